Background: an optimization exercise with open tools, aiming at small area and a short achievable clock period. Do not read the settings as production practice. At most, simulation tests tie the RTL to the original design; equivalence was not proved. Runs are listed by start time; runs that overlapped did not see each other's results, and the first one shown may already differ from the original design. The series may have gaps, and a smaller design here may also do less where the tests do not look. No functional check of the RTL was part of runs 2 to 10, 28 and 39 to 41. Power is estimated from default activity; no workload was simulated.

$ cat flow/run.sh
#!/bin/bash
# synth_recipe.tcl (not shown) runs the flow's synth.tcl, then flattens the netlist and writes it again
# the make line also repeats each setting of config.mk as NAME=value (left out here)
make -C /OpenROAD-flow-scripts/flow DESIGN_CONFIG=/design/flow/config.mk WORK_HOME=/design/flow/orfs CLKGATE_MAP_FILE= SYNTH_SCRIPT=/design/flow/synth_recipe.tcl finish
$ cat flow/config.mk
export PLATFORM = sky130hd
export DESIGN_NAME = ternary_matmul_top
export DESIGN_NICKNAME = ternary_matmul_top
export VERILOG_FILES = /design/flow/design.v
export SDC_FILE = /design/flow/constraint.sdc
export NUM_CORES = 4
export LEC_CHECK = 0
export CAP_MARGIN = 20
export CORE_MARGIN = 2
export CORE_UTILIZATION = 40
export SLEW_MARGIN = 20
$ cat flow/constraint.sdc
create_clock -name core_clock -period 14.0 [get_ports {clk}]
set_input_delay 2.8000 -clock core_clock [delete_from_list [all_inputs] [get_ports {clk}]]
set_output_delay 2.8000 -clock core_clock [all_outputs]
set_load 0.01 [all_outputs]
$ cat flow/design.v
package ternary_pkg;
    localparam int compute_slices = 2;
    localparam int slice_bits = (compute_slices > 1) ? $clog2(compute_slices) : 1;
    localparam int lanes_per_byte = 5;
    localparam int array_rows = lanes_per_byte * compute_slices;
    localparam int acc_count = array_rows * compute_slices;
    localparam int acc_width = 17;
    localparam int byte_width = 8;
    localparam int result_shift = 8;
    localparam int max_weight_code = 242;
    typedef logic signed [acc_width-1:0] acc_t;
    typedef logic [lanes_per_byte-1:0] lane_mask_t;
    typedef logic [array_rows-1:0] row_mask_t;
    typedef logic [compute_slices*byte_width-1:0] frame_t;
    typedef logic [slice_bits-1:0] slice_t;
endpackage
`timescale 1ns/1ps
module weight_unpacker (
    input  logic [ternary_pkg::byte_width-1:0] packed_weights,
    output ternary_pkg::lane_mask_t            weight_zero,
    output ternary_pkg::lane_mask_t            weight_sign
);
    always_comb begin
        logic [ternary_pkg::byte_width-1:0] remainder;
        logic [1:0]                         digit;
        remainder = packed_weights;
        digit = 2'd0;
        weight_zero = '0;
        weight_sign = '0;
        for (int k = 0; k < ternary_pkg::lanes_per_byte; k++) begin
            digit = 2'(remainder % 8'd3);
            remainder = remainder / 8'd3;
            weight_zero[ternary_pkg::lanes_per_byte-1-k] = (digit == 2'd0);
            weight_sign[ternary_pkg::lanes_per_byte-1-k] = (digit == 2'd2);
        end
        if (packed_weights > ternary_pkg::max_weight_code) begin
            weight_zero = '0;
            weight_sign = '0;
        end
    end
endmodule
`timescale 1ns/1ps
module input_stager (
    input  logic                               clk,
    input  logic                               reset,
    input  logic                               compute,
    input  ternary_pkg::lane_mask_t            weight_zero,
    input  ternary_pkg::lane_mask_t            weight_sign,
    input  logic [ternary_pkg::byte_width-1:0] activation,
    output ternary_pkg::row_mask_t             row_zero,
    output ternary_pkg::row_mask_t             row_sign,
    output ternary_pkg::frame_t                frame,
    output ternary_pkg::slice_t                slice
);
    ternary_pkg::row_mask_t next_zero;
    ternary_pkg::row_mask_t next_sign;
    ternary_pkg::frame_t    next_frame;
    logic slice_last;
    assign slice_last = (slice == ternary_pkg::slice_t'(ternary_pkg::compute_slices - 1));
    always_ff @(posedge clk) begin
        if (reset || !compute || slice_last) begin
            slice <= '0;
        end else begin
            slice <= slice + 1'b1;
        end
    end
    always_ff @(posedge clk) begin
        if (reset) begin
            next_zero  <= '0;
            next_sign  <= '0;
            next_frame <= '0;
        end else begin
            next_zero[slice*ternary_pkg::lanes_per_byte +: ternary_pkg::lanes_per_byte]
                <= weight_zero;
            next_sign[slice*ternary_pkg::lanes_per_byte +: ternary_pkg::lanes_per_byte]
                <= weight_sign;
            next_frame[slice*ternary_pkg::byte_width +: ternary_pkg::byte_width]
                <= activation;
        end
    end
    always_ff @(posedge clk) begin
        if (slice == '0) begin
            row_zero <= next_zero;
            row_sign <= next_sign;
            frame    <= next_frame;
        end
    end
endmodule
`timescale 1ns/1ps
module mac_array (
    input  logic                   clk,
    input  logic                   reset,
    input  logic                   compute,
    input  ternary_pkg::row_mask_t row_zero,
    input  ternary_pkg::row_mask_t row_sign,
    input  ternary_pkg::frame_t    frame,
    input  ternary_pkg::slice_t    slice,
    output ternary_pkg::acc_t [ternary_pkg::acc_count-1:0] acc_next
);
    ternary_pkg::acc_t acc_q [ternary_pkg::acc_count];
    logic [ternary_pkg::byte_width-1:0] act_byte;
    ternary_pkg::acc_t addend;
    assign act_byte = frame[slice*ternary_pkg::byte_width +: ternary_pkg::byte_width];
    assign addend = {{(ternary_pkg::acc_width - ternary_pkg::byte_width)
                      {act_byte[ternary_pkg::byte_width-1]}}, act_byte};
    for (genvar r = 0; r < ternary_pkg::array_rows; r++) begin : g_row
        ternary_pkg::acc_t head;
        ternary_pkg::acc_t head_sum;
        assign head = acc_q[r*ternary_pkg::compute_slices];
        always_comb begin
            if (row_zero[r]) begin
                head_sum = head;
            end else if (row_sign[r]) begin
                head_sum = head - addend;
            end else begin
                head_sum = head + addend;
            end
        end
        assign acc_next[r*ternary_pkg::compute_slices + ternary_pkg::compute_slices - 1] =
            head_sum;
        for (genvar c = 0; c < ternary_pkg::compute_slices - 1; c++) begin : g_col
            assign acc_next[r*ternary_pkg::compute_slices + c] =
                acc_q[r*ternary_pkg::compute_slices + c + 1];
        end
    end
    always_ff @(posedge clk) begin
        for (int n = 0; n < ternary_pkg::acc_count; n++) begin
            if (reset || !compute) begin
                acc_q[n] <= '0;
            end else begin
                acc_q[n] <= acc_next[n];
            end
        end
    end
endmodule
`timescale 1ns/1ps
module readout_queue (
    input  logic                               clk,
    input  logic                               reset,
    input  logic                               compute,
    input  ternary_pkg::acc_t [ternary_pkg::acc_count-1:0] acc_next,
    output logic [ternary_pkg::byte_width-1:0] result_out
);
    ternary_pkg::acc_t queue_q [ternary_pkg::acc_count];
    always_ff @(posedge clk) begin
        if (reset) begin
            for (int n = 0; n < ternary_pkg::acc_count; n++) begin
                queue_q[n] <= '0;
            end
        end else if (!compute) begin
            for (int n = 0; n < ternary_pkg::acc_count; n++) begin
                queue_q[n] <= acc_next[n];
            end
        end else begin
            for (int n = 0; n < ternary_pkg::acc_count - 1; n++) begin
                queue_q[n] <= queue_q[n+1];
            end
        end
    end
    assign result_out = queue_q[0][ternary_pkg::result_shift +: ternary_pkg::byte_width];
endmodule
`timescale 1ns/1ps
module ternary_matmul_top (
    input  logic                               clk,
    input  logic                               reset,
    input  logic [ternary_pkg::byte_width-1:0] weights_in,
    input  logic [ternary_pkg::byte_width-1:0] activations_in,
    input  logic                               compute,
    output logic [ternary_pkg::byte_width-1:0] result_out
);
    ternary_pkg::lane_mask_t weight_zero;
    ternary_pkg::lane_mask_t weight_sign;
    ternary_pkg::row_mask_t row_zero;
    ternary_pkg::row_mask_t row_sign;
    ternary_pkg::frame_t    frame;
    ternary_pkg::slice_t    slice;
    ternary_pkg::acc_t [ternary_pkg::acc_count-1:0] acc_next;
    weight_unpacker u_weight_unpacker (
        .packed_weights (weights_in),
        .weight_zero    (weight_zero),
        .weight_sign    (weight_sign)
    );
    input_stager u_input_stager (
        .clk         (clk),
        .reset       (reset),
        .compute     (compute),
        .weight_zero (weight_zero),
        .weight_sign (weight_sign),
        .activation  (activations_in),
        .row_zero    (row_zero),
        .row_sign    (row_sign),
        .frame       (frame),
        .slice       (slice)
    );
    mac_array u_mac_array (
        .clk      (clk),
        .reset    (reset),
        .compute  (compute),
        .row_zero (row_zero),
        .row_sign (row_sign),
        .frame    (frame),
        .slice    (slice),
        .acc_next (acc_next)
    );
    readout_queue u_readout_queue (
        .clk        (clk),
        .reset      (reset),
        .compute    (compute),
        .acc_next   (acc_next),
        .result_out (result_out)
    );
endmodule
==> results of run 1 <==
==> cell type report <==
class / count / area, um2 / area share
repair buffers: 96 / 792 / 0.0250
clock buffers: 87 / 1700 / 0.0539
multi-input cells: 2385 / 15700 / 0.495
inverters: 150 / 567 / 0.0179
well taps: 940 / 1180 / 0.0372
flip-flops and latches: 553 / 11400 / 0.362
clock inverters: 25 / 295 / 0.00934
==> final timing paths <==
kind / startpoint / end / slack (ns) / depth (start not counted)
max: weights_in[7] / flop / 0.69 / 56
min: u_mac_array.acc_q[9][2] / u_mac_array.acc_q[8][2] / 0.41 / 1
max reg2reg: u_input_stager.slice / u_readout_queue.queue_q[17][14] / 7.27 / 20
min reg2reg: u_mac_array.acc_q[9][2] / u_mac_array.acc_q[8][2] / 0.41 / 1
==> timing repair <==
item                                    CTS  global route
setup buffers                             0             5
gates resized for setup                   0            11
endpoints found under the setup margin    0             4
==> cells by family after synthesis <==
group / share of synthesized area
xor gates and xnor gates: 0.0399
buffers and inverters: 0.0474
AOI/OAI and AO/OA: 0.175
adders and majority gates: 0.0841
muxes: 0.0511
and+or+nand+nor: 0.198
DFF: 0.404
==> synthesized netlist by cell type, types with 8 or more instances <==
cell,count,share of area
a211oi_1,79,0.021
a21o_1,71,0.019
a21oi_1,283,0.050
a31oi_1,13,0.0029
and2_1,180,0.040
and3_1,43,0.0095
buf_1,24,0.0032
clkbuf_1,159,0.021
dfxtp_1,517,0.37
edfxtp_1,36,0.038
fa_1,10,0.0071
ha_1,174,0.077
inv_1,139,0.018
mux2i_1,142,0.050
nand2_1,165,0.022
nand2b_1,19,0.0042
nand3_1,18,0.0032
nand4_1,8,0.0018
nor2_1,511,0.068
nor2b_1,23,0.0051
nor3_1,87,0.015
nor3b_1,20,0.0053
nor4b_1,9,0.0028
o211ai_1,29,0.0077
o21a_1,63,0.017
o21ai_0,124,0.022
o311ai_0,11,0.0034
o31ai_1,18,0.0048
or2_2,14,0.0031
or4_1,11,0.0029
xnor2_1,62,0.019
xor2_1,65,0.020
==> power groups by stage <==
stage	sequential (mW)	clock [mW]	combinational, mW
detailed placement	1.90	0	1.77
CTS	1.87	1.64	1.78
global route	1.89	1.70	2.04
global placement	1.90	0	1.76
finish	1.87	1.60	1.80
floorplan	1.84	0	1.44
==> registers in the layout (all words and copies together), names as in the netlist, named ones only <==
name,count
u_input_stager.slice,1
u_mac_array.acc_q,320
u_input_stager.row_zero,10
u_input_stager.row_sign,10
u_input_stager.frame,16
u_readout_queue.queue_q,160
==> per-stage QoR <==
stage | std cells | hold WS [ns] | setup WS, ns
floorplan | 3284 | 0.400 | 0.0161
global placement | 4119 | 0.406 | 0.0878
detailed placement | 4119 | 0.411 | -0.139
CTS | 4231 | 0.412 | 0.528
global route | 4236 | 0.419 | -0.00363
finish | 4236 | 0.408 | 0.692
==> per-layer routing <==
layer	track usage	part of all wire	vias to the layer above
met5	0	0	-
met2	0.303	0.47	297
met1	0.228	0.48	10200
li1	-	-	11300
met3	0.0256	0.036	88
met4	0.0442	0.021	0
==> reports/qor.yml, run 1 <==
status: "no timing/DRC/antenna violations"
cts_buffers: 60
crit_path_frequent_cell: "ha_2"
grt_max_degree: 106
syn_inst: 3284
coreArea_mm2: 0.0700
switching_share: 0.342
pwr-share-comb: 0.342
synthArstFlopShare: 0
final.min_clock_period_ns: 13.31
irDropWorstVdd_mv: 0.120
finalSetupViolCount: 0
area_growth_pct: 11.9
fmaxAchievable_ghz: 0.0751
dieArea_mm2: 0.0728
synth-seq-cells: 553
dr.pass1.iters: 5
gp_congestion: 0.838
synth_edf_count: 36
cap_violations: 0
rows: 97
design_area_mm2: 0.0316
antennaDiodeCount: 0
fin_crit_sh: 0.951
setup_tns_ns: 0
crit_required_ns: 14.55
viasPerCell: 5.17
num_vias: 21900
post-dp-hpwl_um: 42300
layout_commonest_cell: "dfxtp_1"
final_cell_mix: "dfxtp_1 (516), nor2_1 (507), a21oi_1 (281)"
slew_headroom: 0.326
path_buf_inv: 5
cts.path.max_buffers: 3
antenna_found_initial: 1
crit_path_end_kind: "flop"
htree_num_levels: 2
ys.flop_type: "dfxtp_1"
io_pins: 27
skew_ns: 0.0274
yosysSeqAreaShare: 0.404
netlist_area_mm2: 0.0283
placed_cell_area_mm2: 0.0295
fillCellCount: 6848
cts_root_buffer: "clkbuf_16"
insertion_delay_ns: 0.64
path_clk_slew_ns: 0.06
power_density_mw_per_mm2: 166
die_y_um: 270
drive_above_1_share: 0.0780
drt.antenna.violating_nets: 0
worstSetupPathType: "input pin to flop"
grt_pass1_vias: 20800
fin_nets: 3449
gr-total-overflow: 0
worstMarginPinSlew_ns: 1.01
cp.arrival_ns: 13.86
worst-path-max-fanout: 10
initial_core_util: 0.404
route.detailed.drc: 0
port_buffers: 26
syn_nets: 3487
cts.sinks: 553
routedWlPerCell_um: 15.2
syn_area_per_cell_um2: 8.61
cts_tree: "done"
grtUsageTotal: 0.175
ys_warn_count: 6
grt_first_pass_wirelength_um: 106000
slew_viol_final: 0
cellLeakagePower_nw: 13.4
worst_path_largest_cell_delay_ns: 0.57
drt_wl_total_um: 64400
critPathSlowestCell: "or4_4"
drt_iter0_drc: 1122
yosysUniqueCellTypes: 95
p_sw_mw: 1.80
p_clk_frac: 0.303
min_path_type: "flop to flop"
power_mw: 5.26
ctsHoldBuffers: 0
p_int_mw: 3.46
p_seq_frac: 0.355
crit_family: "simple AND/OR/NAND/NOR gates"
start_kind: "input pin"
die_w_um: 270
final_core_util: 0.452
finalHoldViolations: 0
==> inputs of run 2 (changes only) <==
==> flow/design.v (replaced) <==
package ternary_pkg;
    localparam int compute_slices = 2;
    localparam int lanes_per_byte = 5;
    localparam int array_rows = lanes_per_byte * compute_slices;
    localparam int acc_count = array_rows * compute_slices;
    localparam int acc_width = 16;
    localparam int byte_width = 8;
    localparam int result_shift = 8;
    typedef logic [acc_width-1:0] acc_t;
    typedef logic [byte_width-1:0] byte_t;
endpackage
module weight_unpacker(packed_weights, en, neg);
  input [7:0] packed_weights;
  wire [7:0] packed_weights;
  output [4:0] en;
  wire [4:0] en;
  output [4:0] neg;
  wire [4:0] neg;
  wire _000_;
  wire _001_;
  wire _002_;
  wire _003_;
  wire _004_;
  wire _005_;
  wire _006_;
  wire _007_;
  wire _008_;
  wire _009_;
  wire _010_;
  wire _011_;
  wire _012_;
  wire _013_;
  wire _014_;
  wire _015_;
  wire _016_;
  wire _017_;
  wire _018_;
  wire _019_;
  wire _020_;
  wire _021_;
  wire _022_;
  wire _023_;
  wire _024_;
  wire _025_;
  wire _026_;
  wire _027_;
  wire _028_;
  wire _029_;
  wire _030_;
  wire _031_;
  wire _032_;
  wire _033_;
  wire _034_;
  wire _035_;
  wire _036_;
  wire _037_;
  wire _038_;
  wire _039_;
  wire _040_;
  wire _041_;
  wire _042_;
  wire _043_;
  wire _044_;
  wire _045_;
  wire _046_;
  wire _047_;
  wire _048_;
  wire _049_;
  wire _050_;
  wire _051_;
  wire _052_;
  wire _053_;
  wire _054_;
  wire _055_;
  wire _056_;
  wire _057_;
  wire _058_;
  wire _059_;
  wire _060_;
  wire _061_;
  wire _062_;
  wire _063_;
  wire _064_;
  wire _065_;
  wire _066_;
  wire _067_;
  wire _068_;
  wire _069_;
  wire _070_;
  wire _071_;
  wire _072_;
  wire _073_;
  wire _074_;
  wire _075_;
  wire _076_;
  wire _077_;
  wire _078_;
  wire _079_;
  wire _080_;
  wire _081_;
  wire _082_;
  wire _083_;
  wire _084_;
  wire _085_;
  wire _086_;
  wire _087_;
  wire _088_;
  wire _089_;
  wire _090_;
  wire _091_;
  wire _092_;
  wire _093_;
  wire _094_;
  wire _095_;
  wire _096_;
  wire _097_;
  wire _098_;
  wire _099_;
  wire _100_;
  wire _101_;
  wire _102_;
  wire _103_;
  wire _104_;
  wire _105_;
  wire _106_;
  wire _107_;
  wire _108_;
  wire _109_;
  wire _110_;
  wire _111_;
  wire _112_;
  wire _113_;
  wire _114_;
  wire _115_;
  wire _116_;
  wire _117_;
  wire _118_;
  assign _039_ = 4'h2 >> packed_weights[7:6];
  assign _040_ = 4'h4 >> { packed_weights[4], packed_weights[1] };
  assign _041_ = 4'h8 >> { packed_weights[5], packed_weights[2] };
  assign _042_ = 4'h1 >> { packed_weights[5], packed_weights[2] };
  assign _043_ = 4'h1 >> { _042_, _041_ };
  assign _044_ = 4'h4 >> { _043_, _040_ };
  assign _045_ = 4'h2 >> { packed_weights[4], packed_weights[1] };
  assign _046_ = 4'h2 >> { packed_weights[5], packed_weights[2] };
  assign _047_ = 4'h1 >> { _046_, _045_ };
  assign _048_ = 4'h1 >> { _047_, _044_ };
  assign _049_ = 4'h8 >> { _047_, _044_ };
  assign _050_ = 4'h1 >> { _049_, _048_ };
  assign _051_ = 4'h4 >> { packed_weights[0], packed_weights[3] };
  assign _052_ = 4'h2 >> { packed_weights[0], packed_weights[3] };
  assign _053_ = 4'h1 >> { _052_, _051_ };
  assign _054_ = 4'h4 >> { _053_, _050_ };
  assign _055_ = 4'h4 >> { packed_weights[5], packed_weights[2] };
  assign _056_ = 4'h1 >> { _055_, _045_ };
  assign _057_ = 4'h1 >> { _046_, _040_ };
  assign _058_ = 4'h2 >> { _057_, _056_ };
  assign _059_ = 4'h4 >> { _057_, _056_ };
  assign _060_ = 4'h1 >> { _059_, _058_ };
  assign _061_ = 4'h2 >> { _060_, _051_ };
  assign _062_ = 4'h8 >> { _061_, _050_ };
  assign _063_ = 4'h8 >> { _060_, _052_ };
  assign _064_ = 4'h1 >> { _063_, _062_ };
  assign _065_ = 4'h4 >> { _064_, _054_ };
  assign _066_ = 4'h2 >> { _065_, _039_ };
  assign _067_ = 4'h8 >> { _052_, _050_ };
  assign _068_ = 4'h1 >> { _067_, _061_ };
  assign _069_ = 4'h2 >> { _060_, _050_ };
  assign _070_ = 4'h2 >> { _069_, _053_ };
  assign _071_ = 4'h2 >> { _070_, _068_ };
  assign _072_ = 4'h2 >> { _071_, _065_ };
  assign _073_ = 4'h1 >> { _072_, _039_ };
  assign _074_ = 4'h4 >> packed_weights[7:6];
  assign _075_ = 4'h1 >> { _074_, _071_ };
  assign _076_ = 4'h1 >> { _075_, _073_ };
  assign _077_ = 4'h2 >> { _076_, packed_weights[7] };
  assign _078_ = 4'h1 >> { _077_, _066_ };
  assign _079_ = 4'h1 >> { _052_, _040_ };
  assign _080_ = 4'h1 >> { _079_, _045_ };
  assign _081_ = 4'h2 >> { _080_, _043_ };
  assign _082_ = 4'h4 >> { _080_, _043_ };
  assign _083_ = 4'h1 >> { _082_, _081_ };
  assign _084_ = 4'h2 >> { _083_, _078_ };
  assign _085_ = 4'h2 >> { _069_, _068_ };
  assign _086_ = 4'h2 >> { _085_, _046_ };
  assign _087_ = 4'h8 >> { _085_, _055_ };
  assign _088_ = 4'h8 >> { _051_, _048_ };
  assign _089_ = 4'h1 >> { _088_, _087_ };
  assign _090_ = 4'h4 >> { _089_, _086_ };
  assign _091_ = 4'h4 >> { _090_, _084_ };
  assign _092_ = 4'h2 >> { _090_, _078_ };
  assign _093_ = 4'h1 >> { _092_, _091_ };
  assign _094_ = 4'h8 >> packed_weights[7:6];
  assign _095_ = 4'h4 >> { packed_weights[6], packed_weights[4] };
  assign _096_ = 4'h2 >> { packed_weights[7], packed_weights[5] };
  assign _097_ = 4'h4 >> { packed_weights[7], packed_weights[5] };
  assign _098_ = 4'h1 >> { _097_, _096_ };
  assign _099_ = 4'h4 >> { _098_, _095_ };
  assign _100_ = 4'h2 >> { _039_, packed_weights[4] };
  assign _101_ = 4'h1 >> { _098_, _074_ };
  assign _102_ = 4'h4 >> { _101_, _100_ };
  assign _103_ = 4'h1 >> { _102_, _099_ };
  assign _104_ = 4'h2 >> { _091_, _042_ };
  assign _105_ = 4'h2 >> { _104_, packed_weights[3] };
  assign _106_ = 4'h1 >> { _105_, _041_ };
  assign _107_ = 4'h1 >> { _106_, packed_weights[4] };
  assign _108_ = 4'h8 >> { _091_, packed_weights[5] };
  assign _109_ = 4'h2 >> { _108_, packed_weights[4] };
  assign _110_ = 4'h4 >> { _109_, _105_ };
  assign _111_ = 4'h8 >> { _099_, _094_ };
  assign _112_ = 4'h4 >> { _083_, _078_ };
  assign _113_ = 4'h1 >> { _112_, _111_ };
  assign en[3] = 4'h7 >> { _113_, _091_ };
  assign _114_ = 4'h1 >> { _043_, packed_weights[3] };
  assign _115_ = 4'h2 >> { _041_, packed_weights[3] };
  assign _116_ = 4'h1 >> { _115_, _114_ };
  assign _117_ = 4'h4 >> { _116_, en[3] };
  assign _118_ = 4'h1 >> { _117_, _110_ };
  assign _000_ = 4'h4 >> { _118_, _107_ };
  assign _001_ = 4'h4 >> { _000_, _074_ };
  assign _002_ = 4'h4 >> { _042_, packed_weights[3] };
  assign _003_ = 4'h2 >> { _002_, _109_ };
  assign _004_ = 4'h2 >> packed_weights[4:3];
  assign _005_ = 4'h4 >> { _004_, _042_ };
  assign _006_ = 4'h1 >> { _005_, _002_ };
  assign _007_ = 4'h2 >> { _006_, _091_ };
  assign _008_ = 4'h1 >> { _007_, _003_ };
  assign _009_ = 4'h8 >> { _008_, packed_weights[7] };
  assign _010_ = 4'h1 >> { _008_, packed_weights[7] };
  assign _011_ = 4'h1 >> { _010_, _009_ };
  assign _012_ = 4'h8 >> { _011_, packed_weights[6] };
  assign _013_ = 4'h1 >> packed_weights[7:6];
  assign _014_ = 4'h4 >> { _013_, _008_ };
  assign _015_ = 4'h1 >> { _014_, _000_ };
  assign _016_ = 4'h4 >> { _015_, _012_ };
  assign neg[2] = 4'h1 >> { _016_, _001_ };
  assign _017_ = 4'h4 >> { neg[2], packed_weights[3] };
  assign _018_ = 4'h8 >> { _017_, _093_ };
  assign _019_ = 4'h1 >> { _018_, _103_ };
  assign _020_ = 4'h8 >> { _017_, _103_ };
  assign neg[1] = 4'h1 >> { _020_, _019_ };
  assign _021_ = 4'h2 >> { neg[1], packed_weights[5] };
  assign _022_ = 4'h8 >> { _021_, _094_ };
  assign neg[3] = 4'h2 >> { _022_, _093_ };
  assign _023_ = 4'h8 >> { _021_, _074_ };
  assign _024_ = 4'h2 >> { _021_, _094_ };
  assign neg[0] = 4'he >> { _024_, _023_ };
  assign _025_ = 4'h1 >> { _024_, _013_ };
  assign _026_ = 4'h2 >> { _025_, _072_ };
  assign _027_ = 4'h8 >> { _074_, _071_ };
  assign _028_ = 4'h1 >> { _027_, _066_ };
  assign en[4] = 4'h4 >> { _028_, _026_ };
  assign _029_ = 4'h4 >> { _025_, _011_ };
  assign _030_ = 4'h1 >> { _029_, _000_ };
  assign _031_ = 4'h8 >> { _025_, _000_ };
  assign en[2] = 4'he >> { _031_, _030_ };
  assign _032_ = 4'h2 >> { _100_, _098_ };
  assign _033_ = 4'h4 >> { en[2], _094_ };
  assign _034_ = 4'h1 >> { _033_, _032_ };
  assign _035_ = 4'h1 >> { _098_, _095_ };
  assign _036_ = 4'h1 >> { _035_, neg[1] };
  assign en[1] = 4'hb >> { _036_, _034_ };
  assign _037_ = 4'h2 >> { neg[1], packed_weights[6] };
  assign en[0] = 4'he >> { _037_, packed_weights[7] };
  assign _038_ = 4'h1 >> { _025_, _065_ };
  assign neg[4] = 4'he >> { _038_, _076_ };
endmodule
`timescale 1ns/1ps
module input_stager (
    input  logic       clk,
    input  logic       reset,
    input  logic       compute,
    input  logic [7:0] weights_in,
    input  logic [7:0] activations_in,
    output logic [9:0] row_en,
    output logic [9:0] row_neg,
    output logic [7:0] act
);
    logic       slice;
    logic       slice_next;
    logic [7:0] fill_w0, fill_w1, fill_a0, fill_a1;
    logic [4:0] en0, neg0, en1, neg1;
    logic [7:0] frame0;
    assign slice_next = !reset && compute && !slice;
    always_ff @(posedge clk) begin
        slice <= slice_next;
    end
    always_ff @(posedge clk) begin
        if (reset) begin
            fill_w0 <= 8'hff;
            fill_w1 <= 8'hff;
            fill_a0 <= 8'h00;
            fill_a1 <= 8'h00;
        end else if (slice) begin
            fill_w1 <= weights_in;
            fill_a1 <= activations_in;
        end else begin
            fill_w0 <= weights_in;
            fill_a0 <= activations_in;
        end
    end
    weight_unpacker u_dec0 (.packed_weights(fill_w0), .en(en0), .neg(neg0));
    weight_unpacker u_dec1 (.packed_weights(fill_w1), .en(en1), .neg(neg1));
    always_ff @(posedge clk) begin
        if (!slice) begin
            row_en  <= {en1, en0};
            row_neg <= {neg1, neg0};
            frame0  <= fill_a0;
        end
    end
    always_ff @(posedge clk) begin
        if (slice) begin
            act <= frame0;
        end else if (slice_next) begin
            act <= fill_a1;
        end else begin
            act <= fill_a0;
        end
    end
endmodule
`timescale 1ns/1ps
module mac_array (
    input  logic                   clk,
    input  logic                   clr_head,
    input  logic [9:0]             row_en,
    input  logic [9:0]             row_neg,
    input  logic [7:0]             act,
    output ternary_pkg::acc_t [ternary_pkg::acc_count-1:0] acc_q
);
    for (genvar r = 0; r < ternary_pkg::array_rows; r++) begin : g_row
        logic [15:0] h, sum;
        logic [7:0]  t;
        logic [8:0]  c;
        logic [8:0]  ones, zeros;
        logic        inc, dec;
        assign h = clr_head ? 16'h0000 : acc_q[2*r];
        assign t    = {8{row_en[r]}} & (act ^ {8{row_neg[r]}});
        assign c[0] = row_en[r] & row_neg[r];
        for (genvar i = 0; i < 8; i++) begin : g_lo
            assign sum[i]  = h[i] ^ t[i] ^ c[i];
            assign c[i+1]  = (h[i] & t[i]) | (c[i] & (h[i] ^ t[i]));
        end
        assign inc = c[8] & !t[7];
        assign dec = !c[8] & t[7];
        assign ones[0]  = 1'b1;
        assign zeros[0] = 1'b1;
        for (genvar i = 0; i < 8; i++) begin : g_hi
            assign ones[i+1]  = ones[i] & h[8+i];
            assign zeros[i+1] = zeros[i] & !h[8+i];
            assign sum[8+i]   = h[8+i] ^ ((inc & ones[i]) | (dec & zeros[i]));
        end
        always_ff @(posedge clk) begin
            acc_q[2*r]   <= acc_q[2*r+1];
            acc_q[2*r+1] <= sum;
        end
    end
endmodule
`timescale 1ns/1ps
module readout_queue (
    input  logic       clk,
    input  logic       reset,
    input  logic       compute,
    input  logic       clr,
    input  logic       clr_prev,
    input  logic       cap,
    input  logic       zero,
    input  ternary_pkg::acc_t [ternary_pkg::acc_count-1:0] acc_q,
    output logic [7:0] result_out
);
    localparam int N = ternary_pkg::acc_count;
    ternary_pkg::byte_t q [1:N-1];
    ternary_pkg::byte_t e [1:N-1];
    for (genvar n = 1; n < N; n++) begin : g_e
        if (n % 2 == 0) begin : g_head
            assign e[n] = cap ? (clr_prev ? 8'h00 : acc_q[n][15:8]) : q[n];
        end else begin : g_tail
            assign e[n] = cap ? acc_q[n][15:8] : q[n];
        end
    end
    always_ff @(posedge clk) begin
        for (int n = 1; n < N - 1; n++) begin
            q[n] <= e[n+1];
        end
        q[N-1] <= e[N-1];
    end
    always_ff @(posedge clk) begin
        if (reset) begin
            result_out <= '0;
        end else if (!compute) begin
            result_out <= clr ? 8'h00 : acc_q[1][15:8];
        end else begin
            result_out <= zero ? 8'h00 : e[1];
        end
    end
endmodule
`timescale 1ns/1ps
module ternary_matmul_top (
    input  logic       clk,
    input  logic       reset,
    input  logic [7:0] weights_in,
    input  logic [7:0] activations_in,
    input  logic       compute,
    output logic [7:0] result_out
);
    logic [9:0] row_en, row_neg;
    logic [7:0] act;
    logic clr, clr_prev, clr_head, cap, zero;
    ternary_pkg::acc_t [ternary_pkg::acc_count-1:0] acc_q;
    always_ff @(posedge clk) begin
        clr      <= reset || !compute;
        clr_prev <= clr;
        clr_head <= reset || !compute || clr;
        cap      <= !reset && !compute;
        zero     <= reset || (zero && compute);
    end
    input_stager u_input_stager (
        .clk            (clk),
        .reset          (reset),
        .compute        (compute),
        .weights_in     (weights_in),
        .activations_in (activations_in),
        .row_en         (row_en),
        .row_neg        (row_neg),
        .act            (act)
    );
    mac_array u_mac_array (
        .clk      (clk),
        .clr_head (clr_head),
        .row_en   (row_en),
        .row_neg  (row_neg),
        .act      (act),
        .acc_q    (acc_q)
    );
    readout_queue u_readout_queue (
        .clk        (clk),
        .reset      (reset),
        .compute    (compute),
        .clr        (clr),
        .clr_prev   (clr_prev),
        .cap        (cap),
        .zero       (zero),
        .acc_q      (acc_q),
        .result_out (result_out)
    );
endmodule
==> run 2 against run 1 <==
Sequential share of layout area rose by 9.4 points. Via count fell by 35%. Final area fell by 22%. Combinational power fell by 57%. Non-clock buffer count fell by 60. Clock skew rose by 0.037 ns. Synthesized cell count fell by 34%. Die area fell by 22%. Highest routed layer unchanged. Setup slack improved by 6.8 ns.
==> reports/qor.yml, run 2 <==
cellLeakagePower_nw: 10.3
power_density_mw_per_mm2: 189
grt_pass1_vias: 14700
num_vias: 14200
routedWlPerCell_um: 14.4
final_cell_mix: "dfxtp_1 (507), nand2_1 (218), o21ai_0 (165)"
irDropWorstVdd_mv: 0.121
netlist_area_mm2: 0.0221
finalHoldViolations: 0
synth-seq-cells: 546
rr_worst_depth: 18
slew_headroom: 0.302
dieArea_mm2: 0.0571
yosysSeqAreaShare: 0.511
critPathSlowestCell: "clkinv_1"
worst_path_largest_cell_delay_ns: 0.87
gr-total-overflow: 0
coreArea_mm2: 0.0549
area_growth_pct: 12.2
final_core_util: 0.452
pwr-share-comb: 0.164
rows: 86
crit_path_end_kind: "flop"
r2r-end: "u_mac_array.acc_q[286]"
fin_crit_sh: 0.468
port_buffers: 26
drt_wl_total_um: 41700
slew_viol_final: 0
drive_above_1_share: 0.0882
worstHoldStart: "u_mac_array.acc_q[212]"
die_y_um: 239
viasPerCell: 4.92
min_path_type: "flop to flop"
skew_ns: 0.0645
cap_violations: 0
initial_core_util: 0.403
fin_hold_ws_ns: 0.286
insertion_delay_ns: 0.63
setup_tns_ns: 0
synthArstFlopShare: 0
die_w_um: 239
path_cells: "clkinv_1 > nand2_1 > fa_1 > inv_1 > fa_1 > fa_1 > fa_1 > fa_1 > fa_1 > fa_1 > fa_1 > inv_1 > ha_1 > o21ai_0 > or3_1 > nand3_1 > o21a_1 > o221ai_1"
p_sw_mw: 1.32
whs_path_depth: 0
ys.flop_type: "dfxtp_1"
io_pins: 27
fmaxAchievable_ghz: 0.153
cts_root_buffer: "clkbuf_16"
fillCellCount: 5098
worstMarginPinSlew_ns: 1.05
status: "no timing/DRC/antenna violations"
syn_nets: 2298
cts.sinks: 546
p_seq_frac: 0.515
design_area_mm2: 0.0248
seq_area_mm2: 0.0113
drt_iter0_drc: 490
drt.antenna.violating_nets: 0
cts_buffers: 55
cts.path.max_buffers: 3
cts_tree: "done"
cp.arrival_ns: 7.00
worstSetupPathType: "flop to flop"
p_clk_frac: 0.321
synth_area_leaders: "dfxtp_1 (46%), fa_1 (7.2%), edfxtp_1 (4.9%), o21ai_0 (3.7%), nand2_1 (3.7%)"
regMostFlops: "u_mac_array.acc_q"
p_int_mw: 3.36
antennaDiodeCount: 0
yosysTopAreaCellShare: 0.462
path_clk_slew_ns: 0.06
final.min_clock_period_ns: 6.55
layout_commonest_cell: "dfxtp_1"
synth.largest_area_cell: "dfxtp_1"
synth_edf_count: 36
synthMostInstantiatedCell: "dfxtp_1"
layout.cells.non_filler: 2892
post-dp-hpwl_um: 27200
gp_congestion: 0.804
largest_registers: "u_mac_array.acc_q (320), u_readout_queue.q (144)"
worst-path-max-fanout: 69
ys_warn_count: 6
cts_resized: 0
rsz0062_at_grt: "false"
crit_path_frequent_cell: "fa_1"
syn_area_per_cell_um2: 10.2
synth_common_cells: "dfxtp_1 (510), nand2_1 (218), o21ai_0 (165)"
route.detailed.drc: 0
placed_cells: 2789
fin_nets: 2275
yosysUniqueCellTypes: 84
finalSetupViolCount: 0
dr.pass1.iters: 5
min_to: "u_mac_array.acc_q[196]"
grtUsageTotal: 0.150
r2r_slack_ns: 7.45
grt_first_pass_wirelength_um: 71200
htree_num_levels: 2
largest_reg_flops: 320
ctsHoldBuffers: 0
multiInputGateArea_mm2: 0.00980
antenna_found_initial: 0
crit_required_ns: 14.45
grt_max_degree: 94
post-cts-setup-buffer-count: 0
r2r-start: "clr_head"
start_kind: "flop"
switching_share: 0.282
syn_inst: 2165
placed_cell_area_mm2: 0.0229
-- run 2: changes by cell type after synthesis, sizes merged, moves of 61 or more --
cell	previous run	this run
and2	182	67
mux2	2	68
ha	174	34
a21oi	284	58
nor2b	23	96
a21o	71	6
clkbuf	159	98
fa	10	80
nor2	511	98
a211oi	79	5
mux2i	142	45
-- run 2: cell type report --
| class | instances | area share |
|---|---|---|
| clock buffer | 85 | 0.0674 |
| clock inverter | 18 | 0.00954 |
| inverter | 153 | 0.0232 |
| multi-input combinational | 1350 | 0.395 |
| sequential | 546 | 0.456 |
| tap | 704 | 0.0355 |
| timing repair buffer | 36 | 0.0135 |
-- run 2: through the flow --
stage,worst slack [ns],power (mW)
2_1_floorplan,8.45,2.98
3_3_place_gp,7.58,3.17
3_5_place_dp,7.38,3.21
4_1_cts,7.35,4.74
5_1_grt,6.94,4.98
6_report,7.45,4.68
-- run 2: cells by family after synthesis --
group	share of synthesized area
muxes	0.0550
and+or+nand+nor	0.143
xor gates and xnor gates	0.0476
buffers and inverters	0.0463
adders and majority gates	0.0926
DFF	0.511
AOI/OAI and AO/OA	0.104
-- run 2: power groups by stage --
stage          Sequential, mW  Clock (mW)  Combinational (mW)
3_5_place_dp             2.44           0               0.765
5_1_grt                  2.48        1.61               0.888
3_3_place_gp             2.43           0               0.741
6_report                 2.41        1.50               0.769
4_1_cts                  2.42        1.55               0.776
2_1_floorplan            2.27           0               0.713
-- run 2: metal layers --
metal / global-route usage / vias to the layer above / wire length (um)
li1: - / 7164 / -
met1: 0.186 / 6827 / 19100
met2: 0.265 / 176 / 20300
met3: 0.0246 / 74 / 1290
met4: 0.0517 / 0 / 953
met5: 0 / - / 0
-- run 2: how the worst max path moves through the flow --
stage               startpoint  slack [ns]                     end
floorplan             clr_head        8.45  u_mac_array.acc_q[286]
global placement      clr_head        7.58  u_mac_array.acc_q[287]
detailed placement    clr_head        7.38  u_mac_array.acc_q[286]
CTS                   clr_head        7.35  u_mac_array.acc_q[286]
global route          clr_head        6.94  u_mac_array.acc_q[286]
finish                clr_head        7.45  u_mac_array.acc_q[286]
-- run 2: worst max-delay path, delay by kind of cell, from the launching register on --
kind,cells,cell delay (ns)
DFF,1,0.81
and+or+nand+nor,3,0.84
buffers and inverters,3,0.99
adders and majority gates,9,3.23
AOI/OAI and AO/OA,3,0.47
==> inputs of run 3 (changes only) <==
--- a/flow/config.mk
+++ b/flow/config.mk
@@ -7,2 +7,3 @@
 export LEC_CHECK = 0
+export ABC_AREA = 1
 export CAP_MARGIN = 20
==> run 3 against run 2 <==
Non-clock buffer count grew 1. Wire length is 5.6% lower. Total power shrank 3.3%. Core utilization up 0.62 points. Combinational power is 2% lower. Critical path type unchanged. Critical endpoint is now u_mac_array.acc_q[159]. Highest routed layer unchanged.
==> reports/qor.yml, run 3 <==
status: "no timing/DRC/antenna violations"
drt.antenna.violating_nets: 0
cts.sinks: 546
synthMostInstantiatedCell: "nand2_1"
synth-seq-cells: 546
die_w_um: 233
gr-total-overflow: 0
routedWlPerCell_um: 12.6
die_y_um: 233
path_clk_slew_ns: 0.06
placed_cells: 3012
fin_hold_ws_ns: 0.314
start_kind: "flop"
cp.arrival_ns: 6.36
grt_first_pass_wirelength_um: 67400
cellLeakagePower_nw: 11.1
synth_common_cells: "nand2_1 (557), dfxtp_1 (510), nor2_1 (343)"
synth_edf_count: 36
cts_buffers: 54
drt_iter0_drc: 753
synth_area_leaders: "dfxtp_1 (49%), nand2_1 (10%), fa_1 (7.6%), nor2_1 (6.1%), edfxtp_1 (5.1%)"
syn_inst: 2395
ctsHoldBuffers: 0
dr.pass1.iters: 5
synth_simple_gate_area_frac: 0.190
grtUsageTotal: 0.152
design_area_mm2: 0.0236
slew_headroom: 0.346
cts.path.max_buffers: 3
fin_nets: 2521
setup_tns_ns: 0
final_cell_mix: "nand2_1 (557), dfxtp_1 (508), nor2_1 (343)"
synth.area.mux_share: 0.00143
syn_nets: 2528
dp_slack_ns: 8.07
fin_crit_sh: 0.417
cap_violations: 0
route.detailed.drc: 0
coreArea_mm2: 0.0516
yosysSeqAreaShare: 0.537
htree_num_levels: 2
largest_registers: "u_mac_array.acc_q (320), u_readout_queue.q (144)"
min_path_type: "flop to flop"
crit_required_ns: 14.52
antenna_found_initial: 0
yosysTopAreaCellShare: 0.486
finalSetupViolCount: 0
antennaDiodeCount: 0
syn_area_per_cell_um2: 8.77
largest_reg_flops: 320
ys.flop_type: "dfxtp_1"
post-dp-hpwl_um: 25600
grt_max_degree: 73
power_density_mw_per_mm2: 192
synth_comb_area_leader: "simple AND/OR/NAND/NOR gates"
layout_commonest_cell: "nand2_1"
synth.largest_area_cell: "dfxtp_1"
port_buffers: 26
drive_above_1_share: 0.0559
final.min_clock_period_ns: 5.84
synth_fa_ha_area_frac: 0.0965
crit_path_end_kind: "flop"
rsz0062_at_grt: "false"
grt_pass1_vias: 14100
skew_ns: 0.0192
rows: 83
initial_core_util: 0.407
post-cts-setup-buffer-count: 0
worst-path-max-fanout: 59
regMostFlops: "u_mac_array.acc_q"
yosysUniqueCellTypes: 38
area_growth_pct: 12.5
layout.cells.non_filler: 3111
dieArea_mm2: 0.0544
cts_resized: 0
fmaxAchievable_ghz: 0.171
drt_wl_total_um: 39300
synth_compound_area_frac: 0.0597
worstMarginPinSlew_ns: 0.980
postLayoutSetupSlackWorst_ns: 8.16
viasPerCell: 4.54
synth-xor-area-share: 0.0471
finalHoldViolations: 0
netlist_area_mm2: 0.0210
num_vias: 14100
insertion_delay_ns: 0.60
synthArstFlopShare: 0
gp_congestion: 0.778
ys_warn_count: 6
cts_tree: "done"
io_pins: 27
irDropWorstVdd_mv: 0.100
placed_cell_area_mm2: 0.0218
slew_viol_final: 0
cts_root_buffer: "clkbuf_16"
worstSetupPathType: "flop to flop"
## run 3: changes by cell type in the layout (fill, tap and decap cells not counted), sizes merged, moves of 17 or more
cell   before  now
nor3       32   14
a21oi      58   22
nand3      34   53
nor2b      96    0
nand2     218  577
nor2       98  347
mux2       68    0
inv       153  283
xor2       87   70
mux2i      45    3
and2       67    2
## run 3: path summary, 6_finish.rpt
| check | startpoint | to | slack (ns) | depth (start not counted) |
|---|---|---|---|---|
| max | clr_head | u_mac_array.acc_q[159] | 8.16 | 20 |
| max reg2reg | clr_head | u_mac_array.acc_q[159] | 8.16 | 20 |
| min reg2reg | u_mac_array.acc_q[275] | u_mac_array.acc_q[259] | 0.31 | 0 |
| min | u_mac_array.acc_q[275] | u_mac_array.acc_q[259] | 0.31 | 0 |
## run 3: stage by stage
step | utilization | total power, mW
6_report | 0.458 | 4.53
5_1_grt | 0.458 | 4.84
4_1_cts | 0.458 | 4.59
3_5_place_dp | 0.423 | 3.12
3_3_place_gp | 0.423 | 3.09
2_1_floorplan | - | 2.90
## run 3: routing by layer
layer,global-route usage,share of wire,vias up
met3,0.0258,0.039,79
met4,0.0490,0.023,0
met5,0,0,-
li1,-,-,7282
met2,0.259,0.47,212
met1,0.195,0.47,6542
## run 3: layout make-up
type | instances | area (um2)
Fill cell | 4878 | 28000
Sequential cell | 546 | 11300
Multi-Input combinational cell | 1467 | 8280
Clock buffer | 86 | 1670
Inverter | 282 | 1060
Tap cell | 680 | 851
Timing Repair Buffer | 37 | 355
Clock inverter | 13 | 125
## run 3: cell families after synthesis
family,count (synthesis)
and+or+nand+nor,1006
buffers and inverters,382
DFF,546
muxes,3
xor gates and xnor gates,113
adders and majority gates,114
AOI/OAI and AO/OA,231
## run 3: worst max-delay path, cell delays in order, from the launching register on
cell and delay, ns:
dfxtp_4 0.79, buf_4 0.62, nor2_1 0.15, fa_1 0.46, fa_1 0.39, fa_1 0.39
fa_1 0.39, fa_1 0.42, fa_1 0.40, fa_1 0.42, inv_1 0.07, ha_1 0.14
inv_1 0.05, nor3_1 0.18, inv_1 0.10, nor2_1 0.08, o21ai_0 0.11, nor2_1 0.22
nand3_1 0.09, o21ai_0 0.10, xor2_1 0.15
## run 3: where the power goes
group / switching [mW] / total, mW / internal [mW]
Combinational: 0.459 / 0.756 / 0.297
Sequential: 0.220 / 2.33 / 2.11
Clock: 0.590 / 1.44 / 0.849
==> inputs of run 4 (changes only) <==
==> flow/flow/run.sh (new file) <==
#!/bin/bash
# Own layout flow: the standard steps, with Yosys's full-adder
# extraction left out of synthesis and more setup margin for repair.
set -euo pipefail
bash standard.sh ADDER_MAP_FILE= synth > synth.log 2>&1
bash standard.sh SETUP_SLACK_MARGIN=10 finish > layout.log 2>&1
==> flow/standard.sh (new file) <==
#!/bin/bash
# synth_recipe.tcl (not shown) runs the flow's synth.tcl, then flattens the netlist and writes it again
# the make line also repeats each setting of config.mk as NAME=value (left out here)
make -C /OpenROAD-flow-scripts/flow DESIGN_CONFIG=/design/flow/config.mk WORK_HOME=/design/flow/orfs CLKGATE_MAP_FILE= SYNTH_SCRIPT=/design/flow/synth_recipe.tcl "${@:-finish}"
removed: flow/run.sh
==> run 4 against run 3 <==
Register-to-register slack gained 2.3 ns. Critical path depth shrank 19. Sequential share of layout area shrank 2.7 points. Area after synthesis grew 5.7%. Sequential power is essentially flat. Flip-flop and latch count is the same. Combinational power grew 18%. Highest routed layer unchanged.
==> reports/qor.yml, run 4 <==
status: "no timing/DRC/antenna violations"
drt.antenna.violating_nets: 0
path_buf_inv: 1
antenna_found_initial: 0
cellLeakagePower_nw: 12.3
final_cell_mix: "nand2_1 (792), dfxtp_1 (508), nor2_1 (353)"
yosysTopAreaCellShare: 0.460
largest_registers: "u_mac_array.acc_q (320), u_readout_queue.q (144)"
layout_commonest_cell: "nand2_1"
grt_first_pass_wirelength_um: 76800
gp_congestion: 0.841
regMostFlops: "u_mac_array.acc_q"
coreArea_mm2: 0.0550
crit_family: "flip-flops"
worst_path_largest_cell_delay_ns: 0.32
path_cells: "buf_2"
slew_headroom: 0.298
fin_hold_ws_ns: 0.323
syn_nets: 2862
cts.path.max_buffers: 3
cts.sinks: 546
worstSetupPathType: "flop to output pin"
setup_tns_ns: 0
viasPerCell: 4.56
dr.pass1.iters: 5
crit_required_ns: 11.20
rows: 86
syn_inst: 2843
io_pins: 27
antennaDiodeCount: 0
fin_crit_sh: 0.279
cts_root_buffer: "clkbuf_16"
crit_path_end_kind: "output pin"
synth_edf_count: 36
dieArea_mm2: 0.0574
synth_common_cells: "nand2_1 (792), dfxtp_1 (510), nor2_1 (355)"
gr-total-overflow: 0
ys_warn_count: 6
critPathSlowestCell: "dfxtp_1"
fin_nets: 2867
area_growth_pct: 12.8
routedWlPerCell_um: 12.4
initial_core_util: 0.404
port_buffers: 26
cts_tree: "done"
skew_ns: 0.0175
power_density_mw_per_mm2: 189
start_kind: "flop"
die_w_um: 240
yosysUniqueCellTypes: 54
worstMarginPinSlew_ns: 1.05
irDropWorstVdd_mv: 0.0999
finalSetupViolCount: 0
largest_reg_flops: 320
worst-path-max-fanout: 1
yosysSeqAreaShare: 0.508
route.detailed.drc: 0
slew_viol_final: 0
grtUsageTotal: 0.162
cap_violations: 0
ctsHoldBuffers: 0
cp.arrival_ns: 1.10
insertion_delay_ns: 0.62
final.min_clock_period_ns: 3.90
multiInputGateArea_mm2: 0.00918
path_clk_slew_ns: 0.07
seq_area_mm2: 0.0113
drive_above_1_share: 0.0988
synth_area_leaders: "dfxtp_1 (46%), nand2_1 (13%), xor2_1 (6.6%), nor2_1 (6.0%), inv_1 (5.4%)"
die_y_um: 240
num_vias: 16600
netlist_area_mm2: 0.0222
synthMostInstantiatedCell: "nand2_1"
fmaxAchievable_ghz: 0.256
power_mw: 4.73
cts_buffers: 57
drt_wl_total_um: 45300
synth-seq-cells: 546
finalHoldViolations: 0
grt_max_degree: 77
grt_pass1_vias: 16000
synth.largest_area_cell: "dfxtp_1"
htree_num_levels: 2
drt_iter0_drc: 836
post-dp-hpwl_um: 29400
ys.flop_type: "dfxtp_1"
synthArstFlopShare: 0
min_path_type: "flop to flop"
rsz0062_at_grt: "false"
syn_area_per_cell_um2: 7.81
fillCellCount: 5298
run 4: cell types whose count changed after synthesis, sizes merged, moves of 24 or more:
cell    delta
xor2     +101
nand2    +283
inv       +56
buf       +35
fa        -80
ha        -34
clkbuf    -28
nand3     +24
run 4: final cells by class:
type / instances / area share
Sequential cell: 546 / 0.451
Multi-Input combinational cell: 1850 / 0.366
Clock buffer: 69 / 0.0633
Inverter: 340 / 0.0513
Tap cell: 748 / 0.0373
Timing Repair Buffer: 53 / 0.0181
Clock inverter: 37 / 0.0130
run 4: stage by stage:
stage	instances	setup WS (ns)	util	instance area (um2)
6_report	3643	10.10	0.456	25100
5_1_grt	3643	10.02	0.456	25100
4_1_cts	3628	9.99	0.453	24900
3_5_place_dp	3522	8.71	0.419	23000
3_3_place_gp	3522	8.83	0.419	23000
2_1_floorplan	2843	10.07	-	22200
run 4: repair_timing:
item | 4_1_cts | 5_1_grt
resized for setup | 37 | 6
pin swaps | 0 | 2
setup endpoints to repair | 18 | 18
setup buffers | 0 | 15
run 4: power by group:
group	total [mW]	internal [mW]	switching [mW]
Sequential	2.31	2.09	0.221
Clock	1.53	0.883	0.642
Combinational	0.890	0.339	0.551
Total	4.73	3.32	1.41
run 4: cells by family after synthesis:
logic type	Yosys count	synth area share
xor gates and xnor gates	224	0.0897
AOI/OAI and AO/OA	257	0.0660
muxes	1	0.000451
and+or+nand+nor	1368	0.256
DFF	546	0.508
buffers and inverters	447	0.0796
run 4: routing by layer:
metal,share of wire,global-route usage,wire length (um)
met1,0.48,0.211,21700
met2,0.46,0.276,21000
met3,0.038,0.0270,1720
met4,0.021,0.0449,935
met5,0,0,0
run 4: path summary, 6_finish.rpt:
check	from	end	slack (ns)	depth (start not counted)
worst max-delay path	u_readout_queue.result_out[1]	result_out[1]	10.10	1
worst min-delay path	u_mac_array.acc_q[278]	u_mac_array.acc_q[262]	0.32	0
worst max register to register	u_input_stager.row_neg[4]	u_mac_array.acc_q[159]	10.50	24
worst min register to register	u_mac_array.acc_q[278]	u_mac_array.acc_q[262]	0.32	0
==> inputs of run 5 (changes only) <==
==> flow/flow/run.sh (replaced) <==
#!/bin/bash
set -euo pipefail
bash standard.sh synth > synth.log 2>&1
bash standard.sh SETUP_SLACK_MARGIN=10 finish > layout.log 2>&1
==> run 5 against run 4 <==
Still clean. Final cell count down 12%. Global-route usage down 0.42 points. First-iteration DRC count down 27%. Non-clock buffer count up 72. Register-to-register slack worse by 1.2 ns. Critical path type is now flop to flop. Critical endpoint is now u_mac_array.acc_q[31]. Largest cell class unchanged. Largest power group unchanged.
==> reports/qor.yml, run 5 <==
ctsHoldBuffers: 0
yosysTopAreaCellShare: 0.486
gr-total-overflow: 0
synth_edf_count: 36
synth_compound_area_frac: 0.0597
synth_common_cells: "nand2_1 (557), dfxtp_1 (510), nor2_1 (343)"
cellLeakagePower_nw: 11.6
area_growth_pct: 21.3
antennaDiodeCount: 0
route.detailed.drc: 0
die_w_um: 233
dieArea_mm2: 0.0544
cts_tree: "done"
synth.largest_area_cell: "dfxtp_1"
post-dp-hpwl_um: 24900
coreArea_mm2: 0.0516
yosysUniqueCellTypes: 38
busiest_layer: "met2"
worstMarginPinSlew_ns: 0.954
worstSetupPathType: "flop to flop"
drt.antenna.violating_nets: 0
finalSetupViolCount: 0
insertion_delay_ns: 0.61
synthArstFlopShare: 0
slew_viol_final: 0
dr.pass1.iters: 5
synthMostInstantiatedCell: "nand2_1"
rsz0062_at_grt: "true"
fin_crit_sh: 0.336
synth_simple_gate_area_frac: 0.190
final.min_clock_period_ns: 4.71
cts.sinks: 546
drt_iter0_drc: 612
slew_headroom: 0.363
fmaxAchievable_ghz: 0.212
largest_reg_flops: 320
synth-seq-cells: 546
layout_commonest_cell: "nand2_1"
syn_nets: 2528
grtUsageMet3: 0.0258
netlist_area_mm2: 0.0210
htree_num_levels: 2
synth.area.mux_share: 0.00143
placed_cells: 3009
grt_pass1_vias: 14900
gp_congestion: 0.827
crit_path_end_kind: "flop"
drive_above_1_share: 0.193
initial_core_util: 0.407
layout.cells.non_filler: 3194
worst-path-max-fanout: 6
finalHoldViolations: 0
synth-xor-area-share: 0.0471
power_density_mw_per_mm2: 182
syn_inst: 2395
synth_fa_ha_area_frac: 0.0965
antenna_found_initial: 0
rows: 83
io_pins: 27
use_met2: 0.271
rr_worst_depth: 20
port_buffers: 26
fillCellCount: 4665
viasPerCell: 4.58
setup_tns_ns: 0
whs_path_depth: 0
syn_area_per_cell_um2: 8.77
met1_usage: 0.200
cts_buffers: 53
yosysSeqAreaShare: 0.537
fin_nets: 2608
cts_root_buffer: "clkbuf_16"
synth_area_leaders: "dfxtp_1 (49%), nand2_1 (10%), fa_1 (7.6%), nor2_1 (6.1%), edfxtp_1 (5.1%)"
grt_first_pass_wirelength_um: 70200
grtUsageTotal: 0.158
cp.arrival_ns: 5.25
die_y_um: 233
cap_violations: 0
min_path_type: "flop to flop"
num_vias: 14600
ys_warn_count: 6
crit_required_ns: 14.54
grt_max_degree: 75
start_kind: "flop"
largest_registers: "u_mac_array.acc_q (320), u_readout_queue.q (144)"
regMostFlops: "u_mac_array.acc_q"
final_cell_mix: "nand2_1 (529), dfxtp_1 (499), nor2_1 (313)"
routedWlPerCell_um: 13.1
synth_comb_area_leader: "simple AND/OR/NAND/NOR gates"
path_clk_slew_ns: 0.06
cts.path.max_buffers: 3
irDropWorstVdd_mv: 0.0981
skew_ns: 0.0258
status: "no timing/DRC/antenna violations"
drt_wl_total_um: 41800
ys.flop_type: "dfxtp_1"
## run 5: timing repair
item,CTS,global route
gates resized for setup,174,113
endpoints found under the setup margin,130,87
setup buffers,64,24
gates cloned,3,0
pin swaps,52,49
## run 5: power breakdown
group          leakage (nW)  internal, mW  switching, mW
sequential             4.63          2.11          0.206
clock                 0.827         0.762          0.592
combinational          6.14         0.412          0.562
total                  11.6          3.29           1.36
## run 5: logic make-up (layout without fill, tap and decap cells)
kind of cell,after synthesis,count (layout)
XOR/XNOR,113,113
flip-flops,546,546
AO/OA/AOI/OAI,231,231
adder cells (fa/ha/maj),114,114
AND/OR/NAND/NOR,1006,1006
buffers and inverters,382,501
multiplexers,3,3
## run 5: path summary, 6_finish.rpt
| kind | from | to | slack, ns |
|---|---|---|---|
| setup / recovery | u_input_stager.act[0] | u_mac_array.acc_q[31] | 9.29 |
| hold / removal | u_mac_array.acc_q[246] | u_mac_array.acc_q[230] | 0.31 |
| setup reg to reg | u_input_stager.act[0] | u_mac_array.acc_q[31] | 9.29 |
| hold reg to reg | u_mac_array.acc_q[246] | u_mac_array.acc_q[230] | 0.31 |
## run 5: area by class of cell
type	count	area [um2]	share of cell area
clock buffers	72	1490	0.0584
clock inverters	22	166	0.00653
inverters	282	1070	0.0420
multi-input cells	1467	9300	0.365
flip-flops and latches	546	11300	0.444
well taps	680	851	0.0334
repair buffers	125	1310	0.0512
## run 5: layer usage
metal  vias up  part of all wire
met2       221              0.47
met1      6863              0.47
met5         -                 0
met3        81             0.036
met4         0             0.024
li1       7462                 -
## run 5: critical path, stage by stage, from the launching register on
cell and delay, ns:
dfxtp_4 0.40, buf_8 0.17, xor2_1 0.16, nand2_1 0.09
fa_2 0.22, inv_2 0.04, fa_2 0.33, fa_2 0.34
fa_2 0.35, fa_2 0.35, fa_2 0.34, fa_2 0.34
fa_2 0.38, inv_2 0.08, ha_4 0.12, o211ai_1 0.12
or3_4 0.38, nor2_4 0.14, nand3_1 0.07, o21ai_1 0.10
xnor2_1 0.13
## run 5: through the flow
stage | area (um2) | setup WS (ns) | util | hold slack, ns | power (mW)
2_1_floorplan | 21500 | 9.30 | - | 0.310 | 2.94
3_3_place_gp | 22100 | 7.93 | 0.429 | 0.310 | 3.11
3_5_place_dp | 22100 | 7.96 | 0.429 | 0.312 | 3.15
4_1_cts | 25000 | 9.27 | 0.484 | 0.303 | 4.63
5_1_grt | 25500 | 9.07 | 0.494 | 0.317 | 4.96
6_report | 25500 | 9.29 | 0.494 | 0.308 | 4.65
==> inputs of run 6 (changes only) <==
==> flow/flow/run.sh (replaced) <==
#!/bin/bash
# Own layout flow: the standard steps, except that synthesis maps
# with an area-oriented ABC script (flow/abc_area.script, see
# flow/synth.tcl) and leaves out Yosys's full-adder extraction, and
# timing repair aims for more setup margin.
set -euo pipefail
export MY_ABC_SCRIPT=$PWD/flow/abc_area.script
bash standard.sh ADDER_MAP_FILE= SYNTH_SCRIPT=$PWD/flow/synth.tcl synth > synth.log 2>&1
bash standard.sh SETUP_SLACK_MARGIN=10 finish > layout.log 2>&1
==> flow/flow/abc_area.script (new file) <==
strash
dch
map -a
topo
==> flow/flow/synth.tcl (new file) <==
# The standard flow's synthesis script with ABC's mapping script replaced by the one
# named in MY_ABC_SCRIPT; everything else, registers included, is as in
# the standard synthesis.
proc synth {args} { yosys synth -nofsm -noshare {*}$args }
proc my_abc_args {name1 name2 op} {
  set i [lsearch -exact $::abc_args -script]
  if {$i >= 0 && [lindex $::abc_args [expr {$i + 1}]] ne $::env(MY_ABC_SCRIPT)} {
    set ::abc_args [lreplace $::abc_args [expr {$i + 1}] [expr {$i + 1}] $::env(MY_ABC_SCRIPT)]
  }
}
trace add variable ::abc_args write my_abc_args
source $::env(SCRIPTS_DIR)/synth.tcl
# left out here: clear keep_hierarchy, flatten, clean up, hide names made inside functions, write 1_2_yosys.v
--- a/flow/config.mk
+++ b/flow/config.mk
@@ -7,3 +7,2 @@
 export LEC_CHECK = 0
-export ABC_AREA = 1
 export CAP_MARGIN = 20
==> run 6 against run 5 <==
Fmax fell by 5.0%. Largest cell class unchanged. Critical endpoint is now u_input_stager.row_en[2]. Final area grew 3.1%. Critical path depth rose by 13. Die area shrank 1.9%. Clock skew down 0.010 ns. Via count rose by 19%. First-iteration DRC count increased by 62%. Setup slack got worse by 0.25 ns.
==> reports/qor.yml, run 6 <==
status: "no timing/DRC/antenna violations"
finalSetupViolCount: 0
num_vias: 17300
synth_common_cells: "nor2_1 (512), dfxtp_1 (510), nand2_1 (507)"
area_growth_pct: 27.6
wl_met2_um: 24300
route.detailed.drc: 0
grt_max_degree: 81
slew_viol_final: 0
synthArstFlopShare: 0
rows: 83
critPathSlowestCell: "dfxtp_4"
synth-seq-cells: 546
routedWlPerCell_um: 14.1
drt.antenna.violating_nets: 0
p_seq_frac: 0.461
p_int_mw: 3.47
yosysUniqueCellTypes: 31
regMostFlops: "u_mac_array.acc_q"
worstMarginPinSlew_ns: 0.863
crit_required_ns: 14.37
cap_violations: 0
irDropWorstVdd_mv: 0.0983
finalHoldViolations: 0
netlist_area_mm2: 0.0206
syn_area_per_cell_um2: 7.94
cts_tree: "done"
die_y_um: 231
cts_root_buffer: "clkbuf_16"
met1Wirelength_um: 21900
io_pins: 27
ys_warn_count: 6
port_buffers: 26
met3_length_um: 2330
gr-total-overflow: 0
p_clk_frac: 0.288
antennaDiodeCount: 0
coreArea_mm2: 0.0511
dr.pass1.iters: 8
gp_congestion: 0.786
antenna_found_initial: 0
syn_nets: 2614
grtUsageTotal: 0.177
cellLeakagePower_nw: 11.0
p_sw_mw: 1.49
drt_iter0_drc: 990
fillCellCount: 4716
crit_path_frequent_cell: "o21ai_2"
cp.arrival_ns: 5.33
worst-path-max-fanout: 5
postLayoutSetupSlackWorst_ns: 9.04
final_cell_mix: "dfxtp_1 (499), nand2_1 (480), nor2_1 (450)"
fmaxAchievable_ghz: 0.202
layout_commonest_cell: "dfxtp_1"
synth_edf_count: 36
rsz0062_at_grt: "true"
start_kind: "flop"
largest_reg_flops: 320
drt_wl_total_um: 50700
yosysSeqAreaShare: 0.548
yosysTopAreaCellShare: 0.495
synthMostInstantiatedCell: "nor2_1"
grt_first_pass_wirelength_um: 77800
highest_layer: "met4"
cts.sinks: 546
crit_path_end_kind: "flop"
pwr-share-comb: 0.251
path_buf_inv: 9
largest_registers: "u_mac_array.acc_q (320), u_readout_queue.q (144)"
setup_tns_ns: 0
synth_area_leaders: "dfxtp_1 (50%), nor2_1 (9.3%), nand2_1 (9.2%), clkinv_1 (6.1%), o21ai_0 (6.0%)"
min_path_type: "flop to flop"
viasPerCell: 4.82
initial_core_util: 0.403
synth.largest_area_cell: "dfxtp_1"
slew_headroom: 0.420
skew_ns: 0.0158
dieArea_mm2: 0.0533
worstSetupPathType: "flop to flop"
crit_family: "compound AO/OA/AOI/OAI gates"
drive_above_1_share: 0.186
power_density_mw_per_mm2: 188
switching_share: 0.300
insertion_delay_ns: 0.62
fin_crit_sh: 0.354
grt_pass1_vias: 16200
final.min_clock_period_ns: 4.96
worst_path_largest_cell_delay_ns: 0.37
post-dp-hpwl_um: 27100
path_clk_slew_ns: 0.06
cts.path.max_buffers: 3
ys.flop_type: "dfxtp_1"
dp_slack_ns: 8.73
cts_buffers: 55
htree_num_levels: 2
fin_nets: 2896
die_w_um: 231
syn_inst: 2595
-- run 6: cell types whose count changed after synthesis, moves of 26 or more --
cell,before,now
clkinv_1,0,333
ha_1,34,0
nor2_1,343,512
o21ai_0,177,248
clkbuf_1,92,0
nand2_1,557,507
xor2_1,70,96
inv_1,276,0
nand3_1,50,21
fa_1,80,0
nor3_1,14,71
a21oi_1,18,120
-- run 6: final cells by class --
cell class                      count  area (um2)  share of cell area
Timing Repair inverter              1        5.00            0.000190
Timing Repair Buffer              224        2050              0.0780
Sequential cell                   546       11300               0.431
Inverter                          333        1360              0.0518
Tap cell                          680         851              0.0324
Multi-Input combinational cell   1716        8910               0.339
Clock buffer                       86        1670              0.0637
Clock inverter                     15         116             0.00443
-- run 6: logic make-up (layout without fill, tap and decap cells) --
family	Yosys count	in the layout	share of synthesized area
AO/OA/AOI/OAI	432	432	0.113
adder cells (fa/ha/maj)	3	3	0.00146
flip-flops	546	546	0.548
AND/OR/NAND/NOR	1154	1154	0.223
buffers and inverters	333	659	0.0607
XOR/XNOR	127	127	0.0540
-- run 6: timing repair --
item | in CTS | in global routing
hold buffers | 0 | 0
setup endpoints to repair | 112 | 77
pin swaps | 36 | 63
setup buffers | 128 | 60
gates resized for setup | 129 | 209
gates cloned | 0 | 1
-- run 6: power groups by stage --
stage / sequential, mW / clock [mW] / combinational, mW
floorplan: 2.26 / 0 / 0.693
global placement: 2.30 / 0 / 0.837
detailed placement: 2.32 / 0 / 0.860
CTS: 2.29 / 1.47 / 1.05
global route: 2.33 / 1.53 / 1.39
finish: 2.28 / 1.43 / 1.24
-- run 6: path summary, 6_finish.rpt --
kind	startpoint	end	slack [ns]	depth (start not counted)
max	u_input_stager.fill_w0[5]	u_input_stager.row_en[2]	9.04	33
min	u_mac_array.acc_q[182]	u_mac_array.acc_q[166]	0.32	0
max reg2reg	u_input_stager.fill_w0[5]	u_input_stager.row_en[2]	9.04	33
min reg2reg	u_mac_array.acc_q[182]	u_mac_array.acc_q[166]	0.32	0
-- run 6: per-layer routing --
metal,global-route usage,vias up
li1,-,8828
met4,0.0774,0
met1,0.219,7957
met5,0,-
met2,0.300,403
met3,0.0331,157
-- run 6: through the flow --
step,std cells,utilization,power [mW],hold WS (ns),instance area [um2]
6_report,3601,0.514,4.95,0.318,26300
3_3_place_gp,3311,0.431,3.14,0.310,22000
3_5_place_dp,3311,0.431,3.18,0.312,22000
4_1_cts,3540,0.492,4.80,0.315,25200
2_1_floorplan,2595,-,2.96,0.310,20900
5_1_grt,3601,0.514,5.24,0.320,26300
==> inputs of run 7 (changes only) <==
--- a/flow/config.mk
+++ b/flow/config.mk
@@ -10,2 +10,3 @@
 export CORE_UTILIZATION = 40
+export CTS_BUF_LIST = sky130_fd_sc_hd__clkbuf_8
 export SLEW_MARGIN = 20
==> run 7 against run 6 <==
Still clean on timing, DRC and antenna. Fmax is 4.2% higher. Setup slack better by 0.20 ns. Sequential power hardly changed. Flip-flop and latch count stayed put. Total power is 1.9% lower. Via count is 1.2% higher. Combinational power hardly changed. Worst hold slack worse by 0.0037 ns. Clock skew is 0.0050 ns higher. Final area is 0.34% lower. Sequential share of layout area is 0.15 points higher. Non-clock buffer count is 5 lower. Critical endpoint is now u_input_stager.row_neg[2].
==> reports/qor.yml, run 7 <==
status: "no timing/DRC/antenna violations"
power_mw: 4.86
worst_path_largest_cell_delay_ns: 0.53
fin_nets: 2924
grt_max_degree: 81
antenna_found_initial: 1
slew_viol_final: 0
insertion_delay_ns: 0.66
layout_commonest_cell: "dfxtp_1"
slew_headroom: 0.448
synth_edf_count: 36
p_seq_frac: 0.470
synth_area_leaders: "dfxtp_1 (50%), nor2_1 (9.3%), nand2_1 (9.2%), clkinv_1 (6.1%), o21ai_0 (6.0%)"
rows: 83
initial_core_util: 0.403
cts.sinks: 546
rsz0062_at_grt: "true"
yosysTopAreaCellShare: 0.495
crit_family: "buffers and inverters"
drt.antenna.violating_nets: 0
seq_area_mm2: 0.0113
dr.pass1.iters: 5
crit_cells: 28
start_kind: "flop"
die_w_um: 231
drt_wl_total_um: 50900
crit_required_ns: 14.42
syn_area_per_cell_um2: 7.94
yosysUniqueCellTypes: 31
area_growth_pct: 27.1
fin_crit_sh: 0.340
gr-total-overflow: 0
multiInputGateArea_mm2: 0.00891
use_met2: 0.300
cts.path.max_buffers: 3
worst-path-max-fanout: 8
fmaxAchievable_ghz: 0.210
htree_num_levels: 3
dieArea_mm2: 0.0533
io_pins: 27
grtUsageMet3: 0.0374
met1_usage: 0.219
p_clk_frac: 0.274
finalHoldViolations: 0
route.detailed.drc: 0
p_int_mw: 3.36
synth_common_cells: "nor2_1 (512), dfxtp_1 (510), nand2_1 (507)"
cts_tree: "done"
drt_iter0_drc: 1003
worstMarginPinSlew_ns: 0.822
synthArstFlopShare: 0
cap_violations: 0
num_vias: 17600
post-dp-hpwl_um: 27100
p_sw_mw: 1.51
port_buffers: 26
synth-seq-cells: 546
path_buf_inv: 17
cts_buffers: 88
syn_nets: 2614
drive_above_1_share: 0.196
synthMostInstantiatedCell: "nor2_1"
pwr-share-comb: 0.257
rr_worst_depth: 28
grt_pass1_vias: 16500
irDropWorstVdd_mv: 0.0834
final.min_clock_period_ns: 4.76
gp_congestion: 0.786
critPathSlowestCell: "nor2_2"
crit_path_end_kind: "flop"
largest_reg_flops: 320
regMostFlops: "u_mac_array.acc_q"
die_y_um: 231
switching_share: 0.310
whs_path_depth: 0
syn_inst: 2595
coreArea_mm2: 0.0511
grt_first_pass_wirelength_um: 78500
finalSetupViolCount: 0
ctsHoldBuffers: 0
skew_ns: 0.0208
netlist_area_mm2: 0.0206
viasPerCell: 4.80
cp.arrival_ns: 5.18
yosysSeqAreaShare: 0.548
setup_tns_ns: 0
fillCellCount: 4716
path_clk_slew_ns: 0.07
largest_registers: "u_mac_array.acc_q (320), u_readout_queue.q (144)"
cellLeakagePower_nw: 11.1
final_cell_mix: "dfxtp_1 (498), nand2_1 (481), nor2_1 (449)"
ys.flop_type: "dfxtp_1"
fin_hold_ws_ns: 0.314
power_density_mw_per_mm2: 186
synth.largest_area_cell: "dfxtp_1"
cts_root_buffer: "clkbuf_8"
min_path_type: "flop to flop"
worstSetupPathType: "flop to flop"
routedWlPerCell_um: 13.9
grtUsageTotal: 0.179
busiest_layer: "met2"
ys_warn_count: 6
run 7: power by group through the flow:
stage | clock network (mW) | logic (mW) | registers, mW
6_report | 1.33 | 1.25 | 2.28
5_1_grt | 1.44 | 1.39 | 2.33
4_1_cts | 1.36 | 1.06 | 2.29
3_5_place_dp | 0 | 0.860 | 2.32
3_3_place_gp | 0 | 0.837 | 2.30
2_1_floorplan | 0 | 0.693 | 2.26
run 7: cells by family after synthesis:
kind of cell / count (synthesis) / share of synthesized area
AO/OA/AOI/OAI: 432 / 0.113
XOR/XNOR: 127 / 0.0540
adder cells (fa/ha/maj): 3 / 0.00146
buffers and inverters: 333 / 0.0607
flip-flops: 546 / 0.548
AND/OR/NAND/NOR: 1154 / 0.223
run 7: routing by layer:
metal | wire (um) | part of all wire | up-vias
met5 | 0 | 0 | -
met4 | 2390 | 0.047 | 0
met3 | 2450 | 0.048 | 202
met2 | 24000 | 0.47 | 457
met1 | 22000 | 0.43 | 8002
li1 | - | - | 8897
run 7: per-stage QoR:
stage | worst slack (ns) | utilization | cells | cell area (um2)
after floorplan | 9.75 | - | 2595 | 20900
after global placement | 8.90 | 0.431 | 3311 | 22000
after detailed placement | 8.73 | 0.431 | 3311 | 22000
after CTS | 9.65 | 0.492 | 3604 | 25100
after global routing | 9.08 | 0.513 | 3656 | 26200
final | 9.24 | 0.513 | 3656 | 26200
run 7: cell type report:
cell class | instances | area share
Clock buffer | 108 | 0.0567
Timing Repair Buffer | 219 | 0.0764
Antenna cell | 1 | 0.0000955
Timing Repair inverter | 1 | 0.000191
Tap cell | 680 | 0.0325
Clock inverter | 52 | 0.00989
Sequential cell | 546 | 0.432
Multi-Input combinational cell | 1716 | 0.340
Inverter | 333 | 0.0520
run 7: final timing paths:
| path | startpoint | end | slack, ns |
|---|---|---|---|
| worst max-delay path | u_input_stager.fill_w0[7] | u_input_stager.row_neg[2] | 9.24 |
| worst min-delay path | u_mac_array.acc_q[182] | u_mac_array.acc_q[166] | 0.31 |
| worst max register to register | u_input_stager.fill_w0[7] | u_input_stager.row_neg[2] | 9.24 |
| worst min register to register | u_mac_array.acc_q[182] | u_mac_array.acc_q[166] | 0.31 |
run 7: timing repair:
item / in CTS / in global routing
pin swaps: 36 / 49
gates resized for setup: 143 / 206
endpoints found under the setup margin: 106 / 64
gates cloned: 0 / 1
setup buffers: 133 / 50
==> inputs of run 8 (changes only) <==
==> flow/flow/abc_area.script (replaced) <==
strash
dch
map -D 2000
topo
stime
--- a/flow/config.mk
+++ b/flow/config.mk
@@ -10,3 +10,2 @@
 export CORE_UTILIZATION = 40
-export CTS_BUF_LIST = sky130_fd_sc_hd__clkbuf_8
 export SLEW_MARGIN = 20
==> run 8 against run 7 <==
Via count is 4.8% lower. Final cell count is 5.2% lower. Sequential share of layout area is 3.4 points higher. Die area is 2.8% higher.
==> reports/qor.yml, run 8 <==
worst-path-max-fanout: 1
r2r-end: "u_input_stager.row_en[4]"
num_vias: 16700
routedWlPerCell_um: 13.3
cellLeakagePower_nw: 10.5
path_clk_slew_ns: 0.06
dr.pass1.iters: 5
grtUsageMet3: 0.0261
syn_nets: 2665
final.min_clock_period_ns: 3.95
grt_max_degree: 76
layout.cells.non_filler: 3467
layout_commonest_cell: "nand2_1"
fin_nets: 2756
critPathSlowestCell: "dfxtp_1"
worstHoldStart: "u_mac_array.acc_q[279]"
ys.flop_type: "dfxtp_1"
drt.antenna.violating_nets: 0
regMostFlops: "u_mac_array.acc_q"
irDropWorstVdd_mv: 0.0851
die_y_um: 234
setup_tns_ns: 0
fmaxAchievable_ghz: 0.253
area_growth_pct: 14.3
grt_pass1_vias: 15700
placed_cells: 3368
grt_first_pass_wirelength_um: 76200
viasPerCell: 4.82
ctsHoldBuffers: 0
worstMarginPinSlew_ns: 1.09
antennaDiodeCount: 0
htree_num_levels: 2
power_density_mw_per_mm2: 187
drt_iter0_drc: 905
cts.sinks: 546
r2r_slack_ns: 10.23
route.detailed.drc: 0
whs_path_depth: 0
grtUsageTotal: 0.170
gp_congestion: 0.849
design_area_mm2: 0.0242
syn_inst: 2646
busiest_layer: "met2"
synth_edf_count: 36
cap_violations: 0
cts_root_buffer: "clkbuf_16"
met1_usage: 0.223
cts.path.max_buffers: 3
min_to: "u_mac_array.acc_q[263]"
worstSetupPathType: "flop to output pin"
slew_viol_final: 0
fillCellCount: 5089
insertion_delay_ns: 0.61
path_buf_inv: 1
largest_registers: "u_mac_array.acc_q (320), u_readout_queue.q (144)"
synth_area_leaders: "dfxtp_1 (48%), nand2_1 (12%), xor2_1 (7.0%), nor2_1 (5.9%), o21ai_0 (5.4%)"
seq_area_mm2: 0.0113
synthMostInstantiatedCell: "nand2_1"
crit_path_end_kind: "output pin"
gr-total-overflow: 0
placed_cell_area_mm2: 0.0224
rows: 84
rsz0062_at_grt: "true"
drt_wl_total_um: 46200
multiInputGateArea_mm2: 0.00884
fin_crit_sh: 0.282
drive_above_1_share: 0.0511
crit_required_ns: 11.20
cp.arrival_ns: 1.15
crit_family: "flip-flops"
r2r-start: "u_input_stager.fill_w0[5]"
post-cts-setup-buffer-count: 0
yosysSeqAreaShare: 0.533
initial_core_util: 0.404
cts_tree: "done"
start_kind: "flop"
ys_warn_count: 6
dieArea_mm2: 0.0548
status: "no timing/DRC/antenna violations"
yosysUniqueCellTypes: 37
cts_buffers: 55
worst_path_largest_cell_delay_ns: 0.32
netlist_area_mm2: 0.0212
antenna_found_initial: 0
slew_headroom: 0.268
die_w_um: 234
syn_area_per_cell_um2: 8.01
synth_common_cells: "nand2_1 (651), dfxtp_1 (510), nor2_1 (335)"
coreArea_mm2: 0.0524
yosysTopAreaCellShare: 0.482
largest_reg_flops: 320
min_path_type: "flop to flop"
finalHoldViolations: 0
path_cells: "clkdlybuf4s15_1"
post-dp-hpwl_um: 30700
final_cell_mix: "nand2_1 (650), dfxtp_1 (505), nor2_1 (332)"
port_buffers: 26
skew_ns: 0.0202
synth-seq-cells: 546
rr_worst_depth: 18
finalSetupViolCount: 0
use_met2: 0.287
synthArstFlopShare: 0
io_pins: 27
synth.largest_area_cell: "dfxtp_1"
-- run 8: what timing repair did --
item,CTS,global route
setup endpoints to repair,61,79
pin swaps,0,1
resized for setup,24,30
-- run 8: stage by stage --
stage	setup WS [ns]	utilization	hold WS [ns]	total power, mW
after detailed placement	8.87	0.427	0.312	3.14
after global placement	8.94	0.427	0.311	3.10
after floorplan	10.09	-	0.310	2.90
after CTS	10.01	0.461	0.320	4.57
final	10.05	0.462	0.314	4.53
after global routing	9.90	0.462	0.314	4.81
-- run 8: area by class of cell --
| type | count | area share |
|---|---|---|
| clock buffers | 90 | 0.0694 |
| multi-input cells | 1798 | 0.365 |
| well taps | 688 | 0.0355 |
| inverters | 302 | 0.0479 |
| clock inverters | 9 | 0.00263 |
| flip-flops and latches | 546 | 0.466 |
| repair buffers | 34 | 0.0129 |
-- run 8: cells by family after synthesis --
kind of cell / Yosys count / synth area share
compound gates: 416 / 0.109
xor+xnor: 184 / 0.0761
flops: 546 / 0.533
buf+inv: 302 / 0.0535
simple gates: 1198 / 0.228
-- run 8: worst max path at each step --
stage	endpoint	cells past startpoint	start	slack [ns]
2_1_floorplan	u_readout_queue.result_out[0]	6	compute	10.09
3_3_place_gp	u_readout_queue.result_out[5]	6	reset	8.94
3_5_place_dp	u_readout_queue.result_out[3]	6	reset	8.87
4_1_cts	result_out[7]	1	u_readout_queue.result_out[7]	10.01
5_1_grt	u_input_stager.row_en[4]	17	u_input_stager.fill_w0[5]	9.90
6_report	result_out[0]	1	u_readout_queue.result_out[0]	10.05
-- run 8: power by group --
group | switching, mW | leakage [nW] | internal [mW]
clock | 0.600 | 0.860 | 0.818
combinational | 0.535 | 4.99 | 0.306
sequential | 0.200 | 4.63 | 2.08
-- run 8: worst reg2reg max path: stages (launching register included) --
cell        delay [ns]
dfxtp_2           0.49
clkinvlp_4        0.22
nand2_2           0.16
nand3_1           0.13
nand2_1           0.13
nand4_1           0.14
nand2_1           0.09
nand3_1           0.17
a31o_2            0.30
nand3_1           0.14
nand2_1           0.08
a21oi_1           0.14
o21ai_0           0.17
nand3_1           0.14
a21boi_1          0.24
nand4_1           0.17
a31oi_1           0.21
nor2_1            0.10
o221a_2           0.28
-- run 8: metal layers --
layer	vias to the layer above	wire length (um)
met2	276	21200
met4	0	1100
met1	7604	22200
met5	-	0
li1	8751	-
met3	76	1680
==> inputs of run 9 (changes only) <==
==> flow/flow/abc_area.script (replaced) <==
strash
dch
map -D 2500
topo
stime
==> run 9 against run 8 <==
Critical path type unchanged. Combinational power up 9.9%. Final cell count decreased by 0.55%. Largest power group unchanged. Setup slack worse by 0.013 ns.
==> reports/qor.yml, run 9 <==
drt_wl_total_um: 46100
area_growth_pct: 20.4
worst-path-max-fanout: 1
num_vias: 16300
cts_root_buffer: "clkbuf_16"
fillCellCount: 4897
cellLeakagePower_nw: 10.6
synthArstFlopShare: 0
layout_commonest_cell: "nand2_1"
status: "no timing/DRC/antenna violations"
design_area_mm2: 0.0250
worstHoldStart: "u_mac_array.acc_q[149]"
dr.pass1.iters: 5
synth_area_leaders: "dfxtp_1 (49%), nand2_1 (10%), nor2_1 (7.2%), xor2_1 (6.5%), o21ai_0 (5.8%)"
synth-seq-cells: 546
rsz0062_at_grt: "true"
largest_registers: "u_mac_array.acc_q (320), u_readout_queue.q (144)"
path_clk_slew_ns: 0.07
syn_nets: 2584
seq_area_mm2: 0.0113
grtUsageMet3: 0.0230
startpoint: "u_readout_queue.result_out[1]"
initial_core_util: 0.404
r2r_slack_ns: 10.24
route.detailed.drc: 0
grt_pass1_vias: 15200
use_met2: 0.279
fin_nets: 2741
grt_max_degree: 80
start_kind: "flop"
rows: 83
busiest_layer: "met2"
fin_hold_ws_ns: 0.320
dp_slack_ns: 8.72
setup_tns_ns: 0
largest_reg_flops: 320
synth_common_cells: "nand2_1 (566), dfxtp_1 (510), nor2_1 (400)"
cts_tree: "done"
finalHoldViolations: 0
placed_cell_area_mm2: 0.0219
syn_area_per_cell_um2: 8.08
coreArea_mm2: 0.0513
drt_iter0_drc: 911
drive_above_1_share: 0.111
routedWlPerCell_um: 13.4
post-dp-hpwl_um: 28700
viasPerCell: 4.72
die_w_um: 232
cts_buffers: 53
syn_inst: 2565
rr_worst_depth: 23
path_buf_inv: 1
yosysUniqueCellTypes: 37
crit_family: "flip-flops"
final_core_util: 0.487
finalSetupViolCount: 0
critPathSlowestCell: "dfxtp_1"
cts.sinks: 546
min_path_type: "flop to flop"
placed_cells: 3281
power_mw: 4.69
power_density_mw_per_mm2: 188
multiInputGateArea_mm2: 0.00870
gp_congestion: 0.834
ctsHoldBuffers: 0
ys.flop_type: "dfxtp_1"
yosysTopAreaCellShare: 0.493
netlist_area_mm2: 0.0207
synth_edf_count: 36
worstSetupPathType: "flop to output pin"
crit_required_ns: 11.20
min_to: "u_mac_array.acc_q[133]"
drt.antenna.violating_nets: 0
final.min_clock_period_ns: 3.96
yosysSeqAreaShare: 0.545
port_buffers: 26
whs_path_depth: 0
r2r-end: "u_input_stager.row_en[1]"
grt_first_pass_wirelength_um: 74200
regMostFlops: "u_mac_array.acc_q"
ys_warn_count: 6
cp.arrival_ns: 1.16
crit_path_end_kind: "output pin"
met1_usage: 0.223
synth.largest_area_cell: "dfxtp_1"
r2r-start: "u_input_stager.fill_w0[2]"
worstMarginPinSlew_ns: 0.968
htree_num_levels: 2
die_y_um: 232
insertion_delay_ns: 0.61
layout.cells.non_filler: 3448
gr-total-overflow: 0
io_pins: 27
synthMostInstantiatedCell: "nand2_1"
cap_violations: 0
dieArea_mm2: 0.0537
postLayoutSetupSlackWorst_ns: 10.04
fin_crit_sh: 0.283
irDropWorstVdd_mv: 0.120
skew_ns: 0.0221
final_cell_mix: "nand2_1 (554), dfxtp_1 (499), nor2_1 (379)"
slew_headroom: 0.350
grtUsageTotal: 0.167
worst_path_largest_cell_delay_ns: 0.30
antenna_found_initial: 0
path_cells: "dlygate4sd2_1"
cts.path.max_buffers: 3
slew_viol_final: 0
fmaxAchievable_ghz: 0.252
==> run 9: changes by cell type after synthesis, sizes merged, moves of 8 or more <==
cell,previous run,this run
a21oi,97,105
a22oi,9,1
clkinv,302,317
nand2,651,566
nand3,103,40
nand4,25,15
nor2,335,400
o21ai,230,239
xor2,169,155
==> run 9: worst max-delay path by stage <==
stage / end / slack, ns / cells past startpoint
after CTS: u_mac_array.acc_q[95] / 9.87 / 24
after detailed placement: u_readout_queue.result_out[3] / 8.72 / 6
final: result_out[1] / 10.04 / 1
after global routing: u_mac_array.acc_q[319] / 9.90 / 25
after floorplan: u_mac_array.acc_q[287] / 9.99 / 22
after global placement: u_readout_queue.result_out[5] / 8.93 / 6
==> run 9: kinds of logic (layout without fill, tap and decap cells) <==
logic type                 Yosys count  after routing  share of synthesized area
AOI/OAI and AO/OA                  419            419                      0.111
xor gates and xnor gates           174            174                     0.0735
adders and majority gates            6              6                    0.00290
buffers and inverters              317            519                     0.0574
DFF                                546            546                      0.545
other                                0              1                          0
and+or+nand+nor                   1103           1103                      0.210
==> run 9: power breakdown <==
part / internal [mW] / switching [mW]
clock: 0.886 / 0.614
sequential: 2.08 / 0.193
combinational: 0.360 / 0.563
total: 3.32 / 1.37
==> run 9: metal layers <==
layer / up-vias / share of wire
met2: 246 / 0.46
met3: 76 / 0.033
li1: 8526 / -
met1: 7410 / 0.48
met4: 0 / 0.023
met5: - / 0
==> run 9: area by class of cell <==
class	count	area share
diodes	1	0.000100
repair buffers	102	0.0386
flip-flops and latches	546	0.453
well taps	680	0.0341
multi-input cells	1702	0.349
clock buffers	74	0.0604
inverters	317	0.0517
clock inverters	26	0.0135
==> run 9: what timing repair did <==
action,4_1_cts,5_1_grt
pin swaps,3,26
cloned,2,2
resized for setup,62,126
setup buffers,5,57
setup endpoints to repair,113,80
==> run 9: worst reg2reg max path: stages (launching register included) <==
cell and delay (ns):
dfxtp_2 0.37, inv_2 0.07, nor2_4 0.12, nor2_2 0.06, a22o_2 0.23, and2_2 0.21
nand2_1 0.10, nand3_1 0.11, nand3_1 0.08, o21ai_0 0.07, nor2_1 0.20, inv_2 0.06
a21oi_2 0.17, o221ai_2 0.14, o32a_2 0.33, nand2_1 0.13, o211ai_1 0.13, a31o_2 0.31
a31oi_4 0.22, nor2_2 0.08, nand2_1 0.06, nand3_1 0.05, o21ai_0 0.07, nand4_1 0.11
==> inputs of run 10 (changes only) <==
==> flow/flow/abc_area.script (replaced) <==
strash
dch
map -D 2000
topo
stime
--- a/flow/config.mk
+++ b/flow/config.mk
@@ -10,2 +10,4 @@
 export CORE_UTILIZATION = 40
+export CTS_CLUSTER_DIAMETER = 100
+export CTS_CLUSTER_SIZE = 30
 export SLEW_MARGIN = 20
==> run 10 against run 9 <==
Combinational power fell by 9.1%. Register-to-register slack improved by 0.11 ns. Setup slack gained 0.023 ns. Fmax up 0.58%. Die area rose by 2.2%. Clock power down 48%. Final cell count decreased by 1.4%. Synthesized cell count rose by 3.2%. Critical path depth did not move. Flip-flop and latch count did not move. Critical endpoint is now result_out[7]. Clock skew rose by 0.010 ns. Sequential share of layout area is 3.6 points higher.
==> reports/qor.yml, run 10 <==
drt.antenna.violating_nets: 0
route.detailed.drc: 0
yosysTopAreaCellShare: 0.482
grtUsageTotal: 0.165
grt_max_degree: 76
cp.arrival_ns: 1.14
final_core_util: 0.441
placed_cell_area_mm2: 0.0224
insertion_delay_ns: 0.58
r2r-start: "u_input_stager.fill_w0[2]"
cts.path.max_buffers: 3
fillCellCount: 5176
crit_family: "flip-flops"
finalHoldViolations: 0
r2r_slack_ns: 10.35
whs_path_depth: 0
finalSetupViolCount: 0
dieArea_mm2: 0.0548
cts_tree: "done"
drive_above_1_share: 0.0339
io_pins: 27
p_clk_frac: 0.200
min_path_type: "flop to flop"
synth.largest_area_cell: "dfxtp_1"
crit_path_end_kind: "output pin"
layout_commonest_cell: "nand2_1"
cts.sinks: 546
ctsHoldBuffers: 0
path_buf_inv: 1
final_cell_mix: "nand2_1 (649), dfxtp_1 (505), nor2_1 (331)"
placed_cells: 3368
grt_pass1_vias: 15400
num_vias: 16400
netlist_area_mm2: 0.0212
gr-total-overflow: 0
synthMostInstantiatedCell: "nand2_1"
antenna_found_initial: 0
fin_nets: 2723
switching_share: 0.310
worstMarginPinSlew_ns: 1.05
drt_wl_total_um: 45000
synth_common_cells: "nand2_1 (651), dfxtp_1 (510), nor2_1 (335)"
htree_num_levels: 1
irDropWorstVdd_mv: 0.0875
p_seq_frac: 0.584
largest_reg_flops: 320
fin_crit_sh: 0.282
drt_iter0_drc: 940
p_sw_mw: 1.20
cellLeakagePower_nw: 9.93
setup_tns_ns: 0
viasPerCell: 4.83
worst_path_largest_cell_delay_ns: 0.33
synthArstFlopShare: 0
cts_buffers: 22
synth-seq-cells: 546
regMostFlops: "u_mac_array.acc_q"
path_cells: "clkdlybuf4s15_1"
gp_congestion: 0.849
yosysSeqAreaShare: 0.533
antennaDiodeCount: 0
critPathSlowestCell: "dfxtp_1"
power_mw: 3.88
slew_viol_final: 0
coreArea_mm2: 0.0524
worstSetupPathType: "flop to output pin"
dr.pass1.iters: 5
slew_headroom: 0.293
die_y_um: 234
worst-path-max-fanout: 1
crit_required_ns: 11.20
routedWlPerCell_um: 13.2
skew_ns: 0.0322
ys.flop_type: "dfxtp_1"
grt_first_pass_wirelength_um: 74600
layout.cells.non_filler: 3400
synth_area_leaders: "dfxtp_1 (48%), nand2_1 (12%), xor2_1 (7.0%), nor2_1 (5.9%), o21ai_0 (5.4%)"
port_buffers: 26
rsz0062_at_grt: "true"
cap_violations: 0
final.min_clock_period_ns: 3.94
syn_nets: 2665
rr_worst_depth: 18
ys_warn_count: 6
min_to: "u_mac_array.acc_q[34]"
fmaxAchievable_ghz: 0.254
pwr-share-comb: 0.216
path_clk_slew_ns: 0.11
synth_edf_count: 36
status: "no timing/DRC/antenna violations"
power_density_mw_per_mm2: 168
largest_registers: "u_mac_array.acc_q (320), u_readout_queue.q (144)"
yosysUniqueCellTypes: 37
design_area_mm2: 0.0231
initial_core_util: 0.404
p_int_mw: 2.68
post-cts-setup-buffer-count: 0
r2r-end: "u_input_stager.row_en[4]"
worstHoldStart: "u_mac_array.acc_q[50]"
start_kind: "flop"
rows: 84
die_w_um: 234
area_growth_pct: 9.15
syn_area_per_cell_um2: 8.01
post-dp-hpwl_um: 30700
cts_root_buffer: "clkbuf_16"
syn_inst: 2646
-- run 10: changes by cell type after synthesis, sizes merged, moves of 10 or more --
| cell | before | now |
|---|---|---|
| nand2 | 566 | 651 |
| nor2 | 400 | 335 |
| nand3 | 40 | 103 |
| clkinv | 317 | 302 |
| xor2 | 155 | 169 |
| nand4 | 15 | 25 |
-- run 10: cell type report --
type                       instances  area (um2)  area share
sequential                       546       11300       0.489
timing repair buffer              34         318      0.0137
clock buffer                      29         587      0.0254
tap                              688         861      0.0372
inverter                         302        1160      0.0503
multi-input combinational       1798        8850       0.383
clock inverter                     3        43.8     0.00189
-- run 10: how the worst max path moves through the flow --
stage	start	end	slack (ns)	cells past startpoint
finish	u_readout_queue.result_out[7]	result_out[7]	10.06	1
global placement	reset	u_readout_queue.result_out[5]	8.94	6
global route	u_input_stager.act[3]	u_mac_array.acc_q[127]	9.95	17
detailed placement	reset	u_readout_queue.result_out[3]	8.87	6
floorplan	compute	u_readout_queue.result_out[0]	10.09	6
CTS	compute	u_readout_queue.result_out[3]	9.99	7
-- run 10: power groups by stage --
stage	sequential (mW)	combinational [mW]	clock, mW
after floorplan	2.25	0.651	0
after global placement	2.29	0.809	0
after detailed placement	2.31	0.827	0
after CTS	2.27	0.835	0.809
after global routing	2.32	0.970	0.862
final	2.27	0.839	0.776
-- run 10: cells by family (layout without fill, tap and decap cells) --
group / count (synthesis) / after routing / share of synthesized area
AO/OA/AOI/OAI: 416 / 416 / 0.109
XOR/XNOR: 184 / 184 / 0.0761
buffers and inverters: 302 / 368 / 0.0535
flip-flops: 546 / 546 / 0.533
AND/OR/NAND/NOR: 1198 / 1198 / 0.228
-- run 10: repair_timing --
item / in CTS / in global routing
hold endpoints to repair: 0 / 0
pin swaps: 0 / 1
setup endpoints to repair: 65 / 57
gates resized for setup: 24 / 35
-- run 10: per-stage QoR --
| step | hold slack (ns) | setup WS (ns) |
|---|---|---|
| 5_1_grt | 0.321 | 9.95 |
| 6_report | 0.315 | 10.06 |
| 3_3_place_gp | 0.311 | 8.94 |
| 4_1_cts | 0.313 | 9.99 |
| 2_1_floorplan | 0.310 | 10.09 |
| 3_5_place_dp | 0.312 | 8.87 |
-- run 10: per-layer routing --
metal | global-route usage | wire length [um] | up-vias
met5 | 0 | 0 | -
met4 | 0.0374 | 863 | 0
met3 | 0.0201 | 1340 | 45
met2 | 0.285 | 20800 | 217
met1 | 0.219 | 22000 | 7525
li1 | - | - | 8644
==> inputs of run 11 (changes only) <==
--- a/flow/design.v
+++ b/flow/design.v
@@ -11,2 +11,3 @@
 endpackage
+`timescale 1ns/1ps
 module weight_unpacker(packed_weights, en, neg);
@@ -125,143 +126,119 @@
   wire _106_;
-  wire _107_;
-  wire _108_;
-  wire _109_;
-  wire _110_;
-  wire _111_;
-  wire _112_;
-  wire _113_;
-  wire _114_;
-  wire _115_;
-  wire _116_;
-  wire _117_;
-  wire _118_;
-  assign _039_ = 4'h2 >> packed_weights[7:6];
-  assign _040_ = 4'h4 >> { packed_weights[4], packed_weights[1] };
-  assign _041_ = 4'h8 >> { packed_weights[5], packed_weights[2] };
-  assign _042_ = 4'h1 >> { packed_weights[5], packed_weights[2] };
-  assign _043_ = 4'h1 >> { _042_, _041_ };
-  assign _044_ = 4'h4 >> { _043_, _040_ };
-  assign _045_ = 4'h2 >> { packed_weights[4], packed_weights[1] };
-  assign _046_ = 4'h2 >> { packed_weights[5], packed_weights[2] };
-  assign _047_ = 4'h1 >> { _046_, _045_ };
-  assign _048_ = 4'h1 >> { _047_, _044_ };
-  assign _049_ = 4'h8 >> { _047_, _044_ };
-  assign _050_ = 4'h1 >> { _049_, _048_ };
-  assign _051_ = 4'h4 >> { packed_weights[0], packed_weights[3] };
-  assign _052_ = 4'h2 >> { packed_weights[0], packed_weights[3] };
-  assign _053_ = 4'h1 >> { _052_, _051_ };
-  assign _054_ = 4'h4 >> { _053_, _050_ };
-  assign _055_ = 4'h4 >> { packed_weights[5], packed_weights[2] };
-  assign _056_ = 4'h1 >> { _055_, _045_ };
-  assign _057_ = 4'h1 >> { _046_, _040_ };
-  assign _058_ = 4'h2 >> { _057_, _056_ };
-  assign _059_ = 4'h4 >> { _057_, _056_ };
-  assign _060_ = 4'h1 >> { _059_, _058_ };
-  assign _061_ = 4'h2 >> { _060_, _051_ };
-  assign _062_ = 4'h8 >> { _061_, _050_ };
-  assign _063_ = 4'h8 >> { _060_, _052_ };
-  assign _064_ = 4'h1 >> { _063_, _062_ };
-  assign _065_ = 4'h4 >> { _064_, _054_ };
-  assign _066_ = 4'h2 >> { _065_, _039_ };
-  assign _067_ = 4'h8 >> { _052_, _050_ };
-  assign _068_ = 4'h1 >> { _067_, _061_ };
-  assign _069_ = 4'h2 >> { _060_, _050_ };
-  assign _070_ = 4'h2 >> { _069_, _053_ };
-  assign _071_ = 4'h2 >> { _070_, _068_ };
-  assign _072_ = 4'h2 >> { _071_, _065_ };
-  assign _073_ = 4'h1 >> { _072_, _039_ };
-  assign _074_ = 4'h4 >> packed_weights[7:6];
-  assign _075_ = 4'h1 >> { _074_, _071_ };
-  assign _076_ = 4'h1 >> { _075_, _073_ };
-  assign _077_ = 4'h2 >> { _076_, packed_weights[7] };
-  assign _078_ = 4'h1 >> { _077_, _066_ };
-  assign _079_ = 4'h1 >> { _052_, _040_ };
-  assign _080_ = 4'h1 >> { _079_, _045_ };
-  assign _081_ = 4'h2 >> { _080_, _043_ };
-  assign _082_ = 4'h4 >> { _080_, _043_ };
-  assign _083_ = 4'h1 >> { _082_, _081_ };
-  assign _084_ = 4'h2 >> { _083_, _078_ };
-  assign _085_ = 4'h2 >> { _069_, _068_ };
-  assign _086_ = 4'h2 >> { _085_, _046_ };
-  assign _087_ = 4'h8 >> { _085_, _055_ };
-  assign _088_ = 4'h8 >> { _051_, _048_ };
-  assign _089_ = 4'h1 >> { _088_, _087_ };
-  assign _090_ = 4'h4 >> { _089_, _086_ };
-  assign _091_ = 4'h4 >> { _090_, _084_ };
-  assign _092_ = 4'h2 >> { _090_, _078_ };
-  assign _093_ = 4'h1 >> { _092_, _091_ };
-  assign _094_ = 4'h8 >> packed_weights[7:6];
-  assign _095_ = 4'h4 >> { packed_weights[6], packed_weights[4] };
-  assign _096_ = 4'h2 >> { packed_weights[7], packed_weights[5] };
-  assign _097_ = 4'h4 >> { packed_weights[7], packed_weights[5] };
-  assign _098_ = 4'h1 >> { _097_, _096_ };
-  assign _099_ = 4'h4 >> { _098_, _095_ };
-  assign _100_ = 4'h2 >> { _039_, packed_weights[4] };
-  assign _101_ = 4'h1 >> { _098_, _074_ };
-  assign _102_ = 4'h4 >> { _101_, _100_ };
-  assign _103_ = 4'h1 >> { _102_, _099_ };
-  assign _104_ = 4'h2 >> { _091_, _042_ };
-  assign _105_ = 4'h2 >> { _104_, packed_weights[3] };
-  assign _106_ = 4'h1 >> { _105_, _041_ };
-  assign _107_ = 4'h1 >> { _106_, packed_weights[4] };
-  assign _108_ = 4'h8 >> { _091_, packed_weights[5] };
-  assign _109_ = 4'h2 >> { _108_, packed_weights[4] };
-  assign _110_ = 4'h4 >> { _109_, _105_ };
-  assign _111_ = 4'h8 >> { _099_, _094_ };
-  assign _112_ = 4'h4 >> { _083_, _078_ };
-  assign _113_ = 4'h1 >> { _112_, _111_ };
-  assign en[3] = 4'h7 >> { _113_, _091_ };
-  assign _114_ = 4'h1 >> { _043_, packed_weights[3] };
-  assign _115_ = 4'h2 >> { _041_, packed_weights[3] };
-  assign _116_ = 4'h1 >> { _115_, _114_ };
-  assign _117_ = 4'h4 >> { _116_, en[3] };
-  assign _118_ = 4'h1 >> { _117_, _110_ };
-  assign _000_ = 4'h4 >> { _118_, _107_ };
-  assign _001_ = 4'h4 >> { _000_, _074_ };
-  assign _002_ = 4'h4 >> { _042_, packed_weights[3] };
-  assign _003_ = 4'h2 >> { _002_, _109_ };
-  assign _004_ = 4'h2 >> packed_weights[4:3];
-  assign _005_ = 4'h4 >> { _004_, _042_ };
-  assign _006_ = 4'h1 >> { _005_, _002_ };
-  assign _007_ = 4'h2 >> { _006_, _091_ };
-  assign _008_ = 4'h1 >> { _007_, _003_ };
-  assign _009_ = 4'h8 >> { _008_, packed_weights[7] };
-  assign _010_ = 4'h1 >> { _008_, packed_weights[7] };
-  assign _011_ = 4'h1 >> { _010_, _009_ };
-  assign _012_ = 4'h8 >> { _011_, packed_weights[6] };
-  assign _013_ = 4'h1 >> packed_weights[7:6];
-  assign _014_ = 4'h4 >> { _013_, _008_ };
-  assign _015_ = 4'h1 >> { _014_, _000_ };
-  assign _016_ = 4'h4 >> { _015_, _012_ };
-  assign neg[2] = 4'h1 >> { _016_, _001_ };
-  assign _017_ = 4'h4 >> { neg[2], packed_weights[3] };
-  assign _018_ = 4'h8 >> { _017_, _093_ };
-  assign _019_ = 4'h1 >> { _018_, _103_ };
-  assign _020_ = 4'h8 >> { _017_, _103_ };
-  assign neg[1] = 4'h1 >> { _020_, _019_ };
-  assign _021_ = 4'h2 >> { neg[1], packed_weights[5] };
-  assign _022_ = 4'h8 >> { _021_, _094_ };
-  assign neg[3] = 4'h2 >> { _022_, _093_ };
-  assign _023_ = 4'h8 >> { _021_, _074_ };
-  assign _024_ = 4'h2 >> { _021_, _094_ };
-  assign neg[0] = 4'he >> { _024_, _023_ };
-  assign _025_ = 4'h1 >> { _024_, _013_ };
-  assign _026_ = 4'h2 >> { _025_, _072_ };
-  assign _027_ = 4'h8 >> { _074_, _071_ };
-  assign _028_ = 4'h1 >> { _027_, _066_ };
-  assign en[4] = 4'h4 >> { _028_, _026_ };
-  assign _029_ = 4'h4 >> { _025_, _011_ };
-  assign _030_ = 4'h1 >> { _029_, _000_ };
-  assign _031_ = 4'h8 >> { _025_, _000_ };
-  assign en[2] = 4'he >> { _031_, _030_ };
-  assign _032_ = 4'h2 >> { _100_, _098_ };
-  assign _033_ = 4'h4 >> { en[2], _094_ };
-  assign _034_ = 4'h1 >> { _033_, _032_ };
-  assign _035_ = 4'h1 >> { _098_, _095_ };
-  assign _036_ = 4'h1 >> { _035_, neg[1] };
-  assign en[1] = 4'hb >> { _036_, _034_ };
-  assign _037_ = 4'h2 >> { neg[1], packed_weights[6] };
-  assign en[0] = 4'he >> { _037_, packed_weights[7] };
-  assign _038_ = 4'h1 >> { _025_, _065_ };
-  assign neg[4] = 4'he >> { _038_, _076_ };
+  assign _028_ = packed_weights[2] & ~(packed_weights[5]);
+  assign _029_ = ~_028_;
+  assign _030_ = packed_weights[4] & ~(packed_weights[1]);
+  assign _031_ = packed_weights[0] & ~(packed_weights[3]);
+  assign _032_ = _030_ & ~(_031_);
+  assign _033_ = packed_weights[0] | ~(packed_weights[3]);
+  assign _034_ = _033_ & ~(_031_);
+  assign _035_ = packed_weights[4] | ~(packed_weights[1]);
+  assign _036_ = _035_ & ~(_030_);
+  assign _037_ = _036_ | ~(_034_);
+  assign _038_ = _035_ & ~(_033_);
+  assign _039_ = _038_ | _030_;
+  assign _040_ = _037_ & ~(_039_);
+  assign _041_ = _040_ | _032_;
+  assign _042_ = _041_ | _029_;
+  assign _043_ = _033_ & ~(_035_);
+  assign _044_ = _043_ | _032_;
+  assign _045_ = _034_ ? _036_ : _044_;
+  assign _046_ = _045_ | ~(_041_);
+  assign _047_ = packed_weights[2] | ~(packed_weights[5]);
+  assign _048_ = ~(_047_ | _046_);
+  assign _049_ = packed_weights[5] & packed_weights[2];
+  assign _050_ = ~(packed_weights[5] | packed_weights[2]);
+  assign _051_ = ~(_050_ | _049_);
+  assign _052_ = _045_ & ~(_051_);
+  assign _053_ = _052_ | _048_;
+  assign _054_ = _053_ | ~(_042_);
+  assign _055_ = packed_weights[7] & ~(packed_weights[6]);
+  assign _056_ = _055_ & _054_;
+  assign _057_ = ~packed_weights[7];
+  assign _058_ = _045_ & ~(_029_);
+  assign _059_ = ~(_051_ & _041_);
+  assign _060_ = _047_ & _046_;
+  assign _061_ = _059_ & ~(_060_);
+  assign _062_ = _061_ | _058_;
+  assign _063_ = ~(_062_ | _054_);
+  assign _064_ = _063_ | _055_;
+  assign _065_ = packed_weights[6] & ~(packed_weights[7]);
+  assign _066_ = ~(_065_ | _062_);
+  assign _067_ = _064_ & ~(_066_);
+  assign _068_ = _057_ & ~(_067_);
+  assign _069_ = ~(_068_ | _056_);
+  assign _070_ = ~_051_;
+  assign _071_ = _070_ ^ _039_;
+  assign _072_ = ~(_071_ | _069_);
+  assign _073_ = _070_ | _044_;
+  assign _074_ = ~(_073_ | _048_);
+  assign _075_ = _036_ | ~(_033_);
+  assign _076_ = _053_ & ~(_075_);
+  assign _077_ = _076_ | _074_;
+  assign _078_ = ~packed_weights[4];
+  assign _079_ = ~packed_weights[3];
+  assign _080_ = ~(_077_ | _072_);
+  assign _081_ = _079_ & ~(_080_);
+  assign _082_ = _081_ | _078_;
+  assign _083_ = packed_weights[5] & ~(_082_);
+  assign _084_ = packed_weights[7] & ~(_083_);
+  assign _085_ = _084_ | _055_;
+  assign _086_ = packed_weights[7] & ~(_085_);
+  assign _087_ = _069_ & ~(_086_);
+  assign neg[3] = _077_ ? _087_ : _072_;
+  assign _088_ = packed_weights[5] | packed_weights[3];
+  assign _089_ = _088_ & ~(_082_);
+  assign _090_ = ~(_080_ & packed_weights[3]);
+  assign _091_ = _090_ ? _050_ : _049_;
+  assign _092_ = _089_ & ~(_091_);
+  assign _093_ = _090_ & _050_;
+  assign _094_ = _093_ | _081_;
+  assign _095_ = _049_ | packed_weights[4];
+  assign _096_ = _094_ & ~(_095_);
+  assign _097_ = ~(_096_ | _092_);
+  assign _098_ = _050_ & ~(_080_);
+  assign _099_ = _098_ | _078_;
+  assign _100_ = ~(_080_ ^ _050_);
+  assign _101_ = packed_weights[3] & ~(_100_);
+  assign _102_ = _101_ ^ _099_;
+  assign _103_ = ~(_065_ | _055_);
+  assign _104_ = _102_ ? _065_ : _103_;
+  assign neg[2] = _097_ ? _104_ : _055_;
+  assign _105_ = packed_weights[6] & ~(_092_);
+  assign _106_ = ~(_105_ | _096_);
+  assign _000_ = packed_weights[7] & ~(packed_weights[5]);
+  assign _001_ = _000_ & _106_;
+  assign _002_ = ~packed_weights[5];
+  assign _003_ = _102_ ? _055_ : _065_;
+  assign _004_ = packed_weights[6] ? _084_ : _057_;
+  assign _005_ = _097_ ? _003_ : _004_;
+  assign _006_ = _002_ & ~(_005_);
+  assign _007_ = ~(_006_ | _084_);
+  assign _008_ = ~(_007_ | _106_);
+  assign _009_ = _008_ & ~(_000_);
+  assign _010_ = _004_ & _083_;
+  assign _011_ = _010_ | _009_;
+  assign neg[1] = _011_ | _001_;
+  assign _012_ = neg[3] | _079_;
+  assign _013_ = _005_ & ~(_012_);
+  assign _014_ = packed_weights[4] | ~(packed_weights[6]);
+  assign _015_ = _055_ | _002_;
+  assign _016_ = _014_ & ~(_015_);
+  assign _017_ = _016_ | _000_;
+  assign _018_ = _017_ | _013_;
+  assign en[1] = _018_ | _011_;
+  assign _019_ = _083_ | packed_weights[6];
+  assign _020_ = en[1] & ~(_019_);
+  assign neg[0] = _085_ & ~(_020_);
+  assign _021_ = ~(_004_ & _054_);
+  assign en[4] = _021_ & ~(_067_);
+  assign _022_ = _071_ & _069_;
+  assign _023_ = _022_ | ~(_080_);
+  assign en[3] = _023_ | _086_;
+  assign en[2] = ~_005_;
+  assign _024_ = packed_weights[6] & ~(_008_);
+  assign en[0] = _024_ | packed_weights[7];
+  assign _025_ = _004_ & _063_;
+  assign _026_ = _065_ & _062_;
+  assign _027_ = _026_ | _056_;
+  assign neg[4] = _027_ | _025_;
 endmodule
==> flow/flow/run.sh (replaced) <==
#!/bin/bash
# Own layout flow: the standard steps (standard.sh), except that
#  - synthesis leaves out Yosys's full-adder extraction (ADDER_MAP_FILE
#    empty) and maps with flow/abc_area.script, a delay-targeted ABC
#    mapping with area recovery, in place of ORFS's ABC script
#    (flow/synth.tcl swaps the script; the registers are unchanged);
#  - timing repair aims for a larger setup margin.
# Each step's full output goes to its own log file here.
set -euo pipefail
export MY_ABC_SCRIPT=$PWD/flow/abc_area.script
bash standard.sh ADDER_MAP_FILE= SYNTH_SCRIPT=$PWD/flow/synth.tcl synth > synth.log 2>&1
bash standard.sh SETUP_SLACK_MARGIN=10 finish > layout.log 2>&1
==> run 11 against run 10 <==
Setup slack worse by 0.010 ns. Clock power hardly changed. Critical path type unchanged. Clock-buffer cell count increased by 1. Core utilization grew 0.10 points. Clock skew up 0.011 ns. Sequential share of layout area is essentially flat. Largest power group unchanged.
==> reports/qor.yml, run 11 <==
setup_tns_ns: 0
area_growth_pct: 9.58
placed_cells: 3353
path_clk_slew_ns: 0.11
start_kind: "flop"
synth_common_cells: "nand2_1 (636), dfxtp_1 (510), nor2_1 (336)"
gr-total-overflow: 0
post-dp-hpwl_um: 29700
cap_violations: 0
layout_commonest_cell: "nand2_1"
cts.sinks: 546
synthMostInstantiatedCell: "nand2_1"
drt_wl_total_um: 44500
cellLeakagePower_nw: 9.84
antenna_found_initial: 0
largest_registers: "u_mac_array.acc_q (320), u_readout_queue.q (144)"
layout.cells.non_filler: 3393
grt_pass1_vias: 15400
die_y_um: 234
cp.arrival_ns: 1.15
cts_root_buffer: "clkbuf_16"
initial_core_util: 0.403
syn_nets: 2650
yosysUniqueCellTypes: 33
slew_headroom: 0.356
netlist_area_mm2: 0.0211
path_cells: "clkdlybuf4s15_1"
syn_inst: 2631
route.detailed.drc: 0
final.min_clock_period_ns: 3.95
power_density_mw_per_mm2: 168
worstSetupPathType: "flop to output pin"
drive_above_1_share: 0.0381
min_path_type: "flop to flop"
fin_crit_sh: 0.282
cts_tree: "done"
synth_edf_count: 36
finalHoldViolations: 0
regMostFlops: "u_mac_array.acc_q"
skew_ns: 0.0433
fillCellCount: 5139
critPathSlowestCell: "dfxtp_1"
drt.antenna.violating_nets: 0
slew_viol_final: 0
port_buffers: 26
grt_first_pass_wirelength_um: 74000
power_mw: 3.90
crit_family: "flip-flops"
ys.flop_type: "dfxtp_1"
dr.pass1.iters: 5
coreArea_mm2: 0.0523
irDropWorstVdd_mv: 0.102
rsz0062_at_grt: "true"
yosysSeqAreaShare: 0.535
path_buf_inv: 1
grt_max_degree: 88
ctsHoldBuffers: 0
fmaxAchievable_ghz: 0.253
grtUsageTotal: 0.162
cts.path.max_buffers: 3
synth.largest_area_cell: "dfxtp_1"
crit_path_end_kind: "output pin"
worst-path-max-fanout: 1
worstMarginPinSlew_ns: 0.959
multiInputGateArea_mm2: 0.00877
htree_num_levels: 1
insertion_delay_ns: 0.59
synthArstFlopShare: 0
ys_warn_count: 6
finalSetupViolCount: 0
viasPerCell: 4.84
cts_buffers: 22
io_pins: 27
status: "no timing/DRC/antenna violations"
crit_required_ns: 11.20
seq_area_mm2: 0.0113
yosysTopAreaCellShare: 0.484
synth-seq-cells: 546
die_w_um: 234
gp_congestion: 0.848
synth_area_leaders: "dfxtp_1 (48%), nand2_1 (11%), xor2_1 (7.1%), nor2_1 (6.0%), o21ai_0 (5.5%)"
routedWlPerCell_um: 13.1
final_cell_mix: "nand2_1 (634), dfxtp_1 (503), nor2_1 (334)"
largest_reg_flops: 320
drt_iter0_drc: 1024
syn_area_per_cell_um2: 8.02
fin_nets: 2714
num_vias: 16400
rows: 84
worst_path_largest_cell_delay_ns: 0.33
dieArea_mm2: 0.0546
antennaDiodeCount: 0
==> run 11: cell types whose count changed after synthesis, sizes merged, moves of 4 or more <==
cell    previous run  this run
nand3            103        78
clkinv           302       307
a21boi             5         9
nor3              59        66
nand2            651       636
a31oi             16         7
o22ai              6        11
a21oi             97       112
==> run 11: logic make-up (layout without fill, tap and decap cells) <==
| family | Yosys count | count (layout) | synth area share |
|---|---|---|---|
| xor gates and xnor gates | 183 | 183 | 0.0759 |
| and+or+nand+nor | 1165 | 1165 | 0.222 |
| AOI/OAI and AO/OA | 430 | 430 | 0.113 |
| buffers and inverters | 307 | 381 | 0.0546 |
| DFF | 546 | 546 | 0.535 |
==> run 11: path summary, 6_finish.rpt <==
check	endpoint	start	slack (ns)	cells after the start
worst min-delay path	u_mac_array.acc_q[165]	u_mac_array.acc_q[181]	0.30	0
worst max-delay path	result_out[7]	u_readout_queue.result_out[7]	10.05	1
worst min register to register	u_mac_array.acc_q[165]	u_mac_array.acc_q[181]	0.30	0
worst max register to register	u_input_stager.row_neg[0]	u_input_stager.fill_w0[4]	10.30	20
==> run 11: final cells by class <==
class / count / area share
clock buffers: 30 / 0.0251
clock inverters: 4 / 0.00200
inverters: 307 / 0.0512
multi-input cells: 1778 / 0.379
flip-flops and latches: 546 / 0.489
well taps: 688 / 0.0372
repair buffers: 40 / 0.0167
==> run 11: power by group <==
group,switching [mW],internal (mW),total (mW)
logic,0.543,0.308,0.850
registers,0.197,2.07,2.27
clock network,0.474,0.301,0.774
==> run 11: timing repair <==
action / CTS / global route
gates resized for setup: 28 / 37
setup buffers: 1 / 5
endpoints found under the setup margin: 88 / 119
gates cloned: 0 / 0
pin swaps: 1 / 0
==> run 11: routing by layer <==
metal | up-vias | global-route usage | share of wire | wire length, um
met2 | 219 | 0.278 | 0.46 | 20500
met5 | - | 0 | 0 | 0
li1 | 8589 | - | - | -
met1 | 7572 | 0.218 | 0.49 | 21700
met3 | 54 | 0.0195 | 0.035 | 1560
met4 | 0 | 0.0384 | 0.019 | 868
==> run 11: stage by stage <==
step	area [um2]	worst slack [ns]	utilization	hold slack, ns
after global routing	23100	9.94	0.442	0.323
after global placement	22300	8.86	0.426	0.311
after CTS	23000	10.00	0.439	0.311
final	23100	10.05	0.442	0.297
after detailed placement	22300	8.73	0.426	0.312
after floorplan	21100	10.09	-	0.310
==> inputs of run 12 (changes only) <==
--- a/flow/flow/run.sh
+++ b/flow/flow/run.sh
@@ -11,2 +11,2 @@
 bash standard.sh ADDER_MAP_FILE= SYNTH_SCRIPT=$PWD/flow/synth.tcl synth > synth.log 2>&1
-bash standard.sh SETUP_SLACK_MARGIN=10 finish > layout.log 2>&1
+bash standard.sh SETUP_SLACK_MARGIN=10 "BUFFER_PORTS_ARGS=-buffer_cell sky130_fd_sc_hd__buf_4" finish > layout.log 2>&1
==> run 12 against run 11 <==
Clock-buffer cell count shrank 1. Core utilization shrank 0.25 points. Final cell count shrank 0.21%. Critical path depth is the same. Combinational power shrank 1%. Sequential share of layout area grew 0.28 points. Fmax grew 2.7%. Clock power is essentially flat. Largest power group unchanged. Still clean on timing, DRC and antenna. Critical path type unchanged. Non-clock buffer count shrank 5. First-iteration DRC count shrank 3.7%. Setup slack gained 0.10 ns. Clock skew shrank 0.012 ns.
==> reports/qor.yml, run 12 <==
synth_edf_count: 36
grt_max_degree: 82
htree_num_levels: 1
syn_area_per_cell_um2: 8.02
drt_iter0_drc: 986
cap_violations: 0
die_y_um: 234
skew_ns: 0.0309
initial_core_util: 0.403
coreArea_mm2: 0.0523
num_vias: 16200
layout_commonest_cell: "nand2_1"
syn_inst: 2631
synthArstFlopShare: 0
rsz0062_at_grt: "false"
ys_warn_count: 6
fin_crit_sh: 0.275
largest_registers: "u_mac_array.acc_q (320), u_readout_queue.q (144)"
fillCellCount: 5210
final_cell_mix: "nand2_1 (634), dfxtp_1 (504), nor2_1 (334)"
path_buf_inv: 1
worst_path_largest_cell_delay_ns: 0.35
yosysTopAreaCellShare: 0.484
syn_nets: 2650
dr.pass1.iters: 5
synth.area.mux_share: 0
status: "no timing/DRC/antenna violations"
antenna_found_initial: 0
path_clk_slew_ns: 0.11
die_w_um: 234
power_density_mw_per_mm2: 169
routedWlPerCell_um: 12.8
synth_area_leaders: "dfxtp_1 (48%), nand2_1 (11%), xor2_1 (7.1%), nor2_1 (6.0%), o21ai_0 (5.5%)"
min_path_type: "flop to flop"
route.detailed.drc: 0
synth_simple_gate_area_frac: 0.222
grtUsageTotal: 0.158
synth_fa_ha_area_frac: 0
antennaDiodeCount: 0
worstMarginPinSlew_ns: 1.01
synth-xor-area-share: 0.0759
viasPerCell: 4.80
start_kind: "flop"
io_pins: 27
crit_family: "flip-flops"
ys.flop_type: "dfxtp_1"
seq_area_mm2: 0.0113
gr-total-overflow: 0
largest_reg_flops: 320
final.min_clock_period_ns: 3.85
worstSetupPathType: "flop to output pin"
synth_compound_area_frac: 0.113
gp_congestion: 0.807
cellLeakagePower_nw: 9.83
drive_above_1_share: 0.0448
post-dp-hpwl_um: 28800
netlist_area_mm2: 0.0211
area_growth_pct: 8.96
cts_root_buffer: "clkbuf_16"
cts.path.max_buffers: 3
drt_wl_total_um: 43300
synth-seq-cells: 546
slew_viol_final: 0
synth.largest_area_cell: "dfxtp_1"
insertion_delay_ns: 0.58
critPathSlowestCell: "dfxtp_1"
yosysSeqAreaShare: 0.535
path_cells: "buf_4"
grt_first_pass_wirelength_um: 72200
dieArea_mm2: 0.0546
grt_pass1_vias: 15000
cts.sinks: 546
finalSetupViolCount: 0
slew_headroom: 0.324
ctsHoldBuffers: 0
cts_buffers: 22
placed_cells: 3351
fin_nets: 2709
multiInputGateArea_mm2: 0.00876
drt.antenna.violating_nets: 0
regMostFlops: "u_mac_array.acc_q"
synth_comb_area_leader: "simple AND/OR/NAND/NOR gates"
cts_tree: "done"
setup_tns_ns: 0
cp.arrival_ns: 1.05
fmaxAchievable_ghz: 0.260
irDropWorstVdd_mv: 0.0804
synth_common_cells: "nand2_1 (636), dfxtp_1 (510), nor2_1 (336)"
worst-path-max-fanout: 1
crit_required_ns: 11.20
rows: 84
port_buffers: 26
crit_path_end_kind: "output pin"
layout.cells.non_filler: 3386
synthMostInstantiatedCell: "nand2_1"
yosysUniqueCellTypes: 33
finalHoldViolations: 0
run 12: kinds of logic after synthesis:
group / count (synthesis)
flops: 546
xor+xnor: 183
buf+inv: 307
simple gates: 1165
compound gates: 430
run 12: repair_timing:
action / CTS / global route
endpoints found under the setup margin: 18 / 82
pin swaps: 0 / 0
resized for setup: 9 / 29
setup buffers: 0 / 3
cloned: 0 / 0
run 12: per-stage QoR:
step	power (mW)	hold WS, ns	worst slack, ns	utilization	cell area, um2
after floorplan	2.91	0.310	10.09	-	21100
after global placement	3.10	0.311	9.57	0.425	22200
after detailed placement	3.14	0.312	9.42	0.425	22200
after CTS	3.92	0.330	10.01	0.437	22900
after global routing	4.16	0.341	10.0	0.439	23000
final	3.88	0.321	10.15	0.439	23000
run 12: cell type report:
class                   count  area share
clock buffers              29      0.0255
inverters                 307      0.0510
well taps                 688      0.0374
repair buffers             35      0.0120
clock inverters             3     0.00180
flip-flops and latches    546       0.491
multi-input cells        1778       0.381
run 12: power breakdown:
part	switching [mW]	internal, mW	leakage [nW]
Clock	0.470	0.303	0.304
Combinational	0.535	0.304	4.90
Sequential	0.195	2.07	4.63
run 12: final timing paths:
kind / start / slack (ns) / to / cells past startpoint
hold / removal: u_mac_array.acc_q[247] / 0.32 / u_mac_array.acc_q[231] / 0
setup / recovery: u_readout_queue.result_out[1] / 10.15 / result_out[1] / 1
setup reg to reg: clr_head / 10.33 / u_mac_array.acc_q[189] / 18
hold reg to reg: u_mac_array.acc_q[247] / 0.32 / u_mac_array.acc_q[231] / 0
run 12: metal layers:
layer  GRT usage  up-vias  share of wire
met1       0.218     7377           0.50
met5           0        -              0
met2       0.266      210           0.45
li1            -     8599              -
met3      0.0178       54          0.030
met4      0.0354        0          0.018
==> inputs of run 13 (changes only) <==
--- a/flow/flow/run.sh
+++ b/flow/flow/run.sh
@@ -11,2 +11,2 @@
 bash standard.sh ADDER_MAP_FILE= SYNTH_SCRIPT=$PWD/flow/synth.tcl synth > synth.log 2>&1
-bash standard.sh SETUP_SLACK_MARGIN=10 "BUFFER_PORTS_ARGS=-buffer_cell sky130_fd_sc_hd__buf_4" finish > layout.log 2>&1
+bash standard.sh SETUP_SLACK_MARGIN=10.3 "BUFFER_PORTS_ARGS=-buffer_cell sky130_fd_sc_hd__buf_4" finish > layout.log 2>&1
==> run 13 against run 12 <==
Clock power rose by 3.8%. Largest cell class unchanged. Core utilization rose by 0.81 points. Largest power group unchanged. Fmax rose by 0.51%. Flip-flop and latch count did not move. Total power rose by 1.9%. Synthesized cell count did not move. Wire length rose by 3.0%. Non-clock buffer count rose by 18. Final area rose by 1.8%. Sequential share of layout area fell by 0.84 points. Critical endpoint is now result_out[7]. Sequential power barely moved. Still clean.
==> reports/qor.yml, run 13 <==
fmaxAchievable_ghz: 0.261
yosysUniqueCellTypes: 33
cts.sinks: 546
syn_nets: 2650
htree_num_levels: 1
design_area_mm2: 0.0234
fillCellCount: 5130
num_vias: 16500
io_pins: 27
path_cells: "buf_6"
ys.flop_type: "dfxtp_1"
p_sw_mw: 1.24
synthMostInstantiatedCell: "nand2_1"
r2r-start: "u_input_stager.fill_w1[3]"
rsz0062_at_grt: "true"
worst-path-max-fanout: 1
critPathSlowestCell: "dfxtp_2"
skew_ns: 0.0354
status: "no timing/DRC/antenna violations"
slew_viol_final: 0
area_growth_pct: 11.0
synth_area_leaders: "dfxtp_1 (48%), nand2_1 (11%), xor2_1 (7.1%), nor2_1 (6.0%), o21ai_0 (5.5%)"
cellLeakagePower_nw: 9.99
drt.antenna.violating_nets: 0
synth-seq-cells: 546
antenna_found_initial: 0
placed_cell_area_mm2: 0.0223
antennaDiodeCount: 0
drive_above_1_share: 0.0640
whs_path_depth: 0
power_density_mw_per_mm2: 169
crit_required_ns: 11.20
ctsHoldBuffers: 0
final.min_clock_period_ns: 3.83
irDropWorstVdd_mv: 0.0949
route.detailed.drc: 0
drt_iter0_drc: 936
p_int_mw: 2.71
finalSetupViolCount: 0
worstMarginPinSlew_ns: 1.20
final_cell_mix: "nand2_1 (634), dfxtp_1 (495), nor2_1 (330)"
gp_congestion: 0.838
post-dp-hpwl_um: 29900
synth_common_cells: "nand2_1 (636), dfxtp_1 (510), nor2_1 (336)"
syn_inst: 2631
cap_violations: 0
die_w_um: 234
gr-total-overflow: 0
yosysTopAreaCellShare: 0.484
cts.path.max_buffers: 3
finalHoldViolations: 0
regMostFlops: "u_mac_array.acc_q"
crit_family: "flip-flops"
syn_area_per_cell_um2: 8.02
cts_tree: "done"
r2r_slack_ns: 10.55
largest_reg_flops: 320
setup_tns_ns: 0
rr_worst_depth: 17
grt_pass1_vias: 15100
drt_wl_total_um: 44600
cts_buffers: 23
cts_root_buffer: "clkbuf_16"
rows: 84
port_buffers: 26
pwr-share-comb: 0.224
fin_crit_sh: 0.273
initial_core_util: 0.403
ys_warn_count: 6
fin_nets: 2728
layout_commonest_cell: "nand2_1"
worstSetupPathType: "flop to output pin"
cp.arrival_ns: 1.03
netlist_area_mm2: 0.0211
synthArstFlopShare: 0
worstHoldStart: "u_mac_array.acc_q[278]"
routedWlPerCell_um: 13.1
synth_edf_count: 36
p_clk_frac: 0.203
die_y_um: 234
switching_share: 0.314
start_kind: "flop"
dr.pass1.iters: 5
yosysSeqAreaShare: 0.535
crit_cells: 1
p_seq_frac: 0.573
dieArea_mm2: 0.0546
path_buf_inv: 1
crit_path_end_kind: "output pin"
synth.largest_area_cell: "dfxtp_1"
largest_registers: "u_mac_array.acc_q (320), u_readout_queue.q (144)"
min_path_type: "flop to flop"
slew_headroom: 0.193
grt_max_degree: 82
viasPerCell: 4.85
path_clk_slew_ns: 0.11
grtUsageTotal: 0.161
insertion_delay_ns: 0.58
startpoint: "u_readout_queue.result_out[7]"
worst_path_largest_cell_delay_ns: 0.34
grt_first_pass_wirelength_um: 73600
coreArea_mm2: 0.0523
[run 13: worst register-to-register path: stages, from the launching register on]
cell      delay (ns)
dfxtp_2         0.43
nand2_1         0.15
nand2_1         0.10
nand2_1         0.10
a21o_2          0.24
nand3_1         0.09
o21ai_1         0.10
a31oi_1         0.30
a41oi_2         0.20
o21ai_2         0.26
nand2_4         0.14
a21oi_1         0.32
o21ai_2         0.13
o211ai_1        0.12
nand2_1         0.12
a21oi_1         0.17
nand4_1         0.13
a22oi_1         0.17
[run 13: path summary, 6_finish.rpt]
check / to
max: result_out[7]
min: u_mac_array.acc_q[262]
max reg2reg: u_input_stager.row_neg[5]
min reg2reg: u_mac_array.acc_q[262]
[run 13: kinds of logic after synthesis]
kind of cell,synth area share
AND/OR/NAND/NOR,0.222
flip-flops,0.535
AO/OA/AOI/OAI,0.113
buffers and inverters,0.0546
XOR/XNOR,0.0759
[run 13: cell type report]
type	instances	area, um2	area share
clock buffers	27	591	0.0252
inverters	307	1200	0.0514
well taps	688	861	0.0368
multi-input cells	1778	8910	0.380
clock inverters	7	75.1	0.00321
repair buffers	53	472	0.0201
flip-flops and latches	546	11300	0.483
[run 13: routing by layer]
layer	global-route usage	part of all wire	vias up
li1	-	-	8616
met1	0.221	0.49	7600
met2	0.275	0.46	235
met3	0.0164	0.029	54
met4	0.0366	0.017	0
met5	0	0	-
[run 13: power by group through the flow]
stage	registers, mW	logic (mW)	clock network [mW]
2_1_floorplan	2.25	0.657	0
3_3_place_gp	2.29	0.819	0
3_5_place_dp	2.31	0.839	0
4_1_cts	2.27	0.851	0.835
5_1_grt	2.32	1.02	0.895
6_report	2.27	0.886	0.802
[run 13: timing repair]
action,4_1_cts,5_1_grt
setup buffers,0,19
endpoints found under the setup margin,68,96
pin swaps,0,6
gates resized for setup,36,61
[run 13: per-stage QoR]
| step | hold slack [ns] | utilization | setup slack, ns | cells | total power, mW |
|---|---|---|---|---|---|
| detailed placement | 0.312 | 0.426 | 9.82 | 3353 | 3.15 |
| CTS | 0.304 | 0.440 | 10.13 | 3387 | 3.96 |
| global placement | 0.310 | 0.426 | 9.95 | 3353 | 3.11 |
| global route | 0.304 | 0.448 | 10.12 | 3406 | 4.24 |
| floorplan | 0.310 | - | 10.29 | 2631 | 2.91 |
| finish | 0.311 | 0.448 | 10.17 | 3406 | 3.96 |
==> inputs of run 14 (changes only) <==
==> flow/design.v (replaced) <==
package ternary_pkg;
    localparam int compute_slices = 2;
    localparam int lanes_per_byte = 5;
    localparam int array_rows = lanes_per_byte * compute_slices;
    localparam int acc_count = array_rows * compute_slices;
    localparam int acc_width = 16;
    localparam int byte_width = 8;
    localparam int result_shift = 8;
    typedef logic [acc_width-1:0] acc_t;
    typedef logic [byte_width-1:0] byte_t;
endpackage
`timescale 1ns/1ps
module weight_unpacker(packed_weights, pos, neg);
  input [7:0] packed_weights;
  wire [7:0] packed_weights;
  output [4:0] pos;
  wire [4:0] pos;
  output [4:0] neg;
  wire [4:0] neg;
  wire _000_;
  wire _001_;
  wire _002_;
  wire _003_;
  wire _004_;
  wire _005_;
  wire _006_;
  wire _007_;
  wire _008_;
  wire _009_;
  wire _010_;
  wire _011_;
  wire _012_;
  wire _013_;
  wire _014_;
  wire _015_;
  wire _016_;
  wire _017_;
  wire _018_;
  wire _019_;
  wire _020_;
  wire _021_;
  wire _022_;
  wire _023_;
  wire _024_;
  wire _025_;
  wire _026_;
  wire _027_;
  wire _028_;
  wire _029_;
  wire _030_;
  wire _031_;
  wire _032_;
  wire _033_;
  wire _034_;
  wire _035_;
  wire _036_;
  wire _037_;
  wire _038_;
  wire _039_;
  wire _040_;
  wire _041_;
  wire _042_;
  wire _043_;
  wire _044_;
  wire _045_;
  wire _046_;
  wire _047_;
  wire _048_;
  wire _049_;
  wire _050_;
  wire _051_;
  wire _052_;
  wire _053_;
  wire _054_;
  wire _055_;
  wire _056_;
  wire _057_;
  wire _058_;
  wire _059_;
  wire _060_;
  wire _061_;
  wire _062_;
  wire _063_;
  wire _064_;
  wire _065_;
  wire _066_;
  wire _067_;
  wire _068_;
  wire _069_;
  wire _070_;
  wire _071_;
  wire _072_;
  wire _073_;
  wire _074_;
  wire _075_;
  wire _076_;
  wire _077_;
  wire _078_;
  wire _079_;
  wire _080_;
  wire _081_;
  wire _082_;
  wire _083_;
  wire _084_;
  wire _085_;
  wire _086_;
  wire _087_;
  wire _088_;
  wire _089_;
  wire _090_;
  wire _091_;
  wire _092_;
  wire _093_;
  wire _094_;
  wire _095_;
  wire _096_;
  wire _097_;
  wire _098_;
  wire _099_;
  wire _100_;
  wire _101_;
  wire _102_;
  wire _103_;
  wire _104_;
  wire _105_;
  wire _106_;
  wire _107_;
  wire _108_;
  wire _109_;
  wire _110_;
  wire _111_;
  wire _112_;
  wire _113_;
  wire _114_;
  wire _115_;
  wire _116_;
  wire _117_;
  wire _118_;
  wire _119_;
  wire _120_;
  wire _121_;
  wire _122_;
  wire _123_;
  wire _124_;
  wire _125_;
  wire _126_;
  wire _127_;
  wire _128_;
  wire _129_;
  wire _130_;
  wire _131_;
  wire _132_;
  wire _133_;
  wire _134_;
  wire _135_;
  wire _136_;
  wire _137_;
  wire _138_;
  assign _058_ = ~packed_weights[6];
  assign _059_ = packed_weights[7] & ~(packed_weights[5]);
  assign _060_ = packed_weights[5] & ~(packed_weights[7]);
  assign _061_ = ~packed_weights[3];
  assign _062_ = packed_weights[1] & ~(packed_weights[4]);
  assign _063_ = ~(_062_ & packed_weights[5]);
  assign _064_ = ~(packed_weights[5] | packed_weights[2]);
  assign _065_ = packed_weights[4] & ~(packed_weights[1]);
  assign _066_ = _065_ & ~(packed_weights[0]);
  assign _067_ = _066_ & _064_;
  assign _068_ = _063_ & ~(_067_);
  assign _069_ = _061_ & ~(_068_);
  assign _070_ = packed_weights[5] & packed_weights[2];
  assign _071_ = _061_ & ~(_070_);
  assign _072_ = _070_ & ~(_061_);
  assign _073_ = ~(_072_ | _071_);
  assign _074_ = ~(packed_weights[1] & packed_weights[0]);
  assign _075_ = packed_weights[5] | ~(packed_weights[2]);
  assign _076_ = ~(_075_ | _074_);
  assign _077_ = _076_ | packed_weights[4];
  assign _078_ = _077_ | _073_;
  assign _079_ = packed_weights[4] & ~(_072_);
  assign _080_ = _079_ | _066_;
  assign _081_ = _078_ & ~(_080_);
  assign _082_ = _081_ | _069_;
  assign _083_ = ~packed_weights[4];
  assign _084_ = packed_weights[5] & ~(_074_);
  assign _085_ = _071_ & ~(_084_);
  assign _086_ = _083_ & ~(_085_);
  assign _087_ = ~packed_weights[1];
  assign _088_ = _087_ ? _064_ : _070_;
  assign _089_ = packed_weights[4] & ~(_070_);
  assign _090_ = _089_ | _066_;
  assign _091_ = packed_weights[3] ? _088_ : _090_;
  assign _092_ = _091_ | _086_;
  assign _093_ = packed_weights[3] & ~(packed_weights[0]);
  assign _094_ = packed_weights[0] & ~(packed_weights[3]);
  assign _095_ = _094_ & ~(_065_);
  assign _096_ = _062_ ? _093_ : _095_;
  assign _097_ = packed_weights[1] | ~(packed_weights[4]);
  assign _098_ = ~(_094_ | _093_);
  assign _099_ = _098_ & ~(_097_);
  assign _100_ = _099_ | _096_;
  assign _101_ = _100_ | _075_;
  assign _102_ = ~(_095_ | _062_);
  assign _103_ = _098_ | _066_;
  assign _104_ = _102_ & ~(_103_);
  assign _105_ = _062_ & ~(_093_);
  assign _106_ = _105_ & ~(_094_);
  assign _107_ = _106_ | _104_;
  assign _108_ = _101_ & ~(_107_);
  assign _109_ = _070_ | _064_;
  assign _110_ = _109_ & _100_;
  assign _111_ = _110_ | ~(_108_);
  assign _112_ = packed_weights[5] & ~(packed_weights[2]);
  assign _113_ = _107_ & ~(_112_);
  assign _114_ = _111_ & ~(_113_);
  assign _115_ = _070_ & ~(packed_weights[1]);
  assign _116_ = _063_ & ~(_115_);
  assign _117_ = _116_ | _061_;
  assign _118_ = ~packed_weights[7];
  assign _119_ = _076_ | _118_;
  assign _120_ = _119_ | _085_;
  assign _121_ = _117_ & ~(_120_);
  assign _122_ = _121_ & _114_;
  assign _123_ = _092_ & ~(_122_);
  assign _124_ = _100_ & ~(packed_weights[2]);
  assign _125_ = _124_ | _109_;
  assign _126_ = _125_ ? _107_ : _108_;
  assign _127_ = _118_ & ~(_126_);
  assign _128_ = _109_ | ~(_102_);
  assign _129_ = _112_ | _102_;
  assign _130_ = _101_ & ~(_129_);
  assign _131_ = _128_ & ~(_130_);
  assign _132_ = _118_ & ~(_131_);
  assign _133_ = _132_ | _127_;
  assign _134_ = ~(_133_ ^ _123_);
  assign _135_ = _134_ & ~(_082_);
  assign _136_ = _135_ | packed_weights[6];
  assign _137_ = _121_ | _058_;
  assign _138_ = _092_ & ~(_137_);
  assign _000_ = _118_ & ~(_082_);
  assign _001_ = _138_ & ~(_000_);
  assign _002_ = packed_weights[4] & ~(_001_);
  assign _003_ = _136_ & ~(_002_);
  assign _004_ = _060_ | ~(_003_);
  assign _005_ = _004_ & ~(_059_);
  assign pos[0] = _005_ ^ _058_;
  assign _006_ = ~(packed_weights[5] & packed_weights[4]);
  assign _007_ = _006_ | ~(pos[0]);
  assign _008_ = packed_weights[7] & ~(_007_);
  assign _009_ = _103_ | _096_;
  assign _010_ = ~_109_;
  assign _011_ = _097_ ? _010_ : _125_;
  assign _012_ = _009_ & ~(_011_);
  assign _013_ = ~_127_;
  assign _014_ = _114_ & ~(_058_);
  assign _015_ = _014_ | _013_;
  assign _016_ = _058_ & ~(_126_);
  assign _017_ = packed_weights[7] & ~(_016_);
  assign _018_ = _015_ & ~(_017_);
  assign _019_ = _114_ | packed_weights[6];
  assign _020_ = _019_ & ~(_014_);
  assign _021_ = _018_ & ~(_020_);
  assign _022_ = _013_ & ~(_021_);
  assign _023_ = ~(_022_ | _131_);
  assign _024_ = _023_ | _012_;
  assign _025_ = _024_ | _008_;
  assign _026_ = _022_ & _131_;
  assign _027_ = _026_ | _025_;
  assign neg[3] = ~_027_;
  assign _028_ = _135_ & ~(packed_weights[6]);
  assign neg[2] = _028_ | _001_;
  assign _029_ = _027_ | ~(_135_);
  assign _030_ = ~(packed_weights[3] | packed_weights[2]);
  assign _031_ = _083_ & ~(_030_);
  assign _032_ = _059_ & ~(_031_);
  assign _033_ = _032_ | _058_;
  assign _034_ = _123_ & ~(_136_);
  assign _035_ = _033_ & ~(_034_);
  assign _036_ = _082_ & ~(_019_);
  assign _037_ = _036_ & ~(_133_);
  assign _038_ = _037_ | _138_;
  assign _039_ = _038_ | _035_;
  assign pos[2] = _029_ & ~(_039_);
  assign _040_ = _060_ | _083_;
  assign _041_ = _040_ | _136_;
  assign _042_ = _041_ | pos[2];
  assign _043_ = packed_weights[4] & ~(_135_);
  assign _044_ = _060_ & ~(packed_weights[6]);
  assign _045_ = _044_ & ~(_043_);
  assign _046_ = ~_072_;
  assign _047_ = packed_weights[7] ? packed_weights[5] : _046_;
  assign _048_ = _003_ & ~(_047_);
  assign _049_ = _048_ | _045_;
  assign _050_ = _042_ & ~(_049_);
  assign _051_ = _005_ & ~(_044_);
  assign neg[1] = _050_ & ~(_051_);
  assign neg[0] = packed_weights[7] & ~(pos[0]);
  assign _052_ = _005_ | _058_;
  assign _053_ = packed_weights[7] & ~(_052_);
  assign _054_ = ~(_053_ | _016_);
  assign _055_ = _054_ | _114_;
  assign pos[4] = _055_ & ~(_018_);
  assign _056_ = _012_ & ~(_022_);
  assign pos[3] = _025_ & ~(_056_);
  assign pos[1] = ~(_050_ & _007_);
  assign _057_ = _053_ & _126_;
  assign neg[4] = _057_ | _021_;
endmodule
`timescale 1ns/1ps
module input_stager (
    input  logic       clk,
    input  logic       reset,
    input  logic       compute,
    input  logic [7:0] weights_in,
    input  logic [7:0] activations_in,
    output logic [9:0] row_pos,
    output logic [9:0] row_neg,
    output logic [7:0] act
);
    logic       slice;
    logic       slice_next;
    logic [7:0] fill_w0, fill_w1, fill_a0, held;
    logic [4:0] pos0, neg0, pos1, neg1;
    assign slice_next = !reset && compute && !slice;
    always_ff @(posedge clk) begin
        slice <= slice_next;
    end
    always_ff @(posedge clk) begin
        if (reset) begin
            fill_w0 <= 8'hff;
            fill_w1 <= 8'hff;
            fill_a0 <= 8'h00;
        end else if (slice) begin
            fill_w1 <= weights_in;
        end else begin
            fill_w0 <= weights_in;
            fill_a0 <= activations_in;
        end
    end
    always_ff @(posedge clk) begin
        if (slice) begin
            held <= reset ? 8'h00 : activations_in;
        end else if (slice_next) begin
            held <= fill_a0;
        end else if (reset) begin
            held <= 8'h00;
        end
    end
    always_ff @(posedge clk) begin
        if (slice || slice_next) begin
            act <= held;
        end else begin
            act <= fill_a0;
        end
    end
    weight_unpacker u_dec0 (.packed_weights(fill_w0), .pos(pos0), .neg(neg0));
    weight_unpacker u_dec1 (.packed_weights(fill_w1), .pos(pos1), .neg(neg1));
    always_ff @(posedge clk) begin
        if (!slice) begin
            row_pos <= {pos1, pos0};
            row_neg <= {neg1, neg0};
        end
    end
endmodule
`timescale 1ns/1ps
module mac_array (
    input  logic                   clk,
    input  logic                   clr_head,
    input  logic [9:0]             row_pos,
    input  logic [9:0]             row_neg,
    input  logic [7:0]             act,
    output ternary_pkg::acc_t [ternary_pkg::acc_count-1:0] acc_q
);
    for (genvar r = 0; r < ternary_pkg::array_rows; r++) begin : g_row
        logic [15:0] h, sum;
        logic [7:0]  t;
        logic [8:0]  c;
        logic [8:0]  ones, zeros;
        logic        inc, dec;
        assign h = clr_head ? 16'h0000 : acc_q[2*r];
        assign t    = ({8{row_pos[r]}} & act) | ({8{row_neg[r]}} & ~act);
        assign c[0] = row_neg[r];
        for (genvar i = 0; i < 8; i++) begin : g_lo
            assign sum[i]  = h[i] ^ t[i] ^ c[i];
            assign c[i+1]  = (h[i] & t[i]) | (c[i] & (h[i] ^ t[i]));
        end
        assign inc = c[8] & !t[7];
        assign dec = !c[8] & t[7];
        assign ones[0]  = 1'b1;
        assign zeros[0] = 1'b1;
        for (genvar i = 0; i < 8; i++) begin : g_hi
            assign ones[i+1]  = ones[i] & h[8+i];
            assign zeros[i+1] = zeros[i] & !h[8+i];
            assign sum[8+i]   = h[8+i] ^ ((inc & ones[i]) | (dec & zeros[i]));
        end
        always_ff @(posedge clk) begin
            acc_q[2*r]   <= acc_q[2*r+1];
            acc_q[2*r+1] <= sum;
        end
    end
endmodule
`timescale 1ns/1ps
module readout_queue (
    input  logic       clk,
    input  logic       reset,
    input  logic       compute,
    input  logic       clr,
    input  logic       clr_prev,
    input  logic       cap,
    input  logic       zero,
    input  ternary_pkg::acc_t [ternary_pkg::acc_count-1:0] acc_q,
    output logic [7:0] result_out
);
    localparam int N = ternary_pkg::acc_count;
    ternary_pkg::byte_t q [1:N-1];
    ternary_pkg::byte_t e [1:N-1];
    for (genvar n = 1; n < N; n++) begin : g_e
        if (n % 2 == 0) begin : g_head
            assign e[n] = cap ? (clr_prev ? 8'h00 : acc_q[n][15:8]) : q[n];
        end else begin : g_tail
            assign e[n] = cap ? acc_q[n][15:8] : q[n];
        end
    end
    always_ff @(posedge clk) begin
        for (int n = 1; n < N - 1; n++) begin
            q[n] <= e[n+1];
        end
        q[N-1] <= e[N-1];
    end
    always_ff @(posedge clk) begin
        if (reset) begin
            result_out <= '0;
        end else if (!compute) begin
            result_out <= clr ? 8'h00 : acc_q[1][15:8];
        end else begin
            result_out <= zero ? 8'h00 : e[1];
        end
    end
endmodule
`timescale 1ns/1ps
module ternary_matmul_top (
    input  logic       clk,
    input  logic       reset,
    input  logic [7:0] weights_in,
    input  logic [7:0] activations_in,
    input  logic       compute,
    output logic [7:0] result_out
);
    logic [9:0] row_pos, row_neg;
    logic [7:0] act;
    logic clr, clr_prev, clr_head, cap, zero;
    ternary_pkg::acc_t [ternary_pkg::acc_count-1:0] acc_q;
    always_ff @(posedge clk) begin
        clr      <= reset || !compute;
        clr_prev <= clr;
        clr_head <= reset || !compute || clr;
        cap      <= !reset && !compute;
        zero     <= reset || (zero && compute);
    end
    input_stager u_input_stager (
        .clk            (clk),
        .reset          (reset),
        .compute        (compute),
        .weights_in     (weights_in),
        .activations_in (activations_in),
        .row_pos         (row_pos),
        .row_neg        (row_neg),
        .act            (act)
    );
    mac_array u_mac_array (
        .clk      (clk),
        .clr_head (clr_head),
        .row_pos   (row_pos),
        .row_neg  (row_neg),
        .act      (act),
        .acc_q    (acc_q)
    );
    readout_queue u_readout_queue (
        .clk        (clk),
        .reset      (reset),
        .compute    (compute),
        .clr        (clr),
        .clr_prev   (clr_prev),
        .cap        (cap),
        .zero       (zero),
        .acc_q      (acc_q),
        .result_out (result_out)
    );
endmodule
--- a/flow/flow/run.sh
+++ b/flow/flow/run.sh
@@ -6,3 +6,4 @@
 #    (flow/synth.tcl swaps the script; the registers are unchanged);
-#  - timing repair aims for a larger setup margin.
+#  - ports are buffered with buf_4 cells and timing repair aims for a
+#    larger setup margin.
 # Each step's full output goes to its own log file here.
@@ -11,2 +12,2 @@
 bash standard.sh ADDER_MAP_FILE= SYNTH_SCRIPT=$PWD/flow/synth.tcl synth > synth.log 2>&1
-bash standard.sh SETUP_SLACK_MARGIN=10.3 "BUFFER_PORTS_ARGS=-buffer_cell sky130_fd_sc_hd__buf_4" finish > layout.log 2>&1
+bash standard.sh SETUP_SLACK_MARGIN=10 "BUFFER_PORTS_ARGS=-buffer_cell sky130_fd_sc_hd__buf_4" finish > layout.log 2>&1
==> run 14 against run 13 <==
Core utilization shrank 0.52 points. Fmax shrank 0.15%. Still clean. Synthesized cell count is 8.1% lower. Critical path depth unchanged. Final area decreased by 5.3%.
==> reports/qor.yml, run 14 <==
status: "no timing/DRC/antenna violations"
drt.antenna.violating_nets: 0
syn_inst: 2417
dieArea_mm2: 0.0527
worst_path_largest_cell_delay_ns: 0.35
syn_area_per_cell_um2: 8.42
initial_core_util: 0.406
power_density_mw_per_mm2: 167
synthMostInstantiatedCell: "nand2_1"
rows: 82
synthArstFlopShare: 0
largest_registers: "u_mac_array.acc_q (320), u_readout_queue.q (144)"
dr.pass1.iters: 5
yosysTopAreaCellShare: 0.494
cts_root_buffer: "clkbuf_16"
viasPerCell: 4.84
path_cells: "buf_4"
layout_commonest_cell: "nand2_1"
path_clk_slew_ns: 0.11
placed_cells: 3121
port_buffers: 26
placed_cell_area_mm2: 0.0215
area_growth_pct: 9.04
cp.arrival_ns: 1.03
cts.sinks: 538
fin_hold_ws_ns: 0.327
crit_path_end_kind: "output pin"
start_kind: "flop"
grtUsageTotal: 0.154
final.min_clock_period_ns: 3.83
path_buf_inv: 1
irDropWorstVdd_mv: 0.0918
num_vias: 15300
post-dp-hpwl_um: 26800
die_w_um: 230
drt_iter0_drc: 909
die_y_um: 230
worstSetupPathType: "flop to output pin"
insertion_delay_ns: 0.58
setup_tns_ns: 0
ys.flop_type: "dfxtp_1"
htree_num_levels: 1
io_pins: 27
routedWlPerCell_um: 13.1
synth_edf_count: 36
final_core_util: 0.442
slew_headroom: 0.351
crit_required_ns: 11.20
grt_max_degree: 160
gr-total-overflow: 0
fin_crit_sh: 0.274
synth_area_leaders: "dfxtp_1 (49%), nand2_1 (13%), xor2_1 (6.2%), o21ai_0 (5.7%), edfxtp_1 (5.3%)"
r2r-start: "clr_head"
netlist_area_mm2: 0.0203
regMostFlops: "u_mac_array.acc_q"
gp_congestion: 0.831
synth.largest_area_cell: "dfxtp_1"
cap_violations: 0
min_path_type: "flop to flop"
synth_common_cells: "nand2_1 (715), dfxtp_1 (502), o21ai_0 (233)"
rsz0062_at_grt: "false"
yosysUniqueCellTypes: 34
worstHoldStart: "u_mac_array.acc_q[243]"
grt_first_pass_wirelength_um: 69100
cts.path.max_buffers: 3
worstMarginPinSlew_ns: 0.974
critPathSlowestCell: "dfxtp_1"
crit_family: "flip-flops"
yosysSeqAreaShare: 0.547
drt_wl_total_um: 41200
worst-path-max-fanout: 1
finalHoldViolations: 0
fmaxAchievable_ghz: 0.261
antennaDiodeCount: 0
layout.cells.non_filler: 3157
ys_warn_count: 6
coreArea_mm2: 0.0502
grt_pass1_vias: 14200
design_area_mm2: 0.0222
final_cell_mix: "nand2_1 (715), dfxtp_1 (498), o21ai_0 (231)"
skew_ns: 0.0427
finalSetupViolCount: 0
startpoint: "u_readout_queue.result_out[0]"
cellLeakagePower_nw: 9.26
fin_nets: 2494
drive_above_1_share: 0.0326
syn_nets: 2436
synth-seq-cells: 538
largest_reg_flops: 320
cts_buffers: 22
antenna_found_initial: 0
cts_tree: "done"
route.detailed.drc: 0
ctsHoldBuffers: 0
slew_viol_final: 0
## run 14: worst paths after layout
kind                            endpoint  slack [ns]  depth (start not counted)
setup / recovery           result_out[0]       10.17                          1
hold / removal    u_mac_array.acc_q[227]        0.33                          0
setup reg to reg  u_mac_array.acc_q[191]       10.40                         21
hold reg to reg   u_mac_array.acc_q[227]        0.33                          0
## run 14: area by class of cell
cell class                      count  area (um2)
Fill cell                        4884       28000
Sequential cell                   538       11100
Multi-Input combinational cell   1666        8450
Tap cell                          672         841
Inverter                          213         830
Clock buffer                       32         609
Timing Repair Buffer               33         255
Clock inverter                      2        60.1
Timing Repair inverter              1        11.3
## run 14: worst reg2reg max path: stages, from the launching register on
cell and delay [ns]:
dfxtp_4 0.61, clkinv_16 0.24, nand2_1 0.25, xnor2_1 0.11, nand2_1 0.07, nand2_1 0.09
nand2_1 0.07, nand2_1 0.07, nand2_1 0.07, nand2_1 0.08, nand2_1 0.07, nand2_1 0.08
nand2_1 0.06, nand2_1 0.07, nand2_1 0.06, nand2_1 0.09, a21boi_0 0.36, nand3_1 0.37
nand3b_1 0.30, o21bai_1 0.18, o211ai_1 0.11, nand2_1 0.07
## run 14: logic make-up (layout without fill, tap and decap cells)
logic type | count (synthesis) | in the layout | share of synthesized area
AO/OA/AOI/OAI | 371 | 371 | 0.103
XOR/XNOR | 234 | 234 | 0.101
buffers and inverters | 213 | 281 | 0.0393
flip-flops | 538 | 538 | 0.547
AND/OR/NAND/NOR | 1061 | 1061 | 0.210
## run 14: timing repair
item / 4_1_cts / 5_1_grt
resized for setup: 2 / 10
setup buffers: 0 / 1
endpoints found under the setup margin: 18 / 77
hold endpoints to repair: 0 / 0
cloned: 0 / 1
## run 14: per-layer routing
| metal | vias to the layer above | global-route usage | share of wire |
|---|---|---|---|
| met4 | 0 | 0.0274 | 0.015 |
| met1 | 7099 | 0.217 | 0.51 |
| met3 | 38 | 0.0168 | 0.027 |
| met2 | 173 | 0.256 | 0.45 |
| met5 | - | 0 | 0 |
| li1 | 7955 | - | - |
## run 14: stage by stage
stage / power (mW) / setup slack, ns
detailed placement: 2.93 / 9.47
global route: 3.94 / 10.01
floorplan: 2.74 / 10.04
global placement: 2.91 / 9.58
CTS: 3.73 / 10.02
finish: 3.70 / 10.17
## run 14: power breakdown
part / switching (mW) / total [mW] / internal (mW)
clock network: 0.461 / 0.791 / 0.329
registers: 0.211 / 2.23 / 2.02
logic: 0.418 / 0.678 / 0.260
==> inputs of run 15 (changes only) <==
--- a/flow/design.v
+++ b/flow/design.v
@@ -414,3 +414,3 @@
     localparam int N = ternary_pkg::acc_count;
-    ternary_pkg::byte_t q [1:N-1];
+    ternary_pkg::byte_t q [1:N-2];
     ternary_pkg::byte_t e [1:N-1];
@@ -419,4 +419,6 @@
             assign e[n] = cap ? (clr_prev ? 8'h00 : acc_q[n][15:8]) : q[n];
-        end else begin : g_tail
+        end else if (n < N - 1) begin : g_tail
             assign e[n] = cap ? acc_q[n][15:8] : q[n];
+        end else begin : g_last
+            assign e[n] = cap ? acc_q[n][15:8] : q[n-1];
         end
@@ -427,3 +429,2 @@
         end
-        q[N-1] <= e[N-1];
     end
==> run 15 against run 14 <==
Global-route usage stayed put. Clock skew is the same. Synthesized cell count stayed put. Setup slack did not move. Register-to-register slack hardly changed. Final cell count is the same. Via count is the same. Sequential share of layout area stayed put. Total power stayed put. Clock-buffer cell count did not move. Core utilization unchanged.
==> reports/qor.yml, run 15 <==
crit_end: "result_out[0]"
worst_path_largest_cell_delay_ns: 0.35
path_buf_inv: 1
rsz0062_at_grt: "false"
power_mw: 3.70
skew_ns: 0.0427
startpoint: "u_readout_queue.result_out[0]"
layout.cells.non_filler: 3157
critPathSlowestCell: "dfxtp_1"
cellLeakagePower_nw: 9.26
largest_registers: "u_mac_array.acc_q (320), u_readout_queue.q (144)"
syn_area_per_cell_um2: 8.42
rr_worst_depth: 21
syn_inst: 2417
start_kind: "flop"
slew_viol_final: 0
antenna_found_initial: 0
dieArea_mm2: 0.0527
path_cells: "buf_4"
synth_common_cells: "nand2_1 (715), dfxtp_1 (502), o21ai_0 (233)"
ctsHoldBuffers: 0
yosysTopAreaCellShare: 0.494
synth.largest_area_cell: "dfxtp_1"
wl_met2_um: 18600
crit_cells: 1
route.detailed.drc: 0
fin_hold_ws_ns: 0.327
io_pins: 27
layout_commonest_cell: "nand2_1"
cap_violations: 0
synthMostInstantiatedCell: "nand2_1"
cts_root_buffer: "clkbuf_16"
die_y_um: 230
cts_buffers: 22
grt_max_degree: 160
r2r-start: "clr_head"
drive_above_1_share: 0.0326
synth-seq-cells: 538
syn_nets: 2436
final.min_clock_period_ns: 3.83
drt_iter0_drc: 909
largest_reg_flops: 320
cts.sinks: 538
drt_wl_total_um: 41200
antennaDiodeCount: 0
finalHoldViolations: 0
crit_path_end_kind: "output pin"
setup_tns_ns: 0
netlist_area_mm2: 0.0203
ys_warn_count: 6
routedWlPerCell_um: 13.1
worst-path-max-fanout: 1
drt.antenna.violating_nets: 0
viasPerCell: 4.84
final_cell_mix: "nand2_1 (715), dfxtp_1 (498), o21ai_0 (231)"
r2r-end: "u_mac_array.acc_q[191]"
dr.pass1.iters: 5
slew_headroom: 0.351
power_density_mw_per_mm2: 167
cp.arrival_ns: 1.03
finalSetupViolCount: 0
highest_layer: "met4"
crit_required_ns: 11.20
worstMarginPinSlew_ns: 0.974
area_growth_pct: 9.04
crit_family: "flip-flops"
synth_edf_count: 36
yosysUniqueCellTypes: 34
grtUsageTotal: 0.154
met1Wirelength_um: 20900
fin_crit_sh: 0.274
port_buffers: 26
met3_length_um: 1110
cts.path.max_buffers: 3
irDropWorstVdd_mv: 0.0918
insertion_delay_ns: 0.58
ys.flop_type: "dfxtp_1"
fmaxAchievable_ghz: 0.261
htree_num_levels: 1
cts_tree: "done"
path_clk_slew_ns: 0.11
fin_nets: 2494
worstSetupPathType: "flop to output pin"
status: "no timing/DRC/antenna violations"
synth_area_leaders: "dfxtp_1 (49%), nand2_1 (13%), xor2_1 (6.2%), o21ai_0 (5.7%), edfxtp_1 (5.3%)"
gp_congestion: 0.831
synthArstFlopShare: 0
gr-total-overflow: 0
r2r_slack_ns: 10.40
grt_first_pass_wirelength_um: 69100
placed_cells: 3121
rows: 82
num_vias: 15300
grt_pass1_vias: 14200
min_path_type: "flop to flop"
post-dp-hpwl_um: 26800
regMostFlops: "u_mac_array.acc_q"
die_w_um: 230
initial_core_util: 0.406
yosysSeqAreaShare: 0.547
coreArea_mm2: 0.0502
-- run 15: worst min-delay path by stage --
stage	from	endpoint	slack, ns	cells after the start
global route	u_mac_array.acc_q[243]	u_mac_array.acc_q[227]	0.34	0
finish	u_mac_array.acc_q[243]	u_mac_array.acc_q[227]	0.33	0
global placement	u_mac_array.acc_q[279]	u_mac_array.acc_q[263]	0.31	0
detailed placement	u_mac_array.acc_q[177]	u_mac_array.acc_q[161]	0.31	0
CTS	u_mac_array.acc_q[243]	u_mac_array.acc_q[227]	0.33	0
floorplan	u_mac_array.acc_q[16]	u_mac_array.acc_q[0]	0.31	0
-- run 15: area by class of cell --
| type | instances | area [um2] |
|---|---|---|
| clock buffers | 32 | 609 |
| well taps | 672 | 841 |
| inverters | 213 | 830 |
| clock inverters | 2 | 60.1 |
| repair inverters | 1 | 11.3 |
| fillers | 4884 | 28000 |
| repair buffers | 33 | 255 |
| flip-flops and latches | 538 | 11100 |
| multi-input cells | 1666 | 8450 |
-- run 15: timing repair --
action | in CTS | in global routing
resized for setup | 2 | 10
setup endpoints to repair | 18 | 77
setup buffers | 0 | 1
cloned | 0 | 1
-- run 15: where the power goes --
part           switching (mW)  internal (mW)  leakage, nW
registers               0.211           2.02         4.59
clock network           0.461          0.329        0.320
logic                   0.418          0.260         4.35
-- run 15: per-layer routing --
metal / global-route usage / vias up
met5: 0 / -
met4: 0.0274 / 0
met3: 0.0168 / 38
met2: 0.256 / 173
met1: 0.217 / 7099
li1: - / 7955
-- run 15: worst register-to-register path, delay by kind of cell, from the launching register on --
family                 cells  cell delay, ns
AND/OR/NAND/NOR           16            1.87
AO/OA/AOI/OAI              3            0.65
flip-flops                 1            0.61
buffers and inverters      1            0.24
XOR/XNOR                   1            0.11
-- run 15: cell families (layout without fill, tap and decap cells) --
family	after synthesis	in the layout	share of synthesized area
and+or+nand+nor	1061	1061	0.210
DFF	538	538	0.547
AOI/OAI and AO/OA	371	371	0.103
xor gates and xnor gates	234	234	0.101
buffers and inverters	213	281	0.0393
-- run 15: stage by stage --
stage	util	instance area, um2	setup slack (ns)
2_1_floorplan	-	20400	10.04
3_3_place_gp	0.428	21500	9.58
5_1_grt	0.442	22200	10.01
6_report	0.442	22200	10.17
3_5_place_dp	0.428	21500	9.47
4_1_cts	0.441	22100	10.02
==> inputs of run 16 (changes only) <==
--- a/flow/config.mk
+++ b/flow/config.mk
@@ -11,3 +11,3 @@
 export CTS_CLUSTER_DIAMETER = 100
-export CTS_CLUSTER_SIZE = 30
+export CTS_CLUSTER_SIZE = 20
 export SLEW_MARGIN = 20
==> run 16 against run 15 <==
Clock skew fell by 0.0068 ns. Register-to-register slack improved by 0.03 ns. First-iteration DRC count fell by 11%. Fmax fell by 1.1%. Sequential share of layout area fell by 0.40 points. Area after synthesis did not move. Via count rose by 0.64%. Core utilization rose by 0.36 points. Clock-buffer cell count rose by 11. Sequential power barely moved. Global-route usage rose by 0.17 points. Critical path depth did not move. Largest cell class unchanged.
==> reports/qor.yml, run 16 <==
fin_hold_ws_ns: 0.297
slew_viol_final: 0
setup_tns_ns: 0
regMostFlops: "u_mac_array.acc_q"
antennaDiodeCount: 0
gr-total-overflow: 0
routedWlPerCell_um: 13.1
cp.arrival_ns: 1.08
layout_commonest_cell: "nand2_1"
coreArea_mm2: 0.0502
slew_headroom: 0.357
final_core_util: 0.446
viasPerCell: 4.85
synthArstFlopShare: 0
layout.cells.non_filler: 3167
crit_required_ns: 11.20
grt_max_degree: 160
placed_cells: 3121
r2r-start: "u_input_stager.fill_w0[1]"
dr.pass1.iters: 5
cts_root_buffer: "clkbuf_16"
worst-path-max-fanout: 1
critPathSlowestCell: "dfxtp_1"
cts.sinks: 538
io_pins: 27
die_y_um: 230
placed_cell_area_mm2: 0.0215
synth.largest_area_cell: "dfxtp_1"
rows: 82
syn_nets: 2436
synth_area_leaders: "dfxtp_1 (49%), nand2_1 (13%), xor2_1 (6.2%), o21ai_0 (5.7%), edfxtp_1 (5.3%)"
postLayoutSetupSlackWorst_ns: 10.12
syn_inst: 2417
power_density_mw_per_mm2: 169
skew_ns: 0.0359
final_cell_mix: "nand2_1 (715), dfxtp_1 (498), o21ai_0 (231)"
antenna_found_initial: 0
crit_path_end_kind: "output pin"
r2r-end: "u_input_stager.row_neg[1]"
crit_family: "flip-flops"
synthMostInstantiatedCell: "nand2_1"
syn_area_per_cell_um2: 8.42
grtUsageTotal: 0.156
final.min_clock_period_ns: 3.88
ys.flop_type: "dfxtp_1"
synth-seq-cells: 538
drive_above_1_share: 0.0361
yosysTopAreaCellShare: 0.494
design_area_mm2: 0.0224
grt_pass1_vias: 14300
cap_violations: 0
power_mw: 3.79
status: "no timing/DRC/antenna violations"
drt.antenna.violating_nets: 0
worst_path_largest_cell_delay_ns: 0.34
post-dp-hpwl_um: 26800
irDropWorstVdd_mv: 0.100
min_to: "u_mac_array.acc_q[132]"
finalSetupViolCount: 0
fin_nets: 2502
fillCellCount: 4884
largest_registers: "u_mac_array.acc_q (320), u_readout_queue.q (144)"
path_clk_slew_ns: 0.08
worstSetupPathType: "flop to output pin"
whs_path_depth: 0
insertion_delay_ns: 0.62
drt_iter0_drc: 813
yosysUniqueCellTypes: 34
largest_reg_flops: 320
yosysSeqAreaShare: 0.547
htree_num_levels: 1
cts_tree: "done"
dieArea_mm2: 0.0527
route.detailed.drc: 0
area_growth_pct: 9.93
fin_crit_sh: 0.277
worstMarginPinSlew_ns: 0.964
synth_common_cells: "nand2_1 (715), dfxtp_1 (502), o21ai_0 (233)"
port_buffers: 26
cts_buffers: 30
min_path_type: "flop to flop"
grt_first_pass_wirelength_um: 69600
rr_worst_depth: 20
cellLeakagePower_nw: 9.34
path_buf_inv: 1
rsz0062_at_grt: "false"
start_kind: "flop"
drt_wl_total_um: 41400
ys_warn_count: 6
netlist_area_mm2: 0.0203
die_w_um: 230
gp_congestion: 0.831
synth_edf_count: 36
path_cells: "buf_4"
dp_slack_ns: 9.47
finalHoldViolations: 0
r2r_slack_ns: 10.43
num_vias: 15400
fmaxAchievable_ghz: 0.258
initial_core_util: 0.406
worstHoldStart: "u_mac_array.acc_q[148]"
cts.path.max_buffers: 3
ctsHoldBuffers: 0
-- run 16: worst max-delay path by stage --
stage / start / slack [ns] / cells past startpoint / end
2_1_floorplan: reset / 10.04 / 3 / u_input_stager.act[0]
3_3_place_gp: reset / 9.58 / 6 / u_readout_queue.result_out[6]
3_5_place_dp: reset / 9.47 / 6 / u_readout_queue.result_out[5]
4_1_cts: u_readout_queue.result_out[2] / 10.07 / 1 / result_out[2]
5_1_grt: u_input_stager.fill_w1[1] / 10.02 / 20 / u_input_stager.row_neg[6]
6_report: u_readout_queue.result_out[0] / 10.12 / 1 / result_out[0]
-- run 16: cells by family after synthesis --
group	Yosys count	share of synthesized area
XOR/XNOR	234	0.101
flip-flops	538	0.547
AO/OA/AOI/OAI	371	0.103
AND/OR/NAND/NOR	1061	0.210
buffers and inverters	213	0.0393
-- run 16: layout make-up --
cell class	instances	area, um2	area share
flip-flops and latches	538	11100	0.498
multi-input cells	1666	8460	0.378
well taps	672	841	0.0376
repair buffers	33	255	0.0114
inverters	213	830	0.0371
repair inverters	1	11.3	0.000503
clock inverters	1	30.0	0.00134
clock buffers	43	810	0.0362
-- run 16: repair_timing --
item	CTS	global route
gates resized for setup	2	12
setup buffers	0	1
endpoints found under the setup margin	7	70
gates cloned	0	1
-- run 16: report_power, final --
| group | switching, mW | internal (mW) |
|---|---|---|
| registers | 0.211 | 2.02 |
| logic | 0.418 | 0.260 |
| clock network | 0.481 | 0.401 |
-- run 16: per-layer routing --
| metal | track usage | wire length (um) |
|---|---|---|
| met5 | 0 | 0 |
| met4 | 0.0349 | 817 |
| met3 | 0.0182 | 1310 |
| met2 | 0.255 | 18500 |
| met1 | 0.219 | 20800 |
==> inputs of run 17 (changes only) <==
==> flow/flow/abc_area.script (replaced) <==
strash
dc2
dch
map -D 2000
topo
stime
--- a/flow/config.mk
+++ b/flow/config.mk
@@ -11,3 +11,3 @@
 export CTS_CLUSTER_DIAMETER = 100
-export CTS_CLUSTER_SIZE = 20
+export CTS_CLUSTER_SIZE = 30
 export SLEW_MARGIN = 20
==> run 17 against run 16 <==
Non-clock buffer count rose by 1. Via count down 1.4%. Die area shrank 0.82%. Area after synthesis shrank 0.84%. Total power down 4.7%. First-iteration DRC count up 10%. Critical path depth is the same. Core utilization is 0.37 points lower. Combinational power is 2% lower. Global-route usage fell by 0.075 points. Register-to-register slack worse by 0.10 ns. Wire length fell by 0.66%. Critical path type unchanged.
==> reports/qor.yml, run 17 <==
ys_warn_count: 6
final_cell_mix: "nand2_1 (673), dfxtp_1 (496), o21ai_0 (239)"
syn_inst: 2397
viasPerCell: 4.84
gr-total-overflow: 0
power_density_mw_per_mm2: 163
rsz0062_at_grt: "true"
largest_registers: "u_mac_array.acc_q (320), u_readout_queue.q (144)"
yosysUniqueCellTypes: 38
synth_area_leaders: "dfxtp_1 (50%), nand2_1 (13%), xor2_1 (6.4%), o21ai_0 (6.0%), edfxtp_1 (5.4%)"
critPathSlowestCell: "dfxtp_1"
layout_commonest_cell: "nand2_1"
startpoint: "u_readout_queue.result_out[0]"
dieArea_mm2: 0.0523
slew_headroom: 0.370
fin_crit_sh: 0.273
grt_first_pass_wirelength_um: 69200
cp.arrival_ns: 1.02
slew_viol_final: 0
r2r-start: "u_input_stager.row_neg[9]"
min_path_type: "flop to flop"
rows: 82
synth.largest_area_cell: "dfxtp_1"
fmaxAchievable_ghz: 0.262
initial_core_util: 0.404
ys.flop_type: "dfxtp_1"
path_cells: "buf_4"
synth_edf_count: 36
irDropWorstVdd_mv: 0.0779
syn_area_per_cell_um2: 8.42
worst_path_largest_cell_delay_ns: 0.35
coreArea_mm2: 0.0500
post-dp-hpwl_um: 26800
routedWlPerCell_um: 13.1
worstMarginPinSlew_ns: 0.944
cap_violations: 0
port_buffers: 26
gp_congestion: 0.845
insertion_delay_ns: 0.57
finalHoldViolations: 0
drt_wl_total_um: 41100
drt_iter0_drc: 897
die_y_um: 229
num_vias: 15200
antenna_found_initial: 0
final.min_clock_period_ns: 3.82
yosysSeqAreaShare: 0.552
setup_tns_ns: 0
cts_buffers: 21
drive_above_1_share: 0.0479
status: "no timing/DRC/antenna violations"
yosysTopAreaCellShare: 0.498
fillCellCount: 4936
worst-path-max-fanout: 1
rr_worst_depth: 20
crit_required_ns: 11.20
synthMostInstantiatedCell: "nand2_1"
whs_path_depth: 0
worstSetupPathType: "flop to output pin"
cts.path.max_buffers: 3
synthArstFlopShare: 0
crit_path_end_kind: "output pin"
finalSetupViolCount: 0
largest_reg_flops: 320
fin_nets: 2474
worstHoldStart: "u_mac_array.acc_q[240]"
drt.antenna.violating_nets: 0
io_pins: 27
grt_pass1_vias: 14300
start_kind: "flop"
dp_slack_ns: 9.28
skew_ns: 0.0152
cts_tree: "done"
netlist_area_mm2: 0.0202
grt_max_degree: 146
cts_root_buffer: "clkbuf_16"
area_growth_pct: 9.49
syn_nets: 2416
regMostFlops: "u_mac_array.acc_q"
route.detailed.drc: 0
die_w_um: 229
crit_cells: 1
path_clk_slew_ns: 0.11
synth-seq-cells: 538
synth_common_cells: "nand2_1 (673), dfxtp_1 (502), o21ai_0 (243)"
grtUsageTotal: 0.155
crit_family: "flip-flops"
cts.sinks: 538
cellLeakagePower_nw: 8.98
path_buf_inv: 1
antennaDiodeCount: 0
htree_num_levels: 1
dr.pass1.iters: 5
postLayoutSetupSlackWorst_ns: 10.18
-- run 17: report_power, final --
part	switching (mW)	internal (mW)
Clock	0.451	0.286
Sequential	0.205	2.00
Combinational	0.414	0.252
-- run 17: stage by stage --
step | hold WS [ns] | instance area (um2) | std cells | power (mW) | utilization
detailed placement | 0.312 | 21300 | 3102 | 2.90 | 0.426
finish | 0.331 | 22100 | 3133 | 3.61 | 0.442
CTS | 0.336 | 21900 | 3131 | 3.64 | 0.438
global route | 0.344 | 22100 | 3133 | 3.85 | 0.442
global placement | 0.311 | 21300 | 3102 | 2.86 | 0.426
floorplan | 0.310 | 20200 | 2397 | 2.70 | -
-- run 17: final timing paths --
path                                 end  slack [ns]
setup / recovery           result_out[0]       10.18
hold / removal    u_mac_array.acc_q[224]        0.33
setup reg to reg  u_mac_array.acc_q[319]       10.33
hold reg to reg   u_mac_array.acc_q[224]        0.33
-- run 17: layer usage --
metal / wire [um] / global-route usage
met5: 0 / 0
met2: 19100 / 0.266
met1: 20200 / 0.211
met4: 699 / 0.0325
met3: 1070 / 0.0163
-- run 17: cell type report --
type / count / area [um2] / area share
inverter: 223 / 867 / 0.0392
multi-input combinational: 1636 / 8390 / 0.380
sequential: 538 / 11100 / 0.504
clock inverter: 1 / 8.76 / 0.000396
timing repair buffer: 34 / 275 / 0.0125
tap: 672 / 841 / 0.0381
timing repair inverter: 1 / 11.3 / 0.000510
clock buffer: 28 / 562 / 0.0254
-- run 17: cells by family (layout without fill, tap and decap cells) --
group	after synthesis	in the layout	synth area share
AND/OR/NAND/NOR	1049	1049	0.215
flip-flops	538	538	0.552
AO/OA/AOI/OAI	383	383	0.103
buffers and inverters	223	287	0.0415
XOR/XNOR	200	200	0.0868
multiplexers	4	4	0.00198
-- run 17: worst register-to-register path: cells and delay by family, from the launching register on --
kind	cells	cell delay, ns
and+or+nand+nor	14	2.08
AOI/OAI and AO/OA	5	0.91
DFF	1	0.39
buffers and inverters	1	0.26
-- run 17: what timing repair did --
| action | in CTS | in global routing |
|---|---|---|
| gates cloned | 0 | 1 |
| setup buffers | 0 | 1 |
| resized for setup | 8 | 36 |
| hold buffers | 0 | 0 |
| endpoints found under the setup margin | 37 | 48 |
==> inputs of run 18 (changes only) <==
==> flow/flow/abc_area.script (replaced) <==
strash
dch
map -D 1750
topo
stime
==> run 18 against run 17 <==
Fmax down 0.17%. Combinational power up 14%. Largest cell class unchanged. Global-route usage up 0.81 points. Sequential share of layout area down 2.9 points. Area after synthesis up 6.6%. Core utilization down 0.41 points. Final area up 6.1%. Largest power group unchanged. Still clean. Register-to-register slack better by 0.07 ns. Via count up 16%. Clock-buffer cell count up 1.
==> reports/qor.yml, run 18 <==
cap_violations: 0
critPathSlowestCell: "dfxtp_1"
rows: 85
insertion_delay_ns: 0.58
final_cell_mix: "nand2_1 (833), dfxtp_1 (500), clkinv_1 (263)"
drive_above_1_share: 0.0392
viasPerCell: 5.07
placed_cells: 3444
min_path_type: "flop to flop"
dieArea_mm2: 0.0557
ys_warn_count: 6
irDropWorstVdd_mv: 0.122
yosysSeqAreaShare: 0.517
grt_pass1_vias: 17000
die_y_um: 236
routedWlPerCell_um: 13.1
cts_tree: "done"
path_clk_slew_ns: 0.11
ys.flop_type: "dfxtp_1"
worst_path_largest_cell_delay_ns: 0.33
route.detailed.drc: 0
initial_core_util: 0.402
layout_commonest_cell: "nand2_1"
path_cells: "buf_4"
largest_reg_flops: 320
slew_viol_final: 0
crit_path_end_kind: "output pin"
antenna_found_initial: 0
layout.cells.non_filler: 3480
area_growth_pct: 8.94
post-dp-hpwl_um: 30000
grt_first_pass_wirelength_um: 78400
power_density_mw_per_mm2: 160
yosysTopAreaCellShare: 0.467
startpoint: "u_readout_queue.result_out[7]"
crit_family: "flip-flops"
crit_required_ns: 11.20
worst-path-max-fanout: 1
synth-seq-cells: 538
syn_area_per_cell_um2: 7.95
status: "no timing/DRC/antenna violations"
coreArea_mm2: 0.0535
gp_congestion: 0.810
regMostFlops: "u_mac_array.acc_q"
cts_root_buffer: "clkbuf_16"
ctsHoldBuffers: 0
drt.antenna.violating_nets: 0
fin_nets: 2794
final.min_clock_period_ns: 3.83
dp_slack_ns: 9.48
rsz0062_at_grt: "false"
fin_crit_sh: 0.273
path_buf_inv: 1
largest_registers: "u_mac_array.acc_q (320), u_readout_queue.q (144)"
io_pins: 27
antennaDiodeCount: 0
syn_inst: 2707
htree_num_levels: 1
drt_wl_total_um: 45700
worstSetupPathType: "flop to output pin"
synthArstFlopShare: 0
cellLeakagePower_nw: 9.80
finalSetupViolCount: 0
synth.largest_area_cell: "dfxtp_1"
cts.path.max_buffers: 3
cp.arrival_ns: 1.03
design_area_mm2: 0.0234
grt_max_degree: 89
placed_cell_area_mm2: 0.0227
fillCellCount: 5351
worstHoldStart: "u_mac_array.acc_q[245]"
yosysUniqueCellTypes: 30
fin_hold_ws_ns: 0.331
synth_edf_count: 36
netlist_area_mm2: 0.0215
gr-total-overflow: 0
worstMarginPinSlew_ns: 1.05
synth_common_cells: "nand2_1 (833), dfxtp_1 (502), clkinv_1 (267)"
port_buffers: 26
grtUsageTotal: 0.163
cts.sinks: 538
skew_ns: 0.0222
slew_headroom: 0.300
setup_tns_ns: 0
num_vias: 17600
cts_buffers: 22
r2r-start: "u_input_stager.fill_w1[4]"
die_w_um: 236
final_core_util: 0.438
postLayoutSetupSlackWorst_ns: 10.17
synth_area_leaders: "dfxtp_1 (47%), nand2_1 (15%), edfxtp_1 (5.0%), o21ai_0 (4.8%), clkinv_1 (4.7%)"
drt_iter0_drc: 1074
start_kind: "flop"
fmaxAchievable_ghz: 0.261
power_mw: 3.75
dr.pass1.iters: 6
syn_nets: 2726
synthMostInstantiatedCell: "nand2_1"
finalHoldViolations: 0
-- run 18: logic make-up after synthesis --
kind of cell              count (synthesis)  synth area share
xor gates and xnor gates                160            0.0651
buffers and inverters                   267            0.0466
DFF                                     538             0.517
and+or+nand+nor                        1373             0.270
AOI/OAI and AO/OA                       369             0.101
-- run 18: layer usage --
layer  part of all wire  vias to the layer above  wire, um  global-route usage
li1                   -                     9125         -                   -
met2               0.48                      287     21800               0.290
met5                  0                        -         0                   0
met4              0.020                        0       901              0.0481
met1               0.47                     8167     21600               0.206
met3              0.031                       61      1400              0.0207
-- run 18: layout make-up --
class / count / area, um2 / share of cell area
well taps: 696 / 871 / 0.0372
clock inverters: 4 / 38.8 / 0.00165
clock buffers: 29 / 598 / 0.0255
flip-flops and latches: 538 / 11100 / 0.475
inverters: 267 / 1020 / 0.0436
repair buffers: 44 / 350 / 0.0149
multi-input cells: 1902 / 9420 / 0.402
-- run 18: final timing paths --
kind                                to  slack [ns]  depth (start not counted)
min reg2reg     u_mac_array.acc_q[229]        0.33                          0
max reg2reg  u_input_stager.row_pos[6]       10.40                         18
max                      result_out[7]       10.17                          1
min             u_mac_array.acc_q[229]        0.33                          0
-- run 18: power breakdown --
part	switching [mW]	total (mW)	internal [mW]
logic	0.471	0.756	0.286
clock network	0.469	0.779	0.310
registers	0.203	2.21	2.01
total	1.14	3.75	2.60
-- run 18: what timing repair did --
action / CTS / global route
pin swaps: 0 / 2
gates resized for setup: 2 / 15
setup buffers: 1 / 2
setup endpoints to repair: 60 / 71
==> inputs of run 19 (changes only) <==
==> flow/flow/abc_area.script (replaced) <==
strash
dc2
dch
map -D 2250
topo
stime
==> run 19 against run 18 <==
Sequential power hardly changed. Register-to-register slack got worse by 0.06 ns. Wire length down 14%. Highest routed layer unchanged.
==> reports/qor.yml, run 19 <==
status: "no timing/DRC/antenna violations"
regMostFlops: "u_mac_array.acc_q"
finalHoldViolations: 0
cts.sinks: 538
drt_wl_total_um: 39400
port_buffers: 26
synth_edf_count: 36
start_kind: "flop"
final_cell_mix: "nand2_1 (641), dfxtp_1 (492), o21ai_0 (219)"
die_w_um: 227
synthMostInstantiatedCell: "nand2_1"
crit_family: "flip-flops"
min_path_type: "flop to flop"
drive_above_1_share: 0.0570
multiInputGateArea_mm2: 0.00815
fillCellCount: 4821
antennaDiodeCount: 0
cp.arrival_ns: 1.03
slew_headroom: 0.405
critPathSlowestCell: "dfxtp_1"
grt_first_pass_wirelength_um: 66000
path_clk_slew_ns: 0.11
power_density_mw_per_mm2: 165
viasPerCell: 4.77
worstSetupPathType: "flop to output pin"
ys_warn_count: 6
syn_area_per_cell_um2: 8.56
cts.path.max_buffers: 3
largest_reg_flops: 320
crit_required_ns: 11.20
largest_registers: "u_mac_array.acc_q (320), u_readout_queue.q (144)"
path_cells: "buf_4"
yosysSeqAreaShare: 0.561
rows: 81
skew_ns: 0.0172
synth_area_leaders: "dfxtp_1 (51%), nand2_1 (12%), xor2_1 (7.7%), o21ai_0 (5.8%), edfxtp_1 (5.4%)"
ys.flop_type: "dfxtp_1"
routedWlPerCell_um: 12.9
netlist_area_mm2: 0.0198
gr-total-overflow: 0
slew_viol_final: 0
drt.antenna.violating_nets: 0
yosysTopAreaCellShare: 0.506
post-dp-hpwl_um: 25300
area_growth_pct: 9.89
grt_max_degree: 140
num_vias: 14600
syn_nets: 2337
grtUsageTotal: 0.154
setup_tns_ns: 0
die_y_um: 227
rsz0062_at_grt: "true"
synth-seq-cells: 538
cap_violations: 0
cellLeakagePower_nw: 8.87
synthArstFlopShare: 0
seq_area_mm2: 0.0111
insertion_delay_ns: 0.57
p_int_mw: 2.54
yosysUniqueCellTypes: 35
dieArea_mm2: 0.0514
worst_path_largest_cell_delay_ns: 0.34
layout_commonest_cell: "nand2_1"
crit_path_end_kind: "output pin"
htree_num_levels: 1
antenna_found_initial: 0
p_sw_mw: 1.05
cts_root_buffer: "clkbuf_16"
fin_nets: 2400
io_pins: 27
final_core_util: 0.445
dr.pass1.iters: 5
power_mw: 3.59
cts_tree: "done"
grt_pass1_vias: 13800
finalSetupViolCount: 0
p_seq_frac: 0.613
irDropWorstVdd_mv: 0.0794
drt_iter0_drc: 894
fin_crit_sh: 0.273
synth_common_cells: "nand2_1 (641), dfxtp_1 (502), o21ai_0 (230)"
initial_core_util: 0.405
synth.largest_area_cell: "dfxtp_1"
cts_buffers: 21
route.detailed.drc: 0
gp_congestion: 0.775
fin_hold_ws_ns: 0.333
final.min_clock_period_ns: 3.83
fmaxAchievable_ghz: 0.261
switching_share: 0.292
worstMarginPinSlew_ns: 0.891
p_clk_frac: 0.205
worst-path-max-fanout: 1
coreArea_mm2: 0.0490
path_buf_inv: 1
pwr-share-comb: 0.182
syn_inst: 2318
==> run 19: cell count changes after synthesis, sizes merged, moves of 9 or more <==
cell     delta
and3       +10
clkinv     -73
o211ai     -21
nand4     -140
a21oi      +32
nand3      -95
o2bb2ai    -37
o22ai      +12
nand2     -192
a21o        -9
xnor2      -14
o21ai      +22
nor3       +26
xor2       +84
==> run 19: per-stage QoR <==
stage	setup WS [ns]	cells	instance area, um2
floorplan	10.09	2318	19900
global placement	9.26	3013	20900
detailed placement	9.10	3013	20900
CTS	10.00	3045	21600
global route	9.87	3052	21800
finish	10.17	3052	21800
==> run 19: routing by layer <==
layer  wire, um  up-vias  GRT usage  part of all wire
met4        650        0     0.0327             0.016
met5          0        -          0                 0
met2      17800      164      0.258              0.45
li1           -     7617          -                 -
met1      19900     6727      0.212              0.51
met3       1060       42     0.0197             0.027
==> run 19: what timing repair did <==
| action | 4_1_cts | 5_1_grt |
|---|---|---|
| setup endpoints to repair | 53 | 61 |
| setup buffers | 2 | 6 |
| gates resized for setup | 8 | 55 |
| gates cloned | 0 | 1 |
| hold buffers | 0 | 0 |
==> run 19: power groups by stage <==
| stage | clock, mW | sequential, mW | combinational [mW] |
|---|---|---|---|
| 6_report | 0.735 | 2.20 | 0.653 |
| 5_1_grt | 0.820 | 2.25 | 0.754 |
| 4_1_cts | 0.768 | 2.21 | 0.642 |
| 3_5_place_dp | 0 | 2.24 | 0.634 |
| 3_3_place_gp | 0 | 2.22 | 0.617 |
| 2_1_floorplan | 0 | 2.18 | 0.513 |
==> run 19: kinds of logic after synthesis <==
group	Yosys count	synth area share
AND/OR/NAND/NOR	979	0.199
flip-flops	538	0.561
AO/OA/AOI/OAI	375	0.101
XOR/XNOR	230	0.102
buffers and inverters	194	0.0367
multiplexers	2	0.00101
==> run 19: area by class of cell <==
class / count / area share
timing repair buffer: 39 / 0.0153
clock inverter: 1 / 0.000402
clock buffer: 29 / 0.0256
multi-input combinational: 1586 / 0.374
sequential: 538 / 0.511
timing repair inverter: 1 / 0.000516
tap: 664 / 0.0381
inverter: 194 / 0.0352
==> run 19: path summary, 6_finish.rpt <==
| path | from | endpoint | slack (ns) | depth (start not counted) |
|---|---|---|---|---|
| worst max-delay path | u_readout_queue.result_out[1] | result_out[1] | 10.17 | 1 |
| worst min-delay path | u_mac_array.acc_q[52] | u_mac_array.acc_q[36] | 0.33 | 0 |
| worst max register to register | u_input_stager.fill_w1[4] | u_input_stager.row_pos[6] | 10.34 | 19 |
| worst min register to register | u_mac_array.acc_q[52] | u_mac_array.acc_q[36] | 0.33 | 0 |
==> run 19: worst reg2reg max path, stage by stage (launching register included) <==
cell and delay [ns]:
dfxtp_2 0.44, clkinv_2 0.18, nor2_2 0.21, a21oi_1 0.10, a32oi_2 0.25, o21ai_1 0.14, mux2i_1 0.23, nand2_1 0.12
o21ai_0 0.17, or2_2 0.18, nand3_1 0.09, a22oi_1 0.22, nand2_1 0.12, nand2_1 0.10, nor2_1 0.04, nor2_1 0.20
nand3_1 0.12, and3_2 0.20, a21oi_1 0.20, o211ai_1 0.10
==> inputs of run 20 (changes only) <==
==> flow/flow/abc_area.script (replaced) <==
strash
dch
map -D 2250
topo
stime
==> run 20 against run 19 <==
Still clean. Clock-buffer cell count grew 1. Synthesized cell count increased by 1.4%. Fmax fell by 0.18%. Total power up 1.7%. Final area is 0.14% higher. Worst hold slack better by 0.0022 ns. Critical path depth did not move. First-iteration DRC count fell by 9.6%. Critical path type unchanged. Largest cell class unchanged.
==> reports/qor.yml, run 20 <==
slew_viol_final: 0
routedWlPerCell_um: 12.7
drive_above_1_share: 0.0377
cts_root_buffer: "clkbuf_16"
r2r-start: "u_input_stager.fill_w0[3]"
synthMostInstantiatedCell: "nand2_1"
die_y_um: 228
worstSetupPathType: "flop to output pin"
grt_max_degree: 161
cts.sinks: 538
whs_path_depth: 0
cts_buffers: 21
viasPerCell: 4.78
r2r_slack_ns: 10.31
die_w_um: 228
grtUsageTotal: 0.150
rows: 81
syn_area_per_cell_um2: 8.52
final.min_clock_period_ns: 3.83
initial_core_util: 0.407
netlist_area_mm2: 0.0200
synth.largest_area_cell: "dfxtp_1"
rr_worst_depth: 17
gr-total-overflow: 0
crit_cells: 1
cp.arrival_ns: 1.03
coreArea_mm2: 0.0492
ctsHoldBuffers: 0
yosysSeqAreaShare: 0.556
drt.antenna.violating_nets: 0
grt_first_pass_wirelength_um: 66800
fmaxAchievable_ghz: 0.261
min_path_type: "flop to flop"
finalSetupViolCount: 0
num_vias: 14700
path_cells: "buf_4"
critPathSlowestCell: "dfxtp_1"
cellLeakagePower_nw: 9.12
area_growth_pct: 9.09
grt_pass1_vias: 13900
synth_area_leaders: "dfxtp_1 (50%), nand2_1 (13%), xor2_1 (6.7%), o21ai_0 (5.8%), edfxtp_1 (5.4%)"
crit_family: "flip-flops"
setup_tns_ns: 0
gp_congestion: 0.785
port_buffers: 26
dr.pass1.iters: 5
dieArea_mm2: 0.0519
regMostFlops: "u_mac_array.acc_q"
worst-path-max-fanout: 1
placed_cell_area_mm2: 0.0211
r2r-end: "u_input_stager.row_pos[1]"
io_pins: 27
route.detailed.drc: 0
drt_wl_total_um: 39200
worstHoldStart: "u_mac_array.acc_q[272]"
cap_violations: 0
yosysUniqueCellTypes: 30
layout.cells.non_filler: 3078
placed_cells: 3046
irDropWorstVdd_mv: 0.0983
ys.flop_type: "dfxtp_1"
htree_num_levels: 1
worstMarginPinSlew_ns: 0.964
final_cell_mix: "nand2_1 (685), dfxtp_1 (495), o21ai_0 (231)"
synthArstFlopShare: 0
design_area_mm2: 0.0218
fin_crit_sh: 0.274
worst_path_largest_cell_delay_ns: 0.35
syn_nets: 2369
yosysTopAreaCellShare: 0.502
fin_nets: 2425
min_to: "u_mac_array.acc_q[256]"
insertion_delay_ns: 0.57
slew_headroom: 0.357
layout_commonest_cell: "nand2_1"
largest_registers: "u_mac_array.acc_q (320), u_readout_queue.q (144)"
finalHoldViolations: 0
post-cts-setup-buffer-count: 0
skew_ns: 0.0147
synth_edf_count: 36
largest_reg_flops: 320
ys_warn_count: 6
status: "no timing/DRC/antenna violations"
rsz0062_at_grt: "true"
antenna_found_initial: 0
cts_tree: "done"
antennaDiodeCount: 0
power_density_mw_per_mm2: 167
cts.path.max_buffers: 3
fillCellCount: 4836
drt_iter0_drc: 808
path_buf_inv: 1
crit_required_ns: 11.20
crit_path_end_kind: "output pin"
post-dp-hpwl_um: 25300
path_clk_slew_ns: 0.11
synth-seq-cells: 538
syn_inst: 2350
synth_common_cells: "nand2_1 (685), dfxtp_1 (502), o21ai_0 (233)"
start_kind: "flop"
==> run 20: cells by family (layout without fill, tap and decap cells) <==
logic type      Yosys count  in the layout  share of synthesized area
simple gates           1025           1025                      0.205
buf+inv                 189            253                     0.0354
xor+xnor                242            242                      0.106
flops                   538            538                      0.556
compound gates          356            356                     0.0976
==> run 20: cell type report <==
class / instances / area [um2] / share of cell area
Timing Repair inverter: 1 / 11.3 / 0.000516
Sequential cell: 538 / 11100 / 0.510
Timing Repair Buffer: 32 / 260 / 0.0119
Multi-Input combinational cell: 1623 / 8280 / 0.379
Clock inverter: 1 / 8.76 / 0.000401
Clock buffer: 30 / 569 / 0.0261
Tap cell: 664 / 831 / 0.0380
Inverter: 189 / 739 / 0.0339
==> run 20: layer usage <==
layer	part of all wire	GRT usage	up-vias
li1	-	-	7715
met1	0.51	0.212	6790
met3	0.030	0.0171	36
met4	0.017	0.0294	0
met5	0	0	-
met2	0.45	0.246	185
==> run 20: worst max path at each step <==
stage / startpoint / endpoint / slack, ns
finish: u_readout_queue.result_out[1] / result_out[1] / 10.17
global route: u_input_stager.fill_w1[1] / u_input_stager.row_pos[6] / 9.93
CTS: reset / u_input_stager.act[4] / 10.06
detailed placement: reset / u_readout_queue.result_out[3] / 9.30
global placement: reset / u_readout_queue.result_out[7] / 9.45
floorplan: reset / u_input_stager.act[0] / 10.04
==> run 20: repair_timing <==
action                                  in CTS  in global routing
resized for setup                            7                 28
endpoints found under the setup margin      14                 41
cloned                                       0                  1
==> run 20: through the flow <==
step,total power [mW],utilization,hold slack (ns),setup slack (ns)
after floorplan,2.74,-,0.310,10.04
after global placement,2.91,0.429,0.311,9.45
after detailed placement,2.94,0.430,0.312,9.30
after CTS,3.68,0.442,0.337,10.06
after global routing,3.90,0.444,0.343,9.93
final,3.65,0.444,0.335,10.17
==> run 20: power breakdown <==
part,leakage (nW),internal [mW],total (mW),switching (mW)
clock,0.280,0.288,0.741,0.452
combinational,4.25,0.261,0.676,0.415
sequential,4.59,2.02,2.23,0.211
==> inputs of run 21 (changes only) <==
==> flow/flow/abc_area.script (replaced) <==
strash
dc2
dch
map -D 2500
topo
stime
==> run 21 against run 20 <==
Register-to-register slack got worse by 0.02 ns. Area after synthesis fell by 0.90%. Core utilization rose by 0.37 points. Worst hold slack got worse by 0.0045 ns. Clock-buffer cell count fell by 2.
==> reports/qor.yml, run 21 <==
insertion_delay_ns: 0.55
num_vias: 14400
antennaDiodeCount: 0
cts_tree: "done"
grt_first_pass_wirelength_um: 65500
synth_area_leaders: "dfxtp_1 (51%), nand2_1 (12%), xor2_1 (7.4%), o21ai_0 (5.8%), edfxtp_1 (5.4%)"
synth.largest_area_cell: "dfxtp_1"
cellLeakagePower_nw: 8.89
route.detailed.drc: 0
largest_registers: "u_mac_array.acc_q (320), u_readout_queue.q (144)"
cap_violations: 0
crit_family: "flip-flops"
slew_headroom: 0.391
coreArea_mm2: 0.0490
fin_hold_ws_ns: 0.330
viasPerCell: 4.70
path_buf_inv: 1
crit_path_end_kind: "output pin"
area_growth_pct: 10.5
rsz0062_at_grt: "true"
use_met2: 0.254
regMostFlops: "u_mac_array.acc_q"
slew_viol_final: 0
cts.sinks: 538
syn_nets: 2347
cts.path.max_buffers: 3
worstMarginPinSlew_ns: 0.913
grtUsageTotal: 0.151
finalHoldViolations: 0
synth-seq-cells: 538
die_y_um: 227
grt_pass1_vias: 13800
dieArea_mm2: 0.0514
syn_inst: 2328
synthArstFlopShare: 0
synth_common_cells: "nand2_1 (639), dfxtp_1 (502), o21ai_0 (231)"
yosysUniqueCellTypes: 32
worstSetupPathType: "flop to output pin"
syn_area_per_cell_um2: 8.52
cts_root_buffer: "clkbuf_16"
synth_edf_count: 36
crit_required_ns: 11.20
yosysSeqAreaShare: 0.561
drt_wl_total_um: 38600
netlist_area_mm2: 0.0198
critPathSlowestCell: "dfxtp_1"
io_pins: 27
cts_buffers: 21
path_cells: "buf_4"
ys_warn_count: 6
grtUsageMet3: 0.0203
cp.arrival_ns: 1.04
fillCellCount: 4766
post-dp-hpwl_um: 25500
status: "no timing/DRC/antenna violations"
synthMostInstantiatedCell: "nand2_1"
rows: 81
htree_num_levels: 1
dr.pass1.iters: 5
antenna_found_initial: 0
met1_usage: 0.210
busiest_layer: "met2"
fin_crit_sh: 0.274
power_mw: 3.61
fmaxAchievable_ghz: 0.261
grt_max_degree: 73
gr-total-overflow: 0
initial_core_util: 0.405
port_buffers: 26
gp_congestion: 0.781
final_cell_mix: "nand2_1 (637), dfxtp_1 (492), o21ai_0 (213)"
routedWlPerCell_um: 12.6
skew_ns: 0.0127
final.min_clock_period_ns: 3.84
worst-path-max-fanout: 1
finalSetupViolCount: 0
drive_above_1_share: 0.0646
min_path_type: "flop to flop"
yosysTopAreaCellShare: 0.507
irDropWorstVdd_mv: 0.115
die_w_um: 227
drt_iter0_drc: 762
path_clk_slew_ns: 0.11
largest_reg_flops: 320
layout_commonest_cell: "nand2_1"
power_density_mw_per_mm2: 165
setup_tns_ns: 0
worst_path_largest_cell_delay_ns: 0.36
drt.antenna.violating_nets: 0
start_kind: "flop"
fin_nets: 2412
ys.flop_type: "dfxtp_1"
run 21: changes by cell type after synthesis, sizes merged, moves of 6 or more:
cell / change
a21boi: -10
o32ai: -6
a21oi: +41
nor3: +10
o211ai: -9
xor2: +15
o22ai: +6
xnor2: -26
nand4: -6
nand3: -33
nand2: -46
nor2: +16
clkinv: +16
run 21: kinds of logic (layout without fill, tap and decap cells):
family	after synthesis	after routing	share of synthesized area
mux	1	1	0.000505
simple gates	976	976	0.197
compound gates	377	377	0.101
xor+xnor	231	231	0.102
buf+inv	205	276	0.0388
flops	538	538	0.561
run 21: area by class of cell:
class | instances | area [um2] | share of cell area
Clock buffer | 28 | 562 | 0.0256
Timing Repair Buffer | 41 | 335 | 0.0153
Multi-Input combinational cell | 1585 | 8210 | 0.374
Clock inverter | 1 | 8.76 | 0.000399
Tap cell | 664 | 831 | 0.0379
Timing Repair inverter | 1 | 16.3 | 0.000742
Inverter | 205 | 818 | 0.0373
Sequential cell | 538 | 11100 | 0.508
run 21: metal layers:
| layer | up-vias | part of all wire | routed length (um) |
|---|---|---|---|
| met2 | 141 | 0.45 | 17500 |
| met4 | 0 | 0.013 | 518 |
| met5 | - | 0 | 0 |
| met3 | 29 | 0.030 | 1150 |
| li1 | 7620 | - | - |
| met1 | 6599 | 0.50 | 19400 |
run 21: final timing paths:
check	from	slack (ns)	cells past startpoint	to
setup / recovery	u_readout_queue.result_out[1]	10.16	1	result_out[1]
hold / removal	u_mac_array.acc_q[177]	0.33	0	u_mac_array.acc_q[161]
setup reg to reg	u_input_stager.fill_w0[1]	10.29	21	u_input_stager.row_neg[1]
hold reg to reg	u_mac_array.acc_q[177]	0.33	0	u_mac_array.acc_q[161]
run 21: stage by stage:
| stage | util | cells | setup WS, ns | cell area, um2 |
|---|---|---|---|---|
| floorplan | - | 2328 | 10.04 | 19900 |
| finish | 0.448 | 3063 | 10.16 | 21900 |
| CTS | 0.441 | 3056 | 10.00 | 21600 |
| global route | 0.448 | 3063 | 9.96 | 21900 |
| global placement | 0.428 | 3025 | 9.27 | 20900 |
| detailed placement | 0.428 | 3025 | 9.16 | 20900 |
run 21: worst reg2reg max path: stages, from the launching register on:
cell and delay [ns]:
dfxtp_1 0.37, inv_2 0.11, nor2_4 0.05, o21ai_2 0.21
clkinv_1 0.13, a32oi_2 0.22, nand2_1 0.13, a21oi_1 0.17
a21o_2 0.14, nand2_1 0.11, o21ai_2 0.10, o21ai_0 0.12
a21oi_2 0.21, nor2_1 0.08, a21oi_2 0.15, nand2_1 0.06
nand2_1 0.11, xor2_1 0.21, nor3_1 0.10, a211oi_2 0.30
a31oi_2 0.16, o221a_2 0.25
run 21: what timing repair did:
action / in CTS / in global routing
gates cloned: 1 / 0
setup buffers: 1 / 7
endpoints found under the setup margin: 55 / 47
gates resized for setup: 15 / 79
pin swaps: 0 / 4
hold buffers: 0 / 0
run 21: power breakdown:
group	leakage, nW	total (mW)	internal (mW)	switching [mW]
Sequential	4.58	2.21	2.01	0.203
Combinational	4.04	0.672	0.262	0.411
Clock	0.278	0.727	0.286	0.441
Total	8.89	3.61	2.56	1.05
==> inputs of run 22 (changes only) <==
==> flow/flow/abc_area.script (replaced) <==
strash
dc2
dch
map -D 3000
topo
stime
==> run 22 against run 21 <==
Non-clock buffer count increased by 56. Total power up 1.7%. Highest routed layer unchanged. Core utilization increased by 1.4 points. Largest cell class unchanged.
==> reports/qor.yml, run 22 <==
p_int_mw: 2.58
crit_path_frequent_cell: "buf_4"
ctsHoldBuffers: 0
pwr-share-comb: 0.198
largest_registers: "u_mac_array.acc_q (320), u_readout_queue.q (144)"
worst_path_largest_cell_delay_ns: 0.38
rows: 81
final_core_util: 0.462
r2r-end: "u_input_stager.row_pos[6]"
worstSetupPathType: "flop to flop"
p_clk_frac: 0.202
grtUsageTotal: 0.156
ys.flop_type: "dfxtp_1"
gp_congestion: 0.808
largest_reg_flops: 320
ys_warn_count: 6
status: "no timing/DRC/antenna violations"
met1_usage: 0.214
slew_viol_final: 0
dr.pass1.iters: 5
antenna_found_initial: 0
syn_area_per_cell_um2: 8.39
finalSetupViolCount: 0
regMostFlops: "u_mac_array.acc_q"
cts_buffers: 21
path_cells: "clkinv_4 > nor2_4 > nor2_2 > nor2_2 > nand2_2 > buf_4 > buf_4 > buf_4 > buf_4 > buf_4 > buf_4 > buf_4 > buf_4 > buf_4 > buf_4 > buf_4 > a221oi_2 > nor2_1 > nand2_1 > a21oi_1 > a2111oi_4 > o221ai_2 > or2_2"
p_sw_mw: 1.09
fillCellCount: 4798
post-dp-hpwl_um: 25200
drive_above_1_share: 0.101
crit_path_end_kind: "flop"
fmaxAchievable_ghz: 0.251
dieArea_mm2: 0.0516
synth-seq-cells: 538
synth_area_leaders: "dfxtp_1 (50%), nand2_1 (13%), xor2_1 (7.3%), o21ai_0 (6.0%), edfxtp_1 (5.4%)"
antennaDiodeCount: 0
cap_violations: 0
die_w_um: 227
cts_root_buffer: "clkbuf_16"
die_y_um: 227
crit_end: "u_input_stager.row_pos[6]"
synthArstFlopShare: 0
gr-total-overflow: 0
synthMostInstantiatedCell: "nand2_1"
coreArea_mm2: 0.0491
worstMarginPinSlew_ns: 0.855
path_clk_slew_ns: 0.11
synth_edf_count: 36
power_density_mw_per_mm2: 162
fin_crit_sh: 0.285
cp.arrival_ns: 4.31
drt.antenna.violating_nets: 0
viasPerCell: 4.71
yosysTopAreaCellShare: 0.505
postLayoutSetupSlackWorst_ns: 10.02
grtUsageMet3: 0.0178
cts.sinks: 538
r2r-start: "u_input_stager.fill_w1[1]"
htree_num_levels: 1
initial_core_util: 0.406
switching_share: 0.297
grt_first_pass_wirelength_um: 67200
fin_nets: 2514
startpoint: "u_input_stager.fill_w1[1]"
use_met2: 0.263
layout_commonest_cell: "nand2_1"
grt_pass1_vias: 13900
routedWlPerCell_um: 12.9
syn_inst: 2374
port_buffers: 26
route.detailed.drc: 0
rsz0062_at_grt: "true"
cts_tree: "done"
cts.path.max_buffers: 3
dp_slack_ns: 9.21
synth_common_cells: "nand2_1 (683), dfxtp_1 (502), o21ai_0 (237)"
busiest_layer: "met2"
drt_iter0_drc: 824
yosysUniqueCellTypes: 30
critPathSlowestCell: "dfxtp_4"
skew_ns: 0.0111
insertion_delay_ns: 0.57
final.min_clock_period_ns: 3.98
final_cell_mix: "nand2_1 (668), dfxtp_1 (487), o21ai_0 (214)"
setup_tns_ns: 0
crit_required_ns: 14.32
irDropWorstVdd_mv: 0.0979
num_vias: 14900
area_growth_pct: 13.8
p_seq_frac: 0.600
yosysSeqAreaShare: 0.559
synth.largest_area_cell: "dfxtp_1"
rr_worst_depth: 23
r2r_slack_ns: 10.02
start_kind: "flop"
slew_headroom: 0.426
finalHoldViolations: 0
netlist_area_mm2: 0.0199
drt_wl_total_um: 40800
grt_max_degree: 78
worst-path-max-fanout: 5
cellLeakagePower_nw: 9.43
min_path_type: "flop to flop"
syn_nets: 2393
io_pins: 27
run 22: cell count changes after synthesis, sizes merged, moves of 4 or more:
cell | before | now
nor3 | 42 | 38
nor2 | 174 | 188
clkinv | 205 | 228
o21ai | 231 | 237
o22ai | 11 | 7
nand2 | 639 | 683
a211oi | 4 | 0
nand3 | 98 | 111
a21oi | 101 | 76
and3 | 4 | 0
run 22: cell families (layout without fill, tap and decap cells):
group	count (synthesis)	count (layout)	synth area share
simple gates	1032	1032	0.205
flops	538	538	0.559
buf+inv	228	356	0.0430
xor+xnor	230	230	0.101
compound gates	346	346	0.0913
run 22: cell type report:
cell class / count / area [um2] / share of cell area
Clock buffer: 29 / 566 / 0.0250
Clock inverter: 1 / 8.76 / 0.000386
Inverter: 228 / 958 / 0.0423
Multi-Input combinational cell: 1608 / 8360 / 0.369
Sequential cell: 538 / 11200 / 0.493
Tap cell: 664 / 831 / 0.0367
Timing Repair Buffer: 97 / 756 / 0.0333
Timing Repair inverter: 1 / 16.3 / 0.000718
run 22: worst min-delay path by stage:
stage | startpoint | endpoint | slack [ns] | depth (start not counted)
after floorplan | u_mac_array.acc_q[16] | u_mac_array.acc_q[0] | 0.31 | 0
after global placement | u_mac_array.acc_q[176] | u_mac_array.acc_q[160] | 0.31 | 0
after detailed placement | u_mac_array.acc_q[16] | u_mac_array.acc_q[0] | 0.31 | 0
after CTS | u_mac_array.acc_q[273] | u_mac_array.acc_q[257] | 0.34 | 0
after global routing | u_mac_array.acc_q[243] | u_mac_array.acc_q[227] | 0.34 | 0
final | u_mac_array.acc_q[151] | u_mac_array.acc_q[135] | 0.34 | 0
run 22: critical path: cells and delay by family (launching register included):
family | cells | cell delay (ns)
buffers and inverters | 12 | 1.43
AND/OR/NAND/NOR | 7 | 0.98
AO/OA/AOI/OAI | 4 | 0.96
flip-flops | 1 | 0.38
run 22: metal layers:
metal	vias to the layer above	wire length [um]
li1	7821	-
met1	6814	19900
met2	208	18900
met3	57	1150
met4	0	833
met5	-	0
run 22: power groups by stage:
stage / registers (mW) / clock network (mW) / logic [mW]
2_1_floorplan: 2.18 / 0 / 0.511
3_3_place_gp: 2.22 / 0 / 0.612
3_5_place_dp: 2.24 / 0 / 0.632
4_1_cts: 2.21 / 0.771 / 0.672
5_1_grt: 2.26 / 0.826 / 0.832
6_report: 2.20 / 0.741 / 0.728
run 22: timing repair:
item,in CTS,in global routing
setup buffers,34,30
pin swaps,16,24
gates resized for setup,67,109
cloned,1,0
setup endpoints to repair,50,50
run 22: stage by stage:
step / total power, mW / hold WS (ns) / cells / area (um2)
final: 3.67 / 0.338 / 3166 / 22700
after global placement: 2.83 / 0.311 / 3071 / 21000
after CTS: 3.65 / 0.339 / 3136 / 22100
after floorplan: 2.69 / 0.310 / 2374 / 19900
after global routing: 3.91 / 0.340 / 3166 / 22700
after detailed placement: 2.87 / 0.312 / 3071 / 21000
==> inputs of run 23 (changes only) <==
==> flow/flow/abc_area.script (replaced) <==
strash
dc2
dch
map -D 2250
topo
stime
--- a/flow/config.mk
+++ b/flow/config.mk
@@ -9,5 +9,6 @@
 export CORE_MARGIN = 2
-export CORE_UTILIZATION = 40
+export CORE_UTILIZATION = 60
 export CTS_CLUSTER_DIAMETER = 100
 export CTS_CLUSTER_SIZE = 30
+export PLACE_DENSITY = 0.75
 export SLEW_MARGIN = 20
==> run 23 against run 22 <==
Still clean. Wire length decreased by 9.5%. Critical path depth decreased by 17. Total power decreased by 2.7%. First-iteration DRC count increased by 1.9%. Clock power decreased by 3.1%. Area after synthesis decreased by 0.33%. Largest cell class unchanged.
==> reports/qor.yml, run 23 <==
min_path_type: "flop to flop"
power_mw: 3.57
die_y_um: 186
yosysSeqAreaShare: 0.561
rr_worst_depth: 19
ys.flop_type: "dfxtp_1"
grt_pass1_vias: 13900
syn_area_per_cell_um2: 8.56
synth_edf_count: 36
synthMostInstantiatedCell: "nand2_1"
min_to: "u_mac_array.acc_q[98]"
dp_slack_ns: 9.30
initial_core_util: 0.610
drt.antenna.violating_nets: 0
rsz0062_at_grt: "true"
crit_required_ns: 14.46
viasPerCell: 5.20
die_w_um: 186
slew_viol_final: 0
placed_cells: 2791
worstMarginPinSlew_ns: 0.984
cellLeakagePower_nw: 8.85
area_growth_pct: 8.18
synth.largest_area_cell: "dfxtp_1"
dieArea_mm2: 0.0345
cts.path.max_buffers: 3
r2r_slack_ns: 10.24
coreArea_mm2: 0.0325
regMostFlops: "u_mac_array.acc_q"
syn_inst: 2318
synth_area_leaders: "dfxtp_1 (51%), nand2_1 (12%), xor2_1 (7.7%), o21ai_0 (5.8%), edfxtp_1 (5.4%)"
r2r-start: "u_input_stager.fill_w1[4]"
whs_path_depth: 0
final_core_util: 0.660
gr-total-overflow: 0
irDropWorstVdd_mv: 0.117
yosysTopAreaCellShare: 0.506
rows: 66
gp_congestion: 0.836
skew_ns: 0.0138
grtUsageTotal: 0.213
layout_commonest_cell: "nand2_1"
insertion_delay_ns: 0.54
crit_path_end_kind: "flop"
cts_tree: "done"
drive_above_1_share: 0.0557
yosysUniqueCellTypes: 35
drt_wl_total_um: 36900
fin_nets: 2400
cts_root_buffer: "clkbuf_16"
grt_max_degree: 140
largest_reg_flops: 320
antenna_found_initial: 0
num_vias: 14700
cap_violations: 0
path_clk_slew_ns: 0.11
routedWlPerCell_um: 13.0
layout.cells.non_filler: 2829
cts.sinks: 538
cp.arrival_ns: 4.27
setup_tns_ns: 0
ctsHoldBuffers: 0
status: "no timing/DRC/antenna violations"
syn_nets: 2337
synth-seq-cells: 538
worst-path-max-fanout: 19
largest_registers: "u_mac_array.acc_q (320), u_readout_queue.q (144)"
final.min_clock_period_ns: 3.82
synth_common_cells: "nand2_1 (641), dfxtp_1 (502), o21ai_0 (230)"
route.detailed.drc: 0
worstHoldStart: "u_mac_array.acc_q[114]"
port_buffers: 26
ys_warn_count: 6
drt_iter0_drc: 840
worstSetupPathType: "input pin to flop"
finalHoldViolations: 0
fin_crit_sh: 0.273
synthArstFlopShare: 0
startpoint: "reset"
dr.pass1.iters: 5
io_pins: 27
placed_cell_area_mm2: 0.0207
postLayoutSetupSlackWorst_ns: 10.18
finalSetupViolCount: 0
design_area_mm2: 0.0215
fin_hold_ws_ns: 0.334
grt_first_pass_wirelength_um: 61900
start_kind: "input pin"
netlist_area_mm2: 0.0198
post-dp-hpwl_um: 23100
cts_buffers: 21
htree_num_levels: 1
slew_headroom: 0.343
power_density_mw_per_mm2: 166
final_cell_mix: "nand2_1 (641), dfxtp_1 (491), o21ai_0 (223)"
r2r-end: "u_input_stager.row_pos[6]"
fmaxAchievable_ghz: 0.262
==> run 23: cell count changes in the layout (fill, tap and decap cells not counted), moves of 9 or more <==
cell / change
buf_4: -59
nor2_1: -9
o21ai_2: -9
a21oi_1: +21
nor3_2: -9
nand2_1: -27
nand2_2: -13
clkinv_1: -14
nand3_1: -14
and3_2: +12
nor3_1: +17
o21ai_0: +9
==> run 23: worst max-delay path by stage <==
| stage | endpoint | slack (ns) | cells after the start |
|---|---|---|---|
| 6_report | u_readout_queue.result_out[5] | 10.18 | 6 |
| 5_1_grt | u_input_stager.row_neg[1] | 9.92 | 19 |
| 4_1_cts | u_mac_array.acc_q[127] | 9.97 | 20 |
| 3_5_place_dp | u_readout_queue.result_out[5] | 9.30 | 6 |
| 3_3_place_gp | u_readout_queue.result_out[7] | 9.39 | 6 |
| 2_1_floorplan | u_readout_queue.result_out[0] | 10.09 | 5 |
==> run 23: routing by layer <==
metal  global-route usage  part of all wire
met5                    0                 0
met4               0.0639             0.023
met3               0.0235             0.035
met2                0.370              0.47
met1                0.280              0.48
==> run 23: logic make-up (layout without fill, tap and decap cells) <==
group / count (synthesis) / in the layout / share of synthesized area
simple gates: 979 / 979 / 0.199
flops: 538 / 538 / 0.561
compound gates: 375 / 375 / 0.101
xor+xnor: 230 / 230 / 0.102
buf+inv: 194 / 262 / 0.0367
mux: 2 / 2 / 0.00101
other cells: 0 / 1 / 0
==> run 23: critical path, stage by stage <==
cell and delay [ns]:
buf_4 0.18, clkinvlp_4 0.24, nand2_1 0.15, nor2_2 0.47, a21oi_2 0.20, o21ai_0 0.22
==> run 23: final cells by class <==
cell class                 instances  area (um2)
antenna                            1        2.50
sequential                       538       11200
timing repair buffer              39         304
clock buffer                      28         562
timing repair inverter             1        11.3
multi-input combinational       1586        8110
tap                              442         553
inverter                         194         768
fill                            2710       11100
==> run 23: report_power, final <==
part / internal (mW) / switching, mW / leakage, nW / total [mW]
Clock: 0.285 / 0.433 / 0.273 / 0.718
Combinational: 0.252 / 0.398 / 4.00 / 0.650
Sequential: 2.00 / 0.200 / 4.58 / 2.20
Total: 2.54 / 1.03 / 8.85 / 3.57
==> run 23: repair_timing <==
| item | in CTS | in global routing |
|---|---|---|
| resized for setup | 5 | 46 |
| endpoints found under the setup margin | 38 | 67 |
| pin swaps | 0 | 2 |
| setup buffers | 1 | 7 |
| cloned | 0 | 1 |
==> inputs of run 24 (changes only) <==
--- a/flow/config.mk
+++ b/flow/config.mk
@@ -12,3 +12,2 @@
 export CTS_CLUSTER_SIZE = 30
-export PLACE_DENSITY = 0.75
 export SLEW_MARGIN = 20
==> run 24 against run 23 <==
Critical path depth shrank 5. Clock skew rose by 0.0038 ns. Wire length is 3.2% higher. First-iteration DRC count rose by 18%. Global-route usage rose by 0.87 points. Largest cell class unchanged.
==> reports/qor.yml, run 24 <==
r2r-end: "u_mac_array.acc_q[127]"
rows: 66
r2r_slack_ns: 10.33
synth_area_leaders: "dfxtp_1 (51%), nand2_1 (12%), xor2_1 (7.7%), o21ai_0 (5.8%), edfxtp_1 (5.4%)"
grt_first_pass_wirelength_um: 63200
min_path_type: "flop to flop"
status: "no timing/DRC/antenna violations"
drt.antenna.violating_nets: 0
slew_viol_final: 0
area_growth_pct: 8.43
final.min_clock_period_ns: 3.80
cellLeakagePower_nw: 8.86
pwr-share-comb: 0.184
setup_tns_ns: 0
ys_warn_count: 6
grt_pass1_vias: 13900
whs_path_depth: 0
finalSetupViolCount: 0
drt_iter0_drc: 990
rr_worst_depth: 21
coreArea_mm2: 0.0325
p_clk_frac: 0.202
crit_family: "flip-flops"
gp_congestion: 0.843
syn_area_per_cell_um2: 8.56
port_buffers: 26
path_cells: "buf_4"
synth_common_cells: "nand2_1 (641), dfxtp_1 (502), o21ai_0 (230)"
final_cell_mix: "nand2_1 (641), dfxtp_1 (493), o21ai_0 (223)"
num_vias: 14600
finalHoldViolations: 0
routedWlPerCell_um: 13.5
io_pins: 27
fin_nets: 2399
synthArstFlopShare: 0
p_int_mw: 2.54
dp_slack_ns: 9.21
p_seq_frac: 0.614
fin_crit_sh: 0.271
power_density_mw_per_mm2: 166
path_buf_inv: 1
irDropWorstVdd_mv: 0.101
route.detailed.drc: 0
viasPerCell: 5.16
switching_share: 0.289
fmaxAchievable_ghz: 0.263
antenna_found_initial: 0
gr-total-overflow: 0
largest_registers: "u_mac_array.acc_q (320), u_readout_queue.q (144)"
grtUsageTotal: 0.222
crit_path_end_kind: "output pin"
rsz0062_at_grt: "true"
worst-path-max-fanout: 1
htree_num_levels: 1
netlist_area_mm2: 0.0198
worstMarginPinSlew_ns: 0.984
cp.arrival_ns: 1.00
cts_buffers: 21
worstSetupPathType: "flop to output pin"
postLayoutSetupSlackWorst_ns: 10.20
largest_reg_flops: 320
cts.sinks: 538
min_to: "u_mac_array.acc_q[196]"
syn_inst: 2318
crit_required_ns: 11.20
layout_commonest_cell: "nand2_1"
synthMostInstantiatedCell: "nand2_1"
path_clk_slew_ns: 0.12
synth_edf_count: 36
insertion_delay_ns: 0.54
die_y_um: 186
dr.pass1.iters: 5
worst_path_largest_cell_delay_ns: 0.35
dieArea_mm2: 0.0345
antennaDiodeCount: 0
yosysSeqAreaShare: 0.561
post-dp-hpwl_um: 23700
drive_above_1_share: 0.0566
start_kind: "flop"
cts_root_buffer: "clkbuf_16"
p_sw_mw: 1.03
critPathSlowestCell: "dfxtp_1"
cts_tree: "done"
startpoint: "u_readout_queue.result_out[3]"
skew_ns: 0.0176
grt_max_degree: 140
worstHoldStart: "u_mac_array.acc_q[212]"
die_w_um: 186
synth-seq-cells: 538
syn_nets: 2337
r2r-start: "u_input_stager.act[0]"
ys.flop_type: "dfxtp_1"
synth.largest_area_cell: "dfxtp_1"
drt_wl_total_um: 38100
yosysUniqueCellTypes: 35
initial_core_util: 0.610
regMostFlops: "u_mac_array.acc_q"
slew_headroom: 0.343
yosysTopAreaCellShare: 0.506
cap_violations: 0
cts.path.max_buffers: 3
## run 24: kinds of logic (layout without fill, tap and decap cells)
logic type,Yosys count,after routing,share of synthesized area
XOR/XNOR,230,230,0.102
AND/OR/NAND/NOR,979,979,0.199
AO/OA/AOI/OAI,375,375,0.101
flip-flops,538,538,0.561
multiplexers,2,2,0.00101
buffers and inverters,194,261,0.0367
## run 24: worst max-delay path by stage
stage | slack (ns) | depth (start not counted) | end
2_1_floorplan | 10.09 | 5 | u_readout_queue.result_out[0]
5_1_grt | 9.93 | 21 | u_mac_array.acc_q[287]
3_3_place_gp | 9.39 | 6 | u_readout_queue.result_out[7]
6_report | 10.20 | 1 | result_out[3]
4_1_cts | 9.93 | 20 | u_mac_array.acc_q[159]
3_5_place_dp | 9.21 | 6 | u_readout_queue.result_out[7]
## run 24: timing repair
item | in CTS | in global routing
setup buffers | 1 | 2
hold buffers | 0 | 0
resized for setup | 7 | 56
pin swaps | 0 | 1
cloned | 0 | 1
endpoints found under the setup margin | 48 | 55
## run 24: final cells by class
type	count	area [um2]
flip-flops and latches	538	11100
multi-input cells	1586	8160
well taps	442	553
repair buffers	38	320
fillers	2796	11000
inverters	194	767
repair inverters	1	11.3
clock buffers	28	562
## run 24: worst register-to-register path, stage by stage (launching register included)
cell      delay [ns]
dfxtp_2         0.43
buf_6           0.21
mux2i_1         0.28
o21ai_0         0.17
a21oi_1         0.25
o21ai_0         0.16
nand2_1         0.09
nand2_1         0.08
nand2_1         0.07
nand2_1         0.07
nand2_1         0.06
nand2_1         0.07
nand2_1         0.06
nand2_1         0.08
a21oi_2         0.19
and3_2          0.22
nand2_1         0.08
or3_2           0.46
nor3_2          0.19
o211ai_1        0.12
o21ai_0         0.11
xor2_1          0.16
## run 24: power groups by stage
| stage | Sequential, mW | Combinational, mW | Clock, mW |
|---|---|---|---|
| after floorplan | 2.18 | 0.513 | 0 |
| after global placement | 2.21 | 0.620 | 0 |
| after CTS | 2.20 | 0.650 | 0.744 |
| after global routing | 2.25 | 0.763 | 0.792 |
| after detailed placement | 2.23 | 0.640 | 0 |
| final | 2.19 | 0.658 | 0.721 |
## run 24: per-stage QoR
step | hold slack (ns) | cells | power (mW) | utilization | area, um2
after floorplan | 0.310 | 2318 | 2.69 | - | 19900
after global placement | 0.310 | 2795 | 2.83 | 0.636 | 20700
after detailed placement | 0.313 | 2795 | 2.87 | 0.636 | 20700
after CTS | 0.337 | 2824 | 3.59 | 0.654 | 21300
after global routing | 0.342 | 2827 | 3.80 | 0.661 | 21500
final | 0.328 | 2827 | 3.57 | 0.661 | 21500
## run 24: layer usage
metal,global-route usage,vias up,share of wire
li1,-,7603,-
met1,0.284,6762,0.46
met2,0.403,184,0.48
met3,0.0221,42,0.033
met4,0.0494,0,0.023
met5,0,-,0
==> inputs of run 25 (changes only) <==
--- a/flow/config.mk
+++ b/flow/config.mk
@@ -9,3 +9,3 @@
 export CORE_MARGIN = 2
-export CORE_UTILIZATION = 60
+export CORE_UTILIZATION = 75
 export CTS_CLUSTER_DIAMETER = 100
==> run 25 against run 24 <==
Combinational power up 2%. Critical endpoint is now result_out[0]. Synthesized cell count is the same. Clock skew rose by 0.00093 ns. Die area is 20% lower. Wire length rose by 4.8%.
==> reports/qor.yml, run 25 <==
status: "no timing/DRC/antenna violations"
final_cell_mix: "nand2_1 (641), dfxtp_1 (490), o21ai_0 (220)"
routedWlPerCell_um: 14.7
fillCellCount: 1654
slew_headroom: 0.360
gr-total-overflow: 0
ctsHoldBuffers: 0
viasPerCell: 5.52
irDropWorstVdd_mv: 0.156
cts.path.max_buffers: 3
antennaDiodeCount: 0
final.min_clock_period_ns: 3.84
largest_registers: "u_mac_array.acc_q (320), u_readout_queue.q (144)"
finalSetupViolCount: 0
start_kind: "flop"
cellLeakagePower_nw: 8.89
synth.largest_area_cell: "dfxtp_1"
startpoint: "u_readout_queue.result_out[0]"
route.detailed.drc: 0
syn_area_per_cell_um2: 8.56
worst-path-max-fanout: 1
path_clk_slew_ns: 0.11
setup_tns_ns: 0
layout_commonest_cell: "nand2_1"
rsz0062_at_grt: "true"
drt.antenna.violating_nets: 0
rows: 59
syn_nets: 2337
syn_inst: 2318
worstSetupPathType: "flop to output pin"
drt_iter0_drc: 1205
htree_num_levels: 1
ys_warn_count: 6
largest_reg_flops: 320
synth_area_leaders: "dfxtp_1 (51%), nand2_1 (12%), xor2_1 (7.7%), o21ai_0 (5.8%), edfxtp_1 (5.4%)"
path_buf_inv: 1
worst_path_largest_cell_delay_ns: 0.37
fin_nets: 2401
gp_congestion: 0.885
grtUsageTotal: 0.282
power_mw: 3.60
grt_first_pass_wirelength_um: 66400
drive_above_1_share: 0.0549
cp.arrival_ns: 1.04
worstMarginPinSlew_ns: 0.959
crit_path_end_kind: "output pin"
num_vias: 15000
drt_wl_total_um: 39900
die_y_um: 167
yosysUniqueCellTypes: 35
synth_common_cells: "nand2_1 (641), dfxtp_1 (502), o21ai_0 (230)"
grt_max_degree: 90
worstHoldStart: "u_mac_array.acc_q[215]"
fmaxAchievable_ghz: 0.260
post-dp-hpwl_um: 24600
netlist_area_mm2: 0.0198
synthArstFlopShare: 0
placed_cells: 2687
postLayoutSetupSlackWorst_ns: 10.16
fin_crit_sh: 0.275
cap_violations: 0
dieArea_mm2: 0.0278
regMostFlops: "u_mac_array.acc_q"
critPathSlowestCell: "dfxtp_1"
yosysTopAreaCellShare: 0.506
yosysSeqAreaShare: 0.561
cts_buffers: 21
slew_viol_final: 0
synth-seq-cells: 538
finalHoldViolations: 0
io_pins: 27
skew_ns: 0.0185
dr.pass1.iters: 5
layout.cells.non_filler: 2723
synth_edf_count: 36
min_path_type: "flop to flop"
area_growth_pct: 7.74
synthMostInstantiatedCell: "nand2_1"
dp_slack_ns: 9.26
cts_tree: "done"
coreArea_mm2: 0.0260
crit_family: "flip-flops"
grt_pass1_vias: 14800
port_buffers: 26
crit_required_ns: 11.20
die_w_um: 167
insertion_delay_ns: 0.55
path_cells: "buf_4"
cts_root_buffer: "clkbuf_16"
fin_hold_ws_ns: 0.324
r2r-start: "u_input_stager.fill_w1[4]"
initial_core_util: 0.764
ys.flop_type: "dfxtp_1"
power_density_mw_per_mm2: 168
cts.sinks: 538
antenna_found_initial: 0
==> run 25: cell types whose count changed in the layout (fill, tap and decap cells not counted), moves of 2 or more <==
| cell | before | now |
|---|---|---|
| nor2_4 | 3 | 0 |
| nor3_1 | 25 | 28 |
| a21oi_1 | 84 | 89 |
| nor2_2 | 3 | 5 |
| dfxtp_2 | 8 | 10 |
| nor3_2 | 14 | 12 |
| o21ai_1 | 7 | 10 |
| a21oi_2 | 9 | 4 |
| o21ai_0 | 223 | 220 |
| dfxtp_1 | 493 | 490 |
==> run 25: power breakdown <==
part | internal [mW] | leakage [nW] | switching, mW
registers | 2.00 | 4.58 | 0.202
logic | 0.252 | 4.04 | 0.422
clock network | 0.286 | 0.278 | 0.435
==> run 25: worst paths after layout <==
path	to	slack [ns]	cells past startpoint
setup reg to reg	u_input_stager.row_pos[6]	10.27	19
hold / removal	u_mac_array.acc_q[199]	0.32	0
setup / recovery	result_out[0]	10.16	1
hold reg to reg	u_mac_array.acc_q[199]	0.32	0
==> run 25: layout make-up <==
class | instances | area [um2] | area share
clock buffer | 28 | 562 | 0.0263
multi-input combinational | 1586 | 8090 | 0.379
inverter | 194 | 764 | 0.0358
tap | 335 | 419 | 0.0196
timing repair inverter | 1 | 16.3 | 0.000761
clock inverter | 1 | 8.76 | 0.000410
timing repair buffer | 40 | 365 | 0.0171
sequential | 538 | 11200 | 0.522
==> run 25: metrics by stage <==
stage / area, um2 / utilization
final: 21400 / 0.823
after global routing: 21400 / 0.823
after CTS: 21200 / 0.815
after detailed placement: 20500 / 0.791
after global placement: 20500 / 0.791
after floorplan: 19900 / -
==> run 25: cells by family after synthesis <==
family / share of synthesized area
muxes: 0.00101
DFF: 0.561
xor gates and xnor gates: 0.102
AOI/OAI and AO/OA: 0.101
buffers and inverters: 0.0367
and+or+nand+nor: 0.199
==> run 25: timing repair <==
action,in CTS,in global routing
setup buffers,2,3
setup endpoints to repair,49,43
gates cloned,1,1
resized for setup,10,45
==> run 25: per-layer routing <==
layer / up-vias / GRT usage / wire length (um)
li1: 7629 / - / -
met1: 6982 / 0.352 / 17000
met2: 347 / 0.523 / 20200
met3: 75 / 0.0280 / 1910
met4: 0 / 0.0780 / 855
met5: - / 0 / 0
==> inputs of run 26 (changes only) <==
--- a/flow/config.mk
+++ b/flow/config.mk
@@ -9,5 +9,6 @@
 export CORE_MARGIN = 2
-export CORE_UTILIZATION = 75
+export CORE_UTILIZATION = 60
+export CTS_BUF_LIST = sky130_fd_sc_hd__clkbuf_8
 export CTS_CLUSTER_DIAMETER = 100
-export CTS_CLUSTER_SIZE = 30
+export CTS_CLUSTER_SIZE = 20
 export SLEW_MARGIN = 20
==> run 26 against run 25 <==
Still clean. Sequential power about the same. Fmax shrank 1.5%. Combinational power fell by 2%. Global-route usage is 6.0 points lower. Total power down 2.9%. Critical path type unchanged. Largest power group unchanged.
==> reports/qor.yml, run 26 <==
finalHoldViolations: 0
crit_path_end_kind: "output pin"
min_path_type: "flop to flop"
fillCellCount: 2801
ys.flop_type: "dfxtp_1"
synthMostInstantiatedCell: "nand2_1"
critPathSlowestCell: "dfxtp_1"
worst_path_largest_cell_delay_ns: 0.35
viasPerCell: 5.15
placed_cell_area_mm2: 0.0207
ys_warn_count: 6
grt_first_pass_wirelength_um: 63200
synth_common_cells: "nand2_1 (641), dfxtp_1 (502), o21ai_0 (230)"
placed_cells: 2795
fin_hold_ws_ns: 0.329
grt_pass1_vias: 13800
worstSetupPathType: "flop to output pin"
path_clk_slew_ns: 0.13
slew_viol_final: 0
irDropWorstVdd_mv: 0.113
skew_ns: 0.0165
cts.path.max_buffers: 3
post-dp-hpwl_um: 23700
final_cell_mix: "nand2_1 (641), dfxtp_1 (492), o21ai_0 (223)"
synth.area.mux_share: 0.00101
synth_comb_area_leader: "simple AND/OR/NAND/NOR gates"
postLayoutSetupSlackWorst_ns: 10.10
synth-xor-area-share: 0.102
yosysTopAreaCellShare: 0.506
die_y_um: 186
cts_root_buffer: "clkbuf_8"
synth_fa_ha_area_frac: 0
insertion_delay_ns: 0.64
num_vias: 14600
htree_num_levels: 1
synth-seq-cells: 538
power_mw: 3.50
area_growth_pct: 8.02
path_buf_inv: 1
status: "no timing/DRC/antenna violations"
drt.antenna.violating_nets: 0
setup_tns_ns: 0
gr-total-overflow: 0
gp_congestion: 0.843
fmaxAchievable_ghz: 0.256
synth_area_leaders: "dfxtp_1 (51%), nand2_1 (12%), xor2_1 (7.7%), o21ai_0 (5.8%), edfxtp_1 (5.4%)"
r2r_slack_ns: 10.30
port_buffers: 26
largest_registers: "u_mac_array.acc_q (320), u_readout_queue.q (144)"
crit_required_ns: 11.20
drt_iter0_drc: 1009
regMostFlops: "u_mac_array.acc_q"
drive_above_1_share: 0.0604
crit_family: "flip-flops"
dp_slack_ns: 9.21
cts_buffers: 30
slew_headroom: 0.312
layout_commonest_cell: "nand2_1"
rr_worst_depth: 21
worst-path-max-fanout: 1
io_pins: 27
cts_tree: "done"
yosysUniqueCellTypes: 35
crit_cells: 1
path_cells: "buf_4"
synth_compound_area_frac: 0.101
drt_wl_total_um: 38600
synth_simple_gate_area_frac: 0.199
antenna_found_initial: 0
layout.cells.non_filler: 2843
final.min_clock_period_ns: 3.90
power_density_mw_per_mm2: 163
fin_nets: 2411
dieArea_mm2: 0.0345
synthArstFlopShare: 0
yosysSeqAreaShare: 0.561
synth.largest_area_cell: "dfxtp_1"
startpoint: "u_readout_queue.result_out[3]"
cellLeakagePower_nw: 8.88
largest_reg_flops: 320
initial_core_util: 0.610
worstMarginPinSlew_ns: 1.03
dr.pass1.iters: 5
grtUsageTotal: 0.222
rows: 66
finalSetupViolCount: 0
cts.sinks: 538
cp.arrival_ns: 1.10
crit_end: "result_out[3]"
start_kind: "flop"
syn_nets: 2337
rsz0062_at_grt: "true"
netlist_area_mm2: 0.0198
route.detailed.drc: 0
grt_max_degree: 140
syn_area_per_cell_um2: 8.56
coreArea_mm2: 0.0325
cap_violations: 0
design_area_mm2: 0.0214
final_core_util: 0.659
fin_crit_sh: 0.279
synth_edf_count: 36
antennaDiodeCount: 0
r2r-start: "u_input_stager.act[0]"
routedWlPerCell_um: 13.6
die_w_um: 186
syn_inst: 2318
r2r-end: "u_mac_array.acc_q[127]"
[run 26: cell counts after synthesis]
No cell type changed its count.
[run 26: final cells by class]
type,count,area (um2),area share
multi-input cells,1586,8130,0.379
clock inverters,10,42.5,0.00198
inverters,194,769,0.0359
repair buffers,41,358,0.0167
repair inverters,1,11.3,0.000525
well taps,442,553,0.0258
clock buffers,31,427,0.0199
flip-flops and latches,538,11100,0.520
[run 26: kinds of logic after synthesis]
logic type	after synthesis
compound gates	375
xor+xnor	230
buf+inv	194
flops	538
mux	2
simple gates	979
[run 26: routing by layer]
layer / track usage / up-vias / routed length [um]
met5: 0 / - / 0
met4: 0.0435 / 0 / 514
met3: 0.0250 / 41 / 1350
met2: 0.400 / 197 / 18600
met1: 0.289 / 6767 / 18200
li1: - / 7635 / -
[run 26: worst min-delay path by stage]
stage                                start                endpoint  slack, ns  cells past startpoint
floorplan            u_mac_array.acc_q[16]    u_mac_array.acc_q[0]       0.31                      0
global placement    u_mac_array.acc_q[247]  u_mac_array.acc_q[231]       0.31                      0
detailed placement   u_mac_array.acc_q[84]   u_mac_array.acc_q[68]       0.31                      0
CTS                  u_mac_array.acc_q[20]    u_mac_array.acc_q[4]       0.33                      0
global route        u_mac_array.acc_q[116]  u_mac_array.acc_q[100]       0.34                      0
finish               u_mac_array.acc_q[20]    u_mac_array.acc_q[4]       0.33                      0
[run 26: where the power goes]
part | internal (mW) | switching, mW
Sequential | 2.00 | 0.194
Combinational | 0.252 | 0.405
Clock | 0.203 | 0.440
[run 26: timing repair]
action                                  CTS  global route
setup buffers                             1             4
hold buffers                              0             0
pin swaps                                 0             1
resized for setup                         5            52
endpoints found under the setup margin   48            56
cloned                                    0             2
==> inputs of run 27 (changes only) <==
--- a/flow/config.mk
+++ b/flow/config.mk
@@ -10,5 +10,5 @@
 export CORE_UTILIZATION = 60
-export CTS_BUF_LIST = sky130_fd_sc_hd__clkbuf_8
 export CTS_CLUSTER_DIAMETER = 100
-export CTS_CLUSTER_SIZE = 20
+export CTS_CLUSTER_SIZE = 30
+export GPL_TIMING_DRIVEN = 1
 export SLEW_MARGIN = 20
==> run 27 against run 26 <==
Highest routed layer unchanged. Area after synthesis is the same. Combinational power is essentially flat. Register-to-register slack improved by 0.03 ns. First-iteration DRC count decreased by 1.9%. Final cell count decreased by 0.56%. Clock skew increased by 0.0011 ns. Still clean on timing, DRC and antenna. Largest cell class unchanged.
==> reports/qor.yml, run 27 <==
gp_congestion: 0.843
cap_violations: 0
final_cell_mix: "nand2_1 (641), dfxtp_1 (493), o21ai_0 (223)"
power_density_mw_per_mm2: 166
route.detailed.drc: 0
syn_nets: 2337
drt_iter0_drc: 990
yosysTopAreaCellShare: 0.506
drt_wl_total_um: 38100
dp_slack_ns: 9.21
slew_headroom: 0.343
synth_edf_count: 36
grt_first_pass_wirelength_um: 63200
start_kind: "flop"
dieArea_mm2: 0.0345
antennaDiodeCount: 0
syn_area_per_cell_um2: 8.56
worstSetupPathType: "flop to output pin"
min_path_type: "flop to flop"
viasPerCell: 5.16
min_to: "u_mac_array.acc_q[196]"
cts_tree: "done"
rr_worst_depth: 21
fin_crit_sh: 0.271
r2r_slack_ns: 10.33
final.min_clock_period_ns: 3.80
cts_root_buffer: "clkbuf_16"
rsz0062_at_grt: "true"
path_buf_inv: 1
area_growth_pct: 8.43
yosysSeqAreaShare: 0.561
antenna_found_initial: 0
path_clk_slew_ns: 0.12
cp.arrival_ns: 1.00
synthArstFlopShare: 0
grtUsageTotal: 0.222
insertion_delay_ns: 0.54
layout.cells.non_filler: 2827
finalHoldViolations: 0
ys.flop_type: "dfxtp_1"
drive_above_1_share: 0.0566
slew_viol_final: 0
largest_registers: "u_mac_array.acc_q (320), u_readout_queue.q (144)"
power_mw: 3.57
dr.pass1.iters: 5
cellLeakagePower_nw: 8.86
netlist_area_mm2: 0.0198
post-dp-hpwl_um: 23700
yosysUniqueCellTypes: 35
num_vias: 14600
synth.largest_area_cell: "dfxtp_1"
fin_nets: 2399
largest_reg_flops: 320
seq_area_mm2: 0.0111
rows: 66
finalSetupViolCount: 0
synth_area_leaders: "dfxtp_1 (51%), nand2_1 (12%), xor2_1 (7.7%), o21ai_0 (5.8%), edfxtp_1 (5.4%)"
routedWlPerCell_um: 13.5
r2r-end: "u_mac_array.acc_q[127]"
fillCellCount: 2796
die_w_um: 186
grt_max_degree: 140
grt_pass1_vias: 13900
coreArea_mm2: 0.0325
r2r-start: "u_input_stager.act[0]"
worstHoldStart: "u_mac_array.acc_q[212]"
die_y_um: 186
worst_path_largest_cell_delay_ns: 0.35
ctsHoldBuffers: 0
status: "no timing/DRC/antenna violations"
layout_commonest_cell: "nand2_1"
htree_num_levels: 1
worst-path-max-fanout: 1
syn_inst: 2318
whs_path_depth: 0
initial_core_util: 0.610
setup_tns_ns: 0
cts_buffers: 21
ys_warn_count: 6
cts.path.max_buffers: 3
postLayoutSetupSlackWorst_ns: 10.20
synth-seq-cells: 538
crit_required_ns: 11.20
fmaxAchievable_ghz: 0.263
crit_path_end_kind: "output pin"
placed_cells: 2795
gr-total-overflow: 0
skew_ns: 0.0176
drt.antenna.violating_nets: 0
cts.sinks: 538
synthMostInstantiatedCell: "nand2_1"
final_core_util: 0.661
multiInputGateArea_mm2: 0.00816
port_buffers: 26
io_pins: 27
path_cells: "buf_4"
regMostFlops: "u_mac_array.acc_q"
critPathSlowestCell: "dfxtp_1"
irDropWorstVdd_mv: 0.101
worstMarginPinSlew_ns: 0.984
crit_family: "flip-flops"
synth_common_cells: "nand2_1 (641), dfxtp_1 (502), o21ai_0 (230)"
-- run 27: cell counts after synthesis --
Identical to the previous run, type by type.
-- run 27: per-stage QoR --
stage	hold slack [ns]	instance area, um2
detailed placement	0.313	20700
finish	0.328	21500
global route	0.342	21500
global placement	0.310	20700
CTS	0.337	21300
floorplan	0.310	19900
-- run 27: cells by family (layout without fill, tap and decap cells) --
family | Yosys count | count (layout) | synth area share
simple gates | 979 | 979 | 0.199
flops | 538 | 538 | 0.561
compound gates | 375 | 375 | 0.101
xor+xnor | 230 | 230 | 0.102
buf+inv | 194 | 261 | 0.0367
mux | 2 | 2 | 0.00101
-- run 27: what timing repair did --
item | 4_1_cts | 5_1_grt
gates resized for setup | 7 | 56
cloned | 0 | 1
pin swaps | 0 | 1
setup buffers | 1 | 2
setup endpoints to repair | 48 | 55
-- run 27: metal layers --
metal | part of all wire | GRT usage | routed length [um] | vias up
met4 | 0.023 | 0.0494 | 858 | 0
met1 | 0.46 | 0.284 | 17700 | 6762
met3 | 0.033 | 0.0221 | 1270 | 42
met5 | 0 | 0 | 0 | -
li1 | - | - | - | 7603
met2 | 0.48 | 0.403 | 18200 | 184
-- run 27: how the worst max path moves through the flow --
| stage | cells after the start | slack [ns] | endpoint | from |
|---|---|---|---|---|
| global route | 21 | 9.93 | u_mac_array.acc_q[287] | clr_head |
| detailed placement | 6 | 9.21 | u_readout_queue.result_out[7] | reset |
| finish | 1 | 10.20 | result_out[3] | u_readout_queue.result_out[3] |
| global placement | 6 | 9.39 | u_readout_queue.result_out[7] | reset |
| floorplan | 5 | 10.09 | u_readout_queue.result_out[0] | reset |
| CTS | 20 | 9.93 | u_mac_array.acc_q[159] | clr_head |
-- run 27: final cells by class --
class / count / area share
timing repair buffer: 38 / 0.0149
sequential: 538 / 0.518
inverter: 194 / 0.0356
timing repair inverter: 1 / 0.000523
tap: 442 / 0.0257
multi-input combinational: 1586 / 0.379
clock buffer: 28 / 0.0261
-- run 27: power breakdown --
group / internal [mW] / leakage (nW) / switching [mW]
Combinational: 0.252 / 4.02 / 0.406
Clock: 0.285 / 0.273 / 0.436
Sequential: 2.00 / 4.58 / 0.192
==> inputs of run 28 (changes only) <==
--- a/flow/design.v
+++ b/flow/design.v
@@ -141,168 +141,134 @@
   wire _121_;
-  wire _122_;
-  wire _123_;
-  wire _124_;
-  wire _125_;
-  wire _126_;
-  wire _127_;
-  wire _128_;
-  wire _129_;
-  wire _130_;
-  wire _131_;
-  wire _132_;
-  wire _133_;
-  wire _134_;
-  wire _135_;
-  wire _136_;
-  wire _137_;
-  wire _138_;
-  assign _058_ = ~packed_weights[6];
-  assign _059_ = packed_weights[7] & ~(packed_weights[5]);
-  assign _060_ = packed_weights[5] & ~(packed_weights[7]);
-  assign _061_ = ~packed_weights[3];
-  assign _062_ = packed_weights[1] & ~(packed_weights[4]);
-  assign _063_ = ~(_062_ & packed_weights[5]);
-  assign _064_ = ~(packed_weights[5] | packed_weights[2]);
-  assign _065_ = packed_weights[4] & ~(packed_weights[1]);
-  assign _066_ = _065_ & ~(packed_weights[0]);
-  assign _067_ = _066_ & _064_;
-  assign _068_ = _063_ & ~(_067_);
-  assign _069_ = _061_ & ~(_068_);
-  assign _070_ = packed_weights[5] & packed_weights[2];
-  assign _071_ = _061_ & ~(_070_);
-  assign _072_ = _070_ & ~(_061_);
-  assign _073_ = ~(_072_ | _071_);
-  assign _074_ = ~(packed_weights[1] & packed_weights[0]);
-  assign _075_ = packed_weights[5] | ~(packed_weights[2]);
-  assign _076_ = ~(_075_ | _074_);
-  assign _077_ = _076_ | packed_weights[4];
-  assign _078_ = _077_ | _073_;
-  assign _079_ = packed_weights[4] & ~(_072_);
-  assign _080_ = _079_ | _066_;
-  assign _081_ = _078_ & ~(_080_);
-  assign _082_ = _081_ | _069_;
-  assign _083_ = ~packed_weights[4];
-  assign _084_ = packed_weights[5] & ~(_074_);
-  assign _085_ = _071_ & ~(_084_);
-  assign _086_ = _083_ & ~(_085_);
-  assign _087_ = ~packed_weights[1];
-  assign _088_ = _087_ ? _064_ : _070_;
-  assign _089_ = packed_weights[4] & ~(_070_);
-  assign _090_ = _089_ | _066_;
-  assign _091_ = packed_weights[3] ? _088_ : _090_;
-  assign _092_ = _091_ | _086_;
-  assign _093_ = packed_weights[3] & ~(packed_weights[0]);
-  assign _094_ = packed_weights[0] & ~(packed_weights[3]);
-  assign _095_ = _094_ & ~(_065_);
-  assign _096_ = _062_ ? _093_ : _095_;
-  assign _097_ = packed_weights[1] | ~(packed_weights[4]);
-  assign _098_ = ~(_094_ | _093_);
-  assign _099_ = _098_ & ~(_097_);
-  assign _100_ = _099_ | _096_;
-  assign _101_ = _100_ | _075_;
-  assign _102_ = ~(_095_ | _062_);
-  assign _103_ = _098_ | _066_;
-  assign _104_ = _102_ & ~(_103_);
-  assign _105_ = _062_ & ~(_093_);
-  assign _106_ = _105_ & ~(_094_);
-  assign _107_ = _106_ | _104_;
-  assign _108_ = _101_ & ~(_107_);
-  assign _109_ = _070_ | _064_;
-  assign _110_ = _109_ & _100_;
-  assign _111_ = _110_ | ~(_108_);
-  assign _112_ = packed_weights[5] & ~(packed_weights[2]);
-  assign _113_ = _107_ & ~(_112_);
-  assign _114_ = _111_ & ~(_113_);
-  assign _115_ = _070_ & ~(packed_weights[1]);
-  assign _116_ = _063_ & ~(_115_);
-  assign _117_ = _116_ | _061_;
-  assign _118_ = ~packed_weights[7];
-  assign _119_ = _076_ | _118_;
-  assign _120_ = _119_ | _085_;
-  assign _121_ = _117_ & ~(_120_);
-  assign _122_ = _121_ & _114_;
-  assign _123_ = _092_ & ~(_122_);
-  assign _124_ = _100_ & ~(packed_weights[2]);
-  assign _125_ = _124_ | _109_;
-  assign _126_ = _125_ ? _107_ : _108_;
-  assign _127_ = _118_ & ~(_126_);
-  assign _128_ = _109_ | ~(_102_);
-  assign _129_ = _112_ | _102_;
-  assign _130_ = _101_ & ~(_129_);
-  assign _131_ = _128_ & ~(_130_);
-  assign _132_ = _118_ & ~(_131_);
-  assign _133_ = _132_ | _127_;
-  assign _134_ = ~(_133_ ^ _123_);
-  assign _135_ = _134_ & ~(_082_);
-  assign _136_ = _135_ | packed_weights[6];
-  assign _137_ = _121_ | _058_;
-  assign _138_ = _092_ & ~(_137_);
-  assign _000_ = _118_ & ~(_082_);
-  assign _001_ = _138_ & ~(_000_);
-  assign _002_ = packed_weights[4] & ~(_001_);
-  assign _003_ = _136_ & ~(_002_);
-  assign _004_ = _060_ | ~(_003_);
-  assign _005_ = _004_ & ~(_059_);
-  assign pos[0] = _005_ ^ _058_;
-  assign _006_ = ~(packed_weights[5] & packed_weights[4]);
-  assign _007_ = _006_ | ~(pos[0]);
-  assign _008_ = packed_weights[7] & ~(_007_);
-  assign _009_ = _103_ | _096_;
-  assign _010_ = ~_109_;
-  assign _011_ = _097_ ? _010_ : _125_;
-  assign _012_ = _009_ & ~(_011_);
-  assign _013_ = ~_127_;
-  assign _014_ = _114_ & ~(_058_);
-  assign _015_ = _014_ | _013_;
-  assign _016_ = _058_ & ~(_126_);
-  assign _017_ = packed_weights[7] & ~(_016_);
-  assign _018_ = _015_ & ~(_017_);
-  assign _019_ = _114_ | packed_weights[6];
-  assign _020_ = _019_ & ~(_014_);
-  assign _021_ = _018_ & ~(_020_);
-  assign _022_ = _013_ & ~(_021_);
-  assign _023_ = ~(_022_ | _131_);
-  assign _024_ = _023_ | _012_;
-  assign _025_ = _024_ | _008_;
-  assign _026_ = _022_ & _131_;
-  assign _027_ = _026_ | _025_;
-  assign neg[3] = ~_027_;
-  assign _028_ = _135_ & ~(packed_weights[6]);
-  assign neg[2] = _028_ | _001_;
-  assign _029_ = _027_ | ~(_135_);
-  assign _030_ = ~(packed_weights[3] | packed_weights[2]);
-  assign _031_ = _083_ & ~(_030_);
-  assign _032_ = _059_ & ~(_031_);
-  assign _033_ = _032_ | _058_;
-  assign _034_ = _123_ & ~(_136_);
-  assign _035_ = _033_ & ~(_034_);
-  assign _036_ = _082_ & ~(_019_);
-  assign _037_ = _036_ & ~(_133_);
-  assign _038_ = _037_ | _138_;
-  assign _039_ = _038_ | _035_;
-  assign pos[2] = _029_ & ~(_039_);
-  assign _040_ = _060_ | _083_;
-  assign _041_ = _040_ | _136_;
-  assign _042_ = _041_ | pos[2];
-  assign _043_ = packed_weights[4] & ~(_135_);
-  assign _044_ = _060_ & ~(packed_weights[6]);
-  assign _045_ = _044_ & ~(_043_);
-  assign _046_ = ~_072_;
-  assign _047_ = packed_weights[7] ? packed_weights[5] : _046_;
-  assign _048_ = _003_ & ~(_047_);
-  assign _049_ = _048_ | _045_;
-  assign _050_ = _042_ & ~(_049_);
-  assign _051_ = _005_ & ~(_044_);
-  assign neg[1] = _050_ & ~(_051_);
-  assign neg[0] = packed_weights[7] & ~(pos[0]);
-  assign _052_ = _005_ | _058_;
-  assign _053_ = packed_weights[7] & ~(_052_);
-  assign _054_ = ~(_053_ | _016_);
-  assign _055_ = _054_ | _114_;
-  assign pos[4] = _055_ & ~(_018_);
-  assign _056_ = _012_ & ~(_022_);
-  assign pos[3] = _025_ & ~(_056_);
-  assign pos[1] = ~(_050_ & _007_);
-  assign _057_ = _053_ & _126_;
-  assign neg[4] = _057_ | _021_;
+  assign _042_ = ~packed_weights[6];
+  assign _043_ = packed_weights[2] | ~(packed_weights[5]);
+  assign _044_ = packed_weights[1] & ~(packed_weights[4]);
+  assign _045_ = packed_weights[3] & ~(packed_weights[0]);
+  assign _046_ = packed_weights[1] | ~(packed_weights[4]);
+  assign _047_ = packed_weights[3] | ~(packed_weights[0]);
+  assign _048_ = _046_ & ~(_047_);
+  assign _049_ = _044_ ? _045_ : _048_;
+  assign _050_ = packed_weights[0] | ~(packed_weights[3]);
+  assign _051_ = packed_weights[0] & ~(packed_weights[3]);
+  assign _052_ = _051_ | _046_;
+  assign _053_ = _050_ & ~(_052_);
+  assign _054_ = _053_ | _049_;
+  assign _055_ = ~_046_;
+  assign _056_ = packed_weights[4] | ~(packed_weights[1]);
+  assign _057_ = _056_ & ~(_050_);
+  assign _058_ = _055_ ? _051_ : _057_;
+  assign _059_ = _044_ & ~(_045_);
+  assign _060_ = _059_ & ~(_051_);
+  assign _061_ = _060_ | _058_;
+  assign _062_ = _061_ | _054_;
+  assign _063_ = _062_ | _043_;
+  assign _064_ = packed_weights[5] | ~(packed_weights[2]);
+  assign _065_ = _054_ & ~(_064_);
+  assign _066_ = _043_ & _064_;
+  assign _067_ = ~_066_;
+  assign _068_ = _061_ & ~(_067_);
+  assign _069_ = _068_ | _065_;
+  assign _070_ = _063_ & ~(_069_);
+  assign _071_ = _070_ | _042_;
+  assign _072_ = packed_weights[7] & ~(packed_weights[6]);
+  assign _073_ = ~(_067_ | _062_);
+  assign _074_ = _064_ | ~(_061_);
+  assign _075_ = _043_ | ~(_054_);
+  assign _076_ = ~(_075_ & _074_);
+  assign _077_ = _076_ | _073_;
+  assign _078_ = _077_ & _072_;
+  assign _079_ = packed_weights[7] & ~(_078_);
+  assign _080_ = _071_ & ~(_079_);
+  assign _081_ = ~(_057_ | _055_);
+  assign _082_ = _081_ & ~(_067_);
+  assign _083_ = _048_ | _044_;
+  assign _084_ = ~(_083_ & packed_weights[5]);
+  assign _085_ = _066_ | _059_;
+  assign _086_ = _084_ & ~(_085_);
+  assign _087_ = _086_ | _082_;
+  assign _088_ = ~_087_;
+  assign _089_ = _047_ | _056_;
+  assign _090_ = ~packed_weights[3];
+  assign _091_ = ~(packed_weights[5] | packed_weights[2]);
+  assign _092_ = ~(_091_ | _086_);
+  assign _093_ = _090_ & ~(_092_);
+  assign _094_ = packed_weights[7] & packed_weights[4];
+  assign _095_ = packed_weights[6] & packed_weights[5];
+  assign _096_ = ~(_095_ & _094_);
+  assign _097_ = _096_ | _093_;
+  assign _098_ = _066_ | _052_;
+  assign _099_ = _075_ & ~(_098_);
+  assign _100_ = _099_ | _082_;
+  assign _101_ = _097_ & ~(_100_);
+  assign _102_ = _089_ & ~(_101_);
+  assign _103_ = _087_ & ~(_102_);
+  assign neg[3] = _080_ ? _088_ : _103_;
+  assign _104_ = _092_ & ~(neg[3]);
+  assign _105_ = _104_ & ~(packed_weights[7]);
+  assign _106_ = packed_weights[3] & ~(_105_);
+  assign _107_ = packed_weights[7] & ~(_104_);
+  assign _108_ = neg[3] & _091_;
+  assign _109_ = _094_ | packed_weights[3];
+  assign _110_ = ~(_109_ | _108_);
+  assign _111_ = _110_ & ~(_107_);
+  assign _112_ = _111_ | _106_;
+  assign _113_ = packed_weights[3] & ~(_108_);
+  assign _114_ = packed_weights[7] | ~(_113_);
+  assign _115_ = ~packed_weights[4];
+  assign _116_ = _104_ | _115_;
+  assign _117_ = _114_ & ~(_116_);
+  assign _118_ = _117_ ^ packed_weights[6];
+  assign _119_ = _118_ | ~(_112_);
+  assign _120_ = ~_095_;
+  assign _121_ = _115_ & ~(_112_);
+  assign _000_ = _121_ | packed_weights[6];
+  assign _001_ = _094_ ? _120_ : _000_;
+  assign _002_ = ~(packed_weights[7] ^ packed_weights[4]);
+  assign _003_ = _002_ & _113_;
+  assign _004_ = _093_ & ~(_002_);
+  assign _005_ = _090_ & ~(_002_);
+  assign _006_ = _104_ & ~(_005_);
+  assign _007_ = _006_ | _004_;
+  assign _008_ = _007_ | _003_;
+  assign _009_ = _118_ & ~(_008_);
+  assign _010_ = _118_ & _110_;
+  assign _011_ = _008_ & ~(_010_);
+  assign pos[2] = _001_ ? _009_ : _011_;
+  assign _012_ = _119_ & ~(pos[2]);
+  assign _013_ = _121_ & ~(_042_);
+  assign neg[2] = _012_ & ~(_013_);
+  assign _014_ = packed_weights[4] & ~(_012_);
+  assign _015_ = packed_weights[7] ^ packed_weights[5];
+  assign _016_ = packed_weights[6] & ~(packed_weights[7]);
+  assign _017_ = _016_ | _072_;
+  assign _018_ = _017_ | ~(_097_);
+  assign _019_ = packed_weights[5] & ~(_000_);
+  assign _020_ = _018_ & ~(_019_);
+  assign _021_ = _020_ | ~(_015_);
+  assign _022_ = _014_ & ~(_021_);
+  assign _023_ = _012_ | _115_;
+  assign _024_ = _023_ & ~(_015_);
+  assign _025_ = _000_ ? _024_ : _020_;
+  assign neg[1] = _025_ | _022_;
+  assign neg[0] = packed_weights[7] & ~(_020_);
+  assign _026_ = ~(_072_ & _070_);
+  assign _027_ = _072_ | _070_;
+  assign _028_ = _016_ ^ _077_;
+  assign _029_ = _027_ & ~(_028_);
+  assign _030_ = _097_ & ~(_029_);
+  assign pos[4] = _026_ & ~(_030_);
+  assign pos[3] = _080_ ? _103_ : _102_;
+  assign _031_ = _016_ | _015_;
+  assign _032_ = _112_ & ~(_031_);
+  assign _033_ = _032_ | _095_;
+  assign _034_ = _017_ & _112_;
+  assign _035_ = _015_ & ~(_034_);
+  assign pos[1] = _014_ ? _033_ : _035_;
+  assign _036_ = packed_weights[7] | packed_weights[5];
+  assign _037_ = _023_ & ~(_036_);
+  assign pos[0] = _020_ & ~(_037_);
+  assign _038_ = ~(_027_ | _020_);
+  assign _039_ = _077_ | ~(_016_);
+  assign _040_ = _070_ & ~(_039_);
+  assign _041_ = _040_ | _078_;
+  assign neg[4] = _041_ | _038_;
 endmodule
--- a/flow/config.mk
+++ b/flow/config.mk
@@ -12,3 +12,2 @@
 export CTS_CLUSTER_SIZE = 30
-export GPL_TIMING_DRIVEN = 1
 export SLEW_MARGIN = 20
==> run 28 against run 27 <==
Final area hardly changed. Sequential power is 3% higher. Combinational power is 7.9% higher. Wire length is 0.29% lower. Die area is 0.38% lower. Flip-flop and latch count stayed put. Highest routed layer unchanged.
==> reports/qor.yml, run 28 <==
setup_tns_ns: 0
slew_viol_final: 0
area_growth_pct: 8.79
fmaxAchievable_ghz: 0.263
irDropWorstVdd_mv: 0.0896
cts_root_buffer: "clkbuf_16"
synthArstFlopShare: 0
rsz0062_at_grt: "true"
largest_reg_flops: 320
final_core_util: 0.663
antennaDiodeCount: 0
synth_common_cells: "nand2_1 (650), dfxtp_1 (502), o21ai_0 (227)"
r2r_slack_ns: 10.21
die_w_um: 186
synth.largest_area_cell: "dfxtp_1"
crit_required_ns: 11.20
final.min_clock_period_ns: 3.81
cellLeakagePower_nw: 8.89
initial_core_util: 0.609
coreArea_mm2: 0.0325
num_vias: 14500
seq_area_mm2: 0.0112
routedWlPerCell_um: 13.5
fin_nets: 2388
min_path_type: "flop to flop"
placed_cell_area_mm2: 0.0206
synth-seq-cells: 538
cap_violations: 0
gp_congestion: 0.881
skew_ns: 0.0200
r2r-end: "u_input_stager.row_neg[6]"
layout_commonest_cell: "nand2_1"
gr-total-overflow: 0
syn_nets: 2324
crit_path_end_kind: "output pin"
startpoint: "u_readout_queue.result_out[2]"
cts.path.max_buffers: 3
yosysSeqAreaShare: 0.563
cts.sinks: 538
critPathSlowestCell: "dfxtp_1"
worst_path_largest_cell_delay_ns: 0.35
synth_edf_count: 36
worstSetupPathType: "flop to output pin"
drt.antenna.violating_nets: 0
htree_num_levels: 1
rows: 66
fin_crit_sh: 0.272
netlist_area_mm2: 0.0198
slew_headroom: 0.368
finalHoldViolations: 0
cts_tree: "done"
multiInputGateArea_mm2: 0.00813
rr_worst_depth: 16
grt_max_degree: 144
dr.pass1.iters: 5
yosysUniqueCellTypes: 32
synthMostInstantiatedCell: "nand2_1"
worstMarginPinSlew_ns: 0.949
status: "no timing/DRC/antenna violations"
design_area_mm2: 0.0215
crit_cells: 1
drt_wl_total_um: 38000
crit_family: "flip-flops"
fillCellCount: 2817
worst-path-max-fanout: 1
regMostFlops: "u_mac_array.acc_q"
crit_end: "result_out[2]"
path_clk_slew_ns: 0.12
grt_pass1_vias: 13600
power_density_mw_per_mm2: 171
cts_buffers: 21
r2r-start: "u_input_stager.fill_w1[3]"
start_kind: "flop"
layout.cells.non_filler: 2818
viasPerCell: 5.16
grt_first_pass_wirelength_um: 62300
synth_area_leaders: "dfxtp_1 (51%), nand2_1 (12%), xor2_1 (7.6%), o21ai_0 (5.7%), edfxtp_1 (5.5%)"
yosysTopAreaCellShare: 0.508
grtUsageTotal: 0.217
final_cell_mix: "nand2_1 (649), dfxtp_1 (491), o21ai_0 (216)"
ys_warn_count: 6
die_y_um: 186
largest_registers: "u_mac_array.acc_q (320), u_readout_queue.q (144)"
syn_inst: 2305
post-dp-hpwl_um: 23800
finalSetupViolCount: 0
dieArea_mm2: 0.0344
placed_cells: 2778
drt_iter0_drc: 891
insertion_delay_ns: 0.55
path_buf_inv: 1
power_mw: 3.68
cp.arrival_ns: 1.01
route.detailed.drc: 0
antenna_found_initial: 0
path_cells: "buf_4"
ys.flop_type: "dfxtp_1"
syn_area_per_cell_um2: 8.58
io_pins: 27
drive_above_1_share: 0.0581
port_buffers: 26
-- run 28: cell types whose count changed after synthesis, moves of 3 or more --
cell and change:
o21ai_0 -3, xor2_1 -3, xnor2_1 +4, a32oi_1 -3, a21oi_1 -21, clkinv_1 -5
nor3_1 -6, and3_2 -4, nor2_1 +8, nand2_1 +9, o211ai_1 +9
-- run 28: per-layer routing --
metal  vias up  part of all wire  global-route usage
met5         -                 0                   0
li1       7573                 -                   -
met1      6746              0.48               0.283
met2       178              0.47               0.390
met3        43             0.028              0.0235
met4         0             0.019              0.0460
-- run 28: logic make-up after synthesis --
| group | after synthesis | synth area share |
|---|---|---|
| compound gates | 353 | 0.0958 |
| xor+xnor | 231 | 0.102 |
| buf+inv | 189 | 0.0359 |
| flops | 538 | 0.563 |
| mux | 5 | 0.00260 |
| simple gates | 989 | 0.200 |
-- run 28: worst min path at each step --
stage / end / from / slack, ns / cells past startpoint
2_1_floorplan: u_mac_array.acc_q[0] / u_mac_array.acc_q[16] / 0.31 / 0
6_report: u_mac_array.acc_q[96] / u_mac_array.acc_q[112] / 0.33 / 0
3_5_place_dp: u_mac_array.acc_q[198] / u_mac_array.acc_q[214] / 0.31 / 0
3_3_place_gp: u_mac_array.acc_q[129] / u_mac_array.acc_q[145] / 0.31 / 0
4_1_cts: u_mac_array.acc_q[39] / u_mac_array.acc_q[55] / 0.34 / 0
5_1_grt: u_mac_array.acc_q[6] / u_mac_array.acc_q[22] / 0.34 / 0
-- run 28: metrics by stage --
step,worst slack (ns),hold WS (ns)
2_1_floorplan,10.09,0.310
5_1_grt,9.91,0.342
3_5_place_dp,9.28,0.312
6_report,10.19,0.333
3_3_place_gp,9.41,0.310
4_1_cts,10.02,0.339
-- run 28: area by class of cell --
| class | count | share of cell area |
|---|---|---|
| Clock inverter | 1 | 0.000407 |
| Tap cell | 442 | 0.0257 |
| Timing Repair inverter | 1 | 0.000524 |
| Clock buffer | 29 | 0.0263 |
| Inverter | 189 | 0.0349 |
| Timing Repair Buffer | 40 | 0.0156 |
| Multi-Input combinational cell | 1578 | 0.378 |
| Sequential cell | 538 | 0.519 |
-- run 28: what timing repair did --
action	4_1_cts	5_1_grt
resized for setup	18	60
cloned	0	1
pin swaps	1	7
endpoints found under the setup margin	47	47
setup buffers	1	8
hold buffers	0	0
-- run 28: report_power, final --
part / internal [mW] / switching, mW / total (mW)
sequential: 2.04 / 0.209 / 2.25
clock: 0.287 / 0.438 / 0.725
combinational: 0.276 / 0.434 / 0.710
==> inputs of run 29 (changes only) <==
==> flow/design.v: back to that of run 15 <==
--- a/flow/flow/run.sh
+++ b/flow/flow/run.sh
@@ -12,2 +12,2 @@
 bash standard.sh ADDER_MAP_FILE= SYNTH_SCRIPT=$PWD/flow/synth.tcl synth > synth.log 2>&1
-bash standard.sh SETUP_SLACK_MARGIN=10 "BUFFER_PORTS_ARGS=-buffer_cell sky130_fd_sc_hd__buf_4" finish > layout.log 2>&1
+bash standard.sh SETUP_SLACK_MARGIN=9.8 "BUFFER_PORTS_ARGS=-buffer_cell sky130_fd_sc_hd__buf_4" finish > layout.log 2>&1
==> run 29 against run 28 <==
Global-route usage hardly changed. Area after synthesis is 0.39% higher. Critical path depth is 5 higher. Sequential share of layout area is 0.23 points higher. Setup slack worse by 0.26 ns. Final cell count is 0.28% higher. Largest cell class unchanged. Highest routed layer unchanged.
==> reports/qor.yml, run 29 <==
dr.pass1.iters: 5
grt_pass1_vias: 13500
status: "no timing/DRC/antenna violations"
antennaDiodeCount: 0
path_buf_inv: 2
rsz0062_at_grt: "false"
fin_crit_sh: 0.291
synthMostInstantiatedCell: "nand2_1"
final_core_util: 0.657
coreArea_mm2: 0.0325
htree_num_levels: 1
p_seq_frac: 0.616
syn_inst: 2318
crit_path_end_kind: "flop"
r2r-start: "u_input_stager.act[0]"
largest_reg_flops: 320
viasPerCell: 5.13
wl_met2_um: 17800
whs_path_depth: 0
setup_tns_ns: 0
worstSetupPathType: "input pin to flop"
postLayoutSetupSlackWorst_ns: 9.93
worstMarginPinSlew_ns: 1.01
p_clk_frac: 0.201
path_cells: "buf_4 > clkinv_1 > nand2_1 > nor2_1 > a21oi_2 > o21ai_0"
placed_cell_area_mm2: 0.0207
yosysTopAreaCellShare: 0.506
drive_above_1_share: 0.0466
min_path_type: "flop to flop"
largest_registers: "u_mac_array.acc_q (320), u_readout_queue.q (144)"
pwr-share-comb: 0.183
r2r_slack_ns: 10.17
switching_share: 0.287
synth_edf_count: 36
dieArea_mm2: 0.0345
fmaxAchievable_ghz: 0.246
layout.cells.non_filler: 2826
cts_buffers: 21
r2r-end: "u_mac_array.acc_q[127]"
die_y_um: 186
netlist_area_mm2: 0.0198
finalHoldViolations: 0
synth-seq-cells: 538
syn_nets: 2337
routedWlPerCell_um: 13.2
skew_ns: 0.0164
final.min_clock_period_ns: 4.07
layout_commonest_cell: "nand2_1"
met3_length_um: 1020
ctsHoldBuffers: 0
fillCellCount: 2781
start_kind: "input pin"
worst_path_largest_cell_delay_ns: 0.66
cts_tree: "done"
port_buffers: 26
worst-path-max-fanout: 19
synth_area_leaders: "dfxtp_1 (51%), nand2_1 (12%), xor2_1 (7.7%), o21ai_0 (5.8%), edfxtp_1 (5.4%)"
path_clk_slew_ns: 0.11
ys_warn_count: 6
cellLeakagePower_nw: 8.83
crit_end: "u_readout_queue.result_out[3]"
final_cell_mix: "nand2_1 (641), dfxtp_1 (495), o21ai_0 (228)"
synth_common_cells: "nand2_1 (641), dfxtp_1 (502), o21ai_0 (230)"
critPathSlowestCell: "nor2_1"
rr_worst_depth: 21
cts.path.max_buffers: 3
synth_fa_ha_area_frac: 0
p_int_mw: 2.54
crit_family: "simple AND/OR/NAND/NOR gates"
ys.flop_type: "dfxtp_1"
gp_congestion: 0.834
rows: 66
io_pins: 27
yosysSeqAreaShare: 0.561
num_vias: 14500
grtUsageTotal: 0.218
synth_simple_gate_area_frac: 0.199
synthArstFlopShare: 0
power_density_mw_per_mm2: 166
synth.area.mux_share: 0.00101
slew_headroom: 0.324
grt_first_pass_wirelength_um: 62400
finalSetupViolCount: 0
grt_max_degree: 140
cp.arrival_ns: 4.53
synth_comb_area_leader: "simple AND/OR/NAND/NOR gates"
synth_compound_area_frac: 0.101
gr-total-overflow: 0
antenna_found_initial: 0
p_sw_mw: 1.02
drt.antenna.violating_nets: 0
insertion_delay_ns: 0.55
irDropWorstVdd_mv: 0.115
drt_wl_total_um: 37200
cap_violations: 0
yosysUniqueCellTypes: 35
met1Wirelength_um: 17800
regMostFlops: "u_mac_array.acc_q"
highest_layer: "met4"
synth-xor-area-share: 0.102
initial_core_util: 0.610
post-dp-hpwl_um: 23600
synth.largest_area_cell: "dfxtp_1"
die_w_um: 186
area_growth_pct: 7.76
syn_area_per_cell_um2: 8.56
placed_cells: 2795
drt_iter0_drc: 989
design_area_mm2: 0.0214
route.detailed.drc: 0
slew_viol_final: 0
cts_root_buffer: "clkbuf_16"
crit_required_ns: 14.46
fin_nets: 2398
cts.sinks: 538
dp_slack_ns: 9.30
startpoint: "reset"
crit_cells: 6
run 29: changes by cell type after synthesis, moves of 5 or more:
cell	before	now
a21oi_1	72	93
nor3_1	34	40
nor2_1	181	173
o211ai_1	13	4
clkinv_1	189	194
nand2_1	650	641
run 29: layer usage:
layer / up-vias / track usage
met1: 6657 / 0.292
met3: 44 / 0.0202
met4: 0 / 0.0450
met2: 172 / 0.385
met5: - / 0
li1: 7616 / -
run 29: area by class of cell:
cell class / count / area, um2 / area share
Timing Repair Buffer: 37 / 302 / 0.0141
Inverter: 194 / 764 / 0.0357
Timing Repair inverter: 1 / 11.3 / 0.000527
Sequential cell: 538 / 11100 / 0.521
Multi-Input combinational cell: 1586 / 8050 / 0.376
Clock buffer: 28 / 562 / 0.0263
Tap cell: 442 / 553 / 0.0259
run 29: repair_timing:
item,4_1_cts,5_1_grt
setup buffers,0,2
endpoints found under the setup margin,11,62
resized for setup,2,28
cloned,0,1
run 29: per-stage QoR:
stage | hold WS, ns | power, mW
detailed placement | 0.312 | 2.87
global route | 0.338 | 3.80
finish | 0.330 | 3.56
global placement | 0.310 | 2.83
floorplan | 0.310 | 2.69
CTS | 0.332 | 3.59
run 29: worst min-delay path by stage:
stage / from / endpoint / slack (ns)
6_report: u_mac_array.acc_q[150] / u_mac_array.acc_q[134] / 0.33
3_5_place_dp: u_mac_array.acc_q[214] / u_mac_array.acc_q[198] / 0.31
3_3_place_gp: u_mac_array.acc_q[85] / u_mac_array.acc_q[69] / 0.31
2_1_floorplan: u_mac_array.acc_q[16] / u_mac_array.acc_q[0] / 0.31
4_1_cts: u_mac_array.acc_q[150] / u_mac_array.acc_q[134] / 0.33
5_1_grt: u_mac_array.acc_q[180] / u_mac_array.acc_q[164] / 0.34
run 29: kinds of logic (layout without fill, tap and decap cells):
family	count (synthesis)	count (layout)
mux	2	2
flops	538	538
buf+inv	194	260
xor+xnor	230	230
simple gates	979	979
compound gates	375	375
run 29: power groups by stage:
stage | sequential, mW | combinational, mW | clock (mW)
2_1_floorplan | 2.18 | 0.513 | 0
3_3_place_gp | 2.21 | 0.620 | 0
3_5_place_dp | 2.23 | 0.642 | 0
4_1_cts | 2.20 | 0.650 | 0.743
5_1_grt | 2.24 | 0.757 | 0.796
6_report | 2.19 | 0.651 | 0.715
run 29: worst register-to-register path, stage by stage, from the launching register on:
cell      delay, ns
dfxtp_1        0.33
buf_4          0.25
mux2i_1        0.27
o21ai_0        0.14
a21oi_1        0.27
o21ai_0        0.17
nand2_1        0.09
nand2_1        0.08
nand2_1        0.07
nand2_1        0.07
nand2_1        0.06
nand2_1        0.07
nand2_1        0.06
nand2_1        0.07
a21oi_1        0.27
and3_2         0.25
nand2_1        0.08
or3_2          0.46
nor3_1         0.30
o211ai_1       0.13
o21ai_0        0.12
xor2_1         0.15
==> inputs of run 30 (changes only) <==
--- a/flow/flow/run.sh
+++ b/flow/flow/run.sh
@@ -12,2 +12,2 @@
 bash standard.sh ADDER_MAP_FILE= SYNTH_SCRIPT=$PWD/flow/synth.tcl synth > synth.log 2>&1
-bash standard.sh SETUP_SLACK_MARGIN=9.8 "BUFFER_PORTS_ARGS=-buffer_cell sky130_fd_sc_hd__buf_4" finish > layout.log 2>&1
+bash standard.sh SETUP_SLACK_MARGIN=10.1 "BUFFER_PORTS_ARGS=-buffer_cell sky130_fd_sc_hd__buf_4" finish > layout.log 2>&1
==> run 30 against run 29 <==
Setup slack gained 0.26 ns. Total power increased by 0.67%. Clock power rose by 1%. Sequential share of layout area down 0.52 points. Via count rose by 1.2%. Clock-buffer cell count is the same. Global-route usage up 0.61 points. Wire length increased by 3.8%. Core utilization grew 0.75 points.
==> reports/qor.yml, run 30 <==
ctsHoldBuffers: 0
num_vias: 14700
drt.antenna.violating_nets: 0
gp_congestion: 0.843
coreArea_mm2: 0.0325
p_int_mw: 2.54
crit_required_ns: 11.20
worstMarginPinSlew_ns: 1.01
drt_iter0_drc: 980
synth_area_leaders: "dfxtp_1 (51%), nand2_1 (12%), xor2_1 (7.7%), o21ai_0 (5.8%), edfxtp_1 (5.4%)"
fmaxAchievable_ghz: 0.263
fillCellCount: 2786
skew_ns: 0.0171
yosysTopAreaCellShare: 0.506
multiInputGateArea_mm2: 0.00821
cts.path.max_buffers: 3
synthArstFlopShare: 0
crit_family: "flip-flops"
syn_inst: 2318
dp_slack_ns: 9.21
grt_pass1_vias: 14000
rows: 66
slew_viol_final: 0
drt_wl_total_um: 38700
cts_buffers: 21
postLayoutSetupSlackWorst_ns: 10.19
drive_above_1_share: 0.0632
worst-path-max-fanout: 1
placed_cell_area_mm2: 0.0207
synthMostInstantiatedCell: "nand2_1"
insertion_delay_ns: 0.54
min_path_type: "flop to flop"
power_mw: 3.58
fin_nets: 2403
pwr-share-comb: 0.186
fin_crit_sh: 0.272
finalHoldViolations: 0
final_cell_mix: "nand2_1 (641), dfxtp_1 (490), o21ai_0 (217)"
synth.largest_area_cell: "dfxtp_1"
p_clk_frac: 0.201
viasPerCell: 5.18
layout_commonest_cell: "nand2_1"
grtUsageTotal: 0.224
initial_core_util: 0.610
power_density_mw_per_mm2: 166
p_sw_mw: 1.04
critPathSlowestCell: "dfxtp_1"
route.detailed.drc: 0
ys.flop_type: "dfxtp_1"
htree_num_levels: 1
cellLeakagePower_nw: 8.90
status: "no timing/DRC/antenna violations"
dieArea_mm2: 0.0345
path_clk_slew_ns: 0.11
synth_edf_count: 36
slew_headroom: 0.328
grt_max_degree: 81
yosysUniqueCellTypes: 35
switching_share: 0.291
cap_violations: 0
p_seq_frac: 0.613
die_y_um: 186
netlist_area_mm2: 0.0198
yosysSeqAreaShare: 0.561
cp.arrival_ns: 1.01
rsz0062_at_grt: "true"
cts.sinks: 538
synth-seq-cells: 538
path_buf_inv: 1
grt_first_pass_wirelength_um: 63700
crit_path_end_kind: "output pin"
syn_nets: 2337
design_area_mm2: 0.0216
post-dp-hpwl_um: 23700
synth_common_cells: "nand2_1 (641), dfxtp_1 (502), o21ai_0 (230)"
largest_registers: "u_mac_array.acc_q (320), u_readout_queue.q (144)"
antenna_found_initial: 0
start_kind: "flop"
ys_warn_count: 6
gr-total-overflow: 0
setup_tns_ns: 0
port_buffers: 26
finalSetupViolCount: 0
irDropWorstVdd_mv: 0.101
io_pins: 27
cts_tree: "done"
area_growth_pct: 8.99
routedWlPerCell_um: 13.7
path_cells: "buf_4"
cts_root_buffer: "clkbuf_16"
worstSetupPathType: "flop to output pin"
syn_area_per_cell_um2: 8.56
final.min_clock_period_ns: 3.81
antennaDiodeCount: 0
regMostFlops: "u_mac_array.acc_q"
seq_area_mm2: 0.0112
worst_path_largest_cell_delay_ns: 0.35
largest_reg_flops: 320
dr.pass1.iters: 5
die_w_um: 186
## run 30: cell count changes in the layout (fill, tap and decap cells not counted), sizes merged
cell	before	now
clkbuf	28	30
clkinv	190	192
inv	3	2
clkinvlp	2	1
buf	37	40
## run 30: power by group through the flow
stage	clock (mW)	sequential (mW)	combinational [mW]
after CTS	0.744	2.20	0.651
after global placement	0	2.21	0.620
after detailed placement	0	2.23	0.640
final	0.722	2.20	0.665
after floorplan	0	2.18	0.513
after global routing	0.791	2.25	0.770
## run 30: repair_timing
action,4_1_cts,5_1_grt
endpoints found under the setup margin,55,57
resized for setup,12,73
setup buffers,1,5
pin swaps,0,3
cloned,1,1
## run 30: logic make-up (layout without fill, tap and decap cells)
kind of cell              Yosys count  after routing  share of synthesized area
AOI/OAI and AO/OA                 375            375                      0.101
and+or+nand+nor                   979            979                      0.199
muxes                               2              2                    0.00101
DFF                               538            538                      0.561
buffers and inverters             194            265                     0.0367
xor gates and xnor gates          230            230                      0.102
## run 30: final timing paths
kind / end / slack [ns] / cells after the start / start
hold / removal: u_mac_array.acc_q[196] / 0.33 / 0 / u_mac_array.acc_q[212]
hold reg to reg: u_mac_array.acc_q[196] / 0.33 / 0 / u_mac_array.acc_q[212]
setup / recovery: result_out[3] / 10.19 / 1 / u_readout_queue.result_out[3]
setup reg to reg: u_mac_array.acc_q[127] / 10.42 / 21 / u_input_stager.act[0]
## run 30: routing by layer
metal / GRT usage / vias to the layer above / part of all wire
met5: 0 / - / 0
met4: 0.0510 / 0 / 0.019
met3: 0.0221 / 38 / 0.034
met2: 0.409 / 205 / 0.48
met1: 0.286 / 6817 / 0.46
li1: - / 7605 / -
## run 30: area by class of cell
type | instances | share of cell area
sequential | 538 | 0.516
timing repair inverter | 1 | 0.000752
tap | 442 | 0.0256
timing repair buffer | 42 | 0.0170
clock buffer | 28 | 0.0260
multi-input combinational | 1586 | 0.380
inverter | 194 | 0.0353
## run 30: metrics by stage
| stage | hold slack (ns) | instances | util |
|---|---|---|---|
| 6_report | 0.328 | 2831 | 0.665 |
| 4_1_cts | 0.337 | 2825 | 0.655 |
| 5_1_grt | 0.342 | 2831 | 0.665 |
| 3_3_place_gp | 0.310 | 2795 | 0.636 |
| 2_1_floorplan | 0.310 | 2318 | - |
| 3_5_place_dp | 0.313 | 2795 | 0.636 |
==> inputs of run 31 (changes only) <==
--- a/flow/flow/run.sh
+++ b/flow/flow/run.sh
@@ -12,2 +12,2 @@
 bash standard.sh ADDER_MAP_FILE= SYNTH_SCRIPT=$PWD/flow/synth.tcl synth > synth.log 2>&1
-bash standard.sh SETUP_SLACK_MARGIN=10.1 "BUFFER_PORTS_ARGS=-buffer_cell sky130_fd_sc_hd__buf_4" finish > layout.log 2>&1
+bash standard.sh SETUP_SLACK_MARGIN=10 "BUFFER_PORTS_ARGS=-buffer_cell sky130_fd_sc_hd__buf_4" finish > layout.log 2>&1
--- a/flow/config.mk
+++ b/flow/config.mk
@@ -9,3 +9,3 @@
 export CORE_MARGIN = 2
-export CORE_UTILIZATION = 60
+export CORE_UTILIZATION = 50
 export CTS_CLUSTER_DIAMETER = 100
==> run 31 against run 30 <==
Critical endpoint is now result_out[4]. Synthesized cell count is the same. Die area grew 20%. Via count decreased by 1.5%. Highest routed layer unchanged. Sequential power barely moved. Critical path type unchanged. Largest cell class unchanged. Flip-flop and latch count unchanged.
==> reports/qor.yml, run 31 <==
rsz0062_at_grt: "true"
cap_violations: 0
whs_path_depth: 0
dieArea_mm2: 0.0413
synth.largest_area_cell: "dfxtp_1"
htree_num_levels: 1
slew_headroom: 0.286
finalHoldViolations: 0
syn_inst: 2318
critPathSlowestCell: "dfxtp_1"
met1Wirelength_um: 19000
drt_iter0_drc: 624
grt_pass1_vias: 13500
seq_area_mm2: 0.0111
status: "no timing/DRC/antenna violations"
worstMarginPinSlew_ns: 1.07
ys.flop_type: "dfxtp_1"
switching_share: 0.289
initial_core_util: 0.510
coreArea_mm2: 0.0389
p_seq_frac: 0.614
syn_nets: 2337
layout_commonest_cell: "nand2_1"
fin_crit_sh: 0.271
final.min_clock_period_ns: 3.80
power_density_mw_per_mm2: 165
netlist_area_mm2: 0.0198
antennaDiodeCount: 0
grtUsageTotal: 0.187
die_y_um: 203
r2r-start: "u_input_stager.act[4]"
crit_cells: 1
area_growth_pct: 9.17
route.detailed.drc: 0
cts_tree: "done"
io_pins: 27
cts.sinks: 538
grt_first_pass_wirelength_um: 64400
final_cell_mix: "nand2_1 (641), dfxtp_1 (491), o21ai_0 (222)"
drive_above_1_share: 0.0577
synth_common_cells: "nand2_1 (641), dfxtp_1 (502), o21ai_0 (230)"
syn_area_per_cell_um2: 8.56
largest_reg_flops: 320
ys_warn_count: 6
p_sw_mw: 1.03
design_area_mm2: 0.0217
r2r-end: "u_mac_array.acc_q[159]"
cts_buffers: 21
cellLeakagePower_nw: 8.90
gr-total-overflow: 0
placed_cells: 2869
crit_family: "flip-flops"
regMostFlops: "u_mac_array.acc_q"
fin_nets: 2404
power_mw: 3.58
finalSetupViolCount: 0
rows: 72
antenna_found_initial: 0
synth_area_leaders: "dfxtp_1 (51%), nand2_1 (12%), xor2_1 (7.7%), o21ai_0 (5.8%), edfxtp_1 (5.4%)"
placed_cell_area_mm2: 0.0208
slew_viol_final: 0
multiInputGateArea_mm2: 0.00813
pwr-share-comb: 0.182
min_to: "u_mac_array.acc_q[257]"
path_clk_slew_ns: 0.11
drt.antenna.violating_nets: 0
port_buffers: 26
synthMostInstantiatedCell: "nand2_1"
cts.path.max_buffers: 3
wl_met2_um: 17600
rr_worst_depth: 14
drt_wl_total_um: 38400
gp_congestion: 0.850
synth_edf_count: 36
viasPerCell: 4.96
r2r_slack_ns: 10.37
met3_length_um: 1030
die_w_um: 203
fillCellCount: 3654
highest_layer: "met4"
cts_root_buffer: "clkbuf_16"
routedWlPerCell_um: 13.2
synth-seq-cells: 538
cp.arrival_ns: 1.00
setup_tns_ns: 0
worstHoldStart: "u_mac_array.acc_q[273]"
fmaxAchievable_ghz: 0.263
largest_registers: "u_mac_array.acc_q (320), u_readout_queue.q (144)"
synthArstFlopShare: 0
start_kind: "flop"
crit_required_ns: 11.20
dr.pass1.iters: 6
path_buf_inv: 1
grt_max_degree: 75
min_path_type: "flop to flop"
layout.cells.non_filler: 2909
num_vias: 14400
post-dp-hpwl_um: 23900
p_clk_frac: 0.204
worst_path_largest_cell_delay_ns: 0.33
insertion_delay_ns: 0.55
p_int_mw: 2.54
worstSetupPathType: "flop to output pin"
skew_ns: 0.0154
worst-path-max-fanout: 1
irDropWorstVdd_mv: 0.0776
yosysSeqAreaShare: 0.561
yosysUniqueCellTypes: 35
crit_path_end_kind: "output pin"
yosysTopAreaCellShare: 0.506
path_cells: "buf_4"
## run 31: cell counts after synthesis
No cell type changed its count.
## run 31: worst max-delay path by stage
stage                                        startpoint                            end  slack (ns)
after global routing          u_input_stager.fill_w1[1]      u_input_stager.row_neg[6]        9.99
after detailed placement                          reset  u_readout_queue.result_out[2]        9.22
after CTS                                      clr_head         u_mac_array.acc_q[127]        9.99
after floorplan                                   reset  u_readout_queue.result_out[0]       10.09
after global placement                            reset  u_readout_queue.result_out[7]        9.35
final                     u_readout_queue.result_out[4]                  result_out[4]       10.20
## run 31: metrics by stage
step	util	hold WS, ns	worst slack, ns
2_1_floorplan	-	0.310	10.09
3_3_place_gp	0.534	0.310	9.35
3_5_place_dp	0.534	0.312	9.22
4_1_cts	0.551	0.335	9.99
5_1_grt	0.557	0.336	9.99
6_report	0.557	0.336	10.20
## run 31: per-layer routing
layer,up-vias,global-route usage
li1,7610,-
met1,6638,0.251
met2,151,0.319
met3,42,0.0211
met4,0,0.0524
met5,-,0
## run 31: cells by family (layout without fill, tap and decap cells)
kind of cell    after synthesis  in the layout  synth area share
flops                       538            538             0.561
simple gates                979            979             0.199
xor+xnor                    230            230             0.102
buf+inv                     194            267            0.0367
mux                           2              2           0.00101
compound gates              375            375             0.101
## run 31: cell type report
class                      count  share of cell area
sequential                   538               0.515
multi-input combinational   1586               0.375
inverter                     194              0.0351
tap                          518              0.0299
clock buffer                  28              0.0259
timing repair buffer          43              0.0178
timing repair inverter         1            0.000751
clock inverter                 1            0.000404
## run 31: power by group through the flow
stage | registers, mW | clock network [mW] | logic (mW)
after floorplan | 2.18 | 0 | 0.513
after global placement | 2.22 | 0 | 0.618
after detailed placement | 2.23 | 0 | 0.633
after CTS | 2.20 | 0.762 | 0.643
after global routing | 2.25 | 0.813 | 0.755
final | 2.20 | 0.729 | 0.651
## run 31: timing repair
item,CTS,global route
cloned,1,1
setup endpoints to repair,53,55
pin swaps,0,1
endpoints found under the hold margin,0,0
resized for setup,9,48
hold buffers,0,0
setup buffers,2,7
==> inputs of run 32 (changes only) <==
--- a/flow/config.mk
+++ b/flow/config.mk
@@ -9,3 +9,3 @@
 export CORE_MARGIN = 2
-export CORE_UTILIZATION = 50
+export CORE_UTILIZATION = 65
 export CTS_CLUSTER_DIAMETER = 100
==> run 32 against run 31 <==
Critical path type unchanged. Combinational power grew 1%. Total power grew 0.11%. Global-route usage grew 5.1 points. Clock skew grew 0.0023 ns. Core utilization grew 16 points. Register-to-register slack lost 0.12 ns.
==> reports/qor.yml, run 32 <==
gr-total-overflow: 0
cap_violations: 0
syn_nets: 2337
final_cell_mix: "nand2_1 (641), dfxtp_1 (492), o21ai_0 (220)"
synthArstFlopShare: 0
crit_required_ns: 11.20
grt_first_pass_wirelength_um: 62900
rows: 63
pwr-share-comb: 0.184
power_mw: 3.58
min_path_type: "flop to flop"
initial_core_util: 0.664
p_clk_frac: 0.201
p_sw_mw: 1.04
p_int_mw: 2.54
cts_buffers: 21
finalHoldViolations: 0
ctsHoldBuffers: 0
cts.path.max_buffers: 3
cp.arrival_ns: 1.01
placed_cells: 2741
synth_common_cells: "nand2_1 (641), dfxtp_1 (502), o21ai_0 (230)"
die_y_um: 179
ys_warn_count: 6
drt_wl_total_um: 38100
die_w_um: 179
setup_tns_ns: 0
drive_above_1_share: 0.0561
largest_reg_flops: 320
yosysSeqAreaShare: 0.561
drt_iter0_drc: 914
fin_nets: 2401
worstMarginPinSlew_ns: 1.02
synth_area_leaders: "dfxtp_1 (51%), nand2_1 (12%), xor2_1 (7.7%), o21ai_0 (5.8%), edfxtp_1 (5.4%)"
cts.sinks: 538
slew_viol_final: 0
irDropWorstVdd_mv: 0.147
yosysTopAreaCellShare: 0.506
cellLeakagePower_nw: 8.88
insertion_delay_ns: 0.55
syn_area_per_cell_um2: 8.56
area_growth_pct: 8.20
skew_ns: 0.0177
critPathSlowestCell: "dfxtp_1"
worstSetupPathType: "flop to output pin"
start_kind: "flop"
dieArea_mm2: 0.0319
io_pins: 27
ys.flop_type: "dfxtp_1"
layout_commonest_cell: "nand2_1"
path_cells: "buf_4"
worst_path_largest_cell_delay_ns: 0.35
port_buffers: 26
num_vias: 14600
route.detailed.drc: 0
htree_num_levels: 1
cts_root_buffer: "clkbuf_16"
p_seq_frac: 0.614
largest_registers: "u_mac_array.acc_q (320), u_readout_queue.q (144)"
coreArea_mm2: 0.0299
syn_inst: 2318
gp_congestion: 0.907
viasPerCell: 5.25
synth_edf_count: 36
rsz0062_at_grt: "true"
synth.largest_area_cell: "dfxtp_1"
cts_tree: "done"
grt_max_degree: 140
fin_crit_sh: 0.272
status: "no timing/DRC/antenna violations"
r2r_slack_ns: 10.25
final.min_clock_period_ns: 3.80
slew_headroom: 0.319
grtUsageTotal: 0.238
path_buf_inv: 1
switching_share: 0.290
finalSetupViolCount: 0
antenna_found_initial: 0
yosysUniqueCellTypes: 35
crit_path_end_kind: "output pin"
dr.pass1.iters: 5
fmaxAchievable_ghz: 0.263
synth-seq-cells: 538
regMostFlops: "u_mac_array.acc_q"
grt_pass1_vias: 13700
netlist_area_mm2: 0.0198
fillCellCount: 2353
layout.cells.non_filler: 2779
path_clk_slew_ns: 0.11
drt.antenna.violating_nets: 0
post-dp-hpwl_um: 23300
crit_family: "flip-flops"
routedWlPerCell_um: 13.7
power_density_mw_per_mm2: 167
worst-path-max-fanout: 1
synthMostInstantiatedCell: "nand2_1"
run 32: metrics by stage:
step / cell area, um2 / hold slack, ns / utilization / setup WS, ns
floorplan: 19900 / 0.310 / - / 10.09
global placement: 20600 / 0.310 / 0.690 / 9.41
detailed placement: 20600 / 0.312 / 0.690 / 9.25
CTS: 21200 / 0.332 / 0.711 / 9.96
global route: 21500 / 0.343 / 0.719 / 9.92
finish: 21500 / 0.332 / 0.719 / 10.20
run 32: final cells by class:
class                   count  area [um2]  area share
multi-input cells        1586        8140       0.379
repair buffers             40         345      0.0161
diodes                      1        2.50    0.000117
well taps                 390         488      0.0227
repair inverters            1        11.3    0.000524
flip-flops and latches    538       11200       0.519
inverters                 194         766      0.0357
clock buffers              29         566      0.0263
run 32: path summary, 6_finish.rpt:
path,start,end,cells past startpoint
worst max-delay path,u_readout_queue.result_out[0],result_out[0],1
worst min-delay path,u_mac_array.acc_q[48],u_mac_array.acc_q[32],0
worst max register to register,u_input_stager.fill_w0[4],u_input_stager.row_neg[1],18
worst min register to register,u_mac_array.acc_q[48],u_mac_array.acc_q[32],0
run 32: cells by family after synthesis:
family / share of synthesized area
flops: 0.561
buf+inv: 0.0367
simple gates: 0.199
compound gates: 0.101
mux: 0.00101
xor+xnor: 0.102
run 32: power by group through the flow:
| stage | Combinational (mW) | Clock (mW) | Sequential, mW |
|---|---|---|---|
| final | 0.660 | 0.720 | 2.20 |
| after global routing | 0.762 | 0.782 | 2.25 |
| after CTS | 0.649 | 0.739 | 2.20 |
| after detailed placement | 0.637 | 0 | 2.23 |
| after global placement | 0.615 | 0 | 2.21 |
| after floorplan | 0.513 | 0 | 2.18 |
run 32: repair_timing:
item	CTS	global route
setup buffers	2	5
cloned	0	1
endpoints found under the setup margin	54	45
resized for setup	10	50
run 32: routing by layer:
layer / global-route usage / part of all wire / vias to the layer above
met2: 0.430 / 0.49 / 171
met3: 0.0208 / 0.026 / 54
li1: - / - / 7621
met1: 0.309 / 0.47 / 6755
met5: 0 / 0 / -
met4: 0.0572 / 0.021 / 0
==> inputs of run 33 (changes only) <==
--- a/flow/config.mk
+++ b/flow/config.mk
@@ -9,4 +9,4 @@
 export CORE_MARGIN = 2
-export CORE_UTILIZATION = 65
-export CTS_CLUSTER_DIAMETER = 100
+export CORE_UTILIZATION = 60
+export CTS_CLUSTER_DIAMETER = 60
 export CTS_CLUSTER_SIZE = 30
==> run 33 against run 32 <==
Worst hold slack got worse by 0.016 ns. First-iteration DRC count rose by 11%. Die area rose by 8.1%. Clock skew rose by 0.011 ns. Critical path type unchanged. Clock power rose by 57%. Wire length rose by 1.5%. Combinational power barely moved. Setup slack improved by 0.011 ns. Critical path depth did not move. Largest power group unchanged. Sequential share of layout area fell by 1.8 points.
==> reports/qor.yml, run 33 <==
setup_tns_ns: 0
grt_max_degree: 140
ys_warn_count: 6
placed_cell_area_mm2: 0.0207
start_kind: "flop"
regMostFlops: "u_mac_array.acc_q"
rows: 66
rr_worst_depth: 19
path_cells: "buf_4"
cp.arrival_ns: 0.99
routedWlPerCell_um: 13.5
yosysSeqAreaShare: 0.561
multiInputGateArea_mm2: 0.00813
post-dp-hpwl_um: 23700
netlist_area_mm2: 0.0198
coreArea_mm2: 0.0325
initial_core_util: 0.610
final.min_clock_period_ns: 3.79
area_growth_pct: 12.0
dp_slack_ns: 9.21
synth_common_cells: "nand2_1 (641), dfxtp_1 (502), o21ai_0 (230)"
cts_root_buffer: "clkbuf_16"
layout_commonest_cell: "nand2_1"
postLayoutSetupSlackWorst_ns: 10.21
min_path_type: "flop to flop"
fin_nets: 2416
cts.path.max_buffers: 3
whs_path_depth: 0
layout.cells.non_filler: 2865
grt_first_pass_wirelength_um: 64000
fillCellCount: 2725
cellLeakagePower_nw: 9.23
crit_path_end_kind: "output pin"
worstHoldStart: "u_mac_array.acc_q[275]"
cap_violations: 0
insertion_delay_ns: 0.54
cts_tree: "done"
status: "no timing/DRC/antenna violations"
r2r-end: "u_input_stager.row_pos[6]"
yosysUniqueCellTypes: 35
final_cell_mix: "nand2_1 (641), dfxtp_1 (493), o21ai_0 (221)"
viasPerCell: 5.14
switching_share: 0.287
p_seq_frac: 0.551
drt_iter0_drc: 1017
worst-path-max-fanout: 1
route.detailed.drc: 0
io_pins: 27
antennaDiodeCount: 0
finalSetupViolCount: 0
ys.flop_type: "dfxtp_1"
design_area_mm2: 0.0222
synthArstFlopShare: 0
port_buffers: 26
path_clk_slew_ns: 0.09
use_met2: 0.405
path_buf_inv: 1
grtUsageTotal: 0.226
fin_crit_sh: 0.271
power_density_mw_per_mm2: 179
irDropWorstVdd_mv: 0.129
drt.antenna.violating_nets: 0
gr-total-overflow: 0
syn_area_per_cell_um2: 8.56
synthMostInstantiatedCell: "nand2_1"
cts_buffers: 36
r2r_slack_ns: 10.33
syn_nets: 2337
slew_headroom: 0.300
drive_above_1_share: 0.0718
dieArea_mm2: 0.0345
critPathSlowestCell: "dfxtp_1"
worstMarginPinSlew_ns: 1.05
crit_family: "flip-flops"
finalHoldViolations: 0
met1_usage: 0.290
p_clk_frac: 0.284
pwr-share-comb: 0.165
ctsHoldBuffers: 0
worstSetupPathType: "flop to output pin"
rsz0062_at_grt: "false"
fmaxAchievable_ghz: 0.264
seq_area_mm2: 0.0111
dr.pass1.iters: 6
synth_edf_count: 36
yosysTopAreaCellShare: 0.506
cts.sinks: 538
p_int_mw: 2.84
busiest_layer: "met2"
gp_congestion: 0.843
power_mw: 3.99
num_vias: 14700
r2r-start: "u_input_stager.fill_w1[3]"
antenna_found_initial: 0
largest_reg_flops: 320
synth-seq-cells: 538
synth_area_leaders: "dfxtp_1 (51%), nand2_1 (12%), xor2_1 (7.7%), o21ai_0 (5.8%), edfxtp_1 (5.4%)"
drt_wl_total_um: 38700
min_to: "u_mac_array.acc_q[259]"
synth.largest_area_cell: "dfxtp_1"
htree_num_levels: 2
crit_required_ns: 11.20
die_y_um: 186
syn_inst: 2318
p_sw_mw: 1.14
die_w_um: 186
largest_registers: "u_mac_array.acc_q (320), u_readout_queue.q (144)"
placed_cells: 2795
grt_pass1_vias: 14000
skew_ns: 0.0283
worst_path_largest_cell_delay_ns: 0.34
grtUsageMet3: 0.0276
slew_viol_final: 0
run 33: cell counts after synthesis:
No cell type changed its count.
run 33: per-layer routing:
layer / up-vias / routed length, um / share of wire
met5: - / 0 / 0
met4: 0 / 736 / 0.019
met3: 57 / 1340 / 0.035
met2: 201 / 18700 / 0.48
met1: 6788 / 17900 / 0.46
li1: 7675 / - / -
run 33: cells by family after synthesis:
logic type / after synthesis / synth area share
AOI/OAI and AO/OA: 375 / 0.101
xor gates and xnor gates: 230 / 0.102
buffers and inverters: 194 / 0.0367
DFF: 538 / 0.561
muxes: 2 / 0.00101
and+or+nand+nor: 979 / 0.199
run 33: cell type report:
type / count / share of cell area
multi-input cells: 1586 / 0.366
well taps: 442 / 0.0249
flip-flops and latches: 538 / 0.502
repair buffers: 40 / 0.0151
inverters: 194 / 0.0346
clock inverters: 22 / 0.0127
clock buffers: 42 / 0.0448
repair inverters: 1 / 0.000507
run 33: worst max path at each step:
stage / startpoint / end / slack [ns] / cells past startpoint
floorplan: reset / u_readout_queue.result_out[0] / 10.09 / 5
global placement: reset / u_readout_queue.result_out[7] / 9.39 / 6
detailed placement: reset / u_readout_queue.result_out[7] / 9.21 / 6
CTS: clr_head / u_mac_array.acc_q[159] / 9.96 / 20
global route: u_input_stager.fill_w1[3] / u_input_stager.row_neg[6] / 9.91 / 20
finish: u_readout_queue.result_out[3] / result_out[3] / 10.21 / 1
run 33: power groups by stage:
| stage | clock [mW] | sequential [mW] | combinational [mW] |
|---|---|---|---|
| 6_report | 1.13 | 2.20 | 0.659 |
| 5_1_grt | 1.21 | 2.25 | 0.763 |
| 4_1_cts | 1.16 | 2.20 | 0.651 |
| 3_5_place_dp | 0 | 2.23 | 0.640 |
| 3_3_place_gp | 0 | 2.21 | 0.620 |
| 2_1_floorplan | 0 | 2.18 | 0.513 |
run 33: what timing repair did:
| item | in CTS | in global routing |
|---|---|---|
| resized for setup | 6 | 53 |
| endpoints found under the setup margin | 48 | 66 |
| setup buffers | 1 | 4 |
| pin swaps | 0 | 1 |
| cloned | 0 | 1 |
run 33: metrics by stage:
| stage | hold WS [ns] | util |
|---|---|---|
| finish | 0.316 | 0.683 |
| global route | 0.322 | 0.683 |
| CTS | 0.317 | 0.676 |
| detailed placement | 0.313 | 0.636 |
| global placement | 0.310 | 0.636 |
| floorplan | 0.310 | - |
==> inputs of run 34 (changes only) <==
--- a/flow/config.mk
+++ b/flow/config.mk
@@ -10,4 +10,4 @@
 export CORE_UTILIZATION = 60
-export CTS_CLUSTER_DIAMETER = 60
-export CTS_CLUSTER_SIZE = 30
+export CTS_CLUSTER_DIAMETER = 100
+export CTS_CLUSTER_SIZE = 25
 export SLEW_MARGIN = 20
==> run 34 against run 33 <==
Critical endpoint unchanged. Synthesized cell count is the same. Area after synthesis did not move. Total power down 8.7%. Global-route usage is 0.13 points lower. Flip-flop and latch count unchanged. First-iteration DRC count shrank 10%.
==> reports/qor.yml, run 34 <==
fmaxAchievable_ghz: 0.261
final_core_util: 0.664
worst_path_largest_cell_delay_ns: 0.35
routedWlPerCell_um: 13.5
path_clk_slew_ns: 0.09
largest_reg_flops: 320
dr.pass1.iters: 5
io_pins: 27
syn_inst: 2318
synthMostInstantiatedCell: "nand2_1"
cts.path.max_buffers: 3
p_seq_frac: 0.603
dieArea_mm2: 0.0345
drt_wl_total_um: 38400
final_cell_mix: "nand2_1 (641), dfxtp_1 (493), o21ai_0 (222)"
finalSetupViolCount: 0
fin_nets: 2403
r2r-end: "u_input_stager.row_pos[6]"
synth.largest_area_cell: "dfxtp_1"
synthArstFlopShare: 0
whs_path_depth: 0
area_growth_pct: 8.93
start_kind: "flop"
final.min_clock_period_ns: 3.84
ys_warn_count: 6
dp_slack_ns: 9.21
cap_violations: 0
port_buffers: 26
power_density_mw_per_mm2: 168
cp.arrival_ns: 1.04
min_to: "u_mac_array.acc_q[224]"
status: "no timing/DRC/antenna violations"
layout_commonest_cell: "nand2_1"
fin_hold_ws_ns: 0.334
die_w_um: 186
worstSetupPathType: "flop to output pin"
antennaDiodeCount: 0
insertion_delay_ns: 0.57
yosysSeqAreaShare: 0.561
switching_share: 0.289
synth_area_leaders: "dfxtp_1 (51%), nand2_1 (12%), xor2_1 (7.7%), o21ai_0 (5.8%), edfxtp_1 (5.4%)"
cts.sinks: 538
gp_congestion: 0.843
worst-path-max-fanout: 1
critPathSlowestCell: "dfxtp_1"
synth_common_cells: "nand2_1 (641), dfxtp_1 (502), o21ai_0 (230)"
r2r_slack_ns: 10.33
synth_edf_count: 36
route.detailed.drc: 0
num_vias: 14600
rr_worst_depth: 19
antenna_found_initial: 0
worstHoldStart: "u_mac_array.acc_q[240]"
cellLeakagePower_nw: 8.92
p_sw_mw: 1.05
pwr-share-comb: 0.181
rsz0062_at_grt: "true"
p_int_mw: 2.59
syn_nets: 2337
drive_above_1_share: 0.0564
worstMarginPinSlew_ns: 1.01
finalHoldViolations: 0
regMostFlops: "u_mac_array.acc_q"
fillCellCount: 2795
power_mw: 3.64
crit_cells: 1
cts_buffers: 25
ctsHoldBuffers: 0
yosysTopAreaCellShare: 0.506
skew_ns: 0.0135
gr-total-overflow: 0
largest_registers: "u_mac_array.acc_q (320), u_readout_queue.q (144)"
synth-seq-cells: 538
p_clk_frac: 0.216
htree_num_levels: 1
cts_root_buffer: "clkbuf_16"
multiInputGateArea_mm2: 0.00813
r2r-start: "u_input_stager.fill_w1[3]"
irDropWorstVdd_mv: 0.117
grt_first_pass_wirelength_um: 63800
postLayoutSetupSlackWorst_ns: 10.16
cts_tree: "done"
initial_core_util: 0.610
drt_iter0_drc: 911
ys.flop_type: "dfxtp_1"
grt_pass1_vias: 14000
slew_headroom: 0.324
netlist_area_mm2: 0.0198
grt_max_degree: 81
syn_area_per_cell_um2: 8.56
setup_tns_ns: 0
crit_path_end_kind: "output pin"
path_buf_inv: 1
path_cells: "buf_4"
rows: 66
drt.antenna.violating_nets: 0
post-dp-hpwl_um: 23700
coreArea_mm2: 0.0325
grtUsageTotal: 0.225
viasPerCell: 5.15
die_y_um: 186
crit_family: "flip-flops"
min_path_type: "flop to flop"
yosysUniqueCellTypes: 35
slew_viol_final: 0
crit_required_ns: 11.20
fin_crit_sh: 0.274
seq_area_mm2: 0.0111
## run 34: cell counts after synthesis
Identical to the previous run, type by type.
## run 34: area by class of cell
cell class | count | area share
inverter | 194 | 0.0355
clock inverter | 2 | 0.00116
timing repair inverter | 1 | 0.000752
multi-input combinational | 1586 | 0.376
timing repair buffer | 38 | 0.0150
clock buffer | 33 | 0.0303
tap | 442 | 0.0256
sequential | 538 | 0.516
## run 34: metrics by stage
| stage | area (um2) | instances |
|---|---|---|
| 2_1_floorplan | 19900 | 2318 |
| 3_3_place_gp | 20700 | 2795 |
| 3_5_place_dp | 20700 | 2795 |
| 4_1_cts | 21400 | 2832 |
| 5_1_grt | 21600 | 2834 |
| 6_report | 21600 | 2834 |
## run 34: worst max path at each step
stage / start / end / slack (ns)
floorplan: reset / u_readout_queue.result_out[0] / 10.09
global placement: reset / u_readout_queue.result_out[7] / 9.39
detailed placement: reset / u_readout_queue.result_out[7] / 9.21
CTS: u_input_stager.act[0] / u_mac_array.acc_q[127] / 10.01
global route: clr_head / u_mac_array.acc_q[287] / 9.93
finish: u_readout_queue.result_out[3] / result_out[3] / 10.16
## run 34: logic make-up (layout without fill, tap and decap cells)
kind of cell,count (synthesis),in the layout,synth area share
AND/OR/NAND/NOR,979,979,0.199
flip-flops,538,538,0.561
AO/OA/AOI/OAI,375,375,0.101
XOR/XNOR,230,230,0.102
buffers and inverters,194,268,0.0367
multiplexers,2,2,0.00101
## run 34: power groups by stage
stage	logic, mW	registers, mW	clock network, mW
3_5_place_dp	0.640	2.23	0
3_3_place_gp	0.620	2.21	0
6_report	0.658	2.20	0.785
5_1_grt	0.762	2.25	0.863
2_1_floorplan	0.513	2.18	0
4_1_cts	0.650	2.20	0.816
## run 34: routing by layer
layer | global-route usage | wire [um]
met1 | 0.286 | 18000
met2 | 0.410 | 18500
met3 | 0.0258 | 1230
met4 | 0.0479 | 636
met5 | 0 | 0
## run 34: timing repair
action,in CTS,in global routing
cloned,1,0
setup endpoints to repair,47,47
setup buffers,1,2
pin swaps,0,1
resized for setup,7,50
==> inputs of run 35 (changes only) <==
--- a/flow/config.mk
+++ b/flow/config.mk
@@ -11,3 +11,3 @@
 export CTS_CLUSTER_DIAMETER = 100
-export CTS_CLUSTER_SIZE = 25
+export CTS_CLUSTER_SIZE = 34
 export SLEW_MARGIN = 20
==> run 35 against run 34 <==
Total power fell by 2.2%. Core utilization fell by 0.42 points. Wire length fell by 0.78%. Area after synthesis did not move. Global-route usage fell by 0.18 points. Clock-buffer cell count fell by 7. Critical path depth rose by 5. Register-to-register slack got worse by 0.03 ns. Clock power fell by about 10%. Fmax fell by 0.26%. Critical path type is now input pin to flop. Critical endpoint is now u_readout_queue.result_out[1].
==> reports/qor.yml, run 35 <==
layout_commonest_cell: "nand2_1"
num_vias: 14600
fmaxAchievable_ghz: 0.260
initial_core_util: 0.610
irDropWorstVdd_mv: 0.120
final.min_clock_period_ns: 3.85
min_to: "u_mac_array.acc_q[196]"
dp_slack_ns: 9.21
largest_reg_flops: 320
skew_ns: 0.0220
synthMostInstantiatedCell: "nand2_1"
cp.arrival_ns: 4.25
crit_required_ns: 14.40
r2r-start: "u_input_stager.act[0]"
ys_warn_count: 6
dieArea_mm2: 0.0345
synth.largest_area_cell: "dfxtp_1"
post-dp-hpwl_um: 23700
syn_area_per_cell_um2: 8.56
coreArea_mm2: 0.0325
path_buf_inv: 2
grt_first_pass_wirelength_um: 63500
setup_tns_ns: 0
cts.path.max_buffers: 3
syn_nets: 2337
largest_registers: "u_mac_array.acc_q (320), u_readout_queue.q (144)"
cap_violations: 0
r2r-end: "u_mac_array.acc_q[127]"
ctsHoldBuffers: 0
p_clk_frac: 0.198
finalHoldViolations: 0
crit_path_end_kind: "flop"
htree_num_levels: 1
slew_viol_final: 0
worstHoldStart: "u_mac_array.acc_q[212]"
drive_above_1_share: 0.0545
synthArstFlopShare: 0
p_sw_mw: 1.03
insertion_delay_ns: 0.56
drt_iter0_drc: 1066
pwr-share-comb: 0.185
port_buffers: 26
final_cell_mix: "nand2_1 (641), dfxtp_1 (493), o21ai_0 (223)"
min_path_type: "flop to flop"
grt_max_degree: 81
io_pins: 27
synth-seq-cells: 538
netlist_area_mm2: 0.0198
rr_worst_depth: 21
die_w_um: 186
yosysSeqAreaShare: 0.561
path_cells: "buf_4 > clkinv_2 > nand2_1 > nor2_4 > a21oi_1 > o21ai_0"
worst-path-max-fanout: 19
critPathSlowestCell: "a21oi_1"
worstMarginPinSlew_ns: 1.03
viasPerCell: 5.17
regMostFlops: "u_mac_array.acc_q"
synth_common_cells: "nand2_1 (641), dfxtp_1 (502), o21ai_0 (230)"
layout.cells.non_filler: 2827
cts_tree: "done"
worstSetupPathType: "input pin to flop"
slew_headroom: 0.310
drt_wl_total_um: 38100
gr-total-overflow: 0
grt_pass1_vias: 13900
syn_inst: 2318
crit_family: "compound AO/OA/AOI/OAI gates"
synth_edf_count: 36
whs_path_depth: 0
die_y_um: 186
antenna_found_initial: 0
yosysUniqueCellTypes: 35
drt.antenna.violating_nets: 0
postLayoutSetupSlackWorst_ns: 10.15
route.detailed.drc: 0
cts.sinks: 538
cts_buffers: 19
area_growth_pct: 8.23
cellLeakagePower_nw: 8.86
power_density_mw_per_mm2: 166
status: "no timing/DRC/antenna violations"
fillCellCount: 2801
grtUsageTotal: 0.223
r2r_slack_ns: 10.30
dr.pass1.iters: 5
ys.flop_type: "dfxtp_1"
rsz0062_at_grt: "true"
switching_share: 0.290
placed_cells: 2795
yosysTopAreaCellShare: 0.506
start_kind: "input pin"
rows: 66
routedWlPerCell_um: 13.5
startpoint: "reset"
fin_nets: 2397
cts_root_buffer: "clkbuf_16"
synth_area_leaders: "dfxtp_1 (51%), nand2_1 (12%), xor2_1 (7.7%), o21ai_0 (5.8%), edfxtp_1 (5.4%)"
fin_crit_sh: 0.275
p_seq_frac: 0.617
finalSetupViolCount: 0
gp_congestion: 0.843
p_int_mw: 2.53
worst_path_largest_cell_delay_ns: 0.44
path_clk_slew_ns: 0.12
==> run 35: cell counts after synthesis <==
No cell type changed its count.
==> run 35: through the flow <==
stage / instance area, um2 / util / hold slack [ns] / total power, mW
floorplan: 19900 / - / 0.310 / 2.69
global placement: 20700 / 0.636 / 0.310 / 2.83
detailed placement: 20700 / 0.636 / 0.313 / 2.87
CTS: 21300 / 0.654 / 0.338 / 3.58
global route: 21500 / 0.660 / 0.333 / 3.79
finish: 21500 / 0.660 / 0.332 / 3.56
==> run 35: kinds of logic (layout without fill, tap and decap cells) <==
group,Yosys count,count (layout),share of synthesized area
AOI/OAI and AO/OA,375,375,0.101
muxes,2,2,0.00101
other,0,1,0
buffers and inverters,194,260,0.0367
DFF,538,538,0.561
xor gates and xnor gates,230,230,0.102
and+or+nand+nor,979,979,0.199
==> run 35: worst max path at each step <==
stage	to	slack, ns	depth (start not counted)
after CTS	u_mac_array.acc_q[127]	10.00	21
after detailed placement	u_readout_queue.result_out[7]	9.21	6
after floorplan	u_readout_queue.result_out[0]	10.09	5
after global routing	u_mac_array.acc_q[287]	9.94	21
after global placement	u_readout_queue.result_out[7]	9.39	6
final	u_readout_queue.result_out[1]	10.15	6
==> run 35: metal layers <==
layer  global-route usage  part of all wire  wire length [um]  vias up
li1                     -                 -                 -     7604
met1                0.285              0.47             18000     6806
met2                0.410              0.48             18400      171
met3               0.0225             0.029              1090       41
met4               0.0435             0.015               566        0
met5                    0                 0                 0        -
==> run 35: area by class of cell <==
type / instances / area (um2) / share of cell area
antenna: 1 / 2.50 / 0.000117
clock buffer: 26 / 533 / 0.0248
clock inverter: 1 / 8.76 / 0.000408
inverter: 194 / 767 / 0.0357
multi-input combinational: 1586 / 8130 / 0.379
sequential: 538 / 11100 / 0.519
tap: 442 / 553 / 0.0257
timing repair buffer: 38 / 320 / 0.0149
timing repair inverter: 1 / 16.3 / 0.000757
==> run 35: power by group through the flow <==
stage / Combinational [mW] / Sequential, mW / Clock, mW
after global placement: 0.620 / 2.21 / 0
after floorplan: 0.513 / 2.18 / 0
after CTS: 0.650 / 2.20 / 0.734
final: 0.657 / 2.19 / 0.705
after global routing: 0.762 / 2.25 / 0.777
after detailed placement: 0.640 / 2.23 / 0
==> run 35: repair_timing <==
action / in CTS / in global routing
gates cloned: 1 / 0
pin swaps: 0 / 1
setup endpoints to repair: 47 / 50
gates resized for setup: 7 / 49
setup buffers: 1 / 2
==> inputs of run 36 (changes only) <==
--- a/flow/config.mk
+++ b/flow/config.mk
@@ -10,4 +10,4 @@
 export CORE_UTILIZATION = 60
-export CTS_CLUSTER_DIAMETER = 100
-export CTS_CLUSTER_SIZE = 34
+export CTS_CLUSTER_DIAMETER = 150
+export CTS_CLUSTER_SIZE = 30
 export SLEW_MARGIN = 20
==> run 36 against run 35 <==
Still clean on timing, DRC and antenna. Highest routed layer unchanged. Area after synthesis did not move. Register-to-register slack improved by 0.03 ns. Clock power rose by 2%. Combinational power barely moved.
==> reports/qor.yml, run 36 <==
routedWlPerCell_um: 13.5
ctsHoldBuffers: 0
largest_reg_flops: 320
synth_edf_count: 36
path_clk_slew_ns: 0.12
layout.cells.non_filler: 2827
largest_registers: "u_mac_array.acc_q (320), u_readout_queue.q (144)"
drt_wl_total_um: 38100
syn_nets: 2337
port_buffers: 26
dp_slack_ns: 9.21
placed_cell_area_mm2: 0.0207
start_kind: "flop"
min_path_type: "flop to flop"
cts_root_buffer: "clkbuf_16"
met3_length_um: 1270
fillCellCount: 2796
insertion_delay_ns: 0.54
whs_path_depth: 0
viasPerCell: 5.16
cellLeakagePower_nw: 8.86
irDropWorstVdd_mv: 0.101
drt_iter0_drc: 990
finalHoldViolations: 0
final_core_util: 0.661
grt_pass1_vias: 13900
io_pins: 27
finalSetupViolCount: 0
synth_simple_gate_area_frac: 0.199
cts_tree: "done"
die_w_um: 186
critPathSlowestCell: "dfxtp_1"
ys.flop_type: "dfxtp_1"
yosysTopAreaCellShare: 0.506
gr-total-overflow: 0
post-dp-hpwl_um: 23700
yosysUniqueCellTypes: 35
antennaDiodeCount: 0
cts.path.max_buffers: 3
syn_inst: 2318
dr.pass1.iters: 5
crit_cells: 1
r2r-start: "u_input_stager.act[0]"
cap_violations: 0
synth_common_cells: "nand2_1 (641), dfxtp_1 (502), o21ai_0 (230)"
power_mw: 3.57
startpoint: "u_readout_queue.result_out[3]"
rows: 66
netlist_area_mm2: 0.0198
coreArea_mm2: 0.0325
die_y_um: 186
initial_core_util: 0.610
wl_met2_um: 18200
synth.largest_area_cell: "dfxtp_1"
postLayoutSetupSlackWorst_ns: 10.20
rsz0062_at_grt: "true"
multiInputGateArea_mm2: 0.00816
placed_cells: 2795
final_cell_mix: "nand2_1 (641), dfxtp_1 (493), o21ai_0 (223)"
worst_path_largest_cell_delay_ns: 0.35
synthArstFlopShare: 0
cts_buffers: 21
path_buf_inv: 1
highest_layer: "met4"
grt_max_degree: 140
design_area_mm2: 0.0215
worstMarginPinSlew_ns: 0.984
path_cells: "buf_4"
setup_tns_ns: 0
synth.area.mux_share: 0.00101
status: "no timing/DRC/antenna violations"
regMostFlops: "u_mac_array.acc_q"
fin_hold_ws_ns: 0.328
grt_first_pass_wirelength_um: 63200
synth-xor-area-share: 0.102
fin_crit_sh: 0.271
antenna_found_initial: 0
syn_area_per_cell_um2: 8.56
gp_congestion: 0.843
crit_required_ns: 11.20
dieArea_mm2: 0.0345
rr_worst_depth: 21
crit_path_end_kind: "output pin"
synth_area_leaders: "dfxtp_1 (51%), nand2_1 (12%), xor2_1 (7.7%), o21ai_0 (5.8%), edfxtp_1 (5.4%)"
synth_comb_area_leader: "simple AND/OR/NAND/NOR gates"
crit_end: "result_out[3]"
cp.arrival_ns: 1.00
crit_family: "flip-flops"
synthMostInstantiatedCell: "nand2_1"
worstSetupPathType: "flop to output pin"
route.detailed.drc: 0
worst-path-max-fanout: 1
power_density_mw_per_mm2: 166
skew_ns: 0.0176
ys_warn_count: 6
drt.antenna.violating_nets: 0
final.min_clock_period_ns: 3.80
seq_area_mm2: 0.0111
met1Wirelength_um: 17700
r2r_slack_ns: 10.33
fmaxAchievable_ghz: 0.263
layout_commonest_cell: "nand2_1"
slew_viol_final: 0
cts.sinks: 538
synth_compound_area_frac: 0.101
grtUsageTotal: 0.222
slew_headroom: 0.343
num_vias: 14600
fin_nets: 2399
area_growth_pct: 8.43
synth-seq-cells: 538
drive_above_1_share: 0.0566
yosysSeqAreaShare: 0.561
r2r-end: "u_mac_array.acc_q[127]"
synth_fa_ha_area_frac: 0
htree_num_levels: 1
==> run 36: changes by cell type in the layout (fill, tap and decap cells not counted), sizes merged <==
cell,previous run,this run
clkbuf,26,28
clkinv,191,190
diode,1,0
==> run 36: logic make-up after synthesis <==
| kind of cell | after synthesis |
|---|---|
| flops | 538 |
| buf+inv | 194 |
| xor+xnor | 230 |
| mux | 2 |
| simple gates | 979 |
| compound gates | 375 |
==> run 36: cell type report <==
class | count | area share
clock buffers | 28 | 0.0261
inverters | 194 | 0.0356
multi-input cells | 1586 | 0.379
flip-flops and latches | 538 | 0.518
well taps | 442 | 0.0257
repair buffers | 38 | 0.0149
repair inverters | 1 | 0.000523
==> run 36: per-layer routing <==
layer | global-route usage | vias to the layer above
met4 | 0.0494 | 0
li1 | - | 7603
met2 | 0.403 | 184
met1 | 0.284 | 6762
met3 | 0.0221 | 42
met5 | 0 | -
==> run 36: worst min path at each step <==
stage	start	endpoint	slack, ns
after global routing	u_mac_array.acc_q[183]	u_mac_array.acc_q[167]	0.34
after global placement	u_mac_array.acc_q[247]	u_mac_array.acc_q[231]	0.31
after detailed placement	u_mac_array.acc_q[84]	u_mac_array.acc_q[68]	0.31
after CTS	u_mac_array.acc_q[304]	u_mac_array.acc_q[288]	0.34
final	u_mac_array.acc_q[212]	u_mac_array.acc_q[196]	0.33
after floorplan	u_mac_array.acc_q[16]	u_mac_array.acc_q[0]	0.31
==> run 36: power by group <==
| part | internal (mW) | switching (mW) |
|---|---|---|
| registers | 2.00 | 0.192 |
| logic | 0.252 | 0.406 |
| clock network | 0.285 | 0.436 |
==> run 36: what timing repair did <==
action	4_1_cts	5_1_grt
resized for setup	7	56
pin swaps	0	1
gates cloned	0	1
endpoints found under the setup margin	48	55
setup buffers	1	2
==> inputs of run 37 (changes only) <==
--- a/flow/config.mk
+++ b/flow/config.mk
@@ -10,3 +10,4 @@
 export CORE_UTILIZATION = 60
-export CTS_CLUSTER_DIAMETER = 150
+export CTS_BUF_LIST = sky130_fd_sc_hd__clkbuf_4 sky130_fd_sc_hd__clkbuf_8 sky130_fd_sc_hd__clkbuf_16
+export CTS_CLUSTER_DIAMETER = 100
 export CTS_CLUSTER_SIZE = 30
==> run 37 against run 36 <==
Final area is 0.12% higher. Fmax barely moved. Clock skew barely moved. Critical path type unchanged. Critical endpoint unchanged. Largest cell class unchanged.
==> reports/qor.yml, run 37 <==
syn_nets: 2337
io_pins: 27
fin_crit_sh: 0.271
worstSetupPathType: "flop to output pin"
cts_tree: "done"
coreArea_mm2: 0.0325
cts.sinks: 538
slew_headroom: 0.323
post-dp-hpwl_um: 23700
final.min_clock_period_ns: 3.80
met1_usage: 0.285
dieArea_mm2: 0.0345
antenna_found_initial: 0
synth_area_leaders: "dfxtp_1 (51%), nand2_1 (12%), xor2_1 (7.7%), o21ai_0 (5.8%), edfxtp_1 (5.4%)"
cts.path.max_buffers: 3
drt_iter0_drc: 986
fin_hold_ws_ns: 0.329
gp_congestion: 0.843
drt.antenna.violating_nets: 0
finalHoldViolations: 0
crit_family: "flip-flops"
whs_path_depth: 0
path_clk_slew_ns: 0.11
crit_cells: 1
irDropWorstVdd_mv: 0.100
drt_wl_total_um: 38000
synth-seq-cells: 538
status: "no timing/DRC/antenna violations"
min_path_type: "flop to flop"
port_buffers: 26
final_cell_mix: "nand2_1 (641), dfxtp_1 (493), o21ai_0 (223)"
fin_nets: 2399
path_buf_inv: 1
worstMarginPinSlew_ns: 1.01
start_kind: "flop"
grt_max_degree: 140
insertion_delay_ns: 0.54
crit_required_ns: 11.20
viasPerCell: 5.16
use_met2: 0.406
synth_edf_count: 36
ys.flop_type: "dfxtp_1"
yosysTopAreaCellShare: 0.506
crit_path_end_kind: "output pin"
worst_path_largest_cell_delay_ns: 0.35
ctsHoldBuffers: 0
num_vias: 14600
yosysUniqueCellTypes: 35
cellLeakagePower_nw: 8.88
route.detailed.drc: 0
initial_core_util: 0.610
critPathSlowestCell: "dfxtp_1"
grt_first_pass_wirelength_um: 63400
fmaxAchievable_ghz: 0.263
drive_above_1_share: 0.0591
routedWlPerCell_um: 13.5
cp.arrival_ns: 1.00
grtUsageMet3: 0.0237
synth_common_cells: "nand2_1 (641), dfxtp_1 (502), o21ai_0 (230)"
path_cells: "buf_4"
gr-total-overflow: 0
rr_worst_depth: 21
netlist_area_mm2: 0.0198
regMostFlops: "u_mac_array.acc_q"
setup_tns_ns: 0
syn_inst: 2318
rsz0062_at_grt: "true"
busiest_layer: "met2"
largest_registers: "u_mac_array.acc_q (320), u_readout_queue.q (144)"
worst-path-max-fanout: 1
finalSetupViolCount: 0
rows: 66
skew_ns: 0.0174
syn_area_per_cell_um2: 8.56
antennaDiodeCount: 0
synthMostInstantiatedCell: "nand2_1"
die_y_um: 186
ys_warn_count: 6
final_core_util: 0.662
synth.largest_area_cell: "dfxtp_1"
layout_commonest_cell: "nand2_1"
htree_num_levels: 1
die_w_um: 186
cts_buffers: 21
area_growth_pct: 8.56
grtUsageTotal: 0.222
cap_violations: 0
largest_reg_flops: 320
dr.pass1.iters: 5
power_density_mw_per_mm2: 166
slew_viol_final: 0
synthArstFlopShare: 0
yosysSeqAreaShare: 0.561
grt_pass1_vias: 13900
cts_root_buffer: "clkbuf_16"
run 37: through the flow:
step           total power, mW  setup slack, ns  std cells  area (um2)
3_3_place_gp              2.83             9.39       2795       20700
4_1_cts                   3.60             9.93       2824       21300
3_5_place_dp              2.87             9.21       2795       20700
6_report                  3.58            10.20       2827       21500
2_1_floorplan             2.69            10.09       2318       19900
5_1_grt                   3.82             9.93       2827       21500
run 37: cell families (layout without fill, tap and decap cells):
| kind of cell | after synthesis | count (layout) | synth area share |
|---|---|---|---|
| compound gates | 375 | 375 | 0.101 |
| xor+xnor | 230 | 230 | 0.102 |
| buf+inv | 194 | 261 | 0.0367 |
| flops | 538 | 538 | 0.561 |
| mux | 2 | 2 | 0.00101 |
| simple gates | 979 | 979 | 0.199 |
run 37: area by class of cell:
type                            count  area (um2)
Clock buffer                       28         584
Multi-Input combinational cell   1586        8160
Fill cell                        2795       11000
Inverter                          194         767
Timing Repair Buffer               38         320
Timing Repair inverter              1        11.3
Sequential cell                   538       11100
Tap cell                          442         553
run 37: per-layer routing:
| layer | routed length (um) | share of wire |
|---|---|---|
| met5 | 0 | 0 |
| met4 | 642 | 0.017 |
| met2 | 18500 | 0.49 |
| met1 | 17600 | 0.46 |
| met3 | 1240 | 0.033 |
run 37: worst paths after layout:
check | from | endpoint | slack, ns
setup / recovery | u_readout_queue.result_out[3] | result_out[3] | 10.20
hold reg to reg | u_mac_array.acc_q[212] | u_mac_array.acc_q[196] | 0.33
hold / removal | u_mac_array.acc_q[212] | u_mac_array.acc_q[196] | 0.33
setup reg to reg | u_input_stager.act[0] | u_mac_array.acc_q[127] | 10.33
run 37: what timing repair did:
item                                    4_1_cts  5_1_grt
endpoints found under the setup margin       48       55
pin swaps                                     0        1
setup buffers                                 1        2
gates resized for setup                       7       57
cloned                                        0        1
run 37: power breakdown:
| part | internal (mW) | switching (mW) |
|---|---|---|
| clock network | 0.296 | 0.434 |
| registers | 2.00 | 0.193 |
| logic | 0.252 | 0.406 |
==> inputs of run 38 (changes only) <==
--- a/flow/config.mk
+++ b/flow/config.mk
@@ -10,3 +10,3 @@
 export CORE_UTILIZATION = 60
-export CTS_BUF_LIST = sky130_fd_sc_hd__clkbuf_4 sky130_fd_sc_hd__clkbuf_8 sky130_fd_sc_hd__clkbuf_16
+export CTS_BUF_LIST = sky130_fd_sc_hd__clkbuf_8 sky130_fd_sc_hd__clkbuf_16
 export CTS_CLUSTER_DIAMETER = 100
==> run 38 against run 37 <==
Critical path depth unchanged. Largest power group unchanged. Setup slack gained 0.0027 ns. Die area did not move.
==> reports/qor.yml, run 38 <==
status: "no timing/DRC/antenna violations"
skew_ns: 0.0175
route.detailed.drc: 0
initial_core_util: 0.610
gp_congestion: 0.843
drt_wl_total_um: 38100
yosysSeqAreaShare: 0.561
worstMarginPinSlew_ns: 0.999
grt_first_pass_wirelength_um: 63200
post-dp-hpwl_um: 23700
drive_above_1_share: 0.0566
ys_warn_count: 6
cap_violations: 0
yosysUniqueCellTypes: 35
dieArea_mm2: 0.0345
insertion_delay_ns: 0.55
pwr-share-comb: 0.184
start_kind: "flop"
fillCellCount: 2796
largest_reg_flops: 320
die_w_um: 186
worst_path_largest_cell_delay_ns: 0.35
coreArea_mm2: 0.0325
synthArstFlopShare: 0
path_cells: "buf_4"
ctsHoldBuffers: 0
path_buf_inv: 1
cellLeakagePower_nw: 8.89
antennaDiodeCount: 0
synth_edf_count: 36
ys.flop_type: "dfxtp_1"
path_clk_slew_ns: 0.12
dr.pass1.iters: 5
crit_required_ns: 11.20
worst-path-max-fanout: 1
routedWlPerCell_um: 13.5
setup_tns_ns: 0
p_int_mw: 2.53
p_seq_frac: 0.615
synth_common_cells: "nand2_1 (641), dfxtp_1 (502), o21ai_0 (230)"
slew_headroom: 0.333
rows: 66
htree_num_levels: 1
synth_area_leaders: "dfxtp_1 (51%), nand2_1 (12%), xor2_1 (7.7%), o21ai_0 (5.8%), edfxtp_1 (5.4%)"
critPathSlowestCell: "dfxtp_1"
grt_max_degree: 140
grt_pass1_vias: 13900
switching_share: 0.290
viasPerCell: 5.15
min_path_type: "flop to flop"
crit_path_end_kind: "output pin"
die_y_um: 186
crit_family: "flip-flops"
num_vias: 14600
power_density_mw_per_mm2: 166
cts.path.max_buffers: 3
design_area_mm2: 0.0215
synth.largest_area_cell: "dfxtp_1"
largest_registers: "u_mac_array.acc_q (320), u_readout_queue.q (144)"
syn_nets: 2337
finalHoldViolations: 0
yosysTopAreaCellShare: 0.506
finalSetupViolCount: 0
drt_iter0_drc: 980
synthMostInstantiatedCell: "nand2_1"
slew_viol_final: 0
io_pins: 27
fin_crit_sh: 0.271
cts_root_buffer: "clkbuf_16"
placed_cell_area_mm2: 0.0207
final_cell_mix: "nand2_1 (641), dfxtp_1 (493), o21ai_0 (223)"
fin_nets: 2399
cts_tree: "done"
syn_area_per_cell_um2: 8.56
fmaxAchievable_ghz: 0.263
synth-seq-cells: 538
cts_buffers: 21
p_sw_mw: 1.03
area_growth_pct: 8.43
gr-total-overflow: 0
final.min_clock_period_ns: 3.80
layout_commonest_cell: "nand2_1"
cp.arrival_ns: 1.00
grtUsageTotal: 0.222
regMostFlops: "u_mac_array.acc_q"
cts.sinks: 538
netlist_area_mm2: 0.0198
syn_inst: 2318
port_buffers: 26
drt.antenna.violating_nets: 0
rsz0062_at_grt: "true"
antenna_found_initial: 0
p_clk_frac: 0.201
irDropWorstVdd_mv: 0.101
worstSetupPathType: "flop to output pin"
-- run 38: power by group through the flow --
stage | clock [mW] | combinational [mW] | sequential [mW]
after floorplan | 0 | 0.513 | 2.18
after global placement | 0 | 0.620 | 2.21
after detailed placement | 0 | 0.640 | 2.23
after CTS | 0.740 | 0.650 | 2.20
after global routing | 0.788 | 0.763 | 2.25
final | 0.716 | 0.658 | 2.19
-- run 38: area by class of cell --
class | instances | area [um2] | share of cell area
Inverter | 194 | 767 | 0.0356
Clock buffer | 22 | 539 | 0.0251
Multi-Input combinational cell | 1586 | 8160 | 0.379
Clock inverter | 6 | 22.5 | 0.00105
Sequential cell | 538 | 11100 | 0.518
Tap cell | 442 | 553 | 0.0257
Timing Repair Buffer | 38 | 320 | 0.0149
Timing Repair inverter | 1 | 11.3 | 0.000523
-- run 38: what timing repair did --
item                                   CTS  global route
setup endpoints to repair               48            55
setup buffers                            1             2
endpoints found under the hold margin    0             0
gates resized for setup                  7            56
cloned                                   0             1
pin swaps                                0             1
-- run 38: path summary, 6_finish.rpt --
| kind | startpoint | slack, ns | cells after the start | endpoint |
|---|---|---|---|---|
| setup / recovery | u_readout_queue.result_out[3] | 10.20 | 1 | result_out[3] |
| hold / removal | u_mac_array.acc_q[212] | 0.33 | 0 | u_mac_array.acc_q[196] |
| setup reg to reg | u_input_stager.act[0] | 10.33 | 21 | u_mac_array.acc_q[127] |
| hold reg to reg | u_mac_array.acc_q[212] | 0.33 | 0 | u_mac_array.acc_q[196] |
-- run 38: cell families (layout without fill, tap and decap cells) --
| group | Yosys count | count (layout) | share of synthesized area |
|---|---|---|---|
| xor+xnor | 230 | 230 | 0.102 |
| buf+inv | 194 | 261 | 0.0367 |
| mux | 2 | 2 | 0.00101 |
| flops | 538 | 538 | 0.561 |
| compound gates | 375 | 375 | 0.101 |
| simple gates | 979 | 979 | 0.199 |
-- run 38: layer usage --
layer  routed length (um)  up-vias  GRT usage
met3                 1340       41     0.0221
met1                17600     6724      0.284
li1                     -     7596          -
met4                  835        0     0.0494
met2                18300      200      0.403
met5                    0        -          0
-- run 38: through the flow --
| stage | cells | utilization | hold slack [ns] | setup WS (ns) | total power [mW] |
|---|---|---|---|---|---|
| after floorplan | 2318 | - | 0.310 | 10.09 | 2.69 |
| after global routing | 2827 | 0.661 | 0.342 | 9.93 | 3.80 |
| after global placement | 2795 | 0.636 | 0.310 | 9.39 | 2.83 |
| final | 2827 | 0.661 | 0.328 | 10.20 | 3.57 |
| after detailed placement | 2795 | 0.636 | 0.313 | 9.21 | 2.87 |
| after CTS | 2824 | 0.654 | 0.337 | 9.93 | 3.59 |
==> inputs of run 39 (changes only) <==
--- a/flow/design.v
+++ b/flow/design.v
@@ -373,2 +373,4 @@
 );
+    ternary_pkg::acc_t [ternary_pkg::acc_count-1:0] acc_n;
+    assign acc_q = ~acc_n;
     for (genvar r = 0; r < ternary_pkg::array_rows; r++) begin : g_row
@@ -379,3 +381,3 @@
         logic        inc, dec;
-        assign h = clr_head ? 16'h0000 : acc_q[2*r];
+        assign h = clr_head ? 16'h0000 : ~acc_n[2*r];
         assign t    = ({8{row_pos[r]}} & act) | ({8{row_neg[r]}} & ~act);
@@ -396,4 +398,4 @@
         always_ff @(posedge clk) begin
-            acc_q[2*r]   <= acc_q[2*r+1];
-            acc_q[2*r+1] <= sum;
+            acc_n[2*r]   <= acc_n[2*r+1];
+            acc_n[2*r+1] <= ~sum;
         end
--- a/flow/config.mk
+++ b/flow/config.mk
@@ -10,3 +10,2 @@
 export CORE_UTILIZATION = 60
-export CTS_BUF_LIST = sky130_fd_sc_hd__clkbuf_8 sky130_fd_sc_hd__clkbuf_16
 export CTS_CLUSTER_DIAMETER = 100
==> run 39 against run 38 <==
Non-clock buffer count rose by 13. Register-to-register slack got worse by 0.02 ns. Combinational power fell by 6.7%. Largest power group unchanged. Setup slack got worse by 0.019 ns. Still clean on timing, DRC and antenna. Final cell count fell by 2.4%.
==> reports/qor.yml, run 39 <==
ys_warn_count: 6
r2r_slack_ns: 10.31
insertion_delay_ns: 0.56
gp_congestion: 0.868
r2r-end: "u_input_stager.row_neg[1]"
area_growth_pct: 9.57
crit_cells: 1
syn_area_per_cell_um2: 8.75
synth.largest_area_cell: "dfxtp_1"
r2r-start: "u_input_stager.fill_w0[4]"
rr_worst_depth: 24
startpoint: "u_readout_queue.result_out[0]"
die_y_um: 185
final_cell_mix: "dfxtp_1 (491), nand2_1 (467), nor2_1 (325)"
cts_root_buffer: "clkbuf_16"
pwr-share-comb: 0.172
initial_core_util: 0.605
fmaxAchievable_ghz: 0.262
yosysUniqueCellTypes: 28
largest_registers: "u_mac_array.acc_n (320), u_readout_queue.q (144)"
routedWlPerCell_um: 12.8
fillCellCount: 2677
num_vias: 13900
cellLeakagePower_nw: 8.88
cts.sinks: 538
synth_area_leaders: "dfxtp_1 (51%), nand2_1 (9.0%), xor2_1 (7.2%), nor2_1 (6.3%), edfxtp_1 (5.5%)"
route.detailed.drc: 0
worstSetupPathType: "flop to output pin"
synth_simple_gate_area_frac: 0.178
synthArstFlopShare: 0
htree_num_levels: 1
cts.path.max_buffers: 3
grt_pass1_vias: 13000
postLayoutSetupSlackWorst_ns: 10.18
drt_iter0_drc: 775
path_clk_slew_ns: 0.11
p_int_mw: 2.56
dieArea_mm2: 0.0341
critPathSlowestCell: "dfxtp_1"
post-dp-hpwl_um: 22900
largest_reg_flops: 320
synth_comb_area_leader: "simple AND/OR/NAND/NOR gates"
drive_above_1_share: 0.0587
multiInputGateArea_mm2: 0.00797
synth.area.mux_share: 0
worst-path-max-fanout: 1
die_w_um: 185
synth_edf_count: 36
synth_fa_ha_area_frac: 0.0102
yosysTopAreaCellShare: 0.513
syn_nets: 2255
drt.antenna.violating_nets: 0
syn_inst: 2236
irDropWorstVdd_mv: 0.118
layout.cells.non_filler: 2760
crit_end: "result_out[0]"
crit_family: "flip-flops"
netlist_area_mm2: 0.0196
viasPerCell: 5.04
grt_first_pass_wirelength_um: 59700
switching_share: 0.282
cp.arrival_ns: 1.02
skew_ns: 0.0221
finalSetupViolCount: 0
finalHoldViolations: 0
worstMarginPinSlew_ns: 0.979
power_mw: 3.57
fin_crit_sh: 0.273
placed_cells: 2710
dr.pass1.iters: 5
antennaDiodeCount: 0
rsz0062_at_grt: "true"
regMostFlops: "u_mac_array.acc_n"
final.min_clock_period_ns: 3.82
path_cells: "buf_4"
fin_nets: 2330
cts_tree: "done"
p_sw_mw: 1.00
status: "no timing/DRC/antenna violations"
start_kind: "flop"
crit_required_ns: 11.20
worst_path_largest_cell_delay_ns: 0.34
synth_common_cells: "dfxtp_1 (502), nand2_1 (470), nor2_1 (328)"
grtUsageTotal: 0.209
cts_buffers: 22
io_pins: 27
coreArea_mm2: 0.0324
cap_violations: 0
slew_headroom: 0.347
crit_path_end_kind: "output pin"
port_buffers: 26
path_buf_inv: 1
seq_area_mm2: 0.0112
synthMostInstantiatedCell: "dfxtp_1"
antenna_found_initial: 0
ctsHoldBuffers: 0
ys.flop_type: "dfxtp_1"
synth-seq-cells: 538
p_seq_frac: 0.614
slew_viol_final: 0
dp_slack_ns: 8.64
synth_compound_area_frac: 0.109
setup_tns_ns: 0
drt_wl_total_um: 35400
grt_max_degree: 82
p_clk_frac: 0.214
rows: 66
yosysSeqAreaShare: 0.569
layout_commonest_cell: "dfxtp_1"
min_path_type: "flop to flop"
power_density_mw_per_mm2: 166
gr-total-overflow: 0
synth-xor-area-share: 0.103
-- run 39: cell count changes after synthesis, moves of 15 or more --
| cell | previous run | this run |
|---|---|---|
| nand2_1 | 641 | 470 |
| nor2_1 | 173 | 328 |
| nand3_1 | 96 | 42 |
| a21oi_1 | 93 | 125 |
| clkinv_1 | 194 | 162 |
| maj3_1 | 0 | 20 |
| o21ai_0 | 230 | 215 |
-- run 39: final cells by class --
class                           count  share of cell area
Inverter                          162              0.0290
Clock inverter                      2             0.00216
Timing Repair Buffer               51              0.0236
Multi-Input combinational cell   1536               0.371
Tap cell                          442              0.0258
Clock buffer                       29              0.0279
Sequential cell                   538               0.520
-- run 39: worst min path at each step --
| stage | startpoint | end | slack (ns) | depth (start not counted) |
|---|---|---|---|---|
| floorplan | u_mac_array.acc_n[16] | u_mac_array.acc_n[0] | 0.31 | 0 |
| global placement | u_mac_array.acc_n[247] | u_mac_array.acc_n[231] | 0.31 | 0 |
| detailed placement | u_mac_array.acc_n[183] | u_mac_array.acc_n[167] | 0.31 | 0 |
| CTS | u_mac_array.acc_n[183] | u_mac_array.acc_n[167] | 0.33 | 0 |
| global route | u_mac_array.acc_n[208] | u_mac_array.acc_n[192] | 0.34 | 0 |
| finish | u_mac_array.acc_n[183] | u_mac_array.acc_n[167] | 0.33 | 0 |
-- run 39: power by group through the flow --
stage	Combinational [mW]	Clock, mW	Sequential (mW)
global placement	0.563	0	2.22
CTS	0.593	0.788	2.20
floorplan	0.475	0	2.17
detailed placement	0.583	0	2.23
finish	0.614	0.764	2.19
global route	0.709	0.842	2.24
-- run 39: metrics by stage --
step | hold WS [ns] | utilization | instance area (um2)
finish | 0.329 | 0.663 | 21400
global route | 0.338 | 0.663 | 21400
CTS | 0.329 | 0.653 | 21200
detailed placement | 0.312 | 0.630 | 20400
global placement | 0.310 | 0.630 | 20400
floorplan | 0.310 | - | 19600
-- run 39: what timing repair did --
item / CTS / global route
gates resized for setup: 22 / 47
gates cloned: 1 / 2
pin swaps: 0 / 2
setup buffers: 2 / 14
endpoints found under the setup margin: 72 / 49
-- run 39: cell families (layout without fill, tap and decap cells) --
group	after synthesis	after routing
compound gates	397	397
fa+ha+maj	20	20
simple gates	888	888
xor+xnor	231	231
buf+inv	162	244
flops	538	538
-- run 39: routing by layer --
| layer | global-route usage | up-vias | routed length, um |
|---|---|---|---|
| met2 | 0.370 | 143 | 16500 |
| met4 | 0.0390 | 0 | 524 |
| met1 | 0.280 | 6340 | 17400 |
| li1 | - | 7395 | - |
| met3 | 0.0211 | 34 | 972 |
| met5 | 0 | - | 0 |
==> inputs of run 40 (changes only) <==
==> flow/flow/abc_area.script (replaced) <==
strash
dc2
dch
map -D 2500
topo
stime
==> run 40 against run 39 <==
Clock skew shrank 0.0050 ns. Worst hold slack got worse by 0.0044 ns. Setup slack better by 0.0099 ns. Critical endpoint is now u_mac_array.acc_n[31]. Sequential share of layout area shrank 0.99 points. Die area shrank 1.2%. Combinational power increased by 13%. Largest power group unchanged.
==> reports/qor.yml, run 40 <==
setup_tns_ns: 0
die_w_um: 184
dr.pass1.iters: 7
yosysSeqAreaShare: 0.575
initial_core_util: 0.611
crit_path_end_kind: "flop"
finalSetupViolCount: 0
fin_nets: 2244
die_y_um: 184
synth_common_cells: "dfxtp_1 (502), nand2_1 (339), nor2_1 (300)"
syn_area_per_cell_um2: 9.19
cts_buffers: 21
path_buf_inv: 1
final_cell_mix: "dfxtp_1 (492), nand2_1 (331), nor2_1 (283)"
slew_viol_final: 0
grtUsageTotal: 0.220
num_vias: 13900
synthArstFlopShare: 0
yosysUniqueCellTypes: 28
fillCellCount: 2551
netlist_area_mm2: 0.0193
regMostFlops: "u_mac_array.acc_n"
drive_above_1_share: 0.136
p_int_mw: 2.59
ys.flop_type: "dfxtp_1"
synth-seq-cells: 538
critPathSlowestCell: "dfxtp_4"
cap_violations: 0
crit_required_ns: 14.48
p_sw_mw: 1.02
cts.sinks: 538
routedWlPerCell_um: 14.4
gp_congestion: 0.861
worst-path-max-fanout: 10
dieArea_mm2: 0.0337
cts_tree: "done"
gr-total-overflow: 0
worst_path_largest_cell_delay_ns: 0.37
p_clk_frac: 0.201
wl_met2_um: 18400
ys_warn_count: 6
largest_reg_flops: 320
ctsHoldBuffers: 0
antennaDiodeCount: 0
fmaxAchievable_ghz: 0.263
htree_num_levels: 1
area_growth_pct: 13.0
cp.arrival_ns: 4.29
synth_edf_count: 36
status: "no timing/DRC/antenna violations"
fin_crit_sh: 0.272
highest_layer: "met4"
rsz0062_at_grt: "true"
placed_cell_area_mm2: 0.0202
synthMostInstantiatedCell: "dfxtp_1"
syn_nets: 2124
layout_commonest_cell: "dfxtp_1"
synth_area_leaders: "dfxtp_1 (52%), xor2_1 (6.8%), o21ai_0 (6.6%), nand2_1 (6.6%), nor2_1 (5.8%)"
p_seq_frac: 0.608
drt_iter0_drc: 693
placed_cells: 2540
yosysTopAreaCellShare: 0.520
worstSetupPathType: "flop to flop"
post-dp-hpwl_um: 23500
port_buffers: 26
antenna_found_initial: 0
met1Wirelength_um: 17800
drt_wl_total_um: 38000
start_kind: "flop"
power_mw: 3.61
crit_family: "adder cells"
viasPerCell: 5.27
coreArea_mm2: 0.0316
pwr-share-comb: 0.191
layout.cells.non_filler: 2634
design_area_mm2: 0.0219
path_cells: "clkbuf_8 > nand2_1 > o21ai_2 > maj3_2 > maj3_2 > maj3_2 > maj3_2 > maj3_2 > nand2_1 > nand2_2 > a21boi_2 > and3_4 > o21ai_2 > nor3_4 > nand4_1 > mux2i_1 > xnor2_1"
finalHoldViolations: 0
worstMarginPinSlew_ns: 0.963
switching_share: 0.283
path_clk_slew_ns: 0.12
final_core_util: 0.691
slew_headroom: 0.358
final.min_clock_period_ns: 3.81
insertion_delay_ns: 0.55
syn_inst: 2105
irDropWorstVdd_mv: 0.105
crit_path_frequent_cell: "maj3_2"
grt_max_degree: 85
cts_root_buffer: "clkbuf_16"
drt.antenna.violating_nets: 0
cts.path.max_buffers: 3
grt_first_pass_wirelength_um: 61700
synth.largest_area_cell: "dfxtp_1"
route.detailed.drc: 0
skew_ns: 0.0170
power_density_mw_per_mm2: 165
min_path_type: "flop to flop"
largest_registers: "u_mac_array.acc_n (320), u_readout_queue.q (144)"
grt_pass1_vias: 13000
cellLeakagePower_nw: 8.88
rows: 65
io_pins: 27
met3_length_um: 1070
## run 40: cell count changes after synthesis, sizes merged, moves of 11 or more
cell | previous run | this run
nand2 | 470 | 339
o21ai | 215 | 257
nor4 | 0 | 18
maj3 | 20 | 41
or2 | 1 | 21
nor2 | 328 | 300
clkinv | 162 | 103
xor2 | 161 | 150
xnor2 | 70 | 90
## run 40: routing by layer
| layer | GRT usage | vias up |
|---|---|---|
| met3 | 0.0220 | 50 |
| met5 | 0 | - |
| met4 | 0.0483 | 0 |
| met1 | 0.293 | 6450 |
| li1 | - | 7220 |
| met2 | 0.388 | 153 |
## run 40: cell families (layout without fill, tap and decap cells)
logic type,Yosys count,in the layout,synth area share
fa+ha+maj,41,41,0.0212
buf+inv,103,230,0.0200
simple gates,750,750,0.157
mux,1,1,0.000517
xor+xnor,240,240,0.109
flops,538,538,0.575
compound gates,432,432,0.118
## run 40: power by group through the flow
stage | sequential [mW] | clock (mW) | combinational, mW
CTS | 2.19 | 0.748 | 0.625
global placement | 2.22 | 0 | 0.566
finish | 2.19 | 0.725 | 0.691
floorplan | 2.17 | 0 | 0.470
global route | 2.24 | 0.802 | 0.782
detailed placement | 2.24 | 0 | 0.580
## run 40: final timing paths
| path | startpoint | endpoint | slack, ns | depth (start not counted) |
|---|---|---|---|---|
| setup / recovery | u_input_stager.act[0] | u_mac_array.acc_n[31] | 10.19 | 17 |
| hold reg to reg | u_mac_array.acc_n[305] | u_mac_array.acc_n[289] | 0.32 | 0 |
| hold / removal | u_mac_array.acc_n[305] | u_mac_array.acc_n[289] | 0.32 | 0 |
| setup reg to reg | u_input_stager.act[0] | u_mac_array.acc_n[31] | 10.19 | 17 |
## run 40: timing repair
| item | 4_1_cts | 5_1_grt |
|---|---|---|
| endpoints found under the hold margin | 0 | 0 |
| pin swaps | 11 | 48 |
| setup buffers | 23 | 38 |
| gates cloned | 1 | 2 |
| endpoints found under the setup margin | 73 | 46 |
| gates resized for setup | 49 | 134 |
## run 40: final cells by class
class | count | area, um2 | share of cell area
clock buffers | 30 | 569 | 0.0260
flip-flops and latches | 538 | 11200 | 0.510
repair buffers | 97 | 875 | 0.0400
multi-input cells | 1464 | 8340 | 0.382
inverters | 103 | 414 | 0.0189
well taps | 402 | 503 | 0.0230
## run 40: worst register-to-register path: cells and delay by family, from the launching register on
| family | cells | cell delay (ns) |
|---|---|---|
| xor gates and xnor gates | 1 | 0.14 |
| and+or+nand+nor | 6 | 0.85 |
| DFF | 1 | 0.37 |
| AOI/OAI and AO/OA | 3 | 0.36 |
| buffers and inverters | 1 | 0.17 |
| adders and majority gates | 5 | 1.66 |
| muxes | 1 | 0.19 |
## run 40: per-stage QoR
step / hold WS [ns] / setup WS [ns]
after floorplan: 0.310 / 9.50
after global placement: 0.310 / 9.07
after detailed placement: 0.312 / 8.96
after CTS: 0.330 / 9.93
after global routing: 0.334 / 9.93
final: 0.325 / 10.19
==> inputs of run 41 (changes only) <==
==> flow/flow/abc_area.script (replaced) <==
strash
dc2
dch
map -D 2000
topo
stime
==> run 41 against run 40 <==
Via count increased by 7.7%. Critical endpoint is now u_readout_queue.result_out[4]. Critical path depth decreased by 11. Worst hold slack improved by 0.0085 ns.
==> reports/qor.yml, run 41 <==
worstSetupPathType: "input pin to flop"
cts_buffers: 21
htree_num_levels: 1
netlist_area_mm2: 0.0199
fin_hold_ws_ns: 0.333
initial_core_util: 0.610
cp.arrival_ns: 4.25
cts_tree: "done"
worstMarginPinSlew_ns: 0.978
setup_tns_ns: 0
dp_slack_ns: 8.68
drt.antenna.violating_nets: 0
fmaxAchievable_ghz: 0.261
path_cells: "buf_4 > clkinvlp_4 > nand2_1 > nor2_2 > a22oi_2 > o21ai_0"
regMostFlops: "u_mac_array.acc_n"
final.min_clock_period_ns: 3.83
gp_congestion: 0.866
finalSetupViolCount: 0
path_clk_slew_ns: 0.11
drt_iter0_drc: 708
port_buffers: 26
min_path_type: "flop to flop"
io_pins: 27
antenna_found_initial: 0
cts_root_buffer: "clkbuf_16"
cts.sinks: 538
area_growth_pct: 8.73
dr.pass1.iters: 5
slew_viol_final: 0
viasPerCell: 5.26
start_kind: "input pin"
largest_registers: "u_mac_array.acc_n (320), u_readout_queue.q (144)"
status: "no timing/DRC/antenna violations"
synth.largest_area_cell: "dfxtp_1"
cellLeakagePower_nw: 8.98
crit_path_end_kind: "flop"
die_w_um: 186
gr-total-overflow: 0
grtUsageTotal: 0.223
synth-seq-cells: 538
drt_wl_total_um: 38000
ctsHoldBuffers: 0
syn_inst: 2326
rows: 66
drive_above_1_share: 0.0483
syn_area_per_cell_um2: 8.56
route.detailed.drc: 0
syn_nets: 2345
yosysUniqueCellTypes: 33
layout_commonest_cell: "nand2_1"
cap_violations: 0
fin_crit_sh: 0.274
synth_edf_count: 36
post-dp-hpwl_um: 24400
power_mw: 3.55
synth_common_cells: "nand2_1 (511), dfxtp_1 (502), nor2_1 (331)"
routedWlPerCell_um: 13.4
yosysTopAreaCellShare: 0.505
final_cell_mix: "nand2_1 (511), dfxtp_1 (496), nor2_1 (329)"
skew_ns: 0.0162
finalHoldViolations: 0
num_vias: 14900
grt_first_pass_wirelength_um: 64500
final_core_util: 0.664
worst_path_largest_cell_delay_ns: 0.37
worst-path-max-fanout: 20
ys_warn_count: 6
rsz0062_at_grt: "true"
coreArea_mm2: 0.0326
fillCellCount: 2756
antennaDiodeCount: 0
synth_area_leaders: "dfxtp_1 (50%), nand2_1 (9.6%), nor2_1 (6.2%), o21ai_0 (5.7%), edfxtp_1 (5.4%)"
ys.flop_type: "dfxtp_1"
largest_reg_flops: 320
die_y_um: 186
irDropWorstVdd_mv: 0.100
grt_max_degree: 93
insertion_delay_ns: 0.54
critPathSlowestCell: "clkinvlp_4"
postLayoutSetupSlackWorst_ns: 10.17
placed_cells: 2800
synthArstFlopShare: 0
cts.path.max_buffers: 3
synthMostInstantiatedCell: "nand2_1"
placed_cell_area_mm2: 0.0207
grt_pass1_vias: 14200
crit_required_ns: 14.42
fin_nets: 2414
power_density_mw_per_mm2: 164
slew_headroom: 0.348
dieArea_mm2: 0.0347
yosysSeqAreaShare: 0.559
layout.cells.non_filler: 2842
design_area_mm2: 0.0216
run 41: power by group:
| part | switching (mW) | internal [mW] | leakage [nW] | total [mW] |
|---|---|---|---|---|
| Combinational | 0.372 | 0.263 | 4.11 | 0.635 |
| Clock | 0.437 | 0.285 | 0.273 | 0.721 |
| Sequential | 0.202 | 1.99 | 4.59 | 2.19 |
| Total | 1.01 | 2.54 | 8.98 | 3.55 |
run 41: cell families after synthesis:
logic type / synth area share
adders and majority gates: 0.0101
buffers and inverters: 0.0311
and+or+nand+nor: 0.201
AOI/OAI and AO/OA: 0.113
DFF: 0.559
xor gates and xnor gates: 0.0854
run 41: final cells by class:
type                    instances  area, um2  share of cell area
clock buffers                  28        562              0.0260
inverters                     165        623              0.0288
multi-input cells            1623       8310               0.384
flip-flops and latches        538      11100               0.515
well taps                     442        553              0.0256
repair buffers                 46        453              0.0209
run 41: critical path: cells and delay by family:
family / cells / cell delay (ns)
AO/OA/AOI/OAI: 2 / 0.49
buffers and inverters: 2 / 0.58
AND/OR/NAND/NOR: 2 / 0.36
run 41: final timing paths:
check / cells past startpoint / start / slack, ns / to
setup / recovery: 6 / reset / 10.17 / u_readout_queue.result_out[4]
hold / removal: 0 / u_mac_array.acc_n[183] / 0.33 / u_mac_array.acc_n[167]
setup reg to reg: 19 / clr_head / 10.30 / u_mac_array.acc_n[159]
hold reg to reg: 0 / u_mac_array.acc_n[183] / 0.33 / u_mac_array.acc_n[167]
run 41: timing repair:
action / in CTS / in global routing
endpoints found under the setup margin: 81 / 67
cloned: 1 / 2
gates resized for setup: 17 / 28
pin swaps: 0 / 6
setup buffers: 2 / 9
run 41: metal layers:
metal | wire length, um | share of wire | track usage
met4 | 938 | 0.025 | 0.0573
met1 | 18400 | 0.48 | 0.296
met2 | 17700 | 0.47 | 0.391
met5 | 0 | 0 | 0
met3 | 953 | 0.025 | 0.0206

## what the ideal ports hide
No port has a modelled driver above. Below, the same layouts with a new extraction and two added sets of constraints. Step 1 sets driving cells, clkbuf_16 on the clock port and buf_2 on the other inputs (assumed; they add their load-dependent delay and slew). Step 2 moves the port delays by t, midway between the first and last clock arrival at a register: inputs arrive t later, outputs are due t later. That takes back most of the time a late clock gives input paths. Three values: ideal ports, drivers, drivers and shift; two values: the first two.
run | t, ns | setup slack, ns | worst setup path after step 2
run 1 | 0.690 | 0.692 / 0.728 / 0.038 | input to register
run 2 | 0.657 | 7.449 / 7.449 / 7.449 | register to register
run 3 | 0.647 | 8.159 / 8.159 / 8.086 | input to register
run 4 | 0.665 | 10.100 / 10.044 / 9.501 | input to register
run 5 | 0.655 | 9.291 / 9.291 / 9.291 | register to register
run 6 | 0.664 | 9.043 / 9.043 / 9.043 | register to register
run 7 | 0.708 | 9.243 / 9.243 / 9.243 | register to register
run 8 | 0.655 | 10.049 / 9.995 / 9.516 | input to register
run 9 | 0.653 | 10.036 / 9.978 / 9.499 | input to register
run 10 | 0.620 | 10.059 / 10.002 / 9.525 | input to register
run 11 | 0.626 | 10.049 / 9.991 / 9.595 | input to register
run 12 | 0.619 | 10.152 / 10.096 / 9.741 | input to register
run 13 | 0.620 | 10.172 / 10.115 / 9.840 | input to register
run 14 | 0.607 | 10.166 / 10.116 / 9.601 | input to register
run 15 | 0.607 | 10.166 / 10.116 / 9.601 | input to register
run 16 | 0.652 | 10.123 / 10.072 / 9.630 | input to register
run 17 | 0.621 | 10.180 / 10.120 / 9.637 | input to register
run 18 | 0.625 | 10.174 / 10.116 / 9.685 | input to register
run 19 | 0.621 | 10.174 / 10.113 / 9.696 | input to register
run 20 | 0.613 | 10.167 / 10.112 / 9.635 | input to register
run 21 | 0.601 | 10.162 / 10.108 / 9.674 | input to register
run 22 | 0.617 | 10.017 / 10.017 / 9.717 | input to register
run 23 | 0.584 | 10.183 / 10.135 / 9.626 | input to register
run 24 | 0.589 | 10.202 / 10.149 / 9.739 | input to register
run 25 | 0.591 | 10.155 / 10.105 / 9.615 | input to register
run 26 | 0.682 | 10.097 / 10.045 / 9.600 | input to register
run 27 | 0.589 | 10.202 / 10.149 / 9.739 | input to register
run 28 | 0.595 | 10.191 / 10.139 / 9.652 | input to register
run 29 | 0.589 | 9.929 / 9.961 / 9.372 | input to register
run 30 | 0.589 | 10.191 / 10.137 / 9.747 | input to register
run 31 | 0.600 | 10.202 / 10.146 / 9.815 | input to register
run 32 | 0.593 | 10.195 / 10.141 / 9.738 | input to register
run 33 | 0.579 | 10.206 / 10.153 / 9.656 | input to register
run 34 | 0.615 | 10.162 / 10.108 / 9.625 | input to register
run 35 | 0.594 | 10.152 / 10.131 / 9.580 | input to register
run 36 | 0.589 | 10.202 / 10.149 / 9.739 | input to register
run 37 | 0.587 | 10.200 / 10.148 / 9.725 | input to register
run 38 | 0.589 | 10.203 / 10.150 / 9.736 | input to register
run 39 | 0.599 | 10.184 / 10.131 / 9.754 | input to register
run 40 | 0.598 | 10.194 / 10.154 / 9.674 | input to register
run 41 | 0.591 | 10.169 / 10.139 / 9.603 | input to register
After both steps every run listed still meets setup and hold. For run 1, which loses most, drivers alone change the setup slack by +0.036 ns; drivers and shift together by -0.654 ns.
